What follows belongs to an exercise in optimizing a design on an open flow for small area and few clock cycles per item; a production flow would make more cautious choices. At most, simulation tests tie the RTL to the original design; equivalence was not proved. The runs stand in the order in which they began. Some may have run side by side, so a run need not build on the results above it, and the first need not be the original design. Not every run is shown, and edits may drop behaviour that the tests do not exercise. For runs 8, 20, 23, 30 to 34, 36 and 42, only the layout was checked, not whether the RTL still works. No activity file was given, so power comes from the tool's default toggle rates.

==> flow/design.v <==
module fp_mult_pipe #(
   parameter int EXP_W = 8,
   parameter int MAN_W = 23
) (
   input  logic                 clk,
   input  logic                 rst_n,
   input  logic                 in_valid,
   output logic                 in_ready,
   input  logic [EXP_W+MAN_W:0] x,
   input  logic [EXP_W+MAN_W:0] y,
   output logic                 out_valid,
   input  logic                 out_ready,
   output logic [EXP_W+MAN_W:0] result
   ,
   output logic [3:0]           flags
);
   localparam int W  = 1 + EXP_W + MAN_W;
   localparam int SW = MAN_W + 1;
   localparam int PW = 2 * SW;
   localparam int XW = EXP_W + 2;
   localparam logic [XW-1:0] BIAS = XW'(2**(EXP_W-1) - 1);
   localparam logic [XW-1:0] EMAX = XW'(2**EXP_W - 1);
   localparam logic [EXP_W-1:0] EONES = '1;
   localparam logic [W-1:0] QNAN = {1'b0, EONES, 1'b1, {(MAN_W-1){1'b0}}};
   logic stall;
   logic s1_v_q, s2_v_q, s3_v_q;
   assign stall     = s3_v_q & ~out_ready;
   assign in_ready  = ~stall;
   assign out_valid = s3_v_q;
   logic             sx, sy;
   logic [EXP_W-1:0] ex, ey;
   logic [MAN_W-1:0] mx, my;
   logic             zx, zy, infx, infy, nanx, nany;
   assign {sx, ex, mx} = x;
   assign {sy, ey, my} = y;
   assign zx   = (ex == '0);
   assign zy   = (ey == '0);
   assign infx = (ex == EONES) & (mx == '0);
   assign infy = (ey == EONES) & (my == '0);
   assign nanx = (ex == EONES) & (mx != '0);
   assign nany = (ey == EONES) & (my != '0);
   logic          s1_s_d;
   logic [XW-1:0] s1_e_d;
   logic          s1_sp_d;
   logic [W-1:0]  s1_spr_d;
   logic [3:0]    s1_spf_d;
   assign s1_s_d = sx ^ sy;
   assign s1_e_d = {2'b00, ex} + {2'b00, ey} - BIAS;
   always_comb begin
      s1_sp_d  = 1'b1;
      s1_spr_d = '0;
      s1_spf_d = '0;
      if (nanx | nany) begin
         s1_spr_d = QNAN;
         s1_spf_d = {(nanx & ~mx[MAN_W-1]) | (nany & ~my[MAN_W-1]), 3'b000};
      end else if ((infx & zy) | (zx & infy)) begin
         s1_spr_d = QNAN;
         s1_spf_d = 4'b1000;
      end else if (infx | infy) begin
         s1_spr_d = {s1_s_d, EONES, {MAN_W{1'b0}}};
      end else if (zx | zy) begin
         s1_spr_d = {s1_s_d, {(W-1){1'b0}}};
      end else begin
         s1_sp_d = 1'b0;
      end
   end
   logic          s1_s_q;
   logic [XW-1:0] s1_e_q;
   logic [SW-1:0] s1_ma_q, s1_mb_q;
   logic          s1_sp_q;
   logic [W-1:0]  s1_spr_q;
   logic [3:0]    s1_spf_q;
   always_ff @(posedge clk or negedge rst_n) begin
      if (!rst_n) begin
         s1_v_q   <= 1'b0;
         s1_s_q   <= 1'b0;
         s1_e_q   <= '0;
         s1_ma_q  <= '0;
         s1_mb_q  <= '0;
         s1_sp_q  <= 1'b0;
         s1_spr_q <= '0;
         s1_spf_q <= '0;
      end else if (!stall) begin
         s1_v_q   <= in_valid;
         s1_s_q   <= s1_s_d;
         s1_e_q   <= s1_e_d;
         s1_ma_q  <= {1'b1, mx};
         s1_mb_q  <= {1'b1, my};
         s1_sp_q  <= s1_sp_d;
         s1_spr_q <= s1_spr_d;
         s1_spf_q <= s1_spf_d;
      end
   end
   logic [PW-1:0] s2_p_d;
   assign s2_p_d = {{SW{1'b0}}, s1_ma_q} * {{SW{1'b0}}, s1_mb_q};
   logic          s2_s_q;
   logic [XW-1:0] s2_e_q;
   logic [PW-1:0] s2_p_q;
   logic          s2_sp_q;
   logic [W-1:0]  s2_spr_q;
   logic [3:0]    s2_spf_q;
   always_ff @(posedge clk or negedge rst_n) begin
      if (!rst_n) begin
         s2_v_q   <= 1'b0;
         s2_s_q   <= 1'b0;
         s2_e_q   <= '0;
         s2_p_q   <= '0;
         s2_sp_q  <= 1'b0;
         s2_spr_q <= '0;
         s2_spf_q <= '0;
      end else if (!stall) begin
         s2_v_q   <= s1_v_q;
         s2_s_q   <= s1_s_q;
         s2_e_q   <= s1_e_q;
         s2_p_q   <= s2_p_d;
         s2_sp_q  <= s1_sp_q;
         s2_spr_q <= s1_spr_q;
         s2_spf_q <= s1_spf_q;
      end
   end
   logic             msb, grd, stk, rnd, cry, ovf, unf;
   logic [SW-1:0]    man_n;
   logic [SW:0]      man_r;
   logic [MAN_W-1:0] frac;
   logic [XW-1:0]    e_f;
   logic [W-1:0]     s3_r_d;
   assign msb   = s2_p_q[PW-1];
   assign man_n = msb ? s2_p_q[PW-1 -: SW] : s2_p_q[PW-2 -: SW];
   assign grd   = msb ? s2_p_q[MAN_W] : s2_p_q[MAN_W-1];
   assign stk   = msb ? |s2_p_q[MAN_W-1:0] : |s2_p_q[MAN_W-2:0];
   assign rnd   = grd & (stk | man_n[0]);
   assign man_r = {1'b0, man_n} + (SW+1)'(rnd);
   assign cry   = man_r[SW];
   assign frac  = cry ? man_r[MAN_W:1] : man_r[MAN_W-1:0];
   assign e_f   = s2_e_q + XW'(msb) + XW'(cry);
   assign ovf   = ~e_f[XW-1] & (e_f >= EMAX);
   assign unf   = e_f[XW-1] | (e_f == '0);
   always_comb begin
      s3_r_d = {s2_s_q, e_f[EXP_W-1:0], frac};
      if (s2_sp_q)
         s3_r_d = s2_spr_q;
      else if (ovf)
         s3_r_d = {s2_s_q, EONES, {MAN_W{1'b0}}};
      else if (unf)
         s3_r_d = {s2_s_q, {(W-1){1'b0}}};
   end
   logic [3:0] s3_f_d;
   logic [3:0] s3_f_q;
   always_comb begin
      s3_f_d = {3'b000, grd | stk};
      if (s2_sp_q)
         s3_f_d = s2_spf_q;
      else if (ovf)
         s3_f_d = 4'b0101;
      else if (unf)
         s3_f_d = 4'b0011;
   end
   always_ff @(posedge clk or negedge rst_n) begin
      if (!rst_n)
         s3_f_q <= '0;
      else if (!stall)
         s3_f_q <= s3_f_d;
   end
   assign flags = s3_f_q;
   logic [W-1:0] s3_r_q;
   always_ff @(posedge clk or negedge rst_n) begin
      if (!rst_n) begin
         s3_v_q <= 1'b0;
         s3_r_q <= '0;
      end else if (!stall) begin
         s3_v_q <= s2_v_q;
         s3_r_q <= s3_r_d;
      end
   end
   assign result = s3_r_q;
endmodule
==> flow/run.sh <==
#!/bin/bash
# synth_recipe.tcl (not shown) runs the flow's synth.tcl, then flattens the netlist and writes it again
# the make line also repeats each setting of config.mk as NAME=value (left out here)
make -C /OpenROAD-flow-scripts/flow DESIGN_CONFIG=/design/flow/config.mk WORK_HOME=/design/flow/orfs CLKGATE_MAP_FILE= SYNTH_SCRIPT=/design/flow/synth_recipe.tcl finish
==> flow/config.mk <==
export PLATFORM = sky130hd
export DESIGN_NAME = fp_mult_pipe
export DESIGN_NICKNAME = fp_mult_pipe
export VERILOG_FILES = /design/flow/design.v
export SDC_FILE = /design/flow/constraint.sdc
export NUM_CORES = 4
export LEC_CHECK = 0
export CAP_MARGIN = 20
export CORE_MARGIN = 2
export CORE_UTILIZATION = 40
export SLEW_MARGIN = 20
==> flow/constraint.sdc <==
create_clock -name core_clock -period 7.5 [get_ports {clk}]
set_input_delay 1.5000 -clock core_clock [delete_from_list [all_inputs] [get_ports {clk}]]
set_output_delay 1.5000 -clock core_clock [all_outputs]
set_load 0.01 [all_outputs]
==> results of run 1 <==
-- cells in the mapped netlist (3+ instances only) --
cell type | number | area [sq um]
fa_1 | 484 | 9690
or4_1 | 4 | 30.0
a22oi_1 | 5 | 37.5
o21a_1 | 9 | 67.6
buf_2 | 11 | 55.1
nand3_1 | 34 | 170
nand4_1 | 31 | 194
nor3b_1 | 5 | 37.5
and4_1 | 4 | 35.0
o211ai_1 | 5 | 37.5
a21boi_0 | 6 | 45.0
buf_1 | 7 | 26.3
a31oi_1 | 9 | 56.3
a21o_1 | 27 | 203
inv_1 | 545 | 2050
a22o_1 | 14 | 123
mux2i_1 | 19 | 190
or3_1 | 5 | 31.3
nor4_1 | 23 | 144
o21ai_0 | 34 | 170
o21ba_2 | 3 | 30.0
nor3_2 | 4 | 40.0
nand2b_1 | 9 | 56.3
a211o_1 | 3 | 26.3
a21oi_1 | 97 | 485
o22ai_1 | 5 | 31.3
o21bai_1 | 16 | 120
nor2b_1 | 5 | 31.3
and3_1 | 12 | 75.1
dfrtp_1 | 166 | 4150
and2_1 | 299 | 1870
mux2_2 | 3 | 33.8
nor2_1 | 78 | 293
ha_1 | 192 | 2400
o31ai_1 | 7 | 52.6
clkbuf_1 | 151 | 567
nor3_1 | 14 | 70.1
a221o_1 | 6 | 60.1
nand2_1 | 591 | 2220
xor2_1 | 35 | 307
xnor2_1 | 49 | 429
a211oi_1 | 7 | 52.6
-- cell type report --
| cell class | count | area (sq um) | area share |
|---|---|---|---|
| inverter | 545 | 2050 | 0.0688 |
| antenna | 1 | 2.50 | 0.0000840 |
| tap | 873 | 1090 | 0.0367 |
| multi-input combinational | 2188 | 20300 | 0.682 |
| timing repair buffer | 174 | 1600 | 0.0536 |
| sequential | 166 | 4170 | 0.140 |
| clock buffer | 17 | 425 | 0.0143 |
| clock inverter | 15 | 149 | 0.00500 |
-- state kept, by name, indices dropped and copies added (netlist names), 3 cells and up --
name	count
s1_e_q	10
s1_ma_q	23
s1_mb_q	24
s1_spr_q	3
s2_e_q	10
s2_p_q	48
s2_spr_q	3
s3_f_q	4
s3_r_q	32
-- metal layers --
metal  vias up  share of wire  global-route usage
met5         -        0.00061                   0
met4         6          0.012              0.0367
met3        54          0.061              0.0412
met2       464           0.45               0.337
met1     10300           0.48               0.309
li1       9397              -                   -
-- worst max path at each step --
| stage | from | end | slack [ns] | depth (start not counted) |
|---|---|---|---|---|
| after global routing | s1_mb_q[1]$_DFFE_PN0N_ | s2_p_q[47]$_DFFE_PN0N_ | -0.02 | 22 |
| after CTS | s1_mb_q[3]$_DFFE_PN0N_ | s2_p_q[47]$_DFFE_PN0N_ | 0.26 | 23 |
| final | s1_mb_q[13]$_DFFE_PN0N_ | s2_p_q[40]$_DFFE_PN0N_ | 0.35 | 22 |
| after detailed placement | s1_mb_q[3]$_DFFE_PN0N_ | s2_p_q[47]$_DFFE_PN0N_ | 0.28 | 23 |
| after floorplan | s1_mb_q[3]$_DFFE_PN0N_ | s2_p_q[40]$_DFFE_PN0N_ | 0.80 | 27 |
| after global placement | s1_mb_q[3]$_DFFE_PN0N_ | s2_p_q[47]$_DFFE_PN0N_ | 0.32 | 23 |
-- cell families (layout without fill, tap and decap cells) --
kind of cell	Yosys count	count (layout)	synth area share
XOR/XNOR	84	84	0.0271
other	0	1	0
adder cells (fa/ha/maj)	676	676	0.445
AND/OR/NAND/NOR	1131	1131	0.200
flip-flops	166	166	0.153
AO/OA/AOI/OAI	275	275	0.0669
buffers and inverters	716	751	0.0998
multiplexers	22	22	0.00825
-- per-stage QoR --
step | hold WS (ns) | utilization | area, sq um
6_report | 0.468 | 0.443 | 29800
5_1_grt | 0.497 | 0.443 | 29800
4_1_cts | 0.472 | 0.443 | 29800
3_5_place_dp | 0.456 | 0.435 | 29200
3_3_place_gp | 0.450 | 0.435 | 29200
2_1_floorplan | 0.430 | - | 27200
-- worst register-to-register path, delay by kind of cell (launching register included) --
kind / cells / cell delay (ns)
DFF: 1 / 0.68
buffers and inverters: 6 / 0.34
AOI/OAI and AO/OA: 5 / 1.05
adders and majority gates: 8 / 3.94
muxes: 1 / 0.19
and+or+nand+nor: 2 / 0.91
==> notes.md, run 1 <==
- Overall Global Routing Usage: 0.213
- Slack of the critical path: 0.349 ns
- Total CTS buffers: 17
- Crit path DAT: around 7.6 ns
- Die H: 265 um
- Placed cell count: between 3,000 and 4,000
- Most common cell after layout, fill and taps aside: nand2_1
- Clock Latency Late Sink: 0.46 ns
- Seq/Total Area, Yosys: 0.153
- CP peak stage delay: between 0.6 and 0.7 ns
- Synth Instances: 3,070
- Minimum clock period: just over 7 ns
- Most frequent cells in the layout: nand2_1 (591), inv_1 (544), fa_1 (484)
- Max Cap Violations: 0
- Status: timing/DRC/antenna clean
- IO Count: about 110
- P&R area growth vs syn: 9.67%
- Tightest Pin Transition: between 0.9 and 1 ns
- Number of enable flip-flop cells after synthesis: 0
- TritonCTS clock tree: done
- Slew Limit Headroom: 0.355
- DRC: 0
- Worst-path maximum fanout: 25
- # fillers: roughly 6,600
- Worst setup SP type: flop
- Worst min path class: flop to flop
- Initial antenna violation count: 4
- PostCTS Resize Cnt: 0
- Nets: about 3,800
- #FFs+latches synth: between 150 and 200
- FF-to-FF End: s2_p_q[40]$_DFFE_PN0N_
- Place WS: around 0.28 ns
- Placer Congestion: 0.865
- Hpwl dp: 58,300 um
- Clock slew at reported path FFs: 0.08 ns
- Crit-path leading delay family: adder cells
- CP endpoint kind: flop
- Vias in the first global route: between 20,000 and 25,000
- Critical path type: flop to flop
- Critical Path Most Common Cell: fa_1
- Routed vias: 20,200
- Starting Density: 0.404
- Row cnt: 95
- R2r worst-path depth: 22
- Routed Antenna Nets: 0
- H-tree Lvls: 4
- Netlist Area Pre-Place: 27,200 sq um
- Slowest CP cell: dfrtp_1
- Worst Path Buf+Inv: 6
- Postcts setup bufs: 0
- Unrepaired setup endpoints after global routing: true
- Clock skew: 0.0163 ns
- Initial DRC count: about 1,300
- Die ar.: between 60,000 and 70,000 sq um
- Synth Warn #: 1
- Reg2reg start: s1_mb_q[13]$_DFFE_PN0N_
- Fraction of layout cells with a size suffix above 1: 0.0435
- Clock Tree Root: clkbuf_16
- CTS sink cnt: roughly 170
- Core ar.: 67,200 sq um
- Hold EP: s1_v_q$_DFFE_PN0N_
- Die width: about 260 um
- Syn_area_per_cell: between 8 and 9 sq um
- Longest Clk Path Bufs: 2
- # setup viols final: 0
- Vias per inst: between 5 and 6
- Count of cell types in the netlist: roughly 70
- Min-delay src: s1_v_q$_DFFE_PN0N_
- Data required time of the critical path: 7.90 ns
- Period Utilization, post-route: 0.953
- Congestion Overflow GR: 0
- Register-to-register setup slack: around 0.35 ns
- Setup TNS: 0 ns
- First-pass GRT wire length: ~120,000 um
- Fmax: around 0.14 GHz
- Wirelength per Cell: between 15 and 20 um
- Hold Path Stages: 2
- Synth async-reset ratio: 1.00
- Post-route insts no fill: just under 4,000
- Worst-path cell chain: and2_1 -> fa_1 -> inv_1 -> fa_1 -> inv_1 -> fa_1 -> inv_1 -> fa_1 -> inv_1 -> fa_1 -> fa_1 -> inv_1 -> fa_1 -> inv_1 -> ha_1 -> a21o_1 -> a31oi_1 -> or4b_1 -> o31ai_1 -> o221ai_1 -> mux2i_1 -> o211a_1
- Hold-fix buffers, CTS: 0
- Synth Flop Type: dfrtp_1
- Number of port buffers: between 100 and 150
- Largest net degree at the start of global routing: 87
- DRT Wirelength: between 70,000 and 80,000 um
- Final Hold Vio Count: 0
- Fin. max-slew vios: 0
- First-pass DRT Iterations: 7
Testbench counts, summed over its fixed seeds: cycles 16,024, items 16,000.
Power of run 1 is not shown: default switching activity piles up to over one toggle a cycle in this logic, so the estimate is an artifact.
==> run 2, diff against run 1 <==
==> flow/design.v (replaced) <==
module fp_mult_pipe #(
   parameter int EXP_W = 8,
   parameter int MAN_W = 23
) (
   input  logic                 clk,
   input  logic                 rst_n,
   input  logic                 in_valid,
   output logic                 in_ready,
   input  logic [EXP_W+MAN_W:0] x,
   input  logic [EXP_W+MAN_W:0] y,
   output logic                 out_valid,
   input  logic                 out_ready,
   output logic [EXP_W+MAN_W:0] result
   ,
   output logic [3:0]           flags
);
   localparam int W  = 1 + EXP_W + MAN_W;
   localparam int SW = MAN_W + 1;
   localparam int PW = 2 * SW;
   localparam int XW = EXP_W + 2;
   localparam logic [XW-1:0] BIAS = XW'(2**(EXP_W-1) - 1);
   localparam logic [XW-1:0] EMAX = XW'(2**EXP_W - 1);
   localparam logic [EXP_W-1:0] EONES = '1;
   localparam logic [W-1:0] QNAN = {1'b0, EONES, 1'b1, {(MAN_W-1){1'b0}}};
   logic v_q;
   logic load;
   assign load      = ~v_q | out_ready;
   assign in_ready  = load;
   assign out_valid = v_q;
   logic             sx, sy;
   logic [EXP_W-1:0] ex, ey;
   logic [MAN_W-1:0] mx, my;
   logic             zx, zy, infx, infy, nanx, nany;
   assign {sx, ex, mx} = x;
   assign {sy, ey, my} = y;
   assign zx   = (ex == '0);
   assign zy   = (ey == '0);
   assign infx = (ex == EONES) & (mx == '0);
   assign infy = (ey == EONES) & (my == '0);
   assign nanx = (ex == EONES) & (mx != '0);
   assign nany = (ey == EONES) & (my != '0);
   logic [PW-1:0] p;
   assign p = {{SW{1'b0}}, 1'b1, mx} * {{SW{1'b0}}, 1'b1, my};
   logic [1:0] sc_d;
   logic       inv_d;
   always_comb begin
      inv_d = 1'b0;
      if (nanx | nany) begin
         sc_d  = 2'b11;
         inv_d = (nanx & ~mx[MAN_W-1]) | (nany & ~my[MAN_W-1]);
      end else if ((infx & zy) | (zx & infy)) begin
         sc_d  = 2'b11;
         inv_d = 1'b1;
      end else if (infx | infy) begin
         sc_d  = 2'b10;
      end else if (zx | zy) begin
         sc_d  = 2'b01;
      end else begin
         sc_d  = 2'b00;
      end
   end
   logic          s_q;
   logic [XW-1:0] e_q;
   logic [SW+1:0] ph_q;    
   logic          st_q;    
   logic [1:0]    sc_q;
   logic          inv_q;
   always_ff @(posedge clk or negedge rst_n) begin
      if (!rst_n)
         v_q <= 1'b0;
      else if (load)
         v_q <= in_valid;
   end
   always_ff @(posedge clk) begin
      if (load) begin
         s_q   <= sx ^ sy;
         e_q   <= {2'b00, ex} + {2'b00, ey} - BIAS;
         ph_q  <= p[PW-1:MAN_W-1];
         st_q  <= |p[MAN_W-2:0];
         sc_q  <= sc_d;
         inv_q <= inv_d;
      end
   end
   logic             msb, grd, stk, rnd, cry, ovf, unf;
   logic [SW-1:0]    man_n;
   logic [SW:0]      man_r;
   logic [MAN_W-1:0] frac;
   logic [XW-1:0]    e_f;
   assign msb   = ph_q[SW+1];
   assign man_n = msb ? ph_q[SW+1:2] : ph_q[SW:1];
   assign grd   = msb ? ph_q[1] : ph_q[0];
   assign stk   = msb ? (ph_q[0] | st_q) : st_q;
   assign rnd   = grd & (stk | man_n[0]);
   assign man_r = {1'b0, man_n} + (SW+1)'(rnd);
   assign cry   = man_r[SW];
   assign frac  = cry ? man_r[MAN_W:1] : man_r[MAN_W-1:0];
   assign e_f   = e_q + XW'(msb) + XW'(cry);
   assign ovf   = ~e_f[XW-1] & (e_f >= EMAX);
   assign unf   = e_f[XW-1] | (e_f == '0);
   logic [W-1:0] r_d;
   logic [3:0]   f_d;
   always_comb begin
      r_d = {s_q, e_f[EXP_W-1:0], frac};
      f_d = {3'b000, grd | stk};
      case (sc_q)
         2'b11: begin
            r_d = QNAN;
            f_d = {inv_q, 3'b000};
         end
         2'b10: begin
            r_d = {s_q, EONES, {MAN_W{1'b0}}};
            f_d = 4'b0000;
         end
         2'b01: begin
            r_d = {s_q, {(W-1){1'b0}}};
            f_d = 4'b0000;
         end
         default: begin
            if (ovf) begin
               r_d = {s_q, EONES, {MAN_W{1'b0}}};
               f_d = 4'b0101;
            end else if (unf) begin
               r_d = {s_q, {(W-1){1'b0}}};
               f_d = 4'b0011;
            end
         end
      endcase
   end
   assign result = r_d;
   assign flags  = f_d;
endmodule
==> notes.md, run 2 <==
- DRT Wirelength: 73,600 um (+4.1%)
- P&R area growth vs syn: 31.9%
- Number of enable flip-flop cells after synthesis: 41 (+41)
- Die H: 240 um (-9.4%)
- Fraction of layout cells with a size suffix above 1: 0.254 (+0.210)
- Max Cap Violations: 0 (unchanged)
- Most common cell after layout, fill and taps aside: inv_1
- Syn_area_per_cell: 8.85 sq um (about the same)
- XOR/XNOR Fraction of Synth Area: 0.0339 (+0.00678)
- #FFs+latches synth: 42 (-75%)
- Count of cell types in the netlist: 75 (+4.2%)
- Overall Global Routing Usage: 0.256 (+0.0422)
- Clock skew: 0.00769 ns (-0.00866 ns)
- CP endpoint kind: flop
- Routed Antenna Nets: 0 (unchanged)
- Most frequent cells in the layout: inv_1 (556), fa_1 (431), buf_4 (298)
- Top post-synthesis cells by area: fa_1 (44%), ha_1 (11%), inv_1 (10%)
- First-pass GRT wire length: 112,000 um (-5.7%)
- Worst-path maximum fanout: 5 (-80%)
- Largest net degree at the start of global routing: 50 (-43%)
- Synth Warn #: 1 (unchanged)
- Failed Checks: setup timing
- Tightest Pin Transition: 0.592 ns (-0.376 ns)
- Number of port buffers: 105 (unchanged)
- TritonCTS clock tree: done
- Hold-fix buffers, CTS: 0 (unchanged)
- Worst setup SP type: primary input
- CTS sink cnt: 42 (-75%)
- Post-synthesis simple-gate area fraction: 0.170 (-0.0301)
- Place WS: -1.10 ns (-1.38 ns)
- Die ar.: 57,500 sq um (-18%)
- Adder-cell share of the synthesized area: 0.543 (+0.0974)
- Die width: 240 um (-9.4%)
- Slew Limit Headroom: 0.603 (+0.248)
- Hpwl dp: 57,100 um (-2.0%)
- Synth Instances: 2,513 (-18%)
- Top cell type's share of synthesized area: 0.436 (+0.0789)
- Starting Density: 0.404 (about the same)
- Row cnt: 86 (-9.5%)
- Fmax: 0.131 GHz (-6.7%)
- Initial antenna violation count: 2 (-2)
- Top-count cell post-synth: inv_1
- Placer Congestion: 0.949 (+9.7%)
- Synth Flop Type: edfxtp_1
- Clock Latency Late Sink: 0.29 ns (-0.17 ns)
- Compound-Gate Fraction of Synth Area: 0.0676 (+0.000725)
- Seq/Total Area, Yosys: 0.0565 (-0.0965)
- Reg area: 1260 sq um (-70%)
- Post-synth top cells: inv_1 (604), fa_1 (484), nand2_1 (295), and2_1 (244), ha_1 (190)
- Initial DRC count: 1,212 (-7.6%)
- Period Utilization, post-route: 1.02 (+0.0680)
- Hold Path Stages: 3 (+1)
- Minimum clock period: 7.66 ns (+0.510 ns)
- Slack of the critical path: -0.161 ns (-0.510 ns)
- # setup viols final: 17 (+17)
- Crit path DAT: 7.69 ns (+0.13 ns)
- Synth async-reset ratio: 0.0238 (-0.976)
- H-tree Lvls: 2 (-2)
- Worst min path class: flop to flop
- Register-to-register setup slack: 6.20 ns (+5.85 ns)
- Largest family of logic cells by synthesized area: adder cells
- Post-synthesis mux area share: 0.00664 (-0.00161)
- Vias per inst: 5.07 (about the same)
- Routed vias: 18,600 (-7.6%)
- Netlist Area Pre-Place: 22,200 sq um (-18%)
- Status: finished with violations
- R2r worst-path depth: 2 (-91%)
- Clock Tree Root: clkbuf_16
- Nets: 3,671 (-4.3%)
- Final Hold Vio Count: 0 (unchanged)
- Longest Clk Path Bufs: 2 (unchanged)
- First-pass DRT Iterations: 5 (-2)
- Total CTS buffers: 5 (-12)
- Unrepaired setup endpoints after global routing: true
- Wirelength per Cell: 20.0 um (+13%)
- IO Count: 106 (unchanged)
- Congestion Overflow GR: 0 (unchanged)
- Synth area leader: fa_1
- Fin. max-slew vios: 0 (unchanged)
- Max reg flops: 26 (-46%)
- Data required time of the critical path: 7.53 ns (-0.37 ns)
- Biggest register: ph_q
- Critical path type: primary input to flop
- Core ar.: 55,000 sq um (-18%)
- Multi-input gate area: 19,400 sq um (-4.4%)
- DRC: 0 (unchanged)
- Vias in the first global route: 19,600 (-9.4%)
- Biggest regs: ph_q x26, e_q x10, sc_q x2
- Clock slew at reported path FFs: 0.07 ns (about the same)
- # fillers: 4,914 (-25%)
run 2: cell types whose count changed in the layout (fill, tap and decap cells not counted), sizes merged, moves of 8 or more:
cell	change
mux2i	-8
dfrtp	-165
edfxtp	+41
a211oi	+9
nand4	-13
and2	-54
clkdlybuf4s50	-43
a21oi	-45
bufbuf	+9
nand2	-295
a22o	-14
inv	+59
buf	+363
run 2: what timing repair did:
item	CTS	global route
pin swaps	152	163
gates resized for setup	354	237
cloned	15	2
setup buffers	72	57
endpoints found under the setup margin	27	37
run 2: final cells by class:
cell class | instances | area share
clock buffers | 5 | 0.00427
clock inverters | 3 | 0.000896
diodes | 1 | 0.0000853
repair buffers | 524 | 0.180
inverters | 609 | 0.0789
well taps | 748 | 0.0319
flip-flops and latches | 42 | 0.0428
multi-input cells | 1747 | 0.661
run 2: cells by family (layout without fill, tap and decap cells):
logic type | after synthesis | count (layout)
flops | 42 | 42
fa+ha+maj | 674 | 674
simple gates | 753 | 753
other cells | 0 | 1
buf+inv | 724 | 1141
xor+xnor | 86 | 86
mux | 14 | 14
compound gates | 220 | 220
run 2: per-layer routing:
layer	vias to the layer above	track usage	routed length, um
met5	-	0	10
met4	2	0.0958	3500
met3	136	0.0330	5750
met2	752	0.412	33300
met1	9343	0.352	31000
li1	8413	-	-
run 2: per-stage QoR:
step,hold slack (ns),setup TNS [ns],area [sq um],util,cells
global placement,0.855,-21.29,26400,0.481,3538
finish,0.866,-1.15,29300,0.534,3679
floorplan,1.20,-0.159,22500,-,2513
CTS,0.900,-2.38,28400,0.517,3632
global route,0.953,-4.78,29300,0.533,3678
detailed placement,0.881,-23.32,26400,0.481,3538
run 2: critical path, stage by stage:
cell and delay (ns):
buf_12 0.11, buf_12 0.12, nand2_4 0.04, fa_1 0.51, inv_2 0.05, fa_1 0.54
inv_2 0.04, fa_1 0.54, inv_1 0.05, fa_1 0.51, inv_2 0.04, fa_1 0.48
inv_1 0.05, fa_1 0.48, inv_1 0.05, fa_1 0.51, inv_2 0.05, ha_4 0.26
a21oi_4 0.16, o211ai_1 0.10, a221o_1 0.36, a21o_4 0.22, o22ai_4 0.29, buf_6 0.17
o311ai_4 0.12, a31oi_1 0.22, xnor2_1 0.09
run 2: final timing paths:
path                            startpoint                  to
max                                  x[12]  ph_q[19]$_DFFE_PP_
min                        v_q$_DFFE_PN0P_     v_q$_DFFE_PN0P_
max reg2reg                v_q$_DFFE_PN0P_    e_q[6]$_DFFE_PP_
min reg2reg                v_q$_DFFE_PN0P_     v_q$_DFFE_PN0P_
max in group asynchronous            rst_n     v_q$_DFFE_PN0P_
min in group asynchronous            rst_n     v_q$_DFFE_PN0P_
Testbench counts for the RTL of run 2, summed over its fixed seeds: cycles 16,008, items 16,000.
Power of run 2 is left out for the same reason.
--- run 3: outline of the changes from run 2 ---
flow/design.v: 131 -> 1721 lines; modules unchanged: 0
  fp_mult_pipe: edited, 131 -> 1721 lines, not shown
--- a/flow/config.mk
+++ b/flow/config.mk
@@ -8,4 +8,6 @@
 export CAP_MARGIN = 20
 export CORE_MARGIN = 2
-export CORE_UTILIZATION = 40
+export CORE_UTILIZATION = 60
+export GPL_TIMING_DRIVEN = 0
+export PLACE_DENSITY = 0.7
 export SLEW_MARGIN = 20
==> notes.md, run 3 <==
- Min-delay src: v_q$_DFFE_PN0P_
- Placed cell count: 2,457 (-31%)
- Tightest Pin Transition: 0.988 ns (+0.395 ns)
- Routed vias: 16,000 (-14%)
- Row cnt: 66 (-23%)
- Crit-path leading delay family: adder cells
- Reg2reg start: v_q$_DFFE_PN0P_
- CTS sink cnt: 42 (unchanged)
- Unrepaired setup endpoints after global routing: true
- Clock skew: 0.00578 ns (-0.00191 ns)
- Clock slew at reported path FFs: 0.06 ns (about the same)
- Worst-path maximum fanout: 12 (+7)
- IO Count: 106 (unchanged)
- Worst min path class: flop to flop
- Most common cell after layout, fill and taps aside: and2_1
- Period Utilization, post-route: 1.00 (-0.0205)
- Status: finished with violations
- Max reg flops: 26 (unchanged)
- P&R area growth vs syn: 21.9%
- R2r worst-path depth: 2 (unchanged)
- Initial DRC count: 1,492 (+23%)
- DRT Wirelength: 68,800 um (-6.4%)
- Critical Path Most Common Cell: fa_1
- #FFs+latches synth: 42 (unchanged)
- Placer Congestion: 1.04 (+9.7%)
- Synth Flop Type: edfxtp_1
- Clock Tree Root: clkbuf_16
- Top cell type's share of synthesized area: 0.495 (+0.0594)
- Worst-path cell chain: buf_2 -> clkbuf_4 -> and2_1 -> fa_1 -> fa_1 -> fa_1 -> fa_1 -> fa_1 -> fa_2 -> ha_2 -> and3_1 -> and4_4 -> and4_4 -> a221oi_2 -> nand2_1 -> o31ai_4 -> o21a_1 -> nor2_2 -> o221ai_2 -> xnor2_1
- Top-count cell post-synth: and2_1
- Synth area leader: fa_1
- Fin. max-slew vios: 0 (unchanged)
- Initial antenna violation count: 4 (+2)
- Post-route insts no fill: 2,567 (-30%)
- Reg area: 1260 sq um (unchanged)
- CP endpoint kind: flop
- Core ar.: 32,400 sq um (-41%)
- Setup TNS: -0.00648 ns (+1.15 ns)
- Met2 WL: 30,500 um (-8.4%)
- FF-to-FF End: e_q[0]$_DFFE_PP_
- Met1 WL: 25,300 um (-18%)
- Failed Checks: setup timing
- Number of port buffers: 105 (unchanged)
- Overall Global Routing Usage: 0.417 (+0.162)
- Top layer in use: met5
- Syn_area_per_cell: 10.3 sq um (+16%)
- CP peak stage delay: 0.63 ns (+0.09 ns)
- Top post-synthesis cells by area: fa_1 (50%), and2_1 (16%), edfxtp_1 (6.3%)
- Slowest CP cell: fa_2
- Max Cap Violations: 0 (unchanged)
- H-tree Lvls: 2 (unchanged)
- Worst Path Buf+Inv: 2 (-8)
- Biggest regs: ph_q x26, e_q x10, sc_q x2
- Number of enable flip-flop cells after synthesis: 41 (unchanged)
- # setup viols final: 1 (-16)
- Slew Limit Headroom: 0.336 (-0.267)
- # fillers: 2,360 (-52%)
- DRC: 0 (unchanged)
- Starting Density: 0.607 (+0.203)
- Nets: 2,762 (-25%)
- Final Util: 0.740 (+0.206)
- Crit path DAT: 7.54 ns (-0.15 ns)
- Seq/Total Area, Yosys: 0.0639 (+0.00744)
- Crit. path cell count: 20 (-26%)
- Largest net degree at the start of global routing: 33 (-34%)
- Longest Clk Path Bufs: 2 (unchanged)
- Hpwl dp: 52,900 um (-7.3%)
- Critical path type: primary input to flop
- Worst setup SP type: primary input
- Synth Warn #: 1 (unchanged)
- Vias per inst: 6.22 (+23%)
- Vias in the first global route: 16,800 (-14%)
- First-pass DRT Iterations: 5 (unchanged)
- Die ar.: 34,200 sq um (-40%)
- First-pass GRT wire length: 102,000 um (-8.7%)
- Multi-input gate area: 18,100 sq um (-7.0%)
- Netlist Area Pre-Place: 19,600 sq um (-12%)
- Wirelength per Cell: 26.8 um (+34%)
- Routed Antenna Nets: 0 (unchanged)
- Die H: 185 um (-23%)
- Fraction of layout cells with a size suffix above 1: 0.179 (-0.0745)
- Biggest register: ph_q
- TritonCTS clock tree: done
- Data required time of the critical path: 7.54 ns (about the same)
- Synth Instances: 1,909 (-24%)
- Fmax: 0.133 GHz (+2.1%)
- Register-to-register setup slack: 6.29 ns (+0.09 ns)
- Setup crit start: x[20]
- Congestion Overflow GR: 0 (unchanged)
- Synth async-reset ratio: 0.0238 (unchanged)
- Post-synth top cells: and2_1 (510), fa_1 (486), clkbuf_1 (104), nand2_1 (91), ha_1 (86)
- Crit path to: ph_q[23]$_DFFE_PP_
- Die width: 185 um (-23%)
- Minimum clock period: 7.51 ns (-0.154 ns)
- Met3 wire length: 8770 um (+52%)
- Total CTS buffers: 5 (unchanged)
- Clock Latency Late Sink: 0.29 ns (about the same)
- Final Hold Vio Count: 0 (unchanged)
- Count of cell types in the netlist: 71 (-5.3%)
- Most frequent cells in the layout: and2_1 (497), fa_1 (460), buf_4 (101)
- Slack of the critical path: -0.00648 ns (+0.154 ns)
[run 3: cell families after synthesis]
logic type,count (synthesis),synth area share
and+or+nand+nor,795,0.234
adders and majority gates,572,0.550
AOI/OAI and AO/OA,203,0.0688
buffers and inverters,200,0.0394
xor gates and xnor gates,86,0.0383
DFF,42,0.0639
muxes,11,0.00580
[run 3: final cells by class]
type,count,area share
multi-input cells,1667,0.754
repair buffers,210,0.0840
plain buffers,114,0.0653
flip-flops and latches,42,0.0525
well taps,442,0.0231
inverters,82,0.0129
clock buffers,5,0.00523
clock inverters,3,0.00287
diodes,2,0.000209
[run 3: stage by stage]
step,worst slack [ns],area [sq um],hold WS [ns]
floorplan,0.0217,19700,1.20
global placement,-2.03,21300,1.65
detailed placement,-2.11,21300,0.730
CTS,-0.0283,22900,0.736
global route,-0.0761,23900,0.795
finish,-0.00648,23900,0.721
[run 3: tightest hold or removal path, stage by stage, from the launching register on]
cell,delay [ns]
dfrtp_1,0.35
nand2b_2,0.20
nand2b_1,0.13
[run 3: worst min path at each step]
stage	end	slack (ns)	depth (start not counted)
after CTS	v_q$_DFFE_PN0P_	0.74	2
after global placement	v_q$_DFFE_PN0P_	1.65	1
final	v_q$_DFFE_PN0P_	0.72	2
after global routing	v_q$_DFFE_PN0P_	0.79	2
after floorplan	v_q$_DFFE_PN0P_	1.20	0
after detailed placement	v_q$_DFFE_PN0P_	0.73	2
[run 3: what timing repair did]
| action | in CTS | in global routing |
|---|---|---|
| gates resized for setup | 592 | 138 |
| hold endpoints to repair | 0 | 0 |
| gates cloned | 0 | 6 |
| pin swaps | 63 | 96 |
| setup buffers | 21 | 77 |
| hold buffers | 0 | 0 |
| endpoints found under the setup margin | 61 | 47 |
[run 3: routing by layer]
metal  up-vias  GRT usage
li1       6566          -
met4         6      0.205
met1      8024      0.532
met5         -          0
met3       293      0.132
met2      1078      0.649
Power of run 3 is left out for the same reason.
==> run 4, diff against run 3 <==
--- a/flow/config.mk
+++ b/flow/config.mk
@@ -8,6 +8,5 @@
 export CAP_MARGIN = 20
 export CORE_MARGIN = 2
-export CORE_UTILIZATION = 60
+export CORE_UTILIZATION = 40
 export GPL_TIMING_DRIVEN = 0
-export PLACE_DENSITY = 0.7
 export SLEW_MARGIN = 20
==> notes.md, run 4 <==
- Clock slew at reported path FFs: 0.06 ns (about the same)
- Count of cell types in the netlist: 71 (unchanged)
- Top cell type's share of synthesized area: 0.495 (unchanged)
- Data required time of the critical path: 7.65 ns (+0.11 ns)
- Die H: 226 um (+22%)
- Synth Warn #: 1 (unchanged)
- Hold-fix buffers, CTS: 0 (unchanged)
- CP peak stage delay: 0.58 ns (-0.05 ns)
- Overall Global Routing Usage: 0.282 (-0.135)
- Clock Latency Late Sink: 0.29 ns (about the same)
- Minimum clock period: 7.61 ns (+0.104 ns)
- # setup viols final: 3 (+2)
- Nets: 2,745 (-0.62%)
- CP endpoint kind: flop
- Critical Path Most Common Cell: fa_1
- Worst setup SP type: primary input
- Unrepaired setup endpoints after global routing: true
- Worst-path maximum fanout: 7 (-5)
- Largest net degree at the start of global routing: 33 (unchanged)
- Slew Limit Headroom: 0.440 (+0.105)
- Fmax: 0.131 GHz (-1.4%)
- Row cnt: 81 (+23%)
- Crit path DAT: 7.76 ns (+0.22 ns)
- IO Count: 106 (unchanged)
- Final Hold Vio Count: 0 (unchanged)
- Worst-path cell chain: buf_16 -> buf_8 -> buf_6 -> and2_4 -> fa_1 -> fa_1 -> fa_1 -> fa_2 -> fa_2 -> fa_1 -> fa_1 -> ha_4 -> a21o_1 -> a21o_1 -> a21oi_2 -> o21ai_2 -> o211ai_2 -> a21bo_1 -> a311oi_2 -> or4_1 -> nand3_2
- Reg area: 1260 sq um (unchanged)
- Synth Flop Type: edfxtp_1
- Max Cap Violations: 0 (unchanged)
- XOR/XNOR Fraction of Synth Area: 0.0383 (unchanged)
- Top post-synthesis cells by area: fa_1 (50%), and2_1 (16%), edfxtp_1 (6.3%)
- #FFs+latches synth: 42 (unchanged)
- Initial antenna violation count: 3 (-1)
- Synth area leader: fa_1
- Slowest CP cell: fa_1
- TritonCTS clock tree: done
- Adder-cell share of the synthesized area: 0.550 (unchanged)
- Routed Antenna Nets: 0 (unchanged)
- Max reg flops: 26 (unchanged)
- # fillers: 4,434 (+88%)
- Largest family of logic cells by synthesized area: adder cells
- Core ar.: 48,700 sq um (+51%)
- Placer Congestion: 1.02 (-1.6%)
- Most common cell after layout, fill and taps aside: and2_1
- Post-synthesis simple-gate area fraction: 0.234 (unchanged)
- Die ar.: 50,900 sq um (+49%)
- First-pass DRT Iterations: 7 (+2)
- Status: finished with violations
- DP Area: 21,600 sq um (+1.3%)
- Multi-input gate area: 18,100 sq um (+0.30%)
- H-tree Lvls: 2 (unchanged)
- DRC: 0 (unchanged)
- Top-count cell post-synth: and2_1
- Biggest register: ph_q
- Starting Density: 0.403 (-0.204)
- Failed Checks: setup timing
- Clock Tree Root: clkbuf_16
- Compound-Gate Fraction of Synth Area: 0.0688 (unchanged)
- Synth Instances: 1,909 (unchanged)
- First-pass GRT wire length: 105,000 um (+2.8%)
- Slack of the critical path: -0.111 ns (-0.104 ns)
- Most frequent cells in the layout: and2_1 (500), fa_1 (459), buf_4 (91)
- Synth async-reset ratio: 0.0238 (unchanged)
- Hpwl dp: 54,700 um (+3.3%)
- Critical path type: primary input to flop
- Longest Clk Path Bufs: 2 (unchanged)
- Fin. max-slew vios: 0 (unchanged)
- Total CTS buffers: 5 (unchanged)
- Initial DRC count: 1,367 (-8.4%)
- Netlist Area Pre-Place: 19,600 sq um (unchanged)
- Worst min path class: flop to flop
- Biggest regs: ph_q x26, e_q x10, sc_q x2
- Post-synth top cells: and2_1 (510), fa_1 (486), clkbuf_1 (104), nand2_1 (91), ha_1 (86)
- Routed vias: 15,600 (-2.4%)
- Congestion Overflow GR: 0 (unchanged)
- CTS sink cnt: 42 (unchanged)
- Post-route insts no fill: 2,772 (+8.0%)
- Number of enable flip-flop cells after synthesis: 41 (unchanged)
- Seq/Total Area, Yosys: 0.0639 (unchanged)
- Post-synthesis mux area share: 0.00580 (unchanged)
- Die width: 226 um (+22%)
- Vias in the first global route: 16,600 (-0.88%)
- Placed cell count: 2,679 (+9.0%)
- Syn_area_per_cell: 10.3 sq um (unchanged)
- Period Utilization, post-route: 1.01 (+0.0139)
- P&R area growth vs syn: 22.1%
- Post-route cell area: 24,000 sq um (+0.20%)
- Vias per inst: 5.62 (-9.6%)
- Fraction of layout cells with a size suffix above 1: 0.177 (-0.00235)
- Number of port buffers: 105 (unchanged)
- Clock skew: 0.00780 ns (+0.00202 ns)
- Wirelength per Cell: 25.4 um (-5.2%)
- DRT Wirelength: 70,500 um (+2.4%)
- Tightest Pin Transition: 0.832 ns (-0.156 ns)
-- run 4: cell counts after synthesis --
No cell type changed its count.
-- run 4: per-stage QoR --
| step | setup WS, ns | util | hold WS (ns) | TNS [ns] |
|---|---|---|---|---|
| after global routing | -0.207 | 0.492 | 0.812 | -1.10 |
| after detailed placement | -2.27 | 0.442 | 0.739 | -77.73 |
| final | -0.111 | 0.492 | 0.730 | -0.187 |
| after floorplan | 0.0217 | - | 1.20 | 0 |
| after global placement | -2.28 | 0.442 | 1.65 | -75.80 |
| after CTS | -0.0530 | 0.477 | 0.745 | -0.0530 |
-- run 4: kinds of logic after synthesis --
group,count (synthesis)
DFF,42
buffers and inverters,200
xor gates and xnor gates,86
muxes,11
adders and majority gates,572
and+or+nand+nor,795
AOI/OAI and AO/OA,203
-- run 4: final timing paths --
check | from | end | slack, ns | depth (start not counted)
worst max-delay path | y[22] | ph_q[22]$_DFFE_PP_ | -0.11 | 21
worst min-delay path | v_q$_DFFE_PN0P_ | v_q$_DFFE_PN0P_ | 0.73 | 2
min in group asynchronous | rst_n | v_q$_DFFE_PN0P_ | 1.35 | 1
max in group asynchronous | rst_n | v_q$_DFFE_PN0P_ | 6.06 | 1
worst max register to register | v_q$_DFFE_PN0P_ | st_q$_DFFE_PP_ | 6.28 | 2
worst min register to register | v_q$_DFFE_PN0P_ | v_q$_DFFE_PN0P_ | 0.73 | 2
-- run 4: layout make-up --
type | count | area share
Antenna cell | 2 | 0.000209
Buffer | 116 | 0.0632
Clock buffer | 6 | 0.00579
Clock inverter | 2 | 0.000522
Inverter | 82 | 0.0128
Multi-Input combinational cell | 1667 | 0.755
Sequential cell | 42 | 0.0524
Tap cell | 664 | 0.0346
Timing Repair Buffer | 191 | 0.0757
-- run 4: critical path, delay by kind of cell --
kind                     cells  cell delay (ns)
AND/OR/NAND/NOR              3             0.79
buffers and inverters        3             0.40
AO/OA/AOI/OAI                7             1.16
adder cells (fa/ha/maj)      8             3.87
-- run 4: metal layers --
metal | vias to the layer above | global-route usage | part of all wire
met3 | 245 | 0.0679 | 0.095
met2 | 863 | 0.452 | 0.45
li1 | 6528 | - | -
met5 | - | 0 | 0
met4 | 0 | 0.124 | 0.058
met1 | 7953 | 0.366 | 0.39
-- run 4: timing repair --
action	CTS	global route
pin swaps	67	77
gates resized for setup	597	143
cloned	0	1
setup buffers	34	50
hold endpoints to repair	0	0
setup endpoints to repair	61	49
Power of run 4 is left out for the same reason.
==> run 5, diff against run 4 <==
--- a/flow/design.v
+++ b/flow/design.v
@@ -40,5 +40,4 @@
    assign nanx = (ex == EONES) & (mx != '0);
    assign nany = (ey == EONES) & (my != '0);
-   logic [PW-1:0] p;
    wire pp1 = ~(mx[0] & my[0]);
    wire pp2 = ~(mx[0] & my[1]);
@@ -1629,7 +1628,26 @@
    wire s1587 = pp552 ^ pp575 ^ c1500;
    wire c1588 = (pp552 & pp575) | ((pp552 ^ pp575) & c1500);
-   wire [47:0] pa = {1'b1, pp576, s1587, s1585, s1583, s1581, s1579, s1577, s1575, s1573, s1571, s1569, s1567, s1565, s1563, s1561, s1559, s1557, s1555, s1553, s1551, s1549, s1547, s1545, s1543, s1541, s1539, s1537, s1535, s1533, s1531, s1529, s1527, s1525, s1523, s1521, s1519, s1517, s1515, s1513, s1511, s1509, s1507, s1505, s1503, pp49, pp2, pp1};
-   wire [47:0] pb = {1'b1, c1588, c1586, c1584, c1582, c1580, c1578, c1576, c1574, c1572, c1570, c1568, c1566, c1564, c1562, c1560, c1558, c1556, c1554, c1552, c1550, c1548, c1546, c1544, c1542, c1540, c1538, c1536, c1534, c1532, c1530, c1528, c1526, c1524, c1522, c1520, c1518, c1516, c1514, c1512, c1510, c1508, c1506, c1504, c1502, s1501, pp25, 1'b1};
-   assign p = ~pa + ~pb;
+   wire [47:0] na = {1'b1, pp576, s1587, s1585, s1583, s1581, s1579, s1577, s1575, s1573, s1571, s1569, s1567, s1565, s1563, s1561, s1559, s1557, s1555, s1553, s1551, s1549, s1547, s1545, s1543, s1541, s1539, s1537, s1535, s1533, s1531, s1529, s1527, s1525, s1523, s1521, s1519, s1517, s1515, s1513, s1511, s1509, s1507, s1505, s1503, pp49, pp2, pp1};
+   wire [47:0] nb = {1'b1, c1588, c1586, c1584, c1582, c1580, c1578, c1576, c1574, c1572, c1570, c1568, c1566, c1564, c1562, c1560, c1558, c1556, c1554, c1552, c1550, c1548, c1546, c1544, c1542, c1540, c1538, c1536, c1534, c1532, c1530, c1528, c1526, c1524, c1522, c1520, c1518, c1516, c1514, c1512, c1510, c1508, c1506, c1504, c1502, s1501, pp25, 1'b1};
+   wire [47:0] pa = ~na;
+   wire [47:0] pb = ~nb;
+   localparam int LO = MAN_W - 1;
+   logic [LO:0]   lo_sum;
+   logic          c_lo;
+   logic [LO-1:0] orx, ory;
+   logic          st_d;
+   assign lo_sum = {1'b0, pa[LO-1:0]} + {1'b0, pb[LO-1:0]};
+   assign c_lo   = lo_sum[LO];
+   always_comb begin
+      orx[0] = mx[0];
+      ory[0] = my[0];
+      for (int i = 1; i < LO; i++) begin
+         orx[i] = orx[i-1] | mx[i];
+         ory[i] = ory[i-1] | my[i];
+      end
+      st_d = 1'b0;
+      for (int i = 0; i < LO; i++)
+         st_d = st_d | (orx[i] & ory[LO-1-i]);
+   end
    logic [1:0] sc_d;
    logic       inv_d;
@@ -1651,6 +1669,7 @@
    end
    logic          s_q;
-   logic [XW-1:0] e_q;
-   logic [SW+1:0] ph_q;    
+   logic [EXP_W:0] e_q;    
+   logic [PW-1:LO] ha_q, hb_q;   
+   logic          c_q;           
    logic          st_q;    
    logic [1:0]    sc_q;
@@ -1665,32 +1684,52 @@
       if (load) begin
          s_q   <= sx ^ sy;
-         e_q   <= {2'b00, ex} + {2'b00, ey} - BIAS;
-         ph_q  <= p[PW-1:MAN_W-1];
-         st_q  <= |p[MAN_W-2:0];
+         e_q   <= {1'b0, ex} + {1'b0, ey};
+         ha_q  <= pa[PW-1:LO];
+         hb_q  <= pb[PW-1:LO];
+         c_q   <= c_lo;
+         st_q  <= st_d;
          sc_q  <= sc_d;
          inv_q <= inv_d;
       end
    end
-   logic             msb, grd, stk, rnd, cry, ovf, unf;
+   logic [SW+1:0]    ph;      
+   logic             msb, rnd1, rnd0, rnd, cry, ovf, unf, inx;
    logic [SW-1:0]    man_n;
-   logic [SW:0]      man_r;
+   logic [SW-1:0]    ones;    
    logic [MAN_W-1:0] frac;
-   logic [XW-1:0]    e_f;
-   assign msb   = ph_q[SW+1];
-   assign man_n = msb ? ph_q[SW+1:2] : ph_q[SW:1];
-   assign grd   = msb ? ph_q[1] : ph_q[0];
-   assign stk   = msb ? (ph_q[0] | st_q) : st_q;
-   assign rnd   = grd & (stk | man_n[0]);
-   assign man_r = {1'b0, man_n} + (SW+1)'(rnd);
-   assign cry   = man_r[SW];
-   assign frac  = cry ? man_r[MAN_W:1] : man_r[MAN_W-1:0];
-   assign e_f   = e_q + XW'(msb) + XW'(cry);
-   assign ovf   = ~e_f[XW-1] & (e_f >= EMAX);
-   assign unf   = e_f[XW-1] | (e_f == '0);
+   logic [EXP_W-1:0] e_o;
+   assign ph    = ha_q + hb_q + (SW+2)'(c_q);
+   assign msb   = ph[SW+1];
+   assign man_n = msb ? ph[SW+1:2] : ph[SW:1];
+   assign rnd1  = ph[1] & (ph[0] | st_q | ph[2]);
+   assign rnd0  = ph[0] & (st_q | ph[1]);
+   assign rnd   = msb ? rnd1 : rnd0;
+   assign inx   = ph[0] | st_q | (msb & ph[1]);
+   always_comb begin
+      ones[0] = 1'b1;
+      for (int i = 1; i < SW; i++)
+         ones[i] = ones[i-1] & man_n[i-1];
+   end
+   assign frac = man_n[MAN_W-1:0] ^ ({MAN_W{rnd}} & ones[MAN_W-1:0]);
+   assign cry  = rnd & ones[SW-1] & man_n[SW-1];
+   logic [1:0] inc;
+   logic [2:0] ovf_k, unf_k;
+   logic [EXP_W-1:0] eo_k [3];
+   assign inc = {1'b0, msb} + {1'b0, cry};
+   always_comb begin
+      for (int k = 0; k < 3; k++) begin
+         ovf_k[k] = ({1'b0, e_q} + XW'(k)) >= EMAX + BIAS;
+         unf_k[k] = ({1'b0, e_q} + XW'(k)) <= BIAS;
+         eo_k[k]  = e_q[EXP_W-1:0] + EXP_W'(k) - BIAS[EXP_W-1:0];
+      end
+   end
+   assign ovf = ovf_k[inc];
+   assign unf = unf_k[inc];
+   assign e_o = eo_k[inc];
    logic [W-1:0] r_d;
    logic [3:0]   f_d;
    always_comb begin
-      r_d = {s_q, e_f[EXP_W-1:0], frac};
-      f_d = {3'b000, grd | stk};
+      r_d = {s_q, e_o, frac};
+      f_d = {3'b000, inx};
       case (sc_q)
          2'b11: begin
--- a/flow/config.mk
+++ b/flow/config.mk
@@ -9,4 +9,3 @@
 export CORE_MARGIN = 2
 export CORE_UTILIZATION = 40
-export GPL_TIMING_DRIVEN = 0
 export SLEW_MARGIN = 20
==> notes.md, run 5 <==
- Row cnt: 83 (+2.5%)
- Register-to-register setup slack: 5.85 ns (-0.43 ns)
- Hpwl dp: 50,700 um (-7.3%)
- M2 GR Usage: 0.413 (-0.0390)
- Place WS: -0.0479 ns (+2.22 ns)
- Data required time of the critical path: 6.00 ns (-1.65 ns)
- Tightest Pin Transition: 0.963 ns (+0.131 ns)
- Wirelength per Cell: 22.6 um (-11%)
- DRT Wirelength: 64,300 um (-8.8%)
- Final Util: 0.461 (-0.0309)
- Placer Congestion: 0.909 (-11%)
- #FFs+latches synth: 65 (+55%)
- Post-route insts no fill: 2,846 (+2.7%)
- Worst-path maximum fanout: 11 (+4)
- Crit path DAT: 5.85 ns (-1.91 ns)
- Crit-path leading delay family: compound AO/OA/AOI/OAI gates
- Longest Clk Path Bufs: 2 (unchanged)
- Die H: 232 um (+2.8%)
- Initial antenna violation count: 2 (-1)
- Synth Instances: 2,032 (+6.4%)
- # setup viols final: 0 (-3)
- Share of power burned in combinational logic: 0.864
- Final Hold Vio Count: 0 (unchanged)
- FF-to-FF End: ha_q[31]$_DFFE_PP_
- Top-count cell post-synth: and2_1
- Reg area: 1950 sq um (+55%)
- Crit path to: result[28]
- Slowest CP cell: clkdlybuf4s50_1
- CTS sink cnt: 65 (+55%)
- Largest net degree at the start of global routing: 37 (+12%)
- Nets: 2,798 (+1.9%)
- Number of port buffers: 105 (unchanged)
- Net Switching: between 5000 and 6000 uW
- Synth Warn #: 2 (+1)
- Critical path type: flop to output pin
- Vias per inst: 5.49 (-2.4%)
- Core ar.: 51,400 sq um (+5.5%)
- First-pass DRT Iterations: 5 (-2)
- Setup crit start: ha_q[22]$_DFFE_PP_
- Synth async-reset ratio: 0.0154 (-0.00842)
- Biggest regs: hb_q x25, ha_q x24, e_q x9
- CP peak stage delay: 0.57 ns (about the same)
- Seq/Total Area, Yosys: 0.0936 (+0.0297)
- Most common cell after layout, fill and taps aside: and2_1
- Count of cell types in the netlist: 91 (+28%)
- Netlist Area Pre-Place: 20,800 sq um (+5.9%)
- Clock Tree Root: clkbuf_16
- # fillers: 4,824 (+8.8%)
- Clock slew at reported path FFs: 0.06 ns (about the same)
- First-pass GRT wire length: 100,000 um (-4.2%)
- Int Pwr: between 4000 and 5000 uW
- Seq pwr share: 0.092
- CP endpoint kind: output pin
- Routed Antenna Nets: 0 (unchanged)
- Reg2reg start: v_q$_DFFE_PN0P_
- Clock skew: 0.00464 ns (-0.00316 ns)
- Max Cap Violations: 0 (unchanged)
- Number of enable flip-flop cells after synthesis: 64 (+56%)
- Fraction of layout cells with a size suffix above 1: 0.0873 (-0.0898)
- Syn_area_per_cell: 10.2 sq um (-0.54%)
- DRC: 0 (unchanged)
- Maximum vdd ir drop: between 0.0002 and 0.0003 V
- Worst min path class: flop to flop
- Hold-fix buffers, CTS: 0 (unchanged)
- Overall Global Routing Usage: 0.247 (-0.0357)
- Status: timing/DRC/antenna clean
- Fin. max-slew vios: 0 (unchanged)
- Synth area leader: fa_1
- Fmax: 0.136 GHz (+3.5%)
- Top cell type's share of synthesized area: 0.468 (-0.0274)
- Clock share of power: 0.043
- Biggest register: hb_q
- Die ar.: 53,800 sq um (+5.8%)
- Layer carrying the most global-route usage: met2
- Slew Limit Headroom: 0.356 (-0.0840)
- Most frequent cells in the layout: and2_1 (500), fa_1 (485), inv_1 (169)
- Die width: 232 um (+2.8%)
- Worst setup SP type: flop
- Unrepaired setup endpoints after global routing: true
- Routed vias: 15,600 (+0.21%)
- IO Count: 106 (unchanged)
- Max reg flops: 25 (-3.8%)
- Slack of the critical path: 0.149 ns (+0.260 ns)
- Congestion Overflow GR: 0 (unchanged)
- Power Density: about 420 nW/um^2
- Worst Path Buf+Inv: 6 (+3)
- Minimum clock period: 7.35 ns (-0.260 ns)
- P&R area growth vs syn: 14.0%
- Clock Latency Late Sink: 0.35 ns (+0.06 ns)
- R2r worst-path depth: 2 (unchanged)
- H-tree Lvls: 3 (+1)
- Initial DRC count: 1,182 (-14%)
- GR Layer Usage met1: 0.334 (-0.0322)
- Post-synth top cells: and2_1 (501), fa_1 (486), inv_1 (169), clkbuf_1 (113), ha_1 (84)
- Critical Path Most Common Cell: buf_4
- Vias in the first global route: 17,100 (+2.7%)
- Top post-synthesis cells by area: fa_1 (47%), and2_1 (15%), edfxtp_1 (9.2%)
- Multi-input gate area: 17,800 sq um (-1.8%)
- Period Utilization, post-route: 0.980 (-0.0347)
- Net Sw Frac: 0.507
- Hold Path Stages: 2 (unchanged)
- Placed cell count: 2,826 (+5.5%)
- Synth Flop Type: edfxtp_1
- Leakage: 0.0107 uW
- Total CTS buffers: 9 (+4)
- Crit. path cell count: 25 (+19%)
- Starting Density: 0.405 (+0.00158)
- Global routing usage on met3: 0.0275 (-0.0404)
- TritonCTS clock tree: done
## run 5: layout make-up
type                            instances  area share
Inverter                              171      0.0272
Multi-Input combinational cell       1673       0.750
Clock inverter                          7     0.00327
Clock buffer                            9     0.00950
Tap cell                              680      0.0359
Timing Repair Buffer                  240      0.0920
Sequential cell                        65      0.0821
Antenna cell                            1    0.000106
## run 5: stage by stage
step / setup TNS (ns) / total power, uW / instance area [sq um] / hold WS, ns
after detailed placement: -0.335 / 9410 / 23300 / 0.889
after CTS: 0 / 9910 / 23600 / 0.904
final: 0 / 9940 / 23700 / 0.867
after floorplan: 0 / 6450 / 20800 / 1.20
after global placement: 0 / 9180 / 23300 / 0.883
after global routing: -0.592 / 11000 / 23700 / 0.943
## run 5: timing repair
action / in CTS / in global routing
setup buffers: 1 / 2
setup endpoints to repair: 32 / 32
hold endpoints to repair: 0 / 0
pin swaps: 2 / 1
gates resized for setup: 7 / 28
## run 5: worst min-delay path by stage
| stage | start | end | slack [ns] |
|---|---|---|---|
| 2_1_floorplan | rst_n | v_q$_DFFE_PN0P_ | 1.20 |
| 3_3_place_gp | v_q$_DFFE_PN0P_ | v_q$_DFFE_PN0P_ | 0.88 |
| 3_5_place_dp | v_q$_DFFE_PN0P_ | v_q$_DFFE_PN0P_ | 0.89 |
| 4_1_cts | v_q$_DFFE_PN0P_ | v_q$_DFFE_PN0P_ | 0.90 |
| 5_1_grt | v_q$_DFFE_PN0P_ | v_q$_DFFE_PN0P_ | 0.94 |
| 6_report | v_q$_DFFE_PN0P_ | v_q$_DFFE_PN0P_ | 0.87 |
## run 5: worst register-to-register path, delay by kind of cell, from the launching register on
family	cells	cell delay [ns]
buffers and inverters	1	0.50
flip-flops	1	0.40
AND/OR/NAND/NOR	1	0.38
## run 5: cell families (layout without fill, tap and decap cells)
kind of cell | count (synthesis) | after routing | synth area share
XOR/XNOR | 44 | 44 | 0.0185
buffers and inverters | 294 | 427 | 0.0540
AND/OR/NAND/NOR | 810 | 810 | 0.228
other | 0 | 1 | 0
AO/OA/AOI/OAI | 242 | 242 | 0.0833
adder cells (fa/ha/maj) | 570 | 570 | 0.518
flip-flops | 65 | 65 | 0.0936
multiplexers | 7 | 7 | 0.00403
## run 5: power by group through the flow
stage	sequential (uW)	combinational [uW]	clock [uW]
floorplan	884	5570	0
global placement	922	8260	0
detailed placement	925	8480	0
CTS	919	8550	442
global route	935	9580	454
finish	917	8590	430
## run 5: layer usage
metal	part of all wire	up-vias
met1	0.42	8087
met5	0.00020	-
li1	-	6831
met3	0.062	100
met4	0.035	2
met2	0.48	602
Testbench counts for the RTL of run 5, summed over its fixed seeds: cycles 16,008, items 16,000.
==> run 6, diff against run 5 <==
--- a/flow/config.mk
+++ b/flow/config.mk
@@ -9,3 +9,4 @@
 export CORE_MARGIN = 2
 export CORE_UTILIZATION = 40
+export GPL_TIMING_DRIVEN = 0
 export SLEW_MARGIN = 20
==> notes.md, run 6 <==
- H-tree Lvls: 3 (unchanged)
- Worst Path Buf+Inv: 3 (-3)
- # setup viols final: 0 (unchanged)
- Fmax: 0.135 GHz (-0.41%)
- Die ar.: 53,800 sq um (unchanged)
- Power Density: 421 nW/um^2 (+0.54%)
- Syn_area_per_cell: 10.2 sq um (unchanged)
- DP Area: 22,700 sq um (-2.4%)
- Final Hold Vio Count: 0 (unchanged)
- Register-to-register setup slack: 6.20 ns (+0.35 ns)
- Vias per inst: 5.59 (+1.9%)
- Total CTS buffers: 9 (unchanged)
- Clock Latency Late Sink: 0.35 ns (about the same)
- Reg2reg start: v_q$_DFFE_PN0P_
- Routed vias: 15,900 (+2.0%)
- First-pass DRT Iterations: 5 (unchanged)
- Top post-synthesis cells by area: fa_1 (47%), and2_1 (15%), edfxtp_1 (9.2%)
- Nets: 2,801 (+0.11%)
- Largest net degree at the start of global routing: 53 (+43%)
- Starting Density: 0.405 (unchanged)
- Number of port buffers: 104 (-0.95%)
- Seq/Total Area, Yosys: 0.0936 (unchanged)
- Number of enable flip-flop cells after synthesis: 64 (unchanged)
- Count of cell types in the netlist: 91 (unchanged)
- Setup crit start: hb_q[22]$_DFFE_PP_
- #FFs+latches synth: 65 (unchanged)
- Longest Clk Path Bufs: 2 (unchanged)
- Crit path to: result[5]
- Synth Flop Type: edfxtp_1
- Hpwl dp: 56,300 um (+11%)
- CP endpoint kind: output pin
- Vias in the first global route: 17,100 (+0.43%)
- Congestion Overflow GR: 0 (unchanged)
- DRC: 0 (unchanged)
- N_diodes: 0 (-1)
- Crit path DAT: 5.88 ns (+0.03 ns)
- Clock slew at reported path FFs: 0.06 ns (about the same)
- Top cell type's share of synthesized area: 0.468 (unchanged)
- Fraction of layout cells with a size suffix above 1: 0.0996 (+0.0123)
- Maximum vdd ir drop: 0.000457 V (+58%)
- Synth area leader: fa_1
- FF-to-FF End: hb_q[31]$_DFFE_PP_
- CP peak stage delay: 0.45 ns (-0.12 ns)
- Post-synth top cells: and2_1 (501), fa_1 (486), inv_1 (169), clkbuf_1 (113), ha_1 (84)
- Placer Congestion: 0.966 (+6.2%)
- # fillers: 4,932 (+2.2%)
- Period Utilization, post-route: 0.984 (+0.00399)
- Leakage: 0.0103 uW (-3.2%)
- Clock Tree Root: clkbuf_16
- Clock skew: 0.00652 ns (+0.00188 ns)
- Hold-fix buffers, CTS: 0 (unchanged)
- Biggest regs: hb_q x25, ha_q x24, e_q x9
- DRT Wirelength: 70,400 um (+9.5%)
- Wirelength per Cell: 24.7 um (+9.5%)
- First-pass GRT wire length: 107,000 um (+6.3%)
- Slew Limit Headroom: 0.401 (+0.0444)
- Worst-path maximum fanout: 7 (-4)
- Die H: 232 um (unchanged)
- Biggest register: hb_q
- Initial DRC count: 1,177 (-0.42%)
- Synth Warn #: 2 (unchanged)
- P&R area growth vs syn: 12.8%
- Most frequent cells in the layout: and2_1 (499), fa_1 (484), inv_1 (166)
- Crit-path leading delay family: simple AND/OR/NAND/NOR gates
- Worst min path class: flop to flop
- Critical path type: flop to output pin
- CTS sink cnt: 65 (unchanged)
- Minimum clock period: 7.38 ns (+0.0300 ns)
- Total power: 9880 uW (-0.56%)
- Core ar.: 51,400 sq um (unchanged)
- Max reg flops: 25 (unchanged)
- Netlist Area Pre-Place: 20,800 sq um (unchanged)
- Tightest Pin Transition: 0.893 ns (-0.0700 ns)
- Crit. path cell count: 23 (-8.0%)
- Synth Instances: 2,032 (unchanged)
- IO Count: 106 (unchanged)
- Overall Global Routing Usage: 0.269 (+0.0218)
- Die width: 232 um (unchanged)
- Max Cap Violations: 0 (unchanged)
- Top-count cell post-synth: and2_1
- Initial antenna violation count: 0 (-2)
- Most common cell after layout, fill and taps aside: and2_1
- Post-route cell area: 23,500 sq um (-1.1%)
- Worst-path cell chain: inv_2 -> fa_2 -> fa_2 -> and2b_4 -> o211ai_4 -> a21oi_4 -> a221o_1 -> or4_4 -> o311ai_4 -> nand4_4 -> nor4_4 -> o2111ai_2 -> nor3_4 -> ha_4 -> nand2_2 -> a31oi_1 -> a221oi_2 -> a211oi_2 -> or2_4 -> or3_4 -> buf_8 -> a211oi_2 -> buf_2
- Status: timing/DRC/antenna clean
- Slowest CP cell: or3_4
- Unrepaired setup endpoints after global routing: true
- Routed Antenna Nets: 0 (unchanged)
- Data required time of the critical path: 6.00 ns (about the same)
- R2r worst-path depth: 2 (unchanged)
- Worst setup SP type: flop
- Fin. max-slew vios: 0 (unchanged)
- Synth async-reset ratio: 0.0154 (unchanged)
- TritonCTS clock tree: done
- Row cnt: 83 (unchanged)
## run 6: cell count changes in the layout (fill, tap and decap cells not counted), sizes merged
cell,previous run,this run
dlygate4sd2,2,9
clkdlybuf4s50,80,46
or2,3,4
dlymetal6s2s,23,14
clkbuf,9,134
buf,135,48
clkinvlp,1,0
inv,172,174
clkinv,4,3
diode,1,0
## run 6: timing repair
action | in CTS | in global routing
pin swaps | 7 | 20
cloned | 0 | 2
gates resized for setup | 125 | 188
setup buffers | 7 | 8
endpoints found under the setup margin | 35 | 33
## run 6: stage by stage
stage / worst slack, ns / cells / setup TNS [ns] / utilization / hold WS, ns
6_report: 0.119 / 2848 / 0 / 0.456 / 0.787
3_5_place_dp: -1.15 / 2817 / -30.20 / 0.442 / 0.787
3_3_place_gp: -1.12 / 2816 / -29.82 / 0.441 / 1.65
2_1_floorplan: 0.499 / 2032 / 0 / - / 1.20
4_1_cts: 0.00501 / 2838 / 0 / 0.452 / 0.817
5_1_grt: -0.142 / 2848 / -3.30 / 0.456 / 0.850
## run 6: logic make-up (layout without fill, tap and decap cells)
family / count (synthesis) / after routing / synth area share
adders and majority gates: 570 / 570 / 0.518
AOI/OAI and AO/OA: 242 / 242 / 0.0833
muxes: 7 / 7 / 0.00403
buffers and inverters: 294 / 429 / 0.0540
DFF: 65 / 65 / 0.0936
xor gates and xnor gates: 44 / 44 / 0.0185
and+or+nand+nor: 810 / 811 / 0.228
## run 6: worst min-delay path by stage
stage / end / start / cells past startpoint / slack [ns]
4_1_cts: e_q[5]$_DFFE_PP_ / v_q$_DFFE_PN0P_ / 1 / 0.82
2_1_floorplan: v_q$_DFFE_PN0P_ / rst_n / 0 / 1.20
5_1_grt: e_q[5]$_DFFE_PP_ / v_q$_DFFE_PN0P_ / 1 / 0.85
6_report: e_q[1]$_DFFE_PP_ / v_q$_DFFE_PN0P_ / 1 / 0.79
3_5_place_dp: e_q[1]$_DFFE_PP_ / v_q$_DFFE_PN0P_ / 1 / 0.79
3_3_place_gp: v_q$_DFFE_PN0P_ / rst_n / 1 / 1.65
## run 6: metal layers
layer  wire length (um)  vias to the layer above  GRT usage
li1                   -                     6847          -
met1              29300                     8280      0.356
met2              33300                      648      0.442
met3               4610                      155     0.0371
met4               3190                        0      0.114
met5                  0                        -          0
## run 6: layout make-up
type | count | area [sq um] | area share
tap | 680 | 851 | 0.0363
sequential | 65 | 1950 | 0.0830
clock inverter | 7 | 85.1 | 0.00363
multi-input combinational | 1674 | 18000 | 0.769
inverter | 171 | 644 | 0.0275
buffer | 121 | 598 | 0.0255
timing repair buffer | 121 | 1060 | 0.0452
clock buffer | 9 | 225 | 0.00960
## run 6: report_power, final
part           total (uW)  switching [uW]  internal (uW)
logic                8540            4930           3610
registers             900            56.4            843
clock network         441             177            264
## Run 7: large edit since run 6, in outline
flow/design.v: 1760 -> 1386 lines; modules unchanged: 0
  fp_mult_pipe: edited, 1760 -> 1386 lines, shown in part
==> module fp_mult_pipe as of run 7, first 42 of 1386 lines <==
module fp_mult_pipe #(
   parameter int EXP_W = 8,
   parameter int MAN_W = 23
) (
   input  logic                 clk,
   input  logic                 rst_n,
   input  logic                 in_valid,
   output logic                 in_ready,
   input  logic [EXP_W+MAN_W:0] x,
   input  logic [EXP_W+MAN_W:0] y,
   output logic                 out_valid,
   input  logic                 out_ready,
   output logic [EXP_W+MAN_W:0] result
   ,
   output logic [3:0]           flags
);
   localparam int W  = 1 + EXP_W + MAN_W;
   localparam int SW = MAN_W + 1;
   localparam int PW = 2 * SW;
   localparam int XW = EXP_W + 2;
   localparam logic [XW-1:0] BIAS = XW'(2**(EXP_W-1) - 1);
   localparam logic [XW-1:0] EMAX = XW'(2**EXP_W - 1);
   localparam logic [EXP_W-1:0] EONES = '1;
   localparam logic [W-1:0] QNAN = {1'b0, EONES, 1'b1, {(MAN_W-1){1'b0}}};
   logic v_q;
   logic load;
   assign load      = ~v_q | out_ready;
   assign in_ready  = load;
   assign out_valid = v_q;
   logic             sx, sy;
   logic [EXP_W-1:0] ex, ey;
   logic [MAN_W-1:0] mx, my;
   logic             zx, zy, infx, infy, nanx, nany;
   assign {sx, ex, mx} = x;
   assign {sy, ey, my} = y;
   assign zx   = (ex == '0);
   assign zy   = (ey == '0);
   assign infx = (ex == EONES) & (mx == '0);
   assign infy = (ey == EONES) & (my == '0);
   assign nanx = (ex == EONES) & (mx != '0);
   assign nany = (ey == EONES) & (my != '0);
   wire bo0 = my[0] ^ 1'b0;
==> notes.md, run 7 <==
- Data required time of the critical path: 7.52 ns (+1.52 ns)
- Max Cap Violations: 0 (unchanged)
- Biggest regs: ha_q x26, hb_q x26, e_q x9
- Most frequent cells in the layout: inv_1 (290), fa_1 (258), xnor2_1 (240)
- # fillers: 4,811 (-2.5%)
- Unrepaired setup endpoints after global routing: true
- Fraction of layout cells with a size suffix above 1: 0.0756 (-0.0240)
- Most common cell after layout, fill and taps aside: inv_1
- Core ar.: 47,900 sq um (-6.7%)
- Total CTS buffers: 9 (unchanged)
- P&R area growth vs syn: 13.5%
- IO Count: 106 (unchanged)
- Tightest Pin Transition: 1.27 ns (+0.375 ns)
- Seq/Total Area, Yosys: 0.104 (+0.0107)
- Largest net degree at the start of global routing: 56 (+5.7%)
- Period Utilization, post-route: 0.988 (+0.00400)
- Initial DRC count: 1,670 (+42%)
- Fin. max-slew vios: 0 (unchanged)
- Hpwl dp: 63,300 um (+12%)
- Netlist Area Pre-Place: 19,500 sq um (-6.1%)
- TritonCTS clock tree: done
- CP peak stage delay: 0.74 ns (+0.29 ns)
- #FFs+latches synth: 68 (+4.6%)
- Number of enable flip-flop cells after synthesis: 67 (+4.7%)
- Final Hold Vio Count: 0 (unchanged)
- Syn_area_per_cell: 8.66 sq um (-15%)
- Routed vias: 17,900 (+13%)
- Clock Tree Root: clkbuf_16
- Vias in the first global route: 18,200 (+6.3%)
- Worst min path class: flop to flop
- Post-route cell area: 22,100 sq um (-5.6%)
- Slew Limit Headroom: 0.155 (-0.246)
- Critical path type: primary input to flop
- Crit-path leading delay family: adder cells
- Critical Path Most Common Cell: fa_1
- Starting Density: 0.407 (+0.00255)
- Vias per inst: 5.99 (+7.1%)
- Synth area leader: fa_1
- Routed Antenna Nets: 0 (unchanged)
- CP endpoint kind: flop
- Initial antenna violation count: 3 (+3)
- Top cell type's share of synthesized area: 0.266 (-0.202)
- Fmax: 0.135 GHz (-0.40%)
- Slowest CP cell: clkinv_1
- Crit path DAT: 7.43 ns (+1.55 ns)
- DRT Wirelength: 77,600 um (+10%)
- Top post-synthesis cells by area: fa_1 (27%), xnor2_1 (11%), edfxtp_1 (10%)
- Count of cell types in the netlist: 88 (-3.3%)
- Die H: 225 um (-3.1%)
- Synth Warn #: 2 (unchanged)
- # setup viols final: 0 (unchanged)
- Worst-path maximum fanout: 7 (unchanged)
- Die ar.: 50,600 sq um (-6.0%)
- Number of port buffers: 100 (-3.8%)
- H-tree Lvls: 3 (unchanged)
- Clock slew at reported path FFs: 0.06 ns (about the same)
- Wirelength per Cell: 25.9 um (+4.7%)
- Placer Congestion: 1.01 (+4.6%)
- Longest Clk Path Bufs: 2 (unchanged)
- Overall Global Routing Usage: 0.308 (+0.0392)
- Congestion Overflow GR: 0 (unchanged)
- Hold-fix buffers, CTS: 0 (unchanged)
- Row cnt: 80 (-3.6%)
- N_diodes: 0 (unchanged)
- Synth async-reset ratio: 0.0147 (-0.000679)
- CTS sink cnt: 68 (+4.6%)
- Top-count cell post-synth: inv_1
- Status: timing/DRC/antenna clean
- First-pass DRT Iterations: 9 (+4)
- Clock skew: 0.00590 ns (-0.000616 ns)
- Worst Path Buf+Inv: 4 (+1)
- DP Area: 21,300 sq um (-6.1%)
- Minimum clock period: 7.41 ns (+0.0300 ns)
- Synth Flop Type: edfxtp_1
- Worst setup SP type: primary input
- First-pass GRT wire length: 115,000 um (+7.8%)
- Post-synth top cells: inv_1 (295), fa_1 (259), xnor2_1 (243), a22oi_1 (171), clkbuf_1 (121)
- Nets: 2,813 (+0.43%)
- Setup TNS: 0 ns (unchanged)
- Worst-path cell chain: clkdlybuf4s50_1 -> clkbuf_1 -> clkinv_1 -> xnor2_1 -> a22oi_1 -> fa_1 -> fa_1 -> fa_1 -> fa_1 -> inv_1 -> ha_1 -> a21o_1 -> a21o_1 -> a2111oi_4 -> o21ai_4
- Synth Instances: 2,255 (+11%)
- Clock Latency Late Sink: 0.33 ns (-0.02 ns)
- DRC: 0 (unchanged)
- Die width: 225 um (-3.1%)
## run 7: area by class of cell
cell class / instances / area (sq um) / area share
Multi-Input combinational cell: 1719 / 15900 / 0.719
Clock buffer: 10 / 229 / 0.0103
Sequential cell: 68 / 2040 / 0.0920
Clock inverter: 6 / 113 / 0.00508
Timing Repair Buffer: 119 / 1190 / 0.0539
Buffer: 152 / 709 / 0.0320
Inverter: 307 / 1170 / 0.0529
Tap cell: 615 / 769 / 0.0347
## run 7: stage by stage
stage / setup slack, ns / hold WS, ns / instances / util
2_1_floorplan: 0.575 / 1.20 / 2255 / -
5_1_grt: -0.0247 / 0.763 / 2996 / 0.462
3_5_place_dp: -1.65 / 0.712 / 2971 / 0.445
3_3_place_gp: -1.67 / 1.65 / 2970 / 0.444
4_1_cts: 0.00866 / 0.728 / 2993 / 0.459
6_report: 0.0893 / 0.700 / 2996 / 0.462
## run 7: kinds of logic (layout without fill, tap and decap cells)
logic type / count (synthesis) / after routing / share of synthesized area
AOI/OAI and AO/OA: 627 / 627 / 0.220
DFF: 68 / 68 / 0.104
and+or+nand+nor: 412 / 412 / 0.107
adders and majority gates: 369 / 369 / 0.336
xor gates and xnor gates: 279 / 279 / 0.125
muxes: 32 / 32 / 0.0165
buffers and inverters: 468 / 594 / 0.0909
## run 7: worst paths after layout
check,cells after the start,from,slack (ns),endpoint
worst max-delay path,15,x[0],0.09,c_q$_DFFE_PP_
worst min-delay path,2,v_q$_DFFE_PN0P_,0.70,v_q$_DFFE_PN0P_
worst max register to register,2,v_q$_DFFE_PN0P_,6.22,ha_q[27]$_DFFE_PP_
worst min register to register,2,v_q$_DFFE_PN0P_,0.70,v_q$_DFFE_PN0P_
max in group asynchronous,1,rst_n,6.10,v_q$_DFFE_PN0P_
min in group asynchronous,1,rst_n,1.31,v_q$_DFFE_PN0P_
## run 7: timing repair
action	4_1_cts	5_1_grt
endpoints found under the setup margin	35	32
hold endpoints to repair	0	0
gates resized for setup	103	64
pin swaps	6	5
setup buffers	14	4
## run 7: worst register-to-register path, delay by kind of cell (launching register included)
kind / cells / cell delay, ns
and+or+nand+nor: 1 / 0.22
buffers and inverters: 1 / 0.28
DFF: 1 / 0.40
## run 7: routing by layer
layer	up-vias	GRT usage	wire (um)
met4	2	0.223	6370
met2	824	0.497	35000
li1	8046	-	-
met3	222	0.0346	5250
met1	8852	0.384	30900
met5	-	0	12
Testbench counts for the RTL of run 7, summed over its fixed seeds: cycles 16,008, items 16,000.
Power of run 7 is not shown: the default activity estimate is doubtful for this run.
==> run 8, diff against run 7 <==
--- a/flow/design.v
+++ b/flow/design.v
@@ -40,4 +40,5 @@
    assign nanx = (ex == EONES) & (mx != '0);
    assign nany = (ey == EONES) & (my != '0);
+   logic [PW-1:0] p;
    wire bo0 = my[0] ^ 1'b0;
    wire bt0 = (my[1] & ~my[0] & ~1'b0) | (~my[1] & my[0] & 1'b0);
@@ -1258,11 +1259,8 @@
    wire [47:0] pa = {s1179, s1177, s1175, s1173, s1171, s1169, s1167, s1165, s1163, s1161, s1159, s1157, s1155, s1153, s1151, s1149, s1147, s1145, s1143, s1141, s1139, s1137, s1135, s1133, s1131, s1129, s1127, s1125, s1123, s1121, s1119, s1117, s1115, s1113, s1111, s1109, s1107, s1105, s1103, s1101, s1099, s1097, s1095, s1093, s1091, bn1, pp25, pp24};
    wire [47:0] pb = {c1178, c1176, c1174, c1172, c1170, c1168, c1166, c1164, c1162, c1160, c1158, c1156, c1154, c1152, c1150, c1148, c1146, c1144, c1142, c1140, c1138, c1136, c1134, c1132, c1130, c1128, c1126, c1124, c1122, c1120, c1118, c1116, c1114, c1112, c1110, c1108, c1106, c1104, c1102, c1100, c1098, c1096, c1094, c1092, c1090, s1089, 1'b0, bn0};
+   assign p = pa + pb;
    localparam int LO = MAN_W - 1;
-   logic [LO:0]   lo_sum;
-   logic          c_lo;
    logic [LO-1:0] orx, ory;
    logic          st_d;
-   assign lo_sum = {1'b0, pa[LO-1:0]} + {1'b0, pb[LO-1:0]};
-   assign c_lo   = lo_sum[LO];
    always_comb begin
       orx[0] = mx[0];
@@ -1296,6 +1294,5 @@
    logic          s_q;
    logic [EXP_W:0] e_q;    
-   logic [PW-1:LO] ha_q, hb_q;   
-   logic          c_q;           
+   logic [SW+1:0] ph_q;    
    logic          st_q;    
    logic [1:0]    sc_q;
@@ -1311,7 +1308,5 @@
          s_q   <= sx ^ sy;
          e_q   <= {1'b0, ex} + {1'b0, ey};
-         ha_q  <= pa[PW-1:LO];
-         hb_q  <= pb[PW-1:LO];
-         c_q   <= c_lo;
+         ph_q  <= p[PW-1:MAN_W-1];
          st_q  <= st_d;
          sc_q  <= sc_d;
@@ -1319,43 +1314,27 @@
       end
    end
-   logic [SW+1:0]    ph;      
-   logic             msb, rnd1, rnd0, rnd, cry, ovf, unf, inx;
+   logic             msb, grd, stk, rnd, cry, ovf, unf;
    logic [SW-1:0]    man_n;
-   logic [SW-1:0]    ones;    
+   logic [SW:0]      man_r;
    logic [MAN_W-1:0] frac;
+   logic [XW-1:0]    e_s;
    logic [EXP_W-1:0] e_o;
-   assign ph    = ha_q + hb_q + (SW+2)'(c_q);
-   assign msb   = ph[SW+1];
-   assign man_n = msb ? ph[SW+1:2] : ph[SW:1];
-   assign rnd1  = ph[1] & (ph[0] | st_q | ph[2]);
-   assign rnd0  = ph[0] & (st_q | ph[1]);
-   assign rnd   = msb ? rnd1 : rnd0;
-   assign inx   = ph[0] | st_q | (msb & ph[1]);
-   always_comb begin
-      ones[0] = 1'b1;
-      for (int i = 1; i < SW; i++)
-         ones[i] = ones[i-1] & man_n[i-1];
-   end
-   assign frac = man_n[MAN_W-1:0] ^ ({MAN_W{rnd}} & ones[MAN_W-1:0]);
-   assign cry  = rnd & ones[SW-1] & man_n[SW-1];
-   logic [1:0] inc;
-   logic [2:0] ovf_k, unf_k;
-   logic [EXP_W-1:0] eo_k [3];
-   assign inc = {1'b0, msb} + {1'b0, cry};
-   always_comb begin
-      for (int k = 0; k < 3; k++) begin
-         ovf_k[k] = ({1'b0, e_q} + XW'(k)) >= EMAX + BIAS;
-         unf_k[k] = ({1'b0, e_q} + XW'(k)) <= BIAS;
-         eo_k[k]  = e_q[EXP_W-1:0] + EXP_W'(k) - BIAS[EXP_W-1:0];
-      end
-   end
-   assign ovf = ovf_k[inc];
-   assign unf = unf_k[inc];
-   assign e_o = eo_k[inc];
+   assign msb   = ph_q[SW+1];
+   assign man_n = msb ? ph_q[SW+1:2] : ph_q[SW:1];
+   assign grd   = msb ? ph_q[1] : ph_q[0];
+   assign stk   = msb ? (ph_q[0] | st_q) : st_q;
+   assign rnd   = grd & (stk | man_n[0]);
+   assign man_r = {1'b0, man_n} + (SW+1)'(rnd);
+   assign cry   = man_r[SW];
+   assign frac  = man_r[MAN_W-1:0];
+   assign e_s   = {1'b0, e_q} + XW'(msb) + XW'(cry);
+   assign e_o   = e_s[EXP_W-1:0] - BIAS[EXP_W-1:0];
+   assign ovf   = (e_s >= EMAX + BIAS);
+   assign unf   = (e_s <= BIAS);
    logic [W-1:0] r_d;
    logic [3:0]   f_d;
    always_comb begin
       r_d = {s_q, e_o, frac};
-      f_d = {3'b000, inx};
+      f_d = {3'b000, grd | stk};
       case (sc_q)
          2'b11: begin
==> flow/flow/run.sh (new file) <==
#!/bin/bash
# Layout flow: the standard ORFS flow, with Yosys's generic `abc -fast` pass
# skipped in synthesis (synth -noabc), so that the full adders written in the RTL
# reach extract_fa as written and keep one polarity through the adder tree.
# The technology mapping abc pass at the end of synthesis still runs.
set -euo pipefail
cd "$(dirname "$0")/.."
bash standard.sh synth SYNTH_ARGS=-noabc > synth.log 2>&1
bash standard.sh finish SYNTH_ARGS=-noabc > layout.log 2>&1
==> flow/standard.sh (new file) <==
#!/bin/bash
# synth_recipe.tcl (not shown) runs the flow's synth.tcl, then flattens the netlist and writes it again
# the make line also repeats each setting of config.mk as NAME=value (left out here)
make -C /OpenROAD-flow-scripts/flow DESIGN_CONFIG=/design/flow/config.mk WORK_HOME=/design/flow/orfs CLKGATE_MAP_FILE= SYNTH_SCRIPT=/design/flow/synth_recipe.tcl "${@:-finish}"
removed: flow/run.sh
==> notes.md, run 8 <==
- Crit path to: ph_q[23]$_DFFE_PP_
- Syn_area_per_cell: 9.06 sq um (+4.6%)
- Final Hold Vio Count: 0 (unchanged)
- Top-count cell post-synth: xnor2_1
- Multi-input gate area: 15,700 sq um (-1.2%)
- Worst setup SP type: primary input
- Fmax: 0.136 GHz (+0.42%)
- Worst min path class: flop to flop
- Synth Flop Type: edfxtp_1
- Row cnt: 74 (-7.5%)
- Post-synth top cells: xnor2_1 (266), fa_1 (258), o22ai_1 (217), ha_1 (111), clkbuf_1 (101)
- Slowest CP cell: fa_2
- Hpwl dp: 50,000 um (-21%)
- # fillers: 3,802 (-21%)
- N_diodes: 0 (unchanged)
- Data required time of the critical path: 7.55 ns (+0.03 ns)
- Die H: 208 um (-7.6%)
- Minimum clock period: 7.38 ns (-0.0310 ns)
- Overall Global Routing Usage: 0.277 (-0.0310)
- Vias per inst: 6.07 (+1.4%)
- Tightest Pin Transition: 0.821 ns (-0.447 ns)
- Wirelength per Cell: 23.9 um (-7.5%)
- Largest net degree at the start of global routing: 30 (-46%)
- Synth Warn #: 1 (-1)
- Period Utilization, post-route: 0.984 (-0.00413)
- Clock Tree Root: clkbuf_16
- Biggest regs: ph_q x26, e_q x9, sc_q x2
- Crit path DAT: 7.42 ns (about the same)
- Placer Congestion: 1.00 (-0.74%)
- #FFs+latches synth: 41 (-40%)
- Slack of the critical path: 0.120 ns (+0.0310 ns)
- First-pass GRT wire length: 92,900 um (-19%)
- Seq/Total Area, Yosys: 0.0739 (-0.0305)
- Fraction of layout cells with a size suffix above 1: 0.216 (+0.140)
- DRT Wirelength: 61,200 um (-21%)
- First-pass DRT Iterations: 5 (-4)
- Die ar.: 43,100 sq um (-15%)
- Netlist Area Pre-Place: 16,600 sq um (-15%)
- Max reg flops: 26
- CTS sink cnt: 41 (-40%)
- Nets: 2,459 (-13%)
- Most frequent cells in the layout: fa_1 (239), xnor2_1 (224), o22ai_1 (191)
- Clock skew: 0.00427 ns (-0.00164 ns)
- Count of cell types in the netlist: 74 (-16%)
- Congestion Overflow GR: 0 (unchanged)
- Reg2reg start: v_q$_DFFE_PN0P_
- Crit-path leading delay family: adder cells
- Routed Antenna Nets: 0 (unchanged)
- Number of enable flip-flop cells after synthesis: 40 (-40%)
- Initial antenna violation count: 2 (-1)
- Reg area: 1230 sq um (-40%)
- Synth Instances: 1,833 (-19%)
- Synth area leader: fa_1
- TritonCTS clock tree: done
- Clock Latency Late Sink: 0.29 ns (-0.04 ns)
- Crit. path cell count: 20 (+5)
- Total CTS buffers: 5 (-4)
- Core ar.: 40,900 sq um (-15%)
- Number of port buffers: 101 (+1.0%)
- P&R area growth vs syn: 27.8%
- Worst-path maximum fanout: 10 (+3)
- Vias in the first global route: 15,600 (-14%)
- Critical Path Most Common Cell: fa_2
- Fin. max-slew vios: 0 (unchanged)
- Worst-path cell chain: clkdlybuf4s50_1 -> buf_6 -> buf_12 -> xnor2_1 -> o22ai_2 -> fa_2 -> fa_1 -> fa_2 -> fa_1 -> fa_2 -> ha_4 -> a21o_1 -> o21bai_1 -> a211oi_2 -> o21ai_4 -> o21ai_4 -> a311o_1 -> nand2_2 -> a41o_1 -> o21ba_2
- Slew Limit Headroom: 0.448 (+0.293)
- Die width: 208 um (-7.6%)
- Register-to-register setup slack: 6.22 ns (about the same)
- DP Area: 18,300 sq um (-14%)
- Routed vias: 15,500 (-14%)
- CP endpoint kind: flop
- Top cell type's share of synthesized area: 0.311 (+0.0455)
- Starting Density: 0.406 (-0.00153)
- FF-to-FF End: ph_q[18]$_DFFE_PP_
- Status: timing/DRC/antenna clean
- Place WS: -2.38 ns (-0.736 ns)
- Setup crit start: x[17]
- DRC: 0 (unchanged)
- Max Cap Violations: 0 (unchanged)
- R2r worst-path depth: 2 (unchanged)
- Biggest register: ph_q
- Worst Path Buf+Inv: 3 (-1)
- H-tree Lvls: 2 (-1)
- IO Count: 106 (unchanged)
- Hold-fix buffers, CTS: 0 (unchanged)
- CP peak stage delay: 0.60 ns (-0.14 ns)
- # setup viols final: 0 (unchanged)
- Longest Clk Path Bufs: 2 (unchanged)
- Critical path type: primary input to flop
- Most common cell after layout, fill and taps aside: fa_1
- Clock slew at reported path FFs: 0.06 ns (about the same)
- Post-route cell area: 21,200 sq um (-4.2%)
- Top post-synthesis cells by area: fa_1 (31%), xnor2_1 (14%), ha_1 (8.4%)
- Synth async-reset ratio: 0.0244 (+0.00968)
- Initial DRC count: 1,386 (-17%)
-- run 8: cell type report --
class | count | area share
clock buffers | 5 | 0.00590
multi-input cells | 1558 | 0.742
flip-flops and latches | 41 | 0.0578
well taps | 532 | 0.0314
inverters | 95 | 0.0196
repair buffers | 187 | 0.0801
plain buffers | 134 | 0.0612
clock inverters | 3 | 0.00218
-- run 8: logic make-up after synthesis --
kind of cell,Yosys count,synth area share
mux,14,0.00889
compound gates,514,0.195
flops,41,0.0739
xor+xnor,305,0.161
simple gates,354,0.112
fa+ha+maj,371,0.396
buf+inv,234,0.0529
-- run 8: worst min path at each step --
stage / slack, ns / end / depth (start not counted) / startpoint
2_1_floorplan: 1.20 / v_q$_DFFE_PN0P_ / 0 / rst_n
3_3_place_gp: 1.65 / v_q$_DFFE_PN0P_ / 1 / rst_n
3_5_place_dp: 0.82 / v_q$_DFFE_PN0P_ / 2 / v_q$_DFFE_PN0P_
4_1_cts: 0.83 / v_q$_DFFE_PN0P_ / 2 / v_q$_DFFE_PN0P_
5_1_grt: 0.88 / v_q$_DFFE_PN0P_ / 2 / v_q$_DFFE_PN0P_
6_report: 0.80 / v_q$_DFFE_PN0P_ / 2 / v_q$_DFFE_PN0P_
-- run 8: metrics by stage --
step           hold slack, ns  cells  utilization  setup TNS, ns
2_1_floorplan            1.20   1833            -       -0.00440
3_3_place_gp             1.65   2466        0.447        -109.50
3_5_place_dp            0.822   2467        0.448        -109.52
4_1_cts                 0.834   2518        0.493              0
5_1_grt                 0.876   2555        0.518        -0.0943
6_report                0.797   2555        0.518              0
-- run 8: worst reg2reg max path, stage by stage, from the launching register on --
cell and delay, ns:
dfrtp_1 0.39, nand2b_2 0.32, buf_12 0.25
-- run 8: routing by layer --
layer	track usage	wire length [um]	up-vias
met2	0.432	26800	783
li1	-	-	6908
met1	0.383	26100	7698
met4	0.117	2850	2
met5	0	18	-
met3	0.0431	5460	123
-- run 8: timing repair --
item / 4_1_cts / 5_1_grt
setup endpoints to repair: 60 / 47
setup buffers: 45 / 39
gates cloned: 1 / 0
resized for setup: 490 / 249
pin swaps: 52 / 52
Power of run 8 is left out: the tool's default activity adds up to more than one toggle a clock period on the data nets, which glitch-free logic cannot reach.
==> run 9, diff against run 8 <==
==> flow/design.v: back to that of run 7 <==
==> notes.md, run 9 <==
- Slowest CP cell: o21ai_0
- Top-count cell post-synth: xnor2_1
- Starting Density: 0.404 (-0.00211)
- Final Hold Slack: 0.649 ns (-0.148 ns)
- Clock Tree Root: clkbuf_16
- Top cell type's share of synthesized area: 0.285 (-0.0262)
- Maximum vdd ir drop: between 0.0007 and 0.0008 V
- Tightest Pin Transition: 1.17 ns (+0.347 ns)
- Count of cell types in the netlist: 86 (+16%)
- Clock share of power: 0.050
- Max Cap Violations: 0 (unchanged)
- Clock Latency Late Sink: 0.33 ns (+0.04 ns)
- Routed Antenna Nets: 0 (unchanged)
- Data required time of the critical path: 7.52 ns (-0.03 ns)
- Overall Global Routing Usage: 0.267 (-0.00934)
- Crit path DAT: 7.34 ns (-0.08 ns)
- Net Switching: about 5000 uW
- # setup viols final: 0 (unchanged)
- Post-route insts no fill: 2,691 (+5.3%)
- First-pass DRT Iterations: 5 (unchanged)
- Worst setup SP type: primary input
- Power Density: about 470 nW/um^2
- DRC: 0 (unchanged)
- Nets: 2,527 (+2.8%)
- TritonCTS clock tree: done
- Synth area leader: fa_1
- CTS sink cnt: 68 (+66%)
- CP endpoint kind: flop
- # fillers: 4,392 (+16%)
- Net Sw Frac: 0.511
- Critical Path Most Common Cell: fa_1
- Post-synth top cells: xnor2_1 (276), fa_1 (259), o22ai_1 (223), ha_1 (115), clkbuf_1 (106)
- Routed vias: 16,100 (+3.8%)
- Syn_area_per_cell: 9.26 sq um (+2.2%)
- Seq/Total Area, Yosys: 0.112 (+0.0381)
- Largest net degree at the start of global routing: 62 (+110%)
- Number of port buffers: 100 (-0.99%)
- Biggest regs: ha_q x26, hb_q x26, e_q x9
- Wirelength per Cell: 23.5 um (-1.8%)
- Die H: 217 um (+4.6%)
- Die ar.: 47,200 sq um (+9.4%)
- Seq pwr share: 0.094
- Initial antenna violation count: 2 (unchanged)
- Netlist Area Pre-Place: 18,200 sq um (+9.6%)
- Fin. max-slew vios: 0 (unchanged)
- Synth Instances: 1,965 (+7.2%)
- DP Area: 20,000 sq um (+9.1%)
- H-tree Lvls: 3 (+1)
- DRT Wirelength: 63,300 um (+3.4%)
- Synth async-reset ratio: 0.0147 (-0.00968)
- Congestion Overflow GR: 0 (unchanged)
- Most common cell after layout, fill and taps aside: xnor2_1
- Slew Limit Headroom: 0.221 (-0.227)
- Total CTS buffers: 9 (+4)
- Int Pwr: between 4000 and 5000 uW
- Clock skew: 0.00721 ns (+0.00294 ns)
- Initial DRC count: 1,321 (-4.7%)
- Worst-path cell chain: clkdlybuf4s50_1 -> clkbuf_1 -> buf_2 -> nand2_1 -> o21ai_0 -> fa_1 -> fa_1 -> fa_1 -> fa_1 -> fa_1 -> ha_1 -> a21oi_1 -> nor2b_1 -> o21ai_0 -> nand2b_1 -> a21oi_1 -> o31ai_2
- Vias in the first global route: 16,600 (+6.3%)
- #FFs+latches synth: 68 (+66%)
- Top post-synthesis cells by area: fa_1 (28%), xnor2_1 (13%), edfxtp_1 (11%)
- First-pass GRT wire length: 96,900 um (+4.3%)
- Minimum clock period: 7.32 ns (-0.0604 ns)
- Hpwl dp: 52,900 um (+5.7%)
- Worst min path class: flop to flop
- Worst-path maximum fanout: 10 (unchanged)
- Core ar.: 45,100 sq um (+10%)
- Status: timing/DRC/antenna clean
- Placer Congestion: 0.974 (-2.9%)
- Synth Flop Type: edfxtp_1
- Synth Warn #: 2 (+1)
- Placed cell count: 2,666 (+8.1%)
- P&R area growth vs syn: 13.8%
- Clock slew at reported path FFs: 0.06 ns (about the same)
- Die width: 217 um (+4.6%)
- Period Utilization, post-route: 0.976 (-0.00805)
- Fmax: 0.137 GHz (+0.83%)
- Post-route cell area: 20,700 sq um (-2.4%)
- Critical path type: primary input to flop
- Final Hold Vio Count: 0 (unchanged)
- Share of power burned in combinational logic: 0.856
- Fraction of layout cells with a size suffix above 1: 0.0670 (-0.149)
- Vias per inst: 5.98 (-1.5%)
- CP peak stage delay: 0.61 ns (about the same)
- IO Count: 106 (unchanged)
- Longest Clk Path Bufs: 2 (unchanged)
- Number of enable flip-flop cells after synthesis: 67 (+68%)
- Setup TNS: 0 ns (unchanged)
- Row cnt: 78 (+5.4%)
- Most frequent cells in the layout: xnor2_1 (276), fa_1 (257), o22ai_1 (222)
- Leakage: around 0.0081 uW
==> run 9: logic make-up after synthesis <==
logic type                 synth area share
DFF                                   0.112
xor gates and xnor gates              0.152
and+or+nand+nor                       0.113
muxes                               0.00619
AOI/OAI and AO/OA                     0.198
buffers and inverters                0.0545
adders and majority gates             0.364
==> run 9: what timing repair did <==
action	CTS	global route
endpoints found under the hold margin	0	0
hold buffers	0	0
setup endpoints to repair	35	34
cloned	0	0
pin swaps	10	12
resized for setup	53	86
setup buffers	7	7
==> run 9: path summary, 6_finish.rpt <==
path / from / to / slack [ns] / depth (start not counted)
worst min register to register: v_q$_DFFE_PN0P_ / v_q$_DFFE_PN0P_ / 0.65 / 2
worst max-delay path: x[18] / c_q$_DFFE_PP_ / 0.18 / 17
worst max register to register: v_q$_DFFE_PN0P_ / hb_q[26]$_DFFE_PP_ / 6.26 / 2
worst min-delay path: v_q$_DFFE_PN0P_ / v_q$_DFFE_PN0P_ / 0.65 / 2
min in group asynchronous: rst_n / v_q$_DFFE_PN0P_ / 1.31 / 1
max in group asynchronous: rst_n / v_q$_DFFE_PN0P_ / 6.09 / 1
==> run 9: per-layer routing <==
metal | track usage | wire length (um) | vias to the layer above | part of all wire
met5 | 0 | 14 | - | 0.00022
met4 | 0.137 | 3460 | 2 | 0.055
met3 | 0.0307 | 3960 | 166 | 0.063
met2 | 0.454 | 29900 | 693 | 0.47
met1 | 0.337 | 25900 | 7949 | 0.41
li1 | - | - | 7291 | -
==> run 9: final cells by class <==
type                    count  area (sq um)  share of cell area
diodes                      1          2.50            0.000121
plain buffers             152           672              0.0324
clock buffers              11           253              0.0122
clock inverters             5           106             0.00514
inverters                  99           372              0.0179
multi-input cells        1640         15300               0.741
flip-flops and latches     68          2040              0.0984
well taps                 600           751              0.0363
repair buffers            115          1180              0.0569
==> run 9: worst max-delay path: cells and delay by family <==
family                     cells  cell delay [ns]
buffers and inverters          3             1.43
AOI/OAI and AO/OA              5             1.27
adders and majority gates      6             2.89
and+or+nand+nor                3             0.25
==> run 9: power groups by stage <==
stage          Clock (uW)  Sequential, uW  Combinational (uW)
5_1_grt               518             945                9520
4_1_cts               505             928                8410
6_report              493             925                8410
2_1_floorplan           0             912                5740
3_5_place_dp            0             934                8230
3_3_place_gp            0             935                8110
==> run 9: stage by stage <==
stage | power, uW | worst slack [ns] | utilization
floorplan | 6650 | 0.234 | -
finish | 9830 | 0.181 | 0.459
CTS | 9840 | 0.00772 | 0.456
global route | 11000 | -0.0280 | 0.459
detailed placement | 9160 | -1.55 | 0.443
global placement | 9040 | -1.54 | 0.442
Testbench counts for the RTL of run 9, summed over its fixed seeds: cycles 16,008, items 16,000.
==> run 10, diff against run 9 <==
--- a/flow/design.v
+++ b/flow/design.v
@@ -40,4 +40,5 @@
    assign nanx = (ex == EONES) & (mx != '0);
    assign nany = (ey == EONES) & (my != '0);
+   logic [PW-1:0] p;
    wire bo0 = my[0] ^ 1'b0;
    wire bt0 = (my[1] & ~my[0] & ~1'b0) | (~my[1] & my[0] & 1'b0);
@@ -1258,11 +1259,8 @@
    wire [47:0] pa = {s1179, s1177, s1175, s1173, s1171, s1169, s1167, s1165, s1163, s1161, s1159, s1157, s1155, s1153, s1151, s1149, s1147, s1145, s1143, s1141, s1139, s1137, s1135, s1133, s1131, s1129, s1127, s1125, s1123, s1121, s1119, s1117, s1115, s1113, s1111, s1109, s1107, s1105, s1103, s1101, s1099, s1097, s1095, s1093, s1091, bn1, pp25, pp24};
    wire [47:0] pb = {c1178, c1176, c1174, c1172, c1170, c1168, c1166, c1164, c1162, c1160, c1158, c1156, c1154, c1152, c1150, c1148, c1146, c1144, c1142, c1140, c1138, c1136, c1134, c1132, c1130, c1128, c1126, c1124, c1122, c1120, c1118, c1116, c1114, c1112, c1110, c1108, c1106, c1104, c1102, c1100, c1098, c1096, c1094, c1092, c1090, s1089, 1'b0, bn0};
+   assign p = pa + pb;
    localparam int LO = MAN_W - 1;
-   logic [LO:0]   lo_sum;
-   logic          c_lo;
    logic [LO-1:0] orx, ory;
    logic          st_d;
-   assign lo_sum = {1'b0, pa[LO-1:0]} + {1'b0, pb[LO-1:0]};
-   assign c_lo   = lo_sum[LO];
    always_comb begin
       orx[0] = mx[0];
@@ -1296,6 +1294,5 @@
    logic          s_q;
    logic [EXP_W:0] e_q;    
-   logic [PW-1:LO] ha_q, hb_q;   
-   logic          c_q;           
+   logic [SW+1:0] ph_q;    
    logic          st_q;    
    logic [1:0]    sc_q;
@@ -1311,7 +1308,5 @@
          s_q   <= sx ^ sy;
          e_q   <= {1'b0, ex} + {1'b0, ey};
-         ha_q  <= pa[PW-1:LO];
-         hb_q  <= pb[PW-1:LO];
-         c_q   <= c_lo;
+         ph_q  <= p[PW-1:MAN_W-1];
          st_q  <= st_d;
          sc_q  <= sc_d;
@@ -1319,5 +1314,4 @@
       end
    end
-   logic [SW+1:0]    ph;      
    logic             msb, rnd1, rnd0, rnd, cry, ovf, unf, inx;
    logic [SW-1:0]    man_n;
@@ -1325,11 +1319,10 @@
    logic [MAN_W-1:0] frac;
    logic [EXP_W-1:0] e_o;
-   assign ph    = ha_q + hb_q + (SW+2)'(c_q);
-   assign msb   = ph[SW+1];
-   assign man_n = msb ? ph[SW+1:2] : ph[SW:1];
-   assign rnd1  = ph[1] & (ph[0] | st_q | ph[2]);
-   assign rnd0  = ph[0] & (st_q | ph[1]);
+   assign msb   = ph_q[SW+1];
+   assign man_n = msb ? ph_q[SW+1:2] : ph_q[SW:1];
+   assign rnd1  = ph_q[1] & (ph_q[0] | st_q | ph_q[2]);
+   assign rnd0  = ph_q[0] & (st_q | ph_q[1]);
    assign rnd   = msb ? rnd1 : rnd0;
-   assign inx   = ph[0] | st_q | (msb & ph[1]);
+   assign inx   = ph_q[0] | st_q | (msb & ph_q[1]);
    always_comb begin
       ones[0] = 1'b1;
==> notes.md, run 10 <==
- Status: timing/DRC/antenna clean
- Clock Latency Late Sink: 0.28 ns (-0.05 ns)
- Netlist Area Pre-Place: 17,200 sq um (-5.6%)
- First-pass DRT Iterations: 5 (unchanged)
- P&R area growth vs syn: 22.0%
- Row cnt: 75 (-3.8%)
- Hpwl dp: 52,900 um (about the same)
- Vias per inst: 6.14 (+2.6%)
- Clock Tree Root: clkbuf_16
- TritonCTS clock tree: done
- H-tree Lvls: 2 (-1)
- Max reg flops: 26
- Core ar.: 42,100 sq um (-6.6%)
- # setup viols final: 0 (unchanged)
- Number of port buffers: 102 (+2.0%)
- Data required time of the critical path: 7.53 ns (about the same)
- Post-synth top cells: xnor2_1 (262), fa_1 (257), o22ai_1 (227), a21oi_1 (116), ha_1 (116)
- Vias in the first global route: 16,300 (-1.7%)
- Placer Congestion: 0.988 (+1.4%)
- #FFs+latches synth: 41 (-40%)
- Slew Limit Headroom: 0.458 (+0.237)
- Biggest register: ph_q
- DRC: 0 (unchanged)
- Syn_area_per_cell: 8.79 sq um (-5.0%)
- Overall Global Routing Usage: 0.283 (+0.0158)
- Final Hold Vio Count: 0 (unchanged)
- CP peak stage delay: 0.73 ns (+0.12 ns)
- Routed vias: 16,200 (+0.66%)
- Synth async-reset ratio: 0.0244 (+0.00968)
- Die ar.: 44,600 sq um (-5.5%)
- IO Count: 106 (unchanged)
- Congestion Overflow GR: 0 (unchanged)
- Seq/Total Area, Yosys: 0.0714 (-0.0405)
- N_diodes: 0 (-1)
- Crit path DAT: 7.41 ns (+0.07 ns)
- Largest net degree at the start of global routing: 34 (-45%)
- Fraction of layout cells with a size suffix above 1: 0.158 (+0.0915)
- Total CTS buffers: 5 (-4)
- Top-count cell post-synth: xnor2_1
- Number of enable flip-flop cells after synthesis: 40 (-40%)
- Synth Warn #: 2 (unchanged)
- Worst min path class: flop to flop
- DRT Wirelength: 63,700 um (+0.72%)
- Wirelength per Cell: 24.1 um (+2.7%)
- Fmax: 0.135 GHz (-0.90%)
- Routed Antenna Nets: 0 (unchanged)
- Longest Clk Path Bufs: 2 (unchanged)
- Max Cap Violations: 0 (unchanged)
- Biggest regs: ph_q x26, e_q x9, sc_q x2
- Worst Path Buf+Inv: 4 (+1)
- Die width: 211 um (-2.8%)
- Die H: 211 um (-2.8%)
- Starting Density: 0.408 (+0.00400)
- Top post-synthesis cells by area: fa_1 (30%), xnor2_1 (13%), ha_1 (8.5%)
- Most frequent cells in the layout: fa_1 (247), xnor2_1 (237), o22ai_1 (214)
- CTS sink cnt: 41 (-40%)
- CP endpoint kind: flop
- Nets: 2,541 (+0.55%)
- Final Hold Slack: 0.733 ns (+0.0841 ns)
- Most common cell after layout, fill and taps aside: fa_1
- Top cell type's share of synthesized area: 0.300 (+0.0147)
- Worst setup SP type: primary input
- Crit-path leading delay family: adder cells
- Synth Instances: 1,953 (-0.61%)
- Synth Flop Type: edfxtp_1
- Clock skew: 0.00537 ns (-0.00184 ns)
- Worst-path maximum fanout: 5 (-5)
- Synth area leader: fa_1
- Initial DRC count: 1,519 (+15%)
- Minimum clock period: 7.39 ns (+0.0662 ns)
- Critical path type: primary input to flop
- Tightest Pin Transition: 0.809 ns (-0.359 ns)
- Slowest CP cell: clkdlybuf4s50_1
- Hold-fix buffers, CTS: 0 (unchanged)
- Initial antenna violation count: 1 (-1)
- Critical Path Most Common Cell: fa_1
- First-pass GRT wire length: 96,600 um (-0.32%)
- Fin. max-slew vios: 0 (unchanged)
- Worst-path cell chain: clkdlybuf4s50_1 -> inv_1 -> xnor2_1 -> o22ai_1 -> fa_1 -> fa_1 -> fa_2 -> fa_1 -> fa_1 -> ha_4 -> nand2_1 -> nor4_4 -> nand4_1 -> a211oi_4 -> buf_6 -> buf_4 -> o21a_1 -> o21a_1 -> nor2_1 -> xnor2_1
- Count of cell types in the netlist: 68 (-21%)
- Clock slew at reported path FFs: 0.06 ns (about the same)
- # fillers: 4,021 (-8.4%)
- Period Utilization, post-route: 0.985 (+0.00883)
[run 10: metrics by stage]
stage          cells   util  instance area, sq um  setup TNS [ns]  setup slack (ns)
5_1_grt         2640  0.497                 20900         -0.0150           -0.0136
2_1_floorplan   1953      -                 17200               0           0.00400
4_1_cts         2616  0.476                 20100               0          0.000402
6_report        2640  0.497                 20900               0             0.114
3_5_place_dp    2595  0.448                 18900          -49.37             -2.59
3_3_place_gp    2594  0.448                 18900          -48.98             -2.61
[run 10: path summary, 6_finish.rpt]
| path | from | end | slack (ns) | cells past startpoint |
|---|---|---|---|---|
| min | v_q$_DFFE_PN0P_ | v_q$_DFFE_PN0P_ | 0.73 | 2 |
| min reg2reg | v_q$_DFFE_PN0P_ | v_q$_DFFE_PN0P_ | 0.73 | 2 |
| min in group asynchronous | rst_n | v_q$_DFFE_PN0P_ | 1.35 | 1 |
| max | x[8] | ph_q[14]$_DFFE_PP_ | 0.11 | 20 |
| max reg2reg | v_q$_DFFE_PN0P_ | ph_q[18]$_DFFE_PP_ | 6.29 | 2 |
| max in group asynchronous | rst_n | v_q$_DFFE_PN0P_ | 6.05 | 1 |
[run 10: worst reg2reg max path, delay by kind of cell, from the launching register on]
kind | cells | cell delay [ns]
simple gates | 1 | 0.25
buf+inv | 1 | 0.25
flops | 1 | 0.39
[run 10: cells by family after synthesis]
kind of cell,after synthesis,synth area share
adders and majority gates,373,0.384
buffers and inverters,258,0.0569
muxes,18,0.0109
xor gates and xnor gates,296,0.151
and+or+nand+nor,389,0.115
AOI/OAI and AO/OA,578,0.211
DFF,41,0.0714
[run 10: layout make-up]
cell class,count,area (sq um),area share
timing repair buffer,146,1390,0.0665
tap,539,674,0.0322
multi-input combinational,1654,15900,0.759
buffer,144,1110,0.0532
inverter,108,442,0.0211
clock buffer,5,125,0.00597
clock inverter,3,65.1,0.00311
sequential,41,1230,0.0585
[run 10: timing repair]
item,in CTS,in global routing
endpoints found under the hold margin,0,0
setup endpoints to repair,26,41
pin swaps,24,38
cloned,0,1
gates resized for setup,331,262
setup buffers,17,25
[run 10: metal layers]
layer  wire [um]  global-route usage
met3        5650              0.0504
met1       26900               0.383
met4        2290              0.0869
met2       28900               0.462
met5           0                   0
Testbench counts for the RTL of run 10, summed over its fixed seeds: cycles 16,008, items 16,000.
Power of run 10 is not shown: default switching activity piles up to over one toggle a cycle in this logic, so the estimate is an artifact.
==> run 11, diff against run 10 <==
==> flow/design.v: back to that of run 7 <==
==> flow/flow/run.sh (replaced) <==
#!/bin/bash
# Layout flow: the standard ORFS flow, with Yosys's generic `abc -fast` pass
# skipped in synthesis (synth -noabc), so that the full adders written in the RTL
# reach extract_fa as written and keep one polarity through the adder tree, and
# with every port buffered by a buf_2 instead of the default clkdlybuf4s50_1.
set -euo pipefail
cd "$(dirname "$0")/.."
export BUFFER_PORTS_ARGS="-buffer_cell sky130_fd_sc_hd__buf_2"
bash standard.sh synth SYNTH_ARGS=-noabc > synth.log 2>&1
bash standard.sh finish SYNTH_ARGS=-noabc > layout.log 2>&1
==> notes.md, run 11 <==
- Status: timing/DRC/antenna clean
- First-pass DRT Iterations: 5 (unchanged)
- Seq/Total Area, Yosys: 0.112 (+0.0405)
- Vias per inst: 6.02 (-2.0%)
- Tightest Pin Transition: 1.09 ns (+0.278 ns)
- Final Hold Slack: 0.641 ns (-0.0924 ns)
- Unrepaired setup endpoints after global routing: false
- Slew Limit Headroom: 0.275 (-0.183)
- Fraction of layout cells with a size suffix above 1: 0.0971 (-0.0614)
- Syn_area_per_cell: 9.26 sq um (+5.3%)
- Longest Clk Path Bufs: 2 (unchanged)
- Hold EP: v_q$_DFFE_PN0P_
- Top post-synthesis cells by area: fa_1 (28%), xnor2_1 (13%), edfxtp_1 (11%)
- Clock Latency Late Sink: 0.33 ns (+0.05 ns)
- Wirelength per Cell: 23.5 um (-2.7%)
- Synth async-reset ratio: 0.0147 (-0.00968)
- Netlist Area Pre-Place: 18,200 sq um (+6.0%)
- Data required time of the critical path: 6.00 ns (-1.53 ns)
- Row cnt: 78 (+4.0%)
- Most frequent cells in the layout: xnor2_1 (276), fa_1 (257), o22ai_1 (223)
- Placer Congestion: 0.997 (+0.99%)
- Synth Instances: 1,965 (+0.61%)
- Post-synth top cells: xnor2_1 (276), fa_1 (259), o22ai_1 (223), ha_1 (115), clkbuf_1 (106)
- #FFs+latches synth: 68 (+66%)
- Worst min path class: flop to flop
- Die H: 217 um (+2.9%)
- Worst setup SP type: flop
- Core ar.: 45,100 sq um (+7.0%)
- Most common cell after layout, fill and taps aside: xnor2_1
- Overall Global Routing Usage: 0.267 (-0.0160)
- Max Cap Violations: 0 (unchanged)
- TritonCTS clock tree: done
- Initial DRC count: 1,462 (-3.8%)
- Synth area leader: fa_1
- Initial antenna violation count: 1 (unchanged)
- Synth Flop Type: edfxtp_1
- Die width: 217 um (+2.9%)
- Total CTS buffers: 9 (+4)
- Min-delay src: v_q$_DFFE_PN0P_
- Vias in the first global route: 16,300 (-0.33%)
- R2r worst-path depth: 2 (unchanged)
- Count of cell types in the netlist: 86 (+26%)
- CTS sink cnt: 68 (+66%)
- CP endpoint kind: output pin
- Die ar.: 47,200 sq um (+5.8%)
- Hpwl dp: 53,500 um (+1.2%)
- Register-to-register setup slack: 6.27 ns (-0.02 ns)
- Congestion Overflow GR: 0 (unchanged)
- Minimum clock period: 7.26 ns (-0.126 ns)
- DRC: 0 (unchanged)
- Critical path type: flop to output pin
- Fmax: 0.138 GHz (+1.7%)
- Routed Antenna Nets: 0 (unchanged)
- IO Count: 106 (unchanged)
- Routed vias: 16,200 (-0.10%)
- N_diodes: 0 (unchanged)
- FF-to-FF End: hb_q[32]$_DFFE_PP_
- Worst-path maximum fanout: 10 (+5)
- Crit path DAT: 5.76 ns (-1.65 ns)
- Nets: 2,527 (-0.55%)
- Reg2reg start: v_q$_DFFE_PN0P_
- DRT Wirelength: 63,200 um (-0.81%)
- Clock Tree Root: clkbuf_16
- Biggest regs: ha_q x26, hb_q x26, e_q x9
- Starting Density: 0.404 (-0.00400)
- P&R area growth vs syn: 10.1%
- Number of port buffers: 100 (-2.0%)
- Clock skew: 0.00995 ns (+0.00458 ns)
- Top-count cell post-synth: xnor2_1
- First-pass GRT wire length: 95,900 um (-0.64%)
- Fin. max-slew vios: 0 (unchanged)
- Clock slew at reported path FFs: 0.06 ns (about the same)
- Number of enable flip-flop cells after synthesis: 67 (+68%)
- # setup viols final: 0 (unchanged)
- Hold Path Stages: 2 (unchanged)
- Period Utilization, post-route: 0.968 (-0.0168)
- Final Hold Vio Count: 0 (unchanged)
- Largest net degree at the start of global routing: 62 (+82%)
- H-tree Lvls: 3 (+1)
- Synth Warn #: 2 (unchanged)
- Top cell type's share of synthesized area: 0.285 (-0.0147)
run 11: changes by cell type in the layout (fill, tap and decap cells not counted), moves of 15 or more:
| cell | before | now |
|---|---|---|
| nand2_1 | 109 | 79 |
| buf_2 | 9 | 109 |
| buf_1 | 2 | 38 |
| clkbuf_2 | 37 | 2 |
| xnor2_2 | 24 | 1 |
| clkbuf_1 | 33 | 100 |
| xnor2_1 | 237 | 276 |
| edfxtp_1 | 40 | 67 |
| ha_1 | 99 | 114 |
| clkbuf_4 | 19 | 1 |
| buf_4 | 53 | 15 |
| clkdlybuf4s50_1 | 77 | 0 |
| buf_6 | 17 | 1 |
run 11: cells by family after synthesis:
logic type | share of synthesized area
AOI/OAI and AO/OA | 0.198
xor gates and xnor gates | 0.152
adders and majority gates | 0.364
buffers and inverters | 0.0545
DFF | 0.112
muxes | 0.00619
and+or+nand+nor | 0.113
run 11: repair_timing:
action | in CTS | in global routing
resized for setup | 17 | 21
endpoints found under the setup margin | 34 | 33
setup buffers | 6 | 5
hold buffers | 0 | 0
pin swaps | 6 | 9
run 11: routing by layer:
layer / GRT usage / routed length (um) / vias to the layer above / share of wire
li1: - / - / 7280 / -
met1: 0.335 / 25500 / 8011 / 0.40
met2: 0.459 / 30200 / 720 / 0.48
met3: 0.0198 / 3440 / 178 / 0.054
met4: 0.147 / 4090 / 2 / 0.065
met5: 0 / 12 / - / 0.00019
run 11: final cells by class:
type | count | area, sq um
repair buffers | 112 | 611
flip-flops and latches | 68 | 2040
inverters | 99 | 372
clock inverters | 5 | 83.8
multi-input cells | 1640 | 15300
clock buffers | 11 | 253
plain buffers | 155 | 622
well taps | 600 | 751
fillers | 4510 | 25100
run 11: critical path: stages, from the launching register on:
cell and delay, ns:
edfxtp_1 0.41, fa_2 0.50, fa_2 0.45, a211o_1 0.35, a41o_4 0.31, o21a_1 0.19, nor3b_1 0.35, nand4_2 0.22
a211oi_4 0.35, nand4_1 0.20, nor3_2 0.18, nand4_1 0.17, ha_4 0.35, a2111oi_2 0.06, nor2_1 0.14, a22oi_2 0.10
nand2b_4 0.16, or2_4 0.31, buf_4 0.19, nor4b_2 0.28, buf_2 0.17
run 11: how the worst max path moves through the flow:
stage,startpoint,to,slack (ns),depth (start not counted)
after floorplan,ha_q[22]$_DFFE_PP_,result[9],0.23,22
after CTS,c_q$_DFFE_PP_,result[9],0.0002,22
after detailed placement,ha_q[22]$_DFFE_PP_,result[18],-1.29,23
after global placement,ha_q[22]$_DFFE_PP_,result[18],-1.20,23
final,ha_q[22]$_DFFE_PP_,result[9],0.24,20
after global routing,ha_q[22]$_DFFE_PP_,result[9],0.01,20
run 11: metrics by stage:
stage	setup slack [ns]	std cells	instance area, sq um	TNS, ns	util
after floorplan	0.234	1965	18200	0	-
after global placement	-1.20	2665	19400	-28.25	0.431
after detailed placement	-1.29	2666	19500	-31.19	0.432
after CTS	0.000175	2685	19900	0	0.442
after global routing	0.0113	2690	20000	0	0.444
final	0.240	2690	20000	0	0.444
Testbench counts for the RTL of run 11, summed over its fixed seeds: cycles 16,008, items 16,000.
Power of run 11 is not shown: the default activity estimate is doubtful for this run.
==> run 12, diff against run 11 <==
--- a/flow/config.mk
+++ b/flow/config.mk
@@ -6,7 +6,7 @@
 export NUM_CORES = 4
 export LEC_CHECK = 0
-export CAP_MARGIN = 20
+export CAP_MARGIN = 0
 export CORE_MARGIN = 2
-export CORE_UTILIZATION = 40
+export CORE_UTILIZATION = 55
 export GPL_TIMING_DRIVEN = 0
-export SLEW_MARGIN = 20
+export SLEW_MARGIN = 0
==> notes.md, run 12 <==
- Status: timing/DRC/antenna clean
- Max Cap Violations: 0 (unchanged)
- Die width: 186 um (-14%)
- Clock slew at reported path FFs: 0.06 ns (about the same)
- Nets: 2,525 (-0.079%)
- Initial DRC count: 1,136 (-22%)
- H-tree Lvls: 3 (unchanged)
- TritonCTS clock tree: done
- Top post-synthesis cells by area: fa_1 (28%), xnor2_1 (13%), edfxtp_1 (11%)
- Worst-path maximum fanout: 10 (unchanged)
- # setup viols final: 0 (unchanged)
- Fraction of layout cells with a size suffix above 1: 0.0996 (+0.00249)
- DRC: 0 (unchanged)
- Final Util: 0.611 (+0.166)
- Die ar.: 34,600 sq um (-27%)
- Number of port buffers: 100 (unchanged)
- Data required time of the critical path: 7.52 ns (+1.52 ns)
- Fin. max-slew vios: 0 (unchanged)
- Tightest Pin Transition: 1.15 ns (+0.0616 ns)
- Hpwl dp: 50,900 um (-4.9%)
- Minimum clock period: 7.32 ns (+0.0599 ns)
- Core ar.: 32,500 sq um (-28%)
- Synth Instances: 1,965 (unchanged)
- Count of cell types in the netlist: 86 (unchanged)
- Slew Limit Headroom: 0.234 (-0.0411)
- Slack of the critical path: 0.180 ns (-0.0599 ns)
- #FFs+latches synth: 68 (unchanged)
- Setup TNS: 0 ns (unchanged)
- Vias in the first global route: 16,200 (-0.12%)
- Worst setup SP type: primary input
- Worst min path class: primary input to asynchronous set/reset pin
- Wirelength per Cell: 24.2 um (+2.9%)
- Seq/Total Area, Yosys: 0.112 (unchanged)
- Top cell type's share of synthesized area: 0.285 (unchanged)
- Routed Antenna Nets: 0 (unchanged)
- Hold-fix buffers, CTS: 0 (unchanged)
- Starting Density: 0.559 (+0.156)
- Total CTS buffers: 9 (unchanged)
- Synth async-reset ratio: 0.0147 (unchanged)
- Place WS: -1.21 ns (+0.0830 ns)
- Placer Congestion: 1.00 (+0.41%)
- IO Count: 106 (unchanged)
- Netlist Area Pre-Place: 18,200 sq um (unchanged)
- Clock Latency Late Sink: 0.34 ns (about the same)
- First-pass DRT Iterations: 7 (+2)
- Congestion Overflow GR: 0 (unchanged)
- Overall Global Routing Usage: 0.363 (+0.0958)
- Initial antenna violation count: 1 (unchanged)
- DRT Wirelength: 61,200 um (-3.1%)
- Top-count cell post-synth: xnor2_1
- Synth area leader: fa_1
- First-pass GRT wire length: 93,500 um (-2.5%)
- Biggest regs: ha_q x26, hb_q x26, e_q x9
- Clock skew: 0.0138 ns (+0.00387 ns)
- Row cnt: 66 (-15%)
- Critical path type: primary input to flop
- Die H: 186 um (-14%)
- Period Utilization, post-route: 0.976 (+0.00799)
- Longest Clk Path Bufs: 2 (unchanged)
- P&R area growth vs syn: 9.20%
- Number of enable flip-flop cells after synthesis: 67 (unchanged)
- Vias per inst: 6.35 (+5.6%)
- Largest net degree at the start of global routing: 70 (+13%)
- CTS sink cnt: 68 (unchanged)
- Final Hold Vio Count: 0 (unchanged)
- Clock Tree Root: clkbuf_16
- Most common cell after layout, fill and taps aside: xnor2_1
- Most frequent cells in the layout: xnor2_1 (276), fa_1 (257), o22ai_1 (223)
- Synth Flop Type: edfxtp_1
- Fmax: 0.137 GHz (-0.82%)
- Synth Warn #: 2 (unchanged)
- Post-synth top cells: xnor2_1 (276), fa_1 (259), o22ai_1 (223), ha_1 (115), clkbuf_1 (106)
- Routed vias: 16,100 (-0.69%)
- Crit path DAT: 7.34 ns (+1.58 ns)
- CP endpoint kind: flop
- Syn_area_per_cell: 9.26 sq um (unchanged)
==> run 12: cell count changes in the layout (fill, tap and decap cells not counted), moves of 2 or more <==
cell / before / now
buf_1: 38 / 31
clkbuf_2: 2 / 9
clkbuf_1: 100 / 97
a2111oi_2: 3 / 1
a2111oi_4: 0 / 2
a21oi_1: 98 / 96
a21oi_2: 1 / 3
clkinv_1: 0 / 2
clkinvlp_4: 2 / 0
==> run 12: what timing repair did <==
item / 4_1_cts / 5_1_grt
pin swaps: 5 / 14
setup endpoints to repair: 34 / 32
setup buffers: 5 / 7
resized for setup: 22 / 38
==> run 12: area by class of cell <==
class / count / area (sq um)
inverter: 99 / 372
timing repair buffer: 112 / 591
clock inverter: 7 / 115
buffer: 153 / 638
sequential: 68 / 2040
multi-input combinational: 1640 / 15300
antenna: 1 / 2.50
fill: 2940 / 12700
tap: 442 / 553
clock buffer: 9 / 225
==> run 12: path summary, 6_finish.rpt <==
check	startpoint	endpoint	slack (ns)	cells after the start
max	x[19]	c_q$_DFFE_PP_	0.18	13
min	rst_n	v_q$_DFFE_PN0P_	0.92	1
max reg2reg	v_q$_DFFE_PN0P_	ha_q[27]$_DFFE_PP_	6.01	1
min reg2reg	v_q$_DFFE_PN0P_	v_q$_DFFE_PN0P_	1.09	2
max in group asynchronous	rst_n	v_q$_DFFE_PN0P_	6.50	1
min in group core_clock	v_q$_DFFE_PN0P_	v_q$_DFFE_PN0P_	1.09	2
==> run 12: stage by stage <==
| stage | cells | cell area (sq um) | hold slack (ns) |
|---|---|---|---|
| 2_1_floorplan | 1965 | 18200 | 1.20 |
| 3_3_place_gp | 2507 | 19200 | 1.27 |
| 3_5_place_dp | 2507 | 19300 | 1.12 |
| 4_1_cts | 2525 | 19700 | 0.916 |
| 5_1_grt | 2530 | 19900 | 0.919 |
| 6_report | 2531 | 19900 | 0.920 |
==> run 12: cells by family after synthesis <==
family	Yosys count	share of synthesized area
AO/OA/AOI/OAI	553	0.198
buffers and inverters	257	0.0545
multiplexers	11	0.00619
flip-flops	68	0.112
AND/OR/NAND/NOR	387	0.113
adder cells (fa/ha/maj)	374	0.364
XOR/XNOR	315	0.152
==> run 12: critical path: stages <==
cell and delay (ns):
buf_2 0.10, clkbuf_1 0.33, clkbuf_1 0.78, nand2_1 0.16
o21ai_0 0.74, fa_1 0.59, fa_1 0.49, fa_1 0.44
fa_1 0.57, fa_1 0.43, ha_1 0.32, nand4_1 0.11
o31ai_1 0.75
==> run 12: routing by layer <==
layer  share of wire  GRT usage
met2            0.48      0.615
met5               0          0
met4           0.064      0.206
met1            0.40      0.447
met3           0.061     0.0477
Power of run 12 is not shown: the default activity estimate is doubtful for this run.
==> run 13, diff against run 12 <==
--- a/flow/config.mk
+++ b/flow/config.mk
@@ -6,7 +6,8 @@
 export NUM_CORES = 4
 export LEC_CHECK = 0
-export CAP_MARGIN = 0
+export CAP_MARGIN = 20
 export CORE_MARGIN = 2
-export CORE_UTILIZATION = 55
+export CORE_UTILIZATION = 40
+export CTS_BUF_LIST = sky130_fd_sc_hd__clkbuf_8
 export GPL_TIMING_DRIVEN = 0
-export SLEW_MARGIN = 0
+export SLEW_MARGIN = 20
==> notes.md, run 13 <==
- Post-route cell area: 19,900 sq um (+0.34%)
- CTS sink cnt: 68 (unchanged)
- IO Count: 106 (unchanged)
- Fin. max-slew vios: 0 (unchanged)
- Placer Congestion: 0.997 (-0.41%)
- Minimum clock period: 7.29 ns (-0.0258 ns)
- Die width: 217 um (+17%)
- Worst setup SP type: flop
- Routed Antenna Nets: 0 (unchanged)
- Total CTS buffers: 9 (unchanged)
- R2r worst-path depth: 2 (+1)
- Reg2reg start: v_q$_DFFE_PN0P_
- Post-synth top cells: xnor2_1 (276), fa_1 (259), o22ai_1 (223), ha_1 (115), clkbuf_1 (106)
- Placed cell count: 2,666 (+6.3%)
- Seq/Total Area, Yosys: 0.112 (unchanged)
- DP Area: 19,500 sq um (+1.2%)
- Count of cell types in the netlist: 86 (unchanged)
- Starting Density: 0.404 (-0.156)
- Synth Flop Type: edfxtp_1
- Synth area leader: fa_1
- Critical path type: flop to output pin
- Most common cell after layout, fill and taps aside: xnor2_1
- Global routing usage on met3: 0.0190 (-0.0287)
- Clock slew at reported path FFs: 0.08 ns (+0.02 ns)
- Setup crit start: ha_q[22]$_DFFE_PP_
- Longest Clk Path Bufs: 2 (unchanged)
- Die ar.: 47,200 sq um (+37%)
- Most frequent cells in the layout: xnor2_1 (276), fa_1 (257), o22ai_1 (223)
- Worst-path maximum fanout: 10 (unchanged)
- TritonCTS clock tree: done
- H-tree Lvls: 3 (unchanged)
- Synth Instances: 1,965 (unchanged)
- Congestion Overflow GR: 0 (unchanged)
- Hpwl dp: 53,500 um (+5.1%)
- DRT Wirelength: 63,100 um (+3.0%)
- Fraction of layout cells with a size suffix above 1: 0.0967 (-0.00297)
- Wirelength per Cell: 23.4 um (-3.1%)
- Worst min path class: flop to flop
- Initial DRC count: 1,477 (+30%)
- Clock Latency Late Sink: 0.34 ns (about the same)
- Row cnt: 78 (+18%)
- Top post-synthesis cells by area: fa_1 (28%), xnor2_1 (13%), edfxtp_1 (11%)
- Crit path DAT: 5.79 ns (-1.55 ns)
- Netlist Area Pre-Place: 18,200 sq um (unchanged)
- First-pass DRT Iterations: 6 (-1)
- Syn_area_per_cell: 9.26 sq um (unchanged)
- Routed vias: 16,000 (-0.40%)
- Vias per inst: 5.95 (-6.3%)
- Core ar.: 45,100 sq um (+39%)
- Number of port buffers: 100 (unchanged)
- FF-to-FF End: hb_q[32]$_DFFE_PP_
- Biggest regs: ha_q x26, hb_q x26, e_q x9
- Fmax: 0.137 GHz (+0.35%)
- Final Hold Vio Count: 0 (unchanged)
- Clock skew: 0.0119 ns (-0.00194 ns)
- #FFs+latches synth: 68 (unchanged)
- Post-route insts no fill: 2,690 (+6.3%)
- Clock Tree Root: clkbuf_8
- Overall Global Routing Usage: 0.267 (-0.0960)
- Synth Warn #: 2 (unchanged)
- Slew Limit Headroom: 0.282 (+0.0482)
- Register-to-register setup slack: 6.27 ns (+0.26 ns)
- Final Util: 0.442 (-0.169)
- P&R area growth vs syn: 9.57%
- Initial antenna violation count: 1 (unchanged)
- Vias in the first global route: 16,300 (+0.20%)
- Setup TNS: 0 ns (unchanged)
- Data required time of the critical path: 6.00 ns (-1.52 ns)
- DRC: 0 (unchanged)
- N_diodes: 0 (-1)
- Tightest Pin Transition: 1.08 ns (-0.0722 ns)
- Status: timing/DRC/antenna clean
- Crit path to: result[9]
- Synth async-reset ratio: 0.0147 (unchanged)
- Period Utilization, post-route: 0.972 (-0.00344)
- CP endpoint kind: output pin
- Number of enable flip-flop cells after synthesis: 67 (unchanged)
- GR Layer Usage met1: 0.334 (-0.113)
- M2 GR Usage: 0.460 (-0.156)
- Layer carrying the most global-route usage: met2
- Max Cap Violations: 0 (unchanged)
- Top cell type's share of synthesized area: 0.285 (unchanged)
- Nets: 2,527 (+0.079%)
- First-pass GRT wire length: 95,900 um (+2.6%)
- Largest net degree at the start of global routing: 62 (-11%)
- Top-count cell post-synth: xnor2_1
- # setup viols final: 0 (unchanged)
- Die H: 217 um (+17%)
[run 13: what timing repair did]
item / 4_1_cts / 5_1_grt
cloned: 0 / 0
hold buffers: 0 / 0
setup buffers: 6 / 5
endpoints found under the setup margin: 34 / 33
gates resized for setup: 19 / 20
pin swaps: 6 / 12
[run 13: worst max-delay path, stage by stage, from the launching register on]
cell and delay [ns]:
edfxtp_1 0.41, fa_2 0.51, fa_2 0.45, a211o_1 0.31
a41o_4 0.31, o21a_1 0.19, nor3b_1 0.35, nand4_2 0.22
a211oi_4 0.36, nand4_1 0.20, nor3_2 0.18, nand4_1 0.17
ha_4 0.35, a2111oi_2 0.06, nor2_1 0.16, a22oi_2 0.10
nand2b_4 0.20, or2_4 0.33, buf_6 0.16, nor4b_2 0.27
buf_2 0.17
[run 13: how the worst min path moves through the flow]
stage / cells past startpoint / slack (ns) / endpoint / from
after floorplan: 0 / 1.20 / v_q$_DFFE_PN0P_ / rst_n
after global placement: 1 / 1.27 / v_q$_DFFE_PN0P_ / rst_n
after detailed placement: 2 / 0.63 / v_q$_DFFE_PN0P_ / v_q$_DFFE_PN0P_
after CTS: 2 / 0.64 / v_q$_DFFE_PN0P_ / v_q$_DFFE_PN0P_
after global routing: 2 / 0.70 / v_q$_DFFE_PN0P_ / v_q$_DFFE_PN0P_
final: 2 / 0.65 / v_q$_DFFE_PN0P_ / v_q$_DFFE_PN0P_
[run 13: cell families after synthesis]
kind of cell / count (synthesis) / share of synthesized area
compound gates: 553 / 0.198
xor+xnor: 315 / 0.152
fa+ha+maj: 374 / 0.364
buf+inv: 257 / 0.0545
flops: 68 / 0.112
mux: 11 / 0.00619
simple gates: 387 / 0.113
[run 13: per-layer routing]
layer  share of wire  vias to the layer above
met5         0.00021                        -
met4           0.063                        2
li1                -                     7281
met1            0.41                     7917
met2            0.48                      642
met3           0.047                      174
[run 13: cell type report]
class | instances | area, sq um
plain buffers | 155 | 629
clock buffers | 11 | 151
clock inverters | 5 | 83.8
fillers | 4529 | 25200
inverters | 99 | 372
multi-input cells | 1640 | 15300
flip-flops and latches | 68 | 2040
well taps | 600 | 751
repair buffers | 112 | 611
[run 13: per-stage QoR]
| step | hold WS [ns] | setup WS, ns |
|---|---|---|
| final | 0.645 | 0.206 |
| after global routing | 0.701 | -0.0268 |
| after CTS | 0.644 | 0.0266 |
| after detailed placement | 0.626 | -1.29 |
| after global placement | 1.27 | -1.20 |
| after floorplan | 1.20 | 0.234 |
Power of run 13 is not shown: the default activity estimate is doubtful for this run.
==> run 14, diff against run 13 <==
==> flow/design.v: back to that of run 10 <==
--- a/flow/config.mk
+++ b/flow/config.mk
@@ -10,4 +10,4 @@
 export CORE_UTILIZATION = 40
 export CTS_BUF_LIST = sky130_fd_sc_hd__clkbuf_8
-export GPL_TIMING_DRIVEN = 0
+export GPL_TIMING_DRIVEN = 1
 export SLEW_MARGIN = 20
==> notes.md, run 14 <==
- Die H: 211 um (-2.8%)
- Worst min path class: flop to flop
- Post-synth top cells: xnor2_1 (262), fa_1 (257), o22ai_1 (227), a21oi_1 (116), ha_1 (116)
- Fraction of layout cells with a size suffix above 1: 0.184 (+0.0876)
- Number of port buffers: 105 (+5.0%)
- Nets: 2,584 (+2.3%)
- Longest Clk Path Bufs: 2 (unchanged)
- R2r worst-path depth: 2 (unchanged)
- Die ar.: 44,600 sq um (-5.5%)
- Max reg flops: 26
- CTS sink cnt: 41 (-40%)
- Row cnt: 75 (-3.8%)
- Fin. max-slew vios: 0 (unchanged)
- Synth area leader: fa_1
- Total CTS buffers: 5 (-4)
- Setup crit start: y[7]
- #FFs+latches synth: 41 (-40%)
- Critical path type: primary input to flop
- Period Utilization, post-route: 0.967 (-0.00548)
- Register-to-register setup slack: 6.21 ns (-0.06 ns)
- Crit path DAT: 7.30 ns (+1.51 ns)
- Biggest register: ph_q
- Fmax: 0.138 GHz (+0.57%)
- Top post-synthesis cells by area: fa_1 (30%), xnor2_1 (13%), ha_1 (8.5%)
- Count of cell types in the netlist: 68 (-21%)
- Routed vias: 16,000 (-0.30%)
- Clock skew: 0.00860 ns (-0.00329 ns)
- Slew Limit Headroom: 0.527 (+0.245)
- Clock slew at reported path FFs: 0.08 ns (about the same)
- First-pass GRT wire length: 92,400 um (-3.6%)
- Reg2reg start: v_q$_DFFE_PN0P_
- H-tree Lvls: 2 (-1)
- DRT Wirelength: 60,100 um (-4.7%)
- Starting Density: 0.408 (+0.00400)
- CP endpoint kind: flop
- TritonCTS clock tree: done
- FF-to-FF End: ph_q[8]$_DFFE_PP_
- IO Count: 106 (unchanged)
- Max Cap Violations: 0 (unchanged)
- Synth Warn #: 2 (unchanged)
- Wirelength per Cell: 22.4 um (-4.4%)
- Routed Antenna Nets: 0 (unchanged)
- P&R area growth vs syn: 16.0%
- Final Hold Slack: 0.884 ns (+0.239 ns)
- Top-count cell post-synth: xnor2_1
- N_diodes: 0 (unchanged)
- Syn_area_per_cell: 8.79 sq um (-5.0%)
- Initial DRC count: 1,744 (+18%)
- Synth Instances: 1,953 (-0.61%)
- Most common cell after layout, fill and taps aside: xnor2_1
- # setup viols final: 0 (unchanged)
- Minimum clock period: 7.25 ns (-0.0411 ns)
- DRC: 0 (unchanged)
- Vias in the first global route: 16,000 (-1.8%)
- Most frequent cells in the layout: xnor2_1 (262), fa_1 (255), o22ai_1 (226)
- Placer Congestion: 0.977 (-2.1%)
- Netlist Area Pre-Place: 17,200 sq um (-5.6%)
- Final Hold Vio Count: 0 (unchanged)
- First-pass DRT Iterations: 5 (-1)
- Largest net degree at the start of global routing: 49 (-21%)
- Hold-fix buffers, CTS: 0 (unchanged)
- Congestion Overflow GR: 0 (unchanged)
- Number of enable flip-flop cells after synthesis: 40 (-40%)
- Status: timing/DRC/antenna clean
- Data required time of the critical path: 7.55 ns (+1.55 ns)
- Die width: 211 um (-2.8%)
- Clock Tree Root: clkbuf_8
- Seq/Total Area, Yosys: 0.0714 (-0.0405)
- Tightest Pin Transition: 0.708 ns (-0.369 ns)
- Worst setup SP type: primary input
- Hpwl dp: 50,600 um (-5.3%)
- Initial antenna violation count: 2 (+1)
- Unrepaired setup endpoints after global routing: false
- Crit path to: ph_q[24]$_DFFE_PP_
- Synth async-reset ratio: 0.0244 (+0.00968)
- Biggest regs: ph_q x26, e_q x9, sc_q x2
- Clock Latency Late Sink: 0.30 ns (-0.04 ns)
- Core ar.: 42,100 sq um (-6.6%)
- Setup TNS: 0 ns (unchanged)
- Top cell type's share of synthesized area: 0.300 (+0.0147)
- Vias per inst: 5.95 (about the same)
- Worst-path maximum fanout: 5 (-5)
- Overall Global Routing Usage: 0.269 (+0.00236)
- Synth Flop Type: edfxtp_1
==> run 14: kinds of logic (layout without fill, tap and decap cells) <==
group	after synthesis	after routing	share of synthesized area
compound gates	578	578	0.211
simple gates	389	389	0.115
fa+ha+maj	373	373	0.384
xor+xnor	296	296	0.151
buf+inv	258	449	0.0569
flops	41	41	0.0714
mux	18	18	0.0109
==> run 14: worst min path at each step <==
| stage | startpoint | end | slack [ns] | cells after the start |
|---|---|---|---|---|
| after floorplan | rst_n | v_q$_DFFE_PN0P_ | 1.20 | 0 |
| after global placement | v_q$_DFFE_PN0P_ | v_q$_DFFE_PN0P_ | 0.86 | 3 |
| after CTS | v_q$_DFFE_PN0P_ | v_q$_DFFE_PN0P_ | 0.90 | 3 |
| after detailed placement | v_q$_DFFE_PN0P_ | v_q$_DFFE_PN0P_ | 0.88 | 3 |
| final | v_q$_DFFE_PN0P_ | v_q$_DFFE_PN0P_ | 0.88 | 3 |
| after global routing | rst_n | v_q$_DFFE_PN0P_ | 0.94 | 1 |
==> run 14: stage by stage <==
step,util,instance area [sq um],cells,worst slack [ns]
2_1_floorplan,-,17200,1953,0.00400
3_3_place_gp,0.467,19700,2671,-0.458
3_5_place_dp,0.467,19700,2671,-0.562
4_1_cts,0.470,19800,2679,0.00699
5_1_grt,0.473,19900,2683,0.00493
6_report,0.473,19900,2683,0.247
==> run 14: critical path, stage by stage <==
cell and delay [ns]:
buf_2 0.11, ha_1 0.18, nand2b_1 0.18, inv_2 0.14, buf_12 0.13, xnor2_1 0.07, o22ai_1 0.25, fa_1 0.49
fa_1 0.59, fa_1 0.47, fa_1 0.55, fa_1 0.43, ha_1 0.34, a21oi_1 0.19, o21ai_0 0.20, nor3_2 0.21
buf_4 0.16, a211oi_1 0.08, buf_4 0.20, o31ai_4 0.28, inv_1 0.11, a221oi_1 0.33, xnor2_1 0.10
==> run 14: layout make-up <==
type	count	area [sq um]
Sequential cell	41	1230
Inverter	108	405
Multi-Input combinational cell	1654	15100
Clock inverter	3	46.3
Clock buffer	5	68.8
Tap cell	539	674
Fill cell	4012	22200
Timing Repair Buffer	333	2400
==> run 14: what timing repair did <==
item / in CTS / in global routing
pin swaps: 1 / 3
endpoints found under the setup margin: 7 / 14
setup buffers: 0 / 4
resized for setup: 1 / 16
==> run 14: layer usage <==
layer / wire (um) / track usage / up-vias / part of all wire
li1: - / - / 7356 / -
met1: 26800 / 0.382 / 7840 / 0.45
met2: 26500 / 0.430 / 690 / 0.44
met4: 1450 / 0.0597 / 4 / 0.024
met5: 22 / 0 / - / 0.00037
met3: 5290 / 0.0479 / 78 / 0.088
Testbench counts for the RTL of run 14, summed over its fixed seeds: cycles 16,008, items 16,000.
Power of run 14 is left out: the tool's default activity adds up to more than one toggle a clock period on the data nets, which glitch-free logic cannot reach.
==> run 15, diff against run 14 <==
--- a/flow/config.mk
+++ b/flow/config.mk
@@ -10,4 +10,4 @@
 export CORE_UTILIZATION = 40
 export CTS_BUF_LIST = sky130_fd_sc_hd__clkbuf_8
-export GPL_TIMING_DRIVEN = 1
+export GPL_TIMING_DRIVEN = 0
 export SLEW_MARGIN = 20
==> notes.md, run 15 <==
- Max reg flops: 26 (unchanged)
- Synth Warn #: 2 (unchanged)
- Placer Congestion: 0.980 (+0.34%)
- Compound-Gate Fraction of Synth Area: 0.211 (unchanged)
- Die H: 211 um (unchanged)
- Top-count cell post-synth: xnor2_1
- First-pass GRT wire length: 95,400 um (+3.2%)
- Total CTS buffers: 5 (unchanged)
- CP endpoint kind: flop
- Starting Density: 0.408 (unchanged)
- Top cell type's share of synthesized area: 0.300 (unchanged)
- Most frequent cells in the layout: xnor2_1 (258), fa_1 (255), o22ai_1 (222)
- Biggest regs: ph_q x26, e_q x9, sc_q x2
- Routed Antenna Nets: 0 (unchanged)
- Final Hold Vio Count: 0 (unchanged)
- Number of enable flip-flop cells after synthesis: 40 (unchanged)
- H-tree Lvls: 2 (unchanged)
- # setup viols final: 0 (unchanged)
- Longest Clk Path Bufs: 2 (unchanged)
- Die ar.: 44,600 sq um (unchanged)
- Syn_area_per_cell: 8.79 sq um (unchanged)
- Synth async-reset ratio: 0.0244 (unchanged)
- P&R area growth vs syn: 13.1%
- Row cnt: 75 (unchanged)
- Data required time of the critical path: 7.55 ns (about the same)
- Worst setup SP type: primary input
- Fmax: 0.136 GHz (-1.3%)
- Vias per inst: 6.12 (+2.8%)
- # fillers: 4,132 (+3.0%)
- Slack of the critical path: 0.153 ns (-0.0941 ns)
- Tightest Pin Transition: 1.07 ns (+0.363 ns)
- Vias in the first global route: 16,100 (+0.53%)
- Initial antenna violation count: 0 (-2)
- Multi-input gate area: 15,400 sq um (+1.9%)
- Nets: 2,516 (-2.6%)
- TritonCTS clock tree: done
- Crit path DAT: 7.39 ns (+0.09 ns)
- Worst-path maximum fanout: 10 (+5)
- Top post-synthesis cells by area: fa_1 (30%), xnor2_1 (13%), ha_1 (8.5%)
- Slew Limit Headroom: 0.286 (-0.241)
- Worst min path class: flop to flop
- Die width: 211 um (unchanged)
- Status: timing/DRC/antenna clean
- Clock slew at reported path FFs: 0.08 ns (about the same)
- Fraction of layout cells with a size suffix above 1: 0.152 (-0.0325)
- Number of port buffers: 102 (-2.9%)
- Clock skew: 0.00671 ns (-0.00189 ns)
- Congestion Overflow GR: 0 (unchanged)
- DRT Wirelength: 63,300 um (+5.3%)
- Seq/Total Area, Yosys: 0.0714 (unchanged)
- Post-synth top cells: xnor2_1 (262), fa_1 (257), o22ai_1 (227), a21oi_1 (116), ha_1 (116)
- Max Cap Violations: 0 (unchanged)
- Hold-fix buffers, CTS: 0 (unchanged)
- Count of cell types in the netlist: 68 (unchanged)
- Period Utilization, post-route: 0.980 (+0.0125)
- Place WS: -2.15 ns (-1.59 ns)
- Clock Tree Root: clkbuf_8
- Routed vias: 16,000 (+0.19%)
- Post-synthesis simple-gate area fraction: 0.115 (unchanged)
- Adder-cell share of the synthesized area: 0.384 (unchanged)
- XOR/XNOR Fraction of Synth Area: 0.151 (unchanged)
- Setup TNS: 0 ns (unchanged)
- Post-synthesis mux area share: 0.0109 (unchanged)
- First-pass DRT Iterations: 6 (+1)
- Synth area leader: fa_1
- Netlist Area Pre-Place: 17,200 sq um (unchanged)
- Wirelength per Cell: 24.2 um (+8.0%)
- Initial DRC count: 1,500 (-14%)
- Synth Flop Type: edfxtp_1
- Fin. max-slew vios: 0 (unchanged)
- Register-to-register setup slack: 6.28 ns (+0.07 ns)
- Largest family of logic cells by synthesized area: adder cells
- Most common cell after layout, fill and taps aside: xnor2_1
- CTS sink cnt: 41 (unchanged)
- Hpwl dp: 53,400 um (+5.5%)
- Minimum clock period: 7.35 ns (+0.0941 ns)
- Synth Instances: 1,953 (unchanged)
- DRC: 0 (unchanged)
- Clock Latency Late Sink: 0.30 ns (about the same)
- IO Count: 106 (unchanged)
- Reg area: 1230 sq um (unchanged)
- Core ar.: 42,100 sq um (unchanged)
- Largest net degree at the start of global routing: 32 (-35%)
- #FFs+latches synth: 41 (unchanged)
- Overall Global Routing Usage: 0.281 (+0.0116)
- Biggest register: ph_q
- Critical path type: primary input to flop
==> run 15: cell counts after synthesis <==
Identical to the previous run, type by type.
==> run 15: cells by family after synthesis <==
| kind of cell | after synthesis |
|---|---|
| flops | 41 |
| fa+ha+maj | 373 |
| simple gates | 389 |
| compound gates | 578 |
| mux | 18 |
| xor+xnor | 296 |
| buf+inv | 258 |
==> run 15: stage by stage <==
step / cells / cell area [sq um] / utilization / hold WS, ns
5_1_grt: 2615 / 19400 / 0.461 / 0.825
4_1_cts: 2603 / 18900 / 0.449 / 0.768
3_3_place_gp: 2594 / 18400 / 0.436 / 1.27
6_report: 2616 / 19400 / 0.461 / 0.747
2_1_floorplan: 1953 / 17200 / - / 1.20
3_5_place_dp: 2595 / 18400 / 0.436 / 0.750
==> run 15: layout make-up <==
class / instances / share of cell area
Clock inverter: 3 / 0.00354
Buffer: 137 / 0.0423
Antenna cell: 1 / 0.000129
Timing Repair Buffer: 128 / 0.0374
Clock buffer: 5 / 0.00354
Sequential cell: 41 / 0.0631
Tap cell: 539 / 0.0347
Multi-Input combinational cell: 1654 / 0.792
Inverter: 108 / 0.0234
==> run 15: final timing paths <==
kind,startpoint,endpoint,cells past startpoint
worst max-delay path,x[8],ph_q[25]$_DFFE_PP_,17
worst min-delay path,v_q$_DFFE_PN0P_,v_q$_DFFE_PN0P_,2
worst max register to register,v_q$_DFFE_PN0P_,ph_q[24]$_DFFE_PP_,2
worst min register to register,v_q$_DFFE_PN0P_,v_q$_DFFE_PN0P_,2
max in group asynchronous,rst_n,v_q$_DFFE_PN0P_,1
min in group asynchronous,rst_n,v_q$_DFFE_PN0P_,1
==> run 15: critical path, cell delays in order <==
cell      delay [ns]
buf_2           0.20
buf_1           0.74
xnor2_1         0.23
o22ai_1         0.23
fa_1            0.49
fa_1            0.49
fa_1            0.56
fa_1            0.43
ha_1            0.38
nand4_1         0.12
a21oi_1         0.18
o211ai_1        0.36
or4_1           0.58
nand3_1         0.15
a31oi_2         0.14
o41ai_1         0.44
xnor2_1         0.13
==> run 15: timing repair <==
item	CTS	global route
setup buffers	10	15
resized for setup	169	128
pin swaps	6	18
setup endpoints to repair	24	17
hold endpoints to repair	0	0
==> run 15: per-layer routing <==
layer / vias up / part of all wire / track usage
li1: 7215 / - / -
met1: 7940 / 0.43 / 0.385
met2: 732 / 0.44 / 0.455
met3: 112 / 0.087 / 0.0430
met4: 0 / 0.040 / 0.0918
met5: - / 0 / 0
Power of run 15 is left out for the same reason.
==> run 16, diff against run 15 <==
--- a/flow/config.mk
+++ b/flow/config.mk
@@ -8,6 +8,7 @@
 export CAP_MARGIN = 20
 export CORE_MARGIN = 2
-export CORE_UTILIZATION = 40
+export CORE_UTILIZATION = 60
 export CTS_BUF_LIST = sky130_fd_sc_hd__clkbuf_8
 export GPL_TIMING_DRIVEN = 0
+export PLACE_DENSITY = 0.75
 export SLEW_MARGIN = 20
==> notes.md, run 16 <==
- DRC: 0 (unchanged)
- TritonCTS clock tree: done
- Initial antenna violation count: 2 (+2)
- Adder-cell share of the synthesized area: 0.384 (unchanged)
- Most common cell after layout, fill and taps aside: xnor2_1
- # setup viols final: 2 (+2)
- Fraction of layout cells with a size suffix above 1: 0.146 (-0.00592)
- Top cell type's share of synthesized area: 0.300 (unchanged)
- Compound-Gate Fraction of Synth Area: 0.211 (unchanged)
- Max reg flops: 26 (unchanged)
- Wirelength per Cell: 24.3 um (+0.28%)
- Post-synth top cells: xnor2_1 (262), fa_1 (257), o22ai_1 (227), a21oi_1 (116), ha_1 (116)
- Count of cell types in the netlist: 68 (unchanged)
- Syn_area_per_cell: 8.79 sq um (unchanged)
- Final Hold Vio Count: 0 (unchanged)
- Largest net degree at the start of global routing: 26 (-19%)
- Synth Warn #: 2 (unchanged)
- Slew Limit Headroom: 0.284 (-0.00247)
- Failed Checks: setup timing
- Worst min path class: flop to flop
- Vias in the first global route: 16,200 (+1.0%)
- Fin. max-slew vios: 0 (unchanged)
- Hpwl dp: 49,800 um (-6.7%)
- Die width: 173 um (-18%)
- Number of port buffers: 102 (unchanged)
- Synth Flop Type: edfxtp_1
- Total CTS buffers: 5 (unchanged)
- Register-to-register setup slack: 6.19 ns (-0.09 ns)
- Initial DRC count: 1,739 (+16%)
- Crit path DAT: 7.57 ns (+0.18 ns)
- Worst-path maximum fanout: 10 (unchanged)
- Tightest Pin Transition: 1.07 ns (+0.00371 ns)
- Clock Tree Root: clkbuf_8
- Routed Antenna Nets: 0 (unchanged)
- Number of enable flip-flop cells after synthesis: 40 (unchanged)
- Met2 WL: 27,100 um (-3.4%)
- CP endpoint kind: flop
- Status: finished with violations
- Seq/Total Area, Yosys: 0.0714 (unchanged)
- P&R area growth vs syn: 11.2%
- DRT Wirelength: 59,600 um (-5.8%)
- Data required time of the critical path: 7.54 ns (about the same)
- Synth async-reset ratio: 0.0244 (unchanged)
- Top post-synthesis cells by area: fa_1 (30%), xnor2_1 (13%), ha_1 (8.5%)
- Most frequent cells in the layout: xnor2_1 (259), fa_1 (257), o22ai_1 (222)
- Vias per inst: 6.66 (+8.9%)
- Longest Clk Path Bufs: 2 (unchanged)
- Met1 WL: 22,600 um (-17%)
- Worst setup SP type: primary input
- Period Utilization, post-route: 1.00 (+0.0243)
- Placer Congestion: 1.04 (+5.7%)
- Slack of the critical path: -0.0292 ns (-0.183 ns)
- Clock Latency Late Sink: 0.29 ns (about the same)
- Core ar.: 28,000 sq um (-34%)
- Top layer in use: met5
- H-tree Lvls: 2 (unchanged)
- Largest family of logic cells by synthesized area: adder cells
- Met3 wire length: 6680 um (+21%)
- Congestion Overflow GR: 0 (unchanged)
- Nets: 2,519 (+0.12%)
- Clock skew: 0.00528 ns (-0.00144 ns)
- Post-synthesis simple-gate area fraction: 0.115 (unchanged)
- Die ar.: 30,000 sq um (-33%)
- Setup TNS: -0.0366 ns (-0.0366 ns)
- First-pass DRT Iterations: 6 (unchanged)
- Max Cap Violations: 0 (unchanged)
- Overall Global Routing Usage: 0.392 (+0.111)
- Netlist Area Pre-Place: 17,200 sq um (unchanged)
- Synth area leader: fa_1
- Top-count cell post-synth: xnor2_1
- Synth Instances: 1,953 (unchanged)
- Hold-fix buffers, CTS: 0 (unchanged)
- # fillers: 2,390 (-42%)
- Place WS: -1.96 ns (+0.191 ns)
- Row cnt: 61 (-19%)
- Routed vias: 16,400 (+2.3%)
- Biggest regs: ph_q x26, e_q x9, sc_q x2
- Post-synthesis mux area share: 0.0109 (unchanged)
- Minimum clock period: 7.53 ns (+0.183 ns)
- Die H: 173 um (-18%)
- IO Count: 106 (unchanged)
- Critical path type: primary input to flop
- XOR/XNOR Fraction of Synth Area: 0.151 (unchanged)
- Starting Density: 0.613 (+0.205)
- Clock slew at reported path FFs: 0.07 ns (about the same)
- CTS sink cnt: 41 (unchanged)
- First-pass GRT wire length: 91,100 um (-4.4%)
- Biggest register: ph_q
- Fmax: 0.133 GHz (-2.4%)
- #FFs+latches synth: 41 (unchanged)
## run 16: changes by cell type in the layout (fill, tap and decap cells not counted), moves of 3 or more
cell,before,now
buf_8,5,2
clkbuf_4,10,13
inv_8,3,0
ha_1,107,110
clkdlybuf4s15_2,3,0
buf_2,111,107
inv_4,1,4
a21oi_2,14,11
clkbuf_1,48,51
ha_4,5,2
clkbuf_2,40,45
## run 16: layout make-up
cell class,count,area [sq um],share of cell area
inverter,108,434,0.0227
multi-input combinational,1654,15300,0.802
timing repair buffer,129,744,0.0390
antenna,2,5.00,0.000262
clock inverter,2,35.0,0.00183
clock buffer,5,68.8,0.00360
sequential,41,1230,0.0642
tap,378,473,0.0248
buffer,139,795,0.0416
## run 16: metal layers
metal	global-route usage	up-vias
met5	0	-
li1	-	7243
met4	0.189	2
met3	0.0844	177
met2	0.631	1024
met1	0.504	7922
## run 16: path summary, 6_finish.rpt
kind,from,endpoint,depth (start not counted)
setup / recovery,x[8],ph_q[15]$_DFFE_PP_,17
hold / removal,v_q$_DFFE_PN0P_,v_q$_DFFE_PN0P_,2
setup reg to reg,v_q$_DFFE_PN0P_,ph_q[12]$_DFFE_PP_,2
hold reg to reg,v_q$_DFFE_PN0P_,v_q$_DFFE_PN0P_,2
max in group asynchronous,rst_n,v_q$_DFFE_PN0P_,1
min in group asynchronous,rst_n,v_q$_DFFE_PN0P_,1
## run 16: kinds of logic (layout without fill, tap and decap cells)
family                   Yosys count  in the layout
other                              0              2
multiplexers                      18             18
AND/OR/NAND/NOR                  389            389
AO/OA/AOI/OAI                    578            578
XOR/XNOR                         296            296
adder cells (fa/ha/maj)          373            373
flip-flops                        41             41
buffers and inverters            258            383
## run 16: per-stage QoR
step | area (sq um) | hold slack (ns) | cells | utilization
after floorplan | 17200 | 1.20 | 1953 | -
after global placement | 18200 | 1.27 | 2433 | 0.648
after detailed placement | 18200 | 0.851 | 2434 | 0.649
after CTS | 18600 | 0.869 | 2442 | 0.665
after global routing | 19100 | 0.938 | 2457 | 0.682
final | 19100 | 0.867 | 2458 | 0.682
## run 16: what timing repair did
| item | 4_1_cts | 5_1_grt |
|---|---|---|
| setup endpoints to repair | 24 | 19 |
| cloned | 0 | 0 |
| setup buffers | 5 | 21 |
| pin swaps | 4 | 12 |
| gates resized for setup | 143 | 144 |
## run 16: critical path: stages
cell             delay [ns]
buf_2                  0.16
clkdlybuf4s15_1        0.65
xnor2_1                0.45
o22ai_1                0.15
fa_1                   0.57
fa_1                   0.45
fa_1                   0.50
fa_1                   0.53
fa_1                   0.42
ha_2                   0.43
nand2_1                0.08
a2111o_1               0.52
a31oi_4                0.39
o21ai_1                0.22
o21ai_0                0.24
o211ai_1               0.14
xnor2_1                0.15
Power of run 16 is left out for the same reason.
==> run 17, diff against run 16 <==
--- a/flow/design.v
+++ b/flow/design.v
@@ -1332,18 +1332,9 @@
    assign frac = man_n[MAN_W-1:0] ^ ({MAN_W{rnd}} & ones[MAN_W-1:0]);
    assign cry  = rnd & ones[SW-1] & man_n[SW-1];
-   logic [1:0] inc;
-   logic [2:0] ovf_k, unf_k;
-   logic [EXP_W-1:0] eo_k [3];
-   assign inc = {1'b0, msb} + {1'b0, cry};
-   always_comb begin
-      for (int k = 0; k < 3; k++) begin
-         ovf_k[k] = ({1'b0, e_q} + XW'(k)) >= EMAX + BIAS;
-         unf_k[k] = ({1'b0, e_q} + XW'(k)) <= BIAS;
-         eo_k[k]  = e_q[EXP_W-1:0] + EXP_W'(k) - BIAS[EXP_W-1:0];
-      end
-   end
-   assign ovf = ovf_k[inc];
-   assign unf = unf_k[inc];
-   assign e_o = eo_k[inc];
+   logic [XW-1:0] e_s;
+   assign e_s = {1'b0, e_q} + XW'(msb) + XW'(cry);
+   assign e_o = e_s[EXP_W-1:0] - BIAS[EXP_W-1:0];
+   assign ovf = (e_s >= EMAX + BIAS);
+   assign unf = (e_s <= BIAS);
    logic [W-1:0] r_d;
    logic [3:0]   f_d;
--- a/flow/config.mk
+++ b/flow/config.mk
@@ -8,7 +8,6 @@
 export CAP_MARGIN = 20
 export CORE_MARGIN = 2
-export CORE_UTILIZATION = 60
+export CORE_UTILIZATION = 40
 export CTS_BUF_LIST = sky130_fd_sc_hd__clkbuf_8
 export GPL_TIMING_DRIVEN = 0
-export PLACE_DENSITY = 0.75
 export SLEW_MARGIN = 20
==> notes.md, run 17 <==
- Status: timing/DRC/antenna clean
- GR Layer Usage met1: 0.339 (-0.165)
- # setup viols final: 0 (-2)
- Global routing usage on met3: 0.0236 (-0.0608)
- Fin. max-slew vios: 0 (unchanged)
- DRC: 0 (unchanged)
- #FFs+latches synth: 41 (unchanged)
- Hpwl dp: 48,900 um (-1.7%)
- IO Count: 106 (unchanged)
- R2r worst-path depth: 2 (unchanged)
- Initial DRC count: 1,378 (-21%)
- TritonCTS clock tree: done
- First-pass DRT Iterations: 7 (+1)
- Count of cell types in the netlist: 71 (+4.4%)
- Register-to-register setup slack: 6.28 ns (+0.09 ns)
- Seq/Total Area, Yosys: 0.0742 (+0.00279)
- Syn_area_per_cell: 8.99 sq um (+2.3%)
- Unrepaired setup endpoints after global routing: true
- Min-delay src: v_q$_DFFE_PN0P_
- Final Hold Slack: 0.729 ns (-0.138 ns)
- Number of port buffers: 103 (+0.98%)
- Placer Congestion: 1.00 (-3.2%)
- Slowest CP cell: fa_1
- Hold EP: v_q$_DFFE_PN0P_
- Period Utilization, post-route: 0.986 (-0.0177)
- Routed vias: 15,400 (-5.9%)
- M2 GR Usage: 0.467 (-0.164)
- P&R area growth vs syn: 24.6%
- Number of enable flip-flop cells after synthesis: 40 (unchanged)
- Synth area leader: fa_1
- Row cnt: 74 (+21%)
- Reg2reg start: v_q$_DFFE_PN0P_
- Minimum clock period: 7.40 ns (-0.133 ns)
- Top-count cell post-synth: xnor2_1
- Biggest register: ph_q
- Overall Global Routing Usage: 0.270 (-0.122)
- Die ar.: 43,000 sq um (+43%)
- Top cell type's share of synthesized area: 0.313 (+0.0129)
- Core ar.: 40,800 sq um (+46%)
- Total CTS buffers: 5 (unchanged)
- Data required time of the critical path: 7.56 ns (+0.02 ns)
- Most common cell after layout, fill and taps aside: fa_1
- Longest Clk Path Bufs: 2 (unchanged)
- Initial antenna violation count: 0 (-2)
- Crit path DAT: 7.45 ns (-0.12 ns)
- Clock Tree Root: clkbuf_8
- Slew Limit Headroom: 0.191 (-0.0931)
- Nets: 2,465 (-2.1%)
- Starting Density: 0.405 (-0.208)
- Die width: 207 um (+20%)
- Worst setup SP type: primary input
- Post-synth top cells: xnor2_1 (266), fa_1 (258), o22ai_1 (221), ha_1 (110), clkbuf_1 (104)
- Congestion Overflow GR: 0 (unchanged)
- Clock slew at reported path FFs: 0.09 ns (+0.02 ns)
- Setup crit start: y[5]
- Most frequent cells in the layout: fa_1 (247), xnor2_1 (223), o22ai_1 (189)
- Synth Warn #: 1 (-1)
- DRT Wirelength: 59,600 um (about the same)
- Clock Latency Late Sink: 0.30 ns (about the same)
- Wirelength per Cell: 23.3 um (-4.1%)
- Synth async-reset ratio: 0.0244 (unchanged)
- Critical path type: primary input to flop
- Vias per inst: 6.01 (-9.8%)
- Fraction of layout cells with a size suffix above 1: 0.247 (+0.101)
- CP endpoint kind: flop
- Synth Instances: 1,838 (-5.9%)
- Critical Path Most Common Cell: fa_1
- Max reg flops: 26 (unchanged)
- Routed Antenna Nets: 0 (unchanged)
- Netlist Area Pre-Place: 16,500 sq um (-3.8%)
- H-tree Lvls: 2 (unchanged)
- Synth Flop Type: edfxtp_1
- Vias in the first global route: 15,800 (-2.8%)
- Max Cap Violations: 0 (unchanged)
- Top post-synthesis cells by area: fa_1 (31%), xnor2_1 (14%), o22ai_1 (8.4%)
- First-pass GRT wire length: 90,400 um (-0.80%)
- Hold-fix buffers, CTS: 0 (unchanged)
- Largest net degree at the start of global routing: 35 (+35%)
- Final Hold Vio Count: 0 (unchanged)
- CP peak stage delay: 0.59 ns (-0.06 ns)
- Tightest Pin Transition: 1.21 ns (+0.137 ns)
- Worst min path class: flop to flop
- Clock skew: 0.0173 ns (+0.0120 ns)
- Setup TNS: 0 ns (+0.0366 ns)
- Biggest regs: ph_q x26, e_q x9, sc_q x2
- Worst-path maximum fanout: 7 (-3)
- Die H: 207 um (+20%)
- FF-to-FF End: ph_q[9]$_DFFE_PP_
- Layer carrying the most global-route usage: met2
- Hold Path Stages: 2 (unchanged)
- CTS sink cnt: 41 (unchanged)
- Fmax: 0.135 GHz (+1.8%)
[run 17: what timing repair did]
action / 4_1_cts / 5_1_grt
endpoints found under the setup margin: 26 / 16
resized for setup: 305 / 291
setup buffers: 42 / 56
pin swaps: 41 / 83
endpoints found under the hold margin: 0 / 0
[run 17: through the flow]
| step | utilization | setup WS, ns | cells | cell area [sq um] |
|---|---|---|---|---|
| finish | 0.504 | 0.104 | 2563 | 20600 |
| CTS | 0.467 | 0.00233 | 2510 | 19100 |
| detailed placement | 0.435 | -2.38 | 2474 | 17800 |
| floorplan | - | 0.00222 | 1838 | 16500 |
| global route | 0.504 | -0.0183 | 2562 | 20600 |
| global placement | 0.434 | -2.38 | 2473 | 17700 |
[run 17: critical path: cells and delay by family]
kind / cells / cell delay [ns]
adders and majority gates: 7 / 2.91
buffers and inverters: 6 / 0.75
xor gates and xnor gates: 2 / 0.30
and+or+nand+nor: 4 / 0.49
AOI/OAI and AO/OA: 7 / 1.48
[run 17: final cells by class]
type | count | area [sq um]
Buffer | 121 | 1030
Timing Repair Buffer | 202 | 1460
Antenna cell | 1 | 2.50
Clock buffer | 5 | 68.8
Fill cell | 3770 | 20200
Inverter | 98 | 419
Multi-Input combinational cell | 1560 | 15700
Tap cell | 532 | 666
Clock inverter | 3 | 43.8
Sequential cell | 41 | 1230
[run 17: kinds of logic after synthesis]
family | count (synthesis) | synth area share
AOI/OAI and AO/OA | 516 | 0.194
adders and majority gates | 368 | 0.396
and+or+nand+nor | 354 | 0.110
xor gates and xnor gates | 305 | 0.162
buffers and inverters | 237 | 0.0544
DFF | 41 | 0.0742
muxes | 17 | 0.0107
[run 17: worst max path at each step]
| stage | end | slack, ns |
|---|---|---|
| 2_1_floorplan | ph_q[24]$_DFFE_PP_ | 0.002 |
| 3_3_place_gp | ph_q[24]$_DFFE_PP_ | -2.38 |
| 3_5_place_dp | ph_q[24]$_DFFE_PP_ | -2.38 |
| 4_1_cts | ph_q[24]$_DFFE_PP_ | 0.002 |
| 5_1_grt | ph_q[22]$_DFFE_PP_ | -0.02 |
| 6_report | ph_q[24]$_DFFE_PP_ | 0.10 |
[run 17: metal layers]
layer	vias up	part of all wire
li1	6880	-
met1	7695	0.40
met2	643	0.48
met3	177	0.065
met4	0	0.058
met5	-	0
Testbench counts for the RTL of run 17, summed over its fixed seeds: cycles 16,008, items 16,000.
Power of run 17 is left out for the same reason.
==> run 18, diff against run 17 <==
--- a/flow/config.mk
+++ b/flow/config.mk
@@ -6,4 +6,5 @@
 export NUM_CORES = 4
 export LEC_CHECK = 0
+export ABC_AREA = 1
 export CAP_MARGIN = 20
 export CORE_MARGIN = 2
==> notes.md, run 18 <==
- Status: timing/DRC/antenna clean
- Placer Congestion: 1.02 (+1.8%)
- Worst-path maximum fanout: 11 (+4)
- Setup crit start: y[5]
- Clock Tree Root: clkbuf_8
- # fillers: 4,284 (+14%)
- DRT Wirelength: 61,500 um (+3.2%)
- Max Cap Violations: 0 (unchanged)
- Die H: 211 um (+1.6%)
- Top-count cell post-synth: o22ai_1
- Synth Instances: 2,051 (+12%)
- Hold Path Stages: 2 (unchanged)
- Row cnt: 75 (+1.4%)
- Post-synth top cells: o22ai_1 (263), fa_1 (258), xor2_1 (255), inv_1 (250), nand2_1 (207)
- Initial DRC count: 1,169 (-15%)
- Final Hold Vio Count: 0 (unchanged)
- Slack of the critical path: 0.193 ns (+0.0889 ns)
- Starting Density: 0.406 (+0.00152)
- Tightest Pin Transition: 1.09 ns (-0.122 ns)
- Layer carrying the most global-route usage: met2
- Initial antenna violation count: 1 (+1)
- Vias in the first global route: 15,900 (+0.75%)
- Die ar.: 44,400 sq um (+3.3%)
- Biggest register: ph_q
- N_diodes: 0 (-1)
- Synth async-reset ratio: 0.0244 (unchanged)
- First-pass GRT wire length: 92,200 um (+2.0%)
- Fin. max-slew vios: 0 (unchanged)
- Place WS: -0.829 ns (+1.55 ns)
- H-tree Lvls: 2 (unchanged)
- Top cell type's share of synthesized area: 0.302 (-0.0101)
- Most frequent cells in the layout: o22ai_1 (263), fa_1 (258), xor2_1 (255)
- Clock skew: 0.00484 ns (-0.0124 ns)
- Min-delay src: v_q$_DFFE_PN0P_
- Syn_area_per_cell: 8.33 sq um (-7.4%)
- Hold-fix buffers, CTS: 0 (unchanged)
- IO Count: 106 (unchanged)
- Die width: 211 um (+1.6%)
- Global routing usage on met3: 0.0428 (+0.0192)
- Synth area leader: fa_1
- Netlist Area Pre-Place: 17,100 sq um (+3.3%)
- Biggest regs: ph_q x26, e_q x9, sc_q x2
- Wirelength per Cell: 22.8 um (-2.1%)
- Core ar.: 42,000 sq um (+3.0%)
- #FFs+latches synth: 41 (unchanged)
- P&R area growth vs syn: 9.38%
- Seq/Total Area, Yosys: 0.0718 (-0.00240)
- Number of port buffers: 104 (+0.97%)
- FF-to-FF End: ph_q[7]$_DFFE_PP_
- Period Utilization, post-route: 0.974 (-0.0119)
- Minimum clock period: 7.31 ns (-0.0889 ns)
- Unrepaired setup endpoints after global routing: true
- DRC: 0 (unchanged)
- Largest net degree at the start of global routing: 25 (-29%)
- Reg2reg start: v_q$_DFFE_PN0P_
- Fmax: 0.137 GHz (+1.2%)
- Overall Global Routing Usage: 0.277 (+0.00725)
- Critical path type: primary input to flop
- Congestion Overflow GR: 0 (unchanged)
- Fraction of layout cells with a size suffix above 1: 0.116 (-0.131)
- Longest Clk Path Bufs: 2 (unchanged)
- M2 GR Usage: 0.459 (-0.00861)
- Vias per inst: 5.70 (-5.1%)
- Hold EP: v_q$_DFFE_PN0P_
- Slew Limit Headroom: 0.274 (+0.0832)
- Number of enable flip-flop cells after synthesis: 40 (unchanged)
- CP endpoint kind: flop
- Register-to-register setup slack: 6.18 ns (-0.10 ns)
- # setup viols final: 0 (unchanged)
- Most common cell after layout, fill and taps aside: o22ai_1
- CTS sink cnt: 41 (unchanged)
- Worst setup SP type: primary input
- Max reg flops: 26 (unchanged)
- Total CTS buffers: 5 (unchanged)
- Clock Latency Late Sink: 0.31 ns (about the same)
- Synth Warn #: 1 (unchanged)
- Routed vias: 15,400 (+0.14%)
- R2r worst-path depth: 2 (unchanged)
- Clock slew at reported path FFs: 0.08 ns (about the same)
- Data required time of the critical path: 7.55 ns (about the same)
- Count of cell types in the netlist: 52 (-27%)
- Worst min path class: flop to flop
- TritonCTS clock tree: done
- Synth Flop Type: edfxtp_1
- Nets: 2,599 (+5.4%)
- Routed Antenna Nets: 0 (unchanged)
- First-pass DRT Iterations: 5 (-2)
- GR Layer Usage met1: 0.355 (+0.0158)
- Hpwl dp: 53,900 um (+10%)
- Top post-synthesis cells by area: fa_1 (30%), xor2_1 (13%), o22ai_1 (9.6%)
- Crit path DAT: 7.36 ns (-0.09 ns)
run 18: cell count changes after synthesis, moves of 15 or more:
cell,previous run,this run
buf_2,1,21
a22o_1,21,0
clkbuf_1,104,63
nand2_1,83,207
inv_1,89,250
o22ai_1,221,263
nand2b_1,37,0
nor2_1,80,120
xnor2_1,266,63
nor2b_1,15,0
xor2_1,39,255
run 18: cell families (layout without fill, tap and decap cells):
family / count (synthesis) / after routing / synth area share
adder cells (fa/ha/maj): 368 / 368 / 0.383
buffers and inverters: 365 / 478 / 0.0835
multiplexers: 3 / 3 / 0.00176
XOR/XNOR: 318 / 318 / 0.163
AND/OR/NAND/NOR: 455 / 455 / 0.121
AO/OA/AOI/OAI: 501 / 501 / 0.176
flip-flops: 41 / 41 / 0.0718
run 18: final cells by class:
class	count	area [sq um]	area share
inverters	257	972	0.0520
clock buffers	5	68.8	0.00368
flip-flops and latches	41	1230	0.0656
plain buffers	100	552	0.0295
well taps	539	674	0.0361
clock inverters	3	46.3	0.00248
multi-input cells	1645	14500	0.778
repair buffers	113	608	0.0326
run 18: worst max-delay path, cell delays in order:
cell and delay [ns]:
buf_2 0.19, ha_1 0.26, nor2_4 0.19, buf_6 0.24
inv_1 0.17, nand2_1 0.10, o21ai_1 0.11, fa_1 0.55
fa_1 0.55, inv_1 0.06, fa_1 0.54, inv_1 0.09
fa_1 0.44, fa_1 0.48, ha_1 0.37, a21oi_1 0.18
inv_1 0.07, a31oi_1 0.26, o21ai_0 0.12, a31oi_1 0.19
nand3_1 0.25, nand2_1 0.13, o2111ai_1 0.12, xor2_1 0.17
run 18: worst max path at each step:
stage | slack (ns) | end
after floorplan | 0.54 | ph_q[20]$_DFFE_PP_
after global placement | -0.80 | ph_q[24]$_DFFE_PP_
after detailed placement | -0.83 | ph_q[24]$_DFFE_PP_
after CTS | -0.004 | ph_q[24]$_DFFE_PP_
after global routing | -0.03 | ph_q[25]$_DFFE_PP_
final | 0.19 | ph_q[24]$_DFFE_PP_
run 18: what timing repair did:
item | in CTS | in global routing
setup endpoints to repair | 18 | 18
pin swaps | 0 | 2
resized for setup | 36 | 96
setup buffers | 3 | 5
endpoints found under the hold margin | 0 | 0
run 18: stage by stage:
stage,util,instance area [sq um],setup TNS [ns],std cells,hold WS (ns)
global placement,0.435,18300,-10.49,2694,1.27
global route,0.444,18700,-0.0477,2703,0.901
floorplan,-,17100,0,2051,1.20
CTS,0.441,18500,-0.00443,2704,0.868
finish,0.444,18700,0,2703,0.839
detailed placement,0.435,18300,-10.92,2695,0.851
run 18: per-layer routing:
metal / part of all wire / vias up / routed length (um)
met2: 0.45 / 648 / 27800
met5: 0.00021 / - / 13
met4: 0.057 / 2 / 3520
met3: 0.071 / 135 / 4350
met1: 0.42 / 7463 / 25800
li1: - / 7168 / -
Power of run 18 is left out for the same reason.
==> run 19, diff against run 18 <==
--- a/flow/flow/run.sh
+++ b/flow/flow/run.sh
@@ -7,4 +7,5 @@
 cd "$(dirname "$0")/.."
 export BUFFER_PORTS_ARGS="-buffer_cell sky130_fd_sc_hd__buf_2"
+export REMOVE_ABC_BUFFERS=1
 bash standard.sh synth SYNTH_ARGS=-noabc > synth.log 2>&1
 bash standard.sh finish SYNTH_ARGS=-noabc > layout.log 2>&1
==> notes.md, run 19 <==
- Top cell type's share of synthesized area: 0.302 (unchanged)
- Slew Limit Headroom: 0.355 (+0.0811)
- Hpwl dp: 47,900 um (-11%)
- Longest Clk Path Bufs: 2 (unchanged)
- Synth area leader: fa_1
- Worst-path cell chain: buf_2 -> ha_1 -> clkinvlp_2 -> o22ai_1 -> fa_1 -> fa_1 -> fa_1 -> fa_1 -> ha_1 -> a21oi_1 -> inv_1 -> a21oi_1 -> a21boi_0 -> o21ai_0 -> a21oi_1 -> inv_1 -> a21oi_1 -> o21ai_0 -> xor2_1
- Clock slew at reported path FFs: 0.08 ns (about the same)
- Hold Path Stages: 2 (unchanged)
- Post-route insts no fill: 2,644 (-2.2%)
- Place WS: -1.18 ns (-0.348 ns)
- Crit path to: ph_q[8]$_DFFE_PP_
- TritonCTS clock tree: done
- CP peak stage delay: 0.68 ns (+0.13 ns)
- Compound-Gate Fraction of Synth Area: 0.176 (unchanged)
- Clock skew: 0.00839 ns (+0.00355 ns)
- Core ar.: 42,000 sq um (unchanged)
- Post-synthesis mux area share: 0.00176 (unchanged)
- Slack of the critical path: 0.219 ns (+0.0264 ns)
- Largest net degree at the start of global routing: 33 (+32%)
- Most frequent cells in the layout: o22ai_1 (263), fa_1 (258), xor2_1 (255)
- Post-synthesis simple-gate area fraction: 0.121 (unchanged)
- Routed vias: 15,600 (+1.2%)
- P&R area growth vs syn: 9.39% (about the same)
- Fin. max-slew vios: 0 (unchanged)
- First-pass DRT Iterations: 5 (unchanged)
- Worst setup SP type: primary input
- Congestion Overflow GR: 0 (unchanged)
- Hold-fix buffers, CTS: 0 (unchanged)
- CTS sink cnt: 41 (unchanged)
- Initial antenna violation count: 1 (unchanged)
- Max Cap Violations: 0 (unchanged)
- Starting Density: 0.406 (unchanged)
- Register-to-register setup slack: 6.16 ns (-0.02 ns)
- Unrepaired setup endpoints after global routing: false
- Setup crit start: y[3]
- XOR/XNOR Fraction of Synth Area: 0.163 (unchanged)
- Placed cell count: 2,598 (-3.6%)
- N_diodes: 0 (unchanged)
- Biggest regs: ph_q x26, e_q x9, sc_q x2
- Final Hold Vio Count: 0 (unchanged)
- Initial DRC count: 1,587 (+36%)
- Row cnt: 75 (unchanged)
- Worst-path maximum fanout: 11 (unchanged)
- H-tree Lvls: 2 (unchanged)
- FF-to-FF End: ph_q[4]$_DFFE_PP_
- Most common cell after layout, fill and taps aside: o22ai_1
- Netlist Area Pre-Place: 17,100 sq um (unchanged)
- Synth Warn #: 1 (unchanged)
- Seq/Total Area, Yosys: 0.0718 (unchanged)
- Count of cell types in the netlist: 52 (unchanged)
- DRT Wirelength: 59,900 um (-2.7%)
- Die H: 211 um (unchanged)
- Crit path DAT: 7.32 ns (-0.04 ns)
- Clock Tree Root: clkbuf_8
- Critical path type: primary input to flop
- Data required time of the critical path: 7.54 ns (about the same)
- Max reg flops: 26 (unchanged)
- Period Utilization, post-route: 0.971 (-0.00352)
- # fillers: 4,190 (-2.2%)
- IO Count: 106 (unchanged)
- DRC: 0 (unchanged)
- Slowest CP cell: clkinvlp_2
- # setup viols final: 0 (unchanged)
- CP endpoint kind: flop
- Biggest register: ph_q
- Wirelength per Cell: 22.6 um (-0.53%)
- Synth Flop Type: edfxtp_1
- #FFs+latches synth: 41 (unchanged)
- Status: timing/DRC/antenna clean
- Nets: 2,540 (-2.3%)
- R2r worst-path depth: 2 (unchanged)
- Placer Congestion: 0.975 (-4.5%)
- Reg2reg start: v_q$_DFFE_PN0P_
- Synth async-reset ratio: 0.0244 (unchanged)
- Number of enable flip-flop cells after synthesis: 40 (unchanged)
- Syn_area_per_cell: 8.33 sq um (unchanged)
- Largest family of logic cells by synthesized area: adder cells
- Adder-cell share of the synthesized area: 0.383 (unchanged)
- Total CTS buffers: 5 (unchanged)
- Minimum clock period: 7.28 ns (-0.0264 ns)
- Vias per inst: 5.90 (+3.5%)
- Synth Instances: 2,051 (unchanged)
- Die ar.: 44,400 sq um (unchanged)
- Fmax: 0.137 GHz (+0.36%)
- Clock Latency Late Sink: 0.30 ns (about the same)
- Tightest Pin Transition: 0.967 ns (-0.123 ns)
- First-pass GRT wire length: 89,800 um (-2.7%)
- Top-count cell post-synth: o22ai_1
- Die width: 211 um (unchanged)
- Vias in the first global route: 15,500 (-2.5%)
- Overall Global Routing Usage: 0.263 (-0.0143)
- Post-synth top cells: o22ai_1 (263), fa_1 (258), xor2_1 (255), inv_1 (250), nand2_1 (207)
- Top post-synthesis cells by area: fa_1 (30%), xor2_1 (13%), o22ai_1 (9.6%)
- Worst min path class: flop to flop
- Fraction of layout cells with a size suffix above 1: 0.122 (+0.00563)
- Number of port buffers: 105 (+0.96%)
- Routed Antenna Nets: 0 (unchanged)
run 19: per-layer routing:
layer / part of all wire / up-vias / GRT usage
li1: - / 7067 / -
met1: 0.43 / 7530 / 0.363
met2: 0.43 / 855 / 0.405
met3: 0.10 / 148 / 0.0555
met4: 0.049 / 0 / 0.102
met5: 0 / - / 0
run 19: worst max-delay path, delay by kind of cell:
family	cells	cell delay [ns]
adders and majority gates	6	2.80
AOI/OAI and AO/OA	8	1.91
buffers and inverters	4	0.93
xor gates and xnor gates	1	0.17
run 19: logic make-up (layout without fill, tap and decap cells):
kind of cell / after synthesis / after routing
simple gates: 455 / 455
buf+inv: 365 / 419
compound gates: 501 / 501
xor+xnor: 318 / 318
fa+ha+maj: 368 / 368
flops: 41 / 41
mux: 3 / 3
run 19: timing repair:
action                                  CTS  global route
gates cloned                              1            10
pin swaps                                 0             5
setup buffers                             4            23
resized for setup                        10            37
endpoints found under the setup margin   37            28
run 19: final cells by class:
| cell class | instances | area, sq um | share of cell area |
|---|---|---|---|
| clock inverters | 3 | 17.5 | 0.000938 |
| repair buffers | 143 | 1030 | 0.0549 |
| multi-input cells | 1645 | 14600 | 0.781 |
| clock buffers | 5 | 68.8 | 0.00368 |
| inverters | 257 | 1020 | 0.0544 |
| repair inverters | 11 | 65.1 | 0.00348 |
| flip-flops and latches | 41 | 1230 | 0.0656 |
| well taps | 539 | 674 | 0.0361 |
run 19: worst min-delay path by stage:
stage / from / to / slack, ns
2_1_floorplan: rst_n / v_q$_DFFE_PN0P_ / 1.20
3_3_place_gp: rst_n / v_q$_DFFE_PN0P_ / 1.27
3_5_place_dp: v_q$_DFFE_PN0P_ / v_q$_DFFE_PN0P_ / 0.87
4_1_cts: v_q$_DFFE_PN0P_ / v_q$_DFFE_PN0P_ / 0.90
5_1_grt: rst_n / v_q$_DFFE_PN0P_ / 0.94
6_report: v_q$_DFFE_PN0P_ / v_q$_DFFE_PN0P_ / 0.86
run 19: per-stage QoR:
stage / utilization / hold WS [ns] / instance area, sq um / TNS [ns]
after floorplan: - / 1.20 / 16600 / -4.70
after global placement: 0.424 / 1.27 / 17800 / -57.78
after detailed placement: 0.432 / 0.872 / 18200 / -22.10
after CTS: 0.436 / 0.899 / 18300 / 0
after global routing: 0.444 / 0.937 / 18700 / 0
final: 0.444 / 0.859 / 18700 / 0
Power of run 19 is left out for the same reason.
==> run 20: too many edits to list; what changed since run 19 <==
flow/design.v: 1370 -> 1361 lines; modules unchanged: 0
  fp_mult_pipe: edited, 1370 -> 1361 lines, shown in part
==> module fp_mult_pipe as of run 20, first 34 of 1361 lines <==
module fp_mult_pipe #(
   parameter int EXP_W = 8,
   parameter int MAN_W = 23
) (
   input  logic                 clk,
   input  logic                 rst_n,
   input  logic                 in_valid,
   output logic                 in_ready,
   input  logic [EXP_W+MAN_W:0] x,
   input  logic [EXP_W+MAN_W:0] y,
   output logic                 out_valid,
   input  logic                 out_ready,
   output logic [EXP_W+MAN_W:0] result
   ,
   output logic [3:0]           flags
);
   localparam int W  = 1 + EXP_W + MAN_W;
   localparam int SW = MAN_W + 1;
   localparam int PW = 2 * SW;
   localparam int XW = EXP_W + 2;
   localparam logic [XW-1:0] BIAS = XW'(2**(EXP_W-1) - 1);
   localparam logic [XW-1:0] EMAX = XW'(2**EXP_W - 1);
   localparam logic [EXP_W-1:0] EONES = '1;
   localparam logic [W-1:0] QNAN = {1'b0, EONES, 1'b1, {(MAN_W-1){1'b0}}};
   logic v_q;
   logic load;
   assign load      = ~v_q | out_ready;
   assign in_ready  = load;
   assign out_valid = v_q;
   logic             sx, sy;
   logic [EXP_W-1:0] ex, ey;
   logic [MAN_W-1:0] mx, my;
   logic             zx, zy, infx, infy, nanx, nany;
   assign {sx, ex, mx} = x;
--- a/flow/flow/run.sh
+++ b/flow/flow/run.sh
@@ -7,5 +7,4 @@
 cd "$(dirname "$0")/.."
 export BUFFER_PORTS_ARGS="-buffer_cell sky130_fd_sc_hd__buf_2"
-export REMOVE_ABC_BUFFERS=1
 bash standard.sh synth SYNTH_ARGS=-noabc > synth.log 2>&1
 bash standard.sh finish SYNTH_ARGS=-noabc > layout.log 2>&1
==> notes.md, run 20 <==
- Crit path DAT: 7.41 ns (+0.09 ns)
- Max Cap Violations: 0 (unchanged)
- Most frequent cells in the layout: o22ai_1 (266), xor2_1 (265), fa_1 (265)
- Die ar.: 44,600 sq um (+0.55%)
- Initial antenna violation count: 0 (-1)
- Fin. max-slew vios: 0 (unchanged)
- Wirelength per Cell: 23.9 um (+5.4%)
- Fraction of layout cells with a size suffix above 1: 0.119 (-0.00221)
- Die width: 211 um (+0.28%)
- Initial DRC count: 1,339 (-16%)
- Starting Density: 0.408 (+0.00138)
- # setup viols final: 0 (unchanged)
- Largest net degree at the start of global routing: 25 (-24%)
- Synth Flop Type: edfxtp_1
- Status: timing/DRC/antenna clean
- Synth area leader: fa_1
- Met2 WL: 29,600 um (+16%)
- Critical path type: primary input to flop
- Top layer in use: met4
- Placer Congestion: 1.00 (+2.5%)
- Period Utilization, post-route: 0.983 (+0.0117)
- Number of enable flip-flop cells after synthesis: 40 (unchanged)
- Seq/Total Area, Yosys: 0.0714 (-0.000403)
- Routed vias: 16,000 (+2.5%)
- Syn_area_per_cell: 8.27 sq um (-0.69%)
- #FFs+latches synth: 41 (unchanged)
- Top post-synthesis cells by area: fa_1 (31%), xor2_1 (14%), o22ai_1 (9.8%)
- Placed cell count: 2,722 (+4.8%)
- Core ar.: 42,100 sq um (+0.22%)
- Netlist Area Pre-Place: 17,200 sq um (+0.56%)
- Hpwl dp: 56,500 um (+18%)
- Slew Limit Headroom: 0.286 (-0.0688)
- Biggest regs: ph_q x26, e_q x9, sc_q x2
- Unrepaired setup endpoints after global routing: true
- Met3 wire length: 5180 um (-13%)
- Nets: 2,641 (+4.0%)
- # fillers: 4,304 (+2.7%)
- H-tree Lvls: 2 (unchanged)
- Congestion Overflow GR: 0 (unchanged)
- Post-synth top cells: o22ai_1 (268), xor2_1 (266), fa_1 (265), inv_1 (246), nand2_1 (210)
- Total CTS buffers: 5 (unchanged)
- First-pass DRT Iterations: 6 (+1)
- Fmax: 0.136 GHz (-1.2%)
- First-pass GRT wire length: 97,900 um (+9.1%)
- Post-route insts no fill: 2,750 (+4.0%)
- Max reg flops: 26 (unchanged)
- Worst setup SP type: primary input
- N_diodes: 0 (unchanged)
- Synth Instances: 2,077 (+1.3%)
- Overall Global Routing Usage: 0.294 (+0.0309)
- Number of port buffers: 105 (unchanged)
- IO Count: 106 (unchanged)
- Count of cell types in the netlist: 58 (+12%)
- Setup TNS: 0 ns (unchanged)
- Most common cell after layout, fill and taps aside: o22ai_1
- Clock Tree Root: clkbuf_8
- Die H: 211 um (+0.28%)
- Row cnt: 75 (unchanged)
- Vias per inst: 5.81 (-1.5%)
- DRC: 0 (unchanged)
- Tightest Pin Transition: 1.07 ns (+0.104 ns)
- Worst min path class: flop to flop
- Longest Clk Path Bufs: 2 (unchanged)
- Clock skew: 0.00857 ns (+0.000185 ns)
- CTS sink cnt: 41 (unchanged)
- Post-route cell area: 19,000 sq um (+1.6%)
- CP endpoint kind: flop
- Final Hold Vio Count: 0 (unchanged)
- Met1 WL: 27,500 um (+8.1%)
- Synth async-reset ratio: 0.0244 (unchanged)
- Top cell type's share of synthesized area: 0.309 (+0.00646)
- Vias in the first global route: 16,200 (+4.7%)
- Clock Latency Late Sink: 0.29 ns (about the same)
- Hold-fix buffers, CTS: 0 (unchanged)
- Synth Warn #: 1 (unchanged)
- Data required time of the critical path: 7.54 ns (about the same)
- Biggest register: ph_q
- Routed Antenna Nets: 0 (unchanged)
- DRT Wirelength: 65,700 um (+9.7%)
- TritonCTS clock tree: done
- Worst-path maximum fanout: 11 (unchanged)
- P&R area growth vs syn: 10.5%
- Clock slew at reported path FFs: 0.07 ns (about the same)
- DP Area: 18,400 sq um (+1.3%)
- Top-count cell post-synth: o22ai_1
- Minimum clock period: 7.37 ns (+0.0881 ns)
-- run 20: cell types whose count changed after synthesis, moves of 6 or more --
cell and delta:
nor2_1 +33, ha_1 -12, xor2_1 +11, xnor2_1 -8, a21oi_1 -7, fa_1 +7
nand4_1 +6, nor2_2 -6, nor4_1 +6, o21ai_0 +6
-- run 20: final timing paths --
kind	start	to	slack (ns)	cells past startpoint
max reg2reg	v_q$_DFFE_PN0P_	ph_q[23]$_DFFE_PP_	6.16	2
max	x[18]	ph_q[20]$_DFFE_PP_	0.13	21
max in group asynchronous	rst_n	v_q$_DFFE_PN0P_	6.46	1
min	v_q$_DFFE_PN0P_	v_q$_DFFE_PN0P_	0.87	2
min reg2reg	v_q$_DFFE_PN0P_	v_q$_DFFE_PN0P_	0.87	2
min in group asynchronous	rst_n	v_q$_DFFE_PN0P_	0.96	1
-- run 20: what timing repair did --
action | in CTS | in global routing
gates resized for setup | 55 | 84
pin swaps | 1 | 6
setup buffers | 0 | 34
endpoints found under the setup margin | 23 | 16
-- run 20: area by class of cell --
type | count | area, sq um | area share
multi-input combinational | 1681 | 14700 | 0.775
timing repair buffer | 140 | 821 | 0.0433
tap | 539 | 674 | 0.0355
inverter | 249 | 938 | 0.0495
clock buffer | 5 | 68.8 | 0.00363
clock inverter | 3 | 13.8 | 0.000725
sequential | 41 | 1230 | 0.0646
buffer | 92 | 534 | 0.0282
-- run 20: worst max-delay path, stage by stage --
cell	delay, ns
buf_2	0.34
inv_1	0.49
xor2_1	0.38
o22ai_1	0.15
fa_1	0.59
fa_1	0.45
fa_1	0.53
fa_1	0.55
fa_1	0.43
ha_1	0.42
nand2_1	0.14
nor2_2	0.18
inv_1	0.08
nor2_1	0.12
inv_1	0.07
nor4_1	0.18
nand2_1	0.09
and2_1	0.22
o21ai_2	0.22
a31oi_1	0.13
xnor2_1	0.15
-- run 20: cells by family after synthesis --
kind of cell    Yosys count  synth area share
compound gates          507             0.177
buf+inv                 355            0.0809
simple gates            489             0.126
fa+ha+maj               363             0.380
xor+xnor                321             0.164
mux                       1          0.000583
flops                    41            0.0714
-- run 20: through the flow --
stage          setup slack, ns  hold WS, ns   util
2_1_floorplan            0.308         1.20      -
3_3_place_gp             -1.14         1.27  0.436
3_5_place_dp             -1.21        0.889  0.437
4_1_cts                 0.0118        0.917  0.441
5_1_grt                -0.0336        0.937  0.450
6_report                 0.131        0.866  0.450
-- run 20: per-layer routing --
metal	track usage	vias up
met5	0	-
met4	0.127	0
met3	0.0422	154
met2	0.480	716
met1	0.389	7821
li1	-	7299
Power of run 20 is left out for the same reason.
==> run 21, diff against run 20 <==
==> flow/design.v: back to that of run 17 <==
==> flow/flow/run.sh (replaced) <==
#!/bin/bash
# Layout flow: the standard ORFS flow (standard.sh) with three changes:
#  - synthesis skips Yosys's generic `abc -fast` pass (synth -noabc), so the full
#    adders written in the RTL reach extract_fa as written;
#  - the final ABC technology mapping uses flow/abc.script (area recovery under a
#    delay target, then gate sizing) instead of ORFS's abc_speed.script;
#  - every port is buffered by a buf_2 instead of the default clkdlybuf4s50_1.
set -euo pipefail
cd "$(dirname "$0")/.."
W=$(pwd)
export FLOW_SYNTH_TCL=$W/synth_recipe.tcl
export FLOW_ABC_SCRIPT=$W/flow/abc.script
export BUFFER_PORTS_ARGS="-buffer_cell sky130_fd_sc_hd__buf_2"
bash standard.sh synth SYNTH_ARGS=-noabc SYNTH_SCRIPT=$W/flow/synth.tcl > synth.log 2>&1
bash standard.sh finish SYNTH_ARGS=-noabc SYNTH_SCRIPT=$W/flow/synth.tcl > layout.log 2>&1
==> flow/flow/abc.script (new file) <==
strash
dch
map -D 5500
topo
stime -c
buffer -c
upsize -c -D 5500
dnsize -c -D 5500
==> flow/flow/synth.tcl (new file) <==
# The standard flow's synthesis script (synth_recipe.tcl, sourced below unchanged), with the
# technology-mapping ABC run given our own script (flow/abc.script) in place of
# ORFS's abc_speed.script.  Only the combinational mapping changes; registers are
# mapped before ABC runs and keep their standard-synthesis names and cells.
proc abc {args} {
  set i [lsearch -exact $args -script]
  if { $i >= 0 } {
    lset args [expr {$i + 1}] $::env(FLOW_ABC_SCRIPT)
    puts "flow/synth.tcl: abc -script $::env(FLOW_ABC_SCRIPT)"
  }
  yosys abc {*}$args
}
source $::env(FLOW_SYNTH_TCL)
--- a/flow/config.mk
+++ b/flow/config.mk
@@ -6,5 +6,4 @@
 export NUM_CORES = 4
 export LEC_CHECK = 0
-export ABC_AREA = 1
 export CAP_MARGIN = 20
 export CORE_MARGIN = 2
==> notes.md, run 21 <==
- DRT Wirelength: 60,000 um (-8.6%)
- Fin. max-slew vios: 0 (unchanged)
- Reg2reg start: v_q$_DFFE_PN0P_
- Post-route cell area: 18,700 sq um (-1.7%)
- Worst-path maximum fanout: 5 (-6)
- Starting Density: 0.408 (about the same)
- Core ar.: 39,900 sq um (-5.3%)
- Multi-input gate area: 14,400 sq um (-2.1%)
- CP peak stage delay: 0.47 ns (-0.12 ns)
- Period Utilization, post-route: 0.982 (about the same)
- Setup crit start: ph_q[25]$_DFFE_PP_
- Routed Antenna Nets: 0 (unchanged)
- Status: timing/DRC/antenna clean
- Synth Warn #: 1 (unchanged)
- TritonCTS clock tree: done
- Total CTS buffers: 5 (unchanged)
- CP endpoint kind: output pin
- Fraction of layout cells with a size suffix above 1: 0.158 (+0.0387)
- Minimum clock period: 7.37 ns (-0.00357 ns)
- Max Cap Violations: 0 (unchanged)
- DP Area: 17,500 sq um (-5.1%)
- Clock skew: 0.00562 ns (-0.00296 ns)
- Top-count cell post-synth: fa_1
- N_diodes: 0 (unchanged)
- First-pass GRT wire length: 89,400 um (-8.7%)
- Critical Path Most Common Cell: nor2_4
- Number of port buffers: 104 (-0.95%)
- Unrepaired setup endpoints after global routing: true
- Crit path DAT: 5.87 ns (-1.54 ns)
- Die width: 206 um (-2.6%)
- Seq/Total Area, Yosys: 0.0754 (+0.00398)
- Clock slew at reported path FFs: 0.08 ns (about the same)
- Slew Limit Headroom: 0.287 (+0.00103)
- # fillers: 3,972 (-7.7%)
- Vias per inst: 5.85 (+0.68%)
- Synth async-reset ratio: 0.0244 (unchanged)
- Top post-synthesis cells by area: fa_1 (32%), xor2_1 (14%), o22ai_1 (9.3%)
- Netlist Area Pre-Place: 16,300 sq um (-5.3%)
- CTS sink cnt: 41 (unchanged)
- Die H: 206 um (-2.6%)
- Hpwl dp: 51,300 um (-9.1%)
- Reg area: 1230 sq um (unchanged)
- Slowest CP cell: edfxtp_1
- H-tree Lvls: 2 (unchanged)
- Initial DRC count: 1,378 (+2.9%)
- Longest Clk Path Bufs: 2 (unchanged)
- Number of enable flip-flop cells after synthesis: 40 (unchanged)
- Data required time of the critical path: 6.00 ns (-1.54 ns)
- DRC: 0 (unchanged)
- Top cell type's share of synthesized area: 0.317 (+0.00861)
- Nets: 2,478 (-6.2%)
- Worst setup SP type: flop
- Critical path type: flop to output pin
- Synth Instances: 1,899 (-8.6%)
- Die ar.: 42,300 sq um (-5.2%)
- Count of cell types in the netlist: 44 (-24%)
- Placed cell count: 2,529 (-7.1%)
- Worst min path class: flop to flop
- Clock Tree Root: clkbuf_8
- Max reg flops: 26 (unchanged)
- Tightest Pin Transition: 1.07 ns (-0.00155 ns)
- Worst Path Buf+Inv: 11 (+7)
- Largest net degree at the start of global routing: 28 (+12%)
- Biggest regs: ph_q x26, e_q x9, sc_q x2
- Post-route insts no fill: 2,568 (-6.6%)
- Syn_area_per_cell: 8.57 sq um (+3.6%)
- Slack of the critical path: 0.135 ns (+0.00357 ns)
- # setup viols final: 0 (unchanged)
- Place WS: -1.39 ns (-0.179 ns)
- Clock Latency Late Sink: 0.30 ns (about the same)
- Biggest register: ph_q
- Overall Global Routing Usage: 0.282 (-0.0121)
- Routed vias: 15,000 (-6.0%)
- First-pass DRT Iterations: 5 (-1)
- Most common cell after layout, fill and taps aside: fa_1
- Min-delay src: v_q$_DFFE_PN0P_
- #FFs+latches synth: 41 (unchanged)
- Initial antenna violation count: 0 (unchanged)
- Row cnt: 73 (-2.7%)
- Final Hold Vio Count: 0 (unchanged)
- Post-synth top cells: fa_1 (258), xor2_1 (253), o22ai_1 (242), inv_1 (190), nand2_1 (156)
- Fmax: 0.136 GHz (about the same)
- Congestion Overflow GR: 0 (unchanged)
- Most frequent cells in the layout: fa_1 (257), xor2_1 (248), o22ai_1 (242)
- Wirelength per Cell: 23.4 um (-2.1%)
- Synth area leader: fa_1
- Hold-fix buffers, CTS: 0 (unchanged)
- P&R area growth vs syn: 14.6%
- Crit-path leading delay family: simple AND/OR/NAND/NOR gates
- IO Count: 106 (unchanged)
- Placer Congestion: 1.01 (+1.5%)
- Synth Flop Type: edfxtp_1
- Vias in the first global route: 15,100 (-7.0%)
==> run 21: cell count changes in the layout (fill, tap and decap cells not counted), sizes merged, moves of 8 or more <==
cell and change:
inv -52, nor3 +9, o22ai -26, nor4 -9, nand2 -59, mux2i +10
nor2 -37, ha +12, nand3 -27, o21a -9, xor2 -13, a22o +8
nand4 -9, clkbuf +10
==> run 21: per-stage QoR <==
| step | utilization | hold WS, ns | TNS (ns) |
|---|---|---|---|
| 3_3_place_gp | 0.437 | 1.27 | -37.80 |
| 2_1_floorplan | - | 1.20 | 0 |
| 6_report | 0.467 | 0.835 | 0 |
| 5_1_grt | 0.467 | 0.906 | -5.33 |
| 4_1_cts | 0.451 | 0.866 | 0 |
| 3_5_place_dp | 0.438 | 0.848 | -44.12 |
==> run 21: final timing paths <==
kind                                endpoint  slack (ns)  depth (start not counted)
setup / recovery                  result[22]        0.13                         43
hold / removal               v_q$_DFFE_PN0P_        0.84                          2
setup reg to reg           ph_q[2]$_DFFE_PP_        6.19                          2
hold reg to reg              v_q$_DFFE_PN0P_        0.84                          2
max in group asynchronous    v_q$_DFFE_PN0P_        6.46                          1
min in group asynchronous    v_q$_DFFE_PN0P_        0.96                          1
==> run 21: area by class of cell <==
class                   count  share of cell area
multi-input cells        1552               0.772
flip-flops and latches     41              0.0657
repair buffers            151              0.0498
inverters                 199              0.0404
well taps                 525              0.0352
plain buffers              92              0.0300
clock buffers               5             0.00369
clock inverters             3             0.00349
==> run 21: routing by layer <==
metal  share of wire  up-vias  routed length, um  global-route usage
li1                -     6815                  -                   -
met1            0.43     7450              25700               0.386
met2            0.46      678              27700               0.467
met3           0.082       90               4900              0.0415
met4           0.028        0               1710              0.0701
met5               0        -                  0                   0
==> run 21: cell families (layout without fill, tap and decap cells) <==
| logic type | Yosys count | count (layout) | share of synthesized area |
|---|---|---|---|
| mux | 11 | 11 | 0.00677 |
| flops | 41 | 41 | 0.0754 |
| fa+ha+maj | 368 | 368 | 0.402 |
| compound gates | 501 | 501 | 0.184 |
| xor+xnor | 315 | 315 | 0.170 |
| buf+inv | 306 | 450 | 0.0706 |
| simple gates | 357 | 357 | 0.0912 |
==> run 21: what timing repair did <==
| item | in CTS | in global routing |
|---|---|---|
| setup buffers | 13 | 31 |
| pin swaps | 11 | 42 |
| endpoints found under the setup margin | 58 | 44 |
| cloned | 0 | 2 |
| resized for setup | 130 | 142 |
==> run 21: worst min-delay path, stage by stage (launching register included) <==
cell     delay, ns
dfrtp_1       0.36
nand2_2       0.29
nand2_1       0.15
Testbench counts for the RTL of run 21, summed over its fixed seeds: cycles 16,008, items 16,000.
Power of run 21 is left out for the same reason.
==> run 22, diff against run 21 <==
==> flow/flow/abc.script (replaced) <==
strash
ifraig
dch -f
map -D 5500
topo
stime -c
buffer -c
upsize -c -D 5500
dnsize -c -D 5500
==> notes.md, run 22 <==
- Status: timing/DRC/antenna clean
- IO Count: 106 (unchanged)
- Die ar.: 42,600 sq um (+0.70%)
- Synth async-reset ratio: 0.0244 (unchanged)
- Die H: 206 um (+0.35%)
- Fmax: 0.136 GHz (+0.51%)
- Starting Density: 0.403 (-0.00448)
- Post-synthesis simple-gate area fraction: 0.0981 (+0.00684)
- Largest family of logic cells by synthesized area: adder cells
- Die width: 206 um (+0.35%)
- Total CTS buffers: 5 (unchanged)
- Max Cap Violations: 0 (unchanged)
- Final Util: 0.442 (-0.0250)
- Overall Global Routing Usage: 0.284 (+0.00232)
- Seq/Total Area, Yosys: 0.0748 (-0.000535)
- Post-synth top cells: fa_1 (258), xor2_1 (256), o22ai_1 (244), inv_1 (200), nand2_1 (162)
- Top-count cell post-synth: fa_1
- Syn_area_per_cell: 8.49 sq um (-0.85%)
- Routed vias: 15,100 (+0.32%)
- Setup TNS: 0 ns (unchanged)
- Clock Tree Root: clkbuf_8
- Slowest CP cell: clkbuf_1
- Clock slew at reported path FFs: 0.08 ns (about the same)
- Number of enable flip-flop cells after synthesis: 40 (unchanged)
- Nets: 2,473 (-0.20%)
- Initial DRC count: 1,527 (+11%)
- Count of cell types in the netlist: 47 (+6.8%)
- Synth Flop Type: edfxtp_1
- First-pass GRT wire length: 89,900 um (+0.51%)
- Minimum clock period: 7.33 ns (-0.0373 ns)
- Max reg flops: 26 (unchanged)
- Compound-Gate Fraction of Synth Area: 0.185 (+0.00113)
- Synth Instances: 1,929 (+1.6%)
- TritonCTS clock tree: done
- Worst min path class: flop to flop
- Worst setup SP type: primary input
- Placer Congestion: 0.990 (-2.4%)
- P&R area growth vs syn: 9.71%
- Worst Path Buf+Inv: 4 (-7)
- Core ar.: 40,600 sq um (+1.8%)
- CP endpoint kind: flop
- # setup viols final: 0 (unchanged)
- XOR/XNOR Fraction of Synth Area: 0.171 (+0.00147)
- Multi-input gate area: 14,200 sq um (-1.6%)
- Clock skew: 0.00537 ns (-0.000244 ns)
- Top post-synthesis cells by area: fa_1 (32%), xor2_1 (14%), o22ai_1 (9.3%)
- Netlist Area Pre-Place: 16,400 sq um (+0.72%)
- Biggest regs: ph_q x26, e_q x9, sc_q x2
- Vias per inst: 5.87 (+0.24%)
- Worst-path cell chain: buf_2 -> inv_1 -> clkbuf_1 -> xor2_1 -> o22ai_1 -> ha_1 -> fa_1 -> fa_1 -> fa_1 -> fa_1 -> ha_1 -> a21oi_1 -> o21ai_0 -> a21oi_2 -> inv_1 -> a21oi_1 -> nand3b_1 -> o21ai_0 -> xor2_1
- Row cnt: 74 (+1.4%)
- H-tree Lvls: 2 (unchanged)
- Register-to-register setup slack: 6.22 ns (+0.03 ns)
- Post-synthesis mux area share: 0 (-0.00677)
- Most frequent cells in the layout: fa_1 (257), xor2_1 (256), o22ai_1 (244)
- # fillers: 4,082 (+2.8%)
- Biggest register: ph_q
- Most common cell after layout, fill and taps aside: fa_1
- Slew Limit Headroom: 0.208 (-0.0792)
- Period Utilization, post-route: 0.977 (-0.00497)
- DRT Wirelength: 60,400 um (+0.60%)
- Worst-path maximum fanout: 10 (+5)
- CP peak stage delay: 0.79 ns (+0.32 ns)
- Fin. max-slew vios: 0 (unchanged)
- Reg area: 1230 sq um (unchanged)
- Final Hold Vio Count: 0 (unchanged)
- Adder-cell share of the synthesized area: 0.399 (-0.00286)
- Routed Antenna Nets: 0 (unchanged)
- First-pass DRT Iterations: 6 (+1)
- Fraction of layout cells with a size suffix above 1: 0.0952 (-0.0629)
- Place WS: -0.939 ns (+0.455 ns)
- Critical Path Most Common Cell: fa_1
- #FFs+latches synth: 41 (unchanged)
- CTS sink cnt: 41 (unchanged)
- N_diodes: 0 (unchanged)
- Wirelength per Cell: 23.5 um (+0.52%)
- Data required time of the critical path: 7.55 ns (+1.55 ns)
- Congestion Overflow GR: 0 (unchanged)
- Hpwl dp: 51,900 um (+1.1%)
- Number of port buffers: 105 (+0.96%)
- Tightest Pin Transition: 1.19 ns (+0.119 ns)
- Longest Clk Path Bufs: 2 (unchanged)
- Synth area leader: fa_1
- Initial antenna violation count: 0 (unchanged)
- Top cell type's share of synthesized area: 0.315 (-0.00225)
- Critical path type: primary input to flop
- Largest net degree at the start of global routing: 28 (unchanged)
- Synth Warn #: 1 (unchanged)
- Vias in the first global route: 15,200 (+0.53%)
- Crit path DAT: 7.38 ns (+1.51 ns)
- Clock Latency Late Sink: 0.30 ns (about the same)
- DRC: 0 (unchanged)
- Slack of the critical path: 0.172 ns (+0.0373 ns)
- Crit-path leading delay family: adder cells
-- run 22: stage by stage --
step / hold slack (ns) / cells / cell area, sq um
after floorplan: 1.20 / 1929 / 16400
after global placement: 1.27 / 2566 / 17600
after detailed placement: 0.800 / 2567 / 17600
after CTS: 0.817 / 2576 / 17800
after global routing: 0.893 / 2570 / 18000
final: 0.798 / 2570 / 18000
-- run 22: final cells by class --
type | count | share of cell area
well taps | 532 | 0.0370
inverters | 205 | 0.0430
multi-input cells | 1577 | 0.788
plain buffers | 95 | 0.0260
flip-flops and latches | 41 | 0.0682
clock inverters | 3 | 0.000974
clock buffers | 5 | 0.00383
repair buffers | 112 | 0.0333
-- run 22: cell families after synthesis --
kind of cell	after synthesis
AO/OA/AOI/OAI	507
XOR/XNOR	320
adder cells (fa/ha/maj)	368
buffers and inverters	311
flip-flops	41
AND/OR/NAND/NOR	382
-- run 22: tightest hold or removal path, delay by kind of cell (launching register included) --
kind | cells | cell delay [ns]
flops | 1 | 0.36
simple gates | 2 | 0.41
-- run 22: what timing repair did --
item | 4_1_cts | 5_1_grt
gates resized for setup | 52 | 77
pin swaps | 1 | 5
gates cloned | 0 | 0
endpoints found under the setup margin | 53 | 45
setup buffers | 1 | 5
hold buffers | 0 | 0
-- run 22: path summary, 6_finish.rpt --
kind,startpoint,endpoint,cells after the start
worst min-delay path,v_q$_DFFE_PN0P_,v_q$_DFFE_PN0P_,2
worst min register to register,v_q$_DFFE_PN0P_,v_q$_DFFE_PN0P_,2
worst max register to register,v_q$_DFFE_PN0P_,ph_q[12]$_DFFE_PP_,2
max in group asynchronous,rst_n,v_q$_DFFE_PN0P_,1
worst max-delay path,x[8],ph_q[20]$_DFFE_PP_,19
min in group asynchronous,rst_n,v_q$_DFFE_PN0P_,1
-- run 22: metal layers --
metal | up-vias | wire, um | track usage
met5 | - | 0 | 0
met3 | 134 | 5040 | 0.0402
met1 | 7368 | 26300 | 0.386
met2 | 726 | 26500 | 0.460
met4 | 0 | 2540 | 0.103
li1 | 6853 | - | -
Power of run 22 is left out for the same reason.
==> run 23, diff against run 22 <==
--- a/flow/design.v
+++ b/flow/design.v
@@ -1333,8 +1333,15 @@
    assign cry  = rnd & ones[SW-1] & man_n[SW-1];
    logic [XW-1:0] e_s;
+   logic [2:0]    ovf_k, unf_k;
    assign e_s = {1'b0, e_q} + XW'(msb) + XW'(cry);
    assign e_o = e_s[EXP_W-1:0] - BIAS[EXP_W-1:0];
-   assign ovf = (e_s >= EMAX + BIAS);
-   assign unf = (e_s <= BIAS);
+   always_comb begin
+      for (int k = 0; k < 3; k++) begin
+         ovf_k[k] = ({1'b0, e_q} + XW'(k)) >= EMAX + BIAS;
+         unf_k[k] = ({1'b0, e_q} + XW'(k)) <= BIAS;
+      end
+   end
+   assign ovf = (msb & cry) ? ovf_k[2] : (msb | cry) ? ovf_k[1] : ovf_k[0];
+   assign unf = (msb & cry) ? unf_k[2] : (msb | cry) ? unf_k[1] : unf_k[0];
    logic [W-1:0] r_d;
    logic [3:0]   f_d;
==> notes.md, run 23 <==
- Status: timing/DRC/antenna clean
- Biggest regs: ph_q x26, e_q x9, sc_q x2
- Syn_area_per_cell: 8.40 sq um (-1.1%)
- Die ar.: 43,200 sq um (+1.3%)
- Worst min path class: flop to flop
- Initial antenna violation count: 0 (unchanged)
- Final Hold Vio Count: 0 (unchanged)
- # setup viols final: 0 (unchanged)
- Fin. max-slew vios: 0 (unchanged)
- Synth Instances: 1,978 (+2.5%)
- Crit path DAT: 7.51 ns (+0.13 ns)
- Top post-synthesis cells by area: fa_1 (31%), xor2_1 (15%), o22ai_1 (9.3%)
- Max Cap Violations: 0 (unchanged)
- Slew Limit Headroom: 0.288 (+0.0797)
- Worst-path cell chain: buf_2 -> ha_1 -> clkbuf_2 -> buf_4 -> xor2_1 -> o22ai_1 -> fa_1 -> fa_1 -> fa_1 -> fa_1 -> fa_1 -> ha_1 -> inv_1 -> nor2_1 -> inv_1 -> o41ai_2 -> nand3_1 -> o221ai_1 -> xor2_1
- Wirelength per Cell: 23.1 um (-1.6%)
- Number of port buffers: 104 (-0.95%)
- H-tree Lvls: 2 (unchanged)
- Placer Congestion: 0.995 (+0.50%)
- First-pass GRT wire length: 92,700 um (+3.2%)
- CP endpoint kind: flop
- Die H: 208 um (+0.67%)
- Top cell type's share of synthesized area: 0.311 (-0.00427)
- Synth area leader: fa_1
- DRC: 0 (unchanged)
- Fmax: 0.136 GHz (-0.64%)
- #FFs+latches synth: 41 (unchanged)
- Fraction of layout cells with a size suffix above 1: 0.103 (+0.00753)
- Core ar.: 40,900 sq um (+0.68%)
- Clock slew at reported path FFs: 0.08 ns (about the same)
- Tightest Pin Transition: 1.07 ns (-0.120 ns)
- Worst setup SP type: primary input
- Most common cell after layout, fill and taps aside: xor2_1
- Vias per inst: 5.86 (-0.17%)
- Max reg flops: 26 (unchanged)
- Slowest CP cell: fa_1
- Data required time of the critical path: 7.63 ns (+0.08 ns)
- Clock Tree Root: clkbuf_8
- Total CTS buffers: 5 (unchanged)
- Routed Antenna Nets: 0 (unchanged)
- Post-route insts no fill: 2,625 (+2.1%)
- IO Count: 106 (unchanged)
- Placed cell count: 2,615 (+1.9%)
- Routed vias: 15,400 (+2.0%)
- First-pass DRT Iterations: 5 (-1)
- Clock Latency Late Sink: 0.31 ns (about the same)
- Congestion Overflow GR: 0 (unchanged)
- Period Utilization, post-route: 0.983 (+0.00633)
- Worst-path maximum fanout: 10 (unchanged)
- Most frequent cells in the layout: xor2_1 (276), fa_1 (258), o22ai_1 (246)
- Starting Density: 0.406 (+0.00277)
- P&R area growth vs syn: 10.2%
- Vias in the first global route: 15,500 (+2.3%)
- N_diodes: 0 (unchanged)
- Crit-path leading delay family: adder cells
- Minimum clock period: 7.38 ns (+0.0475 ns)
- Hpwl dp: 51,800 um (-0.21%)
- CTS sink cnt: 41 (unchanged)
- Netlist Area Pre-Place: 16,600 sq um (+1.4%)
- Synth Warn #: 1 (unchanged)
- Critical path type: primary input to flop
- Largest net degree at the start of global routing: 34 (+21%)
- Number of enable flip-flop cells after synthesis: 40 (unchanged)
- CP peak stage delay: 0.56 ns (-0.23 ns)
- Longest Clk Path Bufs: 2 (unchanged)
- Seq/Total Area, Yosys: 0.0738 (-0.00101)
- Clock skew: 0.00878 ns (+0.00341 ns)
- Initial DRC count: 1,428 (-6.5%)
- Hold-fix buffers, CTS: 0 (unchanged)
- Synth Flop Type: edfxtp_1
- Overall Global Routing Usage: 0.277 (-0.00671)
- Row cnt: 74 (unchanged)
- Post-synth top cells: xor2_1 (276), fa_1 (258), o22ai_1 (246), inv_1 (215), nand2_1 (164)
- Nets: 2,532 (+2.4%)
- Worst Path Buf+Inv: 5 (+1)
- Critical Path Most Common Cell: fa_1
- DRT Wirelength: 60,700 um (+0.48%)
- Synth async-reset ratio: 0.0244 (unchanged)
- Die width: 208 um (+0.67%)
- TritonCTS clock tree: done
- Biggest register: ph_q
- Count of cell types in the netlist: 47 (unchanged)
- Top-count cell post-synth: xor2_1
[run 23: cell count changes in the layout (fill, tap and decap cells not counted), sizes merged, moves of 7 or more]
| cell | before | now |
|---|---|---|
| o211ai | 9 | 1 |
| xor2 | 256 | 276 |
| nor2 | 124 | 132 |
| buf | 123 | 140 |
| inv | 202 | 218 |
| nor4 | 8 | 18 |
| xnor2 | 64 | 41 |
| a21oi | 87 | 102 |
| clkbuf | 85 | 78 |
[run 23: cells by family (layout without fill, tap and decap cells)]
kind of cell / after synthesis / count (layout) / share of synthesized area
compound gates: 523 / 523 / 0.188
simple gates: 393 / 393 / 0.0990
flops: 41 / 41 / 0.0738
xor+xnor: 317 / 317 / 0.167
buf+inv: 332 / 447 / 0.0751
fa+ha+maj: 372 / 372 / 0.397
[run 23: stage by stage]
stage	TNS [ns]	utilization	area [sq um]	hold WS, ns	setup WS [ns]
after floorplan	0	-	16600	1.20	0.203
after detailed placement	-17.96	0.436	17800	0.677	-1.42
after global routing	-0.0235	0.447	18300	0.739	-0.0235
final	0	0.447	18300	0.691	0.124
after CTS	-0.0851	0.443	18100	0.699	-0.0851
after global placement	-17.55	0.435	17800	1.28	-1.45
[run 23: final timing paths]
check / cells past startpoint / slack [ns] / endpoint / startpoint
setup / recovery: 19 / 0.12 / ph_q[22]$_DFFE_PP_ / y[21]
hold / removal: 2 / 0.69 / v_q$_DFFE_PN0P_ / v_q$_DFFE_PN0P_
setup reg to reg: 2 / 6.29 / ph_q[10]$_DFFE_PP_ / v_q$_DFFE_PN0P_
hold reg to reg: 2 / 0.69 / v_q$_DFFE_PN0P_ / v_q$_DFFE_PN0P_
max in group asynchronous: 1 / 6.47 / v_q$_DFFE_PN0P_ / rst_n
min in group asynchronous: 1 / 0.95 / v_q$_DFFE_PN0P_ / rst_n
[run 23: cell type report]
cell class	count	area (sq um)
plain buffers	91	434
flip-flops and latches	41	1230
multi-input cells	1605	14300
clock inverters	3	46.3
repair buffers	123	688
fillers	4156	22600
clock buffers	5	68.8
well taps	532	666
inverters	225	861
[run 23: repair_timing]
action | 4_1_cts | 5_1_grt
gates resized for setup | 55 | 80
setup endpoints to repair | 22 | 29
setup buffers | 8 | 10
pin swaps | 0 | 5
cloned | 0 | 0
[run 23: routing by layer]
metal	track usage	vias to the layer above	wire length (um)
met5	0	-	0
met4	0.0898	0	2180
met3	0.0466	111	4790
met2	0.456	649	27800
met1	0.372	7594	25900
li1	-	7024	-
[run 23: tightest hold or removal path, cell delays in order (launching register included)]
cell and delay, ns:
dfrtp_1 0.36, nand2_2 0.19, nand2_1 0.11
Power of run 23 is left out for the same reason.
==> run 24, diff against run 23 <==
--- a/flow/design.v
+++ b/flow/design.v
@@ -1333,15 +1333,8 @@
    assign cry  = rnd & ones[SW-1] & man_n[SW-1];
    logic [XW-1:0] e_s;
-   logic [2:0]    ovf_k, unf_k;
    assign e_s = {1'b0, e_q} + XW'(msb) + XW'(cry);
    assign e_o = e_s[EXP_W-1:0] - BIAS[EXP_W-1:0];
-   always_comb begin
-      for (int k = 0; k < 3; k++) begin
-         ovf_k[k] = ({1'b0, e_q} + XW'(k)) >= EMAX + BIAS;
-         unf_k[k] = ({1'b0, e_q} + XW'(k)) <= BIAS;
-      end
-   end
-   assign ovf = (msb & cry) ? ovf_k[2] : (msb | cry) ? ovf_k[1] : ovf_k[0];
-   assign unf = (msb & cry) ? unf_k[2] : (msb | cry) ? unf_k[1] : unf_k[0];
+   assign ovf = (e_s >= EMAX + BIAS);
+   assign unf = (e_s <= BIAS);
    logic [W-1:0] r_d;
    logic [3:0]   f_d;
==> flow/flow/abc.script (replaced) <==
strash
ifraig
balance
rewrite
refactor
balance
rewrite
rewrite -z
balance
refactor -z
rewrite -z
balance
dch -f
map -D 5500
topo
stime -c
buffer -c
upsize -c -D 5500
dnsize -c -D 5500
==> notes.md, run 24 <==
- Die H: 206 um (-0.71%)
- Minimum clock period: 7.32 ns (-0.0584 ns)
- #FFs+latches synth: 41 (unchanged)
- Wirelength per Cell: 22.7 um (-2.0%)
- Fin. max-slew vios: 0 (unchanged)
- Number of port buffers: 104 (unchanged)
- Critical path type: primary input to flop
- Max Cap Violations: 0 (unchanged)
- Fmax: 0.137 GHz (+0.80%)
- Adder-cell share of the synthesized area: 0.400 (+0.00280)
- Final Hold Slack: 0.910 ns (+0.219 ns)
- Post-route insts no fill: 2,629 (+0.15%)
- Status: timing/DRC/antenna clean
- Die ar.: 42,600 sq um (-1.4%)
- Vias in the first global route: 15,400 (-0.68%)
- R2r worst-path depth: 2 (unchanged)
- Largest family of logic cells by synthesized area: adder cells
- DP Area: 17,600 sq um (-1.3%)
- Critical Path Most Common Cell: fa_1
- Crit path DAT: 7.36 ns (-0.15 ns)
- Worst-path maximum fanout: 12 (+2)
- Hold EP: v_q$_DFFE_PN0P_
- CTS sink cnt: 41 (unchanged)
- CP peak stage delay: 0.70 ns (+0.14 ns)
- Worst Path Buf+Inv: 3 (-2)
- TritonCTS clock tree: done
- Post-synth top cells: xor2_1 (278), fa_1 (258), o22ai_1 (245), inv_1 (215), nor2_1 (172)
- Hpwl dp: 51,200 um (-1.1%)
- H-tree Lvls: 2 (unchanged)
- Crit. path cell count: 20 (+1)
- Clock skew: 0.00327 ns (-0.00551 ns)
- CP endpoint kind: flop
- XOR/XNOR Fraction of Synth Area: 0.155 (-0.0125)
- Most common cell after layout, fill and taps aside: xor2_1
- Fraction of layout cells with a size suffix above 1: 0.142 (+0.0390)
- # fillers: 4,139 (-0.41%)
- Core ar.: 40,600 sq um (-0.68%)
- Tightest Pin Transition: 0.987 ns (-0.0813 ns)
- Starting Density: 0.403 (-0.00317)
- Data required time of the critical path: 7.55 ns (-0.08 ns)
- Placed cell count: 2,589 (-0.99%)
- Met3 wire length: 4640 um (-3.2%)
- Crit-path leading delay family: adder cells
- Count of cell types in the netlist: 41 (-13%)
- Placer Congestion: 0.984 (-1.2%)
- Multi-input gate area: 14,200 sq um (-0.66%)
- DRT Wirelength: 59,600 um (-1.8%)
- Routed Antenna Nets: 0 (unchanged)
- Post-synthesis mux area share: 0.00550 (+0.00550)
- Post-route cell area: 18,400 sq um (+0.79%)
- IO Count: 106 (unchanged)
- Compound-Gate Fraction of Synth Area: 0.193 (+0.00446)
- Slowest CP cell: inv_1
- Clock Tree Root: clkbuf_8
- Unrepaired setup endpoints after global routing: true
- Min-delay src: v_q$_DFFE_PN0P_
- Top-count cell post-synth: xor2_1
- Seq/Total Area, Yosys: 0.0749 (+0.00109)
- Slew Limit Headroom: 0.342 (+0.0542)
- Top post-synthesis cells by area: fa_1 (32%), xor2_1 (15%), o22ai_1 (9.4%)
- Synth Warn #: 1 (unchanged)
- Synth Instances: 1,952 (-1.3%)
- Nets: 2,531 (-0.039%)
- Routed vias: 15,200 (-1.0%)
- Worst-path cell chain: buf_2 -> inv_1 -> xor2_2 -> o22ai_1 -> ha_1 -> fa_1 -> fa_1 -> fa_1 -> ha_1 -> nand2_1 -> a211o_1 -> a31oi_1 -> o21ai_0 -> o211a_1 -> nor3_1 -> a2111oi_2 -> buf_4 -> o21ai_2 -> a311oi_2 -> xor2_1
- Synth area leader: fa_1
- Worst setup SP type: primary input
- Met2 WL: 27,100 um (-2.7%)
- DRC: 0 (unchanged)
- # setup viols final: 0 (unchanged)
- FF-to-FF End: e_q[5]$_DFFE_PP_
- Met1 WL: 25,000 um (-3.4%)
- Reg2reg start: v_q$_DFFE_PN0P_
- Congestion Overflow GR: 0 (unchanged)
- Clock Latency Late Sink: 0.30 ns (about the same)
- Top cell type's share of synthesized area: 0.316 (+0.00459)
- Vias per inst: 5.79 (-1.2%)
- Post-synthesis simple-gate area fraction: 0.0973 (-0.00167)
- Period Utilization, post-route: 0.976 (-0.00778)
- Clock slew at reported path FFs: 0.08 ns (about the same)
- Largest net degree at the start of global routing: 23 (-32%)
- Row cnt: 74 (unchanged)
- Die width: 206 um (-0.71%)
- Hold Path Stages: 2 (unchanged)
- Most frequent cells in the layout: xor2_1 (273), fa_1 (257), o22ai_1 (243)
- Netlist Area Pre-Place: 16,400 sq um (-1.5%)
- Max reg flops: 26 (unchanged)
- Biggest regs: ph_q x26, e_q x9, sc_q x2
- Longest Clk Path Bufs: 2 (unchanged)
- Synth async-reset ratio: 0.0244 (unchanged)
- Overall Global Routing Usage: 0.281 (+0.00315)
- Total CTS buffers: 5 (unchanged)
- Top layer in use: met5
- Register-to-register setup slack: 6.13 ns (-0.16 ns)
- Number of enable flip-flop cells after synthesis: 40 (unchanged)
- First-pass DRT Iterations: 5 (unchanged)
- Synth Flop Type: edfxtp_1
- First-pass GRT wire length: 89,800 um (-3.2%)
- Syn_area_per_cell: 8.39 sq um (-0.14%)
- Final Hold Vio Count: 0 (unchanged)
- Biggest register: ph_q
- Reg area: 1230 sq um (unchanged)
- Initial DRC count: 1,351 (-5.4%)
- Initial antenna violation count: 1 (+1)
- Worst min path class: flop to flop
- P&R area growth vs syn: 12.7%
[run 24: timing repair]
action / 4_1_cts / 5_1_grt
pin swaps: 4 / 17
hold buffers: 0 / 0
setup buffers: 2 / 39
endpoints found under the setup margin: 57 / 48
resized for setup: 98 / 151
[run 24: metal layers]
layer  GRT usage  up-vias
met5           0        -
met4       0.117        2
met3      0.0418      125
met2       0.457      707
met1       0.373     7382
li1            -     7003
[run 24: worst register-to-register path: stages (launching register included)]
cell and delay, ns:
dfrtp_1 0.40, nand2_2 0.43, buf_16 0.24
[run 24: cell type report]
class / count / share of cell area
well taps: 532 / 0.0361
diodes: 1 / 0.000136
plain buffers: 98 / 0.0298
clock inverters: 3 / 0.000950
multi-input cells: 1582 / 0.771
flip-flops and latches: 41 / 0.0665
repair buffers: 146 / 0.0465
clock buffers: 5 / 0.00373
inverters: 221 / 0.0456
[run 24: logic make-up after synthesis]
logic type | count (synthesis)
buffers and inverters | 329
AO/OA/AOI/OAI | 533
flip-flops | 41
XOR/XNOR | 289
multiplexers | 9
AND/OR/NAND/NOR | 383
adder cells (fa/ha/maj) | 368
[run 24: metrics by stage]
step	TNS (ns)	setup WS (ns)	utilization
detailed placement	-29.99	-1.66	0.433
floorplan	0	0.0832	-
global placement	-32.43	-1.84	0.432
CTS	0	0.000154	0.441
finish	0	0.183	0.454
global route	-0.245	-0.0546	0.454
[run 24: how the worst max path moves through the flow]
stage | start | endpoint
after floorplan | y[11] | ph_q[22]$_DFFE_PP_
after global placement | y[11] | ph_q[22]$_DFFE_PP_
after detailed placement | y[13] | ph_q[22]$_DFFE_PP_
after CTS | y[11] | ph_q[23]$_DFFE_PP_
after global routing | y[9] | ph_q[20]$_DFFE_PP_
final | x[0] | ph_q[22]$_DFFE_PP_
Testbench counts for the RTL of run 24, summed over its fixed seeds: cycles 16,008, items 16,000.
Power of run 24 is left out for the same reason.
==> run 25, diff against run 24 <==
==> flow/flow/abc.script (replaced) <==
strash
ifraig
dch -f
amap
topo
stime -c
buffer -c
upsize -c -D 5500
dnsize -c -D 5500
==> notes.md, run 25 <==
- Status: finished with violations
- Failed Checks: setup timing
- Minimum clock period: 7.57 ns (+0.255 ns)
- FF-to-FF End: ph_q[7]$_DFFE_PP_
- CP endpoint kind: output pin
- CTS sink cnt: 41 (unchanged)
- Most frequent cells in the layout: o22ai_1 (526), fa_1 (253), inv_1 (154)
- Synth area leader: fa_1
- First-pass DRT Iterations: 6 (+1)
- Die width: 203 um (-1.8%)
- Biggest register: ph_q
- Tightest Pin Transition: 1.06 ns (+0.0748 ns)
- Total CTS buffers: 5 (unchanged)
- First-pass GRT wire length: 113,000 um (+26%)
- Final Hold Vio Count: 0 (unchanged)
- Die H: 203 um (-1.8%)
- Reg2reg start: v_q$_DFFE_PN0P_
- Fmax: 0.132 GHz (-3.4%)
- Fin. max-slew vios: 0 (unchanged)
- Slew Limit Headroom: 0.292 (-0.0498)
- Max reg flops: 26 (unchanged)
- # fillers: 3,874 (-6.4%)
- R2r worst-path depth: 3 (+1)
- H-tree Lvls: 2 (unchanged)
- Max Cap Violations: 0 (unchanged)
- Number of port buffers: 104 (unchanged)
- Min-delay src: v_q$_DFFE_PN0P_
- Hold-fix buffers, CTS: 0 (unchanged)
- Vias per inst: 6.72 (+16%)
- TritonCTS clock tree: done
- Longest Clk Path Bufs: 2 (unchanged)
- Number of enable flip-flop cells after synthesis: 40 (unchanged)
- Post-route cell area: 18,600 sq um (+0.90%)
- Syn_area_per_cell: 8.21 sq um (-2.1%)
- Worst-path maximum fanout: 10 (-2)
- Unrepaired setup endpoints after global routing: true
- Hpwl dp: 63,300 um (+24%)
- Period Utilization, post-route: 1.01 (+0.0339)
- Crit path DAT: 6.07 ns (-1.29 ns)
- Clock slew at reported path FFs: 0.07 ns (about the same)
- Initial antenna violation count: 1 (unchanged)
- Worst setup SP type: flop
- Clock skew: 0.00992 ns (+0.00665 ns)
- CP peak stage delay: 0.42 ns (-0.28 ns)
- Synth Warn #: 1 (unchanged)
- Die ar.: 41,000 sq um (-3.6%)
- Core ar.: 38,700 sq um (-4.7%)
- Hold Path Stages: 2 (unchanged)
- Placed cell count: 2,543 (-1.8%)
- Largest net degree at the start of global routing: 38 (+65%)
- Placer Congestion: 1.05 (+6.4%)
- Post-route insts no fill: 2,606 (-0.87%)
- Reg area: 1230 sq um (unchanged)
- Congestion Overflow GR: 0 (unchanged)
- Seq/Total Area, Yosys: 0.0778 (+0.00285)
- Wirelength per Cell: 30.2 um (+33%)
- Clock Tree Root: clkbuf_8
- Worst min path class: flop to flop
- #FFs+latches synth: 41 (unchanged)
- Critical Path Most Common Cell: buf_4
- Starting Density: 0.407 (+0.00434)
- Top post-synthesis cells by area: fa_1 (33%), o22ai_1 (22%), ha_1 (8.7%)
- Most common cell after layout, fill and taps aside: o22ai_1
- Initial DRC count: 1,861 (+38%)
- DP Area: 17,000 sq um (-3.5%)
- Data required time of the critical path: 6.00 ns (-1.55 ns)
- P&R area growth vs syn: 18.0%
- Hold EP: v_q$_DFFE_PN0P_
- Top cell type's share of synthesized area: 0.328 (+0.0120)
- # setup viols final: 1 (+1)
- Register-to-register setup slack: 6.29 ns (+0.16 ns)
- Slack of the critical path: -0.0718 ns (-0.255 ns)
- Routed vias: 17,500 (+15%)
- Row cnt: 72 (-2.7%)
- Overall Global Routing Usage: 0.374 (+0.0934)
- Post-synth top cells: o22ai_1 (565), fa_1 (258), clkbuf_1 (169), inv_1 (159), nor2_1 (137)
- Vias in the first global route: 17,700 (+15%)
- Place WS: -1.49 ns (+0.169 ns)
- Top-count cell post-synth: o22ai_1
- Netlist Area Pre-Place: 15,800 sq um (-3.7%)
- Synth async-reset ratio: 0.0244 (unchanged)
- Clock Latency Late Sink: 0.30 ns (about the same)
- Routed Antenna Nets: 0 (unchanged)
- Synth Instances: 1,920 (-1.6%)
- Critical path type: flop to output pin
- IO Count: 106 (unchanged)
- Multi-input gate area: 14,200 sq um (-0.38%)
- Slowest CP cell: edfxtp_1
- DRT Wirelength: 78,700 um (+32%)
- Synth Flop Type: edfxtp_1
- Fraction of layout cells with a size suffix above 1: 0.207 (+0.0653)
- Biggest regs: ph_q x26, e_q x9, sc_q x2
- DRC: 0 (unchanged)
- Nets: 2,522 (-0.36%)
- Count of cell types in the netlist: 46 (+12%)
- Final Util: 0.480 (+0.0267)
[run 25: cell count changes after synthesis, moves of 14 or more]
| cell | previous run | this run |
|---|---|---|
| o22ai_1 | 245 | 565 |
| xor2_1 | 278 | 0 |
| clkbuf_1 | 97 | 169 |
| inv_1 | 215 | 159 |
| a21oi_1 | 127 | 86 |
| nand2_1 | 123 | 82 |
| nor2_1 | 172 | 137 |
| o21ai_0 | 95 | 62 |
| nand3_1 | 33 | 11 |
| o21a_1 | 1 | 22 |
| nor3_1 | 21 | 40 |
| a22oi_1 | 2 | 19 |
| a211oi_1 | 6 | 20 |
[run 25: routing by layer]
metal / share of wire / track usage
met4: 0.048 / 0.153
met3: 0.10 / 0.0753
met2: 0.45 / 0.609
met1: 0.40 / 0.487
met5: 0 / 0
[run 25: cell type report]
| cell class | count | share of cell area |
|---|---|---|
| well taps | 518 | 0.0348 |
| clock buffers | 5 | 0.00370 |
| repair buffers | 171 | 0.0561 |
| multi-input cells | 1534 | 0.761 |
| inverters | 172 | 0.0362 |
| plain buffers | 161 | 0.0416 |
| clock inverters | 3 | 0.000672 |
| flip-flops and latches | 41 | 0.0659 |
| diodes | 1 | 0.000134 |
[run 25: worst max path at each step]
stage / from / to / slack, ns / cells after the start
finish: ph_q[25]$_DFFE_PP_ / result[20] / -0.07 / 40
global route: ph_q[25]$_DFFE_PP_ / result[20] / -0.20 / 29
CTS: y[13] / ph_q[21]$_DFFE_PP_ / 0.002 / 19
detailed placement: ph_q[25]$_DFFE_PP_ / result[29] / -1.49 / 29
global placement: ph_q[25]$_DFFE_PP_ / result[29] / -2.19 / 29
floorplan: ph_q[25]$_DFFE_PP_ / result[24] / 0.07 / 28
[run 25: what timing repair did]
action / CTS / global route
gates cloned: 2 / 0
pin swaps: 19 / 33
setup buffers: 44 / 19
gates resized for setup: 168 / 216
setup endpoints to repair: 59 / 54
[run 25: kinds of logic (layout without fill, tap and decap cells)]
kind of cell	after synthesis	count (layout)	share of synthesized area
compound gates	832	832	0.331
fa+ha+maj	368	368	0.415
buf+inv	345	512	0.0821
simple gates	334	334	0.0944
flops	41	41	0.0778
other cells	0	1	0
[run 25: stage by stage]
stage	hold slack, ns	TNS (ns)
final	0.734	-0.0718
after global routing	0.776	-4.26
after CTS	0.732	0
after detailed placement	0.707	-64.72
after global placement	0.623	-88.25
after floorplan	0.659	0
[run 25: worst max-delay path, delay by kind of cell, from the launching register on]
family | cells | cell delay [ns]
and+or+nand+nor | 5 | 0.49
DFF | 1 | 0.42
AOI/OAI and AO/OA | 2 | 0.48
buffers and inverters | 33 | 4.37
Power of run 25 is left out for the same reason.
==> run 26, diff against run 25 <==
==> flow/flow/abc.script (replaced) <==
strash
ifraig
&get -n
&dch -f
&put
dch -f
map -D 5500
topo
stime -c
buffer -c
upsize -c -D 5500
dnsize -c -D 5500
==> notes.md, run 26 <==
- First-pass GRT wire length: 93,200 um (-18%)
- Slack of the critical path: 0.178 ns (+0.249 ns)
- Die H: 205 um (+1.4%)
- Final Hold Vio Count: 0 (unchanged)
- DRT Wirelength: 63,800 um (-19%)
- Fmax: 0.137 GHz (+3.4%)
- TritonCTS clock tree: done
- Biggest regs: ph_q x26, e_q x9, sc_q x2
- Max Cap Violations: 0 (unchanged)
- Largest net degree at the start of global routing: 33 (-13%)
- CP endpoint kind: flop
- Hold-fix buffers, CTS: 0 (unchanged)
- Routed Antenna Nets: 0 (unchanged)
- Die ar.: 42,200 sq um (+2.9%)
- Congestion Overflow GR: 0 (unchanged)
- Starting Density: 0.407 (-0.000502)
- DRC: 0 (unchanged)
- Total CTS buffers: 5 (unchanged)
- H-tree Lvls: 2 (unchanged)
- # fillers: 3,981 (+2.8%)
- Row cnt: 73 (+1.4%)
- Clock Tree Root: clkbuf_8
- Worst setup SP type: primary input
- Minimum clock period: 7.32 ns (-0.249 ns)
- Vias in the first global route: 14,900 (-16%)
- Global routing usage on met3: 0.0689 (-0.00639)
- Crit path DAT: 7.36 ns (+1.29 ns)
- Biggest register: ph_q
- Synth area leader: fa_1
- Clock Latency Late Sink: 0.30 ns (about the same)
- Routed vias: 15,300 (-13%)
- Fin. max-slew vios: 0 (unchanged)
- Clock skew: 0.00611 ns (-0.00381 ns)
- Post-route insts no fill: 2,581 (-0.96%)
- Tightest Pin Transition: 0.936 ns (-0.126 ns)
- Post-route cell area: 18,500 sq um (-0.34%)
- GR Layer Usage met1: 0.402 (-0.0850)
- #FFs+latches synth: 41 (unchanged)
- Placer Congestion: 1.02 (-2.9%)
- M2 GR Usage: 0.478 (-0.131)
- Hpwl dp: 54,100 um (-15%)
- N_diodes: 0 (-1)
- Initial DRC count: 1,455 (-22%)
- Placed cell count: 2,523 (-0.79%)
- Worst min path class: flop to flop
- Synth Flop Type: edfxtp_1
- Synth async-reset ratio: 0.0244 (unchanged)
- Netlist Area Pre-Place: 16,200 sq um (+2.9%)
- Fraction of layout cells with a size suffix above 1: 0.157 (-0.0499)
- Initial antenna violation count: 1 (unchanged)
- Die width: 205 um (+1.4%)
- Wirelength per Cell: 24.7 um (-18%)
- # setup viols final: 0 (-1)
- Number of enable flip-flop cells after synthesis: 40 (unchanged)
- Post-synth top cells: o22ai_1 (261), fa_1 (258), xor2_1 (246), inv_1 (203), nor2_1 (140)
- Max reg flops: 26 (unchanged)
- Status: timing/DRC/antenna clean
- Count of cell types in the netlist: 47 (+2.2%)
- Overall Global Routing Usage: 0.301 (-0.0731)
- CTS sink cnt: 41 (unchanged)
- Data required time of the critical path: 7.53 ns (+1.53 ns)
- Synth Instances: 1,892 (-1.5%)
- Slew Limit Headroom: 0.375 (+0.0833)
- Top-count cell post-synth: o22ai_1
- Worst-path maximum fanout: 11 (+1)
- Critical path type: primary input to flop
- Clock slew at reported path FFs: 0.07 ns (about the same)
- Nets: 2,491 (-1.2%)
- IO Count: 106 (unchanged)
- Most common cell after layout, fill and taps aside: o22ai_1
- Syn_area_per_cell: 8.58 sq um (+4.4%)
- Number of port buffers: 105 (+0.96%)
- Top post-synthesis cells by area: fa_1 (32%), xor2_1 (13%), o22ai_1 (10%)
- DP Area: 17,400 sq um (+2.7%)
- Most frequent cells in the layout: o22ai_1 (259), fa_1 (257), xor2_1 (244)
- Longest Clk Path Bufs: 2 (unchanged)
- Period Utilization, post-route: 0.976 (-0.0333)
- Top cell type's share of synthesized area: 0.318 (-0.00927)
- Place WS: -1.54 ns (-0.0434 ns)
- Seq/Total Area, Yosys: 0.0756 (-0.00220)
- First-pass DRT Iterations: 5 (-1)
- Vias per inst: 5.94 (-12%)
- Core ar.: 39,900 sq um (+3.0%)
- Layer carrying the most global-route usage: met2
- Final Hold Slack: 0.683 ns (-0.0512 ns)
- Synth Warn #: 1 (unchanged)
- P&R area growth vs syn: 14.3%
## run 26: cell types whose count changed after synthesis, sizes merged, moves of 19 or more
| cell | delta |
|---|---|
| buf | +21 |
| clkbuf | -89 |
| inv | +44 |
| nand2 | +26 |
| o21a | -19 |
| o21ai | +45 |
| o22ai | -304 |
| xnor2 | +54 |
| xor2 | +246 |
## run 26: cell type report
cell class	instances	area (sq um)	share of cell area
buffer	92	578	0.0312
clock buffer	5	68.8	0.00371
clock inverter	3	37.5	0.00202
inverter	205	786	0.0424
multi-input combinational	1541	14200	0.763
sequential	41	1230	0.0661
tap	525	657	0.0354
timing repair buffer	169	1030	0.0558
## run 26: stage by stage
step / TNS [ns] / utilization
finish: 0 / 0.465
global route: -0.395 / 0.465
CTS: 0 / 0.448
detailed placement: -46.05 / 0.437
global placement: -44.64 / 0.436
floorplan: 0 / -
## run 26: path summary, 6_finish.rpt
path / from / endpoint / slack (ns) / cells after the start
min reg2reg: v_q$_DFFE_PN0P_ / v_q$_DFFE_PN0P_ / 0.68 / 2
max in group asynchronous: rst_n / v_q$_DFFE_PN0P_ / 6.46 / 1
max reg2reg: v_q$_DFFE_PN0P_ / ph_q[5]$_DFFE_PP_ / 6.31 / 2
min: v_q$_DFFE_PN0P_ / v_q$_DFFE_PN0P_ / 0.68 / 2
min in group asynchronous: rst_n / v_q$_DFFE_PN0P_ / 0.96 / 1
max: x[18] / ph_q[18]$_DFFE_PP_ / 0.18 / 16
## run 26: logic make-up (layout without fill, tap and decap cells)
logic type	count (synthesis)	in the layout	share of synthesized area
buf+inv	310	474	0.0717
flops	41	41	0.0756
mux	17	17	0.0105
fa+ha+maj	368	368	0.403
simple gates	347	347	0.0908
xor+xnor	300	300	0.162
compound gates	509	509	0.186
## run 26: repair_timing
item	4_1_cts	5_1_grt
pin swaps	3	23
gates resized for setup	113	185
setup buffers	10	53
setup endpoints to repair	59	46
## run 26: layer usage
layer	up-vias	routed length [um]
li1	6885	-
met1	7530	26600
met4	0	2770
met3	136	6030
met2	768	28400
met5	-	0
## run 26: worst max-delay path, cell delays in order
cell and delay, ns:
buf_2 0.20, inv_1 0.62, xor2_1 0.30, o22ai_1 0.36, fa_1 0.53, fa_1 0.54, fa_1 0.53, fa_1 0.54
fa_1 0.42, ha_1 0.32, a21oi_1 0.19, a21boi_0 0.28, nand2_1 0.15, a221oi_1 0.41, o21ai_0 0.25, xor2_1 0.19
Power of run 26 is left out for the same reason.
==> run 27, diff against run 26 <==
==> flow/flow/abc.script (replaced) <==
strash
ifraig
dch -f
map -D 5500
strash
dch -f
map -D 5500
topo
stime -c
buffer -c
upsize -c -D 5500
dnsize -c -D 5500
==> notes.md, run 27 <==
- Status: timing/DRC/antenna clean
- Max reg flops: 26 (unchanged)
- Overall Global Routing Usage: 0.280 (-0.0213)
- #FFs+latches synth: 41 (unchanged)
- Period Utilization, post-route: 0.965 (-0.0113)
- Netlist Area Pre-Place: 16,200 sq um (unchanged)
- Final Hold Slack: 0.917 ns (+0.233 ns)
- Max Cap Violations: 0 (unchanged)
- Row cnt: 73 (unchanged)
- Synth async-reset ratio: 0.0244 (unchanged)
- Largest net degree at the start of global routing: 25 (-24%)
- Biggest regs: ph_q x26, e_q x9, sc_q x2
- Clock skew: 0.00671 ns (+0.000594 ns)
- TritonCTS clock tree: done
- Core ar.: 39,900 sq um (unchanged)
- Post-synth top cells: xor2_1 (281), fa_1 (258), o22ai_1 (241), inv_1 (210), nand2_1 (163)
- Biggest register: ph_q
- First-pass GRT wire length: 88,900 um (-4.6%)
- Most common cell after layout, fill and taps aside: xor2_1
- Clock Latency Late Sink: 0.30 ns (about the same)
- Longest Clk Path Bufs: 2 (unchanged)
- Worst setup SP type: primary input
- Fin. max-slew vios: 0 (unchanged)
- Reg area: 1230 sq um (unchanged)
- Synth Instances: 1,915 (+1.2%)
- Synth area leader: fa_1
- Slew Limit Headroom: 0.328 (-0.0469)
- # setup viols final: 0 (unchanged)
- Place WS: -1.56 ns (-0.0215 ns)
- Die ar.: 42,200 sq um (unchanged)
- First-pass DRT Iterations: 5 (unchanged)
- Number of port buffers: 105 (unchanged)
- Syn_area_per_cell: 8.47 sq um (-1.2%)
- Multi-input gate area: 14,100 sq um (-0.27%)
- Data required time of the critical path: 7.55 ns (+0.02 ns)
- Vias in the first global route: 15,200 (+1.4%)
- Top-count cell post-synth: xor2_1
- H-tree Lvls: 2 (unchanged)
- Vias per inst: 5.74 (-3.2%)
- Total CTS buffers: 5 (unchanged)
- Fraction of layout cells with a size suffix above 1: 0.159 (+0.00196)
- Nets: 2,516 (+1.0%)
- Top post-synthesis cells by area: fa_1 (32%), xor2_1 (15%), o22ai_1 (9.3%)
- # fillers: 3,998 (+0.43%)
- Routed Antenna Nets: 0 (unchanged)
- Routed vias: 15,000 (-2.2%)
- Top cell type's share of synthesized area: 0.318 (unchanged)
- Clock Tree Root: clkbuf_8
- Slack of the critical path: 0.262 ns (+0.0846 ns)
- Synth Flop Type: edfxtp_1
- Final Hold Vio Count: 0 (unchanged)
- CTS sink cnt: 41 (unchanged)
- CP endpoint kind: flop
- Congestion Overflow GR: 0 (unchanged)
- Hpwl dp: 50,500 um (-6.5%)
- Initial antenna violation count: 3 (+2)
- Hold-fix buffers, CTS: 0 (unchanged)
- Count of cell types in the netlist: 42 (-11%)
- P&R area growth vs syn: 14.4% (about the same)
- Tightest Pin Transition: 1.01 ns (+0.0714 ns)
- Most frequent cells in the layout: xor2_1 (276), fa_1 (257), o22ai_1 (239)
- Seq/Total Area, Yosys: 0.0756 (unchanged)
- Die H: 205 um (unchanged)
- Critical path type: primary input to flop
- Clock slew at reported path FFs: 0.08 ns (about the same)
- IO Count: 106 (unchanged)
- Final Util: 0.465 (about the same)
- Fmax: 0.138 GHz (+1.2%)
- Initial DRC count: 1,402 (-3.6%)
- DRT Wirelength: 59,300 um (-7.2%)
- Minimum clock period: 7.24 ns (-0.0846 ns)
- Synth Warn #: 1 (unchanged)
- Worst-path maximum fanout: 11 (unchanged)
- Placer Congestion: 1.00 (-1.2%)
- Wirelength per Cell: 22.7 um (-8.1%)
- Starting Density: 0.407 (unchanged)
- Die width: 205 um (unchanged)
- DRC: 0 (unchanged)
- Number of enable flip-flop cells after synthesis: 40 (unchanged)
- Worst min path class: flop to flop
- Crit path DAT: 7.28 ns (-0.08 ns)
run 27: cell types whose count changed after synthesis, sizes merged, moves of 9 or more:
cell,previous run,this run
a21oi,90,79
nor2,140,126
xor2,246,281
nor3,38,28
a22oi,3,21
o22ai,261,241
nand2,108,163
o22a,9,0
inv,203,216
mux2i,17,0
xnor2,54,23
run 27: metal layers:
layer | global-route usage | routed length, um | vias to the layer above
met4 | 0.0974 | 2470 | 4
met3 | 0.0443 | 4830 | 145
met2 | 0.456 | 26800 | 674
met5 | 0 | 26 | -
met1 | 0.377 | 25200 | 7258
li1 | - | - | 6894
run 27: cell families after synthesis:
group | after synthesis | synth area share
compound gates | 499 | 0.185
simple gates | 375 | 0.0960
fa+ha+maj | 368 | 0.403
buf+inv | 328 | 0.0759
xor+xnor | 304 | 0.164
flops | 41 | 0.0756
run 27: metrics by stage:
stage / cells / area, sq um / TNS, ns
after global routing: 2606 / 18600 / -0.679
after global placement: 2545 / 17400 / -29.84
final: 2607 / 18600 / 0
after detailed placement: 2546 / 17400 / -33.54
after floorplan: 1915 / 16200 / 0
after CTS: 2550 / 17800 / -0.00981
run 27: cell type report:
type                       instances  area share
antenna                            1    0.000135
buffer                            89      0.0282
clock buffer                       5     0.00371
clock inverter                     3    0.000741
inverter                         223      0.0472
multi-input combinational       1546       0.761
sequential                        41      0.0661
tap                              525      0.0354
timing repair buffer             174      0.0577
run 27: path summary, 6_finish.rpt:
path,from,end,slack (ns),cells after the start
worst max register to register,v_q$_DFFE_PN0P_,e_q[5]$_DFFE_PP_,6.11,2
max in group asynchronous,rst_n,v_q$_DFFE_PN0P_,6.46,1
worst max-delay path,y[5],ph_q[24]$_DFFE_PP_,0.26,24
worst min-delay path,v_q$_DFFE_PN0P_,v_q$_DFFE_PN0P_,0.92,2
min in group asynchronous,rst_n,v_q$_DFFE_PN0P_,0.96,1
worst min register to register,v_q$_DFFE_PN0P_,v_q$_DFFE_PN0P_,0.92,2
run 27: critical path: stages:
cell and delay, ns:
buf_2 0.13, ha_1 0.23, nor2_4 0.22, buf_2 0.40
inv_1 0.20, a21oi_1 0.26, fa_1 0.46, inv_1 0.13
fa_1 0.46, fa_1 0.52, fa_1 0.54, fa_1 0.41
ha_1 0.32, inv_1 0.07, nor2_1 0.11, inv_1 0.10
o21ai_0 0.37, a21oi_1 0.07, inv_1 0.07, nor2_1 0.08
o21ai_0 0.33, nand3_1 0.11, nand3_1 0.11, xor2_1 0.08
run 27: what timing repair did:
| action | in CTS | in global routing |
|---|---|---|
| resized for setup | 99 | 198 |
| hold endpoints to repair | 0 | 0 |
| setup buffers | 8 | 60 |
| pin swaps | 4 | 24 |
| endpoints found under the setup margin | 59 | 47 |
Power of run 27 is left out for the same reason.
==> run 28, diff against run 27 <==
==> flow/flow/abc.script (replaced) <==
strash
ifraig
dch -f
map -D 5500
topo
stime -c
buffer -c
upsize -c -D 5500
dnsize -c -D 5500
--- a/flow/config.mk
+++ b/flow/config.mk
@@ -8,5 +8,5 @@
 export CAP_MARGIN = 20
 export CORE_MARGIN = 2
-export CORE_UTILIZATION = 40
+export CORE_UTILIZATION = 45
 export CTS_BUF_LIST = sky130_fd_sc_hd__clkbuf_8
 export GPL_TIMING_DRIVEN = 0
==> notes.md, run 28 <==
- Number of enable flip-flop cells after synthesis: 40 (unchanged)
- TritonCTS clock tree: done
- Number of port buffers: 105 (unchanged)
- Fraction of layout cells with a size suffix above 1: 0.0997 (-0.0594)
- Tightest Pin Transition: 1.15 ns (+0.145 ns)
- CP endpoint kind: flop
- P&R area growth vs syn: 9.52%
- Crit path DAT: 7.41 ns (+0.13 ns)
- Longest Clk Path Bufs: 2 (unchanged)
- DRC: 0 (unchanged)
- Unrepaired setup endpoints after global routing: true
- Routed vias: 15,100 (+0.63%)
- Post-synth top cells: fa_1 (258), xor2_1 (256), o22ai_1 (244), inv_1 (200), nand2_1 (162)
- Fin. max-slew vios: 0 (unchanged)
- CTS sink cnt: 41 (unchanged)
- Top layer in use: met4
- Crit path to: ph_q[23]$_DFFE_PP_
- Reg2reg start: v_q$_DFFE_PN0P_
- Top post-synthesis cells by area: fa_1 (32%), xor2_1 (14%), o22ai_1 (9.3%)
- Largest net degree at the start of global routing: 23 (-8.0%)
- Most frequent cells in the layout: fa_1 (257), xor2_1 (255), o22ai_1 (243)
- Status: timing/DRC/antenna clean
- N_diodes: 0 (-1)
- Post-synthesis simple-gate area fraction: 0.0981 (+0.00205)
- Max Cap Violations: 0 (unchanged)
- Final Hold Vio Count: 0 (unchanged)
- Setup TNS: 0 ns (unchanged)
- Row cnt: 69 (-5.5%)
- Total CTS buffers: 5 (unchanged)
- Synth area leader: fa_1
- Seq/Total Area, Yosys: 0.0748 (-0.000727)
- Netlist Area Pre-Place: 16,400 sq um (+0.97%)
- Wirelength per Cell: 24.0 um (+5.4%)
- Die H: 195 um (-5.2%)
- Most common cell after layout, fill and taps aside: fa_1
- Synth Instances: 1,929 (+0.73%)
- #FFs+latches synth: 41 (unchanged)
- DRT Wirelength: 60,100 um (+1.3%)
- Hold-fix buffers, CTS: 0 (unchanged)
- Vias per inst: 6.01 (+4.6%)
- Die width: 195 um (-5.2%)
- Synth async-reset ratio: 0.0244 (unchanged)
- Initial antenna violation count: 0 (-3)
- Syn_area_per_cell: 8.49 sq um (+0.24%)
- Worst-path maximum fanout: 10 (-1)
- Biggest register: ph_q
- Fmax: 0.136 GHz (-1.9%)
- Routed Antenna Nets: 0 (unchanged)
- Max reg flops: 26 (unchanged)
- Starting Density: 0.458 (+0.0519)
- R2r worst-path depth: 2 (unchanged)
- Clock slew at reported path FFs: 0.07 ns (about the same)
- First-pass GRT wire length: 90,400 um (+1.7%)
- Initial DRC count: 1,452 (+3.6%)
- XOR/XNOR Fraction of Synth Area: 0.171 (+0.00697)
- Met2 WL: 26,300 um (-1.6%)
- Worst min path class: flop to flop
- Period Utilization, post-route: 0.983 (+0.0182)
- Count of cell types in the netlist: 47 (+12%)
- Hpwl dp: 51,600 um (+2.1%)
- H-tree Lvls: 2 (unchanged)
- Critical path type: primary input to flop
- Reg area: 1230 sq um (unchanged)
- Minimum clock period: 7.37 ns (+0.137 ns)
- Vias in the first global route: 15,100 (-0.18%)
- Largest family of logic cells by synthesized area: adder cells
- # fillers: 3,535 (-12%)
- Clock Tree Root: clkbuf_8
- Top-count cell post-synth: fa_1
- Register-to-register setup slack: 6.16 ns (+0.05 ns)
- Setup crit start: x[12]
- Nets: 2,481 (-1.4%)
- Post-synthesis mux area share: 0 (unchanged)
- Compound-Gate Fraction of Synth Area: 0.185 (about the same)
- Clock skew: 0.00388 ns (-0.00283 ns)
- First-pass DRT Iterations: 19 (+14)
- FF-to-FF End: ph_q[19]$_DFFE_PP_
- Congestion Overflow GR: 0 (unchanged)
- Synth Warn #: 1 (unchanged)
- Placer Congestion: 1.03 (+2.4%)
- # setup viols final: 0 (unchanged)
- IO Count: 106 (unchanged)
- Die ar.: 38,000 sq um (-10%)
- Top cell type's share of synthesized area: 0.315 (-0.00306)
- Clock Latency Late Sink: 0.30 ns (about the same)
- Synth Flop Type: edfxtp_1
- Met1 WL: 26,000 um (+3.4%)
- Adder-cell share of the synthesized area: 0.399 (-0.00388)
- Data required time of the critical path: 7.54 ns (about the same)
- Multi-input gate area: 14,200 sq um (+0.46%)
- Slew Limit Headroom: 0.232 (-0.0967)
- Worst setup SP type: primary input
- Biggest regs: ph_q x26, e_q x9, sc_q x2
- Overall Global Routing Usage: 0.317 (+0.0373)
- Met3 wire length: 5030 um (+4.2%)
- Core ar.: 35,700 sq um (-10%)
==> run 28: changes by cell type in the layout (fill, tap and decap cells not counted), sizes merged, moves of 8 or more <==
cell,change
a21oi,+8
buf,-63
clkbuf,+13
inv,-11
xnor2,+41
xor2,-25
==> run 28: worst min-delay path by stage <==
stage | endpoint | cells past startpoint | start
CTS | v_q$_DFFE_PN0P_ | 2 | v_q$_DFFE_PN0P_
floorplan | v_q$_DFFE_PN0P_ | 0 | rst_n
finish | v_q$_DFFE_PN0P_ | 2 | v_q$_DFFE_PN0P_
global route | v_q$_DFFE_PN0P_ | 1 | rst_n
global placement | v_q$_DFFE_PN0P_ | 1 | rst_n
detailed placement | v_q$_DFFE_PN0P_ | 2 | v_q$_DFFE_PN0P_
==> run 28: metrics by stage <==
| stage | utilization | hold WS (ns) | cells | area (sq um) | worst slack [ns] |
|---|---|---|---|---|---|
| 2_1_floorplan | - | 1.20 | 1929 | 16400 | 0.425 |
| 3_3_place_gp | 0.489 | 1.27 | 2495 | 17500 | -0.952 |
| 3_5_place_dp | 0.491 | 0.882 | 2497 | 17500 | -1.03 |
| 4_1_cts | 0.497 | 0.896 | 2506 | 17800 | 0.0100 |
| 5_1_grt | 0.502 | 0.938 | 2507 | 17900 | -0.108 |
| 6_report | 0.502 | 0.873 | 2507 | 17900 | 0.126 |
==> run 28: cells by family (layout without fill, tap and decap cells) <==
logic type	count (synthesis)	after routing
compound gates	507	507
buf+inv	311	428
simple gates	382	382
xor+xnor	320	320
flops	41	41
fa+ha+maj	368	368
==> run 28: layout make-up <==
| cell class | count | area share |
|---|---|---|
| tap | 461 | 0.0321 |
| timing repair buffer | 115 | 0.0349 |
| inverter | 205 | 0.0431 |
| multi-input combinational | 1577 | 0.791 |
| sequential | 41 | 0.0683 |
| clock buffer | 5 | 0.00383 |
| clock inverter | 3 | 0.000976 |
| buffer | 100 | 0.0261 |
==> run 28: worst max-delay path, cell delays in order <==
cell      delay, ns
buf_2          0.20
inv_1          0.12
buf_1          0.78
xor2_1         0.20
o22ai_1        0.41
fa_1           0.51
fa_1           0.55
fa_1           0.44
fa_1           0.53
fa_1           0.41
ha_1           0.36
inv_1          0.06
nor2_1         0.10
inv_1          0.07
nor2_1         0.30
o211ai_1       0.20
nand2_1        0.21
nand3_1        0.14
o21ai_0        0.21
xor2_1         0.11
==> run 28: repair_timing <==
| action | CTS | global route |
|---|---|---|
| setup buffers | 2 | 5 |
| pin swaps | 1 | 8 |
| cloned | 0 | 1 |
| resized for setup | 51 | 86 |
| endpoints found under the setup margin | 53 | 47 |
==> run 28: layer usage <==
| metal | GRT usage | up-vias |
|---|---|---|
| met1 | 0.439 | 7347 |
| met2 | 0.496 | 732 |
| met3 | 0.0467 | 124 |
| met5 | 0 | - |
| met4 | 0.135 | 0 |
| li1 | - | 6866 |
Power of run 28 is left out for the same reason.
==> run 29, diff against run 28 <==
==> flow/flow/abc.script (replaced) <==
strash
ifraig
dch -f
map -D 5500
topo
stime -c
upsize -c -D 5500
dnsize -c -D 5500
--- a/flow/config.mk
+++ b/flow/config.mk
@@ -8,5 +8,5 @@
 export CAP_MARGIN = 20
 export CORE_MARGIN = 2
-export CORE_UTILIZATION = 45
+export CORE_UTILIZATION = 40
 export CTS_BUF_LIST = sky130_fd_sc_hd__clkbuf_8
 export GPL_TIMING_DRIVEN = 0
==> notes.md, run 29 <==
- # setup viols final: 0 (unchanged)
- Initial DRC count: 1,150 (-21%)
- Slowest CP cell: fa_1
- Reg2reg start: v_q$_DFFE_PN0P_
- Vias per inst: 5.91 (-1.7%)
- Congestion Overflow GR: 0 (unchanged)
- CTS sink cnt: 41 (unchanged)
- Biggest register: ph_q
- Total CTS buffers: 5 (unchanged)
- Data required time of the critical path: 7.55 ns (about the same)
- Unrepaired setup endpoints after global routing: true
- Synth area leader: fa_1
- Max reg flops: 26 (unchanged)
- Minimum clock period: 7.29 ns (-0.0887 ns)
- Post-synth top cells: fa_1 (258), xor2_1 (256), o22ai_1 (244), clkinv_1 (205), nand2_1 (162)
- First-pass GRT wire length: 84,600 um (-6.5%)
- Nets: 2,411 (-2.8%)
- Biggest regs: ph_q x26, e_q x9, sc_q x2
- Longest Clk Path Bufs: 2 (unchanged)
- Top cell type's share of synthesized area: 0.323 (+0.00787)
- Synth async-reset ratio: 0.0244 (unchanged)
- Worst-path maximum fanout: 20 (+10)
- Top-count cell post-synth: fa_1
- Overall Global Routing Usage: 0.264 (-0.0526)
- Period Utilization, post-route: 0.971 (-0.0118)
- Number of enable flip-flop cells after synthesis: 40 (unchanged)
- #FFs+latches synth: 41 (unchanged)
- Max Cap Violations: 0 (unchanged)
- Vias in the first global route: 14,900 (-1.2%)
- Status: timing/DRC/antenna clean
- Most common cell after layout, fill and taps aside: fa_1
- Routed vias: 14,800 (-2.0%)
- Placer Congestion: 0.958 (-6.9%)
- Final Hold Slack: 0.719 ns (-0.154 ns)
- Largest net degree at the start of global routing: 33 (+43%)
- Number of port buffers: 105 (unchanged)
- Worst min path class: flop to flop
- Worst setup SP type: primary input
- Wirelength per Cell: 22.2 um (-7.5%)
- Clock Latency Late Sink: 0.30 ns (about the same)
- Clock slew at reported path FFs: 0.08 ns (about the same)
- Tightest Pin Transition: 1.17 ns (+0.0154 ns)
- TritonCTS clock tree: done
- Die width: 204 um (+4.7%)
- Met3 wire length: 4920 um (-2.1%)
- Count of cell types in the netlist: 41 (-13%)
- CP peak stage delay: 0.55 ns (-0.23 ns)
- Fraction of layout cells with a size suffix above 1: 0.113 (+0.0137)
- Starting Density: 0.404 (-0.0542)
- Fmax: 0.137 GHz (+1.2%)
- Critical Path Most Common Cell: fa_1
- N_diodes: 0 (unchanged)
- Synth Flop Type: edfxtp_1
- CP endpoint kind: flop
- Row cnt: 73 (+5.8%)
- P&R area growth vs syn: 13.5%
- Most frequent cells in the layout: fa_1 (257), xor2_1 (256), o22ai_1 (244)
- Hold-fix buffers, CTS: 0 (unchanged)
- Top layer in use: met5
- Clock skew: 0.00575 ns (+0.00187 ns)
- Min-delay src: v_q$_DFFE_PN0P_
- Syn_area_per_cell: 8.77 sq um (+3.2%)
- Fin. max-slew vios: 0 (unchanged)
- Seq/Total Area, Yosys: 0.0767 (+0.00187)
- DRC: 0 (unchanged)
- Core ar.: 39,500 sq um (+11%)
- Worst-path cell chain: buf_2 -> ha_1 -> clkinvlp_4 -> o22ai_1 -> fa_1 -> fa_1 -> fa_1 -> fa_1 -> fa_1 -> ha_1 -> clkinv_1 -> nor2_1 -> clkinv_1 -> o21ai_0 -> a21oi_1 -> nand2_1 -> nand3_1 -> o21ai_0 -> xor2_1
- Crit path DAT: 7.33 ns (-0.08 ns)
- Hold Path Stages: 2 (unchanged)
- Slew Limit Headroom: 0.214 (-0.0175)
- Initial antenna violation count: 0 (unchanged)
- Die H: 204 um (+4.7%)
- Final Hold Vio Count: 0 (unchanged)
- Synth Warn #: 1 (unchanged)
- Hpwl dp: 45,300 um (-12%)
- Register-to-register setup slack: 6.29 ns (+0.13 ns)
- DRT Wirelength: 55,400 um (-7.7%)
- Met2 WL: 24,200 um (-8.0%)
- Top post-synthesis cells by area: fa_1 (32%), xor2_1 (14%), o22ai_1 (9.5%)
- First-pass DRT Iterations: 5 (-14)
- Routed Antenna Nets: 0 (unchanged)
- Met1 WL: 24,300 um (-6.6%)
- R2r worst-path depth: 2 (unchanged)
- H-tree Lvls: 2 (unchanged)
- Die ar.: 41,600 sq um (+9.6%)
- Hold EP: v_q$_DFFE_PN0P_
- IO Count: 106 (unchanged)
- Clock Tree Root: clkbuf_8
- FF-to-FF End: ph_q[11]$_DFFE_PP_
- Critical path type: primary input to flop
- Synth Instances: 1,823 (-5.5%)
- Netlist Area Pre-Place: 16,000 sq um (-2.4%)
run 29: cell types whose count changed after synthesis, sizes merged:
cell	delta
inv	-202
buf	-20
clkinv	+202
clkbuf	-86
run 29: what timing repair did:
| item | 4_1_cts | 5_1_grt |
|---|---|---|
| gates cloned | 0 | 3 |
| setup buffers | 5 | 18 |
| pin swaps | 1 | 9 |
| setup endpoints to repair | 49 | 46 |
| resized for setup | 22 | 54 |
run 29: worst max-delay path, delay by kind of cell:
| kind | cells | cell delay [ns] |
|---|---|---|
| buffers and inverters | 4 | 0.80 |
| adders and majority gates | 7 | 3.42 |
| and+or+nand+nor | 3 | 0.45 |
| AOI/OAI and AO/OA | 4 | 1.07 |
| xor gates and xnor gates | 1 | 0.10 |
run 29: final cells by class:
cell class | instances | area, sq um
fill | 3857 | 21400
sequential | 41 | 1230
timing repair inverter | 2 | 10.0
multi-input combinational | 1578 | 14200
tap | 525 | 657
inverter | 205 | 847
clock inverter | 3 | 41.3
clock buffer | 5 | 68.8
timing repair buffer | 142 | 1050
run 29: layer usage:
layer	vias up	GRT usage
li1	6762	-
met5	-	0
met4	2	0.0915
met1	7182	0.369
met3	116	0.0485
met2	710	0.412
run 29: worst max path at each step:
stage                               endpoint               start  cells past startpoint
after detailed placement          result[22]  ph_q[25]$_DFFE_PP_                     30
after CTS                 ph_q[23]$_DFFE_PP_               y[20]                     19
final                     ph_q[23]$_DFFE_PP_               y[17]                     19
after global placement    ph_q[25]$_DFFE_PP_               y[11]                     20
after global routing              result[22]  ph_q[25]$_DFFE_PP_                     32
after floorplan           ph_q[25]$_DFFE_PP_               y[11]                     19
run 29: logic make-up (layout without fill, tap and decap cells):
| group | Yosys count | in the layout | share of synthesized area |
|---|---|---|---|
| xor gates and xnor gates | 320 | 320 | 0.175 |
| adders and majority gates | 368 | 368 | 0.409 |
| DFF | 41 | 41 | 0.0767 |
| buffers and inverters | 205 | 357 | 0.0481 |
| and+or+nand+nor | 382 | 383 | 0.101 |
| AOI/OAI and AO/OA | 507 | 507 | 0.190 |
run 29: metrics by stage:
stage	setup TNS, ns	setup slack [ns]	std cells	utilization	instance area (sq um)
6_report	0	0.214	2501	0.459	18100
5_1_grt	-0.0854	-0.0854	2501	0.459	18100
4_1_cts	0	0.00678	2480	0.450	17800
3_5_place_dp	-28.58	-1.13	2467	0.445	17600
3_3_place_gp	-48.39	-1.79	2453	0.435	17200
2_1_floorplan	0	0.117	1823	-	16000
Power of run 29 is left out for the same reason.
==> run 30, diff against run 29 <==
--- a/flow/design.v
+++ b/flow/design.v
@@ -1259,5 +1259,275 @@
    wire [47:0] pa = {s1179, s1177, s1175, s1173, s1171, s1169, s1167, s1165, s1163, s1161, s1159, s1157, s1155, s1153, s1151, s1149, s1147, s1145, s1143, s1141, s1139, s1137, s1135, s1133, s1131, s1129, s1127, s1125, s1123, s1121, s1119, s1117, s1115, s1113, s1111, s1109, s1107, s1105, s1103, s1101, s1099, s1097, s1095, s1093, s1091, bn1, pp25, pp24};
    wire [47:0] pb = {c1178, c1176, c1174, c1172, c1170, c1168, c1166, c1164, c1162, c1160, c1158, c1156, c1154, c1152, c1150, c1148, c1146, c1144, c1142, c1140, c1138, c1136, c1134, c1132, c1130, c1128, c1126, c1124, c1122, c1120, c1118, c1116, c1114, c1112, c1110, c1108, c1106, c1104, c1102, c1100, c1098, c1096, c1094, c1092, c1090, s1089, 1'b0, bn0};
-   assign p = pa + pb;
+   wire cg0 = pa[0] & pb[0];
+   wire cp0 = pa[0] ^ pb[0];
+   wire cg1 = pa[1] & pb[1];
+   wire cp1 = pa[1] ^ pb[1];
+   wire cg2 = pa[2] & pb[2];
+   wire cp2 = pa[2] ^ pb[2];
+   wire cg3 = pa[3] & pb[3];
+   wire cp3 = pa[3] ^ pb[3];
+   wire cg4 = pa[4] & pb[4];
+   wire cp4 = pa[4] ^ pb[4];
+   wire cg5 = pa[5] & pb[5];
+   wire cp5 = pa[5] ^ pb[5];
+   wire cg6 = pa[6] & pb[6];
+   wire cp6 = pa[6] ^ pb[6];
+   wire cg7 = pa[7] & pb[7];
+   wire cp7 = pa[7] ^ pb[7];
+   wire cg8 = pa[8] & pb[8];
+   wire cp8 = pa[8] ^ pb[8];
+   wire cg9 = pa[9] & pb[9];
+   wire cp9 = pa[9] ^ pb[9];
+   wire cg10 = pa[10] & pb[10];
+   wire cp10 = pa[10] ^ pb[10];
+   wire cg11 = pa[11] & pb[11];
+   wire cp11 = pa[11] ^ pb[11];
+   wire cg12 = pa[12] & pb[12];
+   wire cp12 = pa[12] ^ pb[12];
+   wire cg13 = pa[13] & pb[13];
+   wire cp13 = pa[13] ^ pb[13];
+   wire cg14 = pa[14] & pb[14];
+   wire cp14 = pa[14] ^ pb[14];
+   wire cg15 = pa[15] & pb[15];
+   wire cp15 = pa[15] ^ pb[15];
+   wire cg16 = pa[16] & pb[16];
+   wire cp16 = pa[16] ^ pb[16];
+   wire cg17 = pa[17] & pb[17];
+   wire cp17 = pa[17] ^ pb[17];
+   wire cg18 = pa[18] & pb[18];
+   wire cp18 = pa[18] ^ pb[18];
+   wire cg19 = pa[19] & pb[19];
+   wire cp19 = pa[19] ^ pb[19];
+   wire cg20 = pa[20] & pb[20];
+   wire cp20 = pa[20] ^ pb[20];
+   wire cg21 = pa[21] & pb[21];
+   wire cp21 = pa[21] ^ pb[21];
+   wire cg22 = pa[22] & pb[22];
+   wire cp22 = pa[22] ^ pb[22];
+   wire cg23 = pa[23] & pb[23];
+   wire cp23 = pa[23] ^ pb[23];
+   wire cg24 = pa[24] & pb[24];
+   wire cp24 = pa[24] ^ pb[24];
+   wire cg25 = pa[25] & pb[25];
+   wire cp25 = pa[25] ^ pb[25];
+   wire cg26 = pa[26] & pb[26];
+   wire cp26 = pa[26] ^ pb[26];
+   wire cg27 = pa[27] & pb[27];
+   wire cp27 = pa[27] ^ pb[27];
+   wire cg28 = pa[28] & pb[28];
+   wire cp28 = pa[28] ^ pb[28];
+   wire cg29 = pa[29] & pb[29];
+   wire cp29 = pa[29] ^ pb[29];
+   wire cg30 = pa[30] & pb[30];
+   wire cp30 = pa[30] ^ pb[30];
+   wire cg31 = pa[31] & pb[31];
+   wire cp31 = pa[31] ^ pb[31];
+   wire cg32 = pa[32] & pb[32];
+   wire cp32 = pa[32] ^ pb[32];
+   wire cg33 = pa[33] & pb[33];
+   wire cp33 = pa[33] ^ pb[33];
+   wire cg34 = pa[34] & pb[34];
+   wire cp34 = pa[34] ^ pb[34];
+   wire cg35 = pa[35] & pb[35];
+   wire cp35 = pa[35] ^ pb[35];
+   wire cg36 = pa[36] & pb[36];
+   wire cp36 = pa[36] ^ pb[36];
+   wire cg37 = pa[37] & pb[37];
+   wire cp37 = pa[37] ^ pb[37];
+   wire cg38 = pa[38] & pb[38];
+   wire cp38 = pa[38] ^ pb[38];
+   wire cg39 = pa[39] & pb[39];
+   wire cp39 = pa[39] ^ pb[39];
+   wire cg40 = pa[40] & pb[40];
+   wire cp40 = pa[40] ^ pb[40];
+   wire cg41 = pa[41] & pb[41];
+   wire cp41 = pa[41] ^ pb[41];
+   wire cg42 = pa[42] & pb[42];
+   wire cp42 = pa[42] ^ pb[42];
+   wire cg43 = pa[43] & pb[43];
+   wire cp43 = pa[43] ^ pb[43];
+   wire cg44 = pa[44] & pb[44];
+   wire cp44 = pa[44] ^ pb[44];
+   wire cg45 = pa[45] & pb[45];
+   wire cp45 = pa[45] ^ pb[45];
+   wire cg46 = pa[46] & pb[46];
+   wire cp46 = pa[46] ^ pb[46];
+   wire cg47 = pa[47] & pb[47];
+   wire cp47 = pa[47] ^ pb[47];
+   wire gg1 = cg21 | (cp21 & cg20);
+   wire gp2 = cp21 & cp20;
+   wire gg3 = gg1 | (gp2 & cg19);
+   wire gp4 = gp2 & cp19;
+   wire gg5 = cg18 | (cp18 & cg17);
+   wire gp6 = cp18 & cp17;
+   wire gg7 = gg5 | (gp6 & cg16);
+   wire gp8 = gp6 & cp16;
+   wire gg9 = gg3 | (gp4 & gg7);
+   wire gp10 = gp4 & gp8;
+   wire gg11 = cg15 | (cp15 & cg14);
+   wire gp12 = cp15 & cp14;
+   wire gg13 = gg11 | (gp12 & cg13);
+   wire gp14 = gp12 & cp13;
+   wire gg15 = cg12 | (cp12 & cg11);
+   wire gp16 = cp12 & cp11;
+   wire gg17 = gg13 | (gp14 & gg15);
+   wire gp18 = gp14 & gp16;
+   wire gg19 = gg9 | (gp10 & gg17);
+   wire gp20 = gp10 & gp18;
+   wire gg21 = cg10 | (cp10 & cg9);
+   wire gp22 = cp10 & cp9;
+   wire gg23 = gg21 | (gp22 & cg8);
+   wire gp24 = gp22 & cp8;
+   wire gg25 = cg7 | (cp7 & cg6);
+   wire gp26 = cp7 & cp6;
+   wire gg27 = gg25 | (gp26 & cg5);
+   wire gp28 = gp26 & cp5;
+   wire gg29 = gg23 | (gp24 & gg27);
+   wire gp30 = gp24 & gp28;
+   wire gg31 = cg4 | (cp4 & cg3);
+   wire gp32 = cp4 & cp3;
+   wire gg33 = gg31 | (gp32 & cg2);
+   wire gp34 = gp32 & cp2;
+   wire gg35 = cg1 | (cp1 & cg0);
+   wire gg36 = gg33 | (gp34 & gg35);
+   wire gg37 = gg29 | (gp30 & gg36);
+   wire gg38 = gg19 | (gp20 & gg37);
+   wire gg39 = cg23 | (cp23 & cg22);
+   wire gp40 = cp23 & cp22;
+   wire gg41 = cg25 | (cp25 & cg24);
+   wire gp42 = cp25 & cp24;
+   wire gg43 = cg27 | (cp27 & cg26);
+   wire gp44 = cp27 & cp26;
+   wire gg45 = cg29 | (cp29 & cg28);
+   wire gp46 = cp29 & cp28;
+   wire gg47 = cg31 | (cp31 & cg30);
+   wire gp48 = cp31 & cp30;
+   wire gg49 = cg33 | (cp33 & cg32);
+   wire gp50 = cp33 & cp32;
+   wire gg51 = cg35 | (cp35 & cg34);
+   wire gp52 = cp35 & cp34;
+   wire gg53 = cg37 | (cp37 & cg36);
+   wire gp54 = cp37 & cp36;
+   wire gg55 = cg39 | (cp39 & cg38);
+   wire gp56 = cp39 & cp38;
+   wire gg57 = cg41 | (cp41 & cg40);
+   wire gp58 = cp41 & cp40;
+   wire gg59 = cg43 | (cp43 & cg42);
+   wire gp60 = cp43 & cp42;
+   wire gg61 = cg45 | (cp45 & cg44);
+   wire gp62 = cp45 & cp44;
+   wire gg63 = gg41 | (gp42 & gg39);
+   wire gp64 = gp42 & gp40;
+   wire gg65 = gg45 | (gp46 & gg43);
+   wire gp66 = gp46 & gp44;
+   wire gg67 = gg49 | (gp50 & gg47);
+   wire gp68 = gp50 & gp48;
+   wire gg69 = gg53 | (gp54 & gg51);
+   wire gp70 = gp54 & gp52;
+   wire gg71 = gg57 | (gp58 & gg55);
+   wire gp72 = gp58 & gp56;
+   wire gg73 = gg61 | (gp62 & gg59);
+   wire gp74 = gp62 & gp60;
+   wire gg75 = gg65 | (gp66 & gg63);
+   wire gp76 = gp66 & gp64;
+   wire gg77 = gg69 | (gp70 & gg67);
+   wire gp78 = gp70 & gp68;
+   wire gg79 = gg73 | (gp74 & gg71);
+   wire gp80 = gp74 & gp72;
+   wire gg81 = gg77 | (gp78 & gg75);
+   wire gp82 = gp78 & gp76;
+   wire gg83 = gg79 | (gp80 & gg81);
+   wire gp84 = gp80 & gp82;
+   wire gg85 = gg67 | (gp68 & gg75);
+   wire gp86 = gp68 & gp76;
+   wire gg87 = gg71 | (gp72 & gg81);
+   wire gp88 = gp72 & gp82;
+   wire gg89 = gg43 | (gp44 & gg63);
+   wire gp90 = gp44 & gp64;
+   wire gg91 = gg47 | (gp48 & gg75);
+   wire gp92 = gp48 & gp76;
+   wire gg93 = gg51 | (gp52 & gg85);
+   wire gp94 = gp52 & gp86;
+   wire gg95 = gg55 | (gp56 & gg81);
+   wire gp96 = gp56 & gp82;
+   wire gg97 = gg59 | (gp60 & gg87);
+   wire gp98 = gp60 & gp88;
+   wire gg99 = cg24 | (cp24 & gg39);
+   wire gp100 = cp24 & gp40;
+   wire gg101 = cg26 | (cp26 & gg63);
+   wire gp102 = cp26 & gp64;
+   wire gg103 = cg28 | (cp28 & gg89);
+   wire gp104 = cp28 & gp90;
+   wire gg105 = cg30 | (cp30 & gg75);
+   wire gp106 = cp30 & gp76;
+   wire gg107 = cg32 | (cp32 & gg91);
+   wire gp108 = cp32 & gp92;
+   wire gg109 = cg34 | (cp34 & gg85);
+   wire gp110 = cp34 & gp86;
+   wire gg111 = cg36 | (cp36 & gg93);
+   wire gp112 = cp36 & gp94;
+   wire gg113 = cg38 | (cp38 & gg81);
+   wire gp114 = cp38 & gp82;
+   wire gg115 = cg40 | (cp40 & gg95);
+   wire gp116 = cp40 & gp96;
+   wire gg117 = cg42 | (cp42 & gg87);
+   wire gp118 = cp42 & gp88;
+   wire gg119 = cg44 | (cp44 & gg97);
+   wire gp120 = cp44 & gp98;
+   wire gg121 = cg46 | (cp46 & gg83);
+   wire gp122 = cp46 & gp84;
+   wire [47:22] psum;
+   assign psum[22] = cp22 ^ gg38;
+   wire cc123 = cg22 | (cp22 & gg38);
+   assign psum[23] = cp23 ^ cc123;
+   wire cc124 = gg39 | (gp40 & gg38);
+   assign psum[24] = cp24 ^ cc124;
+   wire cc125 = gg99 | (gp100 & gg38);
+   assign psum[25] = cp25 ^ cc125;
+   wire cc126 = gg63 | (gp64 & gg38);
+   assign psum[26] = cp26 ^ cc126;
+   wire cc127 = gg101 | (gp102 & gg38);
+   assign psum[27] = cp27 ^ cc127;
+   wire cc128 = gg89 | (gp90 & gg38);
+   assign psum[28] = cp28 ^ cc128;
+   wire cc129 = gg103 | (gp104 & gg38);
+   assign psum[29] = cp29 ^ cc129;
+   wire cc130 = gg75 | (gp76 & gg38);
+   assign psum[30] = cp30 ^ cc130;
+   wire cc131 = gg105 | (gp106 & gg38);
+   assign psum[31] = cp31 ^ cc131;
+   wire cc132 = gg91 | (gp92 & gg38);
+   assign psum[32] = cp32 ^ cc132;
+   wire cc133 = gg107 | (gp108 & gg38);
+   assign psum[33] = cp33 ^ cc133;
+   wire cc134 = gg85 | (gp86 & gg38);
+   assign psum[34] = cp34 ^ cc134;
+   wire cc135 = gg109 | (gp110 & gg38);
+   assign psum[35] = cp35 ^ cc135;
+   wire cc136 = gg93 | (gp94 & gg38);
+   assign psum[36] = cp36 ^ cc136;
+   wire cc137 = gg111 | (gp112 & gg38);
+   assign psum[37] = cp37 ^ cc137;
+   wire cc138 = gg81 | (gp82 & gg38);
+   assign psum[38] = cp38 ^ cc138;
+   wire cc139 = gg113 | (gp114 & gg38);
+   assign psum[39] = cp39 ^ cc139;
+   wire cc140 = gg95 | (gp96 & gg38);
+   assign psum[40] = cp40 ^ cc140;
+   wire cc141 = gg115 | (gp116 & gg38);
+   assign psum[41] = cp41 ^ cc141;
+   wire cc142 = gg87 | (gp88 & gg38);
+   assign psum[42] = cp42 ^ cc142;
+   wire cc143 = gg117 | (gp118 & gg38);
+   assign psum[43] = cp43 ^ cc143;
+   wire cc144 = gg97 | (gp98 & gg38);
+   assign psum[44] = cp44 ^ cc144;
+   wire cc145 = gg119 | (gp120 & gg38);
+   assign psum[45] = cp45 ^ cc145;
+   wire cc146 = gg83 | (gp84 & gg38);
+   assign psum[46] = cp46 ^ cc146;
+   wire cc147 = gg121 | (gp122 & gg38);
+   assign psum[47] = cp47 ^ cc147;
+   assign p = {psum, 22'd0};
    localparam int LO = MAN_W - 1;
    logic [LO-1:0] orx, ory;
==> flow/flow/abc.script (replaced) <==
strash
ifraig
dch -f
map -D 5500
topo
stime -c
buffer -c
upsize -c -D 5500
dnsize -c -D 5500
==> notes.md, run 30 <==
- Post-route cell area: 18,400 sq um (+1.4%)
- Slew Limit Headroom: 0.233 (+0.0186)
- Top cell type's share of synthesized area: 0.331 (+0.00826)
- Core ar.: 38,600 sq um (-2.3%)
- Die width: 202 um (-1.0%)
- Post-route insts no fill: 2,465 (-1.4%)
- First-pass DRT Iterations: 6 (+1)
- Routed vias: 14,100 (-4.6%)
- Synth area leader: fa_1
- Top-count cell post-synth: xor2_1
- Placer Congestion: 0.992 (+3.6%)
- Congestion Overflow GR: 0 (unchanged)
- Worst setup SP type: primary input
- Most common cell after layout, fill and taps aside: xor2_1
- Setup TNS: 0 ns (unchanged)
- Placed cell count: 2,399 (-2.8%)
- Initial DRC count: 1,257 (+9.3%)
- # setup viols final: 0 (unchanged)
- Reg2reg start: v_q$_DFFE_PN0P_
- # fillers: 3,697 (-4.1%)
- DRT Wirelength: 55,000 um (-0.75%)
- R2r worst-path depth: 2 (unchanged)
- Routed Antenna Nets: 0 (unchanged)
- Netlist Area Pre-Place: 15,600 sq um (-2.1%)
- Max reg flops: 26 (unchanged)
- Post-synth top cells: xor2_1 (272), fa_1 (259), o22ai_1 (245), inv_1 (183), nand2_1 (150)
- Synth Instances: 1,776 (-2.6%)
- Worst min path class: flop to flop
- Worst-path maximum fanout: 10 (-50%)
- Starting Density: 0.405 (+0.000693)
- Hpwl dp: 46,200 um (+2.0%)
- Fin. max-slew vios: 0 (unchanged)
- Final Util: 0.476 (+0.0173)
- CTS sink cnt: 41 (unchanged)
- Biggest regs: ph_q x26, e_q x9, sc_q x2
- Register-to-register setup slack: 6.17 ns (-0.12 ns)
- IO Count: 106 (unchanged)
- P&R area growth vs syn: 17.6%
- Hold Path Stages: 2 (unchanged)
- Status: timing/DRC/antenna clean
- Number of enable flip-flop cells after synthesis: 40 (unchanged)
- Number of port buffers: 104 (-0.95%)
- H-tree Lvls: 2 (unchanged)
- Tightest Pin Transition: 1.15 ns (-0.0171 ns)
- Most frequent cells in the layout: xor2_1 (262), fa_1 (255), o22ai_1 (238)
- Min-delay src: v_q$_DFFE_PN0P_
- Top post-synthesis cells by area: fa_1 (33%), xor2_1 (15%), o22ai_1 (9.8%)
- Clock Latency Late Sink: 0.30 ns (about the same)
- Longest Clk Path Bufs: 2 (unchanged)
- Row cnt: 72 (-1.4%)
- Initial antenna violation count: 0 (unchanged)
- Setup crit start: y[1]
- Wirelength per Cell: 22.3 um (+0.70%)
- Total CTS buffers: 5 (unchanged)
- Period Utilization, post-route: 0.964 (-0.00718)
- #FFs+latches synth: 41 (unchanged)
- Minimum clock period: 7.23 ns (-0.0538 ns)
- Crit path DAT: 7.28 ns (-0.05 ns)
- Die H: 202 um (-1.0%)
- Vias per inst: 5.72 (-3.2%)
- Hold-fix buffers, CTS: 0 (unchanged)
- Unrepaired setup endpoints after global routing: true
- Largest net degree at the start of global routing: 24 (-27%)
- Overall Global Routing Usage: 0.269 (+0.00442)
- Clock slew at reported path FFs: 0.07 ns (about the same)
- Vias in the first global route: 14,300 (-4.0%)
- Final Hold Vio Count: 0 (unchanged)
- Fmax: 0.138 GHz (+0.74%)
- Critical path type: primary input to flop
- CP endpoint kind: flop
- Count of cell types in the netlist: 40 (-2.4%)
- Clock skew: 0.0104 ns (+0.00468 ns)
- Biggest register: ph_q
- Fraction of layout cells with a size suffix above 1: 0.199 (+0.0854)
- Synth async-reset ratio: 0.0244 (unchanged)
- TritonCTS clock tree: done
- Synth Warn #: 1 (unchanged)
- Synth Flop Type: edfxtp_1
- First-pass GRT wire length: 83,400 um (-1.3%)
- Clock Tree Root: clkbuf_8
- Seq/Total Area, Yosys: 0.0784 (+0.00166)
- FF-to-FF End: ph_q[5]$_DFFE_PP_
- Max Cap Violations: 0 (unchanged)
- Data required time of the critical path: 7.54 ns (about the same)
- Die ar.: 40,700 sq um (-2.1%)
- Hold EP: v_q$_DFFE_PN0P_
- DP Area: 16,900 sq um (-4.2%)
- DRC: 0 (unchanged)
- Syn_area_per_cell: 8.81 sq um (+0.48%)
- Nets: 2,383 (-1.2%)
- N_diodes: 0 (unchanged)
[run 30: cell type report]
class / instances / area (sq um) / area share
clock inverter: 3 / 65.1 / 0.00354
inverter: 195 / 753 / 0.0409
multi-input combinational: 1436 / 13900 / 0.758
clock buffer: 5 / 68.8 / 0.00374
timing repair buffer: 180 / 1150 / 0.0626
buffer: 87 / 547 / 0.0297
tap: 518 / 648 / 0.0352
sequential: 41 / 1230 / 0.0666
[run 30: what timing repair did]
item	4_1_cts	5_1_grt
resized for setup	148	171
setup buffers	38	35
endpoints found under the setup margin	60	47
pin swaps	22	33
cloned	2	0
[run 30: cell families after synthesis]
kind of cell / Yosys count / share of synthesized area
AO/OA/AOI/OAI: 411 / 0.162
adder cells (fa/ha/maj): 369 / 0.419
AND/OR/NAND/NOR: 339 / 0.0910
XOR/XNOR: 317 / 0.177
buffers and inverters: 299 / 0.0717
flip-flops: 41 / 0.0784
[run 30: layer usage]
layer,track usage,wire length [um]
met1,0.363,23300
met2,0.437,25300
met3,0.0377,3980
met4,0.105,2420
met5,0,0
[run 30: per-stage QoR]
step | setup WS [ns] | hold WS (ns)
2_1_floorplan | 0.0202 | 1.20
3_5_place_dp | -1.34 | 0.868
4_1_cts | 0.000988 | 0.885
6_report | 0.268 | 0.883
5_1_grt | -0.0897 | 0.961
3_3_place_gp | -1.29 | 1.27
[run 30: worst max-delay path by stage]
stage | to | cells past startpoint
2_1_floorplan | ph_q[23]$_DFFE_PP_ | 25
3_3_place_gp | ph_q[23]$_DFFE_PP_ | 24
4_1_cts | result[17] | 52
3_5_place_dp | ph_q[23]$_DFFE_PP_ | 24
6_report | ph_q[23]$_DFFE_PP_ | 25
5_1_grt | result[3] | 52
[run 30: worst max-delay path: stages]
cell and delay [ns]:
buf_2 0.16, ha_1 0.26, nor2_4 0.20, buf_4 0.16
clkbuf_4 0.25, xor2_2 0.18, o22ai_1 0.11, fa_1 0.53
fa_1 0.60, fa_1 0.47, fa_1 0.55, fa_1 0.43
ha_1 0.32, a21oi_1 0.15, a21oi_1 0.09, a211oi_2 0.23
nand2_4 0.16, nand3_1 0.12, nand2_2 0.12, a21oi_4 0.17
o21bai_2 0.09, a21oi_2 0.16, nor2_1 0.06, nor2_1 0.11
xor2_1 0.08
Power of run 30 is not shown: the default activity estimate is doubtful for this run.
==> run 31, diff against run 30 <==
--- a/flow/design.v
+++ b/flow/design.v
@@ -1417,116 +1417,140 @@
    wire gg61 = cg45 | (cp45 & cg44);
    wire gp62 = cp45 & cp44;
-   wire gg63 = gg41 | (gp42 & gg39);
-   wire gp64 = gp42 & gp40;
-   wire gg65 = gg45 | (gp46 & gg43);
-   wire gp66 = gp46 & gp44;
-   wire gg67 = gg49 | (gp50 & gg47);
-   wire gp68 = gp50 & gp48;
-   wire gg69 = gg53 | (gp54 & gg51);
-   wire gp70 = gp54 & gp52;
-   wire gg71 = gg57 | (gp58 & gg55);
-   wire gp72 = gp58 & gp56;
-   wire gg73 = gg61 | (gp62 & gg59);
-   wire gp74 = gp62 & gp60;
-   wire gg75 = gg65 | (gp66 & gg63);
-   wire gp76 = gp66 & gp64;
-   wire gg77 = gg69 | (gp70 & gg67);
-   wire gp78 = gp70 & gp68;
-   wire gg79 = gg73 | (gp74 & gg71);
-   wire gp80 = gp74 & gp72;
-   wire gg81 = gg77 | (gp78 & gg75);
-   wire gp82 = gp78 & gp76;
-   wire gg83 = gg79 | (gp80 & gg81);
-   wire gp84 = gp80 & gp82;
-   wire gg85 = gg67 | (gp68 & gg75);
-   wire gp86 = gp68 & gp76;
-   wire gg87 = gg71 | (gp72 & gg81);
-   wire gp88 = gp72 & gp82;
-   wire gg89 = gg43 | (gp44 & gg63);
-   wire gp90 = gp44 & gp64;
-   wire gg91 = gg47 | (gp48 & gg75);
-   wire gp92 = gp48 & gp76;
-   wire gg93 = gg51 | (gp52 & gg85);
-   wire gp94 = gp52 & gp86;
-   wire gg95 = gg55 | (gp56 & gg81);
-   wire gp96 = gp56 & gp82;
-   wire gg97 = gg59 | (gp60 & gg87);
-   wire gp98 = gp60 & gp88;
-   wire gg99 = cg24 | (cp24 & gg39);
-   wire gp100 = cp24 & gp40;
-   wire gg101 = cg26 | (cp26 & gg63);
-   wire gp102 = cp26 & gp64;
-   wire gg103 = cg28 | (cp28 & gg89);
-   wire gp104 = cp28 & gp90;
-   wire gg105 = cg30 | (cp30 & gg75);
-   wire gp106 = cp30 & gp76;
-   wire gg107 = cg32 | (cp32 & gg91);
-   wire gp108 = cp32 & gp92;
-   wire gg109 = cg34 | (cp34 & gg85);
-   wire gp110 = cp34 & gp86;
-   wire gg111 = cg36 | (cp36 & gg93);
-   wire gp112 = cp36 & gp94;
-   wire gg113 = cg38 | (cp38 & gg81);
-   wire gp114 = cp38 & gp82;
-   wire gg115 = cg40 | (cp40 & gg95);
-   wire gp116 = cp40 & gp96;
-   wire gg117 = cg42 | (cp42 & gg87);
-   wire gp118 = cp42 & gp88;
-   wire gg119 = cg44 | (cp44 & gg97);
-   wire gp120 = cp44 & gp98;
-   wire gg121 = cg46 | (cp46 & gg83);
-   wire gp122 = cp46 & gp84;
+   wire gg63 = cg24 | (cp24 & gg39);
+   wire gp64 = cp24 & gp40;
+   wire gg65 = gg41 | (gp42 & gg39);
+   wire gp66 = gp42 & gp40;
+   wire gg67 = cg28 | (cp28 & gg43);
+   wire gp68 = cp28 & gp44;
+   wire gg69 = gg45 | (gp46 & gg43);
+   wire gp70 = gp46 & gp44;
+   wire gg71 = cg32 | (cp32 & gg47);
+   wire gp72 = cp32 & gp48;
+   wire gg73 = gg49 | (gp50 & gg47);
+   wire gp74 = gp50 & gp48;
+   wire gg75 = cg36 | (cp36 & gg51);
+   wire gp76 = cp36 & gp52;
+   wire gg77 = gg53 | (gp54 & gg51);
+   wire gp78 = gp54 & gp52;
+   wire gg79 = cg40 | (cp40 & gg55);
+   wire gp80 = cp40 & gp56;
+   wire gg81 = gg57 | (gp58 & gg55);
+   wire gp82 = gp58 & gp56;
+   wire gg83 = cg44 | (cp44 & gg59);
+   wire gp84 = cp44 & gp60;
+   wire gg85 = gg61 | (gp62 & gg59);
+   wire gp86 = gp62 & gp60;
+   wire gg87 = cg26 | (cp26 & gg65);
+   wire gp88 = cp26 & gp66;
+   wire gg89 = gg43 | (gp44 & gg65);
+   wire gp90 = gp44 & gp66;
+   wire gg91 = gg67 | (gp68 & gg65);
+   wire gp92 = gp68 & gp66;
+   wire gg93 = gg69 | (gp70 & gg65);
+   wire gp94 = gp70 & gp66;
+   wire gg95 = cg34 | (cp34 & gg73);
+   wire gp96 = cp34 & gp74;
+   wire gg97 = gg51 | (gp52 & gg73);
+   wire gp98 = gp52 & gp74;
+   wire gg99 = gg75 | (gp76 & gg73);
+   wire gp100 = gp76 & gp74;
+   wire gg101 = gg77 | (gp78 & gg73);
+   wire gp102 = gp78 & gp74;
+   wire gg103 = cg42 | (cp42 & gg81);
+   wire gp104 = cp42 & gp82;
+   wire gg105 = gg59 | (gp60 & gg81);
+   wire gp106 = gp60 & gp82;
+   wire gg107 = gg83 | (gp84 & gg81);
+   wire gp108 = gp84 & gp82;
+   wire gg109 = gg85 | (gp86 & gg81);
+   wire gp110 = gp86 & gp82;
+   wire gg111 = cg30 | (cp30 & gg93);
+   wire gp112 = cp30 & gp94;
+   wire gg113 = gg47 | (gp48 & gg93);
+   wire gp114 = gp48 & gp94;
+   wire gg115 = gg71 | (gp72 & gg93);
+   wire gp116 = gp72 & gp94;
+   wire gg117 = gg73 | (gp74 & gg93);
+   wire gp118 = gp74 & gp94;
+   wire gg119 = gg95 | (gp96 & gg93);
+   wire gp120 = gp96 & gp94;
+   wire gg121 = gg97 | (gp98 & gg93);
+   wire gp122 = gp98 & gp94;
+   wire gg123 = gg99 | (gp100 & gg93);
+   wire gp124 = gp100 & gp94;
+   wire gg125 = gg101 | (gp102 & gg93);
+   wire gp126 = gp102 & gp94;
+   wire gg127 = cg46 | (cp46 & gg109);
+   wire gp128 = cp46 & gp110;
+   wire gg129 = cg38 | (cp38 & gg125);
+   wire gp130 = cp38 & gp126;
+   wire gg131 = gg55 | (gp56 & gg125);
+   wire gp132 = gp56 & gp126;
+   wire gg133 = gg79 | (gp80 & gg125);
+   wire gp134 = gp80 & gp126;
+   wire gg135 = gg81 | (gp82 & gg125);
+   wire gp136 = gp82 & gp126;
+   wire gg137 = gg103 | (gp104 & gg125);
+   wire gp138 = gp104 & gp126;
+   wire gg139 = gg105 | (gp106 & gg125);
+   wire gp140 = gp106 & gp126;
+   wire gg141 = gg107 | (gp108 & gg125);
+   wire gp142 = gp108 & gp126;
+   wire gg143 = gg109 | (gp110 & gg125);
+   wire gp144 = gp110 & gp126;
+   wire gg145 = gg127 | (gp128 & gg125);
+   wire gp146 = gp128 & gp126;
    wire [47:22] psum;
    assign psum[22] = cp22 ^ gg38;
-   wire cc123 = cg22 | (cp22 & gg38);
-   assign psum[23] = cp23 ^ cc123;
-   wire cc124 = gg39 | (gp40 & gg38);
-   assign psum[24] = cp24 ^ cc124;
-   wire cc125 = gg99 | (gp100 & gg38);
-   assign psum[25] = cp25 ^ cc125;
-   wire cc126 = gg63 | (gp64 & gg38);
-   assign psum[26] = cp26 ^ cc126;
-   wire cc127 = gg101 | (gp102 & gg38);
-   assign psum[27] = cp27 ^ cc127;
-   wire cc128 = gg89 | (gp90 & gg38);
-   assign psum[28] = cp28 ^ cc128;
-   wire cc129 = gg103 | (gp104 & gg38);
-   assign psum[29] = cp29 ^ cc129;
-   wire cc130 = gg75 | (gp76 & gg38);
-   assign psum[30] = cp30 ^ cc130;
-   wire cc131 = gg105 | (gp106 & gg38);
-   assign psum[31] = cp31 ^ cc131;
-   wire cc132 = gg91 | (gp92 & gg38);
-   assign psum[32] = cp32 ^ cc132;
-   wire cc133 = gg107 | (gp108 & gg38);
-   assign psum[33] = cp33 ^ cc133;
-   wire cc134 = gg85 | (gp86 & gg38);
-   assign psum[34] = cp34 ^ cc134;
-   wire cc135 = gg109 | (gp110 & gg38);
-   assign psum[35] = cp35 ^ cc135;
-   wire cc136 = gg93 | (gp94 & gg38);
-   assign psum[36] = cp36 ^ cc136;
-   wire cc137 = gg111 | (gp112 & gg38);
-   assign psum[37] = cp37 ^ cc137;
-   wire cc138 = gg81 | (gp82 & gg38);
-   assign psum[38] = cp38 ^ cc138;
-   wire cc139 = gg113 | (gp114 & gg38);
-   assign psum[39] = cp39 ^ cc139;
-   wire cc140 = gg95 | (gp96 & gg38);
-   assign psum[40] = cp40 ^ cc140;
-   wire cc141 = gg115 | (gp116 & gg38);
-   assign psum[41] = cp41 ^ cc141;
-   wire cc142 = gg87 | (gp88 & gg38);
-   assign psum[42] = cp42 ^ cc142;
-   wire cc143 = gg117 | (gp118 & gg38);
-   assign psum[43] = cp43 ^ cc143;
-   wire cc144 = gg97 | (gp98 & gg38);
-   assign psum[44] = cp44 ^ cc144;
-   wire cc145 = gg119 | (gp120 & gg38);
-   assign psum[45] = cp45 ^ cc145;
-   wire cc146 = gg83 | (gp84 & gg38);
-   assign psum[46] = cp46 ^ cc146;
-   wire cc147 = gg121 | (gp122 & gg38);
-   assign psum[47] = cp47 ^ cc147;
+   wire cc147 = cg22 | (cp22 & gg38);
+   assign psum[23] = cp23 ^ cc147;
+   wire cc148 = gg39 | (gp40 & gg38);
+   assign psum[24] = cp24 ^ cc148;
+   wire cc149 = gg63 | (gp64 & gg38);
+   assign psum[25] = cp25 ^ cc149;
+   wire cc150 = gg65 | (gp66 & gg38);
+   assign psum[26] = cp26 ^ cc150;
+   wire cc151 = gg87 | (gp88 & gg38);
+   assign psum[27] = cp27 ^ cc151;
+   wire cc152 = gg89 | (gp90 & gg38);
+   assign psum[28] = cp28 ^ cc152;
+   wire cc153 = gg91 | (gp92 & gg38);
+   assign psum[29] = cp29 ^ cc153;
+   wire cc154 = gg93 | (gp94 & gg38);
+   assign psum[30] = cp30 ^ cc154;
+   wire cc155 = gg111 | (gp112 & gg38);
+   assign psum[31] = cp31 ^ cc155;
+   wire cc156 = gg113 | (gp114 & gg38);
+   assign psum[32] = cp32 ^ cc156;
+   wire cc157 = gg115 | (gp116 & gg38);
+   assign psum[33] = cp33 ^ cc157;
+   wire cc158 = gg117 | (gp118 & gg38);
+   assign psum[34] = cp34 ^ cc158;
+   wire cc159 = gg119 | (gp120 & gg38);
+   assign psum[35] = cp35 ^ cc159;
+   wire cc160 = gg121 | (gp122 & gg38);
+   assign psum[36] = cp36 ^ cc160;
+   wire cc161 = gg123 | (gp124 & gg38);
+   assign psum[37] = cp37 ^ cc161;
+   wire cc162 = gg125 | (gp126 & gg38);
+   assign psum[38] = cp38 ^ cc162;
+   wire cc163 = gg129 | (gp130 & gg38);
+   assign psum[39] = cp39 ^ cc163;
+   wire cc164 = gg131 | (gp132 & gg38);
+   assign psum[40] = cp40 ^ cc164;
+   wire cc165 = gg133 | (gp134 & gg38);
+   assign psum[41] = cp41 ^ cc165;
+   wire cc166 = gg135 | (gp136 & gg38);
+   assign psum[42] = cp42 ^ cc166;
+   wire cc167 = gg137 | (gp138 & gg38);
+   assign psum[43] = cp43 ^ cc167;
+   wire cc168 = gg139 | (gp140 & gg38);
+   assign psum[44] = cp44 ^ cc168;
+   wire cc169 = gg141 | (gp142 & gg38);
+   assign psum[45] = cp45 ^ cc169;
+   wire cc170 = gg143 | (gp144 & gg38);
+   assign psum[46] = cp46 ^ cc170;
+   wire cc171 = gg145 | (gp146 & gg38);
+   assign psum[47] = cp47 ^ cc171;
    assign p = {psum, 22'd0};
    localparam int LO = MAN_W - 1;
==> notes.md, run 31 <==
- Status: timing/DRC/antenna clean
- Top-count cell post-synth: xor2_1
- Data required time of the critical path: 7.56 ns (+0.02 ns)
- Slew Limit Headroom: 0.242 (+0.00950)
- Crit path DAT: 7.43 ns (+0.15 ns)
- Core ar.: 38,800 sq um (+0.47%)
- # fillers: 3,819 (+3.3%)
- Fmax: 0.136 GHz (-2.0%)
- IO Count: 106 (unchanged)
- Clock slew at reported path FFs: 0.08 ns (about the same)
- Compound-Gate Fraction of Synth Area: 0.170 (+0.00760)
- Worst Path Buf+Inv: 4 (+1)
- Most frequent cells in the layout: xor2_1 (272), fa_1 (257), o22ai_1 (236)
- Worst-path maximum fanout: 10 (unchanged)
- Max Cap Violations: 0 (unchanged)
- P&R area growth vs syn: 14.5%
- Critical path type: primary input to flop
- Biggest regs: ph_q x26, e_q x9, sc_q x2
- Post-synth top cells: xor2_1 (276), fa_1 (259), o22ai_1 (237), inv_1 (192), nand2_1 (149)
- Placer Congestion: 1.00 (+0.90%)
- Final Hold Vio Count: 0 (unchanged)
- Largest net degree at the start of global routing: 24 (unchanged)
- Netlist Area Pre-Place: 15,800 sq um (+0.90%)
- Routed Antenna Nets: 0 (unchanged)
- Initial antenna violation count: 0 (unchanged)
- Vias per inst: 5.71 (-0.22%)
- # setup viols final: 0 (unchanged)
- Synth Warn #: 1 (unchanged)
- DRC: 0 (unchanged)
- First-pass DRT Iterations: 5 (-1)
- Fin. max-slew vios: 0 (unchanged)
- Synth Flop Type: edfxtp_1
- Number of enable flip-flop cells after synthesis: 40 (unchanged)
- Most common cell after layout, fill and taps aside: xor2_1
- Die H: 203 um (+0.44%)
- Clock Latency Late Sink: 0.30 ns (about the same)
- Congestion Overflow GR: 0 (unchanged)
- Hold-fix buffers, CTS: 0 (unchanged)
- Slowest CP cell: clkbuf_1
- Overall Global Routing Usage: 0.272 (+0.00296)
- Period Utilization, post-route: 0.984 (+0.0195)
- Fraction of layout cells with a size suffix above 1: 0.158 (-0.0407)
- Routed vias: 14,200 (+0.59%)
- Min-delay src: v_q$_DFFE_PN0P_
- First-pass GRT wire length: 84,700 um (+1.5%)
- Initial DRC count: 1,204 (-4.2%)
- Count of cell types in the netlist: 40 (unchanged)
- Max reg flops: 26 (unchanged)
- Synth async-reset ratio: 0.0244 (unchanged)
- Setup crit start: x[3]
- Critical Path Most Common Cell: fa_1
- N_diodes: 0 (unchanged)
- DRT Wirelength: 55,800 um (+1.5%)
- XOR/XNOR Fraction of Synth Area: 0.174 (-0.00379)
- CP endpoint kind: flop
- Adder-cell share of the synthesized area: 0.416 (-0.00372)
- Largest family of logic cells by synthesized area: adder cells
- Multi-input gate area: 13,800 sq um (-1.3%)
- Worst min path class: flop to flop
- Clock Tree Root: clkbuf_8
- Top post-synthesis cells by area: fa_1 (33%), xor2_1 (15%), o22ai_1 (9.4%)
- Hpwl dp: 46,900 um (+1.6%)
- Synth Instances: 1,809 (+1.9%)
- Tightest Pin Transition: 1.14 ns (-0.0142 ns)
- H-tree Lvls: 2 (unchanged)
- Final Hold Slack: 0.868 ns (-0.0151 ns)
- Seq/Total Area, Yosys: 0.0777 (-0.000696)
- Die width: 203 um (+0.44%)
- Reg2reg start: v_q$_DFFE_PN0P_
- Row cnt: 72 (unchanged)
- Vias in the first global route: 14,300 (-0.035%)
- Nets: 2,403 (+0.84%)
- Worst setup SP type: primary input
- Clock skew: 0.00493 ns (-0.00550 ns)
- Worst-path cell chain: buf_2 -> inv_1 -> clkbuf_1 -> xor2_1 -> o22ai_1 -> fa_1 -> fa_1 -> fa_2 -> fa_1 -> ha_1 -> a21oi_1 -> nand2_1 -> a211oi_4 -> nand2_4 -> nand4_1 -> nand4_1 -> buf_4 -> a21oi_1 -> nor2_1 -> nor2_1 -> xor2_1
- CP peak stage delay: 0.86 ns (+0.26 ns)
- Biggest register: ph_q
- Starting Density: 0.407 (+0.00173)
- Top cell type's share of synthesized area: 0.328 (-0.00294)
- TritonCTS clock tree: done
- Crit-path leading delay family: adder cells
- Minimum clock period: 7.38 ns (+0.146 ns)
- Post-synthesis simple-gate area fraction: 0.0906 (-0.000411)
- Reg area: 1230 sq um (unchanged)
- Syn_area_per_cell: 8.73 sq um (-0.94%)
- Number of port buffers: 105 (+0.96%)
- Synth area leader: fa_1
- Longest Clk Path Bufs: 2 (unchanged)
- Total CTS buffers: 5 (unchanged)
- Post-synthesis mux area share: 0 (unchanged)
- Wirelength per Cell: 22.5 um (+0.71%)
- Die ar.: 41,100 sq um (+0.88%)
- CTS sink cnt: 41 (unchanged)
- #FFs+latches synth: 41 (unchanged)
## run 31: cell types whose count changed after synthesis, sizes merged, moves of 6 or more
| cell | before | now |
|---|---|---|
| a21oi | 47 | 80 |
| xnor2 | 45 | 37 |
| o22ai | 245 | 237 |
| nor2 | 104 | 98 |
| inv | 191 | 197 |
## run 31: worst reg2reg max path: stages, from the launching register on
cell and delay [ns]:
dfrtp_1 0.39, nand2_2 0.42, buf_16 0.24
## run 31: layout make-up
class,count,area share
clock buffers,5,0.00381
repair buffers,168,0.0573
clock inverters,3,0.00125
flip-flops and latches,41,0.0678
inverters,202,0.0435
multi-input cells,1462,0.762
plain buffers,86,0.0289
well taps,518,0.0359
## run 31: kinds of logic (layout without fill, tap and decap cells)
family,count (synthesis),after routing
adders and majority gates,369,369
DFF,41,41
AOI/OAI and AO/OA,441,441
buffers and inverters,306,464
and+or+nand+nor,339,339
xor gates and xnor gates,313,313
## run 31: path summary, 6_finish.rpt
kind	endpoint	slack (ns)	cells past startpoint
worst min register to register	v_q$_DFFE_PN0P_	0.87	2
worst max register to register	ph_q[11]$_DFFE_PP_	6.16	2
worst min-delay path	v_q$_DFFE_PN0P_	0.87	2
min in group asynchronous	v_q$_DFFE_PN0P_	0.96	1
max in group asynchronous	v_q$_DFFE_PN0P_	6.46	1
worst max-delay path	ph_q[20]$_DFFE_PP_	0.12	21
## run 31: metrics by stage
stage	std cells	worst slack [ns]	cell area, sq um	TNS [ns]	util
CTS	2447	0.0152	17500	0	0.450
global placement	2432	-1.47	17000	-58.34	0.437
floorplan	1809	0.0777	15800	0	-
detailed placement	2433	-1.57	17000	-63.82	0.438
finish	2485	0.122	18100	0	0.465
global route	2485	-0.117	18100	-2.48	0.465
## run 31: repair_timing
item	in CTS	in global routing
resized for setup	113	132
endpoints found under the setup margin	60	53
setup buffers	18	44
pin swaps	12	18
## run 31: routing by layer
metal,wire (um),global-route usage
met1,24000,0.372
met4,2380,0.103
met2,25600,0.449
met3,3940,0.0236
met5,0,0
Power of run 31 is not shown: default switching activity piles up to over one toggle a cycle in this logic, so the estimate is an artifact.
## Run 32: large edit since run 31, in outline
flow/design.v: 1664 -> 1377 lines; modules unchanged: 0
  fp_mult_pipe: edited, 1664 -> 1377 lines, not shown
==> notes.md, run 32 <==
- Top cell type's share of synthesized area: 0.311 (-0.0177)
- Status: timing/DRC/antenna clean
- Worst setup SP type: primary input
- Worst min path class: flop to flop
- Biggest register: ph_q
- Fraction of layout cells with a size suffix above 1: 0.100 (-0.0581)
- P&R area growth vs syn: 9.82%
- Core ar.: 40,900 sq um (+5.4%)
- Initial antenna violation count: 0 (unchanged)
- CTS sink cnt: 41 (unchanged)
- Seq/Total Area, Yosys: 0.0738 (-0.00389)
- CP peak stage delay: 0.55 ns (-0.31 ns)
- Slowest CP cell: fa_1
- Longest Clk Path Bufs: 2 (unchanged)
- Max reg flops: 26 (unchanged)
- Reg2reg start: v_q$_DFFE_PN0P_
- Clock skew: 0.0116 ns (+0.00668 ns)
- Data required time of the critical path: 7.54 ns (-0.02 ns)
- Fmax: 0.136 GHz (+0.18%)
- Synth Warn #: 1 (unchanged)
- Vias in the first global route: 15,500 (+8.1%)
- Synth area leader: fa_1
- Tightest Pin Transition: 1.14 ns (-0.000109 ns)
- Place WS: -1.26 ns (+0.304 ns)
- TritonCTS clock tree: done
- FF-to-FF End: ph_q[10]$_DFFE_PP_
- Worst Path Buf+Inv: 6 (+2)
- Hold-fix buffers, CTS: 0 (unchanged)
- Final Util: 0.446 (-0.0194)
- Worst-path maximum fanout: 10 (unchanged)
- Synth Flop Type: edfxtp_1
- CP endpoint kind: flop
- Period Utilization, post-route: 0.982 (-0.00173)
- IO Count: 106 (unchanged)
- Vias per inst: 5.92 (+3.8%)
- Number of port buffers: 104 (-0.95%)
- Crit. path cell count: 22 (+4.8%)
- # fillers: 4,111 (+7.6%)
- Slack of the critical path: 0.135 ns (+0.0129 ns)
- Clock slew at reported path FFs: 0.09 ns (about the same)
- Synth async-reset ratio: 0.0244 (unchanged)
- First-pass GRT wire length: 92,200 um (+8.9%)
- Hpwl dp: 52,100 um (+11%)
- Minimum clock period: 7.37 ns (-0.0129 ns)
- N_diodes: 0 (unchanged)
- Row cnt: 74 (+2.8%)
- Nets: 2,528 (+5.2%)
- Largest net degree at the start of global routing: 33 (+38%)
- Worst-path cell chain: buf_2 -> clkbuf_1 -> inv_2 -> xor2_1 -> o22ai_1 -> fa_1 -> fa_1 -> fa_1 -> fa_1 -> fa_1 -> ha_1 -> and2_1 -> inv_1 -> nor2_1 -> a21oi_2 -> inv_1 -> a21oi_2 -> inv_1 -> a21oi_2 -> o21bai_1 -> a221oi_1 -> xor2_1
- Clock Tree Root: clkbuf_8
- Initial DRC count: 1,520 (+26%)
- Top post-synthesis cells by area: fa_1 (31%), xor2_1 (14%), o22ai_1 (9.3%)
- Top-count cell post-synth: xor2_1
- Register-to-register setup slack: 6.27 ns (+0.11 ns)
- Die H: 208 um (+2.6%)
- Clock Latency Late Sink: 0.31 ns (about the same)
- Count of cell types in the netlist: 47 (+18%)
- Starting Density: 0.406 (-0.000473)
- Fin. max-slew vios: 0 (unchanged)
- Congestion Overflow GR: 0 (unchanged)
- First-pass DRT Iterations: 5 (unchanged)
- Synth Instances: 1,971 (+9.0%)
- Most frequent cells in the layout: xor2_1 (262), fa_1 (258), o22ai_1 (246)
- Crit-path leading delay family: adder cells
- Routed vias: 15,500 (+9.4%)
- Netlist Area Pre-Place: 16,600 sq um (+5.3%)
- Die width: 208 um (+2.6%)
- DRC: 0 (unchanged)
- Max Cap Violations: 0 (unchanged)
- Setup crit start: x[16]
- Most common cell after layout, fill and taps aside: xor2_1
- Placer Congestion: 1.00 (about the same)
- Biggest regs: ph_q x26, e_q x9, sc_q x2
- DRT Wirelength: 61,500 um (+10%)
- Die ar.: 43,200 sq um (+5.2%)
- Slew Limit Headroom: 0.242 (about the same)
- Critical Path Most Common Cell: fa_1
- Crit path DAT: 7.41 ns (-0.02 ns)
- Routed Antenna Nets: 0 (unchanged)
- Number of enable flip-flop cells after synthesis: 40 (unchanged)
- R2r worst-path depth: 2 (unchanged)
- H-tree Lvls: 2 (unchanged)
- # setup viols final: 0 (unchanged)
- Crit path to: ph_q[20]$_DFFE_PP_
- Syn_area_per_cell: 8.43 sq um (-3.4%)
- Final Hold Vio Count: 0 (unchanged)
- Wirelength per Cell: 23.5 um (+4.4%)
- Total CTS buffers: 5 (unchanged)
- Critical path type: primary input to flop
- Overall Global Routing Usage: 0.279 (+0.00715)
- #FFs+latches synth: 41 (unchanged)
- Post-synth top cells: xor2_1 (263), fa_1 (258), o22ai_1 (246), inv_1 (204), nand2_1 (166)
==> run 32: cell types whose count changed in the layout (fill, tap and decap cells not counted), moves of 18 or more <==
cell / before / now
a21oi_1: 71 / 95
nor2_1: 83 / 126
xnor2_1: 37 / 55
clkbuf_1: 26 / 46
buf_4: 69 / 18
nand2_1: 139 / 164
inv_1: 183 / 202
o21ai_0: 51 / 100
==> run 32: cells by family (layout without fill, tap and decap cells) <==
| logic type | Yosys count | in the layout | share of synthesized area |
|---|---|---|---|
| AOI/OAI and AO/OA | 522 | 522 | 0.189 |
| xor gates and xnor gates | 318 | 318 | 0.168 |
| adders and majority gates | 372 | 372 | 0.397 |
| buffers and inverters | 321 | 439 | 0.0726 |
| DFF | 41 | 41 | 0.0738 |
| muxes | 1 | 1 | 0.000602 |
| and+or+nand+nor | 396 | 396 | 0.0997 |
==> run 32: area by class of cell <==
class | count | area (sq um) | area share
Tap cell | 532 | 666 | 0.0365
Clock buffer | 5 | 68.8 | 0.00377
Inverter | 215 | 815 | 0.0446
Clock inverter | 3 | 43.8 | 0.00240
Timing Repair Buffer | 119 | 646 | 0.0354
Multi-Input combinational cell | 1609 | 14300 | 0.784
Buffer | 97 | 480 | 0.0263
Sequential cell | 41 | 1230 | 0.0672
==> run 32: worst min path at each step <==
stage / startpoint / to / slack [ns] / cells after the start
3_5_place_dp: v_q$_DFFE_PN0P_ / v_q$_DFFE_PN0P_ / 0.72 / 2
3_3_place_gp: rst_n / v_q$_DFFE_PN0P_ / 1.28 / 1
6_report: v_q$_DFFE_PN0P_ / v_q$_DFFE_PN0P_ / 0.72 / 2
5_1_grt: v_q$_DFFE_PN0P_ / v_q$_DFFE_PN0P_ / 0.76 / 2
4_1_cts: v_q$_DFFE_PN0P_ / v_q$_DFFE_PN0P_ / 0.75 / 2
2_1_floorplan: rst_n / v_q$_DFFE_PN0P_ / 1.20 / 0
==> run 32: stage by stage <==
stage | cells | hold slack, ns | instance area (sq um) | TNS (ns)
6_report | 2621 | 0.723 | 18300 | 0
5_1_grt | 2621 | 0.761 | 18300 | -0.0119
4_1_cts | 2615 | 0.749 | 18100 | 0
3_5_place_dp | 2608 | 0.717 | 17800 | -17.22
3_3_place_gp | 2607 | 1.28 | 17800 | -17.44
2_1_floorplan | 1971 | 1.20 | 16600 | 0
==> run 32: repair_timing <==
action / CTS / global route
pin swaps: 2 / 3
setup endpoints to repair: 23 / 10
gates resized for setup: 64 / 67
hold endpoints to repair: 0 / 0
setup buffers: 5 / 9
==> run 32: routing by layer <==
metal,global-route usage,vias to the layer above,part of all wire
li1,-,7019,-
met1,0.371,7553,0.42
met2,0.448,797,0.44
met3,0.0481,152,0.087
met4,0.119,0,0.050
met5,0,-,0
==> run 32: worst register-to-register path: stages (launching register included) <==
cell and delay, ns:
dfrtp_1 0.39, nand2_2 0.27, buf_12 0.25
Power of run 32 is left out for the same reason.
==> run 33, diff against run 32 <==
--- a/flow/design.v
+++ b/flow/design.v
@@ -1333,15 +1333,8 @@
    assign cry  = rnd & (&ph_q[SW:2]) & (msb | ph_q[1]);
    logic [XW-1:0] e_s;
-   logic [2:0]    ovf_k, unf_k;
    assign e_s = {1'b0, e_q} + XW'(msb) + XW'(cry);
    assign e_o = e_s[EXP_W-1:0] - BIAS[EXP_W-1:0];
-   always_comb begin
-      for (int k = 0; k < 3; k++) begin
-         ovf_k[k] = ({1'b0, e_q} + XW'(k)) >= EMAX + BIAS;
-         unf_k[k] = ({1'b0, e_q} + XW'(k)) <= BIAS;
-      end
-   end
-   assign ovf = (msb & cry) ? ovf_k[2] : (msb | cry) ? ovf_k[1] : ovf_k[0];
-   assign unf = (msb & cry) ? unf_k[2] : (msb | cry) ? unf_k[1] : unf_k[0];
+   assign ovf = (e_s >= EMAX + BIAS);
+   assign unf = (e_s <= BIAS);
    logic [W-1:0] r_d;
    logic [3:0]   f_d;
==> notes.md, run 33 <==
- Routed Antenna Nets: 0 (unchanged)
- Fraction of layout cells with a size suffix above 1: 0.0905 (-0.00954)
- Die width: 206 um (-0.75%)
- Die H: 206 um (-0.75%)
- # fillers: 4,064 (-1.1%)
- First-pass GRT wire length: 88,000 um (-4.6%)
- H-tree Lvls: 2 (unchanged)
- Top post-synthesis cells by area: fa_1 (32%), xor2_1 (14%), o22ai_1 (9.4%)
- # setup viols final: 0 (unchanged)
- Max reg flops: 26 (unchanged)
- Register-to-register setup slack: 6.17 ns (-0.10 ns)
- Clock slew at reported path FFs: 0.08 ns (about the same)
- Post-synth top cells: fa_1 (258), xor2_1 (256), o22ai_1 (247), inv_1 (195), nand2_1 (158)
- DRC: 0 (unchanged)
- IO Count: 106 (unchanged)
- Initial antenna violation count: 0 (unchanged)
- Overall Global Routing Usage: 0.280 (+0.000814)
- Number of enable flip-flop cells after synthesis: 40 (unchanged)
- DRT Wirelength: 59,700 um (-3.0%)
- Top-count cell post-synth: fa_1
- First-pass DRT Iterations: 6 (+1)
- Most common cell after layout, fill and taps aside: fa_1
- Worst min path class: flop to flop
- Die ar.: 42,600 sq um (-1.5%)
- Congestion Overflow GR: 0 (unchanged)
- Tightest Pin Transition: 1.14 ns (+0.00527 ns)
- Netlist Area Pre-Place: 16,400 sq um (-1.5%)
- Nets: 2,468 (-2.4%)
- Synth Instances: 1,920 (-2.6%)
- Synth Flop Type: edfxtp_1
- CP endpoint kind: flop
- Initial DRC count: 1,265 (-17%)
- Core ar.: 40,600 sq um (-0.68%)
- Synth area leader: fa_1
- Post-route insts no fill: 2,565 (-2.1%)
- Minimum clock period: 7.38 ns (+0.0106 ns)
- Fmax: 0.136 GHz (-0.14%)
- Row cnt: 74 (unchanged)
- P&R area growth vs syn: 9.89% (about the same)
- Fin. max-slew vios: 0 (unchanged)
- Top cell type's share of synthesized area: 0.316 (+0.00480)
- Crit path to: ph_q[23]$_DFFE_PP_
- Count of cell types in the netlist: 45 (-4.3%)
- Seq/Total Area, Yosys: 0.0749 (+0.00114)
- Period Utilization, post-route: 0.983 (+0.00141)
- Clock Tree Root: clkbuf_8
- R2r worst-path depth: 2 (unchanged)
- Critical path type: primary input to flop
- Final Hold Vio Count: 0 (unchanged)
- N_diodes: 0 (unchanged)
- #FFs+latches synth: 41 (unchanged)
- Reg2reg start: v_q$_DFFE_PN0P_
- Status: timing/DRC/antenna clean
- Data required time of the critical path: 7.52 ns (-0.02 ns)
- Clock skew: 0.00696 ns (-0.00465 ns)
- Biggest register: ph_q
- Starting Density: 0.403 (-0.00344)
- CTS sink cnt: 41 (unchanged)
- Placed cell count: 2,557 (-2.0%)
- Longest Clk Path Bufs: 2 (unchanged)
- Synth Warn #: 1 (unchanged)
- Max Cap Violations: 0 (unchanged)
- TritonCTS clock tree: done
- Number of port buffers: 103 (-0.96%)
- Biggest regs: ph_q x26, e_q x9, sc_q x2
- Most frequent cells in the layout: fa_1 (258), xor2_1 (256), o22ai_1 (247)
- Largest net degree at the start of global routing: 26 (-21%)
- Worst setup SP type: primary input
- Slew Limit Headroom: 0.239 (-0.00351)
- Worst-path maximum fanout: 10 (unchanged)
- Unrepaired setup endpoints after global routing: true
- Wirelength per Cell: 23.3 um (-0.85%)
- Vias per inst: 5.86 (-1.0%)
- FF-to-FF End: ph_q[19]$_DFFE_PP_
- Crit path DAT: 7.40 ns (about the same)
- Setup crit start: x[0]
- Synth async-reset ratio: 0.0244 (unchanged)
- Routed vias: 15,000 (-3.2%)
- Vias in the first global route: 14,900 (-3.8%)
- Total CTS buffers: 5 (unchanged)
- Syn_area_per_cell: 8.53 sq um (+1.1%)
- Hold-fix buffers, CTS: 0 (unchanged)
- Placer Congestion: 0.998 (-0.29%)
- Clock Latency Late Sink: 0.30 ns (about the same)
- Hpwl dp: 51,200 um (-1.7%)
==> run 33: worst min-delay path by stage <==
stage | start | to | slack (ns) | cells past startpoint
after detailed placement | v_q$_DFFE_PN0P_ | v_q$_DFFE_PN0P_ | 0.85 | 2
after CTS | v_q$_DFFE_PN0P_ | v_q$_DFFE_PN0P_ | 0.87 | 2
after floorplan | rst_n | v_q$_DFFE_PN0P_ | 1.20 | 0
after global placement | rst_n | v_q$_DFFE_PN0P_ | 1.27 | 1
final | v_q$_DFFE_PN0P_ | v_q$_DFFE_PN0P_ | 0.86 | 2
after global routing | v_q$_DFFE_PN0P_ | v_q$_DFFE_PN0P_ | 0.90 | 2
==> run 33: worst max-delay path: stages <==
cell,delay (ns)
buf_2,0.12
clkbuf_1,0.39
clkdlybuf4s18_2,0.63
xnor2_1,0.18
o22ai_1,0.29
fa_1,0.49
fa_1,0.48
fa_1,0.54
fa_1,0.52
ha_1,0.35
inv_1,0.06
nor2_1,0.13
inv_1,0.10
o41ai_2,0.38
a21oi_1,0.22
o41ai_2,0.45
nand3_1,0.20
nor2_1,0.13
a2111oi_1,0.07
xor2_1,0.17
==> run 33: through the flow <==
stage	instance area (sq um)	setup TNS (ns)	util	setup slack [ns]	hold slack, ns
after floorplan	16400	0	-	0.266	1.20
after global placement	17500	-16.41	0.432	-1.22	1.27
after detailed placement	17600	-17.91	0.433	-1.25	0.853
after CTS	17800	0	0.439	0.000230	0.874
after global routing	18000	-0.0475	0.443	-0.0436	0.902
final	18000	0	0.443	0.124	0.857
==> run 33: final cells by class <==
cell class / count / area [sq um] / share of cell area
Clock buffer: 5 / 68.8 / 0.00383
Multi-Input combinational cell: 1568 / 14100 / 0.783
Sequential cell: 41 / 1230 / 0.0682
Buffer: 99 / 494 / 0.0275
Timing Repair Buffer: 114 / 641 / 0.0356
Clock inverter: 3 / 41.3 / 0.00230
Tap cell: 532 / 666 / 0.0370
Inverter: 203 / 762 / 0.0424
==> run 33: metal layers <==
layer,wire length (um),track usage,vias to the layer above
met5,0,0,-
met1,25300,0.371,7314
met2,26600,0.456,742
li1,-,-,6841
met4,2960,0.122,0
met3,4790,0.0385,135
==> run 33: logic make-up (layout without fill, tap and decap cells) <==
logic type | Yosys count | in the layout | share of synthesized area
and+or+nand+nor | 374 | 374 | 0.0963
adders and majority gates | 368 | 368 | 0.400
DFF | 41 | 41 | 0.0749
AOI/OAI and AO/OA | 506 | 506 | 0.187
buffers and inverters | 311 | 424 | 0.0713
xor gates and xnor gates | 320 | 320 | 0.171
==> run 33: repair_timing <==
action / CTS / global route
cloned: 0 / 0
gates resized for setup: 59 / 58
endpoints found under the setup margin: 24 / 12
setup buffers: 0 / 7
hold endpoints to repair: 0 / 0
pin swaps: 0 / 2
Power of run 33 is left out for the same reason.
==> run 34, diff against run 33 <==
--- a/flow/design.v
+++ b/flow/design.v
@@ -1259,5 +1259,275 @@
    wire [47:0] pa = {s1179, s1177, s1175, s1173, s1171, s1169, s1167, s1165, s1163, s1161, s1159, s1157, s1155, s1153, s1151, s1149, s1147, s1145, s1143, s1141, s1139, s1137, s1135, s1133, s1131, s1129, s1127, s1125, s1123, s1121, s1119, s1117, s1115, s1113, s1111, s1109, s1107, s1105, s1103, s1101, s1099, s1097, s1095, s1093, s1091, bn1, pp25, pp24};
    wire [47:0] pb = {c1178, c1176, c1174, c1172, c1170, c1168, c1166, c1164, c1162, c1160, c1158, c1156, c1154, c1152, c1150, c1148, c1146, c1144, c1142, c1140, c1138, c1136, c1134, c1132, c1130, c1128, c1126, c1124, c1122, c1120, c1118, c1116, c1114, c1112, c1110, c1108, c1106, c1104, c1102, c1100, c1098, c1096, c1094, c1092, c1090, s1089, 1'b0, bn0};
-   assign p = pa + pb;
+   wire cg0 = pa[0] & pb[0];
+   wire cp0 = pa[0] ^ pb[0];
+   wire cg1 = pa[1] & pb[1];
+   wire cp1 = pa[1] ^ pb[1];
+   wire cg2 = pa[2] & pb[2];
+   wire cp2 = pa[2] ^ pb[2];
+   wire cg3 = pa[3] & pb[3];
+   wire cp3 = pa[3] ^ pb[3];
+   wire cg4 = pa[4] & pb[4];
+   wire cp4 = pa[4] ^ pb[4];
+   wire cg5 = pa[5] & pb[5];
+   wire cp5 = pa[5] ^ pb[5];
+   wire cg6 = pa[6] & pb[6];
+   wire cp6 = pa[6] ^ pb[6];
+   wire cg7 = pa[7] & pb[7];
+   wire cp7 = pa[7] ^ pb[7];
+   wire cg8 = pa[8] & pb[8];
+   wire cp8 = pa[8] ^ pb[8];
+   wire cg9 = pa[9] & pb[9];
+   wire cp9 = pa[9] ^ pb[9];
+   wire cg10 = pa[10] & pb[10];
+   wire cp10 = pa[10] ^ pb[10];
+   wire cg11 = pa[11] & pb[11];
+   wire cp11 = pa[11] ^ pb[11];
+   wire cg12 = pa[12] & pb[12];
+   wire cp12 = pa[12] ^ pb[12];
+   wire cg13 = pa[13] & pb[13];
+   wire cp13 = pa[13] ^ pb[13];
+   wire cg14 = pa[14] & pb[14];
+   wire cp14 = pa[14] ^ pb[14];
+   wire cg15 = pa[15] & pb[15];
+   wire cp15 = pa[15] ^ pb[15];
+   wire cg16 = pa[16] & pb[16];
+   wire cp16 = pa[16] ^ pb[16];
+   wire cg17 = pa[17] & pb[17];
+   wire cp17 = pa[17] ^ pb[17];
+   wire cg18 = pa[18] & pb[18];
+   wire cp18 = pa[18] ^ pb[18];
+   wire cg19 = pa[19] & pb[19];
+   wire cp19 = pa[19] ^ pb[19];
+   wire cg20 = pa[20] & pb[20];
+   wire cp20 = pa[20] ^ pb[20];
+   wire cg21 = pa[21] & pb[21];
+   wire cp21 = pa[21] ^ pb[21];
+   wire cg22 = pa[22] & pb[22];
+   wire cp22 = pa[22] ^ pb[22];
+   wire cg23 = pa[23] & pb[23];
+   wire cp23 = pa[23] ^ pb[23];
+   wire cg24 = pa[24] & pb[24];
+   wire cp24 = pa[24] ^ pb[24];
+   wire cg25 = pa[25] & pb[25];
+   wire cp25 = pa[25] ^ pb[25];
+   wire cg26 = pa[26] & pb[26];
+   wire cp26 = pa[26] ^ pb[26];
+   wire cg27 = pa[27] & pb[27];
+   wire cp27 = pa[27] ^ pb[27];
+   wire cg28 = pa[28] & pb[28];
+   wire cp28 = pa[28] ^ pb[28];
+   wire cg29 = pa[29] & pb[29];
+   wire cp29 = pa[29] ^ pb[29];
+   wire cg30 = pa[30] & pb[30];
+   wire cp30 = pa[30] ^ pb[30];
+   wire cg31 = pa[31] & pb[31];
+   wire cp31 = pa[31] ^ pb[31];
+   wire cg32 = pa[32] & pb[32];
+   wire cp32 = pa[32] ^ pb[32];
+   wire cg33 = pa[33] & pb[33];
+   wire cp33 = pa[33] ^ pb[33];
+   wire cg34 = pa[34] & pb[34];
+   wire cp34 = pa[34] ^ pb[34];
+   wire cg35 = pa[35] & pb[35];
+   wire cp35 = pa[35] ^ pb[35];
+   wire cg36 = pa[36] & pb[36];
+   wire cp36 = pa[36] ^ pb[36];
+   wire cg37 = pa[37] & pb[37];
+   wire cp37 = pa[37] ^ pb[37];
+   wire cg38 = pa[38] & pb[38];
+   wire cp38 = pa[38] ^ pb[38];
+   wire cg39 = pa[39] & pb[39];
+   wire cp39 = pa[39] ^ pb[39];
+   wire cg40 = pa[40] & pb[40];
+   wire cp40 = pa[40] ^ pb[40];
+   wire cg41 = pa[41] & pb[41];
+   wire cp41 = pa[41] ^ pb[41];
+   wire cg42 = pa[42] & pb[42];
+   wire cp42 = pa[42] ^ pb[42];
+   wire cg43 = pa[43] & pb[43];
+   wire cp43 = pa[43] ^ pb[43];
+   wire cg44 = pa[44] & pb[44];
+   wire cp44 = pa[44] ^ pb[44];
+   wire cg45 = pa[45] & pb[45];
+   wire cp45 = pa[45] ^ pb[45];
+   wire cg46 = pa[46] & pb[46];
+   wire cp46 = pa[46] ^ pb[46];
+   wire cg47 = pa[47] & pb[47];
+   wire cp47 = pa[47] ^ pb[47];
+   wire gg1 = cg21 | (cp21 & cg20);
+   wire gp2 = cp21 & cp20;
+   wire gg3 = gg1 | (gp2 & cg19);
+   wire gp4 = gp2 & cp19;
+   wire gg5 = cg18 | (cp18 & cg17);
+   wire gp6 = cp18 & cp17;
+   wire gg7 = gg5 | (gp6 & cg16);
+   wire gp8 = gp6 & cp16;
+   wire gg9 = gg3 | (gp4 & gg7);
+   wire gp10 = gp4 & gp8;
+   wire gg11 = cg15 | (cp15 & cg14);
+   wire gp12 = cp15 & cp14;
+   wire gg13 = gg11 | (gp12 & cg13);
+   wire gp14 = gp12 & cp13;
+   wire gg15 = cg12 | (cp12 & cg11);
+   wire gp16 = cp12 & cp11;
+   wire gg17 = gg13 | (gp14 & gg15);
+   wire gp18 = gp14 & gp16;
+   wire gg19 = gg9 | (gp10 & gg17);
+   wire gp20 = gp10 & gp18;
+   wire gg21 = cg10 | (cp10 & cg9);
+   wire gp22 = cp10 & cp9;
+   wire gg23 = gg21 | (gp22 & cg8);
+   wire gp24 = gp22 & cp8;
+   wire gg25 = cg7 | (cp7 & cg6);
+   wire gp26 = cp7 & cp6;
+   wire gg27 = gg25 | (gp26 & cg5);
+   wire gp28 = gp26 & cp5;
+   wire gg29 = gg23 | (gp24 & gg27);
+   wire gp30 = gp24 & gp28;
+   wire gg31 = cg4 | (cp4 & cg3);
+   wire gp32 = cp4 & cp3;
+   wire gg33 = gg31 | (gp32 & cg2);
+   wire gp34 = gp32 & cp2;
+   wire gg35 = cg1 | (cp1 & cg0);
+   wire gg36 = gg33 | (gp34 & gg35);
+   wire gg37 = gg29 | (gp30 & gg36);
+   wire gg38 = gg19 | (gp20 & gg37);
+   wire gg39 = cg23 | (cp23 & cg22);
+   wire gp40 = cp23 & cp22;
+   wire gg41 = cg25 | (cp25 & cg24);
+   wire gp42 = cp25 & cp24;
+   wire gg43 = cg27 | (cp27 & cg26);
+   wire gp44 = cp27 & cp26;
+   wire gg45 = cg29 | (cp29 & cg28);
+   wire gp46 = cp29 & cp28;
+   wire gg47 = cg31 | (cp31 & cg30);
+   wire gp48 = cp31 & cp30;
+   wire gg49 = cg33 | (cp33 & cg32);
+   wire gp50 = cp33 & cp32;
+   wire gg51 = cg35 | (cp35 & cg34);
+   wire gp52 = cp35 & cp34;
+   wire gg53 = cg37 | (cp37 & cg36);
+   wire gp54 = cp37 & cp36;
+   wire gg55 = cg39 | (cp39 & cg38);
+   wire gp56 = cp39 & cp38;
+   wire gg57 = cg41 | (cp41 & cg40);
+   wire gp58 = cp41 & cp40;
+   wire gg59 = cg43 | (cp43 & cg42);
+   wire gp60 = cp43 & cp42;
+   wire gg61 = cg45 | (cp45 & cg44);
+   wire gp62 = cp45 & cp44;
+   wire gg63 = gg41 | (gp42 & gg39);
+   wire gp64 = gp42 & gp40;
+   wire gg65 = gg45 | (gp46 & gg43);
+   wire gp66 = gp46 & gp44;
+   wire gg67 = gg49 | (gp50 & gg47);
+   wire gp68 = gp50 & gp48;
+   wire gg69 = gg53 | (gp54 & gg51);
+   wire gp70 = gp54 & gp52;
+   wire gg71 = gg57 | (gp58 & gg55);
+   wire gp72 = gp58 & gp56;
+   wire gg73 = gg61 | (gp62 & gg59);
+   wire gp74 = gp62 & gp60;
+   wire gg75 = gg65 | (gp66 & gg63);
+   wire gp76 = gp66 & gp64;
+   wire gg77 = gg69 | (gp70 & gg67);
+   wire gp78 = gp70 & gp68;
+   wire gg79 = gg73 | (gp74 & gg71);
+   wire gp80 = gp74 & gp72;
+   wire gg81 = gg77 | (gp78 & gg75);
+   wire gp82 = gp78 & gp76;
+   wire gg83 = gg79 | (gp80 & gg81);
+   wire gp84 = gp80 & gp82;
+   wire gg85 = gg67 | (gp68 & gg75);
+   wire gp86 = gp68 & gp76;
+   wire gg87 = gg71 | (gp72 & gg81);
+   wire gp88 = gp72 & gp82;
+   wire gg89 = gg43 | (gp44 & gg63);
+   wire gp90 = gp44 & gp64;
+   wire gg91 = gg47 | (gp48 & gg75);
+   wire gp92 = gp48 & gp76;
+   wire gg93 = gg51 | (gp52 & gg85);
+   wire gp94 = gp52 & gp86;
+   wire gg95 = gg55 | (gp56 & gg81);
+   wire gp96 = gp56 & gp82;
+   wire gg97 = gg59 | (gp60 & gg87);
+   wire gp98 = gp60 & gp88;
+   wire gg99 = cg24 | (cp24 & gg39);
+   wire gp100 = cp24 & gp40;
+   wire gg101 = cg26 | (cp26 & gg63);
+   wire gp102 = cp26 & gp64;
+   wire gg103 = cg28 | (cp28 & gg89);
+   wire gp104 = cp28 & gp90;
+   wire gg105 = cg30 | (cp30 & gg75);
+   wire gp106 = cp30 & gp76;
+   wire gg107 = cg32 | (cp32 & gg91);
+   wire gp108 = cp32 & gp92;
+   wire gg109 = cg34 | (cp34 & gg85);
+   wire gp110 = cp34 & gp86;
+   wire gg111 = cg36 | (cp36 & gg93);
+   wire gp112 = cp36 & gp94;
+   wire gg113 = cg38 | (cp38 & gg81);
+   wire gp114 = cp38 & gp82;
+   wire gg115 = cg40 | (cp40 & gg95);
+   wire gp116 = cp40 & gp96;
+   wire gg117 = cg42 | (cp42 & gg87);
+   wire gp118 = cp42 & gp88;
+   wire gg119 = cg44 | (cp44 & gg97);
+   wire gp120 = cp44 & gp98;
+   wire gg121 = cg46 | (cp46 & gg83);
+   wire gp122 = cp46 & gp84;
+   wire [47:22] psum;
+   assign psum[22] = cp22 ^ gg38;
+   wire cc123 = cg22 | (cp22 & gg38);
+   assign psum[23] = cp23 ^ cc123;
+   wire cc124 = gg39 | (gp40 & gg38);
+   assign psum[24] = cp24 ^ cc124;
+   wire cc125 = gg99 | (gp100 & gg38);
+   assign psum[25] = cp25 ^ cc125;
+   wire cc126 = gg63 | (gp64 & gg38);
+   assign psum[26] = cp26 ^ cc126;
+   wire cc127 = gg101 | (gp102 & gg38);
+   assign psum[27] = cp27 ^ cc127;
+   wire cc128 = gg89 | (gp90 & gg38);
+   assign psum[28] = cp28 ^ cc128;
+   wire cc129 = gg103 | (gp104 & gg38);
+   assign psum[29] = cp29 ^ cc129;
+   wire cc130 = gg75 | (gp76 & gg38);
+   assign psum[30] = cp30 ^ cc130;
+   wire cc131 = gg105 | (gp106 & gg38);
+   assign psum[31] = cp31 ^ cc131;
+   wire cc132 = gg91 | (gp92 & gg38);
+   assign psum[32] = cp32 ^ cc132;
+   wire cc133 = gg107 | (gp108 & gg38);
+   assign psum[33] = cp33 ^ cc133;
+   wire cc134 = gg85 | (gp86 & gg38);
+   assign psum[34] = cp34 ^ cc134;
+   wire cc135 = gg109 | (gp110 & gg38);
+   assign psum[35] = cp35 ^ cc135;
+   wire cc136 = gg93 | (gp94 & gg38);
+   assign psum[36] = cp36 ^ cc136;
+   wire cc137 = gg111 | (gp112 & gg38);
+   assign psum[37] = cp37 ^ cc137;
+   wire cc138 = gg81 | (gp82 & gg38);
+   assign psum[38] = cp38 ^ cc138;
+   wire cc139 = gg113 | (gp114 & gg38);
+   assign psum[39] = cp39 ^ cc139;
+   wire cc140 = gg95 | (gp96 & gg38);
+   assign psum[40] = cp40 ^ cc140;
+   wire cc141 = gg115 | (gp116 & gg38);
+   assign psum[41] = cp41 ^ cc141;
+   wire cc142 = gg87 | (gp88 & gg38);
+   assign psum[42] = cp42 ^ cc142;
+   wire cc143 = gg117 | (gp118 & gg38);
+   assign psum[43] = cp43 ^ cc143;
+   wire cc144 = gg97 | (gp98 & gg38);
+   assign psum[44] = cp44 ^ cc144;
+   wire cc145 = gg119 | (gp120 & gg38);
+   assign psum[45] = cp45 ^ cc145;
+   wire cc146 = gg83 | (gp84 & gg38);
+   assign psum[46] = cp46 ^ cc146;
+   wire cc147 = gg121 | (gp122 & gg38);
+   assign psum[47] = cp47 ^ cc147;
+   assign p = {psum, 22'd0};
    localparam int LO = MAN_W - 1;
    logic [LO-1:0] orx, ory;
==> notes.md, run 34 <==
- Status: timing/DRC/antenna clean
- Worst min path class: flop to flop
- Most common cell after layout, fill and taps aside: fa_1
- Crit path DAT: 7.40 ns (about the same)
- Synth Instances: 1,774 (-7.6%)
- CP peak stage delay: 0.61 ns (-0.02 ns)
- Worst-path maximum fanout: 5 (-5)
- Wirelength per Cell: 23.8 um (+2.3%)
- Period Utilization, post-route: 0.981 (-0.00281)
- Number of port buffers: 103 (unchanged)
- Starting Density: 0.406 (+0.00335)
- Final Hold Vio Count: 0 (unchanged)
- Top-count cell post-synth: xor2_1
- Minimum clock period: 7.35 ns (-0.0211 ns)
- Largest family of logic cells by synthesized area: adder cells
- Place WS: -1.82 ns (-0.572 ns)
- Hold-fix buffers, CTS: 0 (unchanged)
- Max reg flops: 26 (unchanged)
- Register-to-register setup slack: 6.31 ns (+0.14 ns)
- Post-synth top cells: xor2_1 (273), fa_1 (259), o22ai_1 (245), inv_1 (190), nand2_1 (131)
- First-pass DRT Iterations: 5 (-1)
- Initial antenna violation count: 2 (+2)
- TritonCTS clock tree: done
- Hpwl dp: 49,200 um (-3.7%)
- Min-delay src: v_q$_DFFE_PN0P_
- Number of enable flip-flop cells after synthesis: 40 (unchanged)
- Nets: 2,351 (-4.7%)
- Worst Path Buf+Inv: 3 (-2)
- Reg2reg start: v_q$_DFFE_PN0P_
- Congestion Overflow GR: 0 (unchanged)
- Unrepaired setup endpoints after global routing: true
- Clock skew: 0.0201 ns (+0.0131 ns)
- Synth async-reset ratio: 0.0244 (unchanged)
- Post-synthesis simple-gate area fraction: 0.0817 (-0.0146)
- Data required time of the critical path: 7.55 ns (+0.03 ns)
- Compound-Gate Fraction of Synth Area: 0.171 (-0.0153)
- Seq/Total Area, Yosys: 0.0781 (+0.00323)
- Overall Global Routing Usage: 0.283 (+0.00379)
- Biggest register: ph_q
- DRT Wirelength: 57,900 um (-2.9%)
- Clock slew at reported path FFs: 0.09 ns (about the same)
- Critical Path Most Common Cell: fa_1
- Critical path type: primary input to flop
- Top post-synthesis cells by area: fa_1 (33%), xor2_1 (15%), o22ai_1 (9.8%)
- P&R area growth vs syn: 14.9%
- H-tree Lvls: 2 (unchanged)
- # setup viols final: 0 (unchanged)
- Die H: 202 um (-2.0%)
- Hold Path Stages: 2 (unchanged)
- Most frequent cells in the layout: fa_1 (257), xor2_1 (256), o22ai_1 (236)
- Final Hold Slack: 0.679 ns (-0.178 ns)
- CTS sink cnt: 41 (unchanged)
- Fin. max-slew vios: 0 (unchanged)
- Synth Warn #: 1 (unchanged)
- Row cnt: 72 (-2.7%)
- Max Cap Violations: 0 (unchanged)
- Fraction of layout cells with a size suffix above 1: 0.161 (+0.0703)
- Netlist Area Pre-Place: 15,700 sq um (-4.1%)
- XOR/XNOR Fraction of Synth Area: 0.178 (+0.00681)
- Post-synthesis mux area share: 0 (unchanged)
- R2r worst-path depth: 2 (unchanged)
- Crit-path leading delay family: adder cells
- Initial DRC count: 1,013 (-20%)
- Syn_area_per_cell: 8.85 sq um (+3.8%)
- First-pass GRT wire length: 87,400 um (-0.61%)
- Total CTS buffers: 5 (unchanged)
- Worst setup SP type: primary input
- Top cell type's share of synthesized area: 0.330 (+0.0149)
- Slew Limit Headroom: 0.236 (-0.00301)
- Slack of the critical path: 0.145 ns (+0.0211 ns)
- Clock Latency Late Sink: 0.31 ns (about the same)
- Adder-cell share of the synthesized area: 0.418 (+0.0185)
- Routed Antenna Nets: 0 (unchanged)
- Slowest CP cell: fa_1
- Die width: 202 um (-2.0%)
- IO Count: 106 (unchanged)
- Core ar.: 38,600 sq um (-4.9%)
- Fmax: 0.136 GHz (+0.29%)
- Routed vias: 14,200 (-5.3%)
- Die ar.: 40,800 sq um (-4.0%)
- CP endpoint kind: flop
- Biggest regs: ph_q x26, e_q x9, sc_q x2
- Placer Congestion: 0.978 (-2.0%)
- Hold EP: v_q$_DFFE_PN0P_
- #FFs+latches synth: 41 (unchanged)
- Tightest Pin Transition: 1.15 ns (+0.00451 ns)
- Vias per inst: 5.85 (-0.20%)
- Longest Clk Path Bufs: 2 (unchanged)
- Synth Flop Type: edfxtp_1
- DRC: 0 (unchanged)
- Clock Tree Root: clkbuf_8
- Vias in the first global route: 15,100 (+1.0%)
- Count of cell types in the netlist: 40 (-11%)
- Synth area leader: fa_1
- Largest net degree at the start of global routing: 36 (+38%)
- FF-to-FF End: ph_q[1]$_DFFE_PP_
## run 34: changes by cell type after synthesis, sizes merged, moves of 7 or more
| cell | delta |
|---|---|
| xor2 | +17 |
| buf | -7 |
| nand2 | -27 |
| a21oi | -37 |
| o21ai | -14 |
| xnor2 | -18 |
| nor2 | -43 |
## run 34: kinds of logic (layout without fill, tap and decap cells)
kind of cell,Yosys count,in the layout
buffers and inverters,304,445
AOI/OAI and AO/OA,441,441
other,0,1
xor gates and xnor gates,319,319
DFF,41,41
adders and majority gates,369,369
and+or+nand+nor,300,300
## run 34: per-layer routing
metal  vias up  routed length, um  GRT usage
met3       161               3930     0.0361
li1       6363                  -          -
met5         -                  0          0
met1      7105              23400      0.355
met4         0               2930      0.137
met2       607              27700      0.485
## run 34: cell type report
type	count	area (sq um)
Clock inverter	3	43.8
Sequential cell	41	1230
Antenna cell	1	2.50
Fill cell	3789	20600
Tap cell	518	648
Timing Repair Buffer	150	912
Clock buffer	5	68.8
Buffer	87	592
Multi-Input combinational cell	1429	13700
Inverter	200	790
## run 34: worst max-delay path by stage
stage,from,endpoint,slack (ns),depth (start not counted)
floorplan,y[17],ph_q[23]$_DFFE_PP_,0.03,25
global placement,y[1],ph_q[23]$_DFFE_PP_,-1.69,28
detailed placement,y[1],ph_q[23]$_DFFE_PP_,-1.82,28
CTS,y[19],ph_q[23]$_DFFE_PP_,0.02,27
global route,y[6],ph_q[23]$_DFFE_PP_,-0.10,27
finish,y[6],ph_q[23]$_DFFE_PP_,0.15,27
## run 34: through the flow
step	std cells	utilization	area [sq um]	setup TNS [ns]
global route	2433	0.466	18000	-0.137
global placement	2395	0.437	16900	-28.51
floorplan	1774	-	15700	0
detailed placement	2396	0.437	16900	-31.67
CTS	2422	0.455	17600	0
finish	2434	0.467	18000	0
## run 34: repair_timing
| item | CTS | global route |
|---|---|---|
| gates resized for setup | 126 | 133 |
| setup buffers | 33 | 13 |
| pin swaps | 12 | 11 |
| endpoints found under the setup margin | 26 | 13 |
## run 34: tightest hold or removal path: stages (launching register included)
cell and delay, ns:
dfrtp_1 0.39, nand2_2 0.17, nand2_1 0.10
Power of run 34 is left out for the same reason.
==> run 35, diff against run 34 <==
--- a/flow/design.v
+++ b/flow/design.v
@@ -1417,116 +1417,140 @@
    wire gg61 = cg45 | (cp45 & cg44);
    wire gp62 = cp45 & cp44;
-   wire gg63 = gg41 | (gp42 & gg39);
-   wire gp64 = gp42 & gp40;
-   wire gg65 = gg45 | (gp46 & gg43);
-   wire gp66 = gp46 & gp44;
-   wire gg67 = gg49 | (gp50 & gg47);
-   wire gp68 = gp50 & gp48;
-   wire gg69 = gg53 | (gp54 & gg51);
-   wire gp70 = gp54 & gp52;
-   wire gg71 = gg57 | (gp58 & gg55);
-   wire gp72 = gp58 & gp56;
-   wire gg73 = gg61 | (gp62 & gg59);
-   wire gp74 = gp62 & gp60;
-   wire gg75 = gg65 | (gp66 & gg63);
-   wire gp76 = gp66 & gp64;
-   wire gg77 = gg69 | (gp70 & gg67);
-   wire gp78 = gp70 & gp68;
-   wire gg79 = gg73 | (gp74 & gg71);
-   wire gp80 = gp74 & gp72;
-   wire gg81 = gg77 | (gp78 & gg75);
-   wire gp82 = gp78 & gp76;
-   wire gg83 = gg79 | (gp80 & gg81);
-   wire gp84 = gp80 & gp82;
-   wire gg85 = gg67 | (gp68 & gg75);
-   wire gp86 = gp68 & gp76;
-   wire gg87 = gg71 | (gp72 & gg81);
-   wire gp88 = gp72 & gp82;
-   wire gg89 = gg43 | (gp44 & gg63);
-   wire gp90 = gp44 & gp64;
-   wire gg91 = gg47 | (gp48 & gg75);
-   wire gp92 = gp48 & gp76;
-   wire gg93 = gg51 | (gp52 & gg85);
-   wire gp94 = gp52 & gp86;
-   wire gg95 = gg55 | (gp56 & gg81);
-   wire gp96 = gp56 & gp82;
-   wire gg97 = gg59 | (gp60 & gg87);
-   wire gp98 = gp60 & gp88;
-   wire gg99 = cg24 | (cp24 & gg39);
-   wire gp100 = cp24 & gp40;
-   wire gg101 = cg26 | (cp26 & gg63);
-   wire gp102 = cp26 & gp64;
-   wire gg103 = cg28 | (cp28 & gg89);
-   wire gp104 = cp28 & gp90;
-   wire gg105 = cg30 | (cp30 & gg75);
-   wire gp106 = cp30 & gp76;
-   wire gg107 = cg32 | (cp32 & gg91);
-   wire gp108 = cp32 & gp92;
-   wire gg109 = cg34 | (cp34 & gg85);
-   wire gp110 = cp34 & gp86;
-   wire gg111 = cg36 | (cp36 & gg93);
-   wire gp112 = cp36 & gp94;
-   wire gg113 = cg38 | (cp38 & gg81);
-   wire gp114 = cp38 & gp82;
-   wire gg115 = cg40 | (cp40 & gg95);
-   wire gp116 = cp40 & gp96;
-   wire gg117 = cg42 | (cp42 & gg87);
-   wire gp118 = cp42 & gp88;
-   wire gg119 = cg44 | (cp44 & gg97);
-   wire gp120 = cp44 & gp98;
-   wire gg121 = cg46 | (cp46 & gg83);
-   wire gp122 = cp46 & gp84;
+   wire gg63 = cg24 | (cp24 & gg39);
+   wire gp64 = cp24 & gp40;
+   wire gg65 = gg41 | (gp42 & gg39);
+   wire gp66 = gp42 & gp40;
+   wire gg67 = cg28 | (cp28 & gg43);
+   wire gp68 = cp28 & gp44;
+   wire gg69 = gg45 | (gp46 & gg43);
+   wire gp70 = gp46 & gp44;
+   wire gg71 = cg32 | (cp32 & gg47);
+   wire gp72 = cp32 & gp48;
+   wire gg73 = gg49 | (gp50 & gg47);
+   wire gp74 = gp50 & gp48;
+   wire gg75 = cg36 | (cp36 & gg51);
+   wire gp76 = cp36 & gp52;
+   wire gg77 = gg53 | (gp54 & gg51);
+   wire gp78 = gp54 & gp52;
+   wire gg79 = cg40 | (cp40 & gg55);
+   wire gp80 = cp40 & gp56;
+   wire gg81 = gg57 | (gp58 & gg55);
+   wire gp82 = gp58 & gp56;
+   wire gg83 = cg44 | (cp44 & gg59);
+   wire gp84 = cp44 & gp60;
+   wire gg85 = gg61 | (gp62 & gg59);
+   wire gp86 = gp62 & gp60;
+   wire gg87 = cg26 | (cp26 & gg65);
+   wire gp88 = cp26 & gp66;
+   wire gg89 = gg43 | (gp44 & gg65);
+   wire gp90 = gp44 & gp66;
+   wire gg91 = gg67 | (gp68 & gg65);
+   wire gp92 = gp68 & gp66;
+   wire gg93 = gg69 | (gp70 & gg65);
+   wire gp94 = gp70 & gp66;
+   wire gg95 = cg34 | (cp34 & gg73);
+   wire gp96 = cp34 & gp74;
+   wire gg97 = gg51 | (gp52 & gg73);
+   wire gp98 = gp52 & gp74;
+   wire gg99 = gg75 | (gp76 & gg73);
+   wire gp100 = gp76 & gp74;
+   wire gg101 = gg77 | (gp78 & gg73);
+   wire gp102 = gp78 & gp74;
+   wire gg103 = cg42 | (cp42 & gg81);
+   wire gp104 = cp42 & gp82;
+   wire gg105 = gg59 | (gp60 & gg81);
+   wire gp106 = gp60 & gp82;
+   wire gg107 = gg83 | (gp84 & gg81);
+   wire gp108 = gp84 & gp82;
+   wire gg109 = gg85 | (gp86 & gg81);
+   wire gp110 = gp86 & gp82;
+   wire gg111 = cg30 | (cp30 & gg93);
+   wire gp112 = cp30 & gp94;
+   wire gg113 = gg47 | (gp48 & gg93);
+   wire gp114 = gp48 & gp94;
+   wire gg115 = gg71 | (gp72 & gg93);
+   wire gp116 = gp72 & gp94;
+   wire gg117 = gg73 | (gp74 & gg93);
+   wire gp118 = gp74 & gp94;
+   wire gg119 = gg95 | (gp96 & gg93);
+   wire gp120 = gp96 & gp94;
+   wire gg121 = gg97 | (gp98 & gg93);
+   wire gp122 = gp98 & gp94;
+   wire gg123 = gg99 | (gp100 & gg93);
+   wire gp124 = gp100 & gp94;
+   wire gg125 = gg101 | (gp102 & gg93);
+   wire gp126 = gp102 & gp94;
+   wire gg127 = cg46 | (cp46 & gg109);
+   wire gp128 = cp46 & gp110;
+   wire gg129 = cg38 | (cp38 & gg125);
+   wire gp130 = cp38 & gp126;
+   wire gg131 = gg55 | (gp56 & gg125);
+   wire gp132 = gp56 & gp126;
+   wire gg133 = gg79 | (gp80 & gg125);
+   wire gp134 = gp80 & gp126;
+   wire gg135 = gg81 | (gp82 & gg125);
+   wire gp136 = gp82 & gp126;
+   wire gg137 = gg103 | (gp104 & gg125);
+   wire gp138 = gp104 & gp126;
+   wire gg139 = gg105 | (gp106 & gg125);
+   wire gp140 = gp106 & gp126;
+   wire gg141 = gg107 | (gp108 & gg125);
+   wire gp142 = gp108 & gp126;
+   wire gg143 = gg109 | (gp110 & gg125);
+   wire gp144 = gp110 & gp126;
+   wire gg145 = gg127 | (gp128 & gg125);
+   wire gp146 = gp128 & gp126;
    wire [47:22] psum;
    assign psum[22] = cp22 ^ gg38;
-   wire cc123 = cg22 | (cp22 & gg38);
-   assign psum[23] = cp23 ^ cc123;
-   wire cc124 = gg39 | (gp40 & gg38);
-   assign psum[24] = cp24 ^ cc124;
-   wire cc125 = gg99 | (gp100 & gg38);
-   assign psum[25] = cp25 ^ cc125;
-   wire cc126 = gg63 | (gp64 & gg38);
-   assign psum[26] = cp26 ^ cc126;
-   wire cc127 = gg101 | (gp102 & gg38);
-   assign psum[27] = cp27 ^ cc127;
-   wire cc128 = gg89 | (gp90 & gg38);
-   assign psum[28] = cp28 ^ cc128;
-   wire cc129 = gg103 | (gp104 & gg38);
-   assign psum[29] = cp29 ^ cc129;
-   wire cc130 = gg75 | (gp76 & gg38);
-   assign psum[30] = cp30 ^ cc130;
-   wire cc131 = gg105 | (gp106 & gg38);
-   assign psum[31] = cp31 ^ cc131;
-   wire cc132 = gg91 | (gp92 & gg38);
-   assign psum[32] = cp32 ^ cc132;
-   wire cc133 = gg107 | (gp108 & gg38);
-   assign psum[33] = cp33 ^ cc133;
-   wire cc134 = gg85 | (gp86 & gg38);
-   assign psum[34] = cp34 ^ cc134;
-   wire cc135 = gg109 | (gp110 & gg38);
-   assign psum[35] = cp35 ^ cc135;
-   wire cc136 = gg93 | (gp94 & gg38);
-   assign psum[36] = cp36 ^ cc136;
-   wire cc137 = gg111 | (gp112 & gg38);
-   assign psum[37] = cp37 ^ cc137;
-   wire cc138 = gg81 | (gp82 & gg38);
-   assign psum[38] = cp38 ^ cc138;
-   wire cc139 = gg113 | (gp114 & gg38);
-   assign psum[39] = cp39 ^ cc139;
-   wire cc140 = gg95 | (gp96 & gg38);
-   assign psum[40] = cp40 ^ cc140;
-   wire cc141 = gg115 | (gp116 & gg38);
-   assign psum[41] = cp41 ^ cc141;
-   wire cc142 = gg87 | (gp88 & gg38);
-   assign psum[42] = cp42 ^ cc142;
-   wire cc143 = gg117 | (gp118 & gg38);
-   assign psum[43] = cp43 ^ cc143;
-   wire cc144 = gg97 | (gp98 & gg38);
-   assign psum[44] = cp44 ^ cc144;
-   wire cc145 = gg119 | (gp120 & gg38);
-   assign psum[45] = cp45 ^ cc145;
-   wire cc146 = gg83 | (gp84 & gg38);
-   assign psum[46] = cp46 ^ cc146;
-   wire cc147 = gg121 | (gp122 & gg38);
-   assign psum[47] = cp47 ^ cc147;
+   wire cc147 = cg22 | (cp22 & gg38);
+   assign psum[23] = cp23 ^ cc147;
+   wire cc148 = gg39 | (gp40 & gg38);
+   assign psum[24] = cp24 ^ cc148;
+   wire cc149 = gg63 | (gp64 & gg38);
+   assign psum[25] = cp25 ^ cc149;
+   wire cc150 = gg65 | (gp66 & gg38);
+   assign psum[26] = cp26 ^ cc150;
+   wire cc151 = gg87 | (gp88 & gg38);
+   assign psum[27] = cp27 ^ cc151;
+   wire cc152 = gg89 | (gp90 & gg38);
+   assign psum[28] = cp28 ^ cc152;
+   wire cc153 = gg91 | (gp92 & gg38);
+   assign psum[29] = cp29 ^ cc153;
+   wire cc154 = gg93 | (gp94 & gg38);
+   assign psum[30] = cp30 ^ cc154;
+   wire cc155 = gg111 | (gp112 & gg38);
+   assign psum[31] = cp31 ^ cc155;
+   wire cc156 = gg113 | (gp114 & gg38);
+   assign psum[32] = cp32 ^ cc156;
+   wire cc157 = gg115 | (gp116 & gg38);
+   assign psum[33] = cp33 ^ cc157;
+   wire cc158 = gg117 | (gp118 & gg38);
+   assign psum[34] = cp34 ^ cc158;
+   wire cc159 = gg119 | (gp120 & gg38);
+   assign psum[35] = cp35 ^ cc159;
+   wire cc160 = gg121 | (gp122 & gg38);
+   assign psum[36] = cp36 ^ cc160;
+   wire cc161 = gg123 | (gp124 & gg38);
+   assign psum[37] = cp37 ^ cc161;
+   wire cc162 = gg125 | (gp126 & gg38);
+   assign psum[38] = cp38 ^ cc162;
+   wire cc163 = gg129 | (gp130 & gg38);
+   assign psum[39] = cp39 ^ cc163;
+   wire cc164 = gg131 | (gp132 & gg38);
+   assign psum[40] = cp40 ^ cc164;
+   wire cc165 = gg133 | (gp134 & gg38);
+   assign psum[41] = cp41 ^ cc165;
+   wire cc166 = gg135 | (gp136 & gg38);
+   assign psum[42] = cp42 ^ cc166;
+   wire cc167 = gg137 | (gp138 & gg38);
+   assign psum[43] = cp43 ^ cc167;
+   wire cc168 = gg139 | (gp140 & gg38);
+   assign psum[44] = cp44 ^ cc168;
+   wire cc169 = gg141 | (gp142 & gg38);
+   assign psum[45] = cp45 ^ cc169;
+   wire cc170 = gg143 | (gp144 & gg38);
+   assign psum[46] = cp46 ^ cc170;
+   wire cc171 = gg145 | (gp146 & gg38);
+   assign psum[47] = cp47 ^ cc171;
    assign p = {psum, 22'd0};
    localparam int LO = MAN_W - 1;
==> notes.md, run 35 <==
- Reg area: 1230 sq um (unchanged)
- Biggest register: ph_q
- Slowest CP cell: fa_2
- #FFs+latches synth: 41 (unchanged)
- Initial DRC count: 1,191 (+18%)
- M2 GR Usage: 0.444 (-0.0412)
- Synth area leader: fa_1
- Starting Density: 0.407 (+0.00118)
- Longest Clk Path Bufs: 2 (unchanged)
- Syn_area_per_cell: 8.71 sq um (-1.5%)
- CP peak stage delay: 0.62 ns (about the same)
- Global routing usage on met3: 0.0205 (-0.0156)
- Worst min path class: flop to flop
- Largest net degree at the start of global routing: 27 (-25%)
- Final Hold Slack: 0.828 ns (+0.149 ns)
- Max Cap Violations: 0 (unchanged)
- Row cnt: 72 (unchanged)
- Top-count cell post-synth: xor2_1
- DRT Wirelength: 54,800 um (-5.4%)
- Critical path type: primary input to flop
- Congestion Overflow GR: 0 (unchanged)
- Netlist Area Pre-Place: 15,800 sq um (+0.76%)
- Synth Flop Type: edfxtp_1
- Clock slew at reported path FFs: 0.08 ns (about the same)
- Period Utilization, post-route: 0.976 (-0.00489)
- Synth Warn #: 1 (unchanged)
- Synth async-reset ratio: 0.0244 (unchanged)
- IO Count: 106 (unchanged)
- Seq/Total Area, Yosys: 0.0776 (-0.000587)
- Tightest Pin Transition: 1.10 ns (-0.0472 ns)
- Worst-path cell chain: buf_2 -> inv_1 -> xor2_1 -> o22ai_1 -> fa_1 -> fa_1 -> fa_1 -> fa_2 -> fa_2 -> ha_1 -> nand2_1 -> nor4_1 -> nand2_1 -> o211ai_1 -> buf_12 -> a21oi_4 -> o221ai_4 -> a21oi_1 -> nor2_1 -> nor2_1 -> xor2_1
- Worst-path maximum fanout: 11 (+6)
- Core ar.: 38,800 sq um (+0.47%)
- Routed vias: 13,800 (-2.8%)
- TritonCTS clock tree: done
- Crit-path leading delay family: adder cells
- Max reg flops: 26 (unchanged)
- Number of port buffers: 105 (+1.9%)
- Overall Global Routing Usage: 0.268 (-0.0158)
- Number of enable flip-flop cells after synthesis: 40 (unchanged)
- Final Hold Vio Count: 0 (unchanged)
- Hpwl dp: 46,900 um (-4.8%)
- Wirelength per Cell: 22.2 um (-6.7%)
- Data required time of the critical path: 7.56 ns (about the same)
- Status: timing/DRC/antenna clean
- Die H: 203 um (+0.37%)
- Total CTS buffers: 5 (unchanged)
- Fraction of layout cells with a size suffix above 1: 0.129 (-0.0320)
- Routed Antenna Nets: 0 (unchanged)
- CP endpoint kind: flop
- Clock Tree Root: clkbuf_8
- # setup viols final: 0 (unchanged)
- Top post-synthesis cells by area: fa_1 (33%), xor2_1 (15%), o22ai_1 (9.8%)
- Vias per inst: 5.61 (-4.1%)
- Vias in the first global route: 14,200 (-5.8%)
- Count of cell types in the netlist: 42 (+5.0%)
- Synth Instances: 1,815 (+2.3%)
- Placer Congestion: 0.993 (+1.6%)
- Worst Path Buf+Inv: 3 (unchanged)
- Post-synth top cells: xor2_1 (275), fa_1 (259), o22ai_1 (247), inv_1 (208), nand2_1 (141)
- Place WS: -1.61 ns (+0.210 ns)
- GR Layer Usage met1: 0.369 (+0.0145)
- Nets: 2,384 (+1.4%)
- Minimum clock period: 7.32 ns (-0.0366 ns)
- H-tree Lvls: 2 (unchanged)
- First-pass DRT Iterations: 6 (+1)
- Biggest regs: ph_q x26, e_q x9, sc_q x2
- P&R area growth vs syn: 12.2%
- Setup TNS: 0 ns (unchanged)
- Clock Latency Late Sink: 0.30 ns (about the same)
- Die width: 203 um (+0.37%)
- Most frequent cells in the layout: xor2_1 (273), fa_1 (256), o22ai_1 (243)
- Slack of the critical path: 0.182 ns (+0.0366 ns)
- DRC: 0 (unchanged)
- Critical Path Most Common Cell: fa_1
- Top cell type's share of synthesized area: 0.328 (-0.00248)
- First-pass GRT wire length: 83,700 um (-4.3%)
- Fmax: 0.137 GHz (+0.50%)
- Layer carrying the most global-route usage: met2
- Worst setup SP type: primary input
- Post-route insts no fill: 2,466 (+1.3%)
- Most common cell after layout, fill and taps aside: xor2_1
- Placed cell count: 2,439 (+1.8%)
- N_diodes: 0 (-1)
- Die ar.: 41,100 sq um (+0.74%)
- Slew Limit Headroom: 0.267 (+0.0315)
- Fin. max-slew vios: 0 (unchanged)
- Multi-input gate area: 13,600 sq um (-1.2%)
- # fillers: 3,813 (+0.63%)
- Crit path DAT: 7.38 ns (-0.02 ns)
- Initial antenna violation count: 0 (-2)
- Clock skew: 0.00788 ns (-0.0122 ns)
- CTS sink cnt: 41 (unchanged)
## run 35: changes by cell type after synthesis, sizes merged, moves of 4 or more
cell / previous run / this run
nand2: 131 / 141
nand3: 31 / 26
o21ai: 81 / 60
inv: 197 / 213
a211oi: 8 / 3
nor3: 19 / 38
nor2: 83 / 110
buf: 13 / 18
clkbuf: 91 / 87
## run 35: metrics by stage
step / utilization / instance area (sq um)
6_report: 0.457 / 17700
5_1_grt: 0.457 / 17700
4_1_cts: 0.447 / 17400
3_5_place_dp: 0.439 / 17000
3_3_place_gp: 0.438 / 17000
2_1_floorplan: - / 15800
## run 35: worst min-delay path, stage by stage, from the launching register on
cell     delay, ns
dfrtp_1       0.36
nand2_2       0.29
nand2_1       0.15
## run 35: worst paths after layout
path	to	slack, ns	start	depth (start not counted)
setup / recovery	ph_q[20]$_DFFE_PP_	0.18	x[17]	21
hold / removal	v_q$_DFFE_PN0P_	0.83	v_q$_DFFE_PN0P_	2
setup reg to reg	ph_q[5]$_DFFE_PP_	6.20	v_q$_DFFE_PN0P_	2
hold reg to reg	v_q$_DFFE_PN0P_	0.83	v_q$_DFFE_PN0P_	2
max in group asynchronous	v_q$_DFFE_PN0P_	6.46	rst_n	1
min in group asynchronous	v_q$_DFFE_PN0P_	0.96	rst_n	1
## run 35: logic make-up (layout without fill, tap and decap cells)
kind of cell             count (synthesis)  in the layout  share of synthesized area
flip-flops                              41             41                     0.0775
adder cells (fa/ha/maj)                369            369                      0.415
buffers and inverters                  323            455                     0.0767
AND/OR/NAND/NOR                        346            347                     0.0923
XOR/XNOR                               319            319                      0.177
AO/OA/AOI/OAI                          417            417                      0.162
## run 35: per-layer routing
| layer | share of wire | up-vias |
|---|---|---|
| met5 | 0 | - |
| met4 | 0.041 | 0 |
| met3 | 0.059 | 104 |
| met2 | 0.46 | 494 |
| met1 | 0.44 | 6793 |
| li1 | - | 6441 |
## run 35: final cells by class
cell class / count / share of cell area
Buffer: 87 / 0.0266
Clock buffer: 5 / 0.00388
Clock inverter: 3 / 0.00261
Inverter: 218 / 0.0475
Multi-Input combinational cell: 1452 / 0.765
Sequential cell: 41 / 0.0691
Tap cell: 518 / 0.0365
Timing Repair Buffer: 142 / 0.0485
## run 35: what timing repair did
item | in CTS | in global routing
hold buffers | 0 | 0
endpoints found under the hold margin | 0 | 0
setup endpoints to repair | 26 | 22
pin swaps | 5 | 8
gates cloned | 0 | 1
gates resized for setup | 66 | 106
setup buffers | 8 | 28
Testbench counts for the RTL of run 35, summed over its fixed seeds: cycles 16,008, items 16,000.
Power of run 35 is left out for the same reason.
==> run 36: too many edits to list; what changed since run 35 <==
flow/design.v: 1664 -> 1744 lines; modules unchanged: 0
  fp_mult_pipe: edited, 1664 -> 1744 lines, not shown
==> notes.md, run 36 <==
- Routed Antenna Nets: 0 (unchanged)
- Synth area leader: fa_1
- Nets: 2,477 (+3.9%)
- Initial DRC count: 1,413 (+19%)
- CTS sink cnt: 41 (unchanged)
- Most frequent cells in the layout: fa_1 (251), xor2_1 (244), o22ai_1 (233)
- Slowest CP cell: fa_2
- Minimum clock period: 7.34 ns (+0.0252 ns)
- Routed vias: 14,800 (+7.3%)
- Vias in the first global route: 15,000 (+5.8%)
- Longest Clk Path Bufs: 2 (unchanged)
- Biggest register: ph_q
- Biggest regs: ph_q x26, e_q x9, sc_q x2
- Clock Latency Late Sink: 0.30 ns (about the same)
- Critical path type: primary input to flop
- Largest net degree at the start of global routing: 32 (+19%)
- Die ar.: 42,100 sq um (+2.4%)
- Worst min path class: flop to flop
- Clock slew at reported path FFs: 0.08 ns (about the same)
- Worst-path cell chain: buf_2 -> ha_1 -> clkinvlp_4 -> o22ai_2 -> fa_1 -> fa_1 -> fa_1 -> fa_2 -> fa_2 -> ha_4 -> a21oi_2 -> nand2_2 -> a211oi_4 -> nand2_4 -> a21oi_2 -> nor3_1 -> a211oi_2 -> nand3b_1 -> o21ai_0 -> a21oi_1 -> xor2_1
- Final Hold Vio Count: 0 (unchanged)
- First-pass GRT wire length: 89,100 um (+6.4%)
- Data required time of the critical path: 7.61 ns (+0.05 ns)
- Row cnt: 73 (+1.4%)
- Final Util: 0.472 (+0.0152)
- Critical Path Most Common Cell: fa_1
- Core ar.: 39,800 sq um (+2.6%)
- First-pass DRT Iterations: 8 (+2)
- Period Utilization, post-route: 0.979 (+0.00336)
- Clock skew: 0.00430 ns (-0.00357 ns)
- Count of cell types in the netlist: 47 (+12%)
- Fraction of layout cells with a size suffix above 1: 0.162 (+0.0333)
- Synth Instances: 1,887 (+4.0%)
- # fillers: 3,963 (+3.9%)
- Fin. max-slew vios: 0 (unchanged)
- Worst setup SP type: primary input
- TritonCTS clock tree: done
- Status: timing/DRC/antenna clean
- Overall Global Routing Usage: 0.282 (+0.0141)
- Fmax: 0.136 GHz (-0.34%)
- Max reg flops: 26 (unchanged)
- P&R area growth vs syn: 16.1%
- Wirelength per Cell: 23.0 um (+3.4%)
- Worst-path maximum fanout: 6 (-5)
- Top-count cell post-synth: xor2_1
- CP peak stage delay: 0.66 ns (+0.04 ns)
- Number of port buffers: 105 (unchanged)
- Most common cell after layout, fill and taps aside: fa_1
- Top cell type's share of synthesized area: 0.320 (-0.00780)
- Clock Tree Root: clkbuf_8
- Number of enable flip-flop cells after synthesis: 40 (unchanged)
- Hold-fix buffers, CTS: 0 (unchanged)
- # setup viols final: 0 (unchanged)
- DRC: 0 (unchanged)
- Crit path DAT: 7.46 ns (+0.08 ns)
- IO Count: 106 (unchanged)
- Starting Density: 0.407 (-0.000507)
- Tightest Pin Transition: 1.19 ns (+0.0876 ns)
- DRT Wirelength: 58,900 um (+7.6%)
- Total CTS buffers: 5 (unchanged)
- Slew Limit Headroom: 0.202 (-0.0657)
- Synth Warn #: 1 (unchanged)
- Seq/Total Area, Yosys: 0.0757 (-0.00185)
- N_diodes: 0 (unchanged)
- Hpwl dp: 49,800 um (+6.2%)
- Die width: 205 um (+1.2%)
- Vias per inst: 5.78 (+3.1%)
- H-tree Lvls: 2 (unchanged)
- #FFs+latches synth: 41 (unchanged)
- Syn_area_per_cell: 8.58 sq um (-1.5%)
- Post-synth top cells: xor2_1 (263), fa_1 (259), o22ai_1 (245), inv_1 (202), nand2_1 (146)
- Synth Flop Type: edfxtp_1
- CP endpoint kind: flop
- Top post-synthesis cells by area: fa_1 (32%), xor2_1 (14%), o22ai_1 (9.5%)
- Max Cap Violations: 0 (unchanged)
- Congestion Overflow GR: 0 (unchanged)
- Synth async-reset ratio: 0.0244 (unchanged)
- Placer Congestion: 1.00 (+0.90%)
- Die H: 205 um (+1.2%)
- Initial antenna violation count: 1 (+1)
- Netlist Area Pre-Place: 16,200 sq um (+2.4%)
==> run 36: cell types whose count changed in the layout (fill, tap and decap cells not counted), sizes merged, moves of 3 or more <==
cell / delta
xnor2: +15
xor2: -12
nor2: +16
o211ai: -6
buf: +24
a21oi: +26
nand2: +5
a2111oi: +7
o21bai: -3
o21ai: +24
clkinvlp: +3
nor3: -8
inv: -8
nand3: +8
==> run 36: path summary, 6_finish.rpt <==
check                      slack, ns       startpoint                 end  cells past startpoint
max in group asynchronous       6.47            rst_n     v_q$_DFFE_PN0P_                      1
min reg2reg                     0.71  v_q$_DFFE_PN0P_     v_q$_DFFE_PN0P_                      2
max                             0.16             y[8]  ph_q[25]$_DFFE_PP_                     21
min in group asynchronous       0.95            rst_n     v_q$_DFFE_PN0P_                      1
max reg2reg                     6.30  v_q$_DFFE_PN0P_  ph_q[21]$_DFFE_PP_                      2
min                             0.71  v_q$_DFFE_PN0P_     v_q$_DFFE_PN0P_                      2
==> run 36: what timing repair did <==
action | 4_1_cts | 5_1_grt
gates resized for setup | 125 | 138
setup buffers | 24 | 32
pin swaps | 22 | 24
endpoints found under the setup margin | 26 | 13
==> run 36: cells by family (layout without fill, tap and decap cells) <==
| kind of cell | after synthesis | count (layout) | share of synthesized area |
|---|---|---|---|
| buffers and inverters | 316 | 470 | 0.0734 |
| XOR/XNOR | 322 | 322 | 0.174 |
| AO/OA/AOI/OAI | 466 | 466 | 0.174 |
| flip-flops | 41 | 41 | 0.0757 |
| adder cells (fa/ha/maj) | 369 | 369 | 0.405 |
| multiplexers | 1 | 1 | 0.000618 |
| AND/OR/NAND/NOR | 372 | 372 | 0.0969 |
==> run 36: per-stage QoR <==
step	instance area (sq um)	TNS, ns	setup slack, ns	hold slack (ns)	instances
after global routing	18800	-0.0952	-0.0544	0.769	2566
final	18800	0	0.157	0.708	2566
after floorplan	16200	0	0.00180	1.20	1887
after global placement	17400	-35.92	-1.94	1.27	2517
after CTS	18100	0	0.00330	0.713	2535
after detailed placement	17400	-38.00	-2.03	0.692	2519
==> run 36: final cells by class <==
class	count	area, sq um	share of cell area
multi-input cells	1530	14400	0.764
plain buffers	87	554	0.0295
inverters	212	837	0.0445
clock buffers	5	68.8	0.00366
flip-flops and latches	41	1230	0.0652
well taps	525	657	0.0349
clock inverters	3	68.8	0.00366
repair buffers	163	1020	0.0542
==> run 36: critical path, delay by kind of cell <==
kind,cells,cell delay (ns)
buf+inv,2,0.40
fa+ha+maj,7,3.39
xor+xnor,1,0.28
simple gates,4,0.51
compound gates,7,1.37
==> run 36: routing by layer <==
metal / up-vias / part of all wire / global-route usage
li1: 6755 / - / -
met1: 7229 / 0.42 / 0.377
met2: 707 / 0.45 / 0.455
met3: 151 / 0.078 / 0.0352
met4: 2 / 0.057 / 0.132
met5: - / 0.00027 / 0
Power of run 36 is left out for the same reason.
==> run 37, diff against run 36 <==
==> flow/design.v: back to that of run 35 <==
==> flow/flow/run.sh (replaced) <==
#!/bin/bash
# Layout flow: the standard ORFS flow (standard.sh) with three changes:
#  - synthesis skips Yosys's generic `abc -fast` pass (synth -noabc), so the full
#    adders written in the RTL reach extract_fa as written;
#  - the final ABC technology mapping uses flow/abc.script (area recovery under a
#    delay target, then gate sizing) instead of ORFS's abc_speed.script;
#  - every input port is buffered by a buf_2 and every output port by a buf_1,
#    instead of the default clkdlybuf4s50_1.
set -euo pipefail
cd "$(dirname "$0")/.."
W=$(pwd)
export FLOW_SYNTH_TCL=$W/synth_recipe.tcl
export FLOW_ABC_SCRIPT=$W/flow/abc.script
export PRE_GLOBAL_PLACE_TCL=$W/flow/ports.tcl
export BUFFER_PORTS_ARGS="-outputs -buffer_cell sky130_fd_sc_hd__buf_1"
bash standard.sh synth SYNTH_ARGS=-noabc SYNTH_SCRIPT=$W/flow/synth.tcl > synth.log 2>&1
bash standard.sh finish SYNTH_ARGS=-noabc SYNTH_SCRIPT=$W/flow/synth.tcl > layout.log 2>&1
==> flow/flow/ports.tcl (new file) <==
# Input ports get a buf_2 each; output ports get a buf_1 each (global_place.tcl's
# own buffer_ports call, through BUFFER_PORTS_ARGS in run.sh).
buffer_ports -inputs -buffer_cell sky130_fd_sc_hd__buf_2
--- a/flow/config.mk
+++ b/flow/config.mk
@@ -10,4 +10,6 @@
 export CORE_UTILIZATION = 40
 export CTS_BUF_LIST = sky130_fd_sc_hd__clkbuf_8
+export CTS_CLUSTER_DIAMETER = 100
+export CTS_CLUSTER_SIZE = 30
 export GPL_TIMING_DRIVEN = 0
 export SLEW_MARGIN = 20
==> notes.md, run 37 <==
- Status: timing/DRC/antenna clean
- Synth Instances: 1,815 (-3.8%)
- First-pass DRT Iterations: 5 (-3)
- Vias per inst: 5.61 (-3.0%)
- Post-synth top cells: xor2_1 (275), fa_1 (259), o22ai_1 (247), inv_1 (208), nand2_1 (141)
- # fillers: 3,836 (-3.2%)
- Critical Path Most Common Cell: fa_1
- Crit-path leading delay family: adder cells
- Die ar.: 41,100 sq um (-2.3%)
- Longest Clk Path Bufs: 2 (unchanged)
- Seq/Total Area, Yosys: 0.0776 (+0.00185)
- Count of cell types in the netlist: 42 (-11%)
- Netlist Area Pre-Place: 15,800 sq um (-2.4%)
- Worst-path cell chain: buf_2 -> ha_1 -> inv_1 -> clkbuf_2 -> o22ai_1 -> fa_1 -> fa_1 -> fa_1 -> fa_1 -> fa_2 -> ha_1 -> nand2_1 -> nor4_1 -> nand2_1 -> o211ai_1 -> buf_4 -> a21oi_4 -> o221ai_4 -> a21oi_1 -> nor2_1 -> nor2_1 -> xor2_1
- DRT Wirelength: 54,700 um (-7.2%)
- Minimum clock period: 7.28 ns (-0.0641 ns)
- Fraction of layout cells with a size suffix above 1: 0.123 (-0.0396)
- First-pass GRT wire length: 83,400 um (-6.4%)
- Final Hold Vio Count: 0 (unchanged)
- Initial antenna violation count: 0 (-1)
- Hold Path Stages: 2 (unchanged)
- Most frequent cells in the layout: xor2_1 (275), fa_1 (256), o22ai_1 (244)
- Hold-fix buffers, CTS: 0 (unchanged)
- Slack of the critical path: 0.221 ns (+0.0641 ns)
- Biggest register: ph_q
- Biggest regs: ph_q x26, e_q x9, sc_q x2
- Congestion Overflow GR: 0 (unchanged)
- Routed Antenna Nets: 0 (unchanged)
- Crit path DAT: 7.34 ns (-0.12 ns)
- Critical path type: primary input to flop
- # setup viols final: 0 (unchanged)
- Final Util: 0.461 (-0.0116)
- Clock Tree Root: clkbuf_8
- Most common cell after layout, fill and taps aside: xor2_1
- Period Utilization, post-route: 0.971 (-0.00854)
- Top cell type's share of synthesized area: 0.328 (+0.00780)
- Number of port buffers: 105 (unchanged)
- Worst setup SP type: primary input
- CTS sink cnt: 41 (unchanged)
- Placer Congestion: 1.01 (+0.61%)
- Starting Density: 0.407 (+0.000507)
- Nets: 2,410 (-2.7%)
- Slowest CP cell: fa_1
- Vias in the first global route: 14,100 (-5.8%)
- CP endpoint kind: flop
- Top post-synthesis cells by area: fa_1 (33%), xor2_1 (15%), o22ai_1 (9.8%)
- TritonCTS clock tree: done
- H-tree Lvls: 2 (unchanged)
- Row cnt: 72 (-1.4%)
- Overall Global Routing Usage: 0.268 (-0.0140)
- Initial DRC count: 1,137 (-20%)
- Synth Warn #: 1 (unchanged)
- Worst-path maximum fanout: 10 (+4)
- Worst min path class: flop to flop
- Place WS: -1.61 ns (+0.422 ns)
- CP peak stage delay: 0.63 ns (-0.03 ns)
- Synth async-reset ratio: 0.0244 (unchanged)
- P&R area growth vs syn: 13.1%
- Fmax: 0.137 GHz (+0.88%)
- DRC: 0 (unchanged)
- Number of enable flip-flop cells after synthesis: 40 (unchanged)
- Worst Path Buf+Inv: 4 (+2)
- Clock skew: 0.00824 ns (+0.00394 ns)
- Crit. path cell count: 22 (+4.8%)
- Die width: 203 um (-1.2%)
- Clock slew at reported path FFs: 0.08 ns (about the same)
- Wirelength per Cell: 21.9 um (-4.5%)
- Total CTS buffers: 5 (unchanged)
- R2r worst-path depth: 2 (unchanged)
- Core ar.: 38,800 sq um (-2.5%)
- Synth Flop Type: edfxtp_1
- Die H: 203 um (-1.2%)
- Max Cap Violations: 0 (unchanged)
- Slew Limit Headroom: 0.205 (+0.00336)
- Max reg flops: 26 (unchanged)
- Syn_area_per_cell: 8.71 sq um (+1.5%)
- Synth area leader: fa_1
- Hpwl dp: 46,700 um (-6.3%)
- Clock Latency Late Sink: 0.31 ns (about the same)
- Largest net degree at the start of global routing: 28 (-13%)
- Tightest Pin Transition: 1.19 ns (+0.00591 ns)
- #FFs+latches synth: 41 (unchanged)
- Top-count cell post-synth: xor2_1
- Routed vias: 14,000 (-5.8%)
- N_diodes: 0 (unchanged)
- Data required time of the critical path: 7.56 ns (-0.05 ns)
- IO Count: 106 (unchanged)
- Fin. max-slew vios: 0 (unchanged)
run 37: cell count changes in the layout (fill, tap and decap cells not counted), moves of 7 or more:
| cell | change |
|---|---|
| a21oi_1 | -24 |
| buf_1 | +39 |
| buf_2 | -38 |
| buf_4 | +12 |
| clkbuf_2 | +7 |
| inv_1 | +7 |
| nor2_1 | -15 |
| nor3_1 | +7 |
| o21ai_0 | -18 |
| o22ai_1 | +11 |
| o22ai_2 | -8 |
| xnor2_1 | -15 |
| xor2_1 | +31 |
| xor2_2 | -13 |
run 37: metal layers:
layer  up-vias  global-route usage  wire length, um
li1       6486                   -                -
met1      6830               0.362            23700
met2       564               0.435            24700
met3       103              0.0395             4000
met4         0               0.103             2260
met5         -                   0                0
run 37: area by class of cell:
cell class	count	area [sq um]	share of cell area
clock buffers	5	68.8	0.00385
well taps	518	648	0.0362
flip-flops and latches	41	1230	0.0685
clock inverters	3	46.3	0.00259
multi-input cells	1451	13600	0.758
repair buffers	168	998	0.0558
plain buffers	88	482	0.0269
inverters	218	857	0.0479
run 37: kinds of logic after synthesis:
family          after synthesis  synth area share
buf+inv                     323            0.0767
flops                        41            0.0775
fa+ha+maj                   369             0.415
simple gates                346            0.0923
compound gates              417             0.162
xor+xnor                    319             0.177
run 37: metrics by stage:
stage / TNS, ns / area, sq um / hold WS (ns) / std cells
finish: 0 / 17900 / 0.811 / 2492
CTS: 0 / 17300 / 0.852 / 2438
global placement: -25.69 / 17000 / 1.27 / 2438
global route: -0.0539 / 17900 / 0.897 / 2492
floorplan: 0 / 15800 / 1.20 / 1815
detailed placement: -27.01 / 17000 / 0.825 / 2439
run 37: what timing repair did:
| action | 4_1_cts | 5_1_grt |
|---|---|---|
| setup buffers | 3 | 59 |
| pin swaps | 1 | 11 |
| endpoints found under the setup margin | 26 | 18 |
| gates resized for setup | 59 | 137 |
run 37: final timing paths:
check,from,endpoint,slack (ns)
max,y[9],ph_q[20]$_DFFE_PP_,0.22
min,v_q$_DFFE_PN0P_,v_q$_DFFE_PN0P_,0.81
max reg2reg,v_q$_DFFE_PN0P_,ph_q[5]$_DFFE_PP_,6.20
min reg2reg,v_q$_DFFE_PN0P_,v_q$_DFFE_PN0P_,0.81
max in group asynchronous,rst_n,v_q$_DFFE_PN0P_,6.47
min in group asynchronous,rst_n,v_q$_DFFE_PN0P_,0.95
run 37: worst reg2reg max path, stage by stage (launching register included):
cell     delay, ns
dfrtp_1       0.39
nand2_2       0.37
buf_16        0.24
Testbench counts for the RTL of run 37, summed over its fixed seeds: cycles 16,008, items 16,000.
Power of run 37 is left out for the same reason.
==> run 38, diff against run 37 <==
==> flow/flow/run.sh (replaced) <==
#!/bin/bash
# Layout flow: the standard ORFS flow (standard.sh) with three changes:
#  - synthesis skips Yosys's generic `abc -fast` pass (synth -noabc), so the full
#    adders written in the RTL reach extract_fa as written;
#  - the final ABC technology mapping uses flow/abc.script (area recovery under a
#    delay target, then gate sizing) instead of ORFS's abc_speed.script;
#  - every port is buffered by a buf_2 instead of the default clkdlybuf4s50_1.
set -euo pipefail
cd "$(dirname "$0")/.."
W=$(pwd)
export FLOW_SYNTH_TCL=$W/synth_recipe.tcl
export FLOW_ABC_SCRIPT=$W/flow/abc.script
export BUFFER_PORTS_ARGS="-buffer_cell sky130_fd_sc_hd__buf_2"
export REMOVE_ABC_BUFFERS=1
bash standard.sh synth SYNTH_ARGS=-noabc SYNTH_SCRIPT=$W/flow/synth.tcl > synth.log 2>&1
bash standard.sh finish SYNTH_ARGS=-noabc SYNTH_SCRIPT=$W/flow/synth.tcl > layout.log 2>&1
--- a/flow/config.mk
+++ b/flow/config.mk
@@ -10,6 +10,4 @@
 export CORE_UTILIZATION = 40
 export CTS_BUF_LIST = sky130_fd_sc_hd__clkbuf_8
-export CTS_CLUSTER_DIAMETER = 100
-export CTS_CLUSTER_SIZE = 30
 export GPL_TIMING_DRIVEN = 0
 export SLEW_MARGIN = 20
removed: flow/flow/ports.tcl
==> notes.md, run 38 <==
- Status: timing/DRC/antenna clean
- Die ar.: 41,100 sq um (unchanged)
- Nets: 2,365 (-1.9%)
- # setup viols final: 0 (unchanged)
- Seq/Total Area, Yosys: 0.0776 (unchanged)
- Number of enable flip-flop cells after synthesis: 40 (unchanged)
- DRT Wirelength: 54,100 um (-1.0%)
- Fraction of layout cells with a size suffix above 1: 0.148 (+0.0252)
- H-tree Lvls: 2 (unchanged)
- CP endpoint kind: flop
- Fmax: 0.138 GHz (+0.33%)
- Clock Tree Root: clkbuf_8
- Count of cell types in the netlist: 42 (unchanged)
- #FFs+latches synth: 41 (unchanged)
- Syn_area_per_cell: 8.71 sq um (unchanged)
- Synth area leader: fa_1
- Netlist Area Pre-Place: 15,800 sq um (unchanged)
- Clock slew at reported path FFs: 0.09 ns (about the same)
- Vias in the first global route: 14,100 (-0.23%)
- Minimum clock period: 7.26 ns (-0.0237 ns)
- Total CTS buffers: 5 (unchanged)
- Vias per inst: 5.81 (+3.5%)
- Congestion Overflow GR: 0 (unchanged)
- Top-count cell post-synth: xor2_1
- Period Utilization, post-route: 0.967 (-0.00316)
- Multi-input gate area: 13,700 sq um (+0.75%)
- Wirelength per Cell: 22.1 um (+0.79%)
- Row cnt: 72 (unchanged)
- IO Count: 106 (unchanged)
- Top post-synthesis cells by area: fa_1 (33%), xor2_1 (15%), o22ai_1 (9.8%)
- Slack of the critical path: 0.245 ns (+0.0237 ns)
- Synth Warn #: 1 (unchanged)
- Hpwl dp: 41,400 um (-11%)
- DRC: 0 (unchanged)
- Biggest regs: ph_q x26, e_q x9, sc_q x2
- Routed vias: 14,200 (+1.6%)
- Final Hold Vio Count: 0 (unchanged)
- Slew Limit Headroom: 0.378 (+0.173)
- Largest net degree at the start of global routing: 42 (+50%)
- Top cell type's share of synthesized area: 0.328 (unchanged)
- Synth Flop Type: edfxtp_1
- Overall Global Routing Usage: 0.254 (-0.0136)
- Tightest Pin Transition: 0.932 ns (-0.261 ns)
- Synth Instances: 1,815 (unchanged)
- Reg area: 1230 sq um (unchanged)
- Worst-path maximum fanout: 10 (unchanged)
- CTS sink cnt: 41 (unchanged)
- N_diodes: 0 (unchanged)
- Worst min path class: flop to flop
- Placer Congestion: 0.950 (-5.7%)
- # fillers: 3,749 (-2.3%)
- TritonCTS clock tree: done
- Critical path type: primary input to flop
- Most common cell after layout, fill and taps aside: xor2_1
- Post-synth top cells: xor2_1 (275), fa_1 (259), o22ai_1 (247), inv_1 (208), nand2_1 (141)
- Place WS: -1.58 ns (+0.0264 ns)
- Crit path DAT: 7.31 ns (-0.03 ns)
- Core ar.: 38,800 sq um (unchanged)
- Biggest register: ph_q
- Die H: 203 um (unchanged)
- Hold-fix buffers, CTS: 0 (unchanged)
- Clock skew: 0.0108 ns (+0.00259 ns)
- Longest Clk Path Bufs: 2 (unchanged)
- Most frequent cells in the layout: xor2_1 (274), fa_1 (258), o22ai_1 (246)
- First-pass DRT Iterations: 6 (+1)
- Max Cap Violations: 0 (unchanged)
- Starting Density: 0.407 (unchanged)
- Synth async-reset ratio: 0.0244 (unchanged)
- Data required time of the critical path: 7.55 ns (about the same)
- Number of port buffers: 105 (unchanged)
- Die width: 203 um (unchanged)
- Worst setup SP type: primary input
- Clock Latency Late Sink: 0.31 ns (about the same)
- First-pass GRT wire length: 80,600 um (-3.3%)
- Initial antenna violation count: 1 (+1)
- Setup TNS: 0 ns (unchanged)
- P&R area growth vs syn: 14.8%
- Max reg flops: 26 (unchanged)
- Routed Antenna Nets: 0 (unchanged)
- Initial DRC count: 1,348 (+19%)
- Fin. max-slew vios: 0 (unchanged)
## run 38: cell count changes in the layout (fill, tap and decap cells not counted), sizes merged
cell | previous run | this run
clkbuf | 73 | 8
clkinvlp | 10 | 31
inv | 206 | 197
buf | 188 | 195
a21oi | 51 | 52
## run 38: critical path: stages
cell and delay, ns:
buf_2 0.17, inv_1 0.21, nand2_1 0.14, o22ai_4 0.32
clkinvlp_4 0.14, buf_4 0.20, o22ai_1 0.22, fa_1 0.46
fa_1 0.52, fa_1 0.45, fa_1 0.53, fa_1 0.42
ha_1 0.31, inv_1 0.10, nor3_1 0.07, nor3_2 0.28
nor3_1 0.08, nor3_1 0.14, inv_1 0.09, a21oi_4 0.21
o221ai_4 0.19, buf_4 0.18, a211oi_1 0.24, xnor2_1 0.11
## run 38: metal layers
metal  vias to the layer above  track usage  part of all wire
met5                         -            0                 0
met1                      6837        0.360              0.42
li1                       6403            -                 -
met4                         0        0.108             0.052
met3                       148       0.0385             0.099
met2                       821        0.388              0.43
## run 38: metrics by stage
| step | area, sq um | util | hold slack (ns) | instances |
|---|---|---|---|---|
| floorplan | 15400 | - | 1.20 | 1710 |
| global placement | 16600 | 0.427 | 1.27 | 2333 |
| detailed placement | 17000 | 0.438 | 0.687 | 2347 |
| CTS | 17400 | 0.448 | 0.706 | 2376 |
| global route | 18200 | 0.467 | 0.742 | 2447 |
| finish | 18200 | 0.467 | 0.680 | 2447 |
## run 38: worst paths after layout
kind / from / to / slack, ns / cells past startpoint
setup / recovery: y[19] / ph_q[23]$_DFFE_PP_ / 0.24 / 24
hold / removal: v_q$_DFFE_PN0P_ / v_q$_DFFE_PN0P_ / 0.68 / 2
setup reg to reg: v_q$_DFFE_PN0P_ / e_q[4]$_DFFE_PP_ / 6.29 / 2
hold reg to reg: v_q$_DFFE_PN0P_ / v_q$_DFFE_PN0P_ / 0.68 / 2
max in group asynchronous: rst_n / v_q$_DFFE_PN0P_ / 6.47 / 1
min in group asynchronous: rst_n / v_q$_DFFE_PN0P_ / 0.94 / 1
## run 38: kinds of logic after synthesis
kind of cell,after synthesis,share of synthesized area
DFF,41,0.0775
AOI/OAI and AO/OA,417,0.162
buffers and inverters,323,0.0767
adders and majority gates,369,0.415
xor gates and xnor gates,319,0.177
and+or+nand+nor,346,0.0923
## run 38: timing repair
| action | CTS | global route |
|---|---|---|
| endpoints found under the hold margin | 0 | 0 |
| gates cloned | 3 | 11 |
| resized for setup | 24 | 46 |
| setup endpoints to repair | 26 | 20 |
| pin swaps | 10 | 11 |
| setup buffers | 18 | 59 |
## run 38: area by class of cell
class / count / share of cell area
Sequential cell: 41 / 0.0676
Inverter: 218 / 0.0491
Clock inverter: 3 / 0.00241
Multi-Input combinational cell: 1452 / 0.753
Clock buffer: 5 / 0.00379
Timing Repair inverter: 12 / 0.00400
Tap cell: 518 / 0.0357
Timing Repair Buffer: 198 / 0.0846
Power of run 38 is left out for the same reason.
==> run 39, diff against run 38 <==
--- a/flow/flow/run.sh
+++ b/flow/flow/run.sh
@@ -12,5 +12,4 @@
 export FLOW_ABC_SCRIPT=$W/flow/abc.script
 export BUFFER_PORTS_ARGS="-buffer_cell sky130_fd_sc_hd__buf_2"
-export REMOVE_ABC_BUFFERS=1
 bash standard.sh synth SYNTH_ARGS=-noabc SYNTH_SCRIPT=$W/flow/synth.tcl > synth.log 2>&1
 bash standard.sh finish SYNTH_ARGS=-noabc SYNTH_SCRIPT=$W/flow/synth.tcl > layout.log 2>&1
--- a/flow/config.mk
+++ b/flow/config.mk
@@ -8,5 +8,5 @@
 export CAP_MARGIN = 20
 export CORE_MARGIN = 2
-export CORE_UTILIZATION = 40
+export CORE_UTILIZATION = 55
 export CTS_BUF_LIST = sky130_fd_sc_hd__clkbuf_8
 export GPL_TIMING_DRIVEN = 0
==> notes.md, run 39 <==
- Routed Antenna Nets: 0 (unchanged)
- N_diodes: 0 (unchanged)
- IO Count: 106 (unchanged)
- Total CTS buffers: 5 (unchanged)
- DRC: 0 (unchanged)
- Die ar.: 30,100 sq um (-27%)
- P&R area growth vs syn: 11.2%
- Max Cap Violations: 0 (unchanged)
- Biggest register: ph_q
- Congestion Overflow GR: 0 (unchanged)
- Critical Path Most Common Cell: fa_1
- Largest net degree at the start of global routing: 26 (-38%)
- H-tree Lvls: 2 (unchanged)
- Slew Limit Headroom: 0.194 (-0.184)
- Routed vias: 14,100 (-1.0%)
- CTS sink cnt: 41 (unchanged)
- # fillers: 2,656 (-29%)
- Clock slew at reported path FFs: 0.08 ns (about the same)
- Vias per inst: 6.02 (+3.7%)
- Synth Warn #: 1 (unchanged)
- TritonCTS clock tree: done
- CP endpoint kind: flop
- Initial antenna violation count: 0 (-1)
- Status: timing/DRC/antenna clean
- Overall Global Routing Usage: 0.352 (+0.0978)
- Post-synth top cells: xor2_1 (275), fa_1 (259), o22ai_1 (247), inv_1 (208), nand2_1 (141)
- Most common cell after layout, fill and taps aside: xor2_1
- #FFs+latches synth: 41 (unchanged)
- Slowest CP cell: buf_1
- Core ar.: 28,500 sq um (-27%)
- Fraction of layout cells with a size suffix above 1: 0.129 (-0.0186)
- Slack of the critical path: 0.131 ns (-0.113 ns)
- Fin. max-slew vios: 0 (unchanged)
- Count of cell types in the netlist: 42 (unchanged)
- Seq/Total Area, Yosys: 0.0776 (unchanged)
- Synth async-reset ratio: 0.0244 (unchanged)
- Placer Congestion: 0.987 (+3.9%)
- DRT Wirelength: 52,600 um (-2.9%)
- Die width: 174 um (-14%)
- Most frequent cells in the layout: xor2_1 (274), fa_1 (257), o22ai_1 (246)
- Top layer in use: met4
- Critical path type: primary input to flop
- Top cell type's share of synthesized area: 0.328 (unchanged)
- Data required time of the critical path: 7.54 ns (about the same)
- Clock skew: 0.0133 ns (+0.00244 ns)
- Top post-synthesis cells by area: fa_1 (33%), xor2_1 (15%), o22ai_1 (9.8%)
- Vias in the first global route: 13,900 (-1.7%)
- Hpwl dp: 44,700 um (+8.0%)
- First-pass GRT wire length: 79,800 um (-1.0%)
- Row cnt: 62 (-14%)
- Max reg flops: 26 (unchanged)
- Met3 wire length: 4960 um (-7.4%)
- Wirelength per Cell: 22.5 um (+1.7%)
- Clock Tree Root: clkbuf_8
- Tightest Pin Transition: 1.21 ns (+0.277 ns)
- Minimum clock period: 7.37 ns (+0.113 ns)
- Final Hold Vio Count: 0 (unchanged)
- Period Utilization, post-route: 0.982 (+0.0151)
- Longest Clk Path Bufs: 2 (unchanged)
- Die H: 174 um (-14%)
- Met2 WL: 23,500 um (+1.8%)
- First-pass DRT Iterations: 7 (+1)
- Initial DRC count: 1,104 (-18%)
- Number of port buffers: 105 (unchanged)
- Nets: 2,388 (+0.97%)
- CP peak stage delay: 0.87 ns (+0.34 ns)
- Top-count cell post-synth: xor2_1
- Synth area leader: fa_1
- Place WS: -1.60 ns (-0.0216 ns)
- Number of enable flip-flop cells after synthesis: 40 (unchanged)
- Synth Instances: 1,815 (unchanged)
- Worst setup SP type: primary input
- Met1 WL: 21,500 um (-5.6%)
- Worst-path cell chain: buf_2 -> inv_1 -> buf_1 -> xor2_1 -> o22ai_1 -> fa_1 -> fa_1 -> fa_1 -> fa_1 -> ha_1 -> nand2_1 -> nor4_1 -> nand2_1 -> o211ai_1 -> buf_4 -> a21oi_4 -> o221ai_4 -> a21oi_2 -> nor2_1 -> nor2_1 -> xor2_1
- # setup viols final: 0 (unchanged)
- Worst min path class: flop to flop
- Fmax: 0.136 GHz (-1.5%)
- Starting Density: 0.555 (+0.148)
- Netlist Area Pre-Place: 15,800 sq um (unchanged)
- Synth Flop Type: edfxtp_1
- Final Util: 0.617 (+0.150)
- Clock Latency Late Sink: 0.31 ns (about the same)
- Biggest regs: ph_q x26, e_q x9, sc_q x2
- Worst-path maximum fanout: 10 (unchanged)
- Syn_area_per_cell: 8.71 sq um (unchanged)
- Crit path DAT: 7.41 ns (+0.10 ns)
## run 39: changes by cell type in the layout (fill, tap and decap cells not counted), moves of 11 or more
| cell | change |
|---|---|
| buf_4 | -30 |
| clkbuf_1 | +29 |
| clkbuf_2 | +27 |
| clkinvlp_4 | -18 |
| inv_1 | +11 |
## run 39: kinds of logic after synthesis
group | after synthesis | share of synthesized area
flops | 41 | 0.0775
simple gates | 346 | 0.0923
fa+ha+maj | 369 | 0.415
buf+inv | 323 | 0.0767
compound gates | 417 | 0.162
xor+xnor | 319 | 0.177
## run 39: per-layer routing
metal	GRT usage	vias up
met5	0	-
met4	0.151	0
met3	0.0787	104
met2	0.562	653
met1	0.464	6852
li1	-	6453
## run 39: area by class of cell
class                   instances  area, sq um  share of cell area
repair buffers                146          891              0.0507
well taps                     384          480              0.0273
plain buffers                  88          497              0.0283
inverters                     218          840              0.0478
multi-input cells            1451        13600               0.771
clock inverters                 3         17.5            0.000997
clock buffers                   5         68.8             0.00392
flip-flops and latches         41         1230              0.0698
## run 39: worst max-delay path, delay by kind of cell
kind | cells | cell delay [ns]
buf+inv | 4 | 1.37
compound gates | 5 | 1.00
xor+xnor | 2 | 0.39
fa+ha+maj | 5 | 2.48
simple gates | 5 | 0.65
## run 39: repair_timing
action,in CTS,in global routing
setup buffers,6,34
pin swaps,3,11
endpoints found under the setup margin,26,18
hold buffers,0,0
gates resized for setup,72,101
## run 39: stage by stage
stage               TNS [ns]  hold slack, ns  instances  instance area, sq um
floorplan                  0            1.20       1815                 15800
global placement      -24.10            1.28       2304                 16800
detailed placement    -26.50           0.829       2305                 16900
CTS                        0           0.850       2306                 17200
global route          -0.318           0.896       2336                 17600
finish                     0           0.822       2336                 17600
## run 39: worst paths after layout
path                                 start            endpoint  slack [ns]  cells past startpoint
setup / recovery                      x[0]  ph_q[18]$_DFFE_PP_        0.13                     21
hold / removal             v_q$_DFFE_PN0P_     v_q$_DFFE_PN0P_        0.82                      2
setup reg to reg           v_q$_DFFE_PN0P_  ph_q[11]$_DFFE_PP_        6.20                      2
hold reg to reg            v_q$_DFFE_PN0P_     v_q$_DFFE_PN0P_        0.82                      2
max in group asynchronous            rst_n     v_q$_DFFE_PN0P_        6.47                      1
min in group asynchronous            rst_n     v_q$_DFFE_PN0P_        0.95                      1
Power of run 39 is left out for the same reason.
==> run 40, diff against run 39 <==
--- a/flow/config.mk
+++ b/flow/config.mk
@@ -8,5 +8,5 @@
 export CAP_MARGIN = 20
 export CORE_MARGIN = 2
-export CORE_UTILIZATION = 55
+export CORE_UTILIZATION = 60
 export CTS_BUF_LIST = sky130_fd_sc_hd__clkbuf_8
 export GPL_TIMING_DRIVEN = 0
==> notes.md, run 40 <==
- Worst setup SP type: primary input
- Synth Flop Type: edfxtp_1
- Vias in the first global route: 14,300 (+3.0%)
- Die H: 166 um (-4.2%)
- # setup viols final: 0 (unchanged)
- Biggest regs: ph_q x26, e_q x9, sc_q x2
- Routed Antenna Nets: 0 (unchanged)
- First-pass DRT Iterations: 6 (-1)
- Top-count cell post-synth: xor2_1
- Seq/Total Area, Yosys: 0.0776 (unchanged)
- Wirelength per Cell: 22.8 um (+1.3%)
- Overall Global Routing Usage: 0.379 (+0.0267)
- Die width: 166 um (-4.2%)
- DRC: 0 (unchanged)
- Worst min path class: flop to flop
- Number of port buffers: 105 (unchanged)
- TritonCTS clock tree: done
- Tightest Pin Transition: 1.10 ns (-0.110 ns)
- First-pass GRT wire length: 80,100 um (+0.37%)
- Fmax: 0.138 GHz (+1.5%)
- Post-synthesis simple-gate area fraction: 0.0923 (unchanged)
- Core ar.: 26,000 sq um (-8.7%)
- Slew Limit Headroom: 0.268 (+0.0735)
- Adder-cell share of the synthesized area: 0.415 (unchanged)
- Syn_area_per_cell: 8.71 sq um (unchanged)
- Final Hold Vio Count: 0 (unchanged)
- Clock Latency Late Sink: 0.30 ns (about the same)
- Post-synthesis mux area share: 0 (unchanged)
- Largest net degree at the start of global routing: 27 (+3.8%)
- Hold-fix buffers, CTS: 0 (unchanged)
- Count of cell types in the netlist: 42 (unchanged)
- Row cnt: 59 (-4.8%)
- Critical path type: primary input to flop
- XOR/XNOR Fraction of Synth Area: 0.177 (unchanged)
- Number of enable flip-flop cells after synthesis: 40 (unchanged)
- Reg2reg start: v_q$_DFFE_PN0P_
- Top post-synthesis cells by area: fa_1 (33%), xor2_1 (15%), o22ai_1 (9.8%)
- IO Count: 106 (unchanged)
- Most common cell after layout, fill and taps aside: xor2_1
- Data required time of the critical path: 7.64 ns (+0.10 ns)
- Congestion Overflow GR: 0 (unchanged)
- Fin. max-slew vios: 0 (unchanged)
- Routed vias: 14,400 (+2.6%)
- Vias per inst: 6.24 (+3.6%)
- CTS sink cnt: 41 (unchanged)
- N_diodes: 0 (unchanged)
- Compound-Gate Fraction of Synth Area: 0.162 (unchanged)
- Starting Density: 0.608 (+0.0531)
- Period Utilization, post-route: 0.968 (-0.0147)
- Netlist Area Pre-Place: 15,800 sq um (unchanged)
- Min-delay src: v_q$_DFFE_PN0P_
- Largest family of logic cells by synthesized area: adder cells
- Max Cap Violations: 0 (unchanged)
- H-tree Lvls: 2 (unchanged)
- DRT Wirelength: 52,700 um (+0.30%)
- Clock Tree Root: clkbuf_8
- Longest Clk Path Bufs: 2 (unchanged)
- Top cell type's share of synthesized area: 0.328 (unchanged)
- Hpwl dp: 44,500 um (-0.41%)
- Total CTS buffers: 5 (unchanged)
- Minimum clock period: 7.26 ns (-0.110 ns)
- Most frequent cells in the layout: xor2_1 (271), fa_1 (255), o22ai_1 (244)
- Final Hold Slack: 0.799 ns (-0.0227 ns)
- Biggest register: ph_q
- Initial antenna violation count: 1 (+1)
- #FFs+latches synth: 41 (unchanged)
- Die ar.: 27,700 sq um (-8.1%)
- Initial DRC count: 1,469 (+33%)
- Max reg flops: 26 (unchanged)
- Synth Instances: 1,815 (unchanged)
- Fraction of layout cells with a size suffix above 1: 0.146 (+0.0164)
- Nets: 2,415 (+1.1%)
- Synth Warn #: 1 (unchanged)
- CP endpoint kind: flop
- Synth area leader: fa_1
- Worst-path maximum fanout: 11 (+1)
- P&R area growth vs syn: 12.7%
- Post-synth top cells: xor2_1 (275), fa_1 (259), o22ai_1 (247), inv_1 (208), nand2_1 (141)
- Clock slew at reported path FFs: 0.07 ns (about the same)
- Setup crit start: y[17]
- Crit path DAT: 7.40 ns (about the same)
- Synth async-reset ratio: 0.0244 (unchanged)
- Placer Congestion: 0.989 (+0.15%)
- Status: timing/DRC/antenna clean
- Clock skew: 0.00273 ns (-0.0105 ns)
-- run 40: final cells by class --
class,instances,area (sq um)
Tap cell,335,419
Multi-Input combinational cell,1451,13600
Sequential cell,41,1230
Clock buffer,5,68.8
Inverter,218,845
Timing Repair Buffer,172,1120
Clock inverter,3,17.5
Buffer,89,513
Fill cell,2165,8170
-- run 40: kinds of logic (layout without fill, tap and decap cells) --
group                      count (synthesis)  count (layout)
and+or+nand+nor                          346             346
buffers and inverters                    323             487
adders and majority gates                369             369
xor gates and xnor gates                 319             319
AOI/OAI and AO/OA                        417             417
DFF                                       41              41
-- run 40: worst paths after layout --
check	to	slack, ns	cells past startpoint
max	ph_q[18]$_DFFE_PP_	0.24	24
min	v_q$_DFFE_PN0P_	0.80	2
max reg2reg	ph_q[11]$_DFFE_PP_	6.23	2
min reg2reg	v_q$_DFFE_PN0P_	0.80	2
max in group asynchronous	v_q$_DFFE_PN0P_	6.46	1
min in group asynchronous	v_q$_DFFE_PN0P_	0.96	1
-- run 40: worst max-delay path, cell delays in order --
cell	delay (ns)
buf_2	0.13
clkinvlp_4	0.21
nor2_4	0.27
buf_8	0.22
xor2_1	0.25
o22ai_2	0.12
fa_1	0.58
fa_1	0.48
fa_1	0.46
fa_1	0.56
fa_1	0.41
ha_1	0.34
a21oi_1	0.19
nor3_1	0.08
nor3_2	0.21
nor3_1	0.07
nor3_1	0.13
inv_1	0.10
a21oi_4	0.25
o221ai_4	0.22
a21oi_2	0.23
nor2_1	0.05
nor2_1	0.11
xor2_1	0.20
-- run 40: repair_timing --
item	4_1_cts	5_1_grt
pin swaps	1	15
setup buffers	4	62
endpoints found under the setup margin	26	20
resized for setup	54	163
-- run 40: layer usage --
layer,global-route usage,up-vias,wire length [um]
met5,0,-,13
met4,0.181,2,2910
met3,0.0641,158,4960
met2,0.594,815,23500
met1,0.516,6936,21300
li1,-,6517,-
-- run 40: metrics by stage --
stage / TNS, ns / std cells / instance area, sq um / setup WS, ns / util
4_1_cts: 0 / 2260 / 17100 / 0.00130 / 0.656
6_report: 0 / 2314 / 17800 / 0.242 / 0.685
5_1_grt: -0.0742 / 2314 / 17800 / -0.0503 / 0.685
3_3_place_gp: -24.17 / 2255 / 16800 / -1.50 / 0.646
2_1_floorplan: 0 / 1815 / 15800 / 0.0123 / -
3_5_place_dp: -24.99 / 2256 / 16800 / -1.54 / 0.647
Power of run 40 is left out for the same reason.
==> run 41, diff against run 40 <==
--- a/flow/config.mk
+++ b/flow/config.mk
@@ -8,5 +8,5 @@
 export CAP_MARGIN = 20
 export CORE_MARGIN = 2
-export CORE_UTILIZATION = 60
+export CORE_UTILIZATION = 50
 export CTS_BUF_LIST = sky130_fd_sc_hd__clkbuf_8
 export GPL_TIMING_DRIVEN = 0
==> notes.md, run 41 <==
- Slew Limit Headroom: 0.265 (-0.00255)
- First-pass GRT wire length: 80,600 um (+0.68%)
- Critical Path Most Common Cell: fa_1
- Worst setup SP type: primary input
- Die H: 182 um (+9.3%)
- DRC: 0 (unchanged)
- Biggest register: ph_q
- Slack of the critical path: 0.270 ns (+0.0280 ns)
- Max Cap Violations: 0 (unchanged)
- Worst min path class: flop to flop
- Top post-synthesis cells by area: fa_1 (33%), xor2_1 (15%), o22ai_1 (9.8%)
- Clock slew at reported path FFs: 0.08 ns (about the same)
- Place WS: -1.64 ns (-0.105 ns)
- First-pass DRT Iterations: 5 (-1)
- N_diodes: 0 (unchanged)
- Die ar.: 33,100 sq um (+19%)
- Most common cell after layout, fill and taps aside: xor2_1
- TritonCTS clock tree: done
- Routed Antenna Nets: 0 (unchanged)
- Initial antenna violation count: 0 (-1)
- Period Utilization, post-route: 0.964 (-0.00373)
- Clock Tree Root: clkbuf_8
- H-tree Lvls: 2 (unchanged)
- GR Layer Usage met1: 0.455 (-0.0612)
- Fraction of layout cells with a size suffix above 1: 0.127 (-0.0188)
- Row cnt: 65 (+10%)
- Seq/Total Area, Yosys: 0.0776 (unchanged)
- Top cell type's share of synthesized area: 0.328 (unchanged)
- FF-to-FF End: ph_q[16]$_DFFE_PP_
- Wirelength per Cell: 22.3 um (-2.1%)
- DRT Wirelength: 52,500 um (-0.49%)
- Global routing usage on met3: 0.0309 (-0.0332)
- Nets: 2,385 (-1.2%)
- Netlist Area Pre-Place: 15,800 sq um (unchanged)
- IO Count: 106 (unchanged)
- # fillers: 2,944 (+36%)
- Clock Latency Late Sink: 0.31 ns (about the same)
- Placer Congestion: 1.01 (+2.3%)
- Number of enable flip-flop cells after synthesis: 40 (unchanged)
- Final Util: 0.560 (-0.126)
- Starting Density: 0.505 (-0.104)
- Clock skew: 0.0100 ns (+0.00728 ns)
- Crit path to: ph_q[23]$_DFFE_PP_
- Layer carrying the most global-route usage: met2
- Register-to-register setup slack: 6.21 ns (-0.02 ns)
- Number of port buffers: 105 (unchanged)
- Total CTS buffers: 5 (unchanged)
- Post-route insts no fill: 2,351 (+1.6%)
- P&R area growth vs syn: 10.9%
- #FFs+latches synth: 41 (unchanged)
- Synth Warn #: 1 (unchanged)
- Minimum clock period: 7.23 ns (-0.0280 ns)
- Crit path DAT: 7.28 ns (-0.12 ns)
- Most frequent cells in the layout: xor2_1 (274), fa_1 (256), o22ai_1 (247)
- Critical path type: primary input to flop
- Vias in the first global route: 13,600 (-4.5%)
- M2 GR Usage: 0.530 (-0.0642)
- Synth async-reset ratio: 0.0244 (unchanged)
- Biggest regs: ph_q x26, e_q x9, sc_q x2
- Slowest CP cell: fa_1
- Synth Flop Type: edfxtp_1
- Hpwl dp: 44,700 um (+0.51%)
- Tightest Pin Transition: 1.10 ns (+0.00382 ns)
- # setup viols final: 0 (unchanged)
- Fin. max-slew vios: 0 (unchanged)
- Routed vias: 13,900 (-3.6%)
- Multi-input gate area: 13,500 sq um (-0.40%)
- Post-synth top cells: xor2_1 (275), fa_1 (259), o22ai_1 (247), inv_1 (208), nand2_1 (141)
- Top-count cell post-synth: xor2_1
- Longest Clk Path Bufs: 2 (unchanged)
- R2r worst-path depth: 2 (unchanged)
- Synth area leader: fa_1
- Placed cell count: 2,323 (+3.0%)
- Unrepaired setup endpoints after global routing: true
- Initial DRC count: 1,071 (-27%)
- Max reg flops: 26 (unchanged)
- Setup crit start: y[17]
- Congestion Overflow GR: 0 (unchanged)
- CTS sink cnt: 41 (unchanged)
- Fmax: 0.138 GHz (+0.39%)
- Worst-path cell chain: buf_2 -> inv_1 -> o22ai_1 -> inv_1 -> clkbuf_1 -> o22ai_1 -> fa_1 -> fa_1 -> fa_1 -> fa_1 -> fa_1 -> ha_1 -> a21oi_1 -> nor2_1 -> nor2_1 -> nor2_1 -> nor3_1 -> inv_1 -> a21oi_4 -> o221ai_4 -> buf_4 -> a211oi_1 -> xnor2_1
- Status: timing/DRC/antenna clean
- Largest net degree at the start of global routing: 26 (-3.7%)
- Die width: 182 um (+9.3%)
- Reg2reg start: v_q$_DFFE_PN0P_
- Final Hold Vio Count: 0 (unchanged)
- Count of cell types in the netlist: 42 (unchanged)
- Setup TNS: 0 ns (unchanged)
- Data required time of the critical path: 7.55 ns (-0.09 ns)
- Syn_area_per_cell: 8.71 sq um (unchanged)
- Core ar.: 31,300 sq um (+20%)
- Worst-path maximum fanout: 10 (-1)
- Vias per inst: 5.91 (-5.1%)
- CP peak stage delay: 0.60 ns (+0.02 ns)
- Reg area: 1230 sq um (unchanged)
- Overall Global Routing Usage: 0.323 (-0.0554)
- CP endpoint kind: flop
- Synth Instances: 1,815 (unchanged)
## run 41: cell counts after synthesis
Identical to the previous run, type by type.
## run 41: worst min path at each step
stage | startpoint | endpoint | slack (ns) | cells after the start
4_1_cts | v_q$_DFFE_PN0P_ | v_q$_DFFE_PN0P_ | 0.85 | 2
5_1_grt | v_q$_DFFE_PN0P_ | v_q$_DFFE_PN0P_ | 0.90 | 2
6_report | v_q$_DFFE_PN0P_ | v_q$_DFFE_PN0P_ | 0.81 | 2
3_5_place_dp | v_q$_DFFE_PN0P_ | v_q$_DFFE_PN0P_ | 0.82 | 2
2_1_floorplan | rst_n | v_q$_DFFE_PN0P_ | 1.20 | 0
3_3_place_gp | rst_n | v_q$_DFFE_PN0P_ | 1.28 | 1
## run 41: what timing repair did
action | 4_1_cts | 5_1_grt
hold buffers | 0 | 0
endpoints found under the setup margin | 26 | 20
pin swaps | 6 | 8
gates resized for setup | 70 | 87
cloned | 0 | 0
setup buffers | 8 | 28
## run 41: cell type report
type	instances	share of cell area
multi-input cells	1451	0.773
inverters	218	0.0475
clock buffers	5	0.00393
repair buffers	142	0.0484
plain buffers	89	0.0280
clock inverters	3	0.000999
well taps	402	0.0287
flip-flops and latches	41	0.0699
## run 41: per-layer routing
metal  share of wire  vias up  routed length [um]
met5               0        -                   0
met4           0.034        0                1770
met3           0.078       70                4100
met2            0.46      617               24100
met1            0.43     6776               22500
li1                -     6442                   -
## run 41: kinds of logic after synthesis
| kind of cell | share of synthesized area |
|---|---|
| DFF | 0.0775 |
| buffers and inverters | 0.0767 |
| and+or+nand+nor | 0.0923 |
| AOI/OAI and AO/OA | 0.162 |
| adders and majority gates | 0.415 |
| xor gates and xnor gates | 0.177 |
## run 41: through the flow
stage / hold WS, ns / area (sq um)
2_1_floorplan: 1.20 / 15800
3_3_place_gp: 1.28 / 16900
3_5_place_dp: 0.824 / 16900
4_1_cts: 0.845 / 17200
5_1_grt: 0.898 / 17500
6_report: 0.805 / 17500
## run 41: critical path, delay by kind of cell
kind | cells | cell delay (ns)
fa+ha+maj | 6 | 2.83
compound gates | 6 | 1.30
buf+inv | 6 | 1.19
simple gates | 4 | 0.37
xor+xnor | 1 | 0.09
Power of run 41 is left out for the same reason.
## Run 42: large edit since run 41, in outline
flow/design.v: 1664 -> 1388 lines; modules unchanged: 0
  fp_mult_pipe: edited, 1664 -> 1388 lines, shown in part
==> module fp_mult_pipe as of run 42, first 43 of 1388 lines <==
module fp_mult_pipe #(
   parameter int EXP_W = 8,
   parameter int MAN_W = 23
) (
   input  logic                 clk,
   input  logic                 rst_n,
   input  logic                 in_valid,
   output logic                 in_ready,
   input  logic [EXP_W+MAN_W:0] x,
   input  logic [EXP_W+MAN_W:0] y,
   output logic                 out_valid,
   input  logic                 out_ready,
   output logic [EXP_W+MAN_W:0] result
   ,
   output logic [3:0]           flags
);
   localparam int W  = 1 + EXP_W + MAN_W;
   localparam int SW = MAN_W + 1;
   localparam int PW = 2 * SW;
   localparam int XW = EXP_W + 2;
   localparam logic [XW-1:0] BIAS = XW'(2**(EXP_W-1) - 1);
   localparam logic [XW-1:0] EMAX = XW'(2**EXP_W - 1);
   localparam logic [EXP_W-1:0] EONES = '1;
   localparam logic [W-1:0] QNAN = {1'b0, EONES, 1'b1, {(MAN_W-1){1'b0}}};
   logic v_q;
   logic load;
   assign load      = ~v_q | out_ready;
   assign in_ready  = load;
   assign out_valid = v_q;
   logic             sx, sy;
   logic [EXP_W-1:0] ex, ey;
   logic [MAN_W-1:0] mx, my;
   logic             zx, zy, infx, infy, nanx, nany;
   assign {sx, ex, mx} = x;
   assign {sy, ey, my} = y;
   assign zx   = (ex == '0);
   assign zy   = (ey == '0);
   assign infx = (ex == EONES) & (mx == '0);
   assign infy = (ey == EONES) & (my == '0);
   assign nanx = (ex == EONES) & (mx != '0);
   assign nany = (ey == EONES) & (my != '0);
   logic [PW-1:0] p;
   wire bo0 = my[0] ^ 1'b0;
==> notes.md, run 42 <==
- Slowest CP cell: fa_2
- Count of cell types in the netlist: 42 (unchanged)
- Worst setup SP type: primary input
- Syn_area_per_cell: 8.78 sq um (+0.78%)
- Wirelength per Cell: 25.9 um (+16%)
- R2r worst-path depth: 2 (unchanged)
- Slack of the critical path: -0.0204 ns (-0.290 ns)
- Failed Checks: setup timing
- Max reg flops: 26 (unchanged)
- Biggest regs: ph_q x26, e_q x9, sc_q x2
- Largest net degree at the start of global routing: 35 (+35%)
- Reg area: 1230 sq um (unchanged)
- CP endpoint kind: flop
- Hold Path Stages: 2 (unchanged)
- Place WS: -1.59 ns (+0.0475 ns)
- # setup viols final: 1 (+1)
- Top-count cell post-synth: xor2_1
- Row cnt: 65 (unchanged)
- #FFs+latches synth: 41 (unchanged)
- Seq/Total Area, Yosys: 0.0772 (-0.000348)
- Minimum clock period: 7.52 ns (+0.290 ns)
- Vias per inst: 6.23 (+5.4%)
- First-pass DRT Iterations: 6 (+1)
- Congestion Overflow GR: 0 (unchanged)
- Fraction of layout cells with a size suffix above 1: 0.179 (+0.0524)
- Tightest Pin Transition: 0.980 ns (-0.122 ns)
- Die width: 182 um (+0.22%)
- Final Util: 0.585 (+0.0247)
- Synth async-reset ratio: 0.0244 (unchanged)
- Register-to-register setup slack: 6.33 ns (+0.12 ns)
- Post-synth top cells: xor2_1 (308), o22ai_1 (264), fa_1 (259), inv_1 (185), nor2_1 (116)
- Clock slew at reported path FFs: 0.08 ns (about the same)
- Clock skew: 0.00969 ns (-0.000320 ns)
- Core ar.: 31,400 sq um (+0.26%)
- Most frequent cells in the layout: xor2_1 (302), o22ai_1 (255), fa_1 (253)
- IO Count: 106 (unchanged)
- Fmax: 0.133 GHz (-3.9%)
- Placer Congestion: 1.04 (+2.6%)
- Crit path DAT: 7.65 ns (+0.37 ns)
- Setup TNS: -0.0204 ns (-0.0204 ns)
- Min-delay src: v_q$_DFFE_PN0P_
- P&R area growth vs syn: 15.6%
- Nets: 2,400 (+0.63%)
- Clock Tree Root: clkbuf_8
- Routed Antenna Nets: 0 (unchanged)
- Hold EP: v_q$_DFFE_PN0P_
- Number of port buffers: 105 (unchanged)
- Fin. max-slew vios: 0 (unchanged)
- Worst-path maximum fanout: 10 (unchanged)
- Synth area leader: fa_1
- FF-to-FF End: ph_q[8]$_DFFE_PP_
- Status: finished with violations
- Unrepaired setup endpoints after global routing: true
- Starting Density: 0.506 (+0.000964)
- Top cell type's share of synthesized area: 0.326 (-0.00147)
- Max Cap Violations: 0 (unchanged)
- Synth Warn #: 1 (unchanged)
- Total CTS buffers: 5 (unchanged)
- Netlist Area Pre-Place: 15,900 sq um (+0.45%)
- Worst min path class: flop to flop
- Period Utilization, post-route: 1.00 (+0.0387)
- TritonCTS clock tree: done
- Vias in the first global route: 15,000 (+9.9%)
- Clock Latency Late Sink: 0.31 ns (about the same)
- DRC: 0 (unchanged)
- Synth Instances: 1,809 (-0.33%)
- Hpwl dp: 49,500 um (+11%)
- First-pass GRT wire length: 91,500 um (+13%)
- CP peak stage delay: 0.61 ns (about the same)
- CTS sink cnt: 41 (unchanged)
- Initial antenna violation count: 0 (unchanged)
- # fillers: 2,870 (-2.5%)
- Reg2reg start: v_q$_DFFE_PN0P_
- N_diodes: 0 (unchanged)
- Top post-synthesis cells by area: fa_1 (33%), xor2_1 (17%), o22ai_1 (10%)
- Multi-input gate area: 14,000 sq um (+3.2%)
- Die ar.: 33,200 sq um (+0.44%)
- Crit-path leading delay family: adder cells
- Most common cell after layout, fill and taps aside: xor2_1
- H-tree Lvls: 2 (unchanged)
- Critical path type: primary input to flop
- Overall Global Routing Usage: 0.371 (+0.0471)
- Worst Path Buf+Inv: 7 (+1)
- Hold-fix buffers, CTS: 0 (unchanged)
- Slew Limit Headroom: 0.340 (+0.0753)
- Longest Clk Path Bufs: 2 (unchanged)
- Biggest register: ph_q
- Number of enable flip-flop cells after synthesis: 40 (unchanged)
- Final Hold Vio Count: 0 (unchanged)
- Routed vias: 14,700 (+5.8%)
- Initial DRC count: 1,425 (+33%)
- Data required time of the critical path: 7.63 ns (+0.08 ns)
- DRT Wirelength: 61,100 um (+16%)
- Synth Flop Type: edfxtp_1
- Die H: 182 um (+0.22%)
run 42: stage by stage:
stage | hold WS [ns] | cell area, sq um | instances
after floorplan | 1.20 | 15900 | 1809
after global placement | 1.27 | 16900 | 2316
after detailed placement | 0.639 | 17000 | 2318
after CTS | 0.658 | 17700 | 2334
after global routing | 0.697 | 18400 | 2361
final | 0.650 | 18400 | 2361
run 42: final cells by class:
cell class	instances	area share
multi-input combinational	1445	0.762
timing repair buffer	144	0.0488
inverter	199	0.0431
clock buffer	5	0.00375
buffer	122	0.0449
tap	402	0.0274
clock inverter	3	0.00355
sequential	41	0.0668
run 42: logic make-up (layout without fill, tap and decap cells):
group,after synthesis,in the layout,synth area share
multiplexers,1,1,0.000630
AO/OA/AOI/OAI,414,414,0.157
adder cells (fa/ha/maj),374,374,0.417
XOR/XNOR,335,335,0.185
buffers and inverters,323,473,0.0763
AND/OR/NAND/NOR,321,321,0.0873
flip-flops,41,41,0.0772
run 42: timing repair:
item | CTS | global route
setup buffers | 9 | 27
pin swaps | 19 | 39
endpoints found under the setup margin | 26 | 20
resized for setup | 171 | 200
endpoints found under the hold margin | 0 | 0
cloned | 0 | 1
run 42: worst min-delay path, stage by stage (launching register included):
cell and delay, ns:
dfrtp_1 0.36, nand2_2 0.17, nand2_1 0.10
run 42: metal layers:
| metal | part of all wire | global-route usage | wire length, um | up-vias |
|---|---|---|---|---|
| met3 | 0.097 | 0.0679 | 5910 | 216 |
| met2 | 0.45 | 0.600 | 27600 | 881 |
| li1 | - | - | - | 6431 |
| met5 | 0 | 0 | 0 | - |
| met4 | 0.053 | 0.159 | 3220 | 0 |
| met1 | 0.40 | 0.490 | 24300 | 7190 |
run 42: worst max path at each step:
stage,start,endpoint,slack [ns],cells past startpoint
3_5_place_dp,y[1],ph_q[25]$_DFFE_PP_,-1.59,26
4_1_cts,y[13],ph_q[18]$_DFFE_PP_,0.0004,27
3_3_place_gp,y[1],ph_q[25]$_DFFE_PP_,-3.42,25
2_1_floorplan,y[13],ph_q[20]$_DFFE_PP_,0.005,24
5_1_grt,y[9],ph_q[18]$_DFFE_PP_,-0.13,27
6_report,x[10],ph_q[18]$_DFFE_PP_,-0.02,26
Power of run 42 is left out for the same reason.
==> run 43, diff against run 42 <==
==> flow/design.v: back to that of run 35 <==
--- a/flow/config.mk
+++ b/flow/config.mk
@@ -8,5 +8,5 @@
 export CAP_MARGIN = 20
 export CORE_MARGIN = 2
-export CORE_UTILIZATION = 50
+export CORE_UTILIZATION = 45
 export CTS_BUF_LIST = sky130_fd_sc_hd__clkbuf_8
 export GPL_TIMING_DRIVEN = 0
==> notes.md, run 43 <==
- Count of cell types in the netlist: 42 (unchanged)
- Vias in the first global route: 14,100 (-5.8%)
- Synth Warn #: 1 (unchanged)
- Adder-cell share of the synthesized area: 0.415 (-0.00208)
- Slew Limit Headroom: 0.253 (-0.0877)
- Top cell type's share of synthesized area: 0.328 (+0.00147)
- Crit path DAT: 7.28 ns (-0.37 ns)
- Post-synthesis simple-gate area fraction: 0.0923 (+0.00498)
- H-tree Lvls: 2 (unchanged)
- Max Cap Violations: 0 (unchanged)
- Core ar.: 34,500 sq um (+10%)
- Die H: 191 um (+5.1%)
- Biggest register: ph_q
- Starting Density: 0.458 (-0.0482)
- Number of enable flip-flop cells after synthesis: 40 (unchanged)
- Syn_area_per_cell: 8.71 sq um (-0.78%)
- Clock Latency Late Sink: 0.30 ns (about the same)
- Placed cell count: 2,376 (+2.5%)
- Multi-input gate area: 13,500 sq um (-3.1%)
- CTS sink cnt: 41 (unchanged)
- Tightest Pin Transition: 1.12 ns (+0.141 ns)
- Data required time of the critical path: 7.54 ns (-0.09 ns)
- Row cnt: 68 (+4.6%)
- Die width: 191 um (+5.1%)
- Seq/Total Area, Yosys: 0.0776 (+0.000348)
- Layer carrying the most global-route usage: met2
- DP Area: 17,000 sq um (about the same)
- Critical path type: primary input to flop
- Compound-Gate Fraction of Synth Area: 0.162 (+0.00506)
- Reg area: 1230 sq um (unchanged)
- Overall Global Routing Usage: 0.298 (-0.0723)
- Worst setup SP type: primary input
- Synth async-reset ratio: 0.0244 (unchanged)
- Total CTS buffers: 5 (unchanged)
- GR Layer Usage met1: 0.406 (-0.0835)
- Setup TNS: 0 ns (+0.0204 ns)
- Synth area leader: fa_1
- M2 GR Usage: 0.478 (-0.123)
- Vias per inst: 5.83 (-6.5%)
- First-pass DRT Iterations: 5 (-1)
- Post-route insts no fill: 2,401 (+1.7%)
- Most frequent cells in the layout: xor2_1 (275), fa_1 (258), o22ai_1 (245)
- Die ar.: 36,700 sq um (+10%)
- # fillers: 3,401 (+19%)
- #FFs+latches synth: 41 (unchanged)
- Global routing usage on met3: 0.0360 (-0.0319)
- Longest Clk Path Bufs: 2 (unchanged)
- Clock Tree Root: clkbuf_8
- Largest net degree at the start of global routing: 27 (-23%)
- Max reg flops: 26 (unchanged)
- Hold-fix buffers, CTS: 0 (unchanged)
- Period Utilization, post-route: 0.966 (-0.0371)
- Initial DRC count: 1,274 (-11%)
- Most common cell after layout, fill and taps aside: xor2_1
- Netlist Area Pre-Place: 15,800 sq um (-0.45%)
- Wirelength per Cell: 22.2 um (-14%)
- DRT Wirelength: 53,200 um (-13%)
- Biggest regs: ph_q x26, e_q x9, sc_q x2
- Routed vias: 14,000 (-4.9%)
- CP endpoint kind: flop
- # setup viols final: 0 (-1)
- Hpwl dp: 45,700 um (-7.7%)
- Slowest CP cell: buf_1
- Placer Congestion: 1.01 (-2.6%)
- Synth Instances: 1,815 (+0.33%)
- XOR/XNOR Fraction of Synth Area: 0.177 (-0.00803)
- Routed Antenna Nets: 0 (unchanged)
- Final Hold Vio Count: 0 (unchanged)
- Post-route cell area: 17,600 sq um (-4.1%)
- Fmax: 0.138 GHz (+3.8%)
- Clock slew at reported path FFs: 0.07 ns (about the same)
- Largest family of logic cells by synthesized area: adder cells
- IO Count: 106 (unchanged)
- P&R area growth vs syn: 11.3%
- TritonCTS clock tree: done
- Minimum clock period: 7.24 ns (-0.278 ns)
- Clock skew: 0.00500 ns (-0.00469 ns)
- Post-synth top cells: xor2_1 (275), fa_1 (259), o22ai_1 (247), inv_1 (208), nand2_1 (141)
- Top-count cell post-synth: xor2_1
- DRC: 0 (unchanged)
- Worst-path maximum fanout: 10 (unchanged)
- Synth Flop Type: edfxtp_1
- Top post-synthesis cells by area: fa_1 (33%), xor2_1 (15%), o22ai_1 (9.8%)
- Fin. max-slew vios: 0 (unchanged)
- Critical Path Most Common Cell: fa_1
- CP peak stage delay: 0.81 ns (+0.20 ns)
- Nets: 2,381 (-0.79%)
- Initial antenna violation count: 0 (unchanged)
- Congestion Overflow GR: 0 (unchanged)
- Number of port buffers: 105 (unchanged)
- First-pass GRT wire length: 81,900 um (-10%)
- Worst min path class: flop to flop
- Worst-path cell chain: buf_2 -> inv_1 -> buf_1 -> xor2_1 -> o22ai_1 -> fa_1 -> fa_1 -> fa_1 -> fa_2 -> ha_1 -> nand2_1 -> nor4_1 -> nand2_1 -> o211ai_1 -> buf_4 -> buf_4 -> a21boi_0 -> o21bai_1 -> a21oi_1 -> xor2_1
- Fraction of layout cells with a size suffix above 1: 0.123 (-0.0563)
- Final Util: 0.510 (-0.0751)
- Status: timing/DRC/antenna clean
- Post-synthesis mux area share: 0 (-0.000630)
run 43: cell count changes after synthesis, moves of 6 or more:
cell      previous run  this run
a22o_1               0         8
a22oi_1              1        18
nand2_1            105       141
o22ai_1            264       247
nor3_1              26        38
nor2_1             116       110
xnor2_1             27        44
xor2_1             308       275
clkbuf_1           108        87
nand3_1             34        26
inv_1              185       208
run 43: timing repair:
| item | 4_1_cts | 5_1_grt |
|---|---|---|
| setup buffers | 11 | 24 |
| setup endpoints to repair | 26 | 19 |
| pin swaps | 7 | 5 |
| gates resized for setup | 75 | 70 |
run 43: cells by family (layout without fill, tap and decap cells):
kind of cell	count (synthesis)	after routing
fa+ha+maj	369	369
buf+inv	323	453
other cells	0	1
xor+xnor	319	319
compound gates	417	417
flops	41	41
simple gates	346	346
run 43: layout make-up:
type                            instances  area share
Sequential cell                        41      0.0697
Tap cell                              455      0.0323
Inverter                              218      0.0477
Clock buffer                            5     0.00391
Timing Repair Buffer                  141      0.0478
Multi-Input combinational cell       1451       0.769
Clock inverter                          3     0.00235
Buffer                                 86      0.0267
Antenna cell                            1    0.000142
run 43: worst paths after layout:
| check | end | depth (start not counted) | from | slack [ns] |
|---|---|---|---|---|
| min in group asynchronous | v_q$_DFFE_PN0P_ | 1 | rst_n | 0.97 |
| worst min-delay path | v_q$_DFFE_PN0P_ | 2 | v_q$_DFFE_PN0P_ | 0.80 |
| worst max-delay path | ph_q[6]$_DFFE_PP_ | 20 | x[0] | 0.26 |
| worst min register to register | v_q$_DFFE_PN0P_ | 2 | v_q$_DFFE_PN0P_ | 0.80 |
| max in group asynchronous | v_q$_DFFE_PN0P_ | 1 | rst_n | 6.45 |
| worst max register to register | ph_q[11]$_DFFE_PP_ | 2 | v_q$_DFFE_PN0P_ | 6.22 |
run 43: layer usage:
layer / up-vias / share of wire
met4: 0 / 0.049
met1: 6822 / 0.43
met5: - / 0
met2: 617 / 0.45
li1: 6448 / -
met3: 114 / 0.074
run 43: critical path, delay by kind of cell:
| kind | cells | cell delay [ns] |
|---|---|---|
| buffers and inverters | 5 | 1.45 |
| AOI/OAI and AO/OA | 5 | 0.96 |
| adders and majority gates | 5 | 2.45 |
| and+or+nand+nor | 3 | 0.47 |
| xor gates and xnor gates | 2 | 0.43 |
run 43: per-stage QoR:
stage / worst slack, ns / hold WS, ns
finish: 0.258 / 0.803
global route: -0.0168 / 0.891
CTS: 0.0159 / 0.831
detailed placement: -1.60 / 0.822
global placement: -1.61 / 1.27
floorplan: 0.0123 / 1.20
Testbench counts for the RTL of run 43, summed over its fixed seeds: cycles 16,008, items 16,000.
Power of run 43 is left out for the same reason.
==> run 44, diff against run 43 <==
==> flow/flow/run.sh (replaced) <==
#!/bin/bash
# Layout flow: the standard ORFS flow (standard.sh) with three changes:
#  - synthesis skips Yosys's generic `abc -fast` pass (synth -noabc), so the full
#    adders written in the RTL reach extract_fa as written;
#  - the final ABC technology mapping uses flow/abc.script (area recovery under a
#    delay target, then gate sizing) instead of ORFS's abc_speed.script;
#  - every input port is buffered by a buf_2 and every output port by a buf_1,
#    instead of the default clkdlybuf4s50_1.
set -euo pipefail
cd "$(dirname "$0")/.."
W=$(pwd)
export FLOW_SYNTH_TCL=$W/synth_recipe.tcl
export FLOW_ABC_SCRIPT=$W/flow/abc.script
export PRE_GLOBAL_PLACE_TCL=$W/flow/ports.tcl
export BUFFER_PORTS_ARGS="-outputs -buffer_cell sky130_fd_sc_hd__buf_1"
bash standard.sh synth SYNTH_ARGS=-noabc SYNTH_SCRIPT=$W/flow/synth.tcl > synth.log 2>&1
bash standard.sh finish SYNTH_ARGS=-noabc SYNTH_SCRIPT=$W/flow/synth.tcl > layout.log 2>&1
==> flow/flow/ports.tcl (new file) <==
# Input ports get a buf_2 each; output ports get a buf_1 each (global_place.tcl's
# own buffer_ports call, through BUFFER_PORTS_ARGS in run.sh).
buffer_ports -inputs -buffer_cell sky130_fd_sc_hd__buf_2
--- a/flow/config.mk
+++ b/flow/config.mk
@@ -8,5 +8,5 @@
 export CAP_MARGIN = 20
 export CORE_MARGIN = 2
-export CORE_UTILIZATION = 45
+export CORE_UTILIZATION = 50
 export CTS_BUF_LIST = sky130_fd_sc_hd__clkbuf_8
 export GPL_TIMING_DRIVEN = 0
==> notes.md, run 44 <==
- Status: timing/DRC/antenna clean
- Number of port buffers: 105 (unchanged)
- N_diodes: 0 (-1)
- Starting Density: 0.505 (+0.0472)
- FF-to-FF End: ph_q[19]$_DFFE_PP_
- Top cell type's share of synthesized area: 0.328 (unchanged)
- Worst Path Buf+Inv: 4 (-1)
- Synth area leader: fa_1
- Die width: 182 um (-5.0%)
- Number of enable flip-flop cells after synthesis: 40 (unchanged)
- CTS sink cnt: 41 (unchanged)
- Syn_area_per_cell: 8.71 sq um (unchanged)
- Most frequent cells in the layout: xor2_1 (275), fa_1 (256), o22ai_1 (247)
- Tightest Pin Transition: 1.13 ns (+0.00987 ns)
- Netlist Area Pre-Place: 15,800 sq um (unchanged)
- DRC: 0 (unchanged)
- Worst setup SP type: primary input
- Register-to-register setup slack: 6.19 ns (-0.03 ns)
- First-pass DRT Iterations: 6 (+1)
- Slowest CP cell: inv_1
- Top post-synthesis cells by area: fa_1 (33%), xor2_1 (15%), o22ai_1 (9.8%)
- Biggest register: ph_q
- Row cnt: 65 (-4.4%)
- Clock Tree Root: clkbuf_8
- GR Layer Usage met1: 0.449 (+0.0432)
- First-pass GRT wire length: 81,800 um (-0.14%)
- #FFs+latches synth: 41 (unchanged)
- # setup viols final: 0 (unchanged)
- Worst min path class: flop to flop
- Wirelength per Cell: 22.5 um (+1.7%)
- Initial antenna violation count: 0 (unchanged)
- Congestion Overflow GR: 0 (unchanged)
- Final Util: 0.556 (+0.0463)
- Period Utilization, post-route: 0.970 (+0.00466)
- Critical path type: primary input to flop
- Clock slew at reported path FFs: 0.07 ns (about the same)
- Max Cap Violations: 0 (unchanged)
- Slew Limit Headroom: 0.246 (-0.00658)
- Synth Instances: 1,815 (unchanged)
- Fraction of layout cells with a size suffix above 1: 0.100 (-0.0224)
- Min-delay src: v_q$_DFFE_PN0P_
- R2r worst-path depth: 2 (unchanged)
- Critical Path Most Common Cell: fa_1
- Initial DRC count: 1,208 (-5.2%)
- Worst-path maximum fanout: 12 (+2)
- Count of cell types in the netlist: 42 (unchanged)
- Hold Path Stages: 2 (unchanged)
- Synth async-reset ratio: 0.0244 (unchanged)
- Setup crit start: x[5]
- H-tree Lvls: 2 (unchanged)
- Die H: 182 um (-5.0%)
- Minimum clock period: 7.28 ns (+0.0350 ns)
- Vias in the first global route: 13,900 (-1.6%)
- Longest Clk Path Bufs: 2 (unchanged)
- Layer carrying the most global-route usage: met2
- DRT Wirelength: 52,800 um (-0.79%)
- Overall Global Routing Usage: 0.327 (+0.0288)
- Placer Congestion: 1.00 (-0.59%)
- Worst-path cell chain: buf_2 -> inv_1 -> xor2_1 -> o22ai_1 -> fa_1 -> fa_1 -> fa_1 -> fa_1 -> fa_1 -> ha_1 -> a21oi_2 -> nor3_1 -> nor3_1 -> nor3_1 -> nor3_1 -> inv_1 -> a21oi_4 -> o221ai_4 -> buf_4 -> a211oi_1 -> xnor2_1
- Hold-fix buffers, CTS: 0 (unchanged)
- Synth Flop Type: edfxtp_1
- Die ar.: 33,100 sq um (-9.8%)
- Max reg flops: 26 (unchanged)
- M2 GR Usage: 0.526 (+0.0488)
- P&R area growth vs syn: 10.1%
- Largest net degree at the start of global routing: 26 (-3.7%)
- Fin. max-slew vios: 0 (unchanged)
- Global routing usage on met3: 0.0425 (+0.00654)
- Reg2reg start: v_q$_DFFE_PN0P_
- Unrepaired setup endpoints after global routing: true
- Top-count cell post-synth: xor2_1
- Synth Warn #: 1 (unchanged)
- Hold EP: v_q$_DFFE_PN0P_
- Clock Latency Late Sink: 0.29 ns (about the same)
- TritonCTS clock tree: done
- CP peak stage delay: 0.68 ns (-0.13 ns)
- Hpwl dp: 45,300 um (-0.93%)
- Data required time of the critical path: 7.54 ns (about the same)
- Nets: 2,378 (-0.13%)
- Crit path DAT: 7.32 ns (+0.04 ns)
- Seq/Total Area, Yosys: 0.0776 (unchanged)
- Clock skew: 0.00598 ns (+0.000973 ns)
- Final Hold Vio Count: 0 (unchanged)
- Fmax: 0.137 GHz (-0.48%)
- IO Count: 106 (unchanged)
- CP endpoint kind: flop
- Core ar.: 31,300 sq um (-9.4%)
- Biggest regs: ph_q x26, e_q x9, sc_q x2
- Crit-path leading delay family: adder cells
- Most common cell after layout, fill and taps aside: xor2_1
- Routed vias: 13,900 (-0.39%)
- Vias per inst: 5.95 (+2.1%)
- Routed Antenna Nets: 0 (unchanged)
- Post-synth top cells: xor2_1 (275), fa_1 (259), o22ai_1 (247), inv_1 (208), nand2_1 (141)
- Total CTS buffers: 5 (unchanged)
run 44: cell counts after synthesis:
No cell type changed its count.
run 44: cell type report:
cell class	count	area, sq um
Fill cell	2961	13900
Multi-Input combinational cell	1451	13500
Sequential cell	41	1230
Inverter	218	828
Timing Repair Buffer	133	721
Tap cell	402	503
Buffer	91	484
Clock buffer	5	68.8
Clock inverter	2	35.0
run 44: kinds of logic after synthesis:
kind of cell | after synthesis | share of synthesized area
compound gates | 417 | 0.162
xor+xnor | 319 | 0.177
fa+ha+maj | 369 | 0.415
buf+inv | 323 | 0.0767
flops | 41 | 0.0775
simple gates | 346 | 0.0923
run 44: routing by layer:
layer	vias up	routed length, um
met5	-	0
met4	0	2460
met2	645	23800
met1	6751	22400
li1	6424	-
met3	127	4180
run 44: worst register-to-register path, stage by stage (launching register included):
cell     delay (ns)
dfrtp_1        0.39
nand2_2        0.38
buf_16         0.23
run 44: worst max path at each step:
stage                         endpoint  slack (ns)  cells after the start
floorplan           ph_q[20]$_DFFE_PP_        0.01                     23
CTS                 ph_q[18]$_DFFE_PP_        0.05                     24
detailed placement  ph_q[18]$_DFFE_PP_       -1.55                     22
finish              ph_q[23]$_DFFE_PP_        0.22                     21
global route        ph_q[23]$_DFFE_PP_       -0.02                     23
global placement    ph_q[18]$_DFFE_PP_       -1.52                     22
run 44: what timing repair did:
item                       in CTS  in global routing
setup endpoints to repair      26                 20
gates resized for setup        68                 91
pin swaps                       5                  8
setup buffers                   9                 18
run 44: through the flow:
step / std cells / hold slack (ns) / setup slack, ns / cell area (sq um) / setup TNS (ns)
after floorplan: 1815 / 1.20 / 0.0123 / 15800 / 0
final: 2343 / 0.825 / 0.223 / 17400 / 0
after detailed placement: 2323 / 0.821 / -1.55 / 16800 / -25.62
after CTS: 2329 / 0.842 / 0.0529 / 17200 / 0
after global routing: 2343 / 0.869 / -0.0167 / 17400 / -0.0235
after global placement: 2322 / 1.28 / -1.52 / 16800 / -24.45
Power of run 44 is left out for the same reason.
==> run 45, diff against run 44 <==
--- a/flow/config.mk
+++ b/flow/config.mk
@@ -11,3 +11,4 @@
 export CTS_BUF_LIST = sky130_fd_sc_hd__clkbuf_8
 export GPL_TIMING_DRIVEN = 0
+export PLACE_DENSITY = 0.7
 export SLEW_MARGIN = 20
==> notes.md, run 45 <==
- XOR/XNOR Fraction of Synth Area: 0.177 (unchanged)
- # fillers: 2,917 (-1.5%)
- Netlist Area Pre-Place: 15,800 sq um (unchanged)
- Slew Limit Headroom: 0.257 (+0.0113)
- Top post-synthesis cells by area: fa_1 (33%), xor2_1 (15%), o22ai_1 (9.8%)
- Die ar.: 33,100 sq um (unchanged)
- Top cell type's share of synthesized area: 0.328 (unchanged)
- Layer carrying the most global-route usage: met2
- Seq/Total Area, Yosys: 0.0776 (unchanged)
- CTS sink cnt: 41 (unchanged)
- Global routing usage on met3: 0.0533 (+0.0108)
- Post-synthesis mux area share: 0 (unchanged)
- Vias per inst: 5.97 (+0.24%)
- Synth area leader: fa_1
- #FFs+latches synth: 41 (unchanged)
- Starting Density: 0.505 (unchanged)
- Worst min path class: flop to flop
- Congestion Overflow GR: 0 (unchanged)
- Overall Global Routing Usage: 0.323 (-0.00449)
- Compound-Gate Fraction of Synth Area: 0.162 (unchanged)
- Post-synthesis simple-gate area fraction: 0.0923 (unchanged)
- M2 GR Usage: 0.511 (-0.0155)
- Initial antenna violation count: 0 (unchanged)
- Final Util: 0.559 (+0.00276)
- N_diodes: 0 (unchanged)
- Hold EP: v_q$_DFFE_PN0P_
- Row cnt: 65 (unchanged)
- Reg2reg start: v_q$_DFFE_PN0P_
- Synth Warn #: 1 (unchanged)
- H-tree Lvls: 2 (unchanged)
- Max Cap Violations: 0 (unchanged)
- Top-count cell post-synth: xor2_1
- Routed Antenna Nets: 0 (unchanged)
- Core ar.: 31,300 sq um (unchanged)
- R2r worst-path depth: 2 (unchanged)
- Unrepaired setup endpoints after global routing: true
- Fin. max-slew vios: 0 (unchanged)
- DRC: 0 (unchanged)
- IO Count: 106 (unchanged)
- Adder-cell share of the synthesized area: 0.415 (unchanged)
- Max reg flops: 26 (unchanged)
- DRT Wirelength: 52,700 um (-0.12%)
- Worst-path maximum fanout: 10 (-2)
- Syn_area_per_cell: 8.71 sq um (unchanged)
- Fmax: 0.137 GHz (-0.41%)
- Period Utilization, post-route: 0.974 (+0.00403)
- Initial DRC count: 1,231 (+1.9%)
- Critical path type: primary input to flop
- TritonCTS clock tree: done
- Biggest regs: ph_q x26, e_q x9, sc_q x2
- Data required time of the critical path: 7.53 ns (about the same)
- Clock Tree Root: clkbuf_8
- Placer Congestion: 1.01 (+0.13%)
- Minimum clock period: 7.31 ns (+0.0302 ns)
- FF-to-FF End: inv_q$_DFFE_PP_
- P&R area growth vs syn: 10.6%
- Clock skew: 0.0156 ns (+0.00959 ns)
- Nets: 2,389 (+0.46%)
- GR Layer Usage met1: 0.430 (-0.0196)
- First-pass GRT wire length: 80,900 um (-1.1%)
- Longest Clk Path Bufs: 2 (unchanged)
- Synth async-reset ratio: 0.0244 (unchanged)
- Routed vias: 14,100 (+0.75%)
- Total CTS buffers: 5 (unchanged)
- Crit path DAT: 7.34 ns (+0.02 ns)
- Fraction of layout cells with a size suffix above 1: 0.105 (+0.00450)
- Setup crit start: x[9]
- Count of cell types in the netlist: 42 (unchanged)
- Register-to-register setup slack: 6.22 ns (+0.03 ns)
- Number of enable flip-flop cells after synthesis: 40 (unchanged)
- Clock Latency Late Sink: 0.30 ns (about the same)
- Wirelength per Cell: 22.4 um (-0.63%)
- Die H: 182 um (unchanged)
- Worst setup SP type: primary input
- Min-delay src: v_q$_DFFE_PN0P_
- CP endpoint kind: flop
- Number of port buffers: 105 (unchanged)
- Largest net degree at the start of global routing: 26 (unchanged)
- Hpwl dp: 44,900 um (-0.90%)
- Biggest register: ph_q
- Clock slew at reported path FFs: 0.07 ns (about the same)
- Synth Flop Type: edfxtp_1
- Die width: 182 um (unchanged)
- Vias in the first global route: 14,200 (+2.3%)
- Status: timing/DRC/antenna clean
- Synth Instances: 1,815 (unchanged)
- Final Hold Vio Count: 0 (unchanged)
- Most frequent cells in the layout: xor2_1 (271), fa_1 (256), o22ai_1 (247)
- Tightest Pin Transition: 1.11 ns (-0.0170 ns)
- Most common cell after layout, fill and taps aside: xor2_1
- # setup viols final: 0 (unchanged)
- First-pass DRT Iterations: 6 (unchanged)
- Post-synth top cells: xor2_1 (275), fa_1 (259), o22ai_1 (247), inv_1 (208), nand2_1 (141)
- Hold Path Stages: 2 (unchanged)
- Largest family of logic cells by synthesized area: adder cells
[run 45: cell count changes in the layout (fill, tap and decap cells not counted), sizes merged]
cell,change
clkinv,-1
clkdlybuf4s15,+1
inv,+1
clkbuf,+1
clkinvlp,+2
buf,+9
bufinv,-1
[run 45: cell type report]
class                      instances  area, sq um  area share
clock buffer                       5         68.8     0.00393
tap                              402          503      0.0288
timing repair buffer             144          816      0.0466
multi-input combinational       1451        13600       0.775
clock inverter                     3         18.8     0.00107
buffer                            91          473      0.0270
sequential                        41         1230      0.0701
inverter                         218          828      0.0474
[run 45: worst max-delay path by stage]
| stage | endpoint | slack, ns | cells after the start |
|---|---|---|---|
| floorplan | ph_q[20]$_DFFE_PP_ | 0.01 | 23 |
| global placement | ph_q[18]$_DFFE_PP_ | -1.58 | 22 |
| detailed placement | ph_q[18]$_DFFE_PP_ | -1.63 | 22 |
| CTS | ph_q[18]$_DFFE_PP_ | 0.02 | 24 |
| global route | ph_q[18]$_DFFE_PP_ | -0.05 | 23 |
| finish | ph_q[25]$_DFFE_PP_ | 0.19 | 23 |
[run 45: worst max-delay path: stages]
cell	delay (ns)
buf_2	0.12
clkbuf_1	0.43
inv_2	0.29
xor2_1	0.29
o22ai_1	0.13
fa_1	0.64
fa_1	0.47
fa_1	0.49
fa_1	0.54
fa_1	0.41
ha_1	0.34
a21oi_1	0.21
nor3_1	0.08
nor3_2	0.17
nor3_1	0.07
nor3_1	0.14
inv_1	0.10
a21oi_4	0.20
o221ai_4	0.19
buf_4	0.17
a31oi_1	0.12
nand2_1	0.08
xor2_1	0.16
[run 45: logic make-up (layout without fill, tap and decap cells)]
| kind of cell | Yosys count | count (layout) |
|---|---|---|
| compound gates | 417 | 417 |
| fa+ha+maj | 369 | 369 |
| simple gates | 346 | 346 |
| buf+inv | 323 | 461 |
| xor+xnor | 319 | 319 |
| flops | 41 | 41 |
[run 45: layer usage]
| layer | part of all wire | vias to the layer above |
|---|---|---|
| met5 | 0 | - |
| met3 | 0.085 | 128 |
| li1 | - | 6439 |
| met2 | 0.44 | 678 |
| met4 | 0.057 | 0 |
| met1 | 0.42 | 6807 |
[run 45: timing repair]
item / CTS / global route
setup buffers: 7 / 31
hold buffers: 0 / 0
resized for setup: 70 / 77
endpoints found under the setup margin: 26 / 18
gates cloned: 0 / 0
pin swaps: 6 / 9
endpoints found under the hold margin: 0 / 0
[run 45: per-stage QoR]
stage | TNS (ns) | hold slack, ns | area [sq um] | setup slack, ns | std cells
floorplan | 0 | 1.20 | 15800 | 0.0123 | 1815
global placement | -25.46 | 1.27 | 16800 | -1.58 | 2322
detailed placement | -26.11 | 0.787 | 16800 | -1.63 | 2323
CTS | 0 | 0.805 | 17100 | 0.0226 | 2327
global route | -0.104 | 0.857 | 17500 | -0.0481 | 2355
finish | 0 | 0.795 | 17500 | 0.192 | 2355
Power of run 45 is left out for the same reason.
==> run 46, diff against run 45 <==
--- a/flow/config.mk
+++ b/flow/config.mk
@@ -11,4 +11,4 @@
 export CTS_BUF_LIST = sky130_fd_sc_hd__clkbuf_8
 export GPL_TIMING_DRIVEN = 0
-export PLACE_DENSITY = 0.7
+export PLACE_DENSITY = 0.65
 export SLEW_MARGIN = 20
==> notes.md, run 46 <==
- Status: timing/DRC/antenna clean
- Post-synth top cells: xor2_1 (275), fa_1 (259), o22ai_1 (247), inv_1 (208), nand2_1 (141)
- Largest net degree at the start of global routing: 24 (-7.7%)
- Vias in the first global route: 13,800 (-2.9%)
- Crit path DAT: 7.28 ns (-0.06 ns)
- Critical path type: primary input to flop
- Syn_area_per_cell: 8.71 sq um (unchanged)
- Top-count cell post-synth: xor2_1
- Initial antenna violation count: 0 (unchanged)
- Number of port buffers: 105 (unchanged)
- Routed vias: 14,100 (+0.050%)
- IO Count: 106 (unchanged)
- Wirelength per Cell: 22.3 um (-0.42%)
- Period Utilization, post-route: 0.965 (-0.00937)
- First-pass GRT wire length: 80,700 um (-0.24%)
- Data required time of the critical path: 7.55 ns (+0.02 ns)
- Minimum clock period: 7.24 ns (-0.0702 ns)
- Starting Density: 0.505 (unchanged)
- Max reg flops: 26 (unchanged)
- Initial DRC count: 1,296 (+5.3%)
- Overall Global Routing Usage: 0.323 (about the same)
- N_diodes: 0 (unchanged)
- Placer Congestion: 1.01 (+0.34%)
- Most common cell after layout, fill and taps aside: xor2_1
- Core ar.: 31,300 sq um (unchanged)
- CP endpoint kind: flop
- Seq/Total Area, Yosys: 0.0776 (unchanged)
- Fin. max-slew vios: 0 (unchanged)
- Synth async-reset ratio: 0.0244 (unchanged)
- Biggest register: ph_q
- Clock Tree Root: clkbuf_8
- Worst-path maximum fanout: 8 (-2)
- Fmax: 0.138 GHz (+0.97%)
- Hold-fix buffers, CTS: 0 (unchanged)
- #FFs+latches synth: 41 (unchanged)
- Fraction of layout cells with a size suffix above 1: 0.121 (+0.0165)
- Nets: 2,404 (+0.63%)
- Longest Clk Path Bufs: 2 (unchanged)
- Die width: 182 um (unchanged)
- Top cell type's share of synthesized area: 0.328 (unchanged)
- R2r worst-path depth: 2 (unchanged)
- Row cnt: 65 (unchanged)
- Synth Instances: 1,815 (unchanged)
- Clock Latency Late Sink: 0.30 ns (about the same)
- DRT Wirelength: 52,800 um (+0.21%)
- Top post-synthesis cells by area: fa_1 (33%), xor2_1 (15%), o22ai_1 (9.8%)
- Netlist Area Pre-Place: 15,800 sq um (unchanged)
- TritonCTS clock tree: done
- Most frequent cells in the layout: xor2_1 (268), fa_1 (256), o22ai_1 (245)
- H-tree Lvls: 2 (unchanged)
- Die H: 182 um (unchanged)
- CTS sink cnt: 41 (unchanged)
- Tightest Pin Transition: 1.12 ns (+0.00683 ns)
- Slew Limit Headroom: 0.253 (-0.00456)
- Die ar.: 33,100 sq um (unchanged)
- Count of cell types in the netlist: 42 (unchanged)
- First-pass DRT Iterations: 5 (-1)
- Total CTS buffers: 5 (unchanged)
- Number of enable flip-flop cells after synthesis: 40 (unchanged)
- # setup viols final: 0 (unchanged)
- Synth Warn #: 1 (unchanged)
- Max Cap Violations: 0 (unchanged)
- Vias per inst: 5.93 (-0.58%)
- Routed Antenna Nets: 0 (unchanged)
- DRC: 0 (unchanged)
- P&R area growth vs syn: 12.2%
- Congestion Overflow GR: 0 (unchanged)
- Hold Path Stages: 2 (unchanged)
- Post-route insts no fill: 2,370 (+0.64%)
- Final Hold Vio Count: 0 (unchanged)
- Worst min path class: flop to flop
- Placed cell count: 2,323 (unchanged)
- Clock slew at reported path FFs: 0.08 ns (about the same)
- Biggest regs: ph_q x26, e_q x9, sc_q x2
- Synth Flop Type: edfxtp_1
- Clock skew: 0.00538 ns (-0.0102 ns)
- Synth area leader: fa_1
- Hpwl dp: 45,200 um (+0.65%)
- Worst setup SP type: primary input
==> run 46: cell types whose count changed in the layout (fill, tap and decap cells not counted), sizes merged <==
cell,previous run,this run
buf,157,180
bufinv,0,1
clkbuf,81,73
clkinv,5,6
clkinvlp,4,6
inv,212,208
==> run 46: critical path: stages <==
cell and delay [ns]:
buf_2 0.21, ha_2 0.24, nor2_4 0.04, buf_4 0.18, xor2_1 0.18, o21ai_0 0.40
fa_1 0.53, fa_1 0.55, inv_1 0.06, fa_1 0.55, inv_1 0.06, fa_1 0.42
fa_1 0.50, ha_1 0.37, a21oi_1 0.08, nor2_1 0.10, nor2_1 0.05, inv_1 0.08
a21oi_1 0.08, o21ai_0 0.21, inv_1 0.12, o221ai_4 0.34, a21oi_2 0.11, nor2_1 0.10
nor2_1 0.05, xor2_1 0.17
==> run 46: layout make-up <==
type	instances	area, sq um
fillers	2909	13600
flip-flops and latches	41	1230
multi-input cells	1451	13600
well taps	402	503
plain buffers	86	468
clock inverters	3	41.3
inverters	218	840
repair buffers	164	978
clock buffers	5	68.8
==> run 46: cells by family (layout without fill, tap and decap cells) <==
group           count (synthesis)  in the layout  share of synthesized area
fa+ha+maj                     369            369                      0.415
xor+xnor                      319            319                      0.177
simple gates                  346            346                     0.0923
buf+inv                       323            476                     0.0767
flops                          41             41                     0.0775
compound gates                417            417                      0.162
==> run 46: per-stage QoR <==
step                worst slack [ns]  setup TNS (ns)  hold slack [ns]  cell area, sq um   util
floorplan                     0.0123               0             1.20             15800      -
global placement               -1.61          -26.80             1.27             16800  0.537
detailed placement             -1.65          -27.91            0.858             16800  0.538
CTS                          0.00215               0            0.881             17200  0.548
global route                -0.00481        -0.00481            0.920             17700  0.566
finish                         0.263               0            0.848             17700  0.566
==> run 46: final timing paths <==
path                                  from                  to  slack, ns
min in group asynchronous            rst_n     v_q$_DFFE_PN0P_       0.96
setup / recovery                      y[9]  ph_q[18]$_DFFE_PP_       0.26
max in group asynchronous            rst_n     v_q$_DFFE_PN0P_       6.46
hold reg to reg            v_q$_DFFE_PN0P_     v_q$_DFFE_PN0P_       0.85
hold / removal             v_q$_DFFE_PN0P_     v_q$_DFFE_PN0P_       0.85
setup reg to reg           v_q$_DFFE_PN0P_  ph_q[12]$_DFFE_PP_       6.17
==> run 46: metal layers <==
layer | routed length, um | track usage | part of all wire | vias up
met5 | 0 | 0 | 0 | -
met4 | 2820 | 0.144 | 0.053 | 0
met3 | 4300 | 0.0415 | 0.081 | 120
met2 | 23600 | 0.515 | 0.45 | 660
met1 | 22200 | 0.441 | 0.42 | 6794
li1 | - | - | - | 6485
==> run 46: what timing repair did <==
action                                  in CTS  in global routing
setup buffers                                6                 52
endpoints found under the setup margin      26                 21
gates cloned                                 0                  0
resized for setup                           63                117
pin swaps                                    3                 16
Power of run 46 is left out for the same reason.

[re-timing with driven ports]
No port has a modelled driver above. Below, the same layouts with a new extraction and two added sets of constraints.
Step 1 assumes that a clkbuf_16 drives the clock port and a buf_2 every other input.
Step 2 also shifts input and output timing later by t, the mid clock arrival at the registers, as if the neighbouring blocks saw the same clock.
Slacks: ideal ports / drivers / drivers and shift; pairs: ideal ports / drivers.
| run | t, ns | setup WS [ns] | worst setup path after step 2 | slew at the worst register clock pin (ns) | worst slew at a driven data input, ns |
|---|---|---|---|---|---|
| run 1 | 0.512 | 0.349 / 0.349 / 0.349 | register to register | 0.08 / 0.08 | 0.09 |
| run 2 | 0.325 | -0.161 / -0.228 / -0.553 | input to register | 0.07 / 0.07 | 0.11 |
| run 3 | 0.324 | -0.006 / -0.014 / -0.338 | input to register | 0.06 / 0.06 | 0.09 |
| run 4 | 0.320 | -0.111 / -0.134 / -0.453 | input to register | 0.06 / 0.06 | 0.08 |
| run 5 | 0.395 | 0.149 / 0.098 / 0.073 | input to register | 0.06 / 0.06 | 0.14 |
| run 6 | 0.396 | 0.119 / 0.068 / -0.177 | input to register | 0.06 / 0.06 | 0.04 |
| run 7 | 0.372 | 0.089 / 0.098 / -0.275 | input to register | 0.06 / 0.06 | 0.07 |
| run 8 | 0.324 | 0.120 / 0.137 / -0.187 | input to register | 0.06 / 0.06 | 0.07 |
| run 9 | 0.370 | 0.181 / 0.166 / -0.188 | input to register | 0.06 / 0.06 | 0.08 |
| run 10 | 0.320 | 0.114 / 0.126 / -0.194 | input to register | 0.06 / 0.06 | 0.08 |
| run 11 | 0.367 | 0.240 / 0.196 / -0.021 | input to register | 0.06 / 0.06 | 0.09 |
| run 12 | 0.381 | 0.180 / 0.196 / -0.185 | input to register | 0.06 / 0.06 | 0.06 |
| run 13 | 0.373 | 0.206 / 0.167 / -0.030 | input to register | 0.08 / 0.08 | 0.09 |
| run 14 | 0.327 | 0.247 / 0.258 / -0.068 | input to register | 0.08 / 0.08 | 0.07 |
| run 15 | 0.333 | 0.153 / 0.159 / -0.173 | input to register | 0.08 / 0.08 | 0.07 |
| run 16 | 0.325 | -0.029 / -0.014 / -0.339 | input to register | 0.07 / 0.07 | 0.05 |
| run 17 | 0.333 | 0.104 / 0.103 / -0.230 | input to register | 0.09 / 0.09 | 0.07 |
| run 18 | 0.339 | 0.193 / 0.208 / -0.130 | input to register | 0.08 / 0.08 | 0.05 |
| run 19 | 0.328 | 0.219 / 0.225 / -0.102 | input to register | 0.08 / 0.08 | 0.05 |
| run 20 | 0.325 | 0.131 / 0.139 / -0.186 | input to register | 0.08 / 0.08 | 0.09 |
| run 21 | 0.324 | 0.135 / 0.107 / -0.136 | input to register | 0.08 / 0.08 | 0.05 |
| run 22 | 0.319 | 0.172 / 0.175 / -0.143 | input to register | 0.08 / 0.08 | 0.05 |
| run 23 | 0.339 | 0.124 / 0.133 / -0.205 | input to register | 0.09 / 0.09 | 0.04 |
| run 24 | 0.325 | 0.183 / 0.162 / -0.163 | input to register | 0.08 / 0.08 | 0.06 |
| run 25 | 0.335 | -0.072 / -0.107 / -0.253 | input to register | 0.08 / 0.08 | 0.05 |
| run 26 | 0.331 | 0.178 / 0.189 / -0.142 | input to register | 0.08 / 0.08 | 0.06 |
| run 27 | 0.323 | 0.262 / 0.267 / -0.056 | input to register | 0.08 / 0.08 | 0.07 |
| run 28 | 0.330 | 0.126 / 0.143 / -0.186 | input to register | 0.08 / 0.08 | 0.04 |
| run 29 | 0.330 | 0.214 / 0.223 / -0.107 | input to register | 0.08 / 0.08 | 0.04 |
| run 30 | 0.324 | 0.268 / 0.278 / -0.046 | input to register | 0.08 / 0.08 | 0.07 |
| run 31 | 0.327 | 0.122 / 0.127 / -0.200 | input to register | 0.08 / 0.08 | 0.05 |
| run 32 | 0.325 | 0.135 / 0.140 / -0.185 | input to register | 0.09 / 0.09 | 0.03 |
| run 33 | 0.320 | 0.124 / 0.079 / -0.241 | input to register | 0.08 / 0.08 | 0.07 |
| run 34 | 0.330 | 0.145 / 0.155 / -0.175 | input to register | 0.09 / 0.09 | 0.09 |
| run 35 | 0.324 | 0.182 / 0.189 / -0.134 | input to register | 0.09 / 0.09 | 0.07 |
| run 36 | 0.326 | 0.157 / 0.161 / -0.165 | input to register | 0.08 / 0.08 | 0.07 |
| run 37 | 0.334 | 0.221 / 0.213 / -0.121 | input to register | 0.09 / 0.09 | 0.07 |
| run 38 | 0.337 | 0.245 / 0.260 / -0.077 | input to register | 0.09 / 0.09 | 0.07 |
| run 39 | 0.337 | 0.131 / 0.150 / -0.187 | input to register | 0.08 / 0.08 | 0.06 |
| run 40 | 0.328 | 0.242 / 0.237 / -0.091 | input to register | 0.07 / 0.07 | 0.06 |
| run 41 | 0.334 | 0.270 / 0.284 / -0.050 | input to register | 0.08 / 0.08 | 0.05 |
| run 42 | 0.336 | -0.020 / -0.011 / -0.347 | input to register | 0.09 / 0.09 | 0.06 |
| run 43 | 0.329 | 0.258 / 0.272 / -0.057 | input to register | 0.08 / 0.08 | 0.06 |
| run 44 | 0.323 | 0.223 / 0.232 / -0.091 | input to register | 0.07 / 0.07 | 0.06 |
| run 45 | 0.327 | 0.192 / 0.201 / -0.126 | input to register | 0.09 / 0.09 | 0.05 |
| run 46 | 0.327 | 0.263 / 0.273 / -0.054 | input to register | 0.08 / 0.08 | 0.06 |
Met with ideal ports but missed after step 2: setup timing in 38 of these runs. The setup slack of run 2, which loses most, moves by -0.067 ns with the drivers and by -0.392 ns with both steps.
